From an optimization exercise on the open Yosys and OpenROAD flow, aimed at small area; shortcuts taken in it are not production practice.
Where RTL was checked, it was by simulation tests only, not by an equivalence proof against the original.
The runs stand in the order in which they began. Some may have run side by side, so a run need not build on the results above it, and the first need not be the original design.
Not every run is shown, and edits may drop behaviour that the tests do not exercise.
No functional check of the RTL was part of runs 4, 5, 8, 10 and 12.
Power and IR drop assume default switching activity.

<file path="flow/constraint.sdc">
create_clock -name core_clock -period 7.5 [get_ports {clk}]
set_input_delay 1.5000 -clock core_clock [delete_from_list [all_inputs] [get_ports {clk}]]
set_output_delay 1.5000 -clock core_clock [all_outputs]
set_load 0.01 [all_outputs]
</file>
<file path="flow/run.sh">
#!/bin/bash
# synth_recipe.tcl (not shown) runs the flow's synth.tcl, then flattens the netlist and writes it again
# the make line also repeats each setting of config.mk as NAME=value (left out here)
make -C /OpenROAD-flow-scripts/flow DESIGN_CONFIG=/design/flow/config.mk WORK_HOME=/design/flow/orfs CLKGATE_MAP_FILE= SYNTH_SCRIPT=/design/flow/synth_recipe.tcl finish
</file>
<file path="flow/config.mk">
export PLATFORM = sky130hd
export DESIGN_NAME = sprite_compositor
export DESIGN_NICKNAME = sprite_compositor
export VERILOG_FILES = /design/flow/design.v
export SDC_FILE = /design/flow/constraint.sdc
export NUM_CORES = 4
export LEC_CHECK = 0
export CAP_MARGIN = 20
export CORE_MARGIN = 2
export CORE_UTILIZATION = 40
export SLEW_MARGIN = 20
</file>
<file path="flow/design.v">
package sprite_pkg;
   localparam logic [11:0] KEY_DEFAULT = 12'h428;
   localparam int PIX_W       = 12;
   localparam int XW_DEF      = 10;
   localparam int YW_DEF      = 9;
   localparam int AW_DEF      = 14;
   localparam int NUM_SPR_DEF = 8;
   typedef logic [PIX_W-1:0] pixel_t;
   typedef struct packed {
      logic              en;
      logic [XW_DEF-1:0] x;
      logic [YW_DEF-1:0] y;
      logic [XW_DEF-1:0] w;
      logic [YW_DEF-1:0] h;
   } spr_desc_t;
   function automatic logic multi_hot(input logic [31:0] v);
      multi_hot = ((v & (v - 32'd1)) != 32'd0);
   endfunction
endpackage
module sprite_hit_addr
#(
   parameter int XW = 10,
   parameter int YW = 9,
   parameter int AW = 14
) (
   input  logic          clk,
   input  logic          rst,
   input  logic          frame_start,
   input  logic          pix_req,
   input  logic [XW-1:0] col,
   input  logic [YW-1:0] row,
   input  logic          en,
   input  logic [XW-1:0] x,
   input  logic [YW-1:0] y,
   input  logic [XW-1:0] w,
   input  logic [YW-1:0] h,
   output logic [AW-1:0] addr,
   output logic          hit
);
   localparam int PW = (AW > XW + YW) ? AW : XW + YW;
   logic          en_reg;
   logic [XW-1:0] x_reg;
   logic [XW-1:0] w_reg;
   logic [YW-1:0] y_reg;
   logic [YW-1:0] h_reg;
   logic [XW:0]   x_end;
   logic [YW:0]   y_end;
   logic [XW-1:0] dx;
   logic [YW-1:0] dy;
   logic [PW-1:0] lin;
   logic          hit_next;
   always_ff @(posedge clk) begin
      if (rst) begin
         en_reg <= 1'b0;
         x_reg  <= '0;
         y_reg  <= '0;
         w_reg  <= '0;
         h_reg  <= '0;
      end else if (frame_start) begin
         en_reg <= en;
         x_reg  <= x;
         y_reg  <= y;
         w_reg  <= w;
         h_reg  <= h;
      end
   end
   always_comb begin
      x_end    = {1'b0, x_reg} + {1'b0, w_reg};
      y_end    = {1'b0, y_reg} + {1'b0, h_reg};
      hit_next = pix_req && en_reg
                 && (col >= x_reg) && ({1'b0, col} < x_end)
                 && (row >= y_reg) && ({1'b0, row} < y_end);
      dx       = col - x_reg;
      dy       = row - y_reg;
      lin      = PW'(dy) * PW'(w_reg) + PW'(dx);
   end
   always_ff @(posedge clk) begin
      if (rst) begin
         addr <= '0;
         hit  <= 1'b0;
      end else begin
         hit  <= hit_next;
         addr <= hit_next ? AW'(lin) : '0;
      end
   end
endmodule
module sprite_compositor
#(
   parameter int          NUM_SPR = 8,
   parameter int          XW      = 10,
   parameter int          YW      = 9,
   parameter int          AW      = 14,
   parameter logic [11:0] KEY     = sprite_pkg::KEY_DEFAULT
) (
   input  logic                     clk,
   input  logic                     rst,
   input  logic                     frame_start,
   input  logic                     pix_req,
   input  logic [XW-1:0]            col_in,
   input  logic [YW-1:0]            row_in,
   input  logic [NUM_SPR-1:0]       spr_en,
   input  logic [NUM_SPR*XW-1:0]    spr_x,
   input  logic [NUM_SPR*YW-1:0]    spr_y,
   input  logic [NUM_SPR*XW-1:0]    spr_w,
   input  logic [NUM_SPR*YW-1:0]    spr_h,
   output logic [NUM_SPR*AW-1:0]    spr_addr,
   input  logic [NUM_SPR*12-1:0]    spr_data,
   input  logic [11:0]              bg_data,
   input  logic                     ovl_en,
   input  logic [11:0]              ovl_data,
   output logic [11:0]              pix_out,
   output logic                     pix_valid,
   output logic [$clog2(NUM_SPR):0] top_id,
   output logic [NUM_SPR-1:0]       coll_flags
);
   localparam int IDW = $clog2(NUM_SPR) + 1;
   logic [NUM_SPR-1:0] hit1;
   logic [NUM_SPR-1:0] hit2;
   logic [NUM_SPR-1:0] opaque;
   logic [NUM_SPR-1:0] coll_event;
   logic [NUM_SPR-1:0] acc_reg;
   logic               valid1;
   logic               valid2;
   logic               ovl1;
   logic               ovl2;
   sprite_pkg::pixel_t win_pix;
   logic [IDW-1:0]     win_id;
   genvar gi;
   generate
      for (gi = 0; gi < NUM_SPR; gi++) begin : g_chan
         sprite_hit_addr #(
            .XW (XW),
            .YW (YW),
            .AW (AW)
         ) u_hit (
            .clk         (clk),
            .rst         (rst),
            .frame_start (frame_start),
            .pix_req     (pix_req),
            .col         (col_in),
            .row         (row_in),
            .en          (spr_en[gi]),
            .x           (spr_x[gi*XW +: XW]),
            .y           (spr_y[gi*YW +: YW]),
            .w           (spr_w[gi*XW +: XW]),
            .h           (spr_h[gi*YW +: YW]),
            .addr        (spr_addr[gi*AW +: AW]),
            .hit         (hit1[gi])
         );
         assign opaque[gi] = hit2[gi] && (spr_data[gi*12 +: 12] != KEY);
      end
   endgenerate
   always_ff @(posedge clk) begin
      if (rst) begin
         valid1 <= 1'b0;
         ovl1   <= 1'b0;
         valid2 <= 1'b0;
         ovl2   <= 1'b0;
         hit2   <= '0;
      end else begin
         valid1 <= pix_req;
         ovl1   <= ovl_en;
         valid2 <= valid1;
         ovl2   <= ovl1;
         hit2   <= hit1;
      end
   end
   always_comb begin
      win_pix = ovl2 ? ovl_data : bg_data;
      win_id  = '0;
      for (int i = 0; i < NUM_SPR; i++) begin
         if (opaque[i] && !ovl2) begin
            win_pix = spr_data[i*12 +: 12];
            win_id  = IDW'(i + 1);
         end
      end
      coll_event = sprite_pkg::multi_hot(32'(opaque)) ? opaque : '0;
   end
   always_ff @(posedge clk) begin
      if (rst) begin
         pix_out    <= '0;
         top_id     <= '0;
         pix_valid  <= 1'b0;
         acc_reg    <= '0;
         coll_flags <= '0;
      end else begin
         pix_valid <= valid2;
         if (valid2) begin
            pix_out <= win_pix;
            top_id  <= win_id;
         end
         if (frame_start) begin
            coll_flags <= acc_reg | coll_event;
            acc_reg    <= '0;
         end else begin
            acc_reg    <= acc_reg | coll_event;
         end
      end
   end
endmodule
</file>
==> results of run 1 <==
[layout make-up]
cell class,instances,share of cell area (%)
tap,1755,3.38
sequential,477,14.7
inverter,730,4.22
antenna,4,0.0154
clock inverter,37,0.708
clock buffer,71,2.48
timing repair buffer,945,13.3
multi-input combinational,4553,61.2
[power by group through the flow]
stage          Sequential, W  Clock (W)  Combinational (W)
6_report             0.00285    0.00309            0.00765
5_1_grt              0.00286    0.00328            0.00870
4_1_cts              0.00285    0.00319            0.00770
3_5_place_dp         0.00290          0            0.00761
3_3_place_gp         0.00291          0            0.00752
2_1_floorplan        0.00278          0            0.00494
[metrics by stage]
stage	hold slack (ns)	util [%]	setup TNS (ns)	cell area (um^2)
global route	0.462	49.6	0	65000
detailed placement	0.432	47.9	-23.61	62800
finish	0.443	49.6	0	65000
global placement	0.421	47.9	-21.79	62800
floorplan	0.414	-	0	52700
CTS	0.447	49.5	0	64900
[cell families after synthesis]
family	after synthesis	synth area share (%)
xor+xnor	347	6.03
compound gates	848	10.8
mux	338	6.43
flops	477	18.1
simple gates	1844	17.5
buf+inv	888	6.43
fa+ha+maj	1176	34.7
[routing by layer]
layer  up-vias  wire length, um  share of wire, %
met1     21359            73800                43
li1      21464                -                 -
met5         -               79             0.046
met4        12             5590               3.3
met3       209            10700               6.2
met2      1157            81800                48
[worst reg2reg max path: cells and delay by family (launching register included)]
kind            cells  cell delay [ns]
flops               1             0.50
fa+ha+maj           7             3.05
buf+inv             4             0.48
simple gates        5             0.68
compound gates      6             1.00
xor+xnor            2             0.52
[timing repair]
item	CTS	global route
resized for setup	8	9
setup buffers	0	1
pin swaps	0	2
endpoints found under the setup margin	11	14
[cell usage after synthesis (all sizes together), types with 145 or more instances]
cell and n:
ha 704, fa 472, nand2b 147, and2 323, o21ai 145, a21oi 229, inv 729, dfxtp 477
nand2 324, xnor2 205, nor2 608, mux2i 337
[worst max-delay path by stage]
stage	start	to	cells past startpoint
final	row_in[0]	g_chan[1].u_hit.addr[13]	30
after global placement	row_in[0]	g_chan[7].u_hit.addr[13]	28
after global routing	row_in[0]	g_chan[3].u_hit.addr[13]	30
after CTS	row_in[0]	g_chan[1].u_hit.addr[13]	30
after floorplan	row_in[0]	g_chan[1].u_hit.addr[13]	24
after detailed placement	row_in[0]	g_chan[1].u_hit.addr[13]	26
==> results.txt, run 1 <==
* Fillers at 12540
* R2r startpoint: g_chan[3].u_hit.y_reg[1]
* GRT busiest layer: met2
* Leakage power figure at 30.8 nW
* Largest net degree at the start of global routing at 100
* CTS Hold Bufs at 0
* CP delay by family, top: adder cells
* Synthesized netlist cell count at 5918
* Clock buffers created by TritonCTS at 58
* Nets at 8397
* Worst-Skew Late Latency at 0.68 ns
* Critical hold path startpoint: ovl1
* Initial DRC Count at 2296
* Warnings from Yosys at 2
* Data required time of the worst path at 8.11 ns
* Critical path endpoint category: flop
* Number of buffers on the longest clock path at 3
* Pre-CTS WS at -0.832 ns
* Part of the total power dissipated in sequential elements at 20.9%
* Met3 usage in global routing at 3.93%
* Max Cap Violations at 0
* Quantity of I/O buffers inserted on ports at 592
* Leading area contributor after synthesis: sky130_fd_sc_hd__dfxtp_1
* Shortest period the worst path allows at just over 7 ns
* DPL Wire Length at 140000 um
* Slew @ Worst Pin at 1.08 ns
* CTS tree: done
* Initial Util at 40.2%
* Fraction of the cycle the final worst path needs at 94.6%
* Worst path max stage delay at 0.55 ns
* Placeable core area at 131000 um^2
* Clock power share at 22.8%
* Final-report hold violation count at 0
* Fraction of post-synthesis cell area in the top cell type by area at 18.1%
* Arrival @ worst endpoint at 7.70 ns
* Via count normalized by instance count at 5.16
* Synthesized area per cell at 8.90 um^2
* GR met1 Demand/Resource at approximately a third
* Via count of the first global-routing pass at 44821
* PD cells at 209 nW/um^2
* Crit path launch type: input port
* Total net switching power at 0.00524 W
* Library cells used by synthesis at 89
* Critical Path Slowest Stage Cell: sky130_fd_sc_hd__fa_1
* GR Util All Layers at 25.5%
* Number of rows created at floorplan at around 130
* Wire length of the first global-routing pass at 266000 um
* Worst path setup slack after routing at 0.404 ns
* Run status: no timing/DRC/antenna violations
* Number of synthesized register bits at ~480
* Area of combinational cells with multiple inputs at 39800 um^2
* RSZ-0062 raised after global routing: false
* Fmax at around 140 MHz
* I/O pin count at 593
* Antenna Violating Nets Remaining at 0
* Die width at 367 um
* Grt ovf at 0
* Routed wire per std cell at 20.1 um
* Cell count after placement at 8458
* Number of cells traversed by the worst hold path at 1
* Switching part of the total at 38.6%
* Most common library cell in the layout ignoring fill and taps: sky130_fd_sc_hd__inv_1
* R2r endpoint: g_chan[3].u_hit.addr[12]
* Max reg flops at 112
* Share of cells above drive strength 1 at approximately 8%
* Maximum fanout along the worst path at 5
* Antenna violations before repair at 14
* Internal reg-to-reg setup slack at 1.15 ns
* Hold worst-path end: ovl2
* Number of enable flip-flop cells after synthesis at 0
* Clk_skew at 0.0316 ns
* Number of setup violations in the final report at 0
* Routing usage on met2 at 43.8%
* Hold WC Path Type: reg -> reg
* Combinational power share at 56.3%
* Prevailing post-synth register cell: sky130_fd_sc_hd__dfxtp_1
* # H-tree levels at 2
* Final estimated routing congestion in global placement at 0.907
* Commonest cells after routing, fill and taps aside: 726 x sky130_fd_sc_hd__inv_1, 704 x sky130_fd_sc_hd__ha_1, 608 x sky130_fd_sc_hd__nor2_1, 572 x sky130_fd_sc_hd__clkdlybuf4s50_1, 477 x sky130_fd_sc_hd__dfxtp_1
* First-pass DRT Iterations at 5
* Total area of sequential cells at roughly 9500 um^2
* Sequential fraction of the synthesis area at 18.1%
* Cell Count, Final, Fillers Out at 8572
* Clock transition at the registers of the reported paths at 0.07 ns
* Crit path kind: in -> reg
* Drc violations at 0
* Syn Std Cell Area at approximately 53000 um^2
* Post-layout power at around 0.014 W
* Final Routed Wirelength at 172000 um
* Slew Viols, Final at 0
* P_int at 0.00835 W
* Slew Limit Headroom at 26.4%
* Clock net sink count at about 480
* Top cells by area in the synthesized netlist: sky130_fd_sc_hd__dfxtp_1 18%, sky130_fd_sc_hd__fa_1 18%, sky130_fd_sc_hd__ha_1 17%, sky130_fd_sc_hd__mux2i_1 6.4%, sky130_fd_sc_hd__inv_1 5.2%
* Layout area overhead at 23.4%
* Share of flip-flops with an asynchronous set or reset at 0%
* FF-to-FF path depth at 24
* Overall die area at 135000 um^2
* Clock tree root buffer cell: sky130_fd_sc_hd__clkbuf_16
* Vias at 44201
* Vert. Die Dim at 367 um
* Total buffers and inverters traversed by the critical path at 8
* Worst vdd rail ir drop at 183 uV
==> inputs of run 2 (changes only) <==
--- a/flow/design.v
+++ b/flow/design.v
@@ -37,50 +37,604 @@
    output logic [AW-1:0] addr,
    output logic          hit
 );
-   localparam int PW = (AW > XW + YW) ? AW : XW + YW;
    logic          en_reg;
    logic [XW-1:0] x_reg;
    logic [XW-1:0] w_reg;
    logic [YW-1:0] y_reg;
    logic [YW-1:0] h_reg;
-   logic [XW:0]   x_end;
-   logic [YW:0]   y_end;
-   logic [XW-1:0] dx;
-   logic [YW-1:0] dy;
-   logic [PW-1:0] lin;
    logic          hit_next;
+   logic [9:0] dx;
+   logic [10:0] dx_c;
+   logic dx_ok;
+   logic [8:0] dy;
+   logic [9:0] dy_c;
+   logic dy_ok;
+   logic [10:0] dx_lt_b;
+   logic dx_lt;
+   logic [9:0] dy_lt_b;
+   logic dy_lt;
+   logic pp_0_0;
+   logic pp_0_1;
+   logic pp_0_2;
+   logic pp_0_3;
+   logic pp_0_4;
+   logic pp_0_5;
+   logic pp_0_6;
+   logic pp_0_7;
+   logic pp_0_8;
+   logic pp_0_9;
+   logic pp_1_0;
+   logic pp_1_1;
+   logic pp_1_2;
+   logic pp_1_3;
+   logic pp_1_4;
+   logic pp_1_5;
+   logic pp_1_6;
+   logic pp_1_7;
+   logic pp_1_8;
+   logic pp_1_9;
+   logic pp_2_0;
+   logic pp_2_1;
+   logic pp_2_2;
+   logic pp_2_3;
+   logic pp_2_4;
+   logic pp_2_5;
+   logic pp_2_6;
+   logic pp_2_7;
+   logic pp_2_8;
+   logic pp_2_9;
+   logic pp_3_0;
+   logic pp_3_1;
+   logic pp_3_2;
+   logic pp_3_3;
+   logic pp_3_4;
+   logic pp_3_5;
+   logic pp_3_6;
+   logic pp_3_7;
+   logic pp_3_8;
+   logic pp_3_9;
+   logic pp_4_0;
+   logic pp_4_1;
+   logic pp_4_2;
+   logic pp_4_3;
+   logic pp_4_4;
+   logic pp_4_5;
+   logic pp_4_6;
+   logic pp_4_7;
+   logic pp_4_8;
+   logic pp_4_9;
+   logic pp_5_0;
+   logic pp_5_1;
+   logic pp_5_2;
+   logic pp_5_3;
+   logic pp_5_4;
+   logic pp_5_5;
+   logic pp_5_6;
+   logic pp_5_7;
+   logic pp_5_8;
+   logic pp_6_0;
+   logic pp_6_1;
+   logic pp_6_2;
+   logic pp_6_3;
+   logic pp_6_4;
+   logic pp_6_5;
+   logic pp_6_6;
+   logic pp_6_7;
+   logic pp_7_0;
+   logic pp_7_1;
+   logic pp_7_2;
+   logic pp_7_3;
+   logic pp_7_4;
+   logic pp_7_5;
+   logic pp_7_6;
+   logic pp_8_0;
+   logic pp_8_1;
+   logic pp_8_2;
+   logic pp_8_3;
+   logic pp_8_4;
+   logic pp_8_5;
+   logic [13:0] lin;
+   logic s1;
+   logic s2;
+   logic s3;
+   logic s4;
+   logic s5;
+   logic s6;
+   logic s7;
+   logic s8;
+   logic s9;
+   logic s10;
+   logic s11;
+   logic s12;
+   logic s13;
+   logic s14;
+   logic s15;
+   logic s16;
+   logic s17;
+   logic s18;
+   logic s19;
+   logic s20;
+   logic s21;
+   logic s22;
+   logic s23;
+   logic s24;
+   logic s25;
+   logic s26;
+   logic s27;
+   logic s28;
+   logic s29;
+   logic s30;
+   logic s31;
+   logic s32;
+   logic s33;
+   logic s34;
+   logic s35;
+   logic s36;
+   logic s37;
+   logic s38;
+   logic s39;
+   logic s40;
+   logic s41;
+   logic s42;
+   logic s43;
+   logic s44;
+   logic s45;
+   logic s46;
+   logic s47;
+   logic s48;
+   logic s49;
+   logic s50;
+   logic s51;
+   logic s52;
+   logic s53;
+   logic s54;
+   logic s55;
+   logic s56;
+   logic s57;
+   logic s58;
+   logic s59;
+   logic s60;
+   logic s61;
+   logic s62;
+   logic s63;
+   logic s64;
+   logic s65;
+   logic s66;
+   logic s67;
+   logic s68;
+   logic s69;
+   logic s70;
+   logic s71;
+   logic s72;
+   logic s73;
+   logic s74;
+   logic s75;
+   logic s76;
+   logic s77;
+   logic s78;
+   logic s79;
+   logic s80;
+   logic s81;
+   logic s82;
+   logic s83;
+   logic s84;
+   logic s85;
+   logic s86;
+   logic s87;
+   logic s88;
+   logic s89;
+   logic s90;
+   logic s91;
+   logic s92;
+   logic s93;
+   logic s94;
+   logic s95;
+   logic s96;
+   logic s97;
+   logic s98;
+   logic s99;
+   logic s100;
+   logic s101;
+   logic s102;
+   logic s103;
+   logic s104;
+   logic s105;
+   logic s106;
+   logic s107;
+   logic s108;
+   logic s109;
+   logic s110;
+   logic s111;
+   logic s112;
+   logic s113;
+   logic s114;
+   logic s115;
+   logic s116;
+   logic s117;
+   logic s118;
+   logic s119;
+   logic s120;
+   logic s121;
+   logic s122;
+   logic s123;
+   logic s124;
+   logic s125;
+   logic s126;
+   logic s127;
+   logic s128;
+   logic s129;
+   logic s130;
+   logic s131;
+   logic s132;
+   logic s133;
+   logic s134;
+   logic s135;
+   logic s136;
+   logic s137;
+   logic s138;
+   logic s139;
+   logic s140;
+   logic s141;
+   logic s142;
+   logic s143;
+   logic s144;
+   logic s145;
+   logic s146;
+   logic s147;
+   logic s148;
+   logic s149;
+   logic s150;
+   logic s151;
+   logic s152;
+   logic s153;
+   logic s154;
+   logic s155;
+   logic s156;
+   logic s157;
+   logic s158;
+   logic s159;
+   logic s160;
    always_ff @(posedge clk) begin
-      if (rst) begin
+      if (rst)
          en_reg <= 1'b0;
-         x_reg  <= '0;
-         y_reg  <= '0;
-         w_reg  <= '0;
-         h_reg  <= '0;
-      end else if (frame_start) begin
+      else if (frame_start)
          en_reg <= en;
-         x_reg  <= x;
-         y_reg  <= y;
-         w_reg  <= w;
-         h_reg  <= h;
-      end
    end
-   always_comb begin
-      x_end    = {1'b0, x_reg} + {1'b0, w_reg};
-      y_end    = {1'b0, y_reg} + {1'b0, h_reg};
-      hit_next = pix_req && en_reg
-                 && (col >= x_reg) && ({1'b0, col} < x_end)
-                 && (row >= y_reg) && ({1'b0, row} < y_end);
-      dx       = col - x_reg;
-      dy       = row - y_reg;
-      lin      = PW'(dy) * PW'(w_reg) + PW'(dx);
+   always_ff @(posedge clk) begin
+      if (frame_start) begin
+         x_reg <= x;
+         y_reg <= y;
+         w_reg <= w;
+         h_reg <= h;
+      end
    end
+   assign dx_c[0] = 1'b1;
+   assign dx[0] = col[0] ^ ~x_reg[0] ^ dx_c[0];
+   assign dx_c[1] = (col[0] & ~x_reg[0]) | (col[0] & dx_c[0]) | (~x_reg[0] & dx_c[0]);
+   assign dx[1] = col[1] ^ ~x_reg[1] ^ dx_c[1];
+   assign dx_c[2] = (col[1] & ~x_reg[1]) | (col[1] & dx_c[1]) | (~x_reg[1] & dx_c[1]);
+   assign dx[2] = col[2] ^ ~x_reg[2] ^ dx_c[2];
+   assign dx_c[3] = (col[2] & ~x_reg[2]) | (col[2] & dx_c[2]) | (~x_reg[2] & dx_c[2]);
+   assign dx[3] = col[3] ^ ~x_reg[3] ^ dx_c[3];
+   assign dx_c[4] = (col[3] & ~x_reg[3]) | (col[3] & dx_c[3]) | (~x_reg[3] & dx_c[3]);
+   assign dx[4] = col[4] ^ ~x_reg[4] ^ dx_c[4];
+   assign dx_c[5] = (col[4] & ~x_reg[4]) | (col[4] & dx_c[4]) | (~x_reg[4] & dx_c[4]);
+   assign dx[5] = col[5] ^ ~x_reg[5] ^ dx_c[5];
+   assign dx_c[6] = (col[5] & ~x_reg[5]) | (col[5] & dx_c[5]) | (~x_reg[5] & dx_c[5]);
+   assign dx[6] = col[6] ^ ~x_reg[6] ^ dx_c[6];
+   assign dx_c[7] = (col[6] & ~x_reg[6]) | (col[6] & dx_c[6]) | (~x_reg[6] & dx_c[6]);
+   assign dx[7] = col[7] ^ ~x_reg[7] ^ dx_c[7];
+   assign dx_c[8] = (col[7] & ~x_reg[7]) | (col[7] & dx_c[7]) | (~x_reg[7] & dx_c[7]);
+   assign dx[8] = col[8] ^ ~x_reg[8] ^ dx_c[8];
+   assign dx_c[9] = (col[8] & ~x_reg[8]) | (col[8] & dx_c[8]) | (~x_reg[8] & dx_c[8]);
+   assign dx[9] = col[9] ^ ~x_reg[9] ^ dx_c[9];
+   assign dx_c[10] = (col[9] & ~x_reg[9]) | (col[9] & dx_c[9]) | (~x_reg[9] & dx_c[9]);
+   assign dx_ok = dx_c[10];
+   assign dy_c[0] = 1'b1;
+   assign dy[0] = row[0] ^ ~y_reg[0] ^ dy_c[0];
+   assign dy_c[1] = (row[0] & ~y_reg[0]) | (row[0] & dy_c[0]) | (~y_reg[0] & dy_c[0]);
+   assign dy[1] = row[1] ^ ~y_reg[1] ^ dy_c[1];
+   assign dy_c[2] = (row[1] & ~y_reg[1]) | (row[1] & dy_c[1]) | (~y_reg[1] & dy_c[1]);
+   assign dy[2] = row[2] ^ ~y_reg[2] ^ dy_c[2];
+   assign dy_c[3] = (row[2] & ~y_reg[2]) | (row[2] & dy_c[2]) | (~y_reg[2] & dy_c[2]);
+   assign dy[3] = row[3] ^ ~y_reg[3] ^ dy_c[3];
+   assign dy_c[4] = (row[3] & ~y_reg[3]) | (row[3] & dy_c[3]) | (~y_reg[3] & dy_c[3]);
+   assign dy[4] = row[4] ^ ~y_reg[4] ^ dy_c[4];
+   assign dy_c[5] = (row[4] & ~y_reg[4]) | (row[4] & dy_c[4]) | (~y_reg[4] & dy_c[4]);
+   assign dy[5] = row[5] ^ ~y_reg[5] ^ dy_c[5];
+   assign dy_c[6] = (row[5] & ~y_reg[5]) | (row[5] & dy_c[5]) | (~y_reg[5] & dy_c[5]);
+   assign dy[6] = row[6] ^ ~y_reg[6] ^ dy_c[6];
+   assign dy_c[7] = (row[6] & ~y_reg[6]) | (row[6] & dy_c[6]) | (~y_reg[6] & dy_c[6]);
+   assign dy[7] = row[7] ^ ~y_reg[7] ^ dy_c[7];
+   assign dy_c[8] = (row[7] & ~y_reg[7]) | (row[7] & dy_c[7]) | (~y_reg[7] & dy_c[7]);
+   assign dy[8] = row[8] ^ ~y_reg[8] ^ dy_c[8];
+   assign dy_c[9] = (row[8] & ~y_reg[8]) | (row[8] & dy_c[8]) | (~y_reg[8] & dy_c[8]);
+   assign dy_ok = dy_c[9];
+   assign dx_lt_b[0] = 1'b0;
+   assign dx_lt_b[1] = (~dx[0] & w_reg[0]) | (~dx[0] & dx_lt_b[0]) | (w_reg[0] & dx_lt_b[0]);
+   assign dx_lt_b[2] = (~dx[1] & w_reg[1]) | (~dx[1] & dx_lt_b[1]) | (w_reg[1] & dx_lt_b[1]);
+   assign dx_lt_b[3] = (~dx[2] & w_reg[2]) | (~dx[2] & dx_lt_b[2]) | (w_reg[2] & dx_lt_b[2]);
+   assign dx_lt_b[4] = (~dx[3] & w_reg[3]) | (~dx[3] & dx_lt_b[3]) | (w_reg[3] & dx_lt_b[3]);
+   assign dx_lt_b[5] = (~dx[4] & w_reg[4]) | (~dx[4] & dx_lt_b[4]) | (w_reg[4] & dx_lt_b[4]);
+   assign dx_lt_b[6] = (~dx[5] & w_reg[5]) | (~dx[5] & dx_lt_b[5]) | (w_reg[5] & dx_lt_b[5]);
+   assign dx_lt_b[7] = (~dx[6] & w_reg[6]) | (~dx[6] & dx_lt_b[6]) | (w_reg[6] & dx_lt_b[6]);
+   assign dx_lt_b[8] = (~dx[7] & w_reg[7]) | (~dx[7] & dx_lt_b[7]) | (w_reg[7] & dx_lt_b[7]);
+   assign dx_lt_b[9] = (~dx[8] & w_reg[8]) | (~dx[8] & dx_lt_b[8]) | (w_reg[8] & dx_lt_b[8]);
+   assign dx_lt_b[10] = (~dx[9] & w_reg[9]) | (~dx[9] & dx_lt_b[9]) | (w_reg[9] & dx_lt_b[9]);
+   assign dx_lt = dx_lt_b[10];
+   assign dy_lt_b[0] = 1'b0;
+   assign dy_lt_b[1] = (~dy[0] & h_reg[0]) | (~dy[0] & dy_lt_b[0]) | (h_reg[0] & dy_lt_b[0]);
+   assign dy_lt_b[2] = (~dy[1] & h_reg[1]) | (~dy[1] & dy_lt_b[1]) | (h_reg[1] & dy_lt_b[1]);
+   assign dy_lt_b[3] = (~dy[2] & h_reg[2]) | (~dy[2] & dy_lt_b[2]) | (h_reg[2] & dy_lt_b[2]);
+   assign dy_lt_b[4] = (~dy[3] & h_reg[3]) | (~dy[3] & dy_lt_b[3]) | (h_reg[3] & dy_lt_b[3]);
+   assign dy_lt_b[5] = (~dy[4] & h_reg[4]) | (~dy[4] & dy_lt_b[4]) | (h_reg[4] & dy_lt_b[4]);
+   assign dy_lt_b[6] = (~dy[5] & h_reg[5]) | (~dy[5] & dy_lt_b[5]) | (h_reg[5] & dy_lt_b[5]);
+   assign dy_lt_b[7] = (~dy[6] & h_reg[6]) | (~dy[6] & dy_lt_b[6]) | (h_reg[6] & dy_lt_b[6]);
+   assign dy_lt_b[8] = (~dy[7] & h_reg[7]) | (~dy[7] & dy_lt_b[7]) | (h_reg[7] & dy_lt_b[7]);
+   assign dy_lt_b[9] = (~dy[8] & h_reg[8]) | (~dy[8] & dy_lt_b[8]) | (h_reg[8] & dy_lt_b[8]);
+   assign dy_lt = dy_lt_b[9];
+   assign pp_0_0 = dy[0] & w_reg[0];
+   assign pp_0_1 = dy[0] & w_reg[1];
+   assign pp_0_2 = dy[0] & w_reg[2];
+   assign pp_0_3 = dy[0] & w_reg[3];
+   assign pp_0_4 = dy[0] & w_reg[4];
+   assign pp_0_5 = dy[0] & w_reg[5];
+   assign pp_0_6 = dy[0] & w_reg[6];
+   assign pp_0_7 = dy[0] & w_reg[7];
+   assign pp_0_8 = dy[0] & w_reg[8];
+   assign pp_0_9 = dy[0] & w_reg[9];
+   assign pp_1_0 = dy[1] & w_reg[0];
+   assign pp_1_1 = dy[1] & w_reg[1];
+   assign pp_1_2 = dy[1] & w_reg[2];
+   assign pp_1_3 = dy[1] & w_reg[3];
+   assign pp_1_4 = dy[1] & w_reg[4];
+   assign pp_1_5 = dy[1] & w_reg[5];
+   assign pp_1_6 = dy[1] & w_reg[6];
+   assign pp_1_7 = dy[1] & w_reg[7];
+   assign pp_1_8 = dy[1] & w_reg[8];
+   assign pp_1_9 = dy[1] & w_reg[9];
+   assign pp_2_0 = dy[2] & w_reg[0];
+   assign pp_2_1 = dy[2] & w_reg[1];
+   assign pp_2_2 = dy[2] & w_reg[2];
+   assign pp_2_3 = dy[2] & w_reg[3];
+   assign pp_2_4 = dy[2] & w_reg[4];
+   assign pp_2_5 = dy[2] & w_reg[5];
+   assign pp_2_6 = dy[2] & w_reg[6];
+   assign pp_2_7 = dy[2] & w_reg[7];
+   assign pp_2_8 = dy[2] & w_reg[8];
+   assign pp_2_9 = dy[2] & w_reg[9];
+   assign pp_3_0 = dy[3] & w_reg[0];
+   assign pp_3_1 = dy[3] & w_reg[1];
+   assign pp_3_2 = dy[3] & w_reg[2];
+   assign pp_3_3 = dy[3] & w_reg[3];
+   assign pp_3_4 = dy[3] & w_reg[4];
+   assign pp_3_5 = dy[3] & w_reg[5];
+   assign pp_3_6 = dy[3] & w_reg[6];
+   assign pp_3_7 = dy[3] & w_reg[7];
+   assign pp_3_8 = dy[3] & w_reg[8];
+   assign pp_3_9 = dy[3] & w_reg[9];
+   assign pp_4_0 = dy[4] & w_reg[0];
+   assign pp_4_1 = dy[4] & w_reg[1];
+   assign pp_4_2 = dy[4] & w_reg[2];
+   assign pp_4_3 = dy[4] & w_reg[3];
+   assign pp_4_4 = dy[4] & w_reg[4];
+   assign pp_4_5 = dy[4] & w_reg[5];
+   assign pp_4_6 = dy[4] & w_reg[6];
+   assign pp_4_7 = dy[4] & w_reg[7];
+   assign pp_4_8 = dy[4] & w_reg[8];
+   assign pp_4_9 = dy[4] & w_reg[9];
+   assign pp_5_0 = dy[5] & w_reg[0];
+   assign pp_5_1 = dy[5] & w_reg[1];
+   assign pp_5_2 = dy[5] & w_reg[2];
+   assign pp_5_3 = dy[5] & w_reg[3];
+   assign pp_5_4 = dy[5] & w_reg[4];
+   assign pp_5_5 = dy[5] & w_reg[5];
+   assign pp_5_6 = dy[5] & w_reg[6];
+   assign pp_5_7 = dy[5] & w_reg[7];
+   assign pp_5_8 = dy[5] & w_reg[8];
+   assign pp_6_0 = dy[6] & w_reg[0];
+   assign pp_6_1 = dy[6] & w_reg[1];
+   assign pp_6_2 = dy[6] & w_reg[2];
+   assign pp_6_3 = dy[6] & w_reg[3];
+   assign pp_6_4 = dy[6] & w_reg[4];
+   assign pp_6_5 = dy[6] & w_reg[5];
+   assign pp_6_6 = dy[6] & w_reg[6];
+   assign pp_6_7 = dy[6] & w_reg[7];
+   assign pp_7_0 = dy[7] & w_reg[0];
+   assign pp_7_1 = dy[7] & w_reg[1];
+   assign pp_7_2 = dy[7] & w_reg[2];
+   assign pp_7_3 = dy[7] & w_reg[3];
+   assign pp_7_4 = dy[7] & w_reg[4];
+   assign pp_7_5 = dy[7] & w_reg[5];
+   assign pp_7_6 = dy[7] & w_reg[6];
+   assign pp_8_0 = dy[8] & w_reg[0];
+   assign pp_8_1 = dy[8] & w_reg[1];
+   assign pp_8_2 = dy[8] & w_reg[2];
+   assign pp_8_3 = dy[8] & w_reg[3];
+   assign pp_8_4 = dy[8] & w_reg[4];
+   assign pp_8_5 = dy[8] & w_reg[5];
+   assign s1 = dx[0] ^ pp_0_0;
+   assign s2 = dx[0] & pp_0_0;
+   assign lin[0] = s1;   
+   assign s3 = pp_0_1 ^ dx[1] ^ s2;
+   assign s4 = (pp_0_1 & dx[1]) | (pp_0_1 & s2) | (dx[1] & s2);
+   assign s5 = pp_1_0 ^ s3;
+   assign s6 = pp_1_0 & s3;
+   assign lin[1] = s5;   
+   assign s7 = pp_0_2 ^ pp_1_1 ^ dx[2];
+   assign s8 = (pp_0_2 & pp_1_1) | (pp_0_2 & dx[2]) | (pp_1_1 & dx[2]);
+   assign s9 = pp_2_0 ^ s4 ^ s7;
+   assign s10 = (pp_2_0 & s4) | (pp_2_0 & s7) | (s4 & s7);
+   assign s11 = s6 ^ s9;
+   assign s12 = s6 & s9;
+   assign lin[2] = s11;   
+   assign s13 = pp_0_3 ^ pp_1_2 ^ pp_2_1;
+   assign s14 = (pp_0_3 & pp_1_2) | (pp_0_3 & pp_2_1) | (pp_1_2 & pp_2_1);
+   assign s15 = dx[3] ^ s8 ^ pp_3_0;
+   assign s16 = (dx[3] & s8) | (dx[3] & pp_3_0) | (s8 & pp_3_0);
+   assign s17 = s13 ^ s10 ^ s15;
+   assign s18 = (s13 & s10) | (s13 & s15) | (s10 & s15);
+   assign s19 = s12 ^ s17;
+   assign s20 = s12 & s17;
+   assign lin[3] = s19;   
+   assign s21 = pp_0_4 ^ pp_1_3 ^ pp_2_2;
+   assign s22 = (pp_0_4 & pp_1_3) | (pp_0_4 & pp_2_2) | (pp_1_3 & pp_2_2);
+   assign s23 = pp_3_1 ^ s14 ^ s21;
+   assign s24 = (pp_3_1 & s14) | (pp_3_1 & s21) | (s14 & s21);
+   assign s25 = dx[4] ^ pp_4_0 ^ s16;
+   assign s26 = (dx[4] & pp_4_0) | (dx[4] & s16) | (pp_4_0 & s16);
+   assign s27 = s23 ^ s18 ^ s25;
+   assign s28 = (s23 & s18) | (s23 & s25) | (s18 & s25);
+   assign s29 = s20 ^ s27;
+   assign s30 = s20 & s27;
+   assign lin[4] = s29;   
+   assign s31 = pp_0_5 ^ pp_1_4 ^ pp_2_3;
+   assign s32 = (pp_0_5 & pp_1_4) | (pp_0_5 & pp_2_3) | (pp_1_4 & pp_2_3);
+   assign s33 = pp_3_2 ^ s22 ^ s31;
+   assign s34 = (pp_3_2 & s22) | (pp_3_2 & s31) | (s22 & s31);
+   assign s35 = pp_4_1 ^ dx[5] ^ s24;
+   assign s36 = (pp_4_1 & dx[5]) | (pp_4_1 & s24) | (dx[5] & s24);
+   assign s37 = s33 ^ pp_5_0 ^ s26;
+   assign s38 = (s33 & pp_5_0) | (s33 & s26) | (pp_5_0 & s26);
+   assign s39 = s35 ^ s28 ^ s37;
+   assign s40 = (s35 & s28) | (s35 & s37) | (s28 & s37);
+   assign s41 = s30 ^ s39;
+   assign s42 = s30 & s39;
+   assign lin[5] = s41;   
+   assign s43 = pp_0_6 ^ pp_1_5 ^ pp_2_4;
+   assign s44 = (pp_0_6 & pp_1_5) | (pp_0_6 & pp_2_4) | (pp_1_5 & pp_2_4);
+   assign s45 = pp_3_3 ^ s32 ^ s43;
+   assign s46 = (pp_3_3 & s32) | (pp_3_3 & s43) | (s32 & s43);
+   assign s47 = pp_4_2 ^ s34 ^ s45;
+   assign s48 = (pp_4_2 & s34) | (pp_4_2 & s45) | (s34 & s45);
+   assign s49 = pp_5_1 ^ dx[6] ^ s36;
+   assign s50 = (pp_5_1 & dx[6]) | (pp_5_1 & s36) | (dx[6] & s36);
+   assign s51 = s47 ^ pp_6_0 ^ s38;
+   assign s52 = (s47 & pp_6_0) | (s47 & s38) | (pp_6_0 & s38);
+   assign s53 = s49 ^ s40 ^ s51;
+   assign s54 = (s49 & s40) | (s49 & s51) | (s40 & s51);
+   assign s55 = s42 ^ s53;
+   assign s56 = s42 & s53;
+   assign lin[6] = s55;   
+   assign s57 = pp_0_7 ^ pp_1_6 ^ pp_2_5;
+   assign s58 = (pp_0_7 & pp_1_6) | (pp_0_7 & pp_2_5) | (pp_1_6 & pp_2_5);
+   assign s59 = pp_3_4 ^ s44 ^ s57;
+   assign s60 = (pp_3_4 & s44) | (pp_3_4 & s57) | (s44 & s57);
+   assign s61 = pp_4_3 ^ s46 ^ s59;
+   assign s62 = (pp_4_3 & s46) | (pp_4_3 & s59) | (s46 & s59);
+   assign s63 = pp_5_2 ^ s48 ^ s61;
+   assign s64 = (pp_5_2 & s48) | (pp_5_2 & s61) | (s48 & s61);
+   assign s65 = pp_6_1 ^ dx[7] ^ pp_7_0;
+   assign s66 = (pp_6_1 & dx[7]) | (pp_6_1 & pp_7_0) | (dx[7] & pp_7_0);
+   assign s67 = s50 ^ s63 ^ s52;
+   assign s68 = (s50 & s63) | (s50 & s52) | (s63 & s52);
+   assign s69 = s65 ^ s54 ^ s67;
+   assign s70 = (s65 & s54) | (s65 & s67) | (s54 & s67);
+   assign s71 = s56 ^ s69;
+   assign s72 = s56 & s69;
+   assign lin[7] = s71;   
+   assign s73 = pp_0_8 ^ pp_1_7 ^ pp_2_6;
+   assign s74 = (pp_0_8 & pp_1_7) | (pp_0_8 & pp_2_6) | (pp_1_7 & pp_2_6);
+   assign s75 = pp_3_5 ^ s58 ^ s73;
+   assign s76 = (pp_3_5 & s58) | (pp_3_5 & s73) | (s58 & s73);
+   assign s77 = pp_4_4 ^ s60 ^ s75;
+   assign s78 = (pp_4_4 & s60) | (pp_4_4 & s75) | (s60 & s75);
+   assign s79 = pp_5_3 ^ s62 ^ s77;
+   assign s80 = (pp_5_3 & s62) | (pp_5_3 & s77) | (s62 & s77);
+   assign s81 = pp_6_2 ^ pp_7_1 ^ s64;
+   assign s82 = (pp_6_2 & pp_7_1) | (pp_6_2 & s64) | (pp_7_1 & s64);
+   assign s83 = s79 ^ dx[8] ^ pp_8_0;
+   assign s84 = (s79 & dx[8]) | (s79 & pp_8_0) | (dx[8] & pp_8_0);
+   assign s85 = s66 ^ s81 ^ s83;
+   assign s86 = (s66 & s81) | (s66 & s83) | (s81 & s83);
+   assign s87 = s68 ^ s85 ^ s70;
+   assign s88 = (s68 & s85) | (s68 & s70) | (s85 & s70);
+   assign s89 = s72 ^ s87;
+   assign s90 = s72 & s87;
+   assign lin[8] = s89;   
+   assign s91 = pp_0_9 ^ pp_1_8 ^ pp_2_7;
+   assign s92 = (pp_0_9 & pp_1_8) | (pp_0_9 & pp_2_7) | (pp_1_8 & pp_2_7);
+   assign s93 = pp_3_6 ^ s74 ^ s91;
+   assign s94 = (pp_3_6 & s74) | (pp_3_6 & s91) | (s74 & s91);
+   assign s95 = pp_4_5 ^ s76 ^ s93;
+   assign s96 = (pp_4_5 & s76) | (pp_4_5 & s93) | (s76 & s93);
+   assign s97 = pp_5_4 ^ s78 ^ s95;
+   assign s98 = (pp_5_4 & s78) | (pp_5_4 & s95) | (s78 & s95);
+   assign s99 = pp_6_3 ^ pp_7_2 ^ s80;
+   assign s100 = (pp_6_3 & pp_7_2) | (pp_6_3 & s80) | (pp_7_2 & s80);
+   assign s101 = s97 ^ pp_8_1 ^ s82;
+   assign s102 = (s97 & pp_8_1) | (s97 & s82) | (pp_8_1 & s82);
+   assign s103 = s99 ^ dx[9] ^ s84;
+   assign s104 = (s99 & dx[9]) | (s99 & s84) | (dx[9] & s84);
+   assign s105 = s101 ^ s103 ^ s86;
+   assign s106 = (s101 & s103) | (s101 & s86) | (s103 & s86);
+   assign s107 = s105 ^ s88 ^ s90;
+   assign s108 = (s105 & s88) | (s105 & s90) | (s88 & s90);
+   assign lin[9] = s107;   
+   assign s109 = pp_1_9 ^ pp_2_8 ^ pp_3_7;
+   assign s110 = (pp_1_9 & pp_2_8) | (pp_1_9 & pp_3_7) | (pp_2_8 & pp_3_7);
+   assign s111 = s92 ^ pp_4_6 ^ s109;
+   assign s112 = (s92 & pp_4_6) | (s92 & s109) | (pp_4_6 & s109);
+   assign s113 = s94 ^ pp_5_5 ^ s111;
+   assign s114 = (s94 & pp_5_5) | (s94 & s111) | (pp_5_5 & s111);
+   assign s115 = s96 ^ pp_6_4 ^ s113;
+   assign s116 = (s96 & pp_6_4) | (s96 & s113) | (pp_6_4 & s113);
+   assign s117 = pp_7_3 ^ s98 ^ pp_8_2;
+   assign s118 = (pp_7_3 & s98) | (pp_7_3 & pp_8_2) | (s98 & pp_8_2);
+   assign s119 = s115 ^ s100 ^ s117;
+   assign s120 = (s115 & s100) | (s115 & s117) | (s100 & s117);
+   assign s121 = s102 ^ s104 ^ s119;
+   assign s122 = (s102 & s104) | (s102 & s119) | (s104 & s119);
+   assign s123 = s106 ^ s121 ^ s108;
+   assign s124 = (s106 & s121) | (s106 & s108) | (s121 & s108);
+   assign lin[10] = s123;   
+   assign s125 = pp_2_9 ^ pp_3_8 ^ pp_4_7;
+   assign s126 = (pp_2_9 & pp_3_8) | (pp_2_9 & pp_4_7) | (pp_3_8 & pp_4_7);
+   assign s127 = s110 ^ pp_5_6 ^ s125;
+   assign s128 = (s110 & pp_5_6) | (s110 & s125) | (pp_5_6 & s125);
+   assign s129 = s112 ^ pp_6_5 ^ s127;
+   assign s130 = (s112 & pp_6_5) | (s112 & s127) | (pp_6_5 & s127);
+   assign s131 = s114 ^ pp_7_4 ^ s129;
+   assign s132 = (s114 & pp_7_4) | (s114 & s129) | (pp_7_4 & s129);
+   assign s133 = pp_8_3 ^ s116 ^ s131;
+   assign s134 = (pp_8_3 & s116) | (pp_8_3 & s131) | (s116 & s131);
+   assign s135 = s118 ^ s133 ^ s120;
+   assign s136 = (s118 & s133) | (s118 & s120) | (s133 & s120);
+   assign s137 = s122 ^ s135 ^ s124;
+   assign s138 = (s122 & s135) | (s122 & s124) | (s135 & s124);
+   assign lin[11] = s137;   
+   assign s139 = pp_3_9 ^ pp_4_8 ^ pp_5_7;
+   assign s140 = (pp_3_9 & pp_4_8) | (pp_3_9 & pp_5_7) | (pp_4_8 & pp_5_7);
+   assign s141 = s126 ^ pp_6_6 ^ s139;
+   assign s142 = (s126 & pp_6_6) | (s126 & s139) | (pp_6_6 & s139);
+   assign s143 = s128 ^ pp_7_5 ^ s141;
+   assign s144 = (s128 & pp_7_5) | (s128 & s141) | (pp_7_5 & s141);
+   assign s145 = s130 ^ pp_8_4 ^ s143;
+   assign s146 = (s130 & pp_8_4) | (s130 & s143) | (pp_8_4 & s143);
+   assign s147 = s132 ^ s145 ^ s134;
+   assign s148 = (s132 & s145) | (s132 & s134) | (s145 & s134);
+   assign s149 = s147 ^ s136 ^ s138;
+   assign s150 = (s147 & s136) | (s147 & s138) | (s136 & s138);
+   assign lin[12] = s149;   
+   assign s151 = pp_4_9 ^ pp_5_8;
+   assign s152 = s151 ^ pp_6_7;
+   assign s153 = s140 ^ s152;
+   assign s154 = pp_7_6 ^ s153;
+   assign s155 = s142 ^ pp_8_5;
+   assign s156 = s154 ^ s155;
+   assign s157 = s144 ^ s156;
+   assign s158 = s146 ^ s157;
+   assign s159 = s158 ^ s148;
+   assign s160 = s159 ^ s150;
+   assign lin[13] = s160;   
+   assign hit_next = pix_req && en_reg && dx_ok && dy_ok && dx_lt && dy_lt;
    always_ff @(posedge clk) begin
       if (rst) begin
          addr <= '0;
          hit  <= 1'b0;
       end else begin
          hit  <= hit_next;
-         addr <= hit_next ? AW'(lin) : '0;
+         addr <= hit_next ? lin : '0;
       end
    end
 endmodule
@@ -117,14 +671,20 @@
    logic [NUM_SPR-1:0] hit1;
    logic [NUM_SPR-1:0] hit2;
    logic [NUM_SPR-1:0] opaque;
+   logic [NUM_SPR-1:0] higher;
+   logic [NUM_SPR-1:0] sel;
    logic [NUM_SPR-1:0] coll_event;
    logic [NUM_SPR-1:0] acc_reg;
    logic               valid1;
    logic               valid2;
    logic               ovl1;
    logic               ovl2;
-   sprite_pkg::pixel_t win_pix;
-   logic [IDW-1:0]     win_id;
+   logic               any_opaque;
+   logic               sel_bg;
+   logic               sel_ovl;
+   logic               sel_hold;
+   sprite_pkg::pixel_t pix_next;
+   logic [IDW-1:0]     id_next;
    genvar gi;
    generate
       for (gi = 0; gi < NUM_SPR; gi++) begin : g_chan
@@ -166,29 +726,35 @@
       end
    end
    always_comb begin
-      win_pix = ovl2 ? ovl_data : bg_data;
-      win_id  = '0;
+      higher[NUM_SPR-1] = 1'b0;
+      for (int i = NUM_SPR - 2; i >= 0; i--)
+         higher[i] = higher[i+1] | opaque[i+1];
+      any_opaque = higher[0] | opaque[0];
+      for (int i = 0; i < NUM_SPR; i++)
+         sel[i] = !rst && valid2 && !ovl2 && opaque[i] && !higher[i];
+      sel_ovl  = !rst && valid2 && ovl2;
+      sel_bg   = !rst && valid2 && !ovl2 && !any_opaque;
+      sel_hold = !rst && !valid2;
+      pix_next = ({12{sel_ovl}} & ovl_data) | ({12{sel_bg}} & bg_data)
+               | ({12{sel_hold}} & pix_out);
+      id_next  = {IDW{sel_hold}} & top_id;
       for (int i = 0; i < NUM_SPR; i++) begin
-         if (opaque[i] && !ovl2) begin
-            win_pix = spr_data[i*12 +: 12];
-            win_id  = IDW'(i + 1);
-         end
+         pix_next = pix_next | ({12{sel[i]}} & spr_data[i*12 +: 12]);
+         id_next  = id_next | ({IDW{sel[i]}} & IDW'(i + 1));
       end
       coll_event = sprite_pkg::multi_hot(32'(opaque)) ? opaque : '0;
    end
    always_ff @(posedge clk) begin
+      pix_out <= pix_next;
+      top_id  <= id_next;
+   end
+   always_ff @(posedge clk) begin
       if (rst) begin
-         pix_out    <= '0;
-         top_id     <= '0;
          pix_valid  <= 1'b0;
          acc_reg    <= '0;
          coll_flags <= '0;
       end else begin
          pix_valid <= valid2;
-         if (valid2) begin
-            pix_out <= win_pix;
-            top_id  <= win_id;
-         end
          if (frame_start) begin
             coll_flags <= acc_reg | coll_event;
             acc_reg    <= '0;
--- a/flow/config.mk
+++ b/flow/config.mk
@@ -5,6 +5,7 @@
 export SDC_FILE = /design/flow/constraint.sdc
 export NUM_CORES = 4
 export LEC_CHECK = 0
+export ABC_AREA = 1
 export CAP_MARGIN = 20
 export CORE_MARGIN = 2
 export CORE_UTILIZATION = 40
==> results.txt, run 2 <==
* Clock transition at the registers of the reported paths at 0.06 ns (about the same)
* Antenna Violating Nets Remaining at 0 (unchanged)
* Run status: complete, but fails checks
* Slew Limit Headroom at 28.5% (+2.1 points)
* Nets at 6258 (-25%)
* Shortest period the worst path allows at 8.21 ns (+1.11 ns)
* Share of flip-flops with an asynchronous set or reset at 0% (unchanged)
* Commonest cells after routing, fill and taps aside: 1239 x sky130_fd_sc_hd__inv_1, 893 x sky130_fd_sc_hd__nand2_1, 572 x sky130_fd_sc_hd__clkdlybuf4s50_1, 447 x sky130_fd_sc_hd__fa_1, 309 x sky130_fd_sc_hd__nor2_1
* Wire length of the first global-routing pass at 189000 um (-29%)
* Final Routed Wirelength at 126000 um (-27%)
* Fmax at 122 MHz (-14%)
* Violated Checks: setup timing
* Clk_skew at 0.0190 ns (-0.0126 ns)
* Worst-Skew Late Latency at 0.66 ns (-0.02 ns)
* Leading area contributor after synthesis: sky130_fd_sc_hd__fa_1
* DPL Wire Length at 103000 um (-27%)
* Overall die area at 102000 um^2 (-24%)
* Clock buffers created by TritonCTS at 58 (unchanged)
* RSZ-0062 raised after global routing: true
* Leakage power figure at 25.6 nW (-17%)
* Antenna violations before repair at 31 (+17)
* Cell Count, Final, Fillers Out at 6403 (-25%)
* CTS tree: done
* Internal reg-to-reg setup slack at 0.14 ns (-1.01 ns)
* Number of buffers on the longest clock path at 3 (unchanged)
* Quantity of I/O buffers inserted on ports at 592 (unchanged)
* Initial Util at 40.4% (+0.19 points)
* CP delay by family, top: adder cells
* Number of rows created at floorplan at 115 (-14%)
* R2r endpoint: g_chan[5].u_hit.addr[13]
* Count of cell instances traversed by the critical path at 31 (+3.3%)
* Pre-CTS WS at -2.06 ns (-1.22 ns)
* Most frequent cell after synthesis: sky130_fd_sc_hd__inv_1
* Routed wire per std cell at 19.6 um (-2.3%)
* Crit path capture: g_chan[5].u_hit.addr[13]
* Cell count after placement at 6248 (-26%)
* Data required time of the worst path at 8.03 ns (-0.08 ns)
* Vert. Die Dim at 319 um (-13%)
* # H-tree levels at 2 (unchanged)
* Share of the core filled with cells at 52.6% (+3.0 points)
* PD cells at 425 nW/um^2 (+100%)
* Share of cells above drive strength 1 at 14.4% (+6.4 points)
* Layout area overhead at 30.3%
* Hold WC Path Type: reg -> reg
* Largest net degree at the start of global routing at 148 (+48%)
* Worst path setup slack after routing at -0.709 ns (-1.11 ns)
* Clock net sink count at 477 (unchanged)
* Via count normalized by instance count at 4.63 (-10%)
* Commonest cells post-synth: 1298 x sky130_fd_sc_hd__inv_1, 899 x sky130_fd_sc_hd__nand2_1, 664 x sky130_fd_sc_hd__fa_1
* Post-layout power at 0.0220 W (+62%)
* CTS Hold Bufs at 0 (unchanged)
* Drc violations at 0 (unchanged)
* Placement-stage cell area at 48600 um^2 (-23%)
* First-pass DRT Iterations at 8 (+3)
* Number of synthesized register bits at 477 (unchanged)
* Placeable core area at 98400 um^2 (-25%)
* Final-report hold violation count at 0 (unchanged)
* Critical path endpoint category: flop
* Fraction of the cycle the final worst path needs at 109% (+15 points)
* I/O pin count at 593 (unchanged)
* Number of enable flip-flop cells after synthesis at 304 (+304)
* Total buffers and inverters traversed by the critical path at 11 (+3)
* Slew @ Worst Pin at 1.07 ns (-0.00925 ns)
* Synthesized netlist cell count at 4262 (-28%)
* Post-route cell area at 51800 um^2 (-20%)
* Critical Path Slowest Stage Cell: sky130_fd_sc_hd__fa_1
* Library cell appearing most often on the critical path: sky130_fd_sc_hd__fa_1
* Warnings from Yosys at 2 (unchanged)
* Arrival @ worst endpoint at 8.74 ns (+1.04 ns)
* Syn Std Cell Area at 39700 um^2 (-25%)
* Die width at 319 um (-13%)
* FF-to-FF path depth at 27 (+13%)
* Crit path kind: in -> reg
* Max Cap Violations at 0 (unchanged)
* Fraction of post-synthesis cell area in the top cell type by area at 33.5% (+15 points)
* Via count of the first global-routing pass at 31771 (-29%)
* Sequential fraction of the synthesis area at 31.7% (+14 points)
* Vias at 29641 (-33%)
* Top cells by area in the synthesized netlist: sky130_fd_sc_hd__fa_1 33%, sky130_fd_sc_hd__edfxtp_1 23%, sky130_fd_sc_hd__inv_1 12%, sky130_fd_sc_hd__dfxtp_1 8.7%, sky130_fd_sc_hd__nand2_1 8.5%
* Maximum fanout along the worst path at 7 (+2)
* Grt ovf at 0 (unchanged)
* Initial DRC Count at 1512 (-34%)
* Slew Viols, Final at 0 (unchanged)
* R2r startpoint: g_chan[5].u_hit.y_reg[0]
* Final estimated routing congestion in global placement at 0.916 (+0.99%)
* Critical hold path startpoint: valid1
* Worst vdd rail ir drop at 374 uV (+100%)
* Synthesized area per cell at 9.32 um^2 (+4.7%)
* Number of setup violations in the final report at 20 (+20)
* Crit path launch type: input port
* Worst path max stage delay at 0.51 ns (-0.04 ns)
* Prevailing post-synth register cell: sky130_fd_sc_hd__edfxtp_1
* Library cells used by synthesis at 42 (-53%)
* Max reg flops at 112 (unchanged)
* Clock tree root buffer cell: sky130_fd_sc_hd__clkbuf_16
* GR Util All Layers at 25.1% (-0.45 points)
* Most common library cell in the layout ignoring fill and taps: sky130_fd_sc_hd__inv_1
* Critical Path Source: row_in[0]
run 2: changes by cell type after synthesis, moves of 292 or more:
cell                       change
sky130_fd_sc_hd__nand2_1     +575
sky130_fd_sc_hd__nor2_1      -292
sky130_fd_sc_hd__dfxtp_1     -304
sky130_fd_sc_hd__ha_1        -616
sky130_fd_sc_hd__and2_1      -323
sky130_fd_sc_hd__inv_1       +570
sky130_fd_sc_hd__mux2i_1     -337
sky130_fd_sc_hd__edfxtp_1    +304
run 2: final cells by class:
class	count	area, um^2
tap	1287	1610
sequential	477	12600
fill	9128	46700
multi-input combinational	2350	22400
antenna	16	40.0
inverter	1302	4910
clock inverter	30	335
timing repair buffer	861	8200
clock buffer	80	1720
run 2: worst min-delay path, cell delays in order (launching register included):
cell and delay, ns:
sky130_fd_sc_hd__dfxtp_1 0.30, sky130_fd_sc_hd__inv_1 0.04, sky130_fd_sc_hd__nor2_1 0.03
run 2: worst min path at each step:
stage | cells after the start | to
global route | 2 | ovl2
detailed placement | 2 | ovl2
global placement | 2 | ovl2
floorplan | 2 | hit2[0]
finish | 2 | valid2
CTS | 2 | hit2[0]
run 2: cells by family (layout without fill, tap and decap cells):
| kind of cell | count (synthesis) | count (layout) | synth area share (%) |
|---|---|---|---|
| flops | 477 | 477 | 31.7 |
| buf+inv | 1435 | 2273 | 14.0 |
| simple gates | 1321 | 1321 | 13.3 |
| compound gates | 197 | 197 | 2.99 |
| other cells | 0 | 16 | 0 |
| fa+ha+maj | 752 | 752 | 36.2 |
| xor+xnor | 80 | 80 | 1.76 |
run 2: power breakdown:
part | internal, W | switching [W] | leakage, nW
sequential | 0.00296 | 0.000147 | 4.37
combinational | 0.00726 | 0.00859 | 20.2
clock | 0.00182 | 0.00121 | 0.995
run 2: metrics by stage:
| stage | hold WS (ns) | TNS (ns) |
|---|---|---|
| after CTS | 0.408 | -8.96 |
| after detailed placement | 0.394 | -52.85 |
| after global routing | 0.420 | -12.03 |
| after global placement | 0.394 | -50.77 |
| final | 0.404 | -7.68 |
| after floorplan | 0.388 | -16.83 |
run 2: per-layer routing:
layer / wire length, um / part of all wire [%] / track usage (%) / vias up
met5: 175 / 0.14 / 0 / -
met4: 4750 / 3.8 / 9.42 / 30
met3: 9010 / 7.2 / 5.58 / 218
met2: 60500 / 48 / 42.1 / 930
met1: 51200 / 41 / 31.5 / 14647
li1: - / - / - / 13816
run 2: what timing repair did:
item	4_1_cts	5_1_grt
pin swaps	103	112
setup buffers	20	12
endpoints found under the hold margin	0	0
endpoints found under the setup margin	32	26
gates resized for setup	223	95
==> inputs of run 3 (changes only) <==
==> flow/flow/run.sh (new file) <==
#!/bin/bash
# Own layout flow: the standard flow with two changes.
#  - Synthesis skips the quick ABC pass that Yosys's synth command runs before
#    the flow's full-adder extraction (SYNTH_ARGS=-noabc), so the explicit
#    adder tree of the RTL reaches extract_fa as written. The final ABC
#    mapping and the register mapping are unchanged.
#  - Every port still gets a buffer, but a plain buf_1 instead of the delay
#    buffer that buffer_ports picks by default.
set -euo pipefail
cd "$(dirname "$0")/.."
bash standard.sh SYNTH_ARGS=-noabc synth > synth.log 2>&1
bash standard.sh "BUFFER_PORTS_ARGS=-buffer_cell sky130_fd_sc_hd__buf_1" finish > layout.log 2>&1
==> flow/standard.sh (new file) <==
#!/bin/bash
# synth_recipe.tcl (not shown) runs the flow's synth.tcl, then flattens the netlist and writes it again
# the make line also repeats each setting of config.mk as NAME=value (left out here)
make -C /OpenROAD-flow-scripts/flow DESIGN_CONFIG=/design/flow/config.mk WORK_HOME=/design/flow/orfs CLKGATE_MAP_FILE= SYNTH_SCRIPT=/design/flow/synth_recipe.tcl "${@:-finish}"
removed: flow/run.sh
==> results.txt, run 3 <==
* Arithmetic-cell share of the synthesized area counting full adders, half adders and majority gates at 39.1% (+2.9 points)
* Syn Std Cell Area at 37000 um^2 (-6.8%)
* Total area of sequential cells at 12600 um^2 (unchanged)
* Mux cell area share after synthesis at 0% (unchanged)
* Internal reg-to-reg setup slack at -0.24 ns (-0.38 ns)
* Initial Util at 40.4% (+0.044 points)
* Final-report hold violation count at 0 (unchanged)
* Post-route cell area at 45400 um^2 (-12%)
* Largest net degree at the start of global routing at 150 (+1.4%)
* Number of setup violations in the final report at 21 (+5.0%)
* First-pass DRT Iterations at 6 (-2)
* Drc violations at 0 (unchanged)
* Commonest cells post-synth: 866 x sky130_fd_sc_hd__nor2_1, 664 x sky130_fd_sc_hd__fa_1, 538 x sky130_fd_sc_hd__inv_1
* R2r endpoint: g_chan[0].u_hit.addr[13]
* Compound-cell area share of the yosys netlist at 3.19% (+0.20 points)
* Synthesized area per cell at 10.4 um^2 (+12%)
* Violated Checks: setup timing
* Top cells by area in the synthesized netlist: sky130_fd_sc_hd__fa_1 36%, sky130_fd_sc_hd__edfxtp_1 25%, sky130_fd_sc_hd__dfxtp_1 9.4%, sky130_fd_sc_hd__nor2_1 8.8%, sky130_fd_sc_hd__inv_1 5.5%
* Hold worst-path end: hit2[3]
* Clock tree root buffer cell: sky130_fd_sc_hd__clkbuf_16
* Overall die area at 95000 um^2 (-6.7%)
* Clock net sink count at 477 (unchanged)
* I/O pin count at 593 (unchanged)
* Crit path kind: in -> reg
* Via count of the first global-routing pass at 28918 (-9.0%)
* Cell Count, Final, Fillers Out at 5621 (-12%)
* Most common library cell in the layout ignoring fill and taps: sky130_fd_sc_hd__nor2_1
* Fillers at 8562 (-6.2%)
* Nets at 5597 (-11%)
* Library cells used by synthesis at 40 (-4.8%)
* PD cells at 466 nW/um^2 (+9.6%)
* Vias at 27474 (-7.3%)
* Prevailing post-synth register cell: sky130_fd_sc_hd__edfxtp_1
* RSZ-0062 raised after global routing: true
* Fraction of the cycle the final worst path needs at 112% (+2.9 points)
* Combinational family with the most area after synthesis: adder cells
* Clock transition at the registers of the reported paths at 0.06 ns (about the same)
* # H-tree levels at 2 (unchanged)
* Leading area contributor after synthesis: sky130_fd_sc_hd__fa_1
* DPL Wire Length at 98100 um (-4.7%)
* Routed wire per std cell at 21.3 um (+8.6%)
* Slew Viols, Final at 0 (unchanged)
* Hold slack final at 0.402 ns (-0.00254 ns)
* Area share of and/or/nand/nor cells after synthesis at 14.4% (+1.1 points)
* Most frequent cell after synthesis: sky130_fd_sc_hd__nor2_1
* Area of combinational cells with multiple inputs at 22300 um^2 (about the same)
* Worst-Skew Late Latency at 0.65 ns (about the same)
* Critical hold path startpoint: g_chan[3].u_hit.hit
* Run status: complete, but fails checks
* FF-to-FF path depth at 23 (-15%)
* Number of buffers on the longest clock path at 3 (unchanged)
* Arrival @ worst endpoint at 8.96 ns (+0.22 ns)
* Critical path endpoint category: flop
* Clk_skew at 0.0129 ns (-0.00611 ns)
* Fraction of post-synthesis cell area in the top cell type by area at 35.9% (+2.4 points)
* Crit path launch type: input port
* Maximum fanout along the worst path at 7 (unchanged)
* Number of synthesized register bits at 477 (unchanged)
* CTS Hold Bufs at 0 (unchanged)
* Layout area overhead at 22.5%
* Wire length of the first global-routing pass at 177000 um (-6.7%)
* Final estimated routing congestion in global placement at 0.956 (+4.3%)
* Max reg flops at 112 (unchanged)
* Quantity of I/O buffers inserted on ports at 592 (unchanged)
* Warnings from Yosys at 2 (unchanged)
* Grt ovf at 0 (unchanged)
* Share of cells above drive strength 1 at 15.9% (+1.5 points)
* XOR/XNOR share of the synthesized area at 1.70% (-0.061 points)
* Pre-CTS WS at -2.15 ns (-0.0972 ns)
* Synthesized netlist cell count at 3560 (-16%)
* Sequential fraction of the synthesis area at 34.0% (+2.3 points)
* Shortest period the worst path allows at 8.42 ns (+0.214 ns)
* Number of cells traversed by the worst hold path at 2 (unchanged)
* Share of flip-flops with an asynchronous set or reset at 0% (unchanged)
* GR Util All Layers at 25.5% (+0.48 points)
* Leakage power figure at 20.2 nW (-21%)
* Final Routed Wirelength at 120000 um (-4.6%)
* Worst vdd rail ir drop at 441 uV (+18%)
* Vert. Die Dim at 308 um (-3.4%)
* Fmax at 119 MHz (-2.5%)
* Antenna violations before repair at 12 (-61%)
* Number of rows created at floorplan at 111 (-3.5%)
* Die width at 308 um (-3.4%)
* R2r startpoint: g_chan[0].u_hit.y_reg[0]
* Max Cap Violations at 0 (unchanged)
* Sum Neg Setup Slack at -10.65 ns (-2.97 ns)
* Worst path setup slack after routing at -0.924 ns (-0.214 ns)
* Hold WC Path Type: reg -> reg
* Clock buffers created by TritonCTS at 58 (unchanged)
* Via count normalized by instance count at 4.89 (+5.6%)
* Cell count after placement at 5489 (-12%)
* CTS tree: done
* Number of enable flip-flop cells after synthesis at 304 (unchanged)
* Placeable core area at 91700 um^2 (-6.9%)
* Data required time of the worst path at 8.04 ns (about the same)
* Commonest cells after routing, fill and taps aside: 855 x sky130_fd_sc_hd__nor2_1, 589 x sky130_fd_sc_hd__buf_1, 524 x sky130_fd_sc_hd__inv_1, 475 x sky130_fd_sc_hd__fa_1, 337 x sky130_fd_sc_hd__nand2_1
* Antenna Violating Nets Remaining at 0 (unchanged)
* Slew @ Worst Pin at 0.992 ns (-0.0741 ns)
* Initial DRC Count at 1852 (+22%)
* Placement-stage cell area at 42700 um^2 (-12%)
* Slew Limit Headroom at 33.6% (+5.1 points)
-- run 3: cell count changes after synthesis, sizes merged, moves of 18 or more --
cell    before  now
inv       1301  581
nand2      909  342
nor2       321  874
buf        102   51
clkbuf      31   77
o21ai       86   47
a22oi        5   40
nand3       49   81
nor3        21    2
clkinv       1   19
-- run 3: kinds of logic (layout without fill, tap and decap cells) --
family	Yosys count	after routing
compound gates	186	186
flops	477	477
simple gates	1337	1337
xor+xnor	72	72
buf+inv	728	1598
other cells	0	5
fa+ha+maj	760	760
-- run 3: final cells by class --
class                   instances  share of cell area (%)
clock buffers                  82                    3.88
repair buffers                889                    10.3
well taps                    1186                    3.27
multi-input cells            2355                    49.3
diodes                          5                  0.0276
flip-flops and latches        477                    27.8
clock inverters                27                   0.488
inverters                     600                    4.98
-- run 3: where the power goes --
| group | internal (W) | total (W) | switching (W) | leakage, nW |
|---|---|---|---|---|
| Combinational | 0.00727 | 0.0152 | 0.00788 | 14.9 |
| Sequential | 0.00297 | 0.00307 | 0.000104 | 4.37 |
| Clock | 0.00171 | 0.00290 | 0.00118 | 0.983 |
-- run 3: what timing repair did --
item,CTS,global route
pin swaps,220,105
setup endpoints to repair,32,28
resized for setup,157,42
hold endpoints to repair,0,0
setup buffers,15,6
-- run 3: metrics by stage --
step	utilization, %	total power, W
floorplan	-	0.0145
global placement	46.5	0.0176
detailed placement	46.5	0.0178
CTS	49.4	0.0214
global route	49.5	0.0241
finish	49.5	0.0211
-- run 3: how the worst max path moves through the flow --
stage              start                  endpoint  slack [ns]  cells past startpoint
2_1_floorplan  row_in[0]  g_chan[1].u_hit.addr[13]       -1.72                     25
3_3_place_gp   col_in[0]  g_chan[4].u_hit.addr[13]       -2.10                     27
3_5_place_dp   row_in[0]  g_chan[3].u_hit.addr[13]       -2.15                     26
4_1_cts        row_in[0]  g_chan[0].u_hit.addr[13]       -0.92                     27
5_1_grt        col_in[0]  g_chan[5].u_hit.addr[13]       -1.15                     27
6_report       col_in[0]  g_chan[5].u_hit.addr[13]       -0.92                     27
-- run 3: critical path, stage by stage --
cell,delay (ns)
sky130_fd_sc_hd__buf_1,0.08
sky130_fd_sc_hd__inv_2,0.04
sky130_fd_sc_hd__buf_12,0.15
sky130_fd_sc_hd__buf_6,0.13
sky130_fd_sc_hd__ha_4,0.15
sky130_fd_sc_hd__fa_2,0.33
sky130_fd_sc_hd__fa_2,0.34
sky130_fd_sc_hd__fa_2,0.35
sky130_fd_sc_hd__fa_2,0.37
sky130_fd_sc_hd__fa_2,0.38
sky130_fd_sc_hd__fa_2,0.39
sky130_fd_sc_hd__fa_2,0.35
sky130_fd_sc_hd__fa_1,0.56
sky130_fd_sc_hd__inv_2,0.06
sky130_fd_sc_hd__fa_1,0.48
sky130_fd_sc_hd__fa_1,0.53
sky130_fd_sc_hd__fa_1,0.41
sky130_fd_sc_hd__ha_2,0.19
sky130_fd_sc_hd__fa_2,0.33
sky130_fd_sc_hd__fa_2,0.34
sky130_fd_sc_hd__fa_2,0.34
sky130_fd_sc_hd__fa_2,0.36
sky130_fd_sc_hd__xnor2_2,0.18
sky130_fd_sc_hd__xor2_1,0.19
sky130_fd_sc_hd__xor2_1,0.18
sky130_fd_sc_hd__xor2_1,0.17
sky130_fd_sc_hd__nor2_1,0.05
-- run 3: routing by layer --
metal / part of all wire, % / vias to the layer above / global-route usage, %
met4: 4.3 / 8 / 10.1
met3: 6.0 / 195 / 3.77
li1: - / 12545 / -
met1: 42 / 13746 / 33.5
met5: 0.044 / - / 0
met2: 48 / 980 / 42.7
==> inputs of run 4 (changes only) <==
==> flow/design.v (replaced) <==
package sprite_pkg;
   localparam logic [11:0] KEY_DEFAULT = 12'h428;
   localparam int PIX_W       = 12;
   localparam int XW_DEF      = 10;
   localparam int YW_DEF      = 9;
   localparam int AW_DEF      = 14;
   localparam int NUM_SPR_DEF = 8;
   typedef logic [PIX_W-1:0] pixel_t;
   typedef struct packed {
      logic              en;
      logic [XW_DEF-1:0] x;
      logic [YW_DEF-1:0] y;
      logic [XW_DEF-1:0] w;
      logic [YW_DEF-1:0] h;
   } spr_desc_t;
   function automatic logic multi_hot(input logic [31:0] v);
      multi_hot = ((v & (v - 32'd1)) != 32'd0);
   endfunction
endpackage
module sprite_hit_addr
#(
   parameter int XW = 10,
   parameter int YW = 9,
   parameter int AW = 14
) (
   input  logic          clk,
   input  logic          rst,
   input  logic          frame_start,
   input  logic          pix_req,
   input  logic [XW-1:0] col,
   input  logic [YW-1:0] row,
   input  logic          en,
   input  logic [XW-1:0] x,
   input  logic [YW-1:0] y,
   input  logic [XW-1:0] w,
   input  logic [YW-1:0] h,
   output logic [AW-1:0] addr,
   output logic          hit
);
   logic          en_reg;
   logic [XW-1:0] x_reg;
   logic [XW-1:0] w_reg;
   logic [YW-1:0] y_reg;
   logic [YW-1:0] h_reg;
   logic          hit_next;
   logic [9:0] dx;
   logic [10:0] dx_c;
   logic dx_co;
   logic [8:0] dy;
   logic [9:0] dy_c;
   logic dy_co;
   logic [10:0] dx_lt_b;
   logic dx_lt;
   logic [9:0] dy_lt_b;
   logic dy_lt;
   logic [11:0] w3;
   logic [11:0] w3_c;
   logic s1_0;
   logic s2_0;
   logic s3_0;
   logic s1_1;
   logic s2_1;
   logic s3_1;
   logic s1_2;
   logic s2_2;
   logic s3_2;
   logic s1_3;
   logic s2_3;
   logic s3_3;
   logic pp0_0;
   logic pp0_1;
   logic pp0_2;
   logic pp0_3;
   logic pp0_4;
   logic pp0_5;
   logic pp0_6;
   logic pp0_7;
   logic pp0_8;
   logic pp0_9;
   logic pp0_10;
   logic pp0_11;
   logic pp1_2;
   logic pp1_3;
   logic pp1_4;
   logic pp1_5;
   logic pp1_6;
   logic pp1_7;
   logic pp1_8;
   logic pp1_9;
   logic pp1_10;
   logic pp1_11;
   logic pp1_12;
   logic pp1_13;
   logic pp2_4;
   logic pp2_5;
   logic pp2_6;
   logic pp2_7;
   logic pp2_8;
   logic pp2_9;
   logic pp2_10;
   logic pp2_11;
   logic pp2_12;
   logic pp2_13;
   logic pp3_6;
   logic pp3_7;
   logic pp3_8;
   logic pp3_9;
   logic pp3_10;
   logic pp3_11;
   logic pp3_12;
   logic pp3_13;
   logic pp4_8;
   logic pp4_9;
   logic pp4_10;
   logic pp4_11;
   logic pp4_12;
   logic pp4_13;
   logic [13:0] lin;
   logic s1;
   logic s2;
   logic s3;
   logic s4;
   logic s5;
   logic s6;
   logic s7;
   logic s8;
   logic s9;
   logic s10;
   logic s11;
   logic s12;
   logic s13;
   logic s14;
   logic s15;
   logic s16;
   logic s17;
   logic s18;
   logic s19;
   logic s20;
   logic s21;
   logic s22;
   logic s23;
   logic s24;
   logic s25;
   logic s26;
   logic s27;
   logic s28;
   logic s29;
   logic s30;
   logic s31;
   logic s32;
   logic s33;
   logic s34;
   logic s35;
   logic s36;
   logic s37;
   logic s38;
   logic s39;
   logic s40;
   logic s41;
   logic s42;
   logic s43;
   logic s44;
   logic s45;
   logic s46;
   logic s47;
   logic s48;
   logic s49;
   logic s50;
   logic s51;
   logic s52;
   logic s53;
   logic s54;
   logic s55;
   logic s56;
   logic s57;
   logic s58;
   logic s59;
   logic s60;
   logic s61;
   logic s62;
   logic s63;
   logic s64;
   logic s65;
   logic s66;
   logic s67;
   logic s68;
   logic s69;
   logic s70;
   logic s71;
   logic s72;
   logic s73;
   logic s74;
   logic s75;
   logic s76;
   logic s77;
   logic s78;
   logic s79;
   logic s80;
   logic s81;
   logic s82;
   logic s83;
   logic [5:0] fin_p;
   logic [5:0] fin_g;
   logic [5:0] fin;
   logic pg84;
   logic pp85;
   logic pg86;
   logic pp87;
   logic pg88;
   logic pp89;
   logic pg90;
   logic pp91;
   logic pg92;
   logic pp93;
   logic pg94;
   logic pp95;
   logic pg96;
   logic pp97;
   logic fin_co;
   always_ff @(posedge clk) begin
      if (rst)
         en_reg <= 1'b0;
      else if (frame_start)
         en_reg <= en;
   end
   always_ff @(posedge clk) begin
      if (frame_start) begin
         x_reg <= x;
         y_reg <= y;
         w_reg <= w;
         h_reg <= h;
      end
   end
   assign dx_c[0] = 1'b1;
   sprite_fa u_fa1 (.a(col[0]), .b(~x_reg[0]), .ci(dx_c[0]), .s(dx[0]), .co(dx_c[1]));
   sprite_fa u_fa2 (.a(col[1]), .b(~x_reg[1]), .ci(dx_c[1]), .s(dx[1]), .co(dx_c[2]));
   sprite_fa u_fa3 (.a(col[2]), .b(~x_reg[2]), .ci(dx_c[2]), .s(dx[2]), .co(dx_c[3]));
   sprite_fa u_fa4 (.a(col[3]), .b(~x_reg[3]), .ci(dx_c[3]), .s(dx[3]), .co(dx_c[4]));
   sprite_fa u_fa5 (.a(col[4]), .b(~x_reg[4]), .ci(dx_c[4]), .s(dx[4]), .co(dx_c[5]));
   sprite_fa u_fa6 (.a(col[5]), .b(~x_reg[5]), .ci(dx_c[5]), .s(dx[5]), .co(dx_c[6]));
   sprite_fa u_fa7 (.a(col[6]), .b(~x_reg[6]), .ci(dx_c[6]), .s(dx[6]), .co(dx_c[7]));
   sprite_fa u_fa8 (.a(col[7]), .b(~x_reg[7]), .ci(dx_c[7]), .s(dx[7]), .co(dx_c[8]));
   sprite_fa u_fa9 (.a(col[8]), .b(~x_reg[8]), .ci(dx_c[8]), .s(dx[8]), .co(dx_c[9]));
   sprite_fa u_fa10 (.a(col[9]), .b(~x_reg[9]), .ci(dx_c[9]), .s(dx[9]), .co(dx_c[10]));
   assign dx_co = dx_c[10];
   assign dy_c[0] = 1'b1;
   sprite_fa u_fa11 (.a(row[0]), .b(~y_reg[0]), .ci(dy_c[0]), .s(dy[0]), .co(dy_c[1]));
   sprite_fa u_fa12 (.a(row[1]), .b(~y_reg[1]), .ci(dy_c[1]), .s(dy[1]), .co(dy_c[2]));
   sprite_fa u_fa13 (.a(row[2]), .b(~y_reg[2]), .ci(dy_c[2]), .s(dy[2]), .co(dy_c[3]));
   sprite_fa u_fa14 (.a(row[3]), .b(~y_reg[3]), .ci(dy_c[3]), .s(dy[3]), .co(dy_c[4]));
   sprite_fa u_fa15 (.a(row[4]), .b(~y_reg[4]), .ci(dy_c[4]), .s(dy[4]), .co(dy_c[5]));
   sprite_fa u_fa16 (.a(row[5]), .b(~y_reg[5]), .ci(dy_c[5]), .s(dy[5]), .co(dy_c[6]));
   sprite_fa u_fa17 (.a(row[6]), .b(~y_reg[6]), .ci(dy_c[6]), .s(dy[6]), .co(dy_c[7]));
   sprite_fa u_fa18 (.a(row[7]), .b(~y_reg[7]), .ci(dy_c[7]), .s(dy[7]), .co(dy_c[8]));
   sprite_fa u_fa19 (.a(row[8]), .b(~y_reg[8]), .ci(dy_c[8]), .s(dy[8]), .co(dy_c[9]));
   assign dy_co = dy_c[9];
   assign dx_lt_b[0] = 1'b0;
   assign dx_lt_b[1] = (~dx[0] & w_reg[0]) | (~dx[0] & dx_lt_b[0]) | (w_reg[0] & dx_lt_b[0]);
   assign dx_lt_b[2] = (~dx[1] & w_reg[1]) | (~dx[1] & dx_lt_b[1]) | (w_reg[1] & dx_lt_b[1]);
   assign dx_lt_b[3] = (~dx[2] & w_reg[2]) | (~dx[2] & dx_lt_b[2]) | (w_reg[2] & dx_lt_b[2]);
   assign dx_lt_b[4] = (~dx[3] & w_reg[3]) | (~dx[3] & dx_lt_b[3]) | (w_reg[3] & dx_lt_b[3]);
   assign dx_lt_b[5] = (~dx[4] & w_reg[4]) | (~dx[4] & dx_lt_b[4]) | (w_reg[4] & dx_lt_b[4]);
   assign dx_lt_b[6] = (~dx[5] & w_reg[5]) | (~dx[5] & dx_lt_b[5]) | (w_reg[5] & dx_lt_b[5]);
   assign dx_lt_b[7] = (~dx[6] & w_reg[6]) | (~dx[6] & dx_lt_b[6]) | (w_reg[6] & dx_lt_b[6]);
   assign dx_lt_b[8] = (~dx[7] & w_reg[7]) | (~dx[7] & dx_lt_b[7]) | (w_reg[7] & dx_lt_b[7]);
   assign dx_lt_b[9] = (~dx[8] & w_reg[8]) | (~dx[8] & dx_lt_b[8]) | (w_reg[8] & dx_lt_b[8]);
   assign dx_lt_b[10] = (~dx[9] & w_reg[9]) | (~dx[9] & dx_lt_b[9]) | (w_reg[9] & dx_lt_b[9]);
   assign dx_lt = dx_lt_b[10];
   assign dy_lt_b[0] = 1'b0;
   assign dy_lt_b[1] = (~dy[0] & h_reg[0]) | (~dy[0] & dy_lt_b[0]) | (h_reg[0] & dy_lt_b[0]);
   assign dy_lt_b[2] = (~dy[1] & h_reg[1]) | (~dy[1] & dy_lt_b[1]) | (h_reg[1] & dy_lt_b[1]);
   assign dy_lt_b[3] = (~dy[2] & h_reg[2]) | (~dy[2] & dy_lt_b[2]) | (h_reg[2] & dy_lt_b[2]);
   assign dy_lt_b[4] = (~dy[3] & h_reg[3]) | (~dy[3] & dy_lt_b[3]) | (h_reg[3] & dy_lt_b[3]);
   assign dy_lt_b[5] = (~dy[4] & h_reg[4]) | (~dy[4] & dy_lt_b[4]) | (h_reg[4] & dy_lt_b[4]);
   assign dy_lt_b[6] = (~dy[5] & h_reg[5]) | (~dy[5] & dy_lt_b[5]) | (h_reg[5] & dy_lt_b[5]);
   assign dy_lt_b[7] = (~dy[6] & h_reg[6]) | (~dy[6] & dy_lt_b[6]) | (h_reg[6] & dy_lt_b[6]);
   assign dy_lt_b[8] = (~dy[7] & h_reg[7]) | (~dy[7] & dy_lt_b[7]) | (h_reg[7] & dy_lt_b[7]);
   assign dy_lt_b[9] = (~dy[8] & h_reg[8]) | (~dy[8] & dy_lt_b[8]) | (h_reg[8] & dy_lt_b[8]);
   assign dy_lt = dy_lt_b[9];
   assign w3[0] = w_reg[0];
   sprite_ha u_ha20 (.a(w_reg[1]), .b(w_reg[0]), .s(w3[1]), .co(w3_c[2]));
   sprite_fa u_fa21 (.a(w_reg[2]), .b(w_reg[1]), .ci(w3_c[2]), .s(w3[2]), .co(w3_c[3]));
   sprite_fa u_fa22 (.a(w_reg[3]), .b(w_reg[2]), .ci(w3_c[3]), .s(w3[3]), .co(w3_c[4]));
   sprite_fa u_fa23 (.a(w_reg[4]), .b(w_reg[3]), .ci(w3_c[4]), .s(w3[4]), .co(w3_c[5]));
   sprite_fa u_fa24 (.a(w_reg[5]), .b(w_reg[4]), .ci(w3_c[5]), .s(w3[5]), .co(w3_c[6]));
   sprite_fa u_fa25 (.a(w_reg[6]), .b(w_reg[5]), .ci(w3_c[6]), .s(w3[6]), .co(w3_c[7]));
   sprite_fa u_fa26 (.a(w_reg[7]), .b(w_reg[6]), .ci(w3_c[7]), .s(w3[7]), .co(w3_c[8]));
   sprite_fa u_fa27 (.a(w_reg[8]), .b(w_reg[7]), .ci(w3_c[8]), .s(w3[8]), .co(w3_c[9]));
   sprite_fa u_fa28 (.a(w_reg[9]), .b(w_reg[8]), .ci(w3_c[9]), .s(w3[9]), .co(w3_c[10]));
   sprite_ha u_ha29 (.a(w_reg[9]), .b(w3_c[10]), .s(w3[10]), .co(w3[11]));
   assign s1_0 = dy[0] & ~dy[1];
   assign s2_0 = ~dy[0] & dy[1];
   assign s3_0 = dy[0] & dy[1];
   assign s1_1 = dy[2] & ~dy[3];
   assign s2_1 = ~dy[2] & dy[3];
   assign s3_1 = dy[2] & dy[3];
   assign s1_2 = dy[4] & ~dy[5];
   assign s2_2 = ~dy[4] & dy[5];
   assign s3_2 = dy[4] & dy[5];
   assign s1_3 = dy[6] & ~dy[7];
   assign s2_3 = ~dy[6] & dy[7];
   assign s3_3 = dy[6] & dy[7];
   assign pp0_0 = (dy[0] & w_reg[0]);
   assign pp0_1 = (s1_0 & w_reg[1]) | (s2_0 & w_reg[0]) | (s3_0 & w3[1]);
   assign pp0_2 = (s1_0 & w_reg[2]) | (s2_0 & w_reg[1]) | (s3_0 & w3[2]);
   assign pp0_3 = (s1_0 & w_reg[3]) | (s2_0 & w_reg[2]) | (s3_0 & w3[3]);
   assign pp0_4 = (s1_0 & w_reg[4]) | (s2_0 & w_reg[3]) | (s3_0 & w3[4]);
   assign pp0_5 = (s1_0 & w_reg[5]) | (s2_0 & w_reg[4]) | (s3_0 & w3[5]);
   assign pp0_6 = (s1_0 & w_reg[6]) | (s2_0 & w_reg[5]) | (s3_0 & w3[6]);
   assign pp0_7 = (s1_0 & w_reg[7]) | (s2_0 & w_reg[6]) | (s3_0 & w3[7]);
   assign pp0_8 = (s1_0 & w_reg[8]) | (s2_0 & w_reg[7]) | (s3_0 & w3[8]);
   assign pp0_9 = (s1_0 & w_reg[9]) | (s2_0 & w_reg[8]) | (s3_0 & w3[9]);
   assign pp0_10 = (s2_0 & w_reg[9]) | (s3_0 & w3[10]);
   assign pp0_11 = (s3_0 & w3[11]);
   assign pp1_2 = (dy[2] & w_reg[0]);
   assign pp1_3 = (s1_1 & w_reg[1]) | (s2_1 & w_reg[0]) | (s3_1 & w3[1]);
   assign pp1_4 = (s1_1 & w_reg[2]) | (s2_1 & w_reg[1]) | (s3_1 & w3[2]);
   assign pp1_5 = (s1_1 & w_reg[3]) | (s2_1 & w_reg[2]) | (s3_1 & w3[3]);
   assign pp1_6 = (s1_1 & w_reg[4]) | (s2_1 & w_reg[3]) | (s3_1 & w3[4]);
   assign pp1_7 = (s1_1 & w_reg[5]) | (s2_1 & w_reg[4]) | (s3_1 & w3[5]);
   assign pp1_8 = (s1_1 & w_reg[6]) | (s2_1 & w_reg[5]) | (s3_1 & w3[6]);
   assign pp1_9 = (s1_1 & w_reg[7]) | (s2_1 & w_reg[6]) | (s3_1 & w3[7]);
   assign pp1_10 = (s1_1 & w_reg[8]) | (s2_1 & w_reg[7]) | (s3_1 & w3[8]);
   assign pp1_11 = (s1_1 & w_reg[9]) | (s2_1 & w_reg[8]) | (s3_1 & w3[9]);
   assign pp1_12 = (s2_1 & w_reg[9]) | (s3_1 & w3[10]);
   assign pp1_13 = (s3_1 & w3[11]);
   assign pp2_4 = (dy[4] & w_reg[0]);
   assign pp2_5 = (s1_2 & w_reg[1]) | (s2_2 & w_reg[0]) | (s3_2 & w3[1]);
   assign pp2_6 = (s1_2 & w_reg[2]) | (s2_2 & w_reg[1]) | (s3_2 & w3[2]);
   assign pp2_7 = (s1_2 & w_reg[3]) | (s2_2 & w_reg[2]) | (s3_2 & w3[3]);
   assign pp2_8 = (s1_2 & w_reg[4]) | (s2_2 & w_reg[3]) | (s3_2 & w3[4]);
   assign pp2_9 = (s1_2 & w_reg[5]) | (s2_2 & w_reg[4]) | (s3_2 & w3[5]);
   assign pp2_10 = (s1_2 & w_reg[6]) | (s2_2 & w_reg[5]) | (s3_2 & w3[6]);
   assign pp2_11 = (s1_2 & w_reg[7]) | (s2_2 & w_reg[6]) | (s3_2 & w3[7]);
   assign pp2_12 = (s1_2 & w_reg[8]) | (s2_2 & w_reg[7]) | (s3_2 & w3[8]);
   assign pp2_13 = (s1_2 & w_reg[9]) | (s2_2 & w_reg[8]) | (s3_2 & w3[9]);
   assign pp3_6 = (dy[6] & w_reg[0]);
   assign pp3_7 = (s1_3 & w_reg[1]) | (s2_3 & w_reg[0]) | (s3_3 & w3[1]);
   assign pp3_8 = (s1_3 & w_reg[2]) | (s2_3 & w_reg[1]) | (s3_3 & w3[2]);
   assign pp3_9 = (s1_3 & w_reg[3]) | (s2_3 & w_reg[2]) | (s3_3 & w3[3]);
   assign pp3_10 = (s1_3 & w_reg[4]) | (s2_3 & w_reg[3]) | (s3_3 & w3[4]);
   assign pp3_11 = (s1_3 & w_reg[5]) | (s2_3 & w_reg[4]) | (s3_3 & w3[5]);
   assign pp3_12 = (s1_3 & w_reg[6]) | (s2_3 & w_reg[5]) | (s3_3 & w3[6]);
   assign pp3_13 = (s1_3 & w_reg[7]) | (s2_3 & w_reg[6]) | (s3_3 & w3[7]);
   assign pp4_8 = dy[8] & w_reg[0];
   assign pp4_9 = dy[8] & w_reg[1];
   assign pp4_10 = dy[8] & w_reg[2];
   assign pp4_11 = dy[8] & w_reg[3];
   assign pp4_12 = dy[8] & w_reg[4];
   assign pp4_13 = dy[8] & w_reg[5];
   sprite_ha u_ha30 (.a(dx[0]), .b(pp0_0), .s(s1), .co(s2));
   assign lin[0] = s1;   
   sprite_fa u_fa31 (.a(dx[1]), .b(s2), .ci(pp0_1), .s(s3), .co(s4));
   assign lin[1] = s3;   
   sprite_fa u_fa32 (.a(dx[2]), .b(pp0_2), .ci(pp1_2), .s(s5), .co(s6));
   sprite_ha u_ha33 (.a(s4), .b(s5), .s(s7), .co(s8));
   assign lin[2] = s7;   
   sprite_fa u_fa34 (.a(pp0_3), .b(dx[3]), .ci(s6), .s(s9), .co(s10));
   sprite_fa u_fa35 (.a(pp1_3), .b(s8), .ci(s9), .s(s11), .co(s12));
   assign lin[3] = s11;   
   sprite_fa u_fa36 (.a(pp0_4), .b(dx[4]), .ci(pp1_4), .s(s13), .co(s14));
   sprite_fa u_fa37 (.a(s10), .b(pp2_4), .ci(s13), .s(s15), .co(s16));
   sprite_ha u_ha38 (.a(s12), .b(s15), .s(s17), .co(s18));
   assign lin[4] = s17;   
   sprite_fa u_fa39 (.a(pp0_5), .b(pp1_5), .ci(dx[5]), .s(s19), .co(s20));
   sprite_fa u_fa40 (.a(s14), .b(s19), .ci(pp2_5), .s(s21), .co(s22));
   sprite_fa u_fa41 (.a(s16), .b(s18), .ci(s21), .s(s23), .co(s24));
   assign lin[5] = s23;   
   sprite_fa u_fa42 (.a(pp0_6), .b(pp1_6), .ci(dx[6]), .s(s25), .co(s26));
   sprite_fa u_fa43 (.a(s20), .b(pp2_6), .ci(pp3_6), .s(s27), .co(s28));
   sprite_fa u_fa44 (.a(s25), .b(s22), .ci(s27), .s(s29), .co(s30));
   sprite_ha u_ha45 (.a(s24), .b(s29), .s(s31), .co(s32));
   assign lin[6] = s31;   
   sprite_fa u_fa46 (.a(pp0_7), .b(pp1_7), .ci(pp2_7), .s(s33), .co(s34));
   sprite_fa u_fa47 (.a(dx[7]), .b(s26), .ci(s33), .s(s35), .co(s36));
   sprite_fa u_fa48 (.a(s28), .b(pp3_7), .ci(s35), .s(s37), .co(s38));
   sprite_fa u_fa49 (.a(s30), .b(s32), .ci(s37), .s(s39), .co(s40));
   assign lin[7] = s39;   
   sprite_fa u_fa50 (.a(pp0_8), .b(pp1_8), .ci(pp2_8), .s(s41), .co(s42));
   sprite_fa u_fa51 (.a(s34), .b(s41), .ci(dx[8]), .s(s43), .co(s44));
   sprite_fa u_fa52 (.a(pp3_8), .b(s36), .ci(pp4_8), .s(s45), .co(s46));
   sprite_fa u_fa53 (.a(s43), .b(s38), .ci(s45), .s(s47), .co(s48));
   sprite_fa u_fa54 (.a(pp0_9), .b(pp1_9), .ci(pp2_9), .s(s49), .co(s50));
   sprite_fa u_fa55 (.a(s42), .b(s49), .ci(pp3_9), .s(s51), .co(s52));
   sprite_fa u_fa56 (.a(pp4_9), .b(dx[9]), .ci(s44), .s(s53), .co(s54));
   sprite_fa u_fa57 (.a(s51), .b(s46), .ci(s53), .s(s55), .co(s56));
   sprite_fa u_fa58 (.a(pp0_10), .b(pp1_10), .ci(pp2_10), .s(s57), .co(s58));
   sprite_fa u_fa59 (.a(s50), .b(s57), .ci(pp3_10), .s(s59), .co(s60));
   sprite_fa u_fa60 (.a(pp4_10), .b(s52), .ci(s59), .s(s61), .co(s62));
   sprite_ha u_ha61 (.a(s54), .b(s61), .s(s63), .co(s64));
   sprite_fa u_fa62 (.a(pp0_11), .b(pp1_11), .ci(pp2_11), .s(s65), .co(s66));
   sprite_fa u_fa63 (.a(s58), .b(s65), .ci(pp3_11), .s(s67), .co(s68));
   sprite_fa u_fa64 (.a(pp4_11), .b(s60), .ci(s67), .s(s69), .co(s70));
   sprite_ha u_ha65 (.a(s62), .b(s69), .s(s71), .co(s72));
   sprite_fa u_fa66 (.a(pp1_12), .b(pp2_12), .ci(s66), .s(s73), .co(s74));
   sprite_fa u_fa67 (.a(pp3_12), .b(s73), .ci(pp4_12), .s(s75), .co(s76));
   sprite_fa u_fa68 (.a(s68), .b(s75), .ci(s70), .s(s77), .co(s78));
   assign s79 = pp1_13 ^ pp2_13;
   assign s80 = s79 ^ pp3_13;
   assign s81 = s74 ^ pp4_13;
   assign s82 = s80 ^ s81;
   assign s83 = s76 ^ s82;
   assign fin_p[0] = s40 ^ s47;
   assign fin_g[0] = s40 & s47;
   assign fin_p[1] = s48 ^ s55;
   assign fin_g[1] = s48 & s55;
   assign fin_p[2] = s56 ^ s63;
   assign fin_g[2] = s56 & s63;
   assign fin_p[3] = s64 ^ s71;
   assign fin_g[3] = s64 & s71;
   assign fin_p[4] = s72 ^ s77;
   assign fin_g[4] = s72 & s77;
   assign fin_p[5] = s83 ^ s78;
   assign fin_g[5] = s83 & s78;
   assign pg84 = fin_g[1] | (fin_p[1] & fin_g[0]);
   assign pp85 = fin_p[1] & fin_p[0];
   assign pg86 = fin_g[3] | (fin_p[3] & fin_g[2]);
   assign pp87 = fin_p[3] & fin_p[2];
   assign pg88 = fin_g[5] | (fin_p[5] & fin_g[4]);
   assign pp89 = fin_p[5] & fin_p[4];
   assign pg90 = fin_g[2] | (fin_p[2] & pg84);
   assign pp91 = fin_p[2] & pp85;
   assign pg92 = pg86 | (pp87 & pg84);
   assign pp93 = pp87 & pp85;
   assign pg94 = fin_g[4] | (fin_p[4] & pg92);
   assign pp95 = fin_p[4] & pp93;
   assign pg96 = pg88 | (pp89 & pg92);
   assign pp97 = pp89 & pp93;
   assign fin[0] = fin_p[0] ^ 1'b0;
   assign fin[1] = fin_p[1] ^ fin_g[0];
   assign fin[2] = fin_p[2] ^ pg84;
   assign fin[3] = fin_p[3] ^ pg90;
   assign fin[4] = fin_p[4] ^ pg92;
   assign fin[5] = fin_p[5] ^ pg94;
   assign fin_co = pg96;
   assign lin[8] = fin[0];
   assign lin[9] = fin[1];
   assign lin[10] = fin[2];
   assign lin[11] = fin[3];
   assign lin[12] = fin[4];
   assign lin[13] = fin[5];
   assign hit_next = pix_req && en_reg && dx_co && dy_co && dx_lt && dy_lt;
   always_ff @(posedge clk) begin
      if (rst) begin
         addr <= '0;
         hit  <= 1'b0;
      end else begin
         hit  <= hit_next;
         addr <= hit_next ? lin : '0;
      end
   end
endmodule
module sprite_fa (
   input  logic a,
   input  logic b,
   input  logic ci,
   output logic s,
   output logic co
);
   assign s  = a ^ b ^ ci;
   assign co = (a & b) | (a & ci) | (b & ci);
endmodule
module sprite_ha (
   input  logic a,
   input  logic b,
   output logic s,
   output logic co
);
   assign s  = a ^ b;
   assign co = a & b;
endmodule
module sprite_compositor
#(
   parameter int          NUM_SPR = 8,
   parameter int          XW      = 10,
   parameter int          YW      = 9,
   parameter int          AW      = 14,
   parameter logic [11:0] KEY     = sprite_pkg::KEY_DEFAULT
) (
   input  logic                     clk,
   input  logic                     rst,
   input  logic                     frame_start,
   input  logic                     pix_req,
   input  logic [XW-1:0]            col_in,
   input  logic [YW-1:0]            row_in,
   input  logic [NUM_SPR-1:0]       spr_en,
   input  logic [NUM_SPR*XW-1:0]    spr_x,
   input  logic [NUM_SPR*YW-1:0]    spr_y,
   input  logic [NUM_SPR*XW-1:0]    spr_w,
   input  logic [NUM_SPR*YW-1:0]    spr_h,
   output logic [NUM_SPR*AW-1:0]    spr_addr,
   input  logic [NUM_SPR*12-1:0]    spr_data,
   input  logic [11:0]              bg_data,
   input  logic                     ovl_en,
   input  logic [11:0]              ovl_data,
   output logic [11:0]              pix_out,
   output logic                     pix_valid,
   output logic [$clog2(NUM_SPR):0] top_id,
   output logic [NUM_SPR-1:0]       coll_flags
);
   localparam int IDW = $clog2(NUM_SPR) + 1;
   logic [NUM_SPR-1:0] hit1;
   logic [NUM_SPR-1:0] hit2;
   logic [NUM_SPR-1:0] opaque;
   logic [NUM_SPR-1:0] higher;
   logic [NUM_SPR-1:0] sel;
   logic [NUM_SPR-1:0] seen1;
   logic [NUM_SPR-1:0] seen2;
   logic [NUM_SPR-1:0] coll_event;
   logic [NUM_SPR-1:0] acc_reg;
   logic               valid1;
   logic               valid2;
   logic               ovl1;
   logic               ovl2;
   logic               live;
   logic               sel_bg;
   logic               sel_ovl;
   logic               sel_hold;
   sprite_pkg::pixel_t pix_next;
   logic [IDW-1:0]     id_next;
   genvar gi;
   generate
      for (gi = 0; gi < NUM_SPR; gi++) begin : g_chan
         sprite_hit_addr #(
            .XW (XW),
            .YW (YW),
            .AW (AW)
         ) u_hit (
            .clk         (clk),
            .rst         (rst),
            .frame_start (frame_start),
            .pix_req     (pix_req),
            .col         (col_in),
            .row         (row_in),
            .en          (spr_en[gi]),
            .x           (spr_x[gi*XW +: XW]),
            .y           (spr_y[gi*YW +: YW]),
            .w           (spr_w[gi*XW +: XW]),
            .h           (spr_h[gi*YW +: YW]),
            .addr        (spr_addr[gi*AW +: AW]),
            .hit         (hit1[gi])
         );
         assign opaque[gi] = hit2[gi] && (spr_data[gi*12 +: 12] != KEY);
      end
   endgenerate
   always_ff @(posedge clk) begin
      if (rst) begin
         valid1 <= 1'b0;
         ovl1   <= 1'b0;
         valid2 <= 1'b0;
         ovl2   <= 1'b0;
         hit2   <= '0;
      end else begin
         valid1 <= pix_req;
         ovl1   <= ovl_en;
         valid2 <= valid1;
         ovl2   <= ovl1;
         hit2   <= hit1;
      end
   end
   always_comb begin
      higher[NUM_SPR-1] = 1'b0;
      for (int i = NUM_SPR - 2; i >= 0; i--)
         higher[i] = higher[i+1] | opaque[i+1];
      live     = !rst && valid2 && !ovl2;
      for (int i = 0; i < NUM_SPR; i++)
         sel[i] = live && opaque[i] && !higher[i];
      sel_ovl  = !rst && valid2 && ovl2;
      sel_bg   = live && !(higher[0] | opaque[0]);
      sel_hold = !rst && !valid2;
      pix_next = ({12{sel_ovl}} & ovl_data) | ({12{sel_bg}} & bg_data)
               | ({12{sel_hold}} & pix_out);
      id_next  = {IDW{sel_hold}} & top_id;
      for (int i = 0; i < NUM_SPR; i++) begin
         pix_next = pix_next | ({12{sel[i]}} & spr_data[i*12 +: 12]);
         id_next  = id_next | ({IDW{sel[i]}} & IDW'(i + 1));
      end
      seen1[0] = opaque[0];
      seen2[0] = 1'b0;
      for (int i = 1; i < NUM_SPR; i++) begin
         seen1[i] = seen1[i-1] | opaque[i];
         seen2[i] = seen2[i-1] | (seen1[i-1] & opaque[i]);
      end
      coll_event = {NUM_SPR{seen2[NUM_SPR-1]}} & opaque;
   end
   always_ff @(posedge clk) begin
      pix_out <= pix_next;
      top_id  <= id_next;
   end
   always_ff @(posedge clk) begin
      if (rst) begin
         pix_valid  <= 1'b0;
         acc_reg    <= '0;
         coll_flags <= '0;
      end else begin
         pix_valid <= valid2;
         if (frame_start) begin
            coll_flags <= acc_reg | coll_event;
            acc_reg    <= '0;
         end else begin
            acc_reg    <= acc_reg | coll_event;
         end
      end
   end
endmodule
==> flow/flow/run.sh (replaced) <==
#!/bin/bash
# Own layout flow: the standard flow (standard.sh) with two changes.
#  - Synthesis reads a copy of the design in which the RTL's full and half
#    adder modules (sprite_fa, sprite_ha) are the library's fa_1 / ha_1 cells,
#    and the flow's own full-adder extraction is off (ADDER_MAP_FILE empty),
#    so the adder tree is built as the RTL lays it out. Everything else,
#    registers included, is the standard synthesis.
#  - Every port still gets a buffer, but a plain buf_1 instead of the delay
#    buffer that buffer_ports picks by default.
# Each step's full output goes to a log file in the work folder.
set -euo pipefail
WORK=$(pwd)
python3 flow/mapcells.py design.v "$WORK/design_cells.v" > mapcells.log 2>&1
COMMON=("VERILOG_FILES=$WORK/design_cells.v" "ADDER_MAP_FILE=")
bash standard.sh "${COMMON[@]}" synth > synth.log 2>&1
bash standard.sh "${COMMON[@]}" "BUFFER_PORTS_ARGS=-buffer_cell sky130_fd_sc_hd__buf_1" finish > layout.log 2>&1
==> flow/flow/mapcells.py (new file) <==
# Writes a copy of the design in which the sprite_fa and sprite_ha modules
# instantiate the library full and half adder cells.
import re, sys
src = open(sys.argv[1]).read()
fa = """module sprite_fa (a, b, ci, s, co);
   input a, b, ci;
   output s, co;
   sky130_fd_sc_hd__fa_1 u_cell (.A(a), .B(b), .CIN(ci), .SUM(s), .COUT(co));
endmodule
"""
ha = """module sprite_ha (a, b, s, co);
   input a, b;
   output s, co;
   sky130_fd_sc_hd__ha_1 u_cell (.A(a), .B(b), .SUM(s), .COUT(co));
endmodule
"""
n1 = len(re.findall(r'\bmodule\s+sprite_fa\b', src)); n2 = len(re.findall(r'\bmodule\s+sprite_ha\b', src))
src = re.sub(r'\bmodule\s+sprite_fa\b.*?\bendmodule\b', fa, src, flags=re.S)
src = re.sub(r'\bmodule\s+sprite_ha\b.*?\bendmodule\b', ha, src, flags=re.S)
sys.stderr.write(f"replaced {n1} fa, {n2} ha modules\n")
open(sys.argv[2], 'w').write(src)
==> results.txt, run 4 <==
* Vias at 30310 (+10%)
* Via count normalized by instance count at 5.12 (+4.8%)
* Clock buffers created by TritonCTS at 56 (-3.4%)
* DPL Wire Length at 103000 um (+5.0%)
* Quantity of I/O buffers inserted on ports at 592 (unchanged)
* Slew Limit Headroom at 31.1% (-2.5 points)
* Vert. Die Dim at 303 um (-1.6%)
* Hold WC Path Type: reg -> reg
* Initial DRC Count at 2721 (+47%)
* Slew @ Worst Pin at 1.03 ns (+0.0405 ns)
* Fmax at 137 MHz (+15%)
* Most frequent cell after synthesis: sky130_fd_sc_hd__nand2_1
* Worst-Skew Late Latency at 0.65 ns (about the same)
* Area of combinational cells with multiple inputs at 20600 um^2 (-7.9%)
* Die width at 303 um (-1.6%)
* Number of rows created at floorplan at 109 (-1.8%)
* Prevailing post-synth register cell: sky130_fd_sc_hd__edfxtp_1
* Shortest period the worst path allows at 7.31 ns (-1.12 ns)
* Share of flip-flops with an asynchronous set or reset at 0% (unchanged)
* Wire length of the first global-routing pass at 188000 um (+6.4%)
* Total buffers and inverters traversed by the critical path at 3 (-2)
* Top cells by area in the synthesized netlist: sky130_fd_sc_hd__fa_1 27%, sky130_fd_sc_hd__edfxtp_1 25%, sky130_fd_sc_hd__dfxtp_1 9.7%, sky130_fd_sc_hd__nand2_1 9.3%, sky130_fd_sc_hd__inv_1 7.5%
* Commonest cells after routing, fill and taps aside: 886 x sky130_fd_sc_hd__nand2_1, 717 x sky130_fd_sc_hd__inv_1, 570 x sky130_fd_sc_hd__buf_1, 440 x sky130_fd_sc_hd__fa_1, 341 x sky130_fd_sc_hd__buf_4
* Critical Path Source: col_in[0]
* R2r startpoint: g_chan[4].u_hit.w_reg[1]
* Routed wire per std cell at 21.7 um (+1.9%)
* Final-report hold violation count at 0 (unchanged)
* Initial Util at 40.5% (+0.071 points)
* Critical path endpoint category: flop
* Drc violations at 0 (unchanged)
* Max Cap Violations at 0 (unchanged)
* Total area of sequential cells at 12600 um^2 (unchanged)
* Critical hold path startpoint: g_chan[7].u_hit.hit
* Overall die area at 92100 um^2 (-3.1%)
* Warnings from Yosys at 2 (unchanged)
* Crit path launch type: input port
* Commonest cells post-synth: 887 x sky130_fd_sc_hd__nand2_1, 720 x sky130_fd_sc_hd__inv_1, 480 x sky130_fd_sc_hd__fa_1
* Largest net degree at the start of global routing at 147 (-2.0%)
* CTS Hold Bufs at 0 (unchanged)
* Leading area contributor after synthesis: sky130_fd_sc_hd__fa_1
* Clock tree root buffer cell: sky130_fd_sc_hd__clkbuf_16
* Number of enable flip-flop cells after synthesis at 304 (unchanged)
* Max reg flops at 112 (unchanged)
* Maximum fanout along the worst path at 8 (+1)
* Grt ovf at 0 (unchanged)
* Via count of the first global-routing pass at 30319 (+4.8%)
* Layout area overhead at 23.7%
* Data required time of the worst path at 8.02 ns (-0.02 ns)
* # H-tree levels at 2 (unchanged)
* I/O pin count at 593 (unchanged)
* Worst vdd rail ir drop at 426 uV (-3.4%)
* Sum Neg Setup Slack at 0 ns (+10.65 ns)
* Run status: no timing/DRC/antenna violations
* CTS tree: done
* First-pass DRT Iterations at 7 (+1)
* Antenna Violating Nets Remaining at 0 (unchanged)
* Placeable core area at 88600 um^2 (-3.3%)
* RSZ-0062 raised after global routing: true
* Sequential fraction of the synthesis area at 35.1% (+1.1 points)
* Critical Path, Cell by Cell: clkbuf_2 -> buf_12 -> fa_1 -> fa_2 -> fa_1 -> fa_1 -> fa_1 -> fa_2 -> fa_2 -> fa_2 -> fa_2 -> fa_1 -> fa_1 -> fa_1 -> nor2_1 -> o21ai_1 -> maj3_1 -> o21ai_2 -> or2_2 -> nand2_1 -> nand2_1 -> nand2_1 -> inv_1 -> nor2_1
* CP delay by family, top: adder cells
* Final Routed Wirelength at 129000 um (+7.3%)
* Slew Viols, Final at 0 (unchanged)
* Antenna violations before repair at 21 (+9)
* Clock net sink count at 477 (unchanged)
* Most common library cell in the layout ignoring fill and taps: sky130_fd_sc_hd__nand2_1
* Share of the core filled with cells at 50.1% (+0.57 points)
* Number of synthesized register bits at 477 (unchanged)
* Fraction of post-synthesis cell area in the top cell type by area at 26.8% (-9.1 points)
* Nets at 5693 (+1.7%)
* Share of cells above drive strength 1 at 12.5% (-3.4 points)
* Crit path kind: in -> reg
* Clock transition at the registers of the reported paths at 0.06 ns (about the same)
* Fillers at 8444 (-1.4%)
* Syn Std Cell Area at 35900 um^2 (-3.1%)
* Synthesized area per cell at 9.60 um^2 (-7.7%)
* Fraction of the cycle the final worst path needs at 97.4% (-15 points)
* Arrival @ worst endpoint at 7.82 ns (-1.14 ns)
* Clk_skew at 0.0167 ns (+0.00386 ns)
* Leakage power figure at 20.1 nW (-0.54%)
* GR Util All Layers at 27.9% (+2.4 points)
* Number of buffers on the longest clock path at 3 (unchanged)
* Library cell appearing most often on the critical path: sky130_fd_sc_hd__fa_1
* Worst path max stage delay at 0.61 ns (+0.05 ns)
* Final estimated routing congestion in global placement at 1.04 (+8.4%)
* PD cells at 476 nW/um^2 (+2.2%)
* Critical Path Slowest Stage Cell: sky130_fd_sc_hd__fa_1
* Synthesized netlist cell count at 3736 (+4.9%)
* Library cells used by synthesis at 43 (+7.5%)
* Number of setup violations in the final report at 0 (-100%)
==> run 4: layout make-up <==
cell class                      instances  area share, %
Clock buffer                           62           3.33
Antenna cell                           14         0.0789
Multi-Input combinational cell       2485           46.4
Timing Repair Buffer                  942           11.2
Tap cell                             1165           3.28
Inverter                              731           6.18
Clock inverter                         42           1.14
Sequential cell                       477           28.4
==> run 4: final timing paths <==
kind	cells past startpoint	slack (ns)	to
max	24	0.19	g_chan[7].u_hit.addr[13]
min	2	0.41	hit2[7]
min reg2reg	2	0.41	hit2[7]
max reg2reg	23	0.25	g_chan[4].u_hit.addr[13]
==> run 4: logic make-up (layout without fill, tap and decap cells) <==
logic type	count (synthesis)	after routing	synth area share, %
other cells	1	30	0.0105
buf+inv	789	1777	8.35
xor+xnor	114	114	2.78
compound gates	460	460	9.57
fa+ha+maj	547	547	29.1
simple gates	1348	1348	15.1
flops	477	477	35.1
==> run 4: routing by layer <==
layer | routed length [um] | track usage, % | vias up | part of all wire, %
met5 | 87 | 0.259 | - | 0.068
met4 | 5860 | 11.5 | 14 | 4.6
met3 | 11100 | 6.48 | 270 | 8.6
met2 | 59300 | 45.4 | 1369 | 46
met1 | 52200 | 35.9 | 14660 | 41
li1 | - | - | 13997 | -
==> run 4: worst min-delay path, cell delays in order (launching register included) <==
cell	delay [ns]
sky130_fd_sc_hd__dfxtp_1	0.30
sky130_fd_sc_hd__inv_1	0.04
sky130_fd_sc_hd__nor2_1	0.03
==> run 4: timing repair <==
item | in CTS | in global routing
endpoints found under the setup margin | 0 | 14
setup buffers | 0 | 5
resized for setup | 0 | 70
==> run 4: power by group <==
part	switching (W)	total, W	internal (W)	leakage (nW)
combinational	0.00740	0.0151	0.00768	14.8
clock	0.00118	0.00295	0.00177	0.966
sequential	0.000131	0.00309	0.00296	4.37
==> run 4: metrics by stage <==
step	setup WS, ns	cell area [um^2]	instances	total power, W	hold WS, ns
finish	0.193	44400	5918	0.0211	0.405
global route	-0.0515	44400	5916	0.0232	0.420
global placement	-0.522	42100	5795	0.0178	0.392
CTS	0.0978	44100	5899	0.0210	0.399
floorplan	-0.000500	36000	3751	0.0127	0.388
detailed placement	-0.583	42100	5795	0.0180	0.394
==> inputs of run 5 (changes only) <==
--- a/flow/design.v
+++ b/flow/design.v
@@ -199,24 +199,18 @@
    logic s81;
    logic s82;
    logic s83;
-   logic [5:0] fin_p;
-   logic [5:0] fin_g;
-   logic [5:0] fin;
-   logic pg84;
-   logic pp85;
-   logic pg86;
-   logic pp87;
-   logic pg88;
-   logic pp89;
-   logic pg90;
-   logic pp91;
-   logic pg92;
-   logic pp93;
-   logic pg94;
-   logic pp95;
-   logic pg96;
-   logic pp97;
-   logic fin_co;
+   logic s84;
+   logic s85;
+   logic s86;
+   logic s87;
+   logic s88;
+   logic s89;
+   logic s90;
+   logic s91;
+   logic s92;
+   logic s93;
+   logic s94;
+   logic s95;
    always_ff @(posedge clk) begin
       if (rst)
          en_reg <= 1'b0;
@@ -380,65 +374,39 @@
    sprite_fa u_fa51 (.a(s34), .b(s41), .ci(dx[8]), .s(s43), .co(s44));
    sprite_fa u_fa52 (.a(pp3_8), .b(s36), .ci(pp4_8), .s(s45), .co(s46));
    sprite_fa u_fa53 (.a(s43), .b(s38), .ci(s45), .s(s47), .co(s48));
-   sprite_fa u_fa54 (.a(pp0_9), .b(pp1_9), .ci(pp2_9), .s(s49), .co(s50));
-   sprite_fa u_fa55 (.a(s42), .b(s49), .ci(pp3_9), .s(s51), .co(s52));
-   sprite_fa u_fa56 (.a(pp4_9), .b(dx[9]), .ci(s44), .s(s53), .co(s54));
-   sprite_fa u_fa57 (.a(s51), .b(s46), .ci(s53), .s(s55), .co(s56));
-   sprite_fa u_fa58 (.a(pp0_10), .b(pp1_10), .ci(pp2_10), .s(s57), .co(s58));
-   sprite_fa u_fa59 (.a(s50), .b(s57), .ci(pp3_10), .s(s59), .co(s60));
-   sprite_fa u_fa60 (.a(pp4_10), .b(s52), .ci(s59), .s(s61), .co(s62));
-   sprite_ha u_ha61 (.a(s54), .b(s61), .s(s63), .co(s64));
-   sprite_fa u_fa62 (.a(pp0_11), .b(pp1_11), .ci(pp2_11), .s(s65), .co(s66));
-   sprite_fa u_fa63 (.a(s58), .b(s65), .ci(pp3_11), .s(s67), .co(s68));
-   sprite_fa u_fa64 (.a(pp4_11), .b(s60), .ci(s67), .s(s69), .co(s70));
-   sprite_ha u_ha65 (.a(s62), .b(s69), .s(s71), .co(s72));
-   sprite_fa u_fa66 (.a(pp1_12), .b(pp2_12), .ci(s66), .s(s73), .co(s74));
-   sprite_fa u_fa67 (.a(pp3_12), .b(s73), .ci(pp4_12), .s(s75), .co(s76));
-   sprite_fa u_fa68 (.a(s68), .b(s75), .ci(s70), .s(s77), .co(s78));
-   assign s79 = pp1_13 ^ pp2_13;
-   assign s80 = s79 ^ pp3_13;
-   assign s81 = s74 ^ pp4_13;
-   assign s82 = s80 ^ s81;
-   assign s83 = s76 ^ s82;
-   assign fin_p[0] = s40 ^ s47;
-   assign fin_g[0] = s40 & s47;
-   assign fin_p[1] = s48 ^ s55;
-   assign fin_g[1] = s48 & s55;
-   assign fin_p[2] = s56 ^ s63;
-   assign fin_g[2] = s56 & s63;
-   assign fin_p[3] = s64 ^ s71;
-   assign fin_g[3] = s64 & s71;
-   assign fin_p[4] = s72 ^ s77;
-   assign fin_g[4] = s72 & s77;
-   assign fin_p[5] = s83 ^ s78;
-   assign fin_g[5] = s83 & s78;
-   assign pg84 = fin_g[1] | (fin_p[1] & fin_g[0]);
-   assign pp85 = fin_p[1] & fin_p[0];
-   assign pg86 = fin_g[3] | (fin_p[3] & fin_g[2]);
-   assign pp87 = fin_p[3] & fin_p[2];
-   assign pg88 = fin_g[5] | (fin_p[5] & fin_g[4]);
-   assign pp89 = fin_p[5] & fin_p[4];
-   assign pg90 = fin_g[2] | (fin_p[2] & pg84);
-   assign pp91 = fin_p[2] & pp85;
-   assign pg92 = pg86 | (pp87 & pg84);
-   assign pp93 = pp87 & pp85;
-   assign pg94 = fin_g[4] | (fin_p[4] & pg92);
-   assign pp95 = fin_p[4] & pp93;
-   assign pg96 = pg88 | (pp89 & pg92);
-   assign pp97 = pp89 & pp93;
-   assign fin[0] = fin_p[0] ^ 1'b0;
-   assign fin[1] = fin_p[1] ^ fin_g[0];
-   assign fin[2] = fin_p[2] ^ pg84;
-   assign fin[3] = fin_p[3] ^ pg90;
-   assign fin[4] = fin_p[4] ^ pg92;
-   assign fin[5] = fin_p[5] ^ pg94;
-   assign fin_co = pg96;
-   assign lin[8] = fin[0];
-   assign lin[9] = fin[1];
-   assign lin[10] = fin[2];
-   assign lin[11] = fin[3];
-   assign lin[12] = fin[4];
-   assign lin[13] = fin[5];
+   sprite_ha u_ha54 (.a(s40), .b(s47), .s(s49), .co(s50));
+   assign lin[8] = s49;   
+   sprite_fa u_fa55 (.a(pp0_9), .b(pp1_9), .ci(pp2_9), .s(s51), .co(s52));
+   sprite_fa u_fa56 (.a(s42), .b(s51), .ci(pp3_9), .s(s53), .co(s54));
+   sprite_fa u_fa57 (.a(pp4_9), .b(dx[9]), .ci(s44), .s(s55), .co(s56));
+   sprite_fa u_fa58 (.a(s53), .b(s46), .ci(s55), .s(s57), .co(s58));
+   sprite_fa u_fa59 (.a(s48), .b(s57), .ci(s50), .s(s59), .co(s60));
+   assign lin[9] = s59;   
+   sprite_fa u_fa60 (.a(pp0_10), .b(pp1_10), .ci(pp2_10), .s(s61), .co(s62));
+   sprite_fa u_fa61 (.a(s52), .b(s61), .ci(pp3_10), .s(s63), .co(s64));
+   sprite_fa u_fa62 (.a(pp4_10), .b(s54), .ci(s63), .s(s65), .co(s66));
+   sprite_fa u_fa63 (.a(s56), .b(s65), .ci(s58), .s(s67), .co(s68));
+   sprite_ha u_ha64 (.a(s67), .b(s60), .s(s69), .co(s70));
+   assign lin[10] = s69;   
+   sprite_fa u_fa65 (.a(pp0_11), .b(pp1_11), .ci(pp2_11), .s(s71), .co(s72));
+   sprite_fa u_fa66 (.a(s62), .b(s71), .ci(pp3_11), .s(s73), .co(s74));
+   sprite_fa u_fa67 (.a(pp4_11), .b(s64), .ci(s73), .s(s75), .co(s76));
+   sprite_fa u_fa68 (.a(s66), .b(s75), .ci(s68), .s(s77), .co(s78));
+   sprite_ha u_ha69 (.a(s70), .b(s77), .s(s79), .co(s80));
+   assign lin[11] = s79;   
+   sprite_fa u_fa70 (.a(pp1_12), .b(pp2_12), .ci(s72), .s(s81), .co(s82));
+   sprite_fa u_fa71 (.a(pp3_12), .b(s81), .ci(pp4_12), .s(s83), .co(s84));
+   sprite_fa u_fa72 (.a(s74), .b(s83), .ci(s76), .s(s85), .co(s86));
+   sprite_fa u_fa73 (.a(s85), .b(s78), .ci(s80), .s(s87), .co(s88));
+   assign lin[12] = s87;   
+   assign s89 = pp1_13 ^ pp2_13;
+   assign s90 = s89 ^ pp3_13;
+   assign s91 = s82 ^ pp4_13;
+   assign s92 = s90 ^ s91;
+   assign s93 = s84 ^ s92;
+   assign s94 = s93 ^ s86;
+   assign s95 = s94 ^ s88;
+   assign lin[13] = s95;   
    assign hit_next = pix_req && en_reg && dx_co && dy_co && dx_lt && dy_lt;
    always_ff @(posedge clk) begin
       if (rst) begin
==> results.txt, run 5 <==
* Commonest cells after routing, fill and taps aside: 786 x sky130_fd_sc_hd__nand2_1, 715 x sky130_fd_sc_hd__inv_1, 570 x sky130_fd_sc_hd__buf_1, 384 x sky130_fd_sc_hd__buf_4, 304 x sky130_fd_sc_hd__edfxtp_1
* Clock tree root buffer cell: sky130_fd_sc_hd__clkbuf_16
* Nets at 5635 (-1.0%)
* Violated Checks: setup timing
* Worst path setup slack after routing at -0.551 ns (-0.744 ns)
* FF-to-FF path depth at 25 (+8.7%)
* Final Routed Wirelength at 129000 um (+0.26%)
* Number of synthesized register bits at 477 (unchanged)
* Clk_skew at 0.0207 ns (+0.00400 ns)
* Final estimated routing congestion in global placement at 1.04 (+0.65%)
* Clock transition at the registers of the reported paths at 0.06 ns (about the same)
* Number of rows created at floorplan at 109 (unchanged)
* PD cells at 423 nW/um^2 (-11%)
* Final-report hold violation count at 0 (unchanged)
* Fraction of post-synthesis cell area in the top cell type by area at 28.7% (+2.0 points)
* Shortest period the worst path allows at 8.05 ns (+0.744 ns)
* DPL Wire Length at 106000 um (+2.9%)
* Worst vdd rail ir drop at 419 uV (-1.6%)
* Internal reg-to-reg setup slack at -0.44 ns (-0.69 ns)
* Fmax at 124 MHz (-9.2%)
* Routed wire per std cell at 22.2 um (+2.0%)
* Quantity of I/O buffers inserted on ports at 592 (unchanged)
* Hold WC Path Type: reg -> reg
* Fraction of the cycle the final worst path needs at 107% (+9.9 points)
* Placeable core area at 88400 um^2 (-0.31%)
* Clock net sink count at 477 (unchanged)
* CTS tree: done
* Maximum fanout along the worst path at 4 (-4)
* Hold slack final at 0.403 ns (-0.00272 ns)
* Wire length of the first global-routing pass at 189000 um (+0.59%)
* Share of flip-flops with an asynchronous set or reset at 0% (unchanged)
* First-pass DRT Iterations at 7 (unchanged)
* Fillers at 8335 (-1.3%)
* Arrival @ worst endpoint at 8.61 ns (+0.79 ns)
* Die width at 303 um (-0.29%)
* Antenna Violating Nets Remaining at 0 (unchanged)
* Via count normalized by instance count at 5.12 (about the same)
* Most common library cell in the layout ignoring fill and taps: sky130_fd_sc_hd__nand2_1
* Drc violations at 0 (unchanged)
* Slew @ Worst Pin at 1.02 ns (-0.00836 ns)
* Leading area contributor after synthesis: sky130_fd_sc_hd__fa_1
* Vias at 29769 (-1.8%)
* Syn Std Cell Area at 35700 um^2 (-0.59%)
* Synthesized area per cell at 9.92 um^2 (+3.3%)
* Worst-Skew Late Latency at 0.64 ns (about the same)
* R2r endpoint: g_chan[2].u_hit.addr[13]
* Number of cells traversed by the worst hold path at 2 (unchanged)
* # H-tree levels at 2 (unchanged)
* I/O pin count at 593 (unchanged)
* Crit path launch type: input port
* Sequential fraction of the synthesis area at 35.3% (+0.21 points)
* Number of buffers on the longest clock path at 3 (unchanged)
* Cell Count, Final, Fillers Out at 5816 (-1.7%)
* Synthesized netlist cell count at 3596 (-3.7%)
* Commonest cells post-synth: 800 x sky130_fd_sc_hd__nand2_1, 730 x sky130_fd_sc_hd__inv_1, 512 x sky130_fd_sc_hd__fa_1
* Crit path kind: in -> reg
* Top cells by area in the synthesized netlist: sky130_fd_sc_hd__fa_1 29%, sky130_fd_sc_hd__edfxtp_1 26%, sky130_fd_sc_hd__dfxtp_1 9.7%, sky130_fd_sc_hd__nand2_1 8.4%, sky130_fd_sc_hd__inv_1 7.7%
* Initial DRC Count at 2739 (+0.66%)
* Largest net degree at the start of global routing at 148 (+0.68%)
* Prevailing post-synth register cell: sky130_fd_sc_hd__edfxtp_1
* Critical hold path startpoint: g_chan[4].u_hit.hit
* Share of cells above drive strength 1 at 18.9% (+6.4 points)
* Vert. Die Dim at 303 um (-0.29%)
* Data required time of the worst path at 8.06 ns (+0.04 ns)
* Layout area overhead at 27.0%
* Via count of the first global-routing pass at 30148 (-0.56%)
* Critical path endpoint category: flop
* Clock buffers created by TritonCTS at 56 (unchanged)
* Warnings from Yosys at 2 (unchanged)
* Most frequent cell after synthesis: sky130_fd_sc_hd__nand2_1
* CTS Hold Bufs at 0 (unchanged)
* Hold worst-path end: hit2[4]
* Max Cap Violations at 0 (unchanged)
* Slew Limit Headroom at 31.6% (+0.56 points)
* Library cells used by synthesis at 44 (+2.3%)
* Number of setup violations in the final report at 15 (+15)
* Leakage power figure at 20.1 nW (-0.34%)
* Grt ovf at 0 (unchanged)
* Run status: complete, but fails checks
* Post-route cell area at 45300 um^2 (+2.1%)
* Slew Viols, Final at 0 (unchanged)
* GR Util All Layers at 28.1% (+0.25 points)
* Antenna violations before repair at 26 (+24%)
* Initial Util at 40.4% (-0.12 points)
* Placement-stage cell area at 42900 um^2 (+1.8%)
* Overall die area at 91600 um^2 (-0.59%)
* Max reg flops at 112 (unchanged)
* Number of enable flip-flop cells after synthesis at 304 (unchanged)
* RSZ-0062 raised after global routing: true
* Post-layout power at 0.0192 W (-9.3%)
* Cell count after placement at 5680 (-2.0%)
* R2r startpoint: g_chan[2].u_hit.w_reg[1]
run 5: cell types whose count changed after synthesis, moves of 10 or more:
cell,previous run,this run
sky130_fd_sc_hd__nor2_1,303,259
sky130_fd_sc_hd__nand3_1,74,49
sky130_fd_sc_hd__xnor2_1,54,25
sky130_fd_sc_hd__fa_1,480,512
sky130_fd_sc_hd__or2_2,11,0
sky130_fd_sc_hd__nor3_1,25,9
sky130_fd_sc_hd__inv_1,720,730
sky130_fd_sc_hd__o21ai_1,1,13
sky130_fd_sc_hd__xor2_1,60,31
sky130_fd_sc_hd__nand2_1,887,800
run 5: worst max path at each step:
| stage | endpoint | slack (ns) | from | cells after the start |
|---|---|---|---|---|
| 3_3_place_gp | g_chan[2].u_hit.addr[13] | -1.38 | row_in[0] | 25 |
| 6_report | g_chan[2].u_hit.addr[13] | -0.55 | col_in[0] | 24 |
| 3_5_place_dp | g_chan[2].u_hit.addr[13] | -1.40 | row_in[0] | 25 |
| 5_1_grt | g_chan[2].u_hit.addr[13] | -0.72 | col_in[0] | 24 |
| 4_1_cts | g_chan[2].u_hit.addr[13] | -0.57 | col_in[0] | 24 |
| 2_1_floorplan | g_chan[2].u_hit.addr[13] | -0.62 | col_in[0] | 22 |
run 5: final cells by class:
type                    instances  area, um^2  area share (%)
multi-input cells            2321       21100            46.6
flip-flops and latches        477       12600            27.8
repair buffers                987        5350            11.8
inverters                     752        2830            6.25
clock buffers                  75        1570            3.45
well taps                    1165        1460            3.22
clock inverters                31         394           0.870
diodes                          8        20.0          0.0442
run 5: kinds of logic after synthesis:
logic type / share of synthesized area, %
buf+inv: 8.67
simple gates: 13.3
other cells: 0.0105
compound gates: 10.1
flops: 35.3
xor+xnor: 1.38
fa+ha+maj: 31.3
run 5: power breakdown:
part	switching (W)	leakage (nW)	internal [W]
Clock	0.00117	0.953	0.00175
Sequential	0.000109	4.37	0.00296
Combinational	0.00700	14.7	0.00616
Total	0.00828	20.1	0.0109
run 5: repair_timing:
item	in CTS	in global routing
pin swaps	101	40
setup buffers	16	8
gates resized for setup	64	24
setup endpoints to repair	17	16
run 5: stage by stage:
| stage | TNS (ns) | util [%] | setup WS, ns |
|---|---|---|---|
| after floorplan | -4.11 | - | -0.621 |
| after global placement | -25.69 | 48.5 | -1.38 |
| after detailed placement | -27.62 | 48.5 | -1.40 |
| after CTS | -3.87 | 51.1 | -0.567 |
| after global routing | -6.13 | 51.3 | -0.716 |
| final | -3.83 | 51.3 | -0.551 |
run 5: worst max-delay path: stages:
cell and delay, ns:
sky130_fd_sc_hd__clkbuf_16 0.14, sky130_fd_sc_hd__buf_12 0.14, sky130_fd_sc_hd__fa_2 0.38, sky130_fd_sc_hd__fa_2 0.34, sky130_fd_sc_hd__fa_2 0.35, sky130_fd_sc_hd__fa_2 0.34, sky130_fd_sc_hd__fa_2 0.35, sky130_fd_sc_hd__fa_2 0.35
sky130_fd_sc_hd__fa_2 0.37, sky130_fd_sc_hd__fa_2 0.36, sky130_fd_sc_hd__fa_2 0.35, sky130_fd_sc_hd__fa_1 0.60, sky130_fd_sc_hd__fa_2 0.49, sky130_fd_sc_hd__fa_2 0.37, sky130_fd_sc_hd__fa_2 0.34, sky130_fd_sc_hd__fa_1 0.45
sky130_fd_sc_hd__ha_2 0.19, sky130_fd_sc_hd__fa_2 0.37, sky130_fd_sc_hd__xnor2_2 0.15, sky130_fd_sc_hd__xor2_1 0.19, sky130_fd_sc_hd__xor2_1 0.18, sky130_fd_sc_hd__xor2_1 0.15, sky130_fd_sc_hd__inv_1 0.05, sky130_fd_sc_hd__nor2_1 0.08
run 5: routing by layer:
metal / GRT usage [%] / routed length [um] / up-vias
met1: 36.5 / 52600 / 14462
met3: 5.42 / 9720 / 298
met2: 46.1 / 60200 / 1307
met5: 0 / 183 / -
met4: 12.3 / 6170 / 30
li1: - / - / 13672
==> inputs of run 6 (changes only) <==
==> flow/design.v (replaced) <==
package sprite_pkg;
   localparam logic [11:0] KEY_DEFAULT = 12'h428;
   localparam int PIX_W       = 12;
   localparam int XW_DEF      = 10;
   localparam int YW_DEF      = 9;
   localparam int AW_DEF      = 14;
   localparam int NUM_SPR_DEF = 8;
   typedef logic [PIX_W-1:0] pixel_t;
   typedef struct packed {
      logic              en;
      logic [XW_DEF-1:0] x;
      logic [YW_DEF-1:0] y;
      logic [XW_DEF-1:0] w;
      logic [YW_DEF-1:0] h;
   } spr_desc_t;
   function automatic logic multi_hot(input logic [31:0] v);
      multi_hot = ((v & (v - 32'd1)) != 32'd0);
   endfunction
endpackage
module sprite_hit_addr
#(
   parameter int XW = 10,
   parameter int YW = 9,
   parameter int AW = 14
) (
   input  logic          clk,
   input  logic          rst,
   input  logic          frame_start,
   input  logic          pix_req,
   input  logic [XW-1:0] col,
   input  logic [YW-1:0] row,
   input  logic          en,
   input  logic [XW-1:0] x,
   input  logic [YW-1:0] y,
   input  logic [XW-1:0] w,
   input  logic [YW-1:0] h,
   output logic [AW-1:0] addr,
   output logic          hit
);
   logic          en_reg;
   logic [XW-1:0] x_reg;
   logic [XW-1:0] w_reg;
   logic [YW-1:0] y_reg;
   logic [YW-1:0] h_reg;
   logic          hit_next;
   logic [9:0] ndx;
   logic [10:0] ndx_c;
   logic ndx_co;
   logic [8:0] ndy;
   logic [9:0] ndy_c;
   logic ndy_co;
   logic [10:0] dx_lt_b;
   logic dx_lt;
   logic [9:0] dy_lt_b;
   logic dy_lt;
   logic [11:0] w3;
   logic [11:0] w3_c;
   logic s1_0;
   logic s2_0;
   logic s3_0;
   logic s1_1;
   logic s2_1;
   logic s3_1;
   logic s1_2;
   logic s2_2;
   logic s3_2;
   logic s1_3;
   logic s2_3;
   logic s3_3;
   logic pp0_0;
   logic pp0_1;
   logic pp0_2;
   logic pp0_3;
   logic pp0_4;
   logic pp0_5;
   logic pp0_6;
   logic pp0_7;
   logic pp0_8;
   logic pp0_9;
   logic pp0_10;
   logic pp0_11;
   logic pp1_2;
   logic pp1_3;
   logic pp1_4;
   logic pp1_5;
   logic pp1_6;
   logic pp1_7;
   logic pp1_8;
   logic pp1_9;
   logic pp1_10;
   logic pp1_11;
   logic pp1_12;
   logic pp1_13;
   logic pp2_4;
   logic pp2_5;
   logic pp2_6;
   logic pp2_7;
   logic pp2_8;
   logic pp2_9;
   logic pp2_10;
   logic pp2_11;
   logic pp2_12;
   logic pp2_13;
   logic pp3_6;
   logic pp3_7;
   logic pp3_8;
   logic pp3_9;
   logic pp3_10;
   logic pp3_11;
   logic pp3_12;
   logic pp3_13;
   logic pp4_8;
   logic pp4_9;
   logic pp4_10;
   logic pp4_11;
   logic pp4_12;
   logic pp4_13;
   logic [13:0] lin;
   logic s1;
   logic s2;
   logic s3;
   logic s4;
   logic s5;
   logic s6;
   logic s7;
   logic s8;
   logic s9;
   logic s10;
   logic s11;
   logic s12;
   logic s13;
   logic s14;
   logic s15;
   logic s16;
   logic s17;
   logic s18;
   logic s19;
   logic s20;
   logic s21;
   logic s22;
   logic s23;
   logic s24;
   logic s25;
   logic s26;
   logic s27;
   logic s28;
   logic s29;
   logic s30;
   logic s31;
   logic s32;
   logic s33;
   logic s34;
   logic s35;
   logic s36;
   logic s37;
   logic s38;
   logic s39;
   logic s40;
   logic s41;
   logic s42;
   logic s43;
   logic s44;
   logic s45;
   logic s46;
   logic s47;
   logic s48;
   logic s49;
   logic s50;
   logic s51;
   logic s52;
   logic s53;
   logic s54;
   logic s55;
   logic s56;
   logic s57;
   logic s58;
   logic s59;
   logic s60;
   logic s61;
   logic s62;
   logic s63;
   logic s64;
   logic s65;
   logic s66;
   logic s67;
   logic s68;
   logic s69;
   logic s70;
   logic s71;
   logic s72;
   logic s73;
   logic s74;
   logic s75;
   logic s76;
   logic s77;
   logic s78;
   logic s79;
   logic s80;
   logic s81;
   logic s82;
   logic s83;
   logic s84;
   logic s85;
   logic s86;
   logic s87;
   logic s88;
   logic s89;
   logic s90;
   logic s91;
   logic s92;
   logic s93;
   logic s94;
   logic [5:0] fin_p;
   logic [5:0] fin_g;
   logic [5:0] fin;
   logic pg95;
   logic pp96;
   logic pg97;
   logic pp98;
   logic pg99;
   logic pp100;
   logic pg101;
   logic pp102;
   logic pg103;
   logic pp104;
   logic pg105;
   logic pp106;
   logic pg107;
   logic pp108;
   logic fin_co;
   always_ff @(posedge clk) begin
      if (rst)
         en_reg <= 1'b0;
      else if (frame_start)
         en_reg <= en;
   end
   always_ff @(posedge clk) begin
      if (frame_start) begin
         x_reg <= x;
         y_reg <= y;
         w_reg <= w;
         h_reg <= h;
      end
   end
   assign ndx_c[0] = 1'b0;
   sprite_ha u_ha1 (.a(x_reg[0]), .b(~col[0]), .s(ndx[0]), .co(ndx_c[1]));
   sprite_fa u_fa2 (.a(x_reg[1]), .b(~col[1]), .ci(ndx_c[1]), .s(ndx[1]), .co(ndx_c[2]));
   sprite_fa u_fa3 (.a(x_reg[2]), .b(~col[2]), .ci(ndx_c[2]), .s(ndx[2]), .co(ndx_c[3]));
   sprite_fa u_fa4 (.a(x_reg[3]), .b(~col[3]), .ci(ndx_c[3]), .s(ndx[3]), .co(ndx_c[4]));
   sprite_fa u_fa5 (.a(x_reg[4]), .b(~col[4]), .ci(ndx_c[4]), .s(ndx[4]), .co(ndx_c[5]));
   sprite_fa u_fa6 (.a(x_reg[5]), .b(~col[5]), .ci(ndx_c[5]), .s(ndx[5]), .co(ndx_c[6]));
   sprite_fa u_fa7 (.a(x_reg[6]), .b(~col[6]), .ci(ndx_c[6]), .s(ndx[6]), .co(ndx_c[7]));
   sprite_fa u_fa8 (.a(x_reg[7]), .b(~col[7]), .ci(ndx_c[7]), .s(ndx[7]), .co(ndx_c[8]));
   sprite_fa u_fa9 (.a(x_reg[8]), .b(~col[8]), .ci(ndx_c[8]), .s(ndx[8]), .co(ndx_c[9]));
   sprite_fa u_fa10 (.a(x_reg[9]), .b(~col[9]), .ci(ndx_c[9]), .s(ndx[9]), .co(ndx_c[10]));
   assign ndx_co = ndx_c[10];
   assign ndy_c[0] = 1'b0;
   sprite_ha u_ha11 (.a(y_reg[0]), .b(~row[0]), .s(ndy[0]), .co(ndy_c[1]));
   sprite_fa u_fa12 (.a(y_reg[1]), .b(~row[1]), .ci(ndy_c[1]), .s(ndy[1]), .co(ndy_c[2]));
   sprite_fa u_fa13 (.a(y_reg[2]), .b(~row[2]), .ci(ndy_c[2]), .s(ndy[2]), .co(ndy_c[3]));
   sprite_fa u_fa14 (.a(y_reg[3]), .b(~row[3]), .ci(ndy_c[3]), .s(ndy[3]), .co(ndy_c[4]));
   sprite_fa u_fa15 (.a(y_reg[4]), .b(~row[4]), .ci(ndy_c[4]), .s(ndy[4]), .co(ndy_c[5]));
   sprite_fa u_fa16 (.a(y_reg[5]), .b(~row[5]), .ci(ndy_c[5]), .s(ndy[5]), .co(ndy_c[6]));
   sprite_fa u_fa17 (.a(y_reg[6]), .b(~row[6]), .ci(ndy_c[6]), .s(ndy[6]), .co(ndy_c[7]));
   sprite_fa u_fa18 (.a(y_reg[7]), .b(~row[7]), .ci(ndy_c[7]), .s(ndy[7]), .co(ndy_c[8]));
   sprite_fa u_fa19 (.a(y_reg[8]), .b(~row[8]), .ci(ndy_c[8]), .s(ndy[8]), .co(ndy_c[9]));
   assign ndy_co = ndy_c[9];
   assign dx_lt_b[0] = 1'b0;
   assign dx_lt_b[1] = (ndx[0] & w_reg[0]) | (ndx[0] & dx_lt_b[0]) | (w_reg[0] & dx_lt_b[0]);
   assign dx_lt_b[2] = (ndx[1] & w_reg[1]) | (ndx[1] & dx_lt_b[1]) | (w_reg[1] & dx_lt_b[1]);
   assign dx_lt_b[3] = (ndx[2] & w_reg[2]) | (ndx[2] & dx_lt_b[2]) | (w_reg[2] & dx_lt_b[2]);
   assign dx_lt_b[4] = (ndx[3] & w_reg[3]) | (ndx[3] & dx_lt_b[3]) | (w_reg[3] & dx_lt_b[3]);
   assign dx_lt_b[5] = (ndx[4] & w_reg[4]) | (ndx[4] & dx_lt_b[4]) | (w_reg[4] & dx_lt_b[4]);
   assign dx_lt_b[6] = (ndx[5] & w_reg[5]) | (ndx[5] & dx_lt_b[5]) | (w_reg[5] & dx_lt_b[5]);
   assign dx_lt_b[7] = (ndx[6] & w_reg[6]) | (ndx[6] & dx_lt_b[6]) | (w_reg[6] & dx_lt_b[6]);
   assign dx_lt_b[8] = (ndx[7] & w_reg[7]) | (ndx[7] & dx_lt_b[7]) | (w_reg[7] & dx_lt_b[7]);
   assign dx_lt_b[9] = (ndx[8] & w_reg[8]) | (ndx[8] & dx_lt_b[8]) | (w_reg[8] & dx_lt_b[8]);
   assign dx_lt_b[10] = (ndx[9] & w_reg[9]) | (ndx[9] & dx_lt_b[9]) | (w_reg[9] & dx_lt_b[9]);
   assign dx_lt = dx_lt_b[10];
   assign dy_lt_b[0] = 1'b0;
   assign dy_lt_b[1] = (ndy[0] & h_reg[0]) | (ndy[0] & dy_lt_b[0]) | (h_reg[0] & dy_lt_b[0]);
   assign dy_lt_b[2] = (ndy[1] & h_reg[1]) | (ndy[1] & dy_lt_b[1]) | (h_reg[1] & dy_lt_b[1]);
   assign dy_lt_b[3] = (ndy[2] & h_reg[2]) | (ndy[2] & dy_lt_b[2]) | (h_reg[2] & dy_lt_b[2]);
   assign dy_lt_b[4] = (ndy[3] & h_reg[3]) | (ndy[3] & dy_lt_b[3]) | (h_reg[3] & dy_lt_b[3]);
   assign dy_lt_b[5] = (ndy[4] & h_reg[4]) | (ndy[4] & dy_lt_b[4]) | (h_reg[4] & dy_lt_b[4]);
   assign dy_lt_b[6] = (ndy[5] & h_reg[5]) | (ndy[5] & dy_lt_b[5]) | (h_reg[5] & dy_lt_b[5]);
   assign dy_lt_b[7] = (ndy[6] & h_reg[6]) | (ndy[6] & dy_lt_b[6]) | (h_reg[6] & dy_lt_b[6]);
   assign dy_lt_b[8] = (ndy[7] & h_reg[7]) | (ndy[7] & dy_lt_b[7]) | (h_reg[7] & dy_lt_b[7]);
   assign dy_lt_b[9] = (ndy[8] & h_reg[8]) | (ndy[8] & dy_lt_b[8]) | (h_reg[8] & dy_lt_b[8]);
   assign dy_lt = dy_lt_b[9];
   assign w3[0] = w_reg[0];
   sprite_ha u_ha20 (.a(w_reg[1]), .b(w_reg[0]), .s(w3[1]), .co(w3_c[2]));
   sprite_fa u_fa21 (.a(w_reg[2]), .b(w_reg[1]), .ci(w3_c[2]), .s(w3[2]), .co(w3_c[3]));
   sprite_fa u_fa22 (.a(w_reg[3]), .b(w_reg[2]), .ci(w3_c[3]), .s(w3[3]), .co(w3_c[4]));
   sprite_fa u_fa23 (.a(w_reg[4]), .b(w_reg[3]), .ci(w3_c[4]), .s(w3[4]), .co(w3_c[5]));
   sprite_fa u_fa24 (.a(w_reg[5]), .b(w_reg[4]), .ci(w3_c[5]), .s(w3[5]), .co(w3_c[6]));
   sprite_fa u_fa25 (.a(w_reg[6]), .b(w_reg[5]), .ci(w3_c[6]), .s(w3[6]), .co(w3_c[7]));
   sprite_fa u_fa26 (.a(w_reg[7]), .b(w_reg[6]), .ci(w3_c[7]), .s(w3[7]), .co(w3_c[8]));
   sprite_fa u_fa27 (.a(w_reg[8]), .b(w_reg[7]), .ci(w3_c[8]), .s(w3[8]), .co(w3_c[9]));
   sprite_fa u_fa28 (.a(w_reg[9]), .b(w_reg[8]), .ci(w3_c[9]), .s(w3[9]), .co(w3_c[10]));
   sprite_ha u_ha29 (.a(w_reg[9]), .b(w3_c[10]), .s(w3[10]), .co(w3[11]));
   assign s1_0 = ~ndy[0] & ndy[1];
   assign s2_0 = ndy[0] & ~ndy[1];
   assign s3_0 = ~(ndy[0] | ndy[1]);
   assign s1_1 = ~ndy[2] & ndy[3];
   assign s2_1 = ndy[2] & ~ndy[3];
   assign s3_1 = ~(ndy[2] | ndy[3]);
   assign s1_2 = ~ndy[4] & ndy[5];
   assign s2_2 = ndy[4] & ~ndy[5];
   assign s3_2 = ~(ndy[4] | ndy[5]);
   assign s1_3 = ~ndy[6] & ndy[7];
   assign s2_3 = ndy[6] & ~ndy[7];
   assign s3_3 = ~(ndy[6] | ndy[7]);
   assign pp0_0 = ~((~ndy[0] & w_reg[0]));
   assign pp0_1 = ~((s1_0 & w_reg[1]) | (s2_0 & w_reg[0]) | (s3_0 & w3[1]));
   assign pp0_2 = ~((s1_0 & w_reg[2]) | (s2_0 & w_reg[1]) | (s3_0 & w3[2]));
   assign pp0_3 = ~((s1_0 & w_reg[3]) | (s2_0 & w_reg[2]) | (s3_0 & w3[3]));
   assign pp0_4 = ~((s1_0 & w_reg[4]) | (s2_0 & w_reg[3]) | (s3_0 & w3[4]));
   assign pp0_5 = ~((s1_0 & w_reg[5]) | (s2_0 & w_reg[4]) | (s3_0 & w3[5]));
   assign pp0_6 = ~((s1_0 & w_reg[6]) | (s2_0 & w_reg[5]) | (s3_0 & w3[6]));
   assign pp0_7 = ~((s1_0 & w_reg[7]) | (s2_0 & w_reg[6]) | (s3_0 & w3[7]));
   assign pp0_8 = ~((s1_0 & w_reg[8]) | (s2_0 & w_reg[7]) | (s3_0 & w3[8]));
   assign pp0_9 = ~((s1_0 & w_reg[9]) | (s2_0 & w_reg[8]) | (s3_0 & w3[9]));
   assign pp0_10 = ~((s2_0 & w_reg[9]) | (s3_0 & w3[10]));
   assign pp0_11 = ~((s3_0 & w3[11]));
   assign pp1_2 = ~((~ndy[2] & w_reg[0]));
   assign pp1_3 = ~((s1_1 & w_reg[1]) | (s2_1 & w_reg[0]) | (s3_1 & w3[1]));
   assign pp1_4 = ~((s1_1 & w_reg[2]) | (s2_1 & w_reg[1]) | (s3_1 & w3[2]));
   assign pp1_5 = ~((s1_1 & w_reg[3]) | (s2_1 & w_reg[2]) | (s3_1 & w3[3]));
   assign pp1_6 = ~((s1_1 & w_reg[4]) | (s2_1 & w_reg[3]) | (s3_1 & w3[4]));
   assign pp1_7 = ~((s1_1 & w_reg[5]) | (s2_1 & w_reg[4]) | (s3_1 & w3[5]));
   assign pp1_8 = ~((s1_1 & w_reg[6]) | (s2_1 & w_reg[5]) | (s3_1 & w3[6]));
   assign pp1_9 = ~((s1_1 & w_reg[7]) | (s2_1 & w_reg[6]) | (s3_1 & w3[7]));
   assign pp1_10 = ~((s1_1 & w_reg[8]) | (s2_1 & w_reg[7]) | (s3_1 & w3[8]));
   assign pp1_11 = ~((s1_1 & w_reg[9]) | (s2_1 & w_reg[8]) | (s3_1 & w3[9]));
   assign pp1_12 = ~((s2_1 & w_reg[9]) | (s3_1 & w3[10]));
   assign pp1_13 = ~((s3_1 & w3[11]));
   assign pp2_4 = ~((~ndy[4] & w_reg[0]));
   assign pp2_5 = ~((s1_2 & w_reg[1]) | (s2_2 & w_reg[0]) | (s3_2 & w3[1]));
   assign pp2_6 = ~((s1_2 & w_reg[2]) | (s2_2 & w_reg[1]) | (s3_2 & w3[2]));
   assign pp2_7 = ~((s1_2 & w_reg[3]) | (s2_2 & w_reg[2]) | (s3_2 & w3[3]));
   assign pp2_8 = ~((s1_2 & w_reg[4]) | (s2_2 & w_reg[3]) | (s3_2 & w3[4]));
   assign pp2_9 = ~((s1_2 & w_reg[5]) | (s2_2 & w_reg[4]) | (s3_2 & w3[5]));
   assign pp2_10 = ~((s1_2 & w_reg[6]) | (s2_2 & w_reg[5]) | (s3_2 & w3[6]));
   assign pp2_11 = ~((s1_2 & w_reg[7]) | (s2_2 & w_reg[6]) | (s3_2 & w3[7]));
   assign pp2_12 = ~((s1_2 & w_reg[8]) | (s2_2 & w_reg[7]) | (s3_2 & w3[8]));
   assign pp2_13 = ~((s1_2 & w_reg[9]) | (s2_2 & w_reg[8]) | (s3_2 & w3[9]));
   assign pp3_6 = ~((~ndy[6] & w_reg[0]));
   assign pp3_7 = ~((s1_3 & w_reg[1]) | (s2_3 & w_reg[0]) | (s3_3 & w3[1]));
   assign pp3_8 = ~((s1_3 & w_reg[2]) | (s2_3 & w_reg[1]) | (s3_3 & w3[2]));
   assign pp3_9 = ~((s1_3 & w_reg[3]) | (s2_3 & w_reg[2]) | (s3_3 & w3[3]));
   assign pp3_10 = ~((s1_3 & w_reg[4]) | (s2_3 & w_reg[3]) | (s3_3 & w3[4]));
   assign pp3_11 = ~((s1_3 & w_reg[5]) | (s2_3 & w_reg[4]) | (s3_3 & w3[5]));
   assign pp3_12 = ~((s1_3 & w_reg[6]) | (s2_3 & w_reg[5]) | (s3_3 & w3[6]));
   assign pp3_13 = ~((s1_3 & w_reg[7]) | (s2_3 & w_reg[6]) | (s3_3 & w3[7]));
   assign pp4_8 = ~(~ndy[8] & w_reg[0]);
   assign pp4_9 = ~(~ndy[8] & w_reg[1]);
   assign pp4_10 = ~(~ndy[8] & w_reg[2]);
   assign pp4_11 = ~(~ndy[8] & w_reg[3]);
   assign pp4_12 = ~(~ndy[8] & w_reg[4]);
   assign pp4_13 = ~(~ndy[8] & w_reg[5]);
   assign s1 = ~(ndx[0] ^ pp0_0);
   assign s2 = ndx[0] | pp0_0;
   assign lin[0] = s1;   
   sprite_fa u_fa30 (.a(ndx[1]), .b(s2), .ci(pp0_1), .s(s3), .co(s4));
   assign lin[1] = s3;   
   assign s5 = ~(ndx[2] ^ pp0_2);
   assign s6 = ndx[2] | pp0_2;
   sprite_fa u_fa31 (.a(pp1_2), .b(s5), .ci(s4), .s(s7), .co(s8));
   assign lin[2] = s7;   
   sprite_fa u_fa32 (.a(pp0_3), .b(ndx[3]), .ci(s6), .s(s9), .co(s10));
   sprite_fa u_fa33 (.a(pp1_3), .b(s8), .ci(s9), .s(s11), .co(s12));
   assign lin[3] = s11;   
   assign s13 = ~(pp0_4 ^ ndx[4]);
   assign s14 = pp0_4 | ndx[4];
   sprite_fa u_fa34 (.a(s10), .b(pp1_4), .ci(pp2_4), .s(s15), .co(s16));
   sprite_fa u_fa35 (.a(s13), .b(s12), .ci(s15), .s(s17), .co(s18));
   assign lin[4] = s17;   
   sprite_fa u_fa36 (.a(pp0_5), .b(pp1_5), .ci(s14), .s(s19), .co(s20));
   sprite_fa u_fa37 (.a(ndx[5]), .b(s16), .ci(s19), .s(s21), .co(s22));
   sprite_fa u_fa38 (.a(pp2_5), .b(s18), .ci(s21), .s(s23), .co(s24));
   assign lin[5] = s23;   
   assign s25 = ~(pp0_6 ^ pp1_6);
   assign s26 = pp0_6 | pp1_6;
   sprite_fa u_fa39 (.a(s25), .b(s20), .ci(ndx[6]), .s(s27), .co(s28));
   sprite_fa u_fa40 (.a(pp2_6), .b(pp3_6), .ci(s22), .s(s29), .co(s30));
   sprite_fa u_fa41 (.a(s27), .b(s24), .ci(s29), .s(s31), .co(s32));
   assign lin[6] = s31;   
   sprite_fa u_fa42 (.a(pp0_7), .b(pp1_7), .ci(s26), .s(s33), .co(s34));
   sprite_fa u_fa43 (.a(pp2_7), .b(s33), .ci(ndx[7]), .s(s35), .co(s36));
   sprite_fa u_fa44 (.a(s28), .b(s30), .ci(s35), .s(s37), .co(s38));
   sprite_fa u_fa45 (.a(pp3_7), .b(s32), .ci(s37), .s(s39), .co(s40));
   assign lin[7] = s39;   
   assign s41 = ~(pp0_8 ^ pp1_8);
   assign s42 = pp0_8 | pp1_8;
   sprite_fa u_fa46 (.a(s41), .b(s34), .ci(pp2_8), .s(s43), .co(s44));
   sprite_fa u_fa47 (.a(s43), .b(ndx[8]), .ci(s36), .s(s45), .co(s46));
   sprite_fa u_fa48 (.a(pp3_8), .b(pp4_8), .ci(s38), .s(s47), .co(s48));
   sprite_ha u_ha49 (.a(s45), .b(s47), .s(s49), .co(s50));
   sprite_fa u_fa50 (.a(pp0_9), .b(pp1_9), .ci(s42), .s(s51), .co(s52));
   sprite_fa u_fa51 (.a(pp2_9), .b(s51), .ci(s44), .s(s53), .co(s54));
   sprite_fa u_fa52 (.a(pp3_9), .b(s53), .ci(pp4_9), .s(s55), .co(s56));
   sprite_fa u_fa53 (.a(ndx[9]), .b(s46), .ci(s55), .s(s57), .co(s58));
   sprite_ha u_ha54 (.a(s48), .b(s50), .s(s59), .co(s60));
   assign s61 = ~(pp0_10 ^ pp1_10);
   assign s62 = pp0_10 | pp1_10;
   sprite_fa u_fa55 (.a(s61), .b(s52), .ci(pp2_10), .s(s63), .co(s64));
   sprite_fa u_fa56 (.a(s63), .b(pp3_10), .ci(s54), .s(s65), .co(s66));
   sprite_fa u_fa57 (.a(pp4_10), .b(s56), .ci(s65), .s(s67), .co(s68));
   sprite_ha u_ha58 (.a(s58), .b(s67), .s(s69), .co(s70));
   assign s71 = ~(pp0_11 ^ pp1_11);
   assign s72 = pp0_11 | pp1_11;
   sprite_fa u_fa59 (.a(s62), .b(s71), .ci(pp2_11), .s(s73), .co(s74));
   sprite_fa u_fa60 (.a(s64), .b(s73), .ci(pp3_11), .s(s75), .co(s76));
   sprite_fa u_fa61 (.a(pp4_11), .b(s66), .ci(s75), .s(s77), .co(s78));
   sprite_ha u_ha62 (.a(s68), .b(s77), .s(s79), .co(s80));
   sprite_fa u_fa63 (.a(pp1_12), .b(s72), .ci(pp2_12), .s(s81), .co(s82));
   sprite_fa u_fa64 (.a(s74), .b(s81), .ci(pp3_12), .s(s83), .co(s84));
   sprite_fa u_fa65 (.a(pp4_12), .b(s76), .ci(s83), .s(s85), .co(s86));
   sprite_ha u_ha66 (.a(s78), .b(s85), .s(s87), .co(s88));
   assign s89 = pp1_13 ^ pp2_13;
   assign s90 = s89 ^ s82;
   assign s91 = s90 ^ pp3_13;
   assign s92 = pp4_13 ^ s91;
   assign s93 = s84 ^ s92;
   assign s94 = s93 ^ s86;
   assign fin_p[0] = s40 ^ s49;
   assign fin_g[0] = s40 & s49;
   assign fin_p[1] = s57 ^ s59;
   assign fin_g[1] = s57 & s59;
   assign fin_p[2] = s60 ^ s69;
   assign fin_g[2] = s60 & s69;
   assign fin_p[3] = s70 ^ s79;
   assign fin_g[3] = s70 & s79;
   assign fin_p[4] = s80 ^ s87;
   assign fin_g[4] = s80 & s87;
   assign fin_p[5] = s94 ^ s88;
   assign fin_g[5] = s94 & s88;
   assign pg95 = fin_g[1] | (fin_p[1] & fin_g[0]);
   assign pp96 = fin_p[1] & fin_p[0];
   assign pg97 = fin_g[3] | (fin_p[3] & fin_g[2]);
   assign pp98 = fin_p[3] & fin_p[2];
   assign pg99 = fin_g[5] | (fin_p[5] & fin_g[4]);
   assign pp100 = fin_p[5] & fin_p[4];
   assign pg101 = fin_g[2] | (fin_p[2] & pg95);
   assign pp102 = fin_p[2] & pp96;
   assign pg103 = pg97 | (pp98 & pg95);
   assign pp104 = pp98 & pp96;
   assign pg105 = fin_g[4] | (fin_p[4] & pg103);
   assign pp106 = fin_p[4] & pp104;
   assign pg107 = pg99 | (pp100 & pg103);
   assign pp108 = pp100 & pp104;
   assign fin[0] = fin_p[0] ^ 1'b0;
   assign fin[1] = fin_p[1] ^ fin_g[0];
   assign fin[2] = fin_p[2] ^ pg95;
   assign fin[3] = fin_p[3] ^ pg101;
   assign fin[4] = fin_p[4] ^ pg103;
   assign fin[5] = fin_p[5] ^ pg105;
   assign fin_co = pg107;
   assign lin[8] = fin[0];
   assign lin[9] = fin[1];
   assign lin[10] = fin[2];
   assign lin[11] = fin[3];
   assign lin[12] = fin[4];
   assign lin[13] = ~fin[5];
   assign hit_next = pix_req && en_reg && !ndx_co && !ndy_co && dx_lt && dy_lt;
   always_ff @(posedge clk) begin
      if (rst) begin
         addr <= '0;
         hit  <= 1'b0;
      end else begin
         hit  <= hit_next;
         addr <= hit_next ? ~lin : '0;
      end
   end
endmodule
module sprite_fa (
   input  logic a,
   input  logic b,
   input  logic ci,
   output logic s,
   output logic co
);
   assign s  = a ^ b ^ ci;
   assign co = (a & b) | (a & ci) | (b & ci);
endmodule
module sprite_ha (
   input  logic a,
   input  logic b,
   output logic s,
   output logic co
);
   assign s  = a ^ b;
   assign co = a & b;
endmodule
module sprite_compositor
#(
   parameter int          NUM_SPR = 8,
   parameter int          XW      = 10,
   parameter int          YW      = 9,
   parameter int          AW      = 14,
   parameter logic [11:0] KEY     = sprite_pkg::KEY_DEFAULT
) (
   input  logic                     clk,
   input  logic                     rst,
   input  logic                     frame_start,
   input  logic                     pix_req,
   input  logic [XW-1:0]            col_in,
   input  logic [YW-1:0]            row_in,
   input  logic [NUM_SPR-1:0]       spr_en,
   input  logic [NUM_SPR*XW-1:0]    spr_x,
   input  logic [NUM_SPR*YW-1:0]    spr_y,
   input  logic [NUM_SPR*XW-1:0]    spr_w,
   input  logic [NUM_SPR*YW-1:0]    spr_h,
   output logic [NUM_SPR*AW-1:0]    spr_addr,
   input  logic [NUM_SPR*12-1:0]    spr_data,
   input  logic [11:0]              bg_data,
   input  logic                     ovl_en,
   input  logic [11:0]              ovl_data,
   output logic [11:0]              pix_out,
   output logic                     pix_valid,
   output logic [$clog2(NUM_SPR):0] top_id,
   output logic [NUM_SPR-1:0]       coll_flags
);
   localparam int IDW = $clog2(NUM_SPR) + 1;
   logic [NUM_SPR-1:0] hit1;
   logic [NUM_SPR-1:0] hit2;
   logic [NUM_SPR-1:0] opaque;
   logic [NUM_SPR-1:0] higher;
   logic [NUM_SPR-1:0] sel;
   logic [NUM_SPR-1:0] seen1;
   logic [NUM_SPR-1:0] seen2;
   logic [NUM_SPR-1:0] coll_event;
   logic [NUM_SPR-1:0] acc_reg;
   logic               valid1;
   logic               valid2;
   logic               ovl1;
   logic               ovl2;
   logic               live;
   logic               sel_bg;
   logic               sel_ovl;
   logic               sel_hold;
   sprite_pkg::pixel_t pix_next;
   logic [IDW-1:0]     id_next;
   genvar gi;
   generate
      for (gi = 0; gi < NUM_SPR; gi++) begin : g_chan
         sprite_hit_addr #(
            .XW (XW),
            .YW (YW),
            .AW (AW)
         ) u_hit (
            .clk         (clk),
            .rst         (rst),
            .frame_start (frame_start),
            .pix_req     (pix_req),
            .col         (col_in),
            .row         (row_in),
            .en          (spr_en[gi]),
            .x           (spr_x[gi*XW +: XW]),
            .y           (spr_y[gi*YW +: YW]),
            .w           (spr_w[gi*XW +: XW]),
            .h           (spr_h[gi*YW +: YW]),
            .addr        (spr_addr[gi*AW +: AW]),
            .hit         (hit1[gi])
         );
         assign opaque[gi] = hit2[gi] && (spr_data[gi*12 +: 12] != KEY);
      end
   endgenerate
   always_ff @(posedge clk) begin
      if (rst) begin
         valid1 <= 1'b0;
         ovl1   <= 1'b0;
         valid2 <= 1'b0;
         ovl2   <= 1'b0;
         hit2   <= '0;
      end else begin
         valid1 <= pix_req;
         ovl1   <= ovl_en;
         valid2 <= valid1;
         ovl2   <= ovl1;
         hit2   <= hit1;
      end
   end
   always_comb begin
      higher[NUM_SPR-1] = 1'b0;
      for (int i = NUM_SPR - 2; i >= 0; i--)
         higher[i] = higher[i+1] | opaque[i+1];
      live     = !rst && valid2 && !ovl2;
      for (int i = 0; i < NUM_SPR; i++)
         sel[i] = live && opaque[i] && !higher[i];
      sel_ovl  = !rst && valid2 && ovl2;
      sel_bg   = live && !(higher[0] | opaque[0]);
      sel_hold = !rst && !valid2;
      pix_next = ({12{sel_ovl}} & ovl_data) | ({12{sel_bg}} & bg_data)
               | ({12{sel_hold}} & pix_out);
      id_next  = {IDW{sel_hold}} & top_id;
      for (int i = 0; i < NUM_SPR; i++) begin
         pix_next = pix_next | ({12{sel[i]}} & spr_data[i*12 +: 12]);
         id_next  = id_next | ({IDW{sel[i]}} & IDW'(i + 1));
      end
      seen1[0] = opaque[0];
      seen2[0] = 1'b0;
      for (int i = 1; i < NUM_SPR; i++) begin
         seen1[i] = seen1[i-1] | opaque[i];
         seen2[i] = seen2[i-1] | (seen1[i-1] & opaque[i]);
      end
      coll_event = {NUM_SPR{seen2[NUM_SPR-1]}} & opaque;
   end
   always_ff @(posedge clk) begin
      pix_out <= pix_next;
      top_id  <= id_next;
   end
   always_ff @(posedge clk) begin
      if (rst) begin
         pix_valid  <= 1'b0;
         acc_reg    <= '0;
         coll_flags <= '0;
      end else begin
         pix_valid <= valid2;
         if (frame_start) begin
            coll_flags <= acc_reg | coll_event;
            acc_reg    <= '0;
         end else begin
            acc_reg    <= acc_reg | coll_event;
         end
      end
   end
endmodule
--- a/flow/config.mk
+++ b/flow/config.mk
@@ -9,4 +9,5 @@
 export CAP_MARGIN = 20
 export CORE_MARGIN = 2
 export CORE_UTILIZATION = 40
+export GPL_TIMING_DRIVEN = 0
 export SLEW_MARGIN = 20
==> results.txt, run 6 <==
* Clock tree root buffer cell: sky130_fd_sc_hd__clkbuf_16
* Placeable core area at 88000 um^2 (-0.46%)
* Clock power share at 13.0% (-2.2 points)
* Layout area overhead at 20.6%
* Number of enable flip-flop cells after synthesis at 304 (unchanged)
* Hold slack final at 0.403 ns (+0.000150 ns)
* Clock buffers created by TritonCTS at 58 (+3.6%)
* Synthesized area per cell at 9.79 um^2 (-1.2%)
* P_int at 0.0119 W (+9.1%)
* Syn Std Cell Area at 35300 um^2 (-0.88%)
* Critical path endpoint category: flop
* Slew Limit Headroom at 22.9% (-8.8 points)
* Arrival @ worst endpoint at 7.88 ns (-0.73 ns)
* Number of setup violations in the final report at 0 (-15)
* Run status: no timing/DRC/antenna violations
* Final estimated routing congestion in global placement at 1.01 (-3.6%)
* Initial Util at 40.2% (-0.17 points)
* Antenna Violating Nets Remaining at 0 (unchanged)
* Shortest period the worst path allows at 7.34 ns (-0.714 ns)
* Leading area contributor after synthesis: sky130_fd_sc_hd__fa_1
* Quantity of I/O buffers inserted on ports at 591 (-0.17%)
* Prevailing post-synth register cell: sky130_fd_sc_hd__edfxtp_1
* # H-tree levels at 2 (unchanged)
* Switching part of the total at 47.0% (+3.8 points)
* Max Cap Violations at 0 (unchanged)
* PD cells at 525 nW/um^2 (+24%)
* Share of cells above drive strength 1 at 12.3% (-6.7 points)
* Max reg flops at 112 (unchanged)
* Top cells by area in the synthesized netlist: sky130_fd_sc_hd__fa_1 26%, sky130_fd_sc_hd__edfxtp_1 26%, sky130_fd_sc_hd__dfxtp_1 9.8%, sky130_fd_sc_hd__nand2_1 6.8%, sky130_fd_sc_hd__inv_1 5.5%
* Drc violations at 0 (unchanged)
* Post-route cell area at 42600 um^2 (-5.9%)
* Worst vdd rail ir drop at 520 uV (+24%)
* Placement-stage cell area at 39300 um^2 (-8.4%)
* Final-report hold violation count at 0 (unchanged)
* Hold WC Path Type: reg -> reg
* Worst-Skew Late Latency at 0.66 ns (+0.02 ns)
* Number of rows created at floorplan at 109 (unchanged)
* Largest net degree at the start of global routing at 35 (-76%)
* RSZ-0062 raised after global routing: true
* Warnings from Yosys at 2 (unchanged)
* Part of the total power dissipated in sequential elements at 13.9% (-2.1 points)
* Nets at 5300 (-5.9%)
* Vias at 29510 (-0.87%)
* Most common library cell in the layout ignoring fill and taps: sky130_fd_sc_hd__nand2_1
* Wire length of the first global-routing pass at 186000 um (-1.8%)
* Slew @ Worst Pin at 1.15 ns (+0.125 ns)
* Number of buffers on the longest clock path at 3 (unchanged)
* Commonest cells after routing, fill and taps aside: 634 x sky130_fd_sc_hd__nand2_1, 592 x sky130_fd_sc_hd__buf_1, 475 x sky130_fd_sc_hd__inv_1, 345 x sky130_fd_sc_hd__fa_1, 304 x sky130_fd_sc_hd__edfxtp_1
* Clk_skew at 0.0119 ns (-0.00887 ns)
* DPL Wire Length at 101000 um (-4.7%)
* First-pass DRT Iterations at 6 (-1)
* Combinational power share at 73.1% (+4.4 points)
* Share of flip-flops with an asynchronous set or reset at 0% (unchanged)
* Initial DRC Count at 2509 (-8.4%)
* Routed wire per std cell at 23.0 um (+3.9%)
* Die width at 301 um (-0.43%)
* Most frequent cell after synthesis: sky130_fd_sc_hd__nand2_1
* Fraction of post-synthesis cell area in the top cell type by area at 25.8% (-2.9 points)
* Via count normalized by instance count at 5.33 (+4.0%)
* CTS Hold Bufs at 0 (unchanged)
* Slew Viols, Final at 0 (unchanged)
* Library cells used by synthesis at 50 (+14%)
* Clock net sink count at 477 (unchanged)
* Sequential fraction of the synthesis area at 35.6% (+0.31 points)
* Crit path launch type: input port
* Leakage power figure at 16.7 nW (-17%)
* Post-layout power at 0.0224 W (+17%)
* Total net switching power at 0.0105 W (+27%)
* Final Routed Wirelength at 128000 um (-0.98%)
* Commonest cells post-synth: 640 x sky130_fd_sc_hd__nand2_1, 521 x sky130_fd_sc_hd__inv_1, 456 x sky130_fd_sc_hd__fa_1
* Synthesized netlist cell count at 3609 (+0.36%)
* Pre-CTS WS at -1.11 ns (+0.290 ns)
* Fraction of the cycle the final worst path needs at 97.8% (-9.5 points)
* Maximum fanout along the worst path at 8 (+4)
* Crit path kind: in -> reg
* Number of synthesized register bits at 477 (unchanged)
* GR Util All Layers at 27.7% (-0.41 points)
* Clock transition at the registers of the reported paths at 0.06 ns (about the same)
* Antenna violations before repair at 32 (+23%)
* CTS tree: done
* Grt ovf at 0 (unchanged)
* Data required time of the worst path at 8.04 ns (-0.02 ns)
* Fmax at 136 MHz (+9.7%)
* Via count of the first global-routing pass at 29762 (-1.3%)
* Worst path setup slack after routing at 0.163 ns (+0.714 ns)
* I/O pin count at 593 (unchanged)
* Sum Neg Setup Slack at 0 ns (+3.83 ns)
* Overall die area at 90800 um^2 (-0.87%)
* Vert. Die Dim at 301 um (-0.43%)
## run 6: changes by cell type after synthesis, moves of 56 or more
cell,previous run,this run
sky130_fd_sc_hd__inv_1,730,521
sky130_fd_sc_hd__a21oi_1,35,242
sky130_fd_sc_hd__nand2_1,800,640
sky130_fd_sc_hd__o221ai_1,214,58
sky130_fd_sc_hd__o22ai_1,81,228
sky130_fd_sc_hd__nor2_1,259,342
sky130_fd_sc_hd__xor2_1,31,104
sky130_fd_sc_hd__fa_1,512,456
## run 6: final timing paths
kind	cells after the start	from	slack [ns]	end
worst min register to register	2	g_chan[0].u_hit.hit	0.40	hit2[0]
worst max-delay path	27	row_in[0]	0.16	g_chan[4].u_hit.addr[13]
worst min-delay path	2	g_chan[0].u_hit.hit	0.40	hit2[0]
worst max register to register	26	g_chan[1].u_hit.w_reg[0]	0.19	g_chan[1].u_hit.addr[13]
## run 6: what timing repair did
item,4_1_cts,5_1_grt
endpoints found under the hold margin,0,0
pin swaps,18,99
setup buffers,18,27
resized for setup,50,270
setup endpoints to repair,17,19
## run 6: area by class of cell
class	instances	area [um^2]
fill	8461	45400
multi-input combinational	2533	21400
sequential	477	12600
timing repair buffer	647	2810
inverter	550	2110
clock buffer	76	1650
tap	1165	1460
clock inverter	33	339
buffer	49	225
antenna	11	27.5
## run 6: logic make-up after synthesis
kind of cell	after synthesis	synth area share, %
flops	477	35.6
simple gates	1153	13.4
xor+xnor	165	4.19
compound gates	681	11.8
buf+inv	599	6.48
fa+ha+maj	534	28.5
## run 6: layer usage
metal / track usage, % / up-vias / part of all wire (%)
li1: - / 13477 / -
met5: 0 / - / 0.16
met2: 45.5 / 1350 / 47
met1: 35.2 / 14369 / 40
met3: 5.50 / 284 / 8.2
met4: 13.2 / 30 / 5.2
## run 6: through the flow
| step | instances | util (%) |
|---|---|---|
| 6_report | 5541 | 48.4 |
| 5_1_grt | 5539 | 48.4 |
| 4_1_cts | 5503 | 47.2 |
| 3_5_place_dp | 5376 | 44.6 |
| 3_3_place_gp | 5365 | 44.4 |
| 2_1_floorplan | 3609 | - |
## run 6: power groups by stage
stage               Clock, W  Sequential (W)  Combinational, W
finish               0.00291         0.00311            0.0163
CTS                  0.00300         0.00311            0.0154
floorplan                  0         0.00313            0.0118
detailed placement         0         0.00317            0.0149
global route         0.00309         0.00313            0.0186
global placement           0         0.00322            0.0148
## run 6: critical path, cell delays in order
cell	delay, ns
sky130_fd_sc_hd__buf_1	0.12
sky130_fd_sc_hd__bufinv_16	0.24
sky130_fd_sc_hd__ha_1	0.21
sky130_fd_sc_hd__fa_1	0.38
sky130_fd_sc_hd__fa_1	0.38
sky130_fd_sc_hd__fa_1	0.45
sky130_fd_sc_hd__fa_2	0.54
sky130_fd_sc_hd__inv_1	0.22
sky130_fd_sc_hd__nand2_1	0.13
sky130_fd_sc_hd__fa_1	0.41
sky130_fd_sc_hd__fa_1	0.42
sky130_fd_sc_hd__fa_1	0.40
sky130_fd_sc_hd__fa_1	0.43
sky130_fd_sc_hd__fa_1	0.44
sky130_fd_sc_hd__ha_1	0.22
sky130_fd_sc_hd__ha_4	0.23
sky130_fd_sc_hd__nor2_2	0.11
sky130_fd_sc_hd__o21ai_2	0.07
sky130_fd_sc_hd__maj3_1	0.37
sky130_fd_sc_hd__nand2_1	0.08
sky130_fd_sc_hd__nand2_1	0.07
sky130_fd_sc_hd__nand2_1	0.06
sky130_fd_sc_hd__o21ai_0	0.12
sky130_fd_sc_hd__inv_1	0.08
sky130_fd_sc_hd__nand2_1	0.05
sky130_fd_sc_hd__nand2_1	0.06
sky130_fd_sc_hd__nor2_1	0.05
==> inputs of run 7 (changes only) <==
--- a/flow/config.mk
+++ b/flow/config.mk
@@ -9,5 +9,6 @@
 export CAP_MARGIN = 20
 export CORE_MARGIN = 2
 export CORE_UTILIZATION = 40
+export CTS_BUF_LIST = sky130_fd_sc_hd__clkbuf_4 sky130_fd_sc_hd__clkbuf_8
 export GPL_TIMING_DRIVEN = 0
 export SLEW_MARGIN = 20
==> results.txt, run 7 <==
* Run status: no timing/DRC/antenna violations
* Grt ovf at 0 (unchanged)
* Share of cells above drive strength 1 at 11.9% (-0.34 points)
* Top cells by area in the synthesized netlist: sky130_fd_sc_hd__fa_1 26%, sky130_fd_sc_hd__edfxtp_1 26%, sky130_fd_sc_hd__dfxtp_1 9.8%, sky130_fd_sc_hd__nand2_1 6.8%, sky130_fd_sc_hd__inv_1 5.5%
* Hold slack final at 0.399 ns (-0.00362 ns)
* Number of buffers on the longest clock path at 3 (unchanged)
* GR Util All Layers at 27.9% (+0.13 points)
* Number of synthesized register bits at 477 (unchanged)
* Clk_skew at 0.0292 ns (+0.0173 ns)
* Warnings from Yosys at 2 (unchanged)
* Critical Path Source: g_chan[1].u_hit.w_reg[1]
* Largest net degree at the start of global routing at 35 (unchanged)
* Drc violations at 0 (unchanged)
* R2r startpoint: g_chan[1].u_hit.w_reg[1]
* Via count normalized by instance count at 5.30 (-0.48%)
* Crit path launch type: flop
* Sequential fraction of the synthesis area at 35.6% (unchanged)
* Routing usage on met2 at 45.5% (about the same)
* Max Cap Violations at 0 (unchanged)
* Vert. Die Dim at 301 um (unchanged)
* Met3 usage in global routing at 5.78% (+0.27 points)
* Die width at 301 um (unchanged)
* Cell count after placement at 5376 (unchanged)
* Clock tree root buffer cell: sky130_fd_sc_hd__clkbuf_8
* Total area of sequential cells at 12600 um^2 (unchanged)
* Leading area contributor after synthesis: sky130_fd_sc_hd__fa_1
* Area of combinational cells with multiple inputs at 21200 um^2 (-0.96%)
* Data required time of the worst path at 8.16 ns (+0.12 ns)
* Final Routed Wirelength at 128000 um (+0.20%)
* Initial Util at 40.2% (unchanged)
* Leakage power figure at 16.7 nW (+0.30%)
* PD cells at 518 nW/um^2 (-1.3%)
* Combinational power share at 72.5% (-0.6 points)
* Maximum fanout along the worst path at 3 (-5)
* I/O pin count at 593 (unchanged)
* Clock transition at the registers of the reported paths at 0.07 ns (about the same)
* Critical path endpoint category: flop
* Vias at 29596 (+0.29%)
* Antenna Violating Nets Remaining at 0 (unchanged)
* Wire length of the first global-routing pass at 186000 um (+0.36%)
* GR met1 Demand/Resource at 35.3% (+0.13 points)
* Arrival @ worst endpoint at 7.96 ns (+0.08 ns)
* Number of setup violations in the final report at 0 (unchanged)
* Part of the total power dissipated in sequential elements at 14.2% (+0.3 points)
* GRT busiest layer: met2
* Library cells used by synthesis at 50 (unchanged)
* Commonest cells after routing, fill and taps aside: 635 x sky130_fd_sc_hd__nand2_1, 593 x sky130_fd_sc_hd__buf_1, 484 x sky130_fd_sc_hd__inv_1, 372 x sky130_fd_sc_hd__fa_1, 304 x sky130_fd_sc_hd__edfxtp_1
* Sum Neg Setup Slack at 0 ns (unchanged)
* First-pass DRT Iterations at 6 (unchanged)
* P_int at 0.0116 W (-1.8%)
* Nets at 5316 (+0.30%)
* Share of flip-flops with an asynchronous set or reset at 0% (unchanged)
* Fmax at 137 MHz (+0.47%)
* Most frequent cell after synthesis: sky130_fd_sc_hd__nand2_1
* Crit path kind: reg -> reg
* Final-report hold violation count at 0 (unchanged)
* Worst vdd rail ir drop at 519 uV (-0.23%)
* Quantity of I/O buffers inserted on ports at 591 (unchanged)
* Max reg flops at 112 (unchanged)
* Layout area overhead at 19.8%
* Via count of the first global-routing pass at 30031 (+0.90%)
* Total net switching power at 0.0103 W (-2.1%)
* Synthesized area per cell at 9.79 um^2 (unchanged)
* Fillers at 8479 (+0.21%)
* Slew Viols, Final at 0 (unchanged)
* Clock buffers created by TritonCTS at 85 (+47%)
* # H-tree levels at 3 (+1)
* Placeable core area at 88000 um^2 (unchanged)
* DPL Wire Length at 101000 um (unchanged)
* Syn Std Cell Area at 35300 um^2 (unchanged)
* Routed wire per std cell at 22.9 um (-0.57%)
* Clock net sink count at 477 (unchanged)
* Synthesized netlist cell count at 3609 (unchanged)
* Overall die area at 90800 um^2 (unchanged)
* Fraction of post-synthesis cell area in the top cell type by area at 25.8% (unchanged)
* Final estimated routing congestion in global placement at 1.01 (unchanged)
* Hold WC Path Type: reg -> reg
* Critical hold path startpoint: g_chan[0].u_hit.hit
* Commonest cells post-synth: 640 x sky130_fd_sc_hd__nand2_1, 521 x sky130_fd_sc_hd__inv_1, 456 x sky130_fd_sc_hd__fa_1
* Switching part of the total at 46.9% (-0.063 points)
* Prevailing post-synth register cell: sky130_fd_sc_hd__edfxtp_1
* Worst-Skew Late Latency at 0.74 ns (+0.08 ns)
* Number of enable flip-flop cells after synthesis at 304 (unchanged)
* Initial DRC Count at 2437 (-2.9%)
* Slew @ Worst Pin at 1.14 ns (-0.00662 ns)
* Fraction of the cycle the final worst path needs at 97.4% (-0.45 points)
* Slew Limit Headroom at 23.3% (+0.44 points)
* Number of rows created at floorplan at 109 (unchanged)
* Most common library cell in the layout ignoring fill and taps: sky130_fd_sc_hd__nand2_1
* Clock power share at 13.3% (+0.3 points)
* Antenna violations before repair at 32 (unchanged)
* Cell Count, Final, Fillers Out at 5584 (+0.78%)
* CTS tree: done
* Shortest period the worst path allows at 7.30 ns (-0.0341 ns)
[run 7: cell count changes in the layout (fill, tap and decap cells not counted), moves of 10 or more]
cell / previous run / this run
sky130_fd_sc_hd__clkbuf_8: 7 / 96
sky130_fd_sc_hd__clkbuf_16: 61 / 0
sky130_fd_sc_hd__fa_1: 345 / 372
sky130_fd_sc_hd__fa_2: 111 / 84
sky130_fd_sc_hd__clkbuf_4: 0 / 26
sky130_fd_sc_hd__buf_4: 45 / 35
sky130_fd_sc_hd__clkinv_2: 7 / 17
[run 7: final timing paths]
check | end | slack, ns | cells past startpoint
hold reg to reg | hit2[0] | 0.40 | 2
setup reg to reg | g_chan[1].u_hit.addr[13] | 0.20 | 26
setup / recovery | g_chan[1].u_hit.addr[13] | 0.20 | 26
hold / removal | hit2[0] | 0.40 | 2
[run 7: worst max-delay path, cell delays in order (launching register included)]
cell	delay, ns
sky130_fd_sc_hd__edfxtp_1	0.42
sky130_fd_sc_hd__ha_1	0.24
sky130_fd_sc_hd__fa_1	0.39
sky130_fd_sc_hd__fa_2	0.36
sky130_fd_sc_hd__fa_1	0.40
sky130_fd_sc_hd__fa_2	0.36
sky130_fd_sc_hd__fa_2	0.35
sky130_fd_sc_hd__fa_2	0.35
sky130_fd_sc_hd__fa_1	0.38
sky130_fd_sc_hd__fa_1	0.49
sky130_fd_sc_hd__a221oi_2	0.37
sky130_fd_sc_hd__fa_2	0.49
sky130_fd_sc_hd__fa_2	0.56
sky130_fd_sc_hd__fa_1	0.45
sky130_fd_sc_hd__fa_1	0.50
sky130_fd_sc_hd__nor2_1	0.14
sky130_fd_sc_hd__o21ai_2	0.08
sky130_fd_sc_hd__maj3_2	0.33
sky130_fd_sc_hd__nand2_1	0.08
sky130_fd_sc_hd__nand2_1	0.05
sky130_fd_sc_hd__nand3_1	0.08
sky130_fd_sc_hd__nand2_1	0.08
sky130_fd_sc_hd__inv_1	0.06
sky130_fd_sc_hd__nand2_1	0.05
sky130_fd_sc_hd__nand2_1	0.06
sky130_fd_sc_hd__inv_1	0.03
sky130_fd_sc_hd__nor2_1	0.08
[run 7: cell families after synthesis]
group / Yosys count / share of synthesized area (%)
AOI/OAI and AO/OA: 681 / 11.8
xor gates and xnor gates: 165 / 4.19
adders and majority gates: 534 / 28.5
buffers and inverters: 599 / 6.48
DFF: 477 / 35.6
and+or+nand+nor: 1153 / 13.4
[run 7: layer usage]
metal  wire length [um]  share of wire (%)
met1              51000                 40
met2              59700                 47
met3              10600                8.3
met4               6500                5.1
met5                185               0.14
[run 7: what timing repair did]
item	CTS	global route
hold buffers	0	0
gates resized for setup	36	215
setup endpoints to repair	17	18
endpoints found under the hold margin	0	0
pin swaps	16	68
setup buffers	18	16
[run 7: cell type report]
cell class                 instances  share of cell area [%]
antenna                           14                  0.0827
multi-input combinational       2533                    50.0
inverter                         550                    4.98
timing repair buffer             636                    6.40
tap                             1165                    3.44
buffer                            49                   0.532
clock buffer                     122                    3.58
clock inverter                    38                    1.22
sequential                       477                    29.7
[run 7: power by group through the flow]
stage | Sequential, W | Combinational (W) | Clock (W)
6_report | 0.00311 | 0.0159 | 0.00292
5_1_grt | 0.00313 | 0.0182 | 0.00312
4_1_cts | 0.00311 | 0.0154 | 0.00301
3_5_place_dp | 0.00317 | 0.0149 | 0
3_3_place_gp | 0.00322 | 0.0148 | 0
2_1_floorplan | 0.00313 | 0.0118 | 0
[run 7: stage by stage]
| stage | setup slack (ns) | utilization (%) | power, W | instance area [um^2] |
|---|---|---|---|---|
| after floorplan | 0.00461 | - | 0.0150 | 35300 |
| final | 0.198 | 48.1 | 0.0219 | 42300 |
| after global placement | -12.94 | 44.4 | 0.0180 | 39000 |
| after global routing | -0.0610 | 48.1 | 0.0244 | 42300 |
| after detailed placement | -1.11 | 44.6 | 0.0181 | 39300 |
| after CTS | 0.00201 | 47.2 | 0.0215 | 41600 |
==> inputs of run 8 (changes only) <==
--- a/flow/design.v
+++ b/flow/design.v
@@ -210,9 +210,9 @@
    logic s92;
    logic s93;
    logic s94;
-   logic [5:0] fin_p;
-   logic [5:0] fin_g;
-   logic [5:0] fin;
+   logic [3:0] fin_p;
+   logic [3:0] fin_g;
+   logic [3:0] fin;
    logic pg95;
    logic pp96;
    logic pg97;
@@ -221,12 +221,6 @@
    logic pp100;
    logic pg101;
    logic pp102;
-   logic pg103;
-   logic pp104;
-   logic pg105;
-   logic pp106;
-   logic pg107;
-   logic pp108;
    logic fin_co;
    always_ff @(posedge clk) begin
       if (rst)
@@ -267,38 +261,38 @@
    assign ndy_co = ndy_c[9];
    assign dx_lt_b[0] = 1'b0;
    assign dx_lt_b[1] = (ndx[0] & w_reg[0]) | (ndx[0] & dx_lt_b[0]) | (w_reg[0] & dx_lt_b[0]);
-   assign dx_lt_b[2] = (ndx[1] & w_reg[1]) | (ndx[1] & dx_lt_b[1]) | (w_reg[1] & dx_lt_b[1]);
-   assign dx_lt_b[3] = (ndx[2] & w_reg[2]) | (ndx[2] & dx_lt_b[2]) | (w_reg[2] & dx_lt_b[2]);
-   assign dx_lt_b[4] = (ndx[3] & w_reg[3]) | (ndx[3] & dx_lt_b[3]) | (w_reg[3] & dx_lt_b[3]);
-   assign dx_lt_b[5] = (ndx[4] & w_reg[4]) | (ndx[4] & dx_lt_b[4]) | (w_reg[4] & dx_lt_b[4]);
-   assign dx_lt_b[6] = (ndx[5] & w_reg[5]) | (ndx[5] & dx_lt_b[5]) | (w_reg[5] & dx_lt_b[5]);
-   assign dx_lt_b[7] = (ndx[6] & w_reg[6]) | (ndx[6] & dx_lt_b[6]) | (w_reg[6] & dx_lt_b[6]);
-   assign dx_lt_b[8] = (ndx[7] & w_reg[7]) | (ndx[7] & dx_lt_b[7]) | (w_reg[7] & dx_lt_b[7]);
-   assign dx_lt_b[9] = (ndx[8] & w_reg[8]) | (ndx[8] & dx_lt_b[8]) | (w_reg[8] & dx_lt_b[8]);
-   assign dx_lt_b[10] = (ndx[9] & w_reg[9]) | (ndx[9] & dx_lt_b[9]) | (w_reg[9] & dx_lt_b[9]);
+   sprite_maj3 u_maj20 (.a(ndx[1]), .b(w_reg[1]), .c(dx_lt_b[1]), .x(dx_lt_b[2]));
+   sprite_maj3 u_maj21 (.a(ndx[2]), .b(w_reg[2]), .c(dx_lt_b[2]), .x(dx_lt_b[3]));
+   sprite_maj3 u_maj22 (.a(ndx[3]), .b(w_reg[3]), .c(dx_lt_b[3]), .x(dx_lt_b[4]));
+   sprite_maj3 u_maj23 (.a(ndx[4]), .b(w_reg[4]), .c(dx_lt_b[4]), .x(dx_lt_b[5]));
+   sprite_maj3 u_maj24 (.a(ndx[5]), .b(w_reg[5]), .c(dx_lt_b[5]), .x(dx_lt_b[6]));
+   sprite_maj3 u_maj25 (.a(ndx[6]), .b(w_reg[6]), .c(dx_lt_b[6]), .x(dx_lt_b[7]));
+   sprite_maj3 u_maj26 (.a(ndx[7]), .b(w_reg[7]), .c(dx_lt_b[7]), .x(dx_lt_b[8]));
+   sprite_maj3 u_maj27 (.a(ndx[8]), .b(w_reg[8]), .c(dx_lt_b[8]), .x(dx_lt_b[9]));
+   sprite_maj3 u_maj28 (.a(ndx[9]), .b(w_reg[9]), .c(dx_lt_b[9]), .x(dx_lt_b[10]));
    assign dx_lt = dx_lt_b[10];
    assign dy_lt_b[0] = 1'b0;
    assign dy_lt_b[1] = (ndy[0] & h_reg[0]) | (ndy[0] & dy_lt_b[0]) | (h_reg[0] & dy_lt_b[0]);
-   assign dy_lt_b[2] = (ndy[1] & h_reg[1]) | (ndy[1] & dy_lt_b[1]) | (h_reg[1] & dy_lt_b[1]);
-   assign dy_lt_b[3] = (ndy[2] & h_reg[2]) | (ndy[2] & dy_lt_b[2]) | (h_reg[2] & dy_lt_b[2]);
-   assign dy_lt_b[4] = (ndy[3] & h_reg[3]) | (ndy[3] & dy_lt_b[3]) | (h_reg[3] & dy_lt_b[3]);
-   assign dy_lt_b[5] = (ndy[4] & h_reg[4]) | (ndy[4] & dy_lt_b[4]) | (h_reg[4] & dy_lt_b[4]);
-   assign dy_lt_b[6] = (ndy[5] & h_reg[5]) | (ndy[5] & dy_lt_b[5]) | (h_reg[5] & dy_lt_b[5]);
-   assign dy_lt_b[7] = (ndy[6] & h_reg[6]) | (ndy[6] & dy_lt_b[6]) | (h_reg[6] & dy_lt_b[6]);
-   assign dy_lt_b[8] = (ndy[7] & h_reg[7]) | (ndy[7] & dy_lt_b[7]) | (h_reg[7] & dy_lt_b[7]);
-   assign dy_lt_b[9] = (ndy[8] & h_reg[8]) | (ndy[8] & dy_lt_b[8]) | (h_reg[8] & dy_lt_b[8]);
+   sprite_maj3 u_maj29 (.a(ndy[1]), .b(h_reg[1]), .c(dy_lt_b[1]), .x(dy_lt_b[2]));
+   sprite_maj3 u_maj30 (.a(ndy[2]), .b(h_reg[2]), .c(dy_lt_b[2]), .x(dy_lt_b[3]));
+   sprite_maj3 u_maj31 (.a(ndy[3]), .b(h_reg[3]), .c(dy_lt_b[3]), .x(dy_lt_b[4]));
+   sprite_maj3 u_maj32 (.a(ndy[4]), .b(h_reg[4]), .c(dy_lt_b[4]), .x(dy_lt_b[5]));
+   sprite_maj3 u_maj33 (.a(ndy[5]), .b(h_reg[5]), .c(dy_lt_b[5]), .x(dy_lt_b[6]));
+   sprite_maj3 u_maj34 (.a(ndy[6]), .b(h_reg[6]), .c(dy_lt_b[6]), .x(dy_lt_b[7]));
+   sprite_maj3 u_maj35 (.a(ndy[7]), .b(h_reg[7]), .c(dy_lt_b[7]), .x(dy_lt_b[8]));
+   sprite_maj3 u_maj36 (.a(ndy[8]), .b(h_reg[8]), .c(dy_lt_b[8]), .x(dy_lt_b[9]));
    assign dy_lt = dy_lt_b[9];
    assign w3[0] = w_reg[0];
-   sprite_ha u_ha20 (.a(w_reg[1]), .b(w_reg[0]), .s(w3[1]), .co(w3_c[2]));
-   sprite_fa u_fa21 (.a(w_reg[2]), .b(w_reg[1]), .ci(w3_c[2]), .s(w3[2]), .co(w3_c[3]));
-   sprite_fa u_fa22 (.a(w_reg[3]), .b(w_reg[2]), .ci(w3_c[3]), .s(w3[3]), .co(w3_c[4]));
-   sprite_fa u_fa23 (.a(w_reg[4]), .b(w_reg[3]), .ci(w3_c[4]), .s(w3[4]), .co(w3_c[5]));
-   sprite_fa u_fa24 (.a(w_reg[5]), .b(w_reg[4]), .ci(w3_c[5]), .s(w3[5]), .co(w3_c[6]));
-   sprite_fa u_fa25 (.a(w_reg[6]), .b(w_reg[5]), .ci(w3_c[6]), .s(w3[6]), .co(w3_c[7]));
-   sprite_fa u_fa26 (.a(w_reg[7]), .b(w_reg[6]), .ci(w3_c[7]), .s(w3[7]), .co(w3_c[8]));
-   sprite_fa u_fa27 (.a(w_reg[8]), .b(w_reg[7]), .ci(w3_c[8]), .s(w3[8]), .co(w3_c[9]));
-   sprite_fa u_fa28 (.a(w_reg[9]), .b(w_reg[8]), .ci(w3_c[9]), .s(w3[9]), .co(w3_c[10]));
-   sprite_ha u_ha29 (.a(w_reg[9]), .b(w3_c[10]), .s(w3[10]), .co(w3[11]));
+   sprite_ha u_ha37 (.a(w_reg[1]), .b(w_reg[0]), .s(w3[1]), .co(w3_c[2]));
+   sprite_fa u_fa38 (.a(w_reg[2]), .b(w_reg[1]), .ci(w3_c[2]), .s(w3[2]), .co(w3_c[3]));
+   sprite_fa u_fa39 (.a(w_reg[3]), .b(w_reg[2]), .ci(w3_c[3]), .s(w3[3]), .co(w3_c[4]));
+   sprite_fa u_fa40 (.a(w_reg[4]), .b(w_reg[3]), .ci(w3_c[4]), .s(w3[4]), .co(w3_c[5]));
+   sprite_fa u_fa41 (.a(w_reg[5]), .b(w_reg[4]), .ci(w3_c[5]), .s(w3[5]), .co(w3_c[6]));
+   sprite_fa u_fa42 (.a(w_reg[6]), .b(w_reg[5]), .ci(w3_c[6]), .s(w3[6]), .co(w3_c[7]));
+   sprite_fa u_fa43 (.a(w_reg[7]), .b(w_reg[6]), .ci(w3_c[7]), .s(w3[7]), .co(w3_c[8]));
+   sprite_fa u_fa44 (.a(w_reg[8]), .b(w_reg[7]), .ci(w3_c[8]), .s(w3[8]), .co(w3_c[9]));
+   sprite_fa u_fa45 (.a(w_reg[9]), .b(w_reg[8]), .ci(w3_c[9]), .s(w3[9]), .co(w3_c[10]));
+   sprite_ha u_ha46 (.a(w_reg[9]), .b(w3_c[10]), .s(w3[10]), .co(w3[11]));
    assign s1_0 = ~ndy[0] & ndy[1];
    assign s2_0 = ndy[0] & ~ndy[1];
    assign s3_0 = ~(ndy[0] | ndy[1]);
@@ -312,47 +306,47 @@
    assign s2_3 = ndy[6] & ~ndy[7];
    assign s3_3 = ~(ndy[6] | ndy[7]);
    assign pp0_0 = ~((~ndy[0] & w_reg[0]));
-   assign pp0_1 = ~((s1_0 & w_reg[1]) | (s2_0 & w_reg[0]) | (s3_0 & w3[1]));
-   assign pp0_2 = ~((s1_0 & w_reg[2]) | (s2_0 & w_reg[1]) | (s3_0 & w3[2]));
-   assign pp0_3 = ~((s1_0 & w_reg[3]) | (s2_0 & w_reg[2]) | (s3_0 & w3[3]));
-   assign pp0_4 = ~((s1_0 & w_reg[4]) | (s2_0 & w_reg[3]) | (s3_0 & w3[4]));
-   assign pp0_5 = ~((s1_0 & w_reg[5]) | (s2_0 & w_reg[4]) | (s3_0 & w3[5]));
-   assign pp0_6 = ~((s1_0 & w_reg[6]) | (s2_0 & w_reg[5]) | (s3_0 & w3[6]));
-   assign pp0_7 = ~((s1_0 & w_reg[7]) | (s2_0 & w_reg[6]) | (s3_0 & w3[7]));
-   assign pp0_8 = ~((s1_0 & w_reg[8]) | (s2_0 & w_reg[7]) | (s3_0 & w3[8]));
-   assign pp0_9 = ~((s1_0 & w_reg[9]) | (s2_0 & w_reg[8]) | (s3_0 & w3[9]));
-   assign pp0_10 = ~((s2_0 & w_reg[9]) | (s3_0 & w3[10]));
+   sprite_a222oi u_aoi47 (.a1(s1_0), .a2(w_reg[1]), .b1(s2_0), .b2(w_reg[0]), .c1(s3_0), .c2(w3[1]), .y(pp0_1));
+   sprite_a222oi u_aoi48 (.a1(s1_0), .a2(w_reg[2]), .b1(s2_0), .b2(w_reg[1]), .c1(s3_0), .c2(w3[2]), .y(pp0_2));
+   sprite_a222oi u_aoi49 (.a1(s1_0), .a2(w_reg[3]), .b1(s2_0), .b2(w_reg[2]), .c1(s3_0), .c2(w3[3]), .y(pp0_3));
+   sprite_a222oi u_aoi50 (.a1(s1_0), .a2(w_reg[4]), .b1(s2_0), .b2(w_reg[3]), .c1(s3_0), .c2(w3[4]), .y(pp0_4));
+   sprite_a222oi u_aoi51 (.a1(s1_0), .a2(w_reg[5]), .b1(s2_0), .b2(w_reg[4]), .c1(s3_0), .c2(w3[5]), .y(pp0_5));
+   sprite_a222oi u_aoi52 (.a1(s1_0), .a2(w_reg[6]), .b1(s2_0), .b2(w_reg[5]), .c1(s3_0), .c2(w3[6]), .y(pp0_6));
+   sprite_a222oi u_aoi53 (.a1(s1_0), .a2(w_reg[7]), .b1(s2_0), .b2(w_reg[6]), .c1(s3_0), .c2(w3[7]), .y(pp0_7));
+   sprite_a222oi u_aoi54 (.a1(s1_0), .a2(w_reg[8]), .b1(s2_0), .b2(w_reg[7]), .c1(s3_0), .c2(w3[8]), .y(pp0_8));
+   sprite_a222oi u_aoi55 (.a1(s1_0), .a2(w_reg[9]), .b1(s2_0), .b2(w_reg[8]), .c1(s3_0), .c2(w3[9]), .y(pp0_9));
+   sprite_a22oi u_aoi56 (.a1(s2_0), .a2(w_reg[9]), .b1(s3_0), .b2(w3[10]), .y(pp0_10));
    assign pp0_11 = ~((s3_0 & w3[11]));
    assign pp1_2 = ~((~ndy[2] & w_reg[0]));
-   assign pp1_3 = ~((s1_1 & w_reg[1]) | (s2_1 & w_reg[0]) | (s3_1 & w3[1]));
-   assign pp1_4 = ~((s1_1 & w_reg[2]) | (s2_1 & w_reg[1]) | (s3_1 & w3[2]));
-   assign pp1_5 = ~((s1_1 & w_reg[3]) | (s2_1 & w_reg[2]) | (s3_1 & w3[3]));
-   assign pp1_6 = ~((s1_1 & w_reg[4]) | (s2_1 & w_reg[3]) | (s3_1 & w3[4]));
-   assign pp1_7 = ~((s1_1 & w_reg[5]) | (s2_1 & w_reg[4]) | (s3_1 & w3[5]));
-   assign pp1_8 = ~((s1_1 & w_reg[6]) | (s2_1 & w_reg[5]) | (s3_1 & w3[6]));
-   assign pp1_9 = ~((s1_1 & w_reg[7]) | (s2_1 & w_reg[6]) | (s3_1 & w3[7]));
-   assign pp1_10 = ~((s1_1 & w_reg[8]) | (s2_1 & w_reg[7]) | (s3_1 & w3[8]));
-   assign pp1_11 = ~((s1_1 & w_reg[9]) | (s2_1 & w_reg[8]) | (s3_1 & w3[9]));
-   assign pp1_12 = ~((s2_1 & w_reg[9]) | (s3_1 & w3[10]));
+   sprite_a222oi u_aoi57 (.a1(s1_1), .a2(w_reg[1]), .b1(s2_1), .b2(w_reg[0]), .c1(s3_1), .c2(w3[1]), .y(pp1_3));
+   sprite_a222oi u_aoi58 (.a1(s1_1), .a2(w_reg[2]), .b1(s2_1), .b2(w_reg[1]), .c1(s3_1), .c2(w3[2]), .y(pp1_4));
+   sprite_a222oi u_aoi59 (.a1(s1_1), .a2(w_reg[3]), .b1(s2_1), .b2(w_reg[2]), .c1(s3_1), .c2(w3[3]), .y(pp1_5));
+   sprite_a222oi u_aoi60 (.a1(s1_1), .a2(w_reg[4]), .b1(s2_1), .b2(w_reg[3]), .c1(s3_1), .c2(w3[4]), .y(pp1_6));
+   sprite_a222oi u_aoi61 (.a1(s1_1), .a2(w_reg[5]), .b1(s2_1), .b2(w_reg[4]), .c1(s3_1), .c2(w3[5]), .y(pp1_7));
+   sprite_a222oi u_aoi62 (.a1(s1_1), .a2(w_reg[6]), .b1(s2_1), .b2(w_reg[5]), .c1(s3_1), .c2(w3[6]), .y(pp1_8));
+   sprite_a222oi u_aoi63 (.a1(s1_1), .a2(w_reg[7]), .b1(s2_1), .b2(w_reg[6]), .c1(s3_1), .c2(w3[7]), .y(pp1_9));
+   sprite_a222oi u_aoi64 (.a1(s1_1), .a2(w_reg[8]), .b1(s2_1), .b2(w_reg[7]), .c1(s3_1), .c2(w3[8]), .y(pp1_10));
+   sprite_a222oi u_aoi65 (.a1(s1_1), .a2(w_reg[9]), .b1(s2_1), .b2(w_reg[8]), .c1(s3_1), .c2(w3[9]), .y(pp1_11));
+   sprite_a22oi u_aoi66 (.a1(s2_1), .a2(w_reg[9]), .b1(s3_1), .b2(w3[10]), .y(pp1_12));
    assign pp1_13 = ~((s3_1 & w3[11]));
    assign pp2_4 = ~((~ndy[4] & w_reg[0]));
-   assign pp2_5 = ~((s1_2 & w_reg[1]) | (s2_2 & w_reg[0]) | (s3_2 & w3[1]));
-   assign pp2_6 = ~((s1_2 & w_reg[2]) | (s2_2 & w_reg[1]) | (s3_2 & w3[2]));
-   assign pp2_7 = ~((s1_2 & w_reg[3]) | (s2_2 & w_reg[2]) | (s3_2 & w3[3]));
-   assign pp2_8 = ~((s1_2 & w_reg[4]) | (s2_2 & w_reg[3]) | (s3_2 & w3[4]));
-   assign pp2_9 = ~((s1_2 & w_reg[5]) | (s2_2 & w_reg[4]) | (s3_2 & w3[5]));
-   assign pp2_10 = ~((s1_2 & w_reg[6]) | (s2_2 & w_reg[5]) | (s3_2 & w3[6]));
-   assign pp2_11 = ~((s1_2 & w_reg[7]) | (s2_2 & w_reg[6]) | (s3_2 & w3[7]));
-   assign pp2_12 = ~((s1_2 & w_reg[8]) | (s2_2 & w_reg[7]) | (s3_2 & w3[8]));
-   assign pp2_13 = ~((s1_2 & w_reg[9]) | (s2_2 & w_reg[8]) | (s3_2 & w3[9]));
+   sprite_a222oi u_aoi67 (.a1(s1_2), .a2(w_reg[1]), .b1(s2_2), .b2(w_reg[0]), .c1(s3_2), .c2(w3[1]), .y(pp2_5));
+   sprite_a222oi u_aoi68 (.a1(s1_2), .a2(w_reg[2]), .b1(s2_2), .b2(w_reg[1]), .c1(s3_2), .c2(w3[2]), .y(pp2_6));
+   sprite_a222oi u_aoi69 (.a1(s1_2), .a2(w_reg[3]), .b1(s2_2), .b2(w_reg[2]), .c1(s3_2), .c2(w3[3]), .y(pp2_7));
+   sprite_a222oi u_aoi70 (.a1(s1_2), .a2(w_reg[4]), .b1(s2_2), .b2(w_reg[3]), .c1(s3_2), .c2(w3[4]), .y(pp2_8));
+   sprite_a222oi u_aoi71 (.a1(s1_2), .a2(w_reg[5]), .b1(s2_2), .b2(w_reg[4]), .c1(s3_2), .c2(w3[5]), .y(pp2_9));
+   sprite_a222oi u_aoi72 (.a1(s1_2), .a2(w_reg[6]), .b1(s2_2), .b2(w_reg[5]), .c1(s3_2), .c2(w3[6]), .y(pp2_10));
+   sprite_a222oi u_aoi73 (.a1(s1_2), .a2(w_reg[7]), .b1(s2_2), .b2(w_reg[6]), .c1(s3_2), .c2(w3[7]), .y(pp2_11));
+   sprite_a222oi u_aoi74 (.a1(s1_2), .a2(w_reg[8]), .b1(s2_2), .b2(w_reg[7]), .c1(s3_2), .c2(w3[8]), .y(pp2_12));
+   sprite_a222oi u_aoi75 (.a1(s1_2), .a2(w_reg[9]), .b1(s2_2), .b2(w_reg[8]), .c1(s3_2), .c2(w3[9]), .y(pp2_13));
    assign pp3_6 = ~((~ndy[6] & w_reg[0]));
-   assign pp3_7 = ~((s1_3 & w_reg[1]) | (s2_3 & w_reg[0]) | (s3_3 & w3[1]));
-   assign pp3_8 = ~((s1_3 & w_reg[2]) | (s2_3 & w_reg[1]) | (s3_3 & w3[2]));
-   assign pp3_9 = ~((s1_3 & w_reg[3]) | (s2_3 & w_reg[2]) | (s3_3 & w3[3]));
-   assign pp3_10 = ~((s1_3 & w_reg[4]) | (s2_3 & w_reg[3]) | (s3_3 & w3[4]));
-   assign pp3_11 = ~((s1_3 & w_reg[5]) | (s2_3 & w_reg[4]) | (s3_3 & w3[5]));
-   assign pp3_12 = ~((s1_3 & w_reg[6]) | (s2_3 & w_reg[5]) | (s3_3 & w3[6]));
-   assign pp3_13 = ~((s1_3 & w_reg[7]) | (s2_3 & w_reg[6]) | (s3_3 & w3[7]));
+   sprite_a222oi u_aoi76 (.a1(s1_3), .a2(w_reg[1]), .b1(s2_3), .b2(w_reg[0]), .c1(s3_3), .c2(w3[1]), .y(pp3_7));
+   sprite_a222oi u_aoi77 (.a1(s1_3), .a2(w_reg[2]), .b1(s2_3), .b2(w_reg[1]), .c1(s3_3), .c2(w3[2]), .y(pp3_8));
+   sprite_a222oi u_aoi78 (.a1(s1_3), .a2(w_reg[3]), .b1(s2_3), .b2(w_reg[2]), .c1(s3_3), .c2(w3[3]), .y(pp3_9));
+   sprite_a222oi u_aoi79 (.a1(s1_3), .a2(w_reg[4]), .b1(s2_3), .b2(w_reg[3]), .c1(s3_3), .c2(w3[4]), .y(pp3_10));
+   sprite_a222oi u_aoi80 (.a1(s1_3), .a2(w_reg[5]), .b1(s2_3), .b2(w_reg[4]), .c1(s3_3), .c2(w3[5]), .y(pp3_11));
+   sprite_a222oi u_aoi81 (.a1(s1_3), .a2(w_reg[6]), .b1(s2_3), .b2(w_reg[5]), .c1(s3_3), .c2(w3[6]), .y(pp3_12));
+   sprite_a222oi u_aoi82 (.a1(s1_3), .a2(w_reg[7]), .b1(s2_3), .b2(w_reg[6]), .c1(s3_3), .c2(w3[7]), .y(pp3_13));
    assign pp4_8 = ~(~ndy[8] & w_reg[0]);
    assign pp4_9 = ~(~ndy[8] & w_reg[1]);
    assign pp4_10 = ~(~ndy[8] & w_reg[2]);
@@ -362,107 +356,95 @@
    assign s1 = ~(ndx[0] ^ pp0_0);
    assign s2 = ndx[0] | pp0_0;
    assign lin[0] = s1;   
-   sprite_fa u_fa30 (.a(ndx[1]), .b(s2), .ci(pp0_1), .s(s3), .co(s4));
+   sprite_fa u_fa83 (.a(ndx[1]), .b(s2), .ci(pp0_1), .s(s3), .co(s4));
    assign lin[1] = s3;   
    assign s5 = ~(ndx[2] ^ pp0_2);
    assign s6 = ndx[2] | pp0_2;
-   sprite_fa u_fa31 (.a(pp1_2), .b(s5), .ci(s4), .s(s7), .co(s8));
+   sprite_fa u_fa84 (.a(pp1_2), .b(s5), .ci(s4), .s(s7), .co(s8));
    assign lin[2] = s7;   
-   sprite_fa u_fa32 (.a(pp0_3), .b(ndx[3]), .ci(s6), .s(s9), .co(s10));
-   sprite_fa u_fa33 (.a(pp1_3), .b(s8), .ci(s9), .s(s11), .co(s12));
+   sprite_fa u_fa85 (.a(pp0_3), .b(ndx[3]), .ci(s6), .s(s9), .co(s10));
+   sprite_fa u_fa86 (.a(pp1_3), .b(s8), .ci(s9), .s(s11), .co(s12));
    assign lin[3] = s11;   
    assign s13 = ~(pp0_4 ^ ndx[4]);
    assign s14 = pp0_4 | ndx[4];
-   sprite_fa u_fa34 (.a(s10), .b(pp1_4), .ci(pp2_4), .s(s15), .co(s16));
-   sprite_fa u_fa35 (.a(s13), .b(s12), .ci(s15), .s(s17), .co(s18));
+   sprite_fa u_fa87 (.a(s10), .b(pp1_4), .ci(pp2_4), .s(s15), .co(s16));
+   sprite_fa u_fa88 (.a(s13), .b(s12), .ci(s15), .s(s17), .co(s18));
    assign lin[4] = s17;   
-   sprite_fa u_fa36 (.a(pp0_5), .b(pp1_5), .ci(s14), .s(s19), .co(s20));
-   sprite_fa u_fa37 (.a(ndx[5]), .b(s16), .ci(s19), .s(s21), .co(s22));
-   sprite_fa u_fa38 (.a(pp2_5), .b(s18), .ci(s21), .s(s23), .co(s24));
+   sprite_fa u_fa89 (.a(pp0_5), .b(pp1_5), .ci(s14), .s(s19), .co(s20));
+   sprite_fa u_fa90 (.a(ndx[5]), .b(s16), .ci(s19), .s(s21), .co(s22));
+   sprite_fa u_fa91 (.a(pp2_5), .b(s18), .ci(s21), .s(s23), .co(s24));
    assign lin[5] = s23;   
    assign s25 = ~(pp0_6 ^ pp1_6);
    assign s26 = pp0_6 | pp1_6;
-   sprite_fa u_fa39 (.a(s25), .b(s20), .ci(ndx[6]), .s(s27), .co(s28));
-   sprite_fa u_fa40 (.a(pp2_6), .b(pp3_6), .ci(s22), .s(s29), .co(s30));
-   sprite_fa u_fa41 (.a(s27), .b(s24), .ci(s29), .s(s31), .co(s32));
+   sprite_fa u_fa92 (.a(s25), .b(s20), .ci(ndx[6]), .s(s27), .co(s28));
+   sprite_fa u_fa93 (.a(pp2_6), .b(pp3_6), .ci(s22), .s(s29), .co(s30));
+   sprite_fa u_fa94 (.a(s27), .b(s24), .ci(s29), .s(s31), .co(s32));
    assign lin[6] = s31;   
-   sprite_fa u_fa42 (.a(pp0_7), .b(pp1_7), .ci(s26), .s(s33), .co(s34));
-   sprite_fa u_fa43 (.a(pp2_7), .b(s33), .ci(ndx[7]), .s(s35), .co(s36));
-   sprite_fa u_fa44 (.a(s28), .b(s30), .ci(s35), .s(s37), .co(s38));
-   sprite_fa u_fa45 (.a(pp3_7), .b(s32), .ci(s37), .s(s39), .co(s40));
+   sprite_fa u_fa95 (.a(pp0_7), .b(pp1_7), .ci(s26), .s(s33), .co(s34));
+   sprite_fa u_fa96 (.a(pp2_7), .b(s33), .ci(ndx[7]), .s(s35), .co(s36));
+   sprite_fa u_fa97 (.a(s28), .b(s30), .ci(s35), .s(s37), .co(s38));
+   sprite_fa u_fa98 (.a(pp3_7), .b(s32), .ci(s37), .s(s39), .co(s40));
    assign lin[7] = s39;   
    assign s41 = ~(pp0_8 ^ pp1_8);
    assign s42 = pp0_8 | pp1_8;
-   sprite_fa u_fa46 (.a(s41), .b(s34), .ci(pp2_8), .s(s43), .co(s44));
-   sprite_fa u_fa47 (.a(s43), .b(ndx[8]), .ci(s36), .s(s45), .co(s46));
-   sprite_fa u_fa48 (.a(pp3_8), .b(pp4_8), .ci(s38), .s(s47), .co(s48));
-   sprite_ha u_ha49 (.a(s45), .b(s47), .s(s49), .co(s50));
-   sprite_fa u_fa50 (.a(pp0_9), .b(pp1_9), .ci(s42), .s(s51), .co(s52));
-   sprite_fa u_fa51 (.a(pp2_9), .b(s51), .ci(s44), .s(s53), .co(s54));
-   sprite_fa u_fa52 (.a(pp3_9), .b(s53), .ci(pp4_9), .s(s55), .co(s56));
-   sprite_fa u_fa53 (.a(ndx[9]), .b(s46), .ci(s55), .s(s57), .co(s58));
-   sprite_ha u_ha54 (.a(s48), .b(s50), .s(s59), .co(s60));
+   sprite_fa u_fa99 (.a(s41), .b(s34), .ci(pp2_8), .s(s43), .co(s44));
+   sprite_fa u_fa100 (.a(s43), .b(ndx[8]), .ci(s36), .s(s45), .co(s46));
+   sprite_fa u_fa101 (.a(pp3_8), .b(pp4_8), .ci(s38), .s(s47), .co(s48));
+   sprite_fa u_fa102 (.a(s45), .b(s47), .ci(s40), .s(s49), .co(s50));
+   assign lin[8] = s49;   
+   sprite_fa u_fa103 (.a(pp0_9), .b(pp1_9), .ci(s42), .s(s51), .co(s52));
+   sprite_fa u_fa104 (.a(pp2_9), .b(s51), .ci(s44), .s(s53), .co(s54));
+   sprite_fa u_fa105 (.a(pp3_9), .b(s53), .ci(pp4_9), .s(s55), .co(s56));
+   sprite_fa u_fa106 (.a(ndx[9]), .b(s46), .ci(s55), .s(s57), .co(s58));
+   sprite_fa u_fa107 (.a(s48), .b(s57), .ci(s50), .s(s59), .co(s60));
+   assign lin[9] = s59;   
    assign s61 = ~(pp0_10 ^ pp1_10);
    assign s62 = pp0_10 | pp1_10;
-   sprite_fa u_fa55 (.a(s61), .b(s52), .ci(pp2_10), .s(s63), .co(s64));
-   sprite_fa u_fa56 (.a(s63), .b(pp3_10), .ci(s54), .s(s65), .co(s66));
-   sprite_fa u_fa57 (.a(pp4_10), .b(s56), .ci(s65), .s(s67), .co(s68));
-   sprite_ha u_ha58 (.a(s58), .b(s67), .s(s69), .co(s70));
+   sprite_fa u_fa108 (.a(s61), .b(s52), .ci(pp2_10), .s(s63), .co(s64));
+   sprite_fa u_fa109 (.a(s63), .b(pp3_10), .ci(s54), .s(s65), .co(s66));
+   sprite_fa u_fa110 (.a(pp4_10), .b(s56), .ci(s65), .s(s67), .co(s68));
+   sprite_ha u_ha111 (.a(s58), .b(s67), .s(s69), .co(s70));
    assign s71 = ~(pp0_11 ^ pp1_11);
    assign s72 = pp0_11 | pp1_11;
-   sprite_fa u_fa59 (.a(s62), .b(s71), .ci(pp2_11), .s(s73), .co(s74));
-   sprite_fa u_fa60 (.a(s64), .b(s73), .ci(pp3_11), .s(s75), .co(s76));
-   sprite_fa u_fa61 (.a(pp4_11), .b(s66), .ci(s75), .s(s77), .co(s78));
-   sprite_ha u_ha62 (.a(s68), .b(s77), .s(s79), .co(s80));
-   sprite_fa u_fa63 (.a(pp1_12), .b(s72), .ci(pp2_12), .s(s81), .co(s82));
-   sprite_fa u_fa64 (.a(s74), .b(s81), .ci(pp3_12), .s(s83), .co(s84));
-   sprite_fa u_fa65 (.a(pp4_12), .b(s76), .ci(s83), .s(s85), .co(s86));
-   sprite_ha u_ha66 (.a(s78), .b(s85), .s(s87), .co(s88));
+   sprite_fa u_fa112 (.a(s62), .b(s71), .ci(pp2_11), .s(s73), .co(s74));
+   sprite_fa u_fa113 (.a(s64), .b(s73), .ci(pp3_11), .s(s75), .co(s76));
+   sprite_fa u_fa114 (.a(pp4_11), .b(s66), .ci(s75), .s(s77), .co(s78));
+   sprite_ha u_ha115 (.a(s68), .b(s77), .s(s79), .co(s80));
+   sprite_fa u_fa116 (.a(pp1_12), .b(s72), .ci(pp2_12), .s(s81), .co(s82));
+   sprite_fa u_fa117 (.a(s74), .b(s81), .ci(pp3_12), .s(s83), .co(s84));
+   sprite_fa u_fa118 (.a(pp4_12), .b(s76), .ci(s83), .s(s85), .co(s86));
+   sprite_ha u_ha119 (.a(s78), .b(s85), .s(s87), .co(s88));
    assign s89 = pp1_13 ^ pp2_13;
    assign s90 = s89 ^ s82;
    assign s91 = s90 ^ pp3_13;
    assign s92 = pp4_13 ^ s91;
    assign s93 = s84 ^ s92;
    assign s94 = s93 ^ s86;
-   assign fin_p[0] = s40 ^ s49;
-   assign fin_g[0] = s40 & s49;
-   assign fin_p[1] = s57 ^ s59;
-   assign fin_g[1] = s57 & s59;
-   assign fin_p[2] = s60 ^ s69;
-   assign fin_g[2] = s60 & s69;
-   assign fin_p[3] = s70 ^ s79;
-   assign fin_g[3] = s70 & s79;
-   assign fin_p[4] = s80 ^ s87;
-   assign fin_g[4] = s80 & s87;
-   assign fin_p[5] = s94 ^ s88;
-   assign fin_g[5] = s94 & s88;
+   assign fin_p[0] = s69 ^ s60;
+   assign fin_g[0] = s69 & s60;
+   assign fin_p[1] = s70 ^ s79;
+   assign fin_g[1] = s70 & s79;
+   assign fin_p[2] = s80 ^ s87;
+   assign fin_g[2] = s80 & s87;
+   assign fin_p[3] = s94 ^ s88;
+   assign fin_g[3] = s94 & s88;
    assign pg95 = fin_g[1] | (fin_p[1] & fin_g[0]);
    assign pp96 = fin_p[1] & fin_p[0];
    assign pg97 = fin_g[3] | (fin_p[3] & fin_g[2]);
    assign pp98 = fin_p[3] & fin_p[2];
-   assign pg99 = fin_g[5] | (fin_p[5] & fin_g[4]);
-   assign pp100 = fin_p[5] & fin_p[4];
-   assign pg101 = fin_g[2] | (fin_p[2] & pg95);
-   assign pp102 = fin_p[2] & pp96;
-   assign pg103 = pg97 | (pp98 & pg95);
-   assign pp104 = pp98 & pp96;
-   assign pg105 = fin_g[4] | (fin_p[4] & pg103);
-   assign pp106 = fin_p[4] & pp104;
-   assign pg107 = pg99 | (pp100 & pg103);
-   assign pp108 = pp100 & pp104;
+   assign pg99 = fin_g[2] | (fin_p[2] & pg95);
+   assign pp100 = fin_p[2] & pp96;
+   assign pg101 = pg97 | (pp98 & pg95);
+   assign pp102 = pp98 & pp96;
    assign fin[0] = fin_p[0] ^ 1'b0;
    assign fin[1] = fin_p[1] ^ fin_g[0];
    assign fin[2] = fin_p[2] ^ pg95;
-   assign fin[3] = fin_p[3] ^ pg101;
-   assign fin[4] = fin_p[4] ^ pg103;
-   assign fin[5] = fin_p[5] ^ pg105;
-   assign fin_co = pg107;
-   assign lin[8] = fin[0];
-   assign lin[9] = fin[1];
-   assign lin[10] = fin[2];
-   assign lin[11] = fin[3];
-   assign lin[12] = fin[4];
-   assign lin[13] = ~fin[5];
+   assign fin[3] = fin_p[3] ^ pg99;
+   assign fin_co = pg101;
+   assign lin[10] = fin[0];
+   assign lin[11] = fin[1];
+   assign lin[12] = fin[2];
+   assign lin[13] = ~fin[3];
    assign hit_next = pix_req && en_reg && !ndx_co && !ndy_co && dx_lt && dy_lt;
    always_ff @(posedge clk) begin
       if (rst) begin
@@ -493,6 +475,34 @@
    assign s  = a ^ b;
    assign co = a & b;
 endmodule
+module sprite_a222oi (
+   input  logic a1,
+   input  logic a2,
+   input  logic b1,
+   input  logic b2,
+   input  logic c1,
+   input  logic c2,
+   output logic y
+);
+   assign y = ~((a1 & a2) | (b1 & b2) | (c1 & c2));
+endmodule
+module sprite_maj3 (
+   input  logic a,
+   input  logic b,
+   input  logic c,
+   output logic x
+);
+   assign x = (a & b) | (a & c) | (b & c);
+endmodule
+module sprite_a22oi (
+   input  logic a1,
+   input  logic a2,
+   input  logic b1,
+   input  logic b2,
+   output logic y
+);
+   assign y = ~((a1 & a2) | (b1 & b2));
+endmodule
 module sprite_compositor
 #(
    parameter int          NUM_SPR = 8,
@@ -592,13 +602,9 @@
       sel_ovl  = !rst && valid2 && ovl2;
       sel_bg   = live && !(higher[0] | opaque[0]);
       sel_hold = !rst && !valid2;
-      pix_next = ({12{sel_ovl}} & ovl_data) | ({12{sel_bg}} & bg_data)
-               | ({12{sel_hold}} & pix_out);
       id_next  = {IDW{sel_hold}} & top_id;
-      for (int i = 0; i < NUM_SPR; i++) begin
-         pix_next = pix_next | ({12{sel[i]}} & spr_data[i*12 +: 12]);
-         id_next  = id_next | ({IDW{sel[i]}} & IDW'(i + 1));
-      end
+      for (int i = 0; i < NUM_SPR; i++)
+         id_next = id_next | ({IDW{sel[i]}} & IDW'(i + 1));
       seen1[0] = opaque[0];
       seen2[0] = 1'b0;
       for (int i = 1; i < NUM_SPR; i++) begin
@@ -607,6 +613,36 @@
       end
       coll_event = {NUM_SPR{seen2[NUM_SPR-1]}} & opaque;
    end
+   logic [11:0] pix_y0, pix_y1, pix_y2, pix_y3;
+   genvar bi;
+   generate
+      for (bi = 0; bi < 12; bi++) begin : g_pix
+         sprite_a222oi u_y0 (
+            .a1 (sel[0]), .a2 (spr_data[0*12 + bi]),
+            .b1 (sel[1]), .b2 (spr_data[1*12 + bi]),
+            .c1 (sel[2]), .c2 (spr_data[2*12 + bi]),
+            .y  (pix_y0[bi])
+         );
+         sprite_a222oi u_y1 (
+            .a1 (sel[3]), .a2 (spr_data[3*12 + bi]),
+            .b1 (sel[4]), .b2 (spr_data[4*12 + bi]),
+            .c1 (sel[5]), .c2 (spr_data[5*12 + bi]),
+            .y  (pix_y1[bi])
+         );
+         sprite_a222oi u_y2 (
+            .a1 (sel[6]), .a2 (spr_data[6*12 + bi]),
+            .b1 (sel[7]), .b2 (spr_data[7*12 + bi]),
+            .c1 (sel_ovl), .c2 (ovl_data[bi]),
+            .y  (pix_y2[bi])
+         );
+         sprite_a22oi u_y3 (
+            .a1 (sel_bg), .a2 (bg_data[bi]),
+            .b1 (sel_hold), .b2 (pix_out[bi]),
+            .y  (pix_y3[bi])
+         );
+         assign pix_next[bi] = !(pix_y0[bi] && pix_y1[bi] && pix_y2[bi] && pix_y3[bi]);
+      end
+   endgenerate
    always_ff @(posedge clk) begin
       pix_out <= pix_next;
       top_id  <= id_next;
==> flow/flow/run.sh (replaced) <==
#!/bin/bash
# Own layout flow: the standard flow (standard.sh) with these changes.
#  - Synthesis reads a copy of the design in which the RTL's full and half
#    adder and gate modules (sprite_fa, sprite_ha, sprite_a222oi, sprite_a22oi,
#    sprite_maj3) are the library cells of the same function,
#    and the flow's own full-adder extraction is off (ADDER_MAP_FILE empty),
#    so the adder tree is built as the RTL lays it out. Everything else,
#    registers included, is the standard synthesis.
#  - Every port still gets a buffer, but a plain buf_1 instead of the delay
#    buffer that buffer_ports picks by default.
#  - Clock tree synthesis clusters up to 25 sinks within 100 um under each
#    clkbuf_16 and inserts no dummy loads.
# Each step's full output goes to a log file in the work folder.
set -euo pipefail
WORK=$(pwd)
python3 flow/mapcells.py design.v "$WORK/design_cells.v" > mapcells.log 2>&1
COMMON=("VERILOG_FILES=$WORK/design_cells.v" "ADDER_MAP_FILE=")
bash standard.sh "${COMMON[@]}" synth > synth.log 2>&1
CTS="-sink_clustering_enable -repair_clock_nets -dont_use_dummy_load -buf_list sky130_fd_sc_hd__clkbuf_16 -sink_clustering_size 25 -sink_clustering_max_diameter 100"
bash standard.sh "${COMMON[@]}" "BUFFER_PORTS_ARGS=-buffer_cell sky130_fd_sc_hd__buf_1" "CTS_ARGS=$CTS" finish > layout.log 2>&1
--- a/flow/flow/mapcells.py
+++ b/flow/flow/mapcells.py
@@ -1,5 +1,6 @@
-# Writes a copy of the design in which the sprite_fa and sprite_ha modules
-# instantiate the library full and half adder cells.
+# Writes a copy of the design in which the RTL's adder and gate modules
+# (sprite_fa, sprite_ha, sprite_a222oi, sprite_a22oi, sprite_maj3) are the
+# library cells of the same function.
 import re, sys
 src = open(sys.argv[1]).read()
 fa = """module sprite_fa (a, b, ci, s, co);
@@ -14,6 +15,13 @@
    sky130_fd_sc_hd__ha_1 u_cell (.A(a), .B(b), .SUM(s), .COUT(co));
 endmodule
 """
+aoi = {'sprite_a222oi': ('a222oi_1', ['a1','a2','b1','b2','c1','c2'], ['A1','A2','B1','B2','C1','C2']),
+       'sprite_a22oi': ('a22oi_1', ['a1','a2','b1','b2'], ['A1','A2','B1','B2']),
+       'sprite_maj3': ('maj3_1', ['a','b','c'], ['A','B','C'])}
+for mod, (cell, pins, cpins) in aoi.items():
+    o = 'x' if cell.startswith('maj') else 'y'
+    body = f"module {mod} ({', '.join(pins)}, {o});\n   input {', '.join(pins)};\n   output {o};\n   sky130_fd_sc_hd__{cell} u_cell (" + ', '.join(f'.{c}({p})' for c, p in zip(cpins, pins)) + f", .{'X' if cell.startswith('maj') else 'Y'}({'x' if cell.startswith('maj') else 'y'}));\nendmodule\n"
+    src = re.sub(r'\bmodule\s+' + mod + r'\b.*?\bendmodule\b', body, src, flags=re.S)
 n1 = len(re.findall(r'\bmodule\s+sprite_fa\b', src)); n2 = len(re.findall(r'\bmodule\s+sprite_ha\b', src))
 src = re.sub(r'\bmodule\s+sprite_fa\b.*?\bendmodule\b', fa, src, flags=re.S)
 src = re.sub(r'\bmodule\s+sprite_ha\b.*?\bendmodule\b', ha, src, flags=re.S)
--- a/flow/config.mk
+++ b/flow/config.mk
@@ -9,6 +9,6 @@
 export CAP_MARGIN = 20
 export CORE_MARGIN = 2
 export CORE_UTILIZATION = 40
-export CTS_BUF_LIST = sky130_fd_sc_hd__clkbuf_4 sky130_fd_sc_hd__clkbuf_8
 export GPL_TIMING_DRIVEN = 0
+export SETUP_SLACK_MARGIN = 0.1
 export SLEW_MARGIN = 20
==> results.txt, run 8 <==
* Run status: no timing/DRC/antenna violations
* Slew Limit Headroom at 28.6% (+5.3 points)
* Drc violations at 0 (unchanged)
* R2r endpoint: g_chan[4].u_hit.addr[13]
* First-pass DRT Iterations at 17 (+11)
* Fmax at 137 MHz (+0.24%)
* Top cells by area in the synthesized netlist: sky130_fd_sc_hd__fa_1 29%, sky130_fd_sc_hd__edfxtp_1 28%, sky130_fd_sc_hd__dfxtp_1 11%, sky130_fd_sc_hd__a222oi_1 9.5%, sky130_fd_sc_hd__maj3_1 4.2%
* Clk_skew at 0.0645 ns (+0.0353 ns)
* Max Cap Violations at 0 (unchanged)
* Slew @ Worst Pin at 1.07 ns (-0.0727 ns)
* Library cell appearing most often on the critical path: sky130_fd_sc_hd__fa_2
* Worst vdd rail ir drop at 832 uV (+60%)
* I/O pin count at 593 (unchanged)
* Syn Std Cell Area at 32600 um^2 (-7.8%)
* Maximum fanout along the worst path at 6 (+3)
* R2r startpoint: g_chan[4].u_hit.w_reg[0]
* Data required time of the worst path at 7.99 ns (-0.17 ns)
* Number of buffers on the longest clock path at 3 (unchanged)
* Final-report hold violation count at 0 (unchanged)
* Slew Viols, Final at 0 (unchanged)
* Share of flip-flops with an asynchronous set or reset at 0% (unchanged)
* Nets at 4319 (-19%)
* FF-to-FF path depth at 24 (-7.7%)
* Library cells used by synthesis at 36 (-28%)
* Leakage power figure at 13.9 nW (-17%)
* Warnings from Yosys at 2 (unchanged)
* Quantity of I/O buffers inserted on ports at 591 (unchanged)
* Number of rows created at floorplan at 104 (-4.6%)
* Number of enable flip-flop cells after synthesis at 304 (unchanged)
* Antenna violations before repair at 29 (-9.4%)
* Antenna Violating Nets Remaining at 0 (unchanged)
* RSZ-0062 raised after global routing: true
* Clock net sink count at 477 (unchanged)
* Number of synthesized register bits at 477 (unchanged)
* # H-tree levels at 1 (-2)
* Total buffers and inverters traversed by the critical path at 5 (+3)
* Number of setup violations in the final report at 0 (unchanged)
* Hold worst-path end: hit2[1]
* Leading area contributor after synthesis: sky130_fd_sc_hd__fa_1
* Max reg flops at 112 (unchanged)
* Vert. Die Dim at 289 um (-3.9%)
* Fraction of the cycle the final worst path needs at 97.1% (-0.23 points)
* GR Util All Layers at 25.6% (-2.3 points)
* Worst path max stage delay at 0.67 ns (+0.11 ns)
* Cell Count, Final, Fillers Out at 4406 (-21%)
* Overall die area at 83700 um^2 (-7.7%)
* Routed wire per std cell at 25.0 um (+9.1%)
* Placeable core area at 80500 um^2 (-8.4%)
* Clock transition at the registers of the reported paths at 0.11 ns (+0.04 ns)
* Clock buffers created by TritonCTS at 31 (-64%)
* Hold WC Path Type: reg -> reg
* Layout area overhead at 20.1%
* Cell count after placement at 4285 (-20%)
* Final Routed Wirelength at 110000 um (-14%)
* Commonest cells after routing, fill and taps aside: 589 x sky130_fd_sc_hd__buf_1, 334 x sky130_fd_sc_hd__nand2_1, 308 x sky130_fd_sc_hd__a222oi_1, 308 x sky130_fd_sc_hd__fa_1, 304 x sky130_fd_sc_hd__edfxtp_1
* Crit path kind: in -> reg
* CTS tree: done
* Fraction of post-synthesis cell area in the top cell type by area at 29.0% (+3.2 points)
* Critical Path Slowest Stage Cell: sky130_fd_sc_hd__fa_2
* Commonest cells post-synth: 472 x sky130_fd_sc_hd__fa_1, 349 x sky130_fd_sc_hd__nand2_1, 308 x sky130_fd_sc_hd__a222oi_1
* DPL Wire Length at 85900 um (-15%)
* Clock tree root buffer cell: sky130_fd_sc_hd__clkbuf_16
* Share of the core filled with cells at 48.6% (+0.44 points)
* Vias at 25137 (-15%)
* Final estimated routing congestion in global placement at 0.928 (-7.7%)
* Initial Util at 40.4% (+0.26 points)
* Arrival @ worst endpoint at 7.77 ns (-0.19 ns)
* CTS Hold Bufs at 0 (unchanged)
* Shortest period the worst path allows at 7.29 ns (-0.0175 ns)
* Share of cells above drive strength 1 at 17.5% (+5.5 points)
* Prevailing post-synth register cell: sky130_fd_sc_hd__edfxtp_1
* Synthesized area per cell at 12.5 um^2 (+27%)
* CP delay by family, top: adder cells
* Post-route cell area at 39100 um^2 (-7.6%)
* Critical hold path startpoint: g_chan[1].u_hit.hit
* Via count of the first global-routing pass at 24923 (-17%)
* Synthesized netlist cell count at 2613 (-28%)
* Internal reg-to-reg setup slack at 0.28 ns (+0.08 ns)
* Most common library cell in the layout ignoring fill and taps: sky130_fd_sc_hd__buf_1
* PD cells at 441 nW/um^2 (-15%)
* Placement-stage cell area at 36600 um^2 (-6.8%)
* Via count normalized by instance count at 5.71 (+7.6%)
* Largest net degree at the start of global routing at 34 (-2.9%)
* Critical path endpoint category: flop
* Most frequent cell after synthesis: sky130_fd_sc_hd__fa_1
* Grt ovf at 0 (unchanged)
* Initial DRC Count at 3457 (+42%)
* Worst-Skew Late Latency at 0.65 ns (-0.09 ns)
* Die width at 289 um (-3.9%)
* Wire length of the first global-routing pass at 157000 um (-16%)
* Number of cells traversed by the worst hold path at 2 (unchanged)
* Sequential fraction of the synthesis area at 38.7% (+3.0 points)
* Crit path launch type: input port
-- run 8: worst register-to-register path, delay by kind of cell, from the launching register on --
family                     cells  cell delay [ns]
xor gates and xnor gates       4             0.84
adders and majority gates     13             4.81
buffers and inverters          2             0.33
DFF                            1             0.45
AOI/OAI and AO/OA              3             0.50
and+or+nand+nor                2             0.19
-- run 8: area by class of cell --
type	instances	area, um^2
Fill cell	7342	41400
Multi-Input combinational cell	1877	20100
Sequential cell	477	12600
Timing Repair Buffer	689	3280
Tap cell	1060	1330
Inverter	235	890
Clock buffer	31	776
Buffer	24	149
Antenna cell	13	32.5
-- run 8: where the power goes --
part           switching [W]  leakage [nW]  internal [W]
Sequential          0.000169          4.37       0.00296
Combinational        0.00681          9.15       0.00573
Clock               0.000878         0.382      0.000724
Total                0.00786          13.9       0.00941
-- run 8: timing repair --
action | 4_1_cts | 5_1_grt
setup buffers | 46 | 31
gates resized for setup | 140 | 231
endpoints found under the setup margin | 19 | 16
gates cloned | 0 | 0
pin swaps | 45 | 146
-- run 8: routing by layer --
layer / wire [um] / track usage (%) / vias up / share of wire [%]
li1: - / - / 11075 / -
met1: 42300 / 33.2 / 12424 / 38
met2: 51600 / 41.6 / 1419 / 47
met3: 11900 / 6.48 / 187 / 11
met4: 3980 / 8.87 / 32 / 3.6
met5: 218 / 0 / - / 0.20
-- run 8: cells by family (layout without fill, tap and decap cells) --
family	count (synthesis)	in the layout	synth area share, %
AOI/OAI and AO/OA	391	391	11.1
adders and majority gates	664	664	35.3
and+or+nand+nor	761	761	10.1
buffers and inverters	259	979	3.16
DFF	477	477	38.7
xor gates and xnor gates	61	61	1.64
other	0	13	0
-- run 8: worst max-delay path by stage --
stage	startpoint	to	slack [ns]	cells past startpoint
2_1_floorplan	col_in[0]	g_chan[3].u_hit.addr[13]	0.09	23
3_3_place_gp	frame_start	acc_reg[5]	-14.98	4
3_5_place_dp	row_in[0]	g_chan[4].u_hit.addr[13]	-1.0	27
4_1_cts	g_chan[4].u_hit.w_reg[0]	g_chan[4].u_hit.addr[13]	0.07	25
5_1_grt	g_chan[6].u_hit.w_reg[1]	g_chan[6].u_hit.addr[13]	0.01	25
6_report	row_in[0]	g_chan[7].u_hit.addr[13]	0.21	26
-- run 8: metrics by stage --
stage | hold WS, ns | TNS, ns | total power [W] | worst slack (ns)
floorplan | 0.388 | 0 | 0.0116 | 0.0946
global placement | 0.392 | -2550.29 | 0.0141 | -14.98
detailed placement | 0.393 | -28.32 | 0.0142 | -0.996
CTS | 0.370 | 0 | 0.0161 | 0.0674
global route | 0.381 | 0 | 0.0190 | 0.0148
finish | 0.358 | 0 | 0.0173 | 0.215
==> inputs of run 9 (changes only) <==
--- a/flow/design.v
+++ b/flow/design.v
@@ -210,9 +210,9 @@
    logic s92;
    logic s93;
    logic s94;
-   logic [3:0] fin_p;
-   logic [3:0] fin_g;
-   logic [3:0] fin;
+   logic [5:0] fin_p;
+   logic [5:0] fin_g;
+   logic [5:0] fin;
    logic pg95;
    logic pp96;
    logic pg97;
@@ -221,6 +221,12 @@
    logic pp100;
    logic pg101;
    logic pp102;
+   logic pg103;
+   logic pp104;
+   logic pg105;
+   logic pp106;
+   logic pg107;
+   logic pp108;
    logic fin_co;
    always_ff @(posedge clk) begin
       if (rst)
@@ -390,14 +396,12 @@
    sprite_fa u_fa99 (.a(s41), .b(s34), .ci(pp2_8), .s(s43), .co(s44));
    sprite_fa u_fa100 (.a(s43), .b(ndx[8]), .ci(s36), .s(s45), .co(s46));
    sprite_fa u_fa101 (.a(pp3_8), .b(pp4_8), .ci(s38), .s(s47), .co(s48));
-   sprite_fa u_fa102 (.a(s45), .b(s47), .ci(s40), .s(s49), .co(s50));
-   assign lin[8] = s49;   
+   sprite_ha u_ha102 (.a(s45), .b(s47), .s(s49), .co(s50));
    sprite_fa u_fa103 (.a(pp0_9), .b(pp1_9), .ci(s42), .s(s51), .co(s52));
    sprite_fa u_fa104 (.a(pp2_9), .b(s51), .ci(s44), .s(s53), .co(s54));
    sprite_fa u_fa105 (.a(pp3_9), .b(s53), .ci(pp4_9), .s(s55), .co(s56));
    sprite_fa u_fa106 (.a(ndx[9]), .b(s46), .ci(s55), .s(s57), .co(s58));
-   sprite_fa u_fa107 (.a(s48), .b(s57), .ci(s50), .s(s59), .co(s60));
-   assign lin[9] = s59;   
+   sprite_ha u_ha107 (.a(s48), .b(s50), .s(s59), .co(s60));
    assign s61 = ~(pp0_10 ^ pp1_10);
    assign s62 = pp0_10 | pp1_10;
    sprite_fa u_fa108 (.a(s61), .b(s52), .ci(pp2_10), .s(s63), .co(s64));
@@ -420,31 +424,45 @@
    assign s92 = pp4_13 ^ s91;
    assign s93 = s84 ^ s92;
    assign s94 = s93 ^ s86;
-   assign fin_p[0] = s69 ^ s60;
-   assign fin_g[0] = s69 & s60;
-   assign fin_p[1] = s70 ^ s79;
-   assign fin_g[1] = s70 & s79;
-   assign fin_p[2] = s80 ^ s87;
-   assign fin_g[2] = s80 & s87;
-   assign fin_p[3] = s94 ^ s88;
-   assign fin_g[3] = s94 & s88;
+   assign fin_p[0] = s40 ^ s49;
+   assign fin_g[0] = s40 & s49;
+   assign fin_p[1] = s57 ^ s59;
+   assign fin_g[1] = s57 & s59;
+   assign fin_p[2] = s60 ^ s69;
+   assign fin_g[2] = s60 & s69;
+   assign fin_p[3] = s70 ^ s79;
+   assign fin_g[3] = s70 & s79;
+   assign fin_p[4] = s80 ^ s87;
+   assign fin_g[4] = s80 & s87;
+   assign fin_p[5] = s94 ^ s88;
+   assign fin_g[5] = s94 & s88;
    assign pg95 = fin_g[1] | (fin_p[1] & fin_g[0]);
    assign pp96 = fin_p[1] & fin_p[0];
    assign pg97 = fin_g[3] | (fin_p[3] & fin_g[2]);
    assign pp98 = fin_p[3] & fin_p[2];
-   assign pg99 = fin_g[2] | (fin_p[2] & pg95);
-   assign pp100 = fin_p[2] & pp96;
-   assign pg101 = pg97 | (pp98 & pg95);
-   assign pp102 = pp98 & pp96;
+   assign pg99 = fin_g[5] | (fin_p[5] & fin_g[4]);
+   assign pp100 = fin_p[5] & fin_p[4];
+   assign pg101 = fin_g[2] | (fin_p[2] & pg95);
+   assign pp102 = fin_p[2] & pp96;
+   assign pg103 = pg97 | (pp98 & pg95);
+   assign pp104 = pp98 & pp96;
+   assign pg105 = fin_g[4] | (fin_p[4] & pg103);
+   assign pp106 = fin_p[4] & pp104;
+   assign pg107 = pg99 | (pp100 & pg103);
+   assign pp108 = pp100 & pp104;
    assign fin[0] = fin_p[0] ^ 1'b0;
    assign fin[1] = fin_p[1] ^ fin_g[0];
    assign fin[2] = fin_p[2] ^ pg95;
-   assign fin[3] = fin_p[3] ^ pg99;
-   assign fin_co = pg101;
-   assign lin[10] = fin[0];
-   assign lin[11] = fin[1];
-   assign lin[12] = fin[2];
-   assign lin[13] = ~fin[3];
+   assign fin[3] = fin_p[3] ^ pg101;
+   assign fin[4] = fin_p[4] ^ pg103;
+   assign fin[5] = fin_p[5] ^ pg105;
+   assign fin_co = pg107;
+   assign lin[8] = fin[0];
+   assign lin[9] = fin[1];
+   assign lin[10] = fin[2];
+   assign lin[11] = fin[3];
+   assign lin[12] = fin[4];
+   assign lin[13] = ~fin[5];
    assign hit_next = pix_req && en_reg && !ndx_co && !ndy_co && dx_lt && dy_lt;
    always_ff @(posedge clk) begin
       if (rst) begin
--- a/flow/config.mk
+++ b/flow/config.mk
@@ -10,5 +10,4 @@
 export CORE_MARGIN = 2
 export CORE_UTILIZATION = 40
 export GPL_TIMING_DRIVEN = 0
-export SETUP_SLACK_MARGIN = 0.1
 export SLEW_MARGIN = 20
==> results.txt, run 9 <==
* Run status: no timing/DRC/antenna violations
* Placeable core area at 81800 um^2 (+1.6%)
* FF-to-FF path depth at 25 (+4.2%)
* Library cell appearing most often on the critical path: sky130_fd_sc_hd__fa_1
* GR Util All Layers at 26.4% (+0.81 points)
* Maximum fanout along the worst path at 9 (+3)
* Initial DRC Count at 3938 (+14%)
* Routed wire per std cell at 25.7 um (+3.1%)
* R2r endpoint: g_chan[7].u_hit.addr[13]
* Number of buffers on the longest clock path at 3 (unchanged)
* PD cells at 454 nW/um^2 (+2.9%)
* Antenna violations before repair at 39 (+34%)
* Slew @ Worst Pin at 1.21 ns (+0.139 ns)
* Library cells used by synthesis at 43 (+19%)
* Worst-Skew Late Latency at 0.63 ns (-0.02 ns)
* Crit path kind: in -> reg
* Worst path setup slack after routing at 0.199 ns (-0.0158 ns)
* Clk_skew at 0.0554 ns (-0.00913 ns)
* Slew Viols, Final at 0 (unchanged)
* Max reg flops at 112 (unchanged)
* Data required time of the worst path at 8.06 ns (+0.07 ns)
* Top cells by area in the synthesized netlist: sky130_fd_sc_hd__fa_1 28%, sky130_fd_sc_hd__edfxtp_1 28%, sky130_fd_sc_hd__dfxtp_1 11%, sky130_fd_sc_hd__a222oi_1 9.4%, sky130_fd_sc_hd__nand2_1 4.5%
* Critical Path Slowest Stage Cell: sky130_fd_sc_hd__fa_2
* Fraction of the cycle the final worst path needs at 97.3% (+0.21 points)
* Hold WC Path Type: reg -> reg
* Vias at 25535 (+1.6%)
* I/O pin count at 593 (unchanged)
* DPL Wire Length at 89700 um (+4.5%)
* # H-tree levels at 1 (unchanged)
* Leading area contributor after synthesis: sky130_fd_sc_hd__fa_1
* CTS tree: done
* Die width at 291 um (+0.59%)
* Critical path endpoint category: flop
* Number of enable flip-flop cells after synthesis at 304 (unchanged)
* Commonest cells post-synth: 456 x sky130_fd_sc_hd__fa_1, 394 x sky130_fd_sc_hd__nand2_1, 308 x sky130_fd_sc_hd__a222oi_1
* Clock transition at the registers of the reported paths at 0.09 ns (-0.02 ns)
* Most common library cell in the layout ignoring fill and taps: sky130_fd_sc_hd__buf_1
* Wire length of the first global-routing pass at 164000 um (+4.6%)
* Internal reg-to-reg setup slack at 0.22 ns (-0.06 ns)
* First-pass DRT Iterations at 17 (unchanged)
* Initial Util at 40.3% (-0.16 points)
* Number of cells traversed by the worst hold path at 2 (unchanged)
* Syn Std Cell Area at 33000 um^2 (+1.2%)
* Nets at 4361 (+0.97%)
* Share of flip-flops with an asynchronous set or reset at 0% (unchanged)
* Layout area overhead at 17.9%
* Commonest cells after routing, fill and taps aside: 589 x sky130_fd_sc_hd__buf_1, 386 x sky130_fd_sc_hd__nand2_1, 346 x sky130_fd_sc_hd__fa_1, 308 x sky130_fd_sc_hd__a222oi_1, 304 x sky130_fd_sc_hd__edfxtp_1
* Post-layout power at 0.0176 W (+2.2%)
* Sequential fraction of the synthesis area at 38.2% (-0.46 points)
* Final-report hold violation count at 0 (unchanged)
* Synthesized netlist cell count at 2683 (+2.7%)
* Clock buffers created by TritonCTS at 28 (-9.7%)
* CTS Hold Bufs at 0 (unchanged)
* Overall die area at 84700 um^2 (+1.2%)
* Prevailing post-synth register cell: sky130_fd_sc_hd__edfxtp_1
* Number of setup violations in the final report at 0 (unchanged)
* Quantity of I/O buffers inserted on ports at 591 (unchanged)
* Leakage power figure at 13.9 nW (+0.25%)
* Fraction of post-synthesis cell area in the top cell type by area at 27.7% (-1.3 points)
* Worst vdd rail ir drop at 413 uV (-50%)
* CP delay by family, top: adder cells
* Hold worst-path end: hit2[7]
* Warnings from Yosys at 2 (unchanged)
* R2r startpoint: g_chan[7].u_hit.w_reg[1]
* Post-route cell area at 38900 um^2 (-0.68%)
* Via count of the first global-routing pass at 25920 (+4.0%)
* Crit path launch type: input port
* Max Cap Violations at 0 (unchanged)
* Synthesized area per cell at 12.3 um^2 (-1.4%)
* Placement-stage cell area at 36800 um^2 (+0.51%)
* Worst path max stage delay at 0.63 ns (-0.04 ns)
* Shortest period the worst path allows at 7.30 ns (+0.0158 ns)
* Grt ovf at 0 (unchanged)
* Final Routed Wirelength at 115000 um (+4.1%)
* Critical hold path startpoint: g_chan[7].u_hit.hit
* Arrival @ worst endpoint at 7.86 ns (+0.09 ns)
* Antenna Violating Nets Remaining at 0 (unchanged)
* Most frequent cell after synthesis: sky130_fd_sc_hd__fa_1
* Share of cells above drive strength 1 at 14.6% (-2.9 points)
* Clock tree root buffer cell: sky130_fd_sc_hd__clkbuf_16
* Pre-CTS WS at -1.00 ns (-0.00382 ns)
* Largest net degree at the start of global routing at 35 (+2.9%)
* Fmax at 137 MHz (-0.22%)
* Drc violations at 0 (unchanged)
* Slew Limit Headroom at 19.2% (-9.4 points)
* Via count normalized by instance count at 5.74 (+0.56%)
* Final estimated routing congestion in global placement at 0.925 (-0.30%)
* Total buffers and inverters traversed by the critical path at 4 (-1)
* Number of rows created at floorplan at 105 (+0.96%)
* Vert. Die Dim at 291 um (+0.59%)
* Number of synthesized register bits at 477 (unchanged)
* Clock net sink count at 477 (unchanged)
==> run 9: worst register-to-register path, cell delays in order (launching register included) <==
cell,delay [ns]
sky130_fd_sc_hd__edfxtp_1,0.47
sky130_fd_sc_hd__ha_2,0.23
sky130_fd_sc_hd__fa_1,0.38
sky130_fd_sc_hd__fa_1,0.41
sky130_fd_sc_hd__fa_2,0.36
sky130_fd_sc_hd__fa_2,0.35
sky130_fd_sc_hd__fa_2,0.36
sky130_fd_sc_hd__fa_2,0.35
sky130_fd_sc_hd__fa_2,0.35
sky130_fd_sc_hd__fa_1,0.54
sky130_fd_sc_hd__a222oi_1,0.43
sky130_fd_sc_hd__fa_1,0.50
sky130_fd_sc_hd__fa_2,0.45
sky130_fd_sc_hd__fa_2,0.55
sky130_fd_sc_hd__fa_2,0.44
sky130_fd_sc_hd__or2_1,0.23
sky130_fd_sc_hd__nand3_1,0.09
sky130_fd_sc_hd__nand2_1,0.07
sky130_fd_sc_hd__nand2_1,0.08
sky130_fd_sc_hd__nand2_1,0.06
sky130_fd_sc_hd__nand2_1,0.07
sky130_fd_sc_hd__nand2_1,0.06
sky130_fd_sc_hd__nand2_1,0.09
sky130_fd_sc_hd__nand2_2,0.07
sky130_fd_sc_hd__o21ai_2,0.10
sky130_fd_sc_hd__a21oi_1,0.05
==> run 9: kinds of logic (layout without fill, tap and decap cells) <==
family                   Yosys count  after routing  synth area share [%]
AND/OR/NAND/NOR                  800            801                  10.8
adder cells (fa/ha/maj)          664            664                  34.5
flip-flops                       477            477                  38.2
XOR/XNOR                          77             77                  2.05
buffers and inverters            252            943                  3.09
AO/OA/AOI/OAI                    413            413                  11.3
other                              0              6                     0
==> run 9: stage by stage <==
stage          std cells   TNS, ns  util (%)  hold WS, ns
2_1_floorplan       2683         0         -        0.388
3_3_place_gp        4344  -2454.92      44.6        0.395
3_5_place_dp        4357    -34.84      44.9        0.394
4_1_cts             4417  -0.00205      46.2        0.407
5_1_grt             4448   -0.0937      47.5        0.417
6_report            4451         0      47.5        0.393
==> run 9: worst max-delay path by stage <==
stage | start | end | slack [ns] | depth (start not counted)
after CTS | row_in[1] | g_chan[5].u_hit.addr[13] | -0.002 | 24
after detailed placement | row_in[0] | g_chan[2].u_hit.addr[13] | -1.00 | 25
after floorplan | col_in[0] | g_chan[4].u_hit.addr[13] | 0.17 | 24
final | row_in[0] | g_chan[6].u_hit.addr[13] | 0.20 | 26
after global routing | g_chan[1].u_hit.w_reg[0] | g_chan[1].u_hit.addr[13] | -0.05 | 25
after global placement | frame_start | acc_reg[7] | -14.87 | 4
==> run 9: what timing repair did <==
action,in CTS,in global routing
endpoints found under the setup margin,28,28
gates resized for setup,23,260
pin swaps,11,106
setup buffers,32,27
endpoints found under the hold margin,0,0
cloned,0,1
==> run 9: report_power, final <==
part / internal [W] / total (W) / switching (W) / leakage, nW
sequential: 0.00296 / 0.00314 / 0.000180 / 4.37
combinational: 0.00586 / 0.0130 / 0.00715 / 9.22
clock: 0.000658 / 0.00150 / 0.000840 / 0.345
==> run 9: cell type report <==
cell class | instances | area, um^2
Tap cell | 1070 | 1340
Buffer | 24 | 158
Clock buffer | 28 | 701
Inverter | 228 | 871
Timing Repair Buffer | 663 | 2930
Sequential cell | 477 | 12600
Multi-Input combinational cell | 1955 | 20300
Antenna cell | 6 | 15.0
Fill cell | 7611 | 43000
==> run 9: layer usage <==
layer	global-route usage (%)	wire length, um	vias to the layer above
met5	0	275	-
met4	11.3	5940	42
met3	6.19	10100	264
met2	44.3	54600	1386
met1	32.5	43700	12579
li1	-	-	11264
==> inputs of run 10 (changes only) <==
--- a/flow/design.v
+++ b/flow/design.v
@@ -45,9 +45,11 @@
    logic          hit_next;
    logic [9:0] ndx;
    logic [10:0] ndx_c;
+   logic ndx_la;
    logic ndx_co;
    logic [8:0] ndy;
    logic [9:0] ndy_c;
+   logic ndy_la;
    logic ndy_co;
    logic [10:0] dx_lt_b;
    logic dx_lt;
@@ -210,9 +212,9 @@
    logic s92;
    logic s93;
    logic s94;
-   logic [5:0] fin_p;
-   logic [5:0] fin_g;
-   logic [5:0] fin;
+   logic [3:0] fin_p;
+   logic [3:0] fin_g;
+   logic [3:0] fin;
    logic pg95;
    logic pp96;
    logic pg97;
@@ -221,12 +223,6 @@
    logic pp100;
    logic pg101;
    logic pp102;
-   logic pg103;
-   logic pp104;
-   logic pg105;
-   logic pp106;
-   logic pg107;
-   logic pp108;
    logic fin_co;
    always_ff @(posedge clk) begin
       if (rst)
@@ -243,11 +239,12 @@
       end
    end
    assign ndx_c[0] = 1'b0;
+   assign ndx_la = ((x_reg[0] & ~col[0]) & (x_reg[1] | ~col[1]) & (x_reg[2] | ~col[2]) & (x_reg[3] | ~col[3])) | ((x_reg[1] & ~col[1]) & (x_reg[2] | ~col[2]) & (x_reg[3] | ~col[3])) | ((x_reg[2] & ~col[2]) & (x_reg[3] | ~col[3])) | ((x_reg[3] & ~col[3]));
    sprite_ha u_ha1 (.a(x_reg[0]), .b(~col[0]), .s(ndx[0]), .co(ndx_c[1]));
    sprite_fa u_fa2 (.a(x_reg[1]), .b(~col[1]), .ci(ndx_c[1]), .s(ndx[1]), .co(ndx_c[2]));
    sprite_fa u_fa3 (.a(x_reg[2]), .b(~col[2]), .ci(ndx_c[2]), .s(ndx[2]), .co(ndx_c[3]));
    sprite_fa u_fa4 (.a(x_reg[3]), .b(~col[3]), .ci(ndx_c[3]), .s(ndx[3]), .co(ndx_c[4]));
-   sprite_fa u_fa5 (.a(x_reg[4]), .b(~col[4]), .ci(ndx_c[4]), .s(ndx[4]), .co(ndx_c[5]));
+   sprite_fa u_fa5 (.a(x_reg[4]), .b(~col[4]), .ci(ndx_la), .s(ndx[4]), .co(ndx_c[5]));
    sprite_fa u_fa6 (.a(x_reg[5]), .b(~col[5]), .ci(ndx_c[5]), .s(ndx[5]), .co(ndx_c[6]));
    sprite_fa u_fa7 (.a(x_reg[6]), .b(~col[6]), .ci(ndx_c[6]), .s(ndx[6]), .co(ndx_c[7]));
    sprite_fa u_fa8 (.a(x_reg[7]), .b(~col[7]), .ci(ndx_c[7]), .s(ndx[7]), .co(ndx_c[8]));
@@ -255,11 +252,12 @@
    sprite_fa u_fa10 (.a(x_reg[9]), .b(~col[9]), .ci(ndx_c[9]), .s(ndx[9]), .co(ndx_c[10]));
    assign ndx_co = ndx_c[10];
    assign ndy_c[0] = 1'b0;
+   assign ndy_la = ((y_reg[0] & ~row[0]) & (y_reg[1] | ~row[1]) & (y_reg[2] | ~row[2]) & (y_reg[3] | ~row[3])) | ((y_reg[1] & ~row[1]) & (y_reg[2] | ~row[2]) & (y_reg[3] | ~row[3])) | ((y_reg[2] & ~row[2]) & (y_reg[3] | ~row[3])) | ((y_reg[3] & ~row[3]));
    sprite_ha u_ha11 (.a(y_reg[0]), .b(~row[0]), .s(ndy[0]), .co(ndy_c[1]));
    sprite_fa u_fa12 (.a(y_reg[1]), .b(~row[1]), .ci(ndy_c[1]), .s(ndy[1]), .co(ndy_c[2]));
    sprite_fa u_fa13 (.a(y_reg[2]), .b(~row[2]), .ci(ndy_c[2]), .s(ndy[2]), .co(ndy_c[3]));
    sprite_fa u_fa14 (.a(y_reg[3]), .b(~row[3]), .ci(ndy_c[3]), .s(ndy[3]), .co(ndy_c[4]));
-   sprite_fa u_fa15 (.a(y_reg[4]), .b(~row[4]), .ci(ndy_c[4]), .s(ndy[4]), .co(ndy_c[5]));
+   sprite_fa u_fa15 (.a(y_reg[4]), .b(~row[4]), .ci(ndy_la), .s(ndy[4]), .co(ndy_c[5]));
    sprite_fa u_fa16 (.a(y_reg[5]), .b(~row[5]), .ci(ndy_c[5]), .s(ndy[5]), .co(ndy_c[6]));
    sprite_fa u_fa17 (.a(y_reg[6]), .b(~row[6]), .ci(ndy_c[6]), .s(ndy[6]), .co(ndy_c[7]));
    sprite_fa u_fa18 (.a(y_reg[7]), .b(~row[7]), .ci(ndy_c[7]), .s(ndy[7]), .co(ndy_c[8]));
@@ -371,98 +369,86 @@
    sprite_fa u_fa85 (.a(pp0_3), .b(ndx[3]), .ci(s6), .s(s9), .co(s10));
    sprite_fa u_fa86 (.a(pp1_3), .b(s8), .ci(s9), .s(s11), .co(s12));
    assign lin[3] = s11;   
-   assign s13 = ~(pp0_4 ^ ndx[4]);
-   assign s14 = pp0_4 | ndx[4];
-   sprite_fa u_fa87 (.a(s10), .b(pp1_4), .ci(pp2_4), .s(s15), .co(s16));
-   sprite_fa u_fa88 (.a(s13), .b(s12), .ci(s15), .s(s17), .co(s18));
+   assign s13 = ~(ndx[4] ^ pp0_4);
+   assign s14 = ndx[4] | pp0_4;
+   sprite_fa u_fa87 (.a(pp2_4), .b(s13), .ci(s10), .s(s15), .co(s16));
+   sprite_fa u_fa88 (.a(pp1_4), .b(s15), .ci(s12), .s(s17), .co(s18));
    assign lin[4] = s17;   
-   sprite_fa u_fa89 (.a(pp0_5), .b(pp1_5), .ci(s14), .s(s19), .co(s20));
-   sprite_fa u_fa90 (.a(ndx[5]), .b(s16), .ci(s19), .s(s21), .co(s22));
-   sprite_fa u_fa91 (.a(pp2_5), .b(s18), .ci(s21), .s(s23), .co(s24));
+   sprite_fa u_fa89 (.a(pp0_5), .b(ndx[5]), .ci(s14), .s(s19), .co(s20));
+   sprite_fa u_fa90 (.a(pp1_5), .b(pp2_5), .ci(s19), .s(s21), .co(s22));
+   sprite_fa u_fa91 (.a(s16), .b(s21), .ci(s18), .s(s23), .co(s24));
    assign lin[5] = s23;   
-   assign s25 = ~(pp0_6 ^ pp1_6);
-   assign s26 = pp0_6 | pp1_6;
-   sprite_fa u_fa92 (.a(s25), .b(s20), .ci(ndx[6]), .s(s27), .co(s28));
-   sprite_fa u_fa93 (.a(pp2_6), .b(pp3_6), .ci(s22), .s(s29), .co(s30));
-   sprite_fa u_fa94 (.a(s27), .b(s24), .ci(s29), .s(s31), .co(s32));
+   assign s25 = ~(pp0_6 ^ ndx[6]);
+   assign s26 = pp0_6 | ndx[6];
+   sprite_fa u_fa92 (.a(s20), .b(pp1_6), .ci(pp2_6), .s(s27), .co(s28));
+   sprite_fa u_fa93 (.a(pp3_6), .b(s25), .ci(s22), .s(s29), .co(s30));
+   sprite_fa u_fa94 (.a(s27), .b(s29), .ci(s24), .s(s31), .co(s32));
    assign lin[6] = s31;   
-   sprite_fa u_fa95 (.a(pp0_7), .b(pp1_7), .ci(s26), .s(s33), .co(s34));
-   sprite_fa u_fa96 (.a(pp2_7), .b(s33), .ci(ndx[7]), .s(s35), .co(s36));
-   sprite_fa u_fa97 (.a(s28), .b(s30), .ci(s35), .s(s37), .co(s38));
-   sprite_fa u_fa98 (.a(pp3_7), .b(s32), .ci(s37), .s(s39), .co(s40));
+   sprite_fa u_fa95 (.a(pp0_7), .b(pp1_7), .ci(pp2_7), .s(s33), .co(s34));
+   sprite_fa u_fa96 (.a(s26), .b(ndx[7]), .ci(s28), .s(s35), .co(s36));
+   sprite_fa u_fa97 (.a(s33), .b(pp3_7), .ci(s30), .s(s37), .co(s38));
+   sprite_fa u_fa98 (.a(s35), .b(s37), .ci(s32), .s(s39), .co(s40));
    assign lin[7] = s39;   
    assign s41 = ~(pp0_8 ^ pp1_8);
    assign s42 = pp0_8 | pp1_8;
-   sprite_fa u_fa99 (.a(s41), .b(s34), .ci(pp2_8), .s(s43), .co(s44));
-   sprite_fa u_fa100 (.a(s43), .b(ndx[8]), .ci(s36), .s(s45), .co(s46));
-   sprite_fa u_fa101 (.a(pp3_8), .b(pp4_8), .ci(s38), .s(s47), .co(s48));
-   sprite_ha u_ha102 (.a(s45), .b(s47), .s(s49), .co(s50));
-   sprite_fa u_fa103 (.a(pp0_9), .b(pp1_9), .ci(s42), .s(s51), .co(s52));
-   sprite_fa u_fa104 (.a(pp2_9), .b(s51), .ci(s44), .s(s53), .co(s54));
-   sprite_fa u_fa105 (.a(pp3_9), .b(s53), .ci(pp4_9), .s(s55), .co(s56));
-   sprite_fa u_fa106 (.a(ndx[9]), .b(s46), .ci(s55), .s(s57), .co(s58));
-   sprite_ha u_ha107 (.a(s48), .b(s50), .s(s59), .co(s60));
+   sprite_fa u_fa99 (.a(pp2_8), .b(s41), .ci(s34), .s(s43), .co(s44));
+   sprite_fa u_fa100 (.a(ndx[8]), .b(pp3_8), .ci(s36), .s(s45), .co(s46));
+   sprite_fa u_fa101 (.a(pp4_8), .b(s43), .ci(s38), .s(s47), .co(s48));
+   sprite_fa u_fa102 (.a(s45), .b(s47), .ci(s40), .s(s49), .co(s50));
+   assign lin[8] = s49;   
+   sprite_fa u_fa103 (.a(pp0_9), .b(pp1_9), .ci(pp2_9), .s(s51), .co(s52));
+   sprite_fa u_fa104 (.a(s42), .b(s51), .ci(pp3_9), .s(s53), .co(s54));
+   sprite_fa u_fa105 (.a(s44), .b(pp4_9), .ci(ndx[9]), .s(s55), .co(s56));
+   sprite_fa u_fa106 (.a(s46), .b(s53), .ci(s55), .s(s57), .co(s58));
+   sprite_fa u_fa107 (.a(s48), .b(s57), .ci(s50), .s(s59), .co(s60));
+   assign lin[9] = s59;   
    assign s61 = ~(pp0_10 ^ pp1_10);
    assign s62 = pp0_10 | pp1_10;
-   sprite_fa u_fa108 (.a(s61), .b(s52), .ci(pp2_10), .s(s63), .co(s64));
-   sprite_fa u_fa109 (.a(s63), .b(pp3_10), .ci(s54), .s(s65), .co(s66));
-   sprite_fa u_fa110 (.a(pp4_10), .b(s56), .ci(s65), .s(s67), .co(s68));
+   sprite_fa u_fa108 (.a(pp2_10), .b(s61), .ci(s52), .s(s63), .co(s64));
+   sprite_fa u_fa109 (.a(pp3_10), .b(pp4_10), .ci(s63), .s(s65), .co(s66));
+   sprite_fa u_fa110 (.a(s54), .b(s56), .ci(s65), .s(s67), .co(s68));
    sprite_ha u_ha111 (.a(s58), .b(s67), .s(s69), .co(s70));
    assign s71 = ~(pp0_11 ^ pp1_11);
    assign s72 = pp0_11 | pp1_11;
-   sprite_fa u_fa112 (.a(s62), .b(s71), .ci(pp2_11), .s(s73), .co(s74));
-   sprite_fa u_fa113 (.a(s64), .b(s73), .ci(pp3_11), .s(s75), .co(s76));
+   sprite_fa u_fa112 (.a(pp2_11), .b(s62), .ci(s71), .s(s73), .co(s74));
+   sprite_fa u_fa113 (.a(pp3_11), .b(s64), .ci(s73), .s(s75), .co(s76));
    sprite_fa u_fa114 (.a(pp4_11), .b(s66), .ci(s75), .s(s77), .co(s78));
    sprite_ha u_ha115 (.a(s68), .b(s77), .s(s79), .co(s80));
-   sprite_fa u_fa116 (.a(pp1_12), .b(s72), .ci(pp2_12), .s(s81), .co(s82));
+   sprite_fa u_fa116 (.a(pp1_12), .b(pp2_12), .ci(s72), .s(s81), .co(s82));
    sprite_fa u_fa117 (.a(s74), .b(s81), .ci(pp3_12), .s(s83), .co(s84));
    sprite_fa u_fa118 (.a(pp4_12), .b(s76), .ci(s83), .s(s85), .co(s86));
    sprite_ha u_ha119 (.a(s78), .b(s85), .s(s87), .co(s88));
    assign s89 = pp1_13 ^ pp2_13;
    assign s90 = s89 ^ s82;
-   assign s91 = s90 ^ pp3_13;
+   assign s91 = pp3_13 ^ s90;
    assign s92 = pp4_13 ^ s91;
    assign s93 = s84 ^ s92;
    assign s94 = s93 ^ s86;
-   assign fin_p[0] = s40 ^ s49;
-   assign fin_g[0] = s40 & s49;
-   assign fin_p[1] = s57 ^ s59;
-   assign fin_g[1] = s57 & s59;
-   assign fin_p[2] = s60 ^ s69;
-   assign fin_g[2] = s60 & s69;
-   assign fin_p[3] = s70 ^ s79;
-   assign fin_g[3] = s70 & s79;
-   assign fin_p[4] = s80 ^ s87;
-   assign fin_g[4] = s80 & s87;
-   assign fin_p[5] = s94 ^ s88;
-   assign fin_g[5] = s94 & s88;
+   assign fin_p[0] = s69 ^ s60;
+   assign fin_g[0] = s69 & s60;
+   assign fin_p[1] = s70 ^ s79;
+   assign fin_g[1] = s70 & s79;
+   assign fin_p[2] = s80 ^ s87;
+   assign fin_g[2] = s80 & s87;
+   assign fin_p[3] = s94 ^ s88;
+   assign fin_g[3] = s94 & s88;
    assign pg95 = fin_g[1] | (fin_p[1] & fin_g[0]);
    assign pp96 = fin_p[1] & fin_p[0];
    assign pg97 = fin_g[3] | (fin_p[3] & fin_g[2]);
    assign pp98 = fin_p[3] & fin_p[2];
-   assign pg99 = fin_g[5] | (fin_p[5] & fin_g[4]);
-   assign pp100 = fin_p[5] & fin_p[4];
-   assign pg101 = fin_g[2] | (fin_p[2] & pg95);
-   assign pp102 = fin_p[2] & pp96;
-   assign pg103 = pg97 | (pp98 & pg95);
-   assign pp104 = pp98 & pp96;
-   assign pg105 = fin_g[4] | (fin_p[4] & pg103);
-   assign pp106 = fin_p[4] & pp104;
-   assign pg107 = pg99 | (pp100 & pg103);
-   assign pp108 = pp100 & pp104;
+   assign pg99 = fin_g[2] | (fin_p[2] & pg95);
+   assign pp100 = fin_p[2] & pp96;
+   assign pg101 = pg97 | (pp98 & pg95);
+   assign pp102 = pp98 & pp96;
    assign fin[0] = fin_p[0] ^ 1'b0;
    assign fin[1] = fin_p[1] ^ fin_g[0];
    assign fin[2] = fin_p[2] ^ pg95;
-   assign fin[3] = fin_p[3] ^ pg101;
-   assign fin[4] = fin_p[4] ^ pg103;
-   assign fin[5] = fin_p[5] ^ pg105;
-   assign fin_co = pg107;
-   assign lin[8] = fin[0];
-   assign lin[9] = fin[1];
-   assign lin[10] = fin[2];
-   assign lin[11] = fin[3];
-   assign lin[12] = fin[4];
-   assign lin[13] = ~fin[5];
+   assign fin[3] = fin_p[3] ^ pg99;
+   assign fin_co = pg101;
+   assign lin[10] = fin[0];
+   assign lin[11] = fin[1];
+   assign lin[12] = fin[2];
+   assign lin[13] = ~fin[3];
    assign hit_next = pix_req && en_reg && !ndx_co && !ndy_co && dx_lt && dy_lt;
    always_ff @(posedge clk) begin
       if (rst) begin
==> results.txt, run 10 <==
* Via count of the first global-routing pass at 26132 (+0.82%)
* Quantity of I/O buffers inserted on ports at 591 (unchanged)
* Run status: no timing/DRC/antenna violations
* Number of enable flip-flop cells after synthesis at 304 (unchanged)
* Data required time of the worst path at 8.03 ns (-0.03 ns)
* Cell Count, Final, Fillers Out at 4495 (+0.99%)
* Share of flip-flops with an asynchronous set or reset at 0% (unchanged)
* Antenna violations before repair at 14 (-64%)
* Largest net degree at the start of global routing at 35 (unchanged)
* Fmax at 136 MHz (-0.66%)
* GR Util All Layers at 26.0% (-0.36 points)
* Final-report hold violation count at 0 (unchanged)
* Cell count after placement at 4402 (+1.0%)
* Crit path kind: reg -> reg
* Commonest cells post-synth: 472 x sky130_fd_sc_hd__fa_1, 418 x sky130_fd_sc_hd__nand2_1, 308 x sky130_fd_sc_hd__a222oi_1
* Commonest cells after routing, fill and taps aside: 590 x sky130_fd_sc_hd__buf_1, 446 x sky130_fd_sc_hd__fa_1, 418 x sky130_fd_sc_hd__nand2_1, 308 x sky130_fd_sc_hd__a222oi_1, 304 x sky130_fd_sc_hd__edfxtp_1
* Leakage power figure at 14.1 nW (+1.0%)
* Synthesized area per cell at 12.2 um^2 (-0.98%)
* Shortest period the worst path allows at 7.35 ns (+0.0488 ns)
* Maximum fanout along the worst path at 3 (-6)
* Number of setup violations in the final report at 0 (unchanged)
* Most frequent cell after synthesis: sky130_fd_sc_hd__fa_1
* Clock tree root buffer cell: sky130_fd_sc_hd__clkbuf_16
* Total area of sequential cells at 12600 um^2 (unchanged)
* Die width at 292 um (+0.24%)
* Final estimated routing congestion in global placement at 0.943 (+2.0%)
* Library cells used by synthesis at 41 (-4.7%)
* Share of cells above drive strength 1 at 10.4% (-4.2 points)
* Overall die area at 85200 um^2 (+0.49%)
* Sequential fraction of the synthesis area at 38.0% (-0.19 points)
* # H-tree levels at 1 (unchanged)
* Routed wire per std cell at 25.2 um (-2.3%)
* Clock net sink count at 477 (unchanged)
* Slew @ Worst Pin at 1.31 ns (+0.105 ns)
* Hold WC Path Type: reg -> reg
* Nets at 4409 (+1.1%)
* Area of combinational cells with multiple inputs at 20000 um^2 (-1.1%)
* Max Cap Violations at 0 (unchanged)
* Initial Util at 40.4% (+0.071 points)
* Final Routed Wirelength at 113000 um (-1.3%)
* Initial DRC Count at 3892 (-1.2%)
* Slew Limit Headroom at 11.6% (-7.7 points)
* Max reg flops at 112 (unchanged)
* Sum Neg Setup Slack at 0 ns (unchanged)
* Drc violations at 0 (unchanged)
* Synthesized netlist cell count at 2723 (+1.5%)
* Layout area overhead at 17.2%
* Arrival @ worst endpoint at 7.88 ns (+0.02 ns)
* Hold worst-path end: ovl2
* Top cells by area in the synthesized netlist: sky130_fd_sc_hd__fa_1 29%, sky130_fd_sc_hd__edfxtp_1 28%, sky130_fd_sc_hd__dfxtp_1 10%, sky130_fd_sc_hd__a222oi_1 9.3%, sky130_fd_sc_hd__nand2_1 4.7%
* RSZ-0062 raised after global routing: true
* Vias at 26095 (+2.2%)
* Antenna Violating Nets Remaining at 0 (unchanged)
* Number of rows created at floorplan at 105 (unchanged)
* Clock transition at the registers of the reported paths at 0.10 ns (about the same)
* Wire length of the first global-routing pass at 164000 um (about the same)
* Critical hold path startpoint: ovl1
* Prevailing post-synth register cell: sky130_fd_sc_hd__edfxtp_1
* FF-to-FF path depth at 23 (-8.0%)
* Number of buffers on the longest clock path at 3 (unchanged)
* Leading area contributor after synthesis: sky130_fd_sc_hd__fa_1
* DPL Wire Length at 88300 um (-1.6%)
* Number of cells traversed by the worst hold path at 2 (unchanged)
* Worst-Skew Late Latency at 0.63 ns (about the same)
* Clock buffers created by TritonCTS at 29 (+3.6%)
* Critical path endpoint category: flop
* Number of synthesized register bits at 477 (unchanged)
* R2r startpoint: g_chan[3].u_hit.w_reg[1]
* CTS Hold Bufs at 0 (unchanged)
* Crit path launch type: flop
* Share of the core filled with cells at 47.3% (-0.20 points)
* Most common library cell in the layout ignoring fill and taps: sky130_fd_sc_hd__buf_1
* Syn Std Cell Area at 33100 um^2 (+0.50%)
* Fraction of the cycle the final worst path needs at 98.0% (+0.65 points)
* Warnings from Yosys at 2 (unchanged)
* Via count normalized by instance count at 5.81 (+1.2%)
* I/O pin count at 593 (unchanged)
* R2r endpoint: g_chan[3].u_hit.addr[13]
* Fraction of post-synthesis cell area in the top cell type by area at 28.5% (+0.83 points)
* Worst vdd rail ir drop at 382 uV (-7.5%)
* Internal reg-to-reg setup slack at 0.15 ns (-0.07 ns)
* CTS tree: done
* PD cells at 398 nW/um^2 (-12%)
* Fillers at 7642 (+0.41%)
* Slew Viols, Final at 0 (unchanged)
* First-pass DRT Iterations at 17 (unchanged)
* Placeable core area at 82100 um^2 (+0.32%)
* Clk_skew at 0.0588 ns (+0.00343 ns)
* Vert. Die Dim at 292 um (+0.24%)
* Grt ovf at 0 (unchanged)
run 10: cell families after synthesis:
group                    synth area share (%)
AND/OR/NAND/NOR                          10.7
AO/OA/AOI/OAI                            11.5
buffers and inverters                    3.11
flip-flops                               38.0
adder cells (fa/ha/maj)                  35.1
XOR/XNOR                                 1.61
run 10: final cells by class:
| class | instances | area share [%] |
|---|---|---|
| clock buffer | 29 | 1.87 |
| inverter | 227 | 2.26 |
| sequential | 477 | 32.4 |
| timing repair buffer | 672 | 7.88 |
| antenna | 2 | 0.0129 |
| tap | 1070 | 3.45 |
| buffer | 29 | 0.493 |
| multi-input combinational | 1989 | 51.6 |
run 10: worst max path at each step:
stage / start / endpoint / slack, ns
6_report: g_chan[3].u_hit.w_reg[1] / g_chan[3].u_hit.addr[13] / 0.15
5_1_grt: g_chan[3].u_hit.w_reg[1] / g_chan[3].u_hit.addr[13] / -0.04
4_1_cts: row_in[1] / g_chan[3].u_hit.addr[13] / -0.03
3_5_place_dp: row_in[0] / g_chan[3].u_hit.addr[13] / -1.57
3_3_place_gp: frame_start / acc_reg[0] / -14.85
2_1_floorplan: row_in[0] / g_chan[0].u_hit.addr[13] / 0.02
run 10: power by group:
| group | internal [W] | switching (W) |
|---|---|---|
| Sequential | 0.00296 | 0.000191 |
| Combinational | 0.00478 | 0.00597 |
| Clock | 0.000680 | 0.000864 |
| Total | 0.00842 | 0.00702 |
run 10: metrics by stage:
stage	hold slack (ns)	setup slack, ns	cell area (um^2)	power [W]
6_report	0.405	0.150	38800	0.0154
2_1_floorplan	0.388	0.0226	33100	0.0111
3_3_place_gp	0.394	-14.85	36700	0.0135
5_1_grt	0.428	-0.0385	38800	0.0171
3_5_place_dp	0.392	-1.57	37100	0.0137
4_1_cts	0.405	-0.0271	38100	0.0153
run 10: per-layer routing:
| metal | global-route usage, % | vias up | wire, um |
|---|---|---|---|
| met5 | 0 | - | 157 |
| met4 | 9.59 | 24 | 4960 |
| met3 | 6.31 | 257 | 11300 |
| met2 | 43.5 | 1573 | 54100 |
| met1 | 32.8 | 12840 | 42600 |
| li1 | - | 11401 | - |
run 10: repair_timing:
action	in CTS	in global routing
endpoints found under the setup margin	38	19
gates cloned	0	0
setup buffers	19	44
pin swaps	0	18
gates resized for setup	33	128
run 10: worst max-delay path: stages, from the launching register on:
cell and delay (ns):
sky130_fd_sc_hd__edfxtp_1 0.48, sky130_fd_sc_hd__ha_1 0.26, sky130_fd_sc_hd__fa_2 0.34, sky130_fd_sc_hd__fa_1 0.38, sky130_fd_sc_hd__fa_1 0.39, sky130_fd_sc_hd__fa_1 0.40
sky130_fd_sc_hd__fa_1 0.39, sky130_fd_sc_hd__fa_1 0.39, sky130_fd_sc_hd__fa_1 0.38, sky130_fd_sc_hd__fa_1 0.57, sky130_fd_sc_hd__a222oi_1 0.12, sky130_fd_sc_hd__fa_1 0.45
sky130_fd_sc_hd__fa_1 0.40, sky130_fd_sc_hd__fa_1 0.54, sky130_fd_sc_hd__fa_1 0.42, sky130_fd_sc_hd__ha_1 0.30, sky130_fd_sc_hd__or2_2 0.31, sky130_fd_sc_hd__nand3_1 0.09
sky130_fd_sc_hd__nand2_1 0.08, sky130_fd_sc_hd__nand2_1 0.09, sky130_fd_sc_hd__a21boi_2 0.19, sky130_fd_sc_hd__nand3_1 0.11, sky130_fd_sc_hd__nand2_1 0.09, sky130_fd_sc_hd__nor2_2 0.05
==> inputs of run 11 (changes only) <==
==> flow/design.v: back to that of run 9 <==
--- a/flow/flow/run.sh
+++ b/flow/flow/run.sh
@@ -8,6 +8,8 @@
 #    registers included, is the standard synthesis.
 #  - Every port still gets a buffer, but a plain buf_1 instead of the delay
 #    buffer that buffer_ports picks by default.
+#  - After global routing, non-critical gates are downsized again
+#    (RECOVER_POWER), which the standard flow leaves off.
 #  - Clock tree synthesis clusters up to 25 sinks within 100 um under each
 #    clkbuf_16 and inserts no dummy loads.
 # Each step's full output goes to a log file in the work folder.
@@ -17,4 +19,4 @@
 COMMON=("VERILOG_FILES=$WORK/design_cells.v" "ADDER_MAP_FILE=")
 bash standard.sh "${COMMON[@]}" synth > synth.log 2>&1
 CTS="-sink_clustering_enable -repair_clock_nets -dont_use_dummy_load -buf_list sky130_fd_sc_hd__clkbuf_16 -sink_clustering_size 25 -sink_clustering_max_diameter 100"
-bash standard.sh "${COMMON[@]}" "BUFFER_PORTS_ARGS=-buffer_cell sky130_fd_sc_hd__buf_1" "CTS_ARGS=$CTS" finish > layout.log 2>&1
+bash standard.sh "${COMMON[@]}" "BUFFER_PORTS_ARGS=-buffer_cell sky130_fd_sc_hd__buf_1" "CTS_ARGS=$CTS" RECOVER_POWER=100 finish > layout.log 2>&1
--- a/flow/flow/mapcells.py
+++ b/flow/flow/mapcells.py
@@ -1,5 +1,5 @@
 # Writes a copy of the design in which the RTL's adder and gate modules
-# (sprite_fa, sprite_ha, sprite_a222oi, sprite_a22oi, sprite_maj3) are the
+# (sprite_fa, sprite_ha and the sprite_<gate> modules listed below) are the
 # library cells of the same function.
 import re, sys
 src = open(sys.argv[1]).read()
@@ -17,7 +17,10 @@
 """
 aoi = {'sprite_a222oi': ('a222oi_1', ['a1','a2','b1','b2','c1','c2'], ['A1','A2','B1','B2','C1','C2']),
        'sprite_a22oi': ('a22oi_1', ['a1','a2','b1','b2'], ['A1','A2','B1','B2']),
-       'sprite_maj3': ('maj3_1', ['a','b','c'], ['A','B','C'])}
+       'sprite_maj3': ('maj3_1', ['a','b','c'], ['A','B','C']),
+       'sprite_nor4': ('nor4_1', ['a','b','c','d'], ['A','B','C','D']),
+       'sprite_nand3': ('nand3_1', ['a','b','c'], ['A','B','C']),
+       'sprite_nand4bb': ('nand4bb_1', ['a_n','b_n','c','d'], ['A_N','B_N','C','D'])}
 for mod, (cell, pins, cpins) in aoi.items():
     o = 'x' if cell.startswith('maj') else 'y'
     body = f"module {mod} ({', '.join(pins)}, {o});\n   input {', '.join(pins)};\n   output {o};\n   sky130_fd_sc_hd__{cell} u_cell (" + ', '.join(f'.{c}({p})' for c, p in zip(cpins, pins)) + f", .{'X' if cell.startswith('maj') else 'Y'}({'x' if cell.startswith('maj') else 'y'}));\nendmodule\n"
--- a/flow/config.mk
+++ b/flow/config.mk
@@ -8,6 +8,7 @@
 export ABC_AREA = 1
 export CAP_MARGIN = 20
 export CORE_MARGIN = 2
-export CORE_UTILIZATION = 40
+export CORE_UTILIZATION = 50
 export GPL_TIMING_DRIVEN = 0
+export SETUP_SLACK_MARGIN = 0.05
 export SLEW_MARGIN = 20
==> results.txt, run 11 <==
* Number of buffers on the longest clock path at 3 (unchanged)
* Worst path max stage delay at 0.63 ns (+0.06 ns)
* Hold worst-path end: hit2[7]
* Final-report hold violation count at 0 (unchanged)
* Sequential fraction of the synthesis area at 38.2% (+0.19 points)
* Clock transition at the registers of the reported paths at 0.10 ns (about the same)
* Met2 wire length at 53100 um (-1.9%)
* Total net switching power at 0.00830 W (+18%)
* Switching part of the total at 46.6% (+1.1 points)
* Initial DRC Count at 3814 (-2.0%)
* Clock tree root buffer cell: sky130_fd_sc_hd__clkbuf_16
* Warnings from Yosys at 2 (unchanged)
* Antenna violations before repair at 25 (+11)
* Final Routed Wirelength at 109000 um (-3.6%)
* R2r startpoint: g_chan[6].u_hit.w_reg[0]
* Fmax at 137 MHz (+0.45%)
* Commonest cells after routing, fill and taps aside: 580 x sky130_fd_sc_hd__buf_1, 382 x sky130_fd_sc_hd__nand2_1, 329 x sky130_fd_sc_hd__fa_1, 308 x sky130_fd_sc_hd__a222oi_1, 304 x sky130_fd_sc_hd__edfxtp_1
* # H-tree levels at 1 (unchanged)
* Number of cells traversed by the worst hold path at 2 (unchanged)
* Fraction of post-synthesis cell area in the top cell type by area at 27.7% (-0.83 points)
* DPL Wire Length at 85500 um (-3.1%)
* Hold slack final at 0.383 ns (-0.0220 ns)
* Clk_skew at 0.0411 ns (-0.0178 ns)
* Final estimated routing congestion in global placement at 1.05 (+11%)
* First-pass DRT Iterations at 14 (-3)
* RSZ-0062 raised after global routing: true
* Clock net sink count at 477 (unchanged)
* Maximum fanout along the worst path at 8 (+5)
* Layout area overhead at 16.6%
* Slew Viols, Final at 167 (+167)
* I/O pin count at 593 (unchanged)
* Syn Std Cell Area at 33000 um^2 (-0.49%)
* Grt ovf at 0 (unchanged)
* Placement-stage cell area at 36600 um^2 (-1.4%)
* Number of synthesized register bits at 477 (unchanged)
* Count of cell instances traversed by the critical path at 24 (+4.3%)
* Post-route cell area at 38400 um^2 (-1.0%)
* FF-to-FF path depth at 23 (unchanged)
* Routed wire per std cell at 25.7 um (+2.1%)
* Vias at 25777 (-1.2%)
* Antenna Violating Nets Remaining at 0 (unchanged)
* Slew Limit Headroom at -28.8% (-40 points)
* Number of setup violations in the final report at 0 (unchanged)
* Highest metal layer with signal wires: met5
* Share of flip-flops with an asynchronous set or reset at 0% (unchanged)
* Violated Checks: capacitance limit, slew limit
* PD cells at 464 nW/um^2 (+17%)
* Met3 wire len at 10100 um (-11%)
* Via count of the first global-routing pass at 25826 (-1.2%)
* Prevailing post-synth register cell: sky130_fd_sc_hd__edfxtp_1
* Die width at 261 um (-11%)
* P_int at 0.00952 W (+13%)
* Synthesized netlist cell count at 2683 (-1.5%)
* Worst vdd rail ir drop at 367 uV (-3.9%)
* CP delay by family, top: adder cells
* DRT met1 WL at 40100 um (-6.0%)
* Worst path setup slack after routing at 0.183 ns (+0.0327 ns)
* Crit path kind: in -> reg
* Hold WC Path Type: reg -> reg
* Critical Path, Cell by Cell: buf_1 -> bufinv_8 -> ha_1 -> fa_2 -> fa_2 -> fa_2 -> fa_1 -> fa_2 -> inv_1 -> nor2_4 -> a222oi_1 -> fa_1 -> fa_1 -> fa_2 -> fa_1 -> or2_1 -> nand3_1 -> nand2_1 -> nand2_1 -> nand2_1 -> nand2_1 -> nand2_1 -> or2_0 -> a21oi_2
* Arrival @ worst endpoint at 7.83 ns (-0.05 ns)
* Top cells by area in the synthesized netlist: sky130_fd_sc_hd__fa_1 28%, sky130_fd_sc_hd__edfxtp_1 28%, sky130_fd_sc_hd__dfxtp_1 11%, sky130_fd_sc_hd__a222oi_1 9.4%, sky130_fd_sc_hd__nand2_1 4.5%
* Critical path endpoint category: flop
* Share of cells above drive strength 1 at 14.6% (+4.2 points)
* Run status: complete, but fails checks
* Part of the total power dissipated in sequential elements at 17.6% (-2.8 points)
* Vert. Die Dim at 261 um (-11%)
* Overall die area at 68000 um^2 (-20%)
* Crit path launch type: input port
* Internal reg-to-reg setup slack at 0.22 ns (+0.07 ns)
* Library cells used by synthesis at 43 (+4.9%)
* Synthesized area per cell at 12.3 um^2 (+0.99%)
* Data required time of the worst path at 8.01 ns (-0.02 ns)
* Shortest period the worst path allows at 7.32 ns (-0.0327 ns)
* Total buffers and inverters traversed by the critical path at 3 (+3)
* Max Cap Violations at 5 (+5)
* Leakage power figure at 13.8 nW (-2.1%)
* Fraction of the cycle the final worst path needs at 97.6% (-0.44 points)
* Initial Util at 50.3% (+10 points)
* Largest net degree at the start of global routing at 36 (+2.9%)
* CTS tree: done
* GR Util All Layers at 31.6% (+5.6 points)
* Placeable core area at 65500 um^2 (-20%)
* Nets at 4352 (-1.3%)
* Commonest cells post-synth: 456 x sky130_fd_sc_hd__fa_1, 394 x sky130_fd_sc_hd__nand2_1, 308 x sky130_fd_sc_hd__a222oi_1
* Worst-Skew Late Latency at 0.61 ns (-0.02 ns)
* Critical hold path startpoint: g_chan[7].u_hit.hit
* Number of rows created at floorplan at 94 (-10%)
* Sum Neg Setup Slack at 0 ns (unchanged)
* Slew @ Worst Pin at 1.93 ns (+0.618 ns)
* Quantity of I/O buffers inserted on ports at 591 (unchanged)
* R2r endpoint: g_chan[6].u_hit.addr[13]
* Number of enable flip-flop cells after synthesis at 304 (unchanged)
* Clock power share at 8.0% (-2.0 points)
* Max reg flops at 112 (unchanged)
* Leading area contributor after synthesis: sky130_fd_sc_hd__fa_1
* Via count normalized by instance count at 6.07 (+4.5%)
* Most common library cell in the layout ignoring fill and taps: sky130_fd_sc_hd__buf_1
* Drc violations at 0 (unchanged)
* Clock buffers created by TritonCTS at 25 (-14%)
* Most frequent cell after synthesis: sky130_fd_sc_hd__fa_1
* Combinational power share at 74.4% (+4.8 points)
* Wire length of the first global-routing pass at 159000 um (-3.1%)
* Pre-CTS WS at -1.01 ns (+0.562 ns)
* Critical Path Slowest Stage Cell: sky130_fd_sc_hd__fa_2
run 11: cell count changes after synthesis, moves of 12 or more:
| cell | before | now |
|---|---|---|
| sky130_fd_sc_hd__maj3_1 | 148 | 136 |
| sky130_fd_sc_hd__ha_1 | 56 | 72 |
| sky130_fd_sc_hd__xor2_1 | 27 | 50 |
| sky130_fd_sc_hd__a21oi_1 | 40 | 54 |
| sky130_fd_sc_hd__nor2_1 | 257 | 215 |
| sky130_fd_sc_hd__fa_1 | 472 | 456 |
| sky130_fd_sc_hd__nand2_1 | 418 | 394 |
run 11: through the flow:
| step | total power (W) | std cells | util (%) |
|---|---|---|---|
| after global routing | 0.0197 | 4241 | 58.7 |
| after detailed placement | 0.0151 | 4153 | 55.9 |
| after global placement | 0.0149 | 4138 | 55.4 |
| final | 0.0178 | 4247 | 58.7 |
| after CTS | 0.0168 | 4213 | 57.5 |
| after floorplan | 0.0126 | 2683 | - |
run 11: kinds of logic (layout without fill, tap and decap cells):
group / Yosys count / count (layout) / synth area share, %
AOI/OAI and AO/OA: 413 / 413 / 11.3
xor gates and xnor gates: 77 / 77 / 2.05
adders and majority gates: 664 / 664 / 34.5
buffers and inverters: 252 / 934 / 3.09
DFF: 477 / 477 / 38.2
other: 0 / 17 / 0
and+or+nand+nor: 800 / 801 / 10.8
run 11: per-layer routing:
layer / vias to the layer above / GRT usage (%)
li1: 11262 / -
met1: 12780 / 39.3
met2: 1484 / 53.1
met3: 231 / 6.66
met4: 20 / 14.7
met5: - / 0
run 11: cell type report:
| class | instances | area (um^2) |
|---|---|---|
| fillers | 5578 | 27100 |
| multi-input cells | 1955 | 20300 |
| flip-flops and latches | 477 | 12600 |
| repair buffers | 657 | 2770 |
| well taps | 864 | 1080 |
| inverters | 228 | 878 |
| clock buffers | 25 | 626 |
| plain buffers | 24 | 149 |
| diodes | 17 | 42.5 |
run 11: worst max-delay path by stage:
stage / startpoint / endpoint / slack, ns
2_1_floorplan: col_in[0] / g_chan[4].u_hit.addr[13] / 0.17
3_3_place_gp: frame_start / acc_reg[1] / -11.65
3_5_place_dp: col_in[0] / g_chan[1].u_hit.addr[12] / -1.01
4_1_cts: col_in[0] / g_chan[1].u_hit.addr[11] / 0.05
5_1_grt: row_in[0] / g_chan[4].u_hit.addr[13] / -0.08
6_report: row_in[0] / g_chan[1].u_hit.addr[12] / 0.18
run 11: worst min-delay path: stages, from the launching register on:
cell,delay [ns]
sky130_fd_sc_hd__dfxtp_1,0.30
sky130_fd_sc_hd__inv_1,0.04
sky130_fd_sc_hd__nor2_1,0.03
run 11: timing repair:
| action | CTS | global route |
|---|---|---|
| setup buffers | 35 | 16 |
| pin swaps | 26 | 100 |
| endpoints found under the setup margin | 29 | 26 |
| hold buffers | 0 | 0 |
| gates cloned | 0 | 1 |
| gates resized for setup | 71 | 239 |
run 11: power groups by stage:
stage	clock network [W]	logic [W]	registers [W]
floorplan	0	0.00941	0.00315
global placement	0	0.0116	0.00325
detailed placement	0	0.0119	0.00322
CTS	0.00146	0.0123	0.00313
global route	0.00155	0.0150	0.00316
finish	0.00142	0.0133	0.00314
==> inputs of run 12 (changes only) <==
==> flow/design.v: back to that of run 10 <==
--- a/flow/flow/run.sh
+++ b/flow/flow/run.sh
@@ -8,8 +8,6 @@
 #    registers included, is the standard synthesis.
 #  - Every port still gets a buffer, but a plain buf_1 instead of the delay
 #    buffer that buffer_ports picks by default.
-#  - After global routing, non-critical gates are downsized again
-#    (RECOVER_POWER), which the standard flow leaves off.
 #  - Clock tree synthesis clusters up to 25 sinks within 100 um under each
 #    clkbuf_16 and inserts no dummy loads.
 # Each step's full output goes to a log file in the work folder.
@@ -19,4 +17,4 @@
 COMMON=("VERILOG_FILES=$WORK/design_cells.v" "ADDER_MAP_FILE=")
 bash standard.sh "${COMMON[@]}" synth > synth.log 2>&1
 CTS="-sink_clustering_enable -repair_clock_nets -dont_use_dummy_load -buf_list sky130_fd_sc_hd__clkbuf_16 -sink_clustering_size 25 -sink_clustering_max_diameter 100"
-bash standard.sh "${COMMON[@]}" "BUFFER_PORTS_ARGS=-buffer_cell sky130_fd_sc_hd__buf_1" "CTS_ARGS=$CTS" RECOVER_POWER=100 finish > layout.log 2>&1
+bash standard.sh "${COMMON[@]}" "BUFFER_PORTS_ARGS=-buffer_cell sky130_fd_sc_hd__buf_1" "CTS_ARGS=$CTS" finish > layout.log 2>&1
--- a/flow/config.mk
+++ b/flow/config.mk
@@ -10,5 +10,4 @@
 export CORE_MARGIN = 2
 export CORE_UTILIZATION = 50
 export GPL_TIMING_DRIVEN = 0
-export SETUP_SLACK_MARGIN = 0.05
 export SLEW_MARGIN = 20
==> results.txt, run 12 <==
* Count of cell instances traversed by the critical path at 26 (+8.3%)
* Number of enable flip-flop cells after synthesis at 304 (unchanged)
* Via count of the first global-routing pass at 26713 (+3.4%)
* DPL Wire Length at 92000 um (+7.6%)
* Data required time of the worst path at 7.97 ns (-0.04 ns)
* Most frequent cell after synthesis: sky130_fd_sc_hd__fa_1
* I/O pin count at 593 (unchanged)
* Top cells by area in the synthesized netlist: sky130_fd_sc_hd__fa_1 29%, sky130_fd_sc_hd__edfxtp_1 28%, sky130_fd_sc_hd__dfxtp_1 10%, sky130_fd_sc_hd__a222oi_1 9.3%, sky130_fd_sc_hd__nand2_1 4.7%
* GR Util All Layers at 33.5% (+1.8 points)
* Fraction of post-synthesis cell area in the top cell type by area at 28.5% (+0.83 points)
* Drc violations at 0 (unchanged)
* Vias at 26396 (+2.4%)
* Arrival @ worst endpoint at 7.85 ns (+0.02 ns)
* Maximum fanout along the worst path at 3 (-5)
* Crit path capture: g_chan[7].u_hit.addr[13]
* Most common library cell in the layout ignoring fill and taps: sky130_fd_sc_hd__buf_1
* Shortest period the worst path allows at 7.37 ns (+0.0559 ns)
* Clk_skew at 0.0534 ns (+0.0123 ns)
* Worst-Skew Late Latency at 0.64 ns (+0.03 ns)
* R2r endpoint: g_chan[7].u_hit.addr[13]
* Critical path endpoint category: flop
* PD cells at 412 nW/um^2 (-11%)
* FF-to-FF path depth at 26 (+13%)
* Nets at 4396 (+1.0%)
* Combinational family with the most area after synthesis: adder cells
* Prevailing post-synth register cell: sky130_fd_sc_hd__edfxtp_1
* Slew Limit Headroom at 28.2% (+57 points)
* Arithmetic-cell share of the synthesized area counting full adders, half adders and majority gates at 35.1% (+0.55 points)
* # H-tree levels at 1 (unchanged)
* XOR/XNOR share of the synthesized area at 1.61% (-0.43 points)
* Worst path max stage delay at 0.53 ns (-0.10 ns)
* Final Routed Wirelength at 116000 um (+6.6%)
* Share of cells above drive strength 1 at 10.6% (-4.0 points)
* Placement-stage cell area at 36800 um^2 (+0.45%)
* Layout area overhead at 16.3%
* Largest net degree at the start of global routing at 36 (unchanged)
* Clock net sink count at 477 (unchanged)
* Library cells used by synthesis at 41 (-4.7%)
* Warnings from Yosys at 2 (unchanged)
* Max reg flops at 112 (unchanged)
* Initial Util at 50.5% (+0.16 points)
* Total buffers and inverters traversed by the critical path at 3 (unchanged)
* Synthesized netlist cell count at 2723 (+1.5%)
* Hold WC Path Type: reg -> reg
* Internal reg-to-reg setup slack at 0.13 ns (-0.09 ns)
* Run status: no timing/DRC/antenna violations
* Mux cell area share after synthesis at 0% (unchanged)
* Wire length of the first global-routing pass at 168000 um (+5.3%)
* Number of buffers on the longest clock path at 3 (unchanged)
* Number of synthesized register bits at 477 (unchanged)
* Library cell appearing most often on the critical path: sky130_fd_sc_hd__fa_1
* Syn Std Cell Area at 33100 um^2 (+0.50%)
* Overall die area at 68300 um^2 (+0.49%)
* CTS Hold Bufs at 0 (unchanged)
* Number of rows created at floorplan at 94 (unchanged)
* Critical Path Slowest Stage Cell: sky130_fd_sc_hd__fa_1
* Final-report hold violation count at 0 (unchanged)
* Die width at 261 um (+0.24%)
* Area share of and/or/nand/nor cells after synthesis at 10.7% (-0.099 points)
* Crit path launch type: flop
* Post-route cell area at 38500 um^2 (+0.24%)
* Leakage power figure at 14.0 nW (+1.7%)
* Sequential fraction of the synthesis area at 38.0% (-0.19 points)
* Max Cap Violations at 0 (-5)
* Area of combinational cells with multiple inputs at 20100 um^2 (-0.94%)
* Clock buffers created by TritonCTS at 28 (+12%)
* Share of flip-flops with an asynchronous set or reset at 0% (unchanged)
* Grt ovf at 0 (unchanged)
* First-pass DRT Iterations at 17 (+3)
* Critical Path Source: g_chan[7].u_hit.w_reg[0]
* Crit path kind: reg -> reg
* Routed wire per std cell at 27.2 um (+5.8%)
* Initial DRC Count at 4069 (+6.7%)
* Vert. Die Dim at 261 um (+0.24%)
* Clock tree root buffer cell: sky130_fd_sc_hd__clkbuf_16
* Quantity of I/O buffers inserted on ports at 591 (unchanged)
* Cell Count, Final, Fillers Out at 4280 (+0.78%)
* CTS tree: done
* Clock transition at the registers of the reported paths at 0.09 ns (about the same)
* Commonest cells after routing, fill and taps aside: 589 x sky130_fd_sc_hd__buf_1, 433 x sky130_fd_sc_hd__fa_1, 418 x sky130_fd_sc_hd__nand2_1, 308 x sky130_fd_sc_hd__a222oi_1, 304 x sky130_fd_sc_hd__edfxtp_1
* Worst vdd rail ir drop at 591 uV (+61%)
* R2r startpoint: g_chan[7].u_hit.w_reg[0]
* Antenna violations before repair at 12 (-52%)
* Fillers at 5523 (-0.99%)
* Commonest cells post-synth: 472 x sky130_fd_sc_hd__fa_1, 418 x sky130_fd_sc_hd__nand2_1, 308 x sky130_fd_sc_hd__a222oi_1
* Slew Viols, Final at 0 (-100%)
* Fmax at 136 MHz (-0.76%)
* Synthesized area per cell at 12.2 um^2 (-0.98%)
* CP delay by family, top: adder cells
* Fraction of the cycle the final worst path needs at 98.3% (+0.74 points)
* Antenna Violating Nets Remaining at 0 (unchanged)
* Cell count after placement at 4193 (+0.96%)
* Slew @ Worst Pin at 1.08 ns (-0.857 ns)
* Total area of sequential cells at 12600 um^2 (unchanged)
* Final estimated routing congestion in global placement at 0.999 (-4.5%)
* Via count normalized by instance count at 6.17 (+1.6%)
* Compound-cell area share of the yosys netlist at 11.5% (+0.15 points)
* Number of setup violations in the final report at 0 (unchanged)
* Leading area contributor after synthesis: sky130_fd_sc_hd__fa_1
* Placeable core area at 65600 um^2 (+0.18%)
run 12: changes by cell type in the layout (fill, tap and decap cells not counted), moves of 11 or more:
cell / change
sky130_fd_sc_hd__xor2_1: -22
sky130_fd_sc_hd__diode_2: -11
sky130_fd_sc_hd__ha_1: -13
sky130_fd_sc_hd__inv_1: +14
sky130_fd_sc_hd__inv_2: -14
sky130_fd_sc_hd__nand2_2: -22
sky130_fd_sc_hd__nor2_1: +55
sky130_fd_sc_hd__clkbuf_1: -19
sky130_fd_sc_hd__fa_1: +104
sky130_fd_sc_hd__maj3_1: +12
sky130_fd_sc_hd__a21oi_1: -14
sky130_fd_sc_hd__nand2_1: +36
sky130_fd_sc_hd__fa_2: -88
sky130_fd_sc_hd__buf_4: +13
run 12: timing repair:
| item | 4_1_cts | 5_1_grt |
|---|---|---|
| pin swaps | 2 | 34 |
| setup buffers | 23 | 29 |
| resized for setup | 69 | 132 |
| endpoints found under the setup margin | 38 | 16 |
run 12: final cells by class:
cell class	count	area share, %
Buffer	30	0.575
Timing Repair Buffer	659	7.60
Inverter	227	2.30
Tap cell	864	2.81
Multi-Input combinational cell	1989	52.2
Sequential cell	477	32.7
Antenna cell	6	0.0390
Clock buffer	28	1.82
run 12: stage by stage:
| stage | TNS, ns | util (%) | power, W | setup slack [ns] | hold WS, ns |
|---|---|---|---|---|---|
| 2_1_floorplan | 0 | - | 0.0111 | 0.0226 | 0.388 |
| 3_3_place_gp | -2276.04 | 55.5 | 0.0138 | -13.39 | 0.394 |
| 3_5_place_dp | -52.28 | 56.0 | 0.0140 | -1.51 | 0.399 |
| 4_1_cts | 0 | 57.6 | 0.0157 | 0.00433 | 0.413 |
| 5_1_grt | -0.172 | 58.7 | 0.0175 | -0.145 | 0.436 |
| 6_report | 0 | 58.7 | 0.0159 | 0.127 | 0.408 |
run 12: layer usage:
layer	track usage, %	share of wire, %	up-vias
met4	11.3	3.7	12
met3	6.37	9.6	214
li1	-	-	11385
met1	43.3	38	13134
met5	0	0.064	-
met2	56.9	49	1651
run 12: worst min-delay path by stage:
| stage | startpoint | endpoint | depth (start not counted) |
|---|---|---|---|
| after CTS | g_chan[0].u_hit.hit | hit2[0] | 2 |
| after global routing | ovl1 | ovl2 | 2 |
| after detailed placement | g_chan[0].u_hit.hit | hit2[0] | 2 |
| after global placement | ovl1 | ovl2 | 2 |
| final | g_chan[0].u_hit.hit | hit2[0] | 2 |
| after floorplan | g_chan[0].u_hit.hit | hit2[0] | 2 |
run 12: worst min-delay path, stage by stage, from the launching register on:
cell and delay [ns]:
sky130_fd_sc_hd__dfxtp_1 0.31, sky130_fd_sc_hd__inv_1 0.04, sky130_fd_sc_hd__nor2_1 0.03
run 12: cells by family after synthesis:
| logic type | after synthesis |
|---|---|
| buffers and inverters | 257 |
| DFF | 477 |
| xor gates and xnor gates | 61 |
| adders and majority gates | 676 |
| and+or+nand+nor | 833 |
| AOI/OAI and AO/OA | 419 |
run 12: power by group:
part,internal (W),switching (W)
registers,0.00296,0.000196
logic,0.00490,0.00632
clock network,0.000659,0.000851
==> inputs of run 13 (changes only) <==
==> flow/design.v: back to that of run 9 <==
--- a/flow/flow/mapcells.py
+++ b/flow/flow/mapcells.py
@@ -1,5 +1,5 @@
 # Writes a copy of the design in which the RTL's adder and gate modules
-# (sprite_fa, sprite_ha and the sprite_<gate> modules listed below) are the
+# (sprite_fa, sprite_ha, sprite_a222oi, sprite_a22oi, sprite_maj3) are the
 # library cells of the same function.
 import re, sys
 src = open(sys.argv[1]).read()
@@ -17,10 +17,7 @@
 """
 aoi = {'sprite_a222oi': ('a222oi_1', ['a1','a2','b1','b2','c1','c2'], ['A1','A2','B1','B2','C1','C2']),
        'sprite_a22oi': ('a22oi_1', ['a1','a2','b1','b2'], ['A1','A2','B1','B2']),
-       'sprite_maj3': ('maj3_1', ['a','b','c'], ['A','B','C']),
-       'sprite_nor4': ('nor4_1', ['a','b','c','d'], ['A','B','C','D']),
-       'sprite_nand3': ('nand3_1', ['a','b','c'], ['A','B','C']),
-       'sprite_nand4bb': ('nand4bb_1', ['a_n','b_n','c','d'], ['A_N','B_N','C','D'])}
+       'sprite_maj3': ('maj3_1', ['a','b','c'], ['A','B','C'])}
 for mod, (cell, pins, cpins) in aoi.items():
     o = 'x' if cell.startswith('maj') else 'y'
     body = f"module {mod} ({', '.join(pins)}, {o});\n   input {', '.join(pins)};\n   output {o};\n   sky130_fd_sc_hd__{cell} u_cell (" + ', '.join(f'.{c}({p})' for c, p in zip(cpins, pins)) + f", .{'X' if cell.startswith('maj') else 'Y'}({'x' if cell.startswith('maj') else 'y'}));\nendmodule\n"
==> results.txt, run 13 <==
* Run status: no timing/DRC/antenna violations
* R2r startpoint: g_chan[1].u_hit.w_reg[1]
* Overall die area at 68000 um^2 (-0.49%)
* Share of flip-flops with an asynchronous set or reset at 0% (unchanged)
* Commonest cells after routing, fill and taps aside: 589 x sky130_fd_sc_hd__buf_1, 380 x sky130_fd_sc_hd__nand2_1, 352 x sky130_fd_sc_hd__fa_1, 308 x sky130_fd_sc_hd__a222oi_1, 304 x sky130_fd_sc_hd__edfxtp_1
* Post-layout power at 0.0181 W (+14%)
* I/O pin count at 593 (unchanged)
* Number of synthesized register bits at 477 (unchanged)
* Number of enable flip-flop cells after synthesis at 304 (unchanged)
* Via count normalized by instance count at 6.06 (-1.8%)
* Worst path max stage delay at 0.56 ns (+0.03 ns)
* Cell count after placement at 4153 (-0.95%)
* Fraction of the cycle the final worst path needs at 98.3% (about the same)
* FF-to-FF path depth at 23 (-12%)
* Max Cap Violations at 0 (unchanged)
* Grt ovf at 0 (unchanged)
* Synthesized area per cell at 12.3 um^2 (+0.99%)
* Antenna violations before repair at 24 (+12)
* Layout area overhead at 16.9%
* Leading area contributor after synthesis: sky130_fd_sc_hd__fa_1
* PD cells at 468 nW/um^2 (+14%)
* Number of buffers on the longest clock path at 3 (unchanged)
* Critical Path, Cell by Cell: ha_2 -> fa_2 -> fa_2 -> fa_2 -> fa_2 -> fa_2 -> fa_2 -> fa_2 -> fa_1 -> a222oi_1 -> fa_1 -> fa_1 -> fa_2 -> fa_2 -> or2_4 -> nand3_2 -> nand2_2 -> nand2_2 -> nand2_2 -> nand2_2 -> nand2_2 -> or2_4 -> a21oi_4
* Most frequent cell after synthesis: sky130_fd_sc_hd__fa_1
* Combinational power share at 74.8% (+4.2 points)
* Max reg flops at 112 (unchanged)
* Clock tree root buffer cell: sky130_fd_sc_hd__clkbuf_16
* First-pass DRT Iterations at 14 (-3)
* DPL Wire Length at 85500 um (-7.1%)
* Slew Limit Headroom at 23.8% (-4.5 points)
* Crit path kind: reg -> reg
* Critical Path Slowest Stage Cell: sky130_fd_sc_hd__fa_2
* Drc violations at 0 (unchanged)
* Initial Util at 50.3% (-0.16 points)
* Nets at 4354 (-0.96%)
* # H-tree levels at 1 (unchanged)
* Most common library cell in the layout ignoring fill and taps: sky130_fd_sc_hd__buf_1
* Library cells used by synthesis at 43 (+4.9%)
* Largest net degree at the start of global routing at 36 (unchanged)
* Placeable core area at 65500 um^2 (-0.18%)
* Shortest period the worst path allows at 7.37 ns (-0.00353 ns)
* Prevailing post-synth register cell: sky130_fd_sc_hd__edfxtp_1
* Share of cells above drive strength 1 at 14.5% (+3.9 points)
* CTS tree: done
* Slew Viols, Final at 0 (unchanged)
* P_int at 0.00967 W (+14%)
* Antenna Violating Nets Remaining at 0 (unchanged)
* Number of cells traversed by the worst hold path at 2 (unchanged)
* Clock net sink count at 477 (unchanged)
* Slew @ Worst Pin at 1.14 ns (+0.0616 ns)
* Number of setup violations in the final report at 0 (unchanged)
* Final-report hold violation count at 0 (unchanged)
* Hold worst-path end: hit2[7]
* Part of the total power dissipated in sequential elements at 17.4% (-2.5 points)
* Worst vdd rail ir drop at 364 uV (-38%)
* Clock buffers created by TritonCTS at 25 (-11%)
* Vert. Die Dim at 261 um (-0.24%)
* Fmax at 136 MHz (about the same)
* Cell Count, Final, Fillers Out at 4248 (-0.75%)
* Worst-Skew Late Latency at 0.61 ns (-0.03 ns)
* GR Util All Layers at 31.6% (-1.9 points)
* Clock power share at 7.9% (-1.6 points)
* Routed wire per std cell at 25.7 um (-5.5%)
* Fraction of post-synthesis cell area in the top cell type by area at 27.7% (-0.83 points)
* Commonest cells post-synth: 456 x sky130_fd_sc_hd__fa_1, 394 x sky130_fd_sc_hd__nand2_1, 308 x sky130_fd_sc_hd__a222oi_1
* Clock transition at the registers of the reported paths at 0.10 ns (about the same)
* Sequential fraction of the synthesis area at 38.2% (+0.19 points)
* Leakage power figure at 13.9 nW (-0.79%)
* Final Routed Wirelength at 109000 um (-6.2%)
* Final estimated routing congestion in global placement at 1.05 (+4.7%)
* Critical path endpoint category: flop
* Vias at 25726 (-2.5%)
* Syn Std Cell Area at 33000 um^2 (-0.49%)
* RSZ-0062 raised after global routing: true
* Critical hold path startpoint: g_chan[7].u_hit.hit
* Switching part of the total at 46.4% (about the same)
* Maximum fanout along the worst path at 3 (unchanged)
* Top cells by area in the synthesized netlist: sky130_fd_sc_hd__fa_1 28%, sky130_fd_sc_hd__edfxtp_1 28%, sky130_fd_sc_hd__dfxtp_1 11%, sky130_fd_sc_hd__a222oi_1 9.4%, sky130_fd_sc_hd__nand2_1 4.5%
* R2r endpoint: g_chan[1].u_hit.addr[12]
* Crit path launch type: flop
* Data required time of the worst path at 8.02 ns (+0.05 ns)
* Die width at 261 um (-0.24%)
* Wire length of the first global-routing pass at 159000 um (-5.1%)
* Clk_skew at 0.0454 ns (-0.00805 ns)
* Number of rows created at floorplan at 94 (unchanged)
* Hold WC Path Type: reg -> reg
* Via count of the first global-routing pass at 25821 (-3.3%)
* Total net switching power at 0.00838 W (+14%)
* Arrival @ worst endpoint at 7.89 ns (+0.04 ns)
* Quantity of I/O buffers inserted on ports at 591 (unchanged)
* Library cell appearing most often on the critical path: sky130_fd_sc_hd__fa_2
* Internal reg-to-reg setup slack at 0.13 ns (about the same)
* Initial DRC Count at 3688 (-9.4%)
* Warnings from Yosys at 2 (unchanged)
* Synthesized netlist cell count at 2683 (-1.5%)
==> run 13: cell count changes after synthesis, sizes merged, moves of 14 or more <==
| cell | delta |
|---|---|
| nor2 | -38 |
| xor2 | +23 |
| fa | -16 |
| ha | +16 |
| or2 | +15 |
| a21oi | +14 |
==> run 13: critical path, delay by kind of cell (launching register included) <==
| family | cells | cell delay (ns) |
|---|---|---|
| flip-flops | 1 | 0.44 |
| AO/OA/AOI/OAI | 2 | 0.61 |
| AND/OR/NAND/NOR | 8 | 0.91 |
| adder cells (fa/ha/maj) | 13 | 5.34 |
==> run 13: cells by family after synthesis <==
group / Yosys count / share of synthesized area (%)
AOI/OAI and AO/OA: 413 / 11.3
xor gates and xnor gates: 77 / 2.05
adders and majority gates: 664 / 34.5
buffers and inverters: 252 / 3.09
DFF: 477 / 38.2
and+or+nand+nor: 800 / 10.8
==> run 13: power groups by stage <==
stage / Clock (W) / Combinational (W) / Sequential, W
final: 0.00142 / 0.0135 / 0.00313
after global routing: 0.00155 / 0.0153 / 0.00315
after CTS: 0.00146 / 0.0122 / 0.00313
after detailed placement: 0 / 0.0119 / 0.00322
after global placement: 0 / 0.0116 / 0.00325
after floorplan: 0 / 0.00941 / 0.00315
==> run 13: worst max-delay path by stage <==
stage / from / endpoint / slack (ns) / depth (start not counted)
2_1_floorplan: col_in[0] / g_chan[4].u_hit.addr[13] / 0.17 / 24
3_3_place_gp: frame_start / acc_reg[1] / -11.65 / 4
3_5_place_dp: col_in[0] / g_chan[1].u_hit.addr[12] / -1.01 / 24
4_1_cts: row_in[0] / g_chan[5].u_hit.addr[13] / 0.002 / 23
5_1_grt: row_in[0] / g_chan[5].u_hit.addr[13] / -0.16 / 25
6_report: g_chan[1].u_hit.w_reg[1] / g_chan[1].u_hit.addr[12] / 0.13 / 23
==> run 13: layer usage <==
metal | routed length (um) | global-route usage, % | vias to the layer above | part of all wire (%)
li1 | - | - | 11264 | -
met1 | 39900 | 39.1 | 12749 | 37
met2 | 53200 | 52.9 | 1466 | 49
met3 | 10200 | 6.82 | 229 | 9.4
met4 | 5510 | 14.8 | 18 | 5.1
met5 | 124 | 0 | - | 0.11
==> run 13: cell type report <==
cell class	count	area, um^2
Antenna cell	16	40.0
Buffer	24	158
Clock buffer	25	626
Fill cell	5559	27000
Inverter	228	878
Multi-Input combinational cell	1954	20200
Sequential cell	477	12600
Tap cell	864	1080
Timing Repair Buffer	660	2940
==> run 13: repair_timing <==
action | CTS | global route
hold buffers | 0 | 0
setup buffers | 33 | 21
gates resized for setup | 45 | 233
endpoints found under the setup margin | 28 | 26
pin swaps | 15 | 93
==> run 13: metrics by stage <==
stage / setup slack, ns / hold WS [ns] / instance area [um^2] / utilization [%] / setup TNS, ns
3_5_place_dp: -1.01 / 0.394 / 36600 / 55.9 / -25.13
6_report: 0.131 / 0.386 / 38500 / 58.8 / 0
3_3_place_gp: -11.65 / 0.393 / 36300 / 55.4 / -2156.10
5_1_grt: -0.156 / 0.404 / 38500 / 58.8 / -0.383
2_1_floorplan: 0.170 / 0.388 / 33000 / - / 0
4_1_cts: 0.00184 / 0.394 / 37600 / 57.4 / 0

[port drivers added, routing unchanged]
In the flow no input, the clock included, has a driving cell. The finished layouts below were timed again as built, in two steps.
Step 1, drivers: a clkbuf_16 drives clk and a buf_2 each remaining input, both assumed.
Step 2 also shifts input and output timing later by t, the mid clock arrival at the registers, as if the neighbouring blocks saw the same clock.
Slacks: no drivers / after step 1 / after step 2; pairs: no drivers / after step 1.
run | t (ns) | setup WS [ns] | hold WS [ns] | worst setup path after step 2 | latest minus earliest clock arrival (ns)
run 1 | 0.742 | 0.404 / 0.444 / -0.298 | 0.443 / 0.443 / 0.443 | input to register | 0.040 / 0.040
run 2 | 0.716 | -0.709 / -0.744 / -1.459 | 0.404 / 0.404 / 0.404 | input to register | 0.025 / 0.025
run 3 | 0.709 | -0.924 / -0.882 / -1.591 | 0.402 / 0.402 / 0.402 | input to register | 0.016 / 0.016
run 4 | 0.708 | 0.193 / 0.208 / -0.500 | 0.405 / 0.405 / 0.405 | input to register | 0.020 / 0.020
run 5 | 0.698 | -0.551 / -0.526 / -1.224 | 0.403 / 0.403 / 0.403 | input to register | 0.025 / 0.026
run 6 | 0.718 | 0.163 / 0.187 / -0.508 | 0.403 / 0.403 / 0.403 | input to register | 0.013 / 0.013
run 7 | 0.792 | 0.198 / 0.198 / -0.538 | 0.399 / 0.399 / 0.399 | input to register | 0.038 / 0.038
run 8 | 0.678 | 0.215 / 0.242 / -0.436 | 0.358 / 0.358 / 0.358 | input to register | 0.075 / 0.076
run 9 | 0.670 | 0.199 / 0.218 / -0.428 | 0.393 / 0.393 / 0.393 | input to register | 0.059 / 0.059
run 10 | 0.668 | 0.150 / 0.150 / -0.422 | 0.405 / 0.405 / 0.405 | input to register | 0.063 / 0.063
run 11 | 0.653 | 0.183 / 0.223 / -0.431 | 0.383 / 0.383 / 0.383 | input to register | 0.049 / 0.049
run 12 | 0.669 | 0.127 / 0.127 / -0.433 | 0.408 / 0.408 / 0.408 | input to register | 0.065 / 0.065
run 13 | 0.651 | 0.131 / 0.131 / -0.471 | 0.386 / 0.386 / 0.386 | input to register | 0.049 / 0.050
The setup slack of run 2, which loses most, moves by -0.035 ns with the drivers and by -0.750 ns with both steps.
